This is an optimization exercise on Yosys and OpenROAD, whose aim is small area and few clock cycles, not a production implementation. In this exercise RTL edits were held to simulation tests only and were not proved equivalent to the original. The runs stand in the order in which they began. Some may have run side by side, so a run need not build on the results above it, and the first need not be the original design. The series may have gaps, and a smaller design here may also do less where the tests do not look.

<file path="flow/config.mk">
export PLATFORM = sky130hd
export DESIGN_NAME = differential_drive_vector_mapper_unit
export DESIGN_NICKNAME = differential_drive_vector_mapper_unit
export VERILOG_FILES = /design/flow/design.v
export SDC_FILE = /design/flow/constraint.sdc
export NUM_CORES = 4
export LEC_CHECK = 0
export ABC_AREA = 1
export CAP_MARGIN = 20
export CORE_MARGIN = 2
export CORE_UTILIZATION = 40
export SLEW_MARGIN = 20
</file>
<file path="flow/constraint.sdc">
create_clock -name core_clock -period 10.0 [get_ports {clk}]
set_input_delay 2.0000 -clock core_clock [delete_from_list [all_inputs] [get_ports {clk}]]
set_output_delay 2.0000 -clock core_clock [all_outputs]
set_load 0.01 [all_outputs]
</file>
<file path="flow/design.v">
`default_nettype none
package ddvm_pkg;
  localparam int TAB_LEN = 24;
  localparam int SQRT_BITS = 16;
  localparam int QUO_BITS = 15;
  localparam int CW = 36;
  localparam int ZW = 32;
  localparam logic [15:0] ONE_Q15 = 16'h8000;
  localparam logic [2:0] REG_STOP  = 3'd0;
  localparam logic [2:0] REG_CAP   = 3'd1;
  localparam logic [2:0] REG_OVER  = 3'd2;
  localparam logic [2:0] REG_LDUTY = 3'd3;
  localparam logic [2:0] REG_RDUTY = 3'd4;
  typedef struct packed {
    logic valid;
    logic x_nz;
    logic right_side;
    logic y_neg;
  } ctl_t;
endpackage
`default_nettype wire
`default_nettype none
import ddvm_pkg::*;
module differential_drive_vector_mapper_unit #(
  parameter int CORDIC_STAGES = 16
) (
  input  wire logic        clk,
  input  wire logic        rst_n,
  input  wire logic        in_valid,
  output logic             in_stall,
  input  wire logic [15:0] in_target_x,
  input  wire logic [15:0] in_target_y,
  output logic             out_valid,
  input  wire logic        out_stall,
  output logic [9:0]       out_left_duty_us,
  output logic [9:0]       out_right_duty_us,
  output logic             out_reverse,
  output logic             out_drive_enable,
  input  wire logic        cfg_we,
  input  wire logic [2:0]  cfg_index,
  input  wire logic [15:0] cfg_wdata
);
  function automatic [31:0] atan_entry(input integer i);
    case (i)
      0: atan_entry = 32'd268435456;  1: atan_entry = 32'd158466703;  2: atan_entry = 32'd83729454;
      3: atan_entry = 32'd42502378;   4: atan_entry = 32'd21333666;   5: atan_entry = 32'd10677233;
      6: atan_entry = 32'd5339919;    7: atan_entry = 32'd2670123;    8: atan_entry = 32'd1335082;
      9: atan_entry = 32'd667543;     10: atan_entry = 32'd333772;    11: atan_entry = 32'd166886;
      12: atan_entry = 32'd83443;     13: atan_entry = 32'd41722;     14: atan_entry = 32'd20861;
      15: atan_entry = 32'd10430;
      default: atan_entry = '0;
    endcase
  endfunction
  function automatic integer cy_w(input integer i);
    case (i)
      0, 1, 2: cy_w = 32;  3: cy_w = 31;  4, 5: cy_w = 30;  6: cy_w = 29;  7: cy_w = 28;
      8: cy_w = 27;  9: cy_w = 26;  10: cy_w = 25;  11: cy_w = 24;  12: cy_w = 23;
      13: cy_w = 22;  14: cy_w = 21;  default: cy_w = 20;
    endcase
  endfunction
  function automatic [33:0] padd(input [33:0] a, input [33:0] b, input cin);
    logic [34:0] g, p, gg, pp, aa, bb;
    aa = {a, cin};
    bb = {b, cin};
    g  = aa & bb;
    p  = aa ^ bb;
    gg = g;
    pp = p;
    for (int l = 1; l <= 6; l++)
      for (int i = (1 << l) - 1; i < 35; i += (1 << l)) begin
        gg[i] = gg[i] | (pp[i] & gg[i - (1 << (l - 1))]);
        pp[i] = pp[i] & pp[i - (1 << (l - 1))];
      end
    for (int l = 5; l >= 1; l--)
      for (int i = 3 * (1 << (l - 1)) - 1; i < 35; i += (1 << l)) begin
        gg[i] = gg[i] | (pp[i] & gg[i - (1 << (l - 1))]);
        pp[i] = pp[i] & pp[i - (1 << (l - 1))];
      end
    padd = p[34:1] ^ gg[33:0];
  endfunction
  function automatic integer popc(input logic [31:0] m);
    popc = 0;
    for (int b = 0; b < 32; b++) if (m[b]) popc = popc + 1;
  endfunction
  localparam logic [15:0] CREG  = 16'b0010_0100_1001_0010;  
  localparam logic [15:0] SREG  = 16'b0001_0000_1000_0000;  
  localparam logic [14:0] DREG  = 15'b100_1000_1000_1000;   
  localparam int SQREG = 1;    
  localparam int DPRE  = 1;    
  localparam int ZREG  = 1;    
  localparam int MREG  = 1;    
  localparam int NCP   = popc(32'(CREG)) + ZREG;
  localparam int NQP   = SQREG + popc(32'(SREG)) + DPRE + popc(32'(DREG));
  localparam int NMX   = (NCP > NQP) ? NCP : NQP;
  localparam int LAT   = NMX + MREG + 1;
  logic [15:0] stop_r, cap_r, over_r;
  logic [9:0]  lduty_r, rduty_r;
  always_ff @(posedge clk) begin
    if (!rst_n) begin
      stop_r  <= 16'd1024;
      cap_r   <= 16'd1536;
      over_r  <= 16'd17920;
      lduty_r <= 10'd550;
      rduty_r <= 10'd600;
    end else if (cfg_we) begin
      unique case (cfg_index)
        REG_STOP:  stop_r  <= cfg_wdata;
        REG_CAP:   cap_r   <= cfg_wdata;
        REG_OVER:  over_r  <= cfg_wdata;
        REG_LDUTY: lduty_r <= cfg_wdata[9:0];
        REG_RDUTY: rduty_r <= cfg_wdata[9:0];
        default: ;
      endcase
    end
  end
  logic adv;
  assign adv = !(out_valid && out_stall);
  assign in_stall = !adv;
  logic [LAT-1:0] vld_r;
  always_ff @(posedge clk) begin
    if (!rst_n) vld_r <= '0;
    else if (adv) vld_r <= {vld_r[LAT-2:0], in_valid};
  end
  assign out_valid = vld_r[LAT-1];
  logic signed [15:0] xs, ys;
  logic [15:0] ax, ay;
  logic [2:0]  flg;    
  always_comb begin
    xs = in_target_x;
    ys = in_target_y;
    ax = xs[15] ? 16'(-xs) : in_target_x;
    ay = ys[15] ? 16'(-ys) : in_target_y;
    flg[2] = (xs != 16'sd0);
    flg[1] = (!ys[15]) == (!xs[15] && xs != 16'sd0);
    flg[0] = ys[15];
  end
  logic [16:0][32:0]        cx;    
  logic [16:0][32:0]        cy;    
  logic [16:0][15:0]        cd;    
  assign cx[0] = {1'b0, ax, 16'd0};
  assign cy[0] = {ay, 16'd0} - 33'd1;
  assign cd[0] = '0;
  for (genvar i = 0; i < 16; i++) begin : g_cor
    localparam int WI = cy_w(i);
    localparam int WN = cy_w(i + 1);
    localparam int WM = WI - i - 1;       
    logic        neg, pos, t;
    logic [32:0] sh, mag, cxn, xsh, cyf;
    logic [WN-1:0] cyn;
    logic [15:0] cdn;
    always_comb begin
      neg  = cy[i][32];
      pos  = !neg;
      sh   = 33'($signed(cy[i]) >>> i);
      mag  = (sh ^ {33{neg}}) & ((33'd1 << WM) - 33'd1);
      t    = (i == 0) ? 1'b1 : &(cy[i] | ~((33'd1 << i) - 33'd1));
      cxn  = 33'(padd({1'b0, cx[i]}, {1'b0, mag}, t ^ neg));
      xsh  = cx[i] >> i;
      cyf  = 33'(padd({1'b0, cy[i]}, {1'b0, xsh ^ {33{pos}}}, pos));
      cyn  = cyf[WN-1:0];
      cdn  = cd[i];
      cdn[i] = pos;
    end
    if (CREG[i]) begin : g_r
      logic [32:0]   cx_r;
      logic [WN-1:0] cy_r;
      logic [i:0]    cd_r;
      always_ff @(posedge clk) if (adv) begin
        cx_r <= cxn;
        cy_r <= cyn;
        cd_r <= cdn[i:0];
      end
      assign cx[i+1] = cx_r;
      assign cy[i+1] = {{(33-WN){cy_r[WN-1]}}, cy_r};
      assign cd[i+1] = 16'(cd_r);
    end else begin : g_w
      assign cx[i+1] = cxn;
      assign cy[i+1] = {{(33-WN){cyn[WN-1]}}, cyn};
      assign cd[i+1] = cdn;
    end
  end
  logic [29:0] zq;
  logic [14:0] ang_nxt;
  ddvm_angsum u_angsum (.d(cd[16]), .y(zq));
  always_comb begin
    if (zq[29])      ang_nxt = '0;
    else if (zq[28]) ang_nxt = 15'd16384;
    else             ang_nxt = {1'b0, zq[27:14]};
  end
  logic [14:0] ang_c;    
  if (ZREG != 0) begin : g_zr
    logic [14:0] r;
    always_ff @(posedge clk) if (adv) r <= ang_nxt;
    assign ang_c = r;
  end else begin : g_zw
    assign ang_c = ang_nxt;
  end
  logic [30:0] sq2;
  ddvm_sumsq u_sumsq (.a(ax[14:0]), .b(ay[14:0]), .y(sq2));
  logic [31:0] ssum;
  assign ssum = {ax[15], 30'd0} + {ay[15], 30'd0} + 32'(sq2);
  logic [16:0][31:0] sv;     
  logic [16:0][16:0] srem;   
  logic [16:0][15:0] sroot;
  if (SQREG != 0) begin : g_sqr
    logic [31:0] r;
    always_ff @(posedge clk) if (adv) r <= ssum;
    assign sv[0] = r;
  end else begin : g_sqw
    assign sv[0] = ssum;
  end
  assign srem[0]  = '0;
  assign sroot[0] = '0;
  for (genvar k = 0; k < 16; k++) begin : g_sq
    localparam int RW = k + 3;    
    logic [RW-1:0] rsh, trial, rn;
    logic [RW:0]   diff;
    logic          take;
    logic [15:0]   rootn;
    logic [31:0]   svn;
    always_comb begin
      rsh   = {srem[k][k:0], sv[k][31:30]};
      trial = RW'({sroot[k], 2'b01});
      diff  = {1'b0, rsh} - {1'b0, trial};
      take  = !diff[RW];
      rn    = take ? diff[RW-1:0] : rsh;
      rootn = {sroot[k][14:0], take};
      svn   = {sv[k][29:0], 2'b00};
    end
    if (SREG[k]) begin : g_r
      logic [k+1:0]  rem_r;
      logic [k:0]    root_r;
      logic [31:0]   sv_r;
      always_ff @(posedge clk) if (adv) begin
        rem_r  <= rn[k+1:0];
        root_r <= rootn[k:0];
        sv_r   <= svn;
      end
      assign srem[k+1]  = 17'(rem_r);
      assign sroot[k+1] = 16'(root_r);
      if (k < 15) begin : g_s
        assign sv[k+1] = {sv_r[31:2*k+2], {(2*k+2){1'b0}}};
      end else begin : g_z
        assign sv[k+1] = 32'd0;
      end
    end else begin : g_w
      assign srem[k+1]  = 17'(rn[k+1:0]);
      assign sroot[k+1] = rootn;
      assign sv[k+1]    = svn;
    end
  end
  logic [15:0] len_raw, len_sh;
  logic        dz_n, ds_n;
  always_comb begin
    len_raw = sroot[16];
    if (len_raw < stop_r)      len_sh = '0;
    else if (len_raw > over_r) len_sh = stop_r;
    else if (len_raw > cap_r)  len_sh = cap_r;
    else                       len_sh = len_raw;
    dz_n = (len_sh == 16'd0);
    ds_n = (len_sh >= cap_r);
  end
  logic [15:0][15:0] drem;
  logic [15:0][14:0] dq;
  logic [15:0]       dz, ds;
  if (DPRE != 0) begin : g_dpr
    logic [15:0] r_rem;
    logic        r_z, r_s;
    always_ff @(posedge clk) if (adv) begin
      r_rem <= len_sh; r_z <= dz_n; r_s <= ds_n;
    end
    assign drem[0] = r_rem; assign dz[0] = r_z; assign ds[0] = r_s;
  end else begin : g_dpw
    assign drem[0] = len_sh; assign dz[0] = dz_n; assign ds[0] = ds_n;
  end
  assign dq[0] = '0;
  for (genvar j = 0; j < 15; j++) begin : g_dv
    logic [16:0] t;
    logic [17:0] df;
    logic        ge;
    logic [15:0] rn;
    logic [14:0] qn;
    always_comb begin
      t  = {drem[j], 1'b0};
      df = {1'b0, t} - {2'b00, cap_r};
      ge = !df[17];
      rn = ge ? df[15:0] : t[15:0];
      qn = {dq[j][13:0], ge};
    end
    if (DREG[j]) begin : g_r
      logic [15:0] rem_r;
      logic [j:0]  q_r;
      logic        z_r, s_r;
      always_ff @(posedge clk) if (adv) begin
        rem_r <= rn; q_r <= qn[j:0]; z_r <= dz[j]; s_r <= ds[j];
      end
      assign drem[j+1] = rem_r; assign dq[j+1] = 15'(q_r);
      assign dz[j+1] = z_r; assign ds[j+1] = s_r;
    end else begin : g_w
      assign drem[j+1] = rn; assign dq[j+1] = qn;
      assign dz[j+1] = dz[j]; assign ds[j+1] = ds[j];
    end
  end
  localparam int DQD = NMX - NQP;    
  localparam int DAD = NMX - NCP;    
  localparam int DFD = NMX + MREG;   
  logic [16:0] qa_in, qa;            
  assign qa_in = {dz[15], ds[15], dq[15]};
  if (DQD == 0) begin : g_qa0
    assign qa = qa_in;
  end else begin : g_qan
    logic [17*DQD-1:0] sr;
    always_ff @(posedge clk) if (adv) sr <= {sr, qa_in};
    assign qa = sr[17*DQD-1 -: 17];
  end
  logic [14:0] ang;
  if (DAD == 0) begin : g_aa0
    assign ang = ang_c;
  end else begin : g_aan
    logic [15*DAD-1:0] sr;
    always_ff @(posedge clk) if (adv) sr <= {sr, ang_c};
    assign ang = sr[15*DAD-1 -: 15];
  end
  logic [2:0] fl;
  begin : g_fl
    logic [3*DFD-1:0] sr;
    always_ff @(posedge clk) if (adv) sr <= {sr, flg};
    assign fl = sr[3*DFD-1 -: 3];
  end
  logic        m_en, m_sat;
  logic [14:0] m_q, m_sc;
  logic [28:0] m_prod;
  ddvm_mul14x15 u_mul_sc (.a(ang[13:0]), .b(m_q), .y(m_prod));
  always_comb begin
    m_en  = !qa[16];
    m_sat = !qa[16] && qa[15];
    m_q   = (qa[16] || qa[15]) ? 15'd0 : qa[14:0];
    if (m_sat)        m_sc = ang;
    else if (ang[14]) m_sc = {1'b0, m_q[14:1]};
    else              m_sc = {1'b0, m_prod[28:15]};
    m_en  = m_sat || (m_q != 15'd0);
  end
  logic        w_en, w_sat;
  logic [14:0] w_q, w_sc;
  if (MREG != 0) begin : g_mr
    logic        r_en, r_sat;
    logic [14:0] r_q, r_sc;
    always_ff @(posedge clk) if (adv) begin
      r_en <= m_en; r_sat <= m_sat; r_q <= m_q; r_sc <= m_sc;
    end
    assign w_en = r_en; assign w_sat = r_sat; assign w_q = r_q; assign w_sc = r_sc;
  end else begin : g_mw
    assign w_en = m_en; assign w_sat = m_sat; assign w_q = m_q; assign w_sc = m_sc;
  end
  logic [24:0] l_prod, r_prod;
  ddvm_mul10x15 u_mul_l (.a(lduty_r), .b(lw), .y(l_prod));
  ddvm_mul10x15 u_mul_r (.a(rduty_r), .b(rw), .y(r_prod));
  logic        l_scl, r_scl;
  logic [14:0] lw, rw;
  logic        lsat, rsat;
  logic [9:0]  ld_n, rd_n;
  always_comb begin
    r_scl = fl[2] && fl[1];
    l_scl = fl[2] && !fl[1];
    lw    = l_scl ? w_sc : w_q;
    rw    = r_scl ? w_sc : w_q;
    lsat  = !l_scl && w_sat;
    rsat  = !r_scl && w_sat;
    ld_n  = lsat ? lduty_r : l_prod[24:15];
    rd_n  = rsat ? rduty_r : r_prod[24:15];
  end
  logic [9:0] ld_r, rd_r;
  logic       rev_r, en_r;
  always_ff @(posedge clk) begin
    if (adv) begin
      ld_r  <= w_en ? ld_n : 10'd0;
      rd_r  <= w_en ? rd_n : 10'd0;
      rev_r <= w_en && fl[0];
      en_r  <= w_en;
    end
  end
  assign out_left_duty_us  = ld_r;
  assign out_right_duty_us = rd_r;
  assign out_reverse       = rev_r;
  assign out_drive_enable  = en_r;
endmodule
module ddvm_sumsq (
  input wire [14:0] a,
  input wire [14:0] b,
  output wire [30:0] y
);
  wire sq1, sq2;
  assign sq1 = (a[0] & a[11]) ^ (a[1] & a[10]);
  assign sq2 = (a[0] & a[11]) & (a[1] & a[10]);
  wire sq3, sq4;
  assign sq3 = (a[0] & a[13]) ^ (a[1] & a[12]) ^ (a[2] & a[11]);
  assign sq4 = ((a[0] & a[13]) & (a[1] & a[12])) | ((a[0] & a[13]) & (a[2] & a[11])) | ((a[1] & a[12]) & (a[2] & a[11]));
  wire sq5, sq6;
  assign sq5 = (a[3] & a[10]) ^ (a[4] & a[9]);
  assign sq6 = (a[3] & a[10]) & (a[4] & a[9]);
  wire sq7, sq8;
  assign sq7 = (a[0] & a[14]) ^ (a[1] & a[13]) ^ (a[2] & a[12]);
  assign sq8 = ((a[0] & a[14]) & (a[1] & a[13])) | ((a[0] & a[14]) & (a[2] & a[12])) | ((a[1] & a[13]) & (a[2] & a[12]));
  wire sq9, sq10;
  assign sq9 = (a[3] & a[11]) ^ (a[4] & a[10]);
  assign sq10 = (a[3] & a[11]) & (a[4] & a[10]);
  wire sq11, sq12;
  assign sq11 = (a[1] & a[14]) ^ (a[2] & a[13]) ^ (a[3] & a[12]);
  assign sq12 = ((a[1] & a[14]) & (a[2] & a[13])) | ((a[1] & a[14]) & (a[3] & a[12])) | ((a[2] & a[13]) & (a[3] & a[12]));
  wire sq13, sq14;
  assign sq13 = (a[4] & a[11]) ^ (a[5] & a[10]) ^ (a[6] & a[9]);
  assign sq14 = ((a[4] & a[11]) & (a[5] & a[10])) | ((a[4] & a[11]) & (a[6] & a[9])) | ((a[5] & a[10]) & (a[6] & a[9]));
  wire sq15, sq16;
  assign sq15 = (a[7] & a[8]) ^ a[8];
  assign sq16 = (a[7] & a[8]) & a[8];
  wire sq17, sq18;
  assign sq17 = (a[2] & a[14]) ^ (a[3] & a[13]) ^ (a[4] & a[12]);
  assign sq18 = ((a[2] & a[14]) & (a[3] & a[13])) | ((a[2] & a[14]) & (a[4] & a[12])) | ((a[3] & a[13]) & (a[4] & a[12]));
  wire sq19, sq20;
  assign sq19 = (a[3] & a[14]) ^ (a[4] & a[13]) ^ (a[5] & a[12]);
  assign sq20 = ((a[3] & a[14]) & (a[4] & a[13])) | ((a[3] & a[14]) & (a[5] & a[12])) | ((a[4] & a[13]) & (a[5] & a[12]));
  wire sq21, sq22;
  assign sq21 = (a[0] & a[7]) ^ (a[1] & a[6]);
  assign sq22 = (a[0] & a[7]) & (a[1] & a[6]);
  wire sq23, sq24;
  assign sq23 = (a[0] & a[9]) ^ (a[1] & a[8]) ^ (a[2] & a[7]);
  assign sq24 = ((a[0] & a[9]) & (a[1] & a[8])) | ((a[0] & a[9]) & (a[2] & a[7])) | ((a[1] & a[8]) & (a[2] & a[7]));
  wire sq25, sq26;
  assign sq25 = (a[3] & a[6]) ^ (a[4] & a[5]);
  assign sq26 = (a[3] & a[6]) & (a[4] & a[5]);
  wire sq27, sq28;
  assign sq27 = (a[0] & a[10]) ^ (a[1] & a[9]) ^ (a[2] & a[8]);
  assign sq28 = ((a[0] & a[10]) & (a[1] & a[9])) | ((a[0] & a[10]) & (a[2] & a[8])) | ((a[1] & a[9]) & (a[2] & a[8]));
  wire sq29, sq30;
  assign sq29 = (a[3] & a[7]) ^ (a[4] & a[6]);
  assign sq30 = (a[3] & a[7]) & (a[4] & a[6]);
  wire sq31, sq32;
  assign sq31 = sq1 ^ (a[2] & a[9]) ^ (a[3] & a[8]);
  assign sq32 = (sq1 & (a[2] & a[9])) | (sq1 & (a[3] & a[8])) | ((a[2] & a[9]) & (a[3] & a[8]));
  wire sq33, sq34;
  assign sq33 = (a[4] & a[7]) ^ (a[5] & a[6]) ^ a[6];
  assign sq34 = ((a[4] & a[7]) & (a[5] & a[6])) | ((a[4] & a[7]) & a[6]) | ((a[5] & a[6]) & a[6]);
  wire sq35, sq36;
  assign sq35 = (b[0] & b[11]) ^ (b[1] & b[10]) ^ (b[2] & b[9]);
  assign sq36 = ((b[0] & b[11]) & (b[1] & b[10])) | ((b[0] & b[11]) & (b[2] & b[9])) | ((b[1] & b[10]) & (b[2] & b[9]));
  wire sq37, sq38;
  assign sq37 = sq2 ^ (a[0] & a[12]) ^ (a[1] & a[11]);
  assign sq38 = (sq2 & (a[0] & a[12])) | (sq2 & (a[1] & a[11])) | ((a[0] & a[12]) & (a[1] & a[11]));
  wire sq39, sq40;
  assign sq39 = (a[2] & a[10]) ^ (a[3] & a[9]) ^ (a[4] & a[8]);
  assign sq40 = ((a[2] & a[10]) & (a[3] & a[9])) | ((a[2] & a[10]) & (a[4] & a[8])) | ((a[3] & a[9]) & (a[4] & a[8]));
  wire sq41, sq42;
  assign sq41 = (a[5] & a[7]) ^ (b[0] & b[12]) ^ (b[1] & b[11]);
  assign sq42 = ((a[5] & a[7]) & (b[0] & b[12])) | ((a[5] & a[7]) & (b[1] & b[11])) | ((b[0] & b[12]) & (b[1] & b[11]));
  wire sq43, sq44;
  assign sq43 = (b[2] & b[10]) ^ (b[3] & b[9]);
  assign sq44 = (b[2] & b[10]) & (b[3] & b[9]);
  wire sq45, sq46;
  assign sq45 = sq3 ^ sq5 ^ (a[5] & a[8]);
  assign sq46 = (sq3 & sq5) | (sq3 & (a[5] & a[8])) | (sq5 & (a[5] & a[8]));
  wire sq47, sq48;
  assign sq47 = (a[6] & a[7]) ^ a[7] ^ (b[0] & b[13]);
  assign sq48 = ((a[6] & a[7]) & a[7]) | ((a[6] & a[7]) & (b[0] & b[13])) | (a[7] & (b[0] & b[13]));
  wire sq49, sq50;
  assign sq49 = (b[1] & b[12]) ^ (b[2] & b[11]) ^ (b[3] & b[10]);
  assign sq50 = ((b[1] & b[12]) & (b[2] & b[11])) | ((b[1] & b[12]) & (b[3] & b[10])) | ((b[2] & b[11]) & (b[3] & b[10]));
  wire sq51, sq52;
  assign sq51 = (b[4] & b[9]) ^ (b[5] & b[8]) ^ (b[6] & b[7]);
  assign sq52 = ((b[4] & b[9]) & (b[5] & b[8])) | ((b[4] & b[9]) & (b[6] & b[7])) | ((b[5] & b[8]) & (b[6] & b[7]));
  wire sq53, sq54;
  assign sq53 = sq4 ^ sq6 ^ sq7;
  assign sq54 = (sq4 & sq6) | (sq4 & sq7) | (sq6 & sq7);
  wire sq55, sq56;
  assign sq55 = sq9 ^ (a[5] & a[9]) ^ (a[6] & a[8]);
  assign sq56 = (sq9 & (a[5] & a[9])) | (sq9 & (a[6] & a[8])) | ((a[5] & a[9]) & (a[6] & a[8]));
  wire sq57, sq58;
  assign sq57 = (b[0] & b[14]) ^ (b[1] & b[13]) ^ (b[2] & b[12]);
  assign sq58 = ((b[0] & b[14]) & (b[1] & b[13])) | ((b[0] & b[14]) & (b[2] & b[12])) | ((b[1] & b[13]) & (b[2] & b[12]));
  wire sq59, sq60;
  assign sq59 = (b[3] & b[11]) ^ (b[4] & b[10]) ^ (b[5] & b[9]);
  assign sq60 = ((b[3] & b[11]) & (b[4] & b[10])) | ((b[3] & b[11]) & (b[5] & b[9])) | ((b[4] & b[10]) & (b[5] & b[9]));
  wire sq61, sq62;
  assign sq61 = sq8 ^ sq10 ^ sq11;
  assign sq62 = (sq8 & sq10) | (sq8 & sq11) | (sq10 & sq11);
  wire sq63, sq64;
  assign sq63 = sq13 ^ sq15 ^ (b[1] & b[14]);
  assign sq64 = (sq13 & sq15) | (sq13 & (b[1] & b[14])) | (sq15 & (b[1] & b[14]));
  wire sq65, sq66;
  assign sq65 = (b[2] & b[13]) ^ (b[3] & b[12]) ^ (b[4] & b[11]);
  assign sq66 = ((b[2] & b[13]) & (b[3] & b[12])) | ((b[2] & b[13]) & (b[4] & b[11])) | ((b[3] & b[12]) & (b[4] & b[11]));
  wire sq67, sq68;
  assign sq67 = (b[5] & b[10]) ^ (b[6] & b[9]) ^ (b[7] & b[8]);
  assign sq68 = ((b[5] & b[10]) & (b[6] & b[9])) | ((b[5] & b[10]) & (b[7] & b[8])) | ((b[6] & b[9]) & (b[7] & b[8]));
  wire sq69, sq70;
  assign sq69 = sq12 ^ sq14 ^ sq16;
  assign sq70 = (sq12 & sq14) | (sq12 & sq16) | (sq14 & sq16);
  wire sq71, sq72;
  assign sq71 = sq17 ^ (a[5] & a[11]) ^ (a[6] & a[10]);
  assign sq72 = (sq17 & (a[5] & a[11])) | (sq17 & (a[6] & a[10])) | ((a[5] & a[11]) & (a[6] & a[10]));
  wire sq73, sq74;
  assign sq73 = (a[7] & a[9]) ^ (b[2] & b[14]) ^ (b[3] & b[13]);
  assign sq74 = ((a[7] & a[9]) & (b[2] & b[14])) | ((a[7] & a[9]) & (b[3] & b[13])) | ((b[2] & b[14]) & (b[3] & b[13]));
  wire sq75, sq76;
  assign sq75 = (b[4] & b[12]) ^ (b[5] & b[11]) ^ (b[6] & b[10]);
  assign sq76 = ((b[4] & b[12]) & (b[5] & b[11])) | ((b[4] & b[12]) & (b[6] & b[10])) | ((b[5] & b[11]) & (b[6] & b[10]));
  wire sq77, sq78;
  assign sq77 = sq18 ^ sq19 ^ (a[6] & a[11]);
  assign sq78 = (sq18 & sq19) | (sq18 & (a[6] & a[11])) | (sq19 & (a[6] & a[11]));
  wire sq79, sq80;
  assign sq79 = (a[7] & a[10]) ^ (a[8] & a[9]) ^ a[9];
  assign sq80 = ((a[7] & a[10]) & (a[8] & a[9])) | ((a[7] & a[10]) & a[9]) | ((a[8] & a[9]) & a[9]);
  wire sq81, sq82;
  assign sq81 = (b[3] & b[14]) ^ (b[4] & b[13]) ^ (b[5] & b[12]);
  assign sq82 = ((b[3] & b[14]) & (b[4] & b[13])) | ((b[3] & b[14]) & (b[5] & b[12])) | ((b[4] & b[13]) & (b[5] & b[12]));
  wire sq83, sq84;
  assign sq83 = (b[6] & b[11]) ^ (b[7] & b[10]) ^ (b[8] & b[9]);
  assign sq84 = ((b[6] & b[11]) & (b[7] & b[10])) | ((b[6] & b[11]) & (b[8] & b[9])) | ((b[7] & b[10]) & (b[8] & b[9]));
  wire sq85, sq86;
  assign sq85 = sq20 ^ (a[4] & a[14]) ^ (a[5] & a[13]);
  assign sq86 = (sq20 & (a[4] & a[14])) | (sq20 & (a[5] & a[13])) | ((a[4] & a[14]) & (a[5] & a[13]));
  wire sq87, sq88;
  assign sq87 = (a[6] & a[12]) ^ (a[7] & a[11]) ^ (a[8] & a[10]);
  assign sq88 = ((a[6] & a[12]) & (a[7] & a[11])) | ((a[6] & a[12]) & (a[8] & a[10])) | ((a[7] & a[11]) & (a[8] & a[10]));
  wire sq89, sq90;
  assign sq89 = (b[4] & b[14]) ^ (b[5] & b[13]) ^ (b[6] & b[12]);
  assign sq90 = ((b[4] & b[14]) & (b[5] & b[13])) | ((b[4] & b[14]) & (b[6] & b[12])) | ((b[5] & b[13]) & (b[6] & b[12]));
  wire sq91, sq92;
  assign sq91 = (a[5] & a[14]) ^ (a[6] & a[13]) ^ (a[7] & a[12]);
  assign sq92 = ((a[5] & a[14]) & (a[6] & a[13])) | ((a[5] & a[14]) & (a[7] & a[12])) | ((a[6] & a[13]) & (a[7] & a[12]));
  wire sq93, sq94;
  assign sq93 = (a[8] & a[11]) ^ (a[9] & a[10]) ^ a[10];
  assign sq94 = ((a[8] & a[11]) & (a[9] & a[10])) | ((a[8] & a[11]) & a[10]) | ((a[9] & a[10]) & a[10]);
  wire sq95, sq96;
  assign sq95 = (b[5] & b[14]) ^ (b[6] & b[13]) ^ (b[7] & b[12]);
  assign sq96 = ((b[5] & b[14]) & (b[6] & b[13])) | ((b[5] & b[14]) & (b[7] & b[12])) | ((b[6] & b[13]) & (b[7] & b[12]));
  wire sq97, sq98;
  assign sq97 = (a[6] & a[14]) ^ (a[7] & a[13]) ^ (a[8] & a[12]);
  assign sq98 = ((a[6] & a[14]) & (a[7] & a[13])) | ((a[6] & a[14]) & (a[8] & a[12])) | ((a[7] & a[13]) & (a[8] & a[12]));
  wire sq99, sq100;
  assign sq99 = (a[7] & a[14]) ^ (a[8] & a[13]) ^ (a[9] & a[12]);
  assign sq100 = ((a[7] & a[14]) & (a[8] & a[13])) | ((a[7] & a[14]) & (a[9] & a[12])) | ((a[8] & a[13]) & (a[9] & a[12]));
  wire sq101, sq102;
  assign sq101 = (a[0] & a[5]) ^ (a[1] & a[4]) ^ (a[2] & a[3]);
  assign sq102 = ((a[0] & a[5]) & (a[1] & a[4])) | ((a[0] & a[5]) & (a[2] & a[3])) | ((a[1] & a[4]) & (a[2] & a[3]));
  wire sq103, sq104;
  assign sq103 = (a[0] & a[6]) ^ (a[1] & a[5]);
  assign sq104 = (a[0] & a[6]) & (a[1] & a[5]);
  wire sq105, sq106;
  assign sq105 = sq21 ^ (a[2] & a[5]) ^ (a[3] & a[4]);
  assign sq106 = (sq21 & (a[2] & a[5])) | (sq21 & (a[3] & a[4])) | ((a[2] & a[5]) & (a[3] & a[4]));
  wire sq107, sq108;
  assign sq107 = a[4] ^ (b[0] & b[7]) ^ (b[1] & b[6]);
  assign sq108 = (a[4] & (b[0] & b[7])) | (a[4] & (b[1] & b[6])) | ((b[0] & b[7]) & (b[1] & b[6]));
  wire sq109, sq110;
  assign sq109 = sq22 ^ (a[0] & a[8]) ^ (a[1] & a[7]);
  assign sq110 = (sq22 & (a[0] & a[8])) | (sq22 & (a[1] & a[7])) | ((a[0] & a[8]) & (a[1] & a[7]));
  wire sq111, sq112;
  assign sq111 = (a[2] & a[6]) ^ (a[3] & a[5]) ^ (b[0] & b[8]);
  assign sq112 = ((a[2] & a[6]) & (a[3] & a[5])) | ((a[2] & a[6]) & (b[0] & b[8])) | ((a[3] & a[5]) & (b[0] & b[8]));
  wire sq113, sq114;
  assign sq113 = (b[1] & b[7]) ^ (b[2] & b[6]);
  assign sq114 = (b[1] & b[7]) & (b[2] & b[6]);
  wire sq115, sq116;
  assign sq115 = sq23 ^ sq25 ^ a[5];
  assign sq116 = (sq23 & sq25) | (sq23 & a[5]) | (sq25 & a[5]);
  wire sq117, sq118;
  assign sq117 = (b[0] & b[9]) ^ (b[1] & b[8]) ^ (b[2] & b[7]);
  assign sq118 = ((b[0] & b[9]) & (b[1] & b[8])) | ((b[0] & b[9]) & (b[2] & b[7])) | ((b[1] & b[8]) & (b[2] & b[7]));
  wire sq119, sq120;
  assign sq119 = (b[3] & b[6]) ^ (b[4] & b[5]) ^ b[5];
  assign sq120 = ((b[3] & b[6]) & (b[4] & b[5])) | ((b[3] & b[6]) & b[5]) | ((b[4] & b[5]) & b[5]);
  wire sq121, sq122;
  assign sq121 = sq24 ^ sq26 ^ sq27;
  assign sq122 = (sq24 & sq26) | (sq24 & sq27) | (sq26 & sq27);
  wire sq123, sq124;
  assign sq123 = sq29 ^ (b[0] & b[10]) ^ (b[1] & b[9]);
  assign sq124 = (sq29 & (b[0] & b[10])) | (sq29 & (b[1] & b[9])) | ((b[0] & b[10]) & (b[1] & b[9]));
  wire sq125, sq126;
  assign sq125 = (b[2] & b[8]) ^ (b[3] & b[7]) ^ (b[4] & b[6]);
  assign sq126 = ((b[2] & b[8]) & (b[3] & b[7])) | ((b[2] & b[8]) & (b[4] & b[6])) | ((b[3] & b[7]) & (b[4] & b[6]));
  wire sq127, sq128;
  assign sq127 = sq28 ^ sq30 ^ sq31;
  assign sq128 = (sq28 & sq30) | (sq28 & sq31) | (sq30 & sq31);
  wire sq129, sq130;
  assign sq129 = sq33 ^ sq35 ^ (b[3] & b[8]);
  assign sq130 = (sq33 & sq35) | (sq33 & (b[3] & b[8])) | (sq35 & (b[3] & b[8]));
  wire sq131, sq132;
  assign sq131 = (b[4] & b[7]) ^ (b[5] & b[6]) ^ b[6];
  assign sq132 = ((b[4] & b[7]) & (b[5] & b[6])) | ((b[4] & b[7]) & b[6]) | ((b[5] & b[6]) & b[6]);
  wire sq133, sq134;
  assign sq133 = sq32 ^ sq34 ^ sq36;
  assign sq134 = (sq32 & sq34) | (sq32 & sq36) | (sq34 & sq36);
  wire sq135, sq136;
  assign sq135 = sq37 ^ sq39 ^ sq41;
  assign sq136 = (sq37 & sq39) | (sq37 & sq41) | (sq39 & sq41);
  wire sq137, sq138;
  assign sq137 = sq43 ^ (b[4] & b[8]) ^ (b[5] & b[7]);
  assign sq138 = (sq43 & (b[4] & b[8])) | (sq43 & (b[5] & b[7])) | ((b[4] & b[8]) & (b[5] & b[7]));
  wire sq139, sq140;
  assign sq139 = sq38 ^ sq40 ^ sq42;
  assign sq140 = (sq38 & sq40) | (sq38 & sq42) | (sq40 & sq42);
  wire sq141, sq142;
  assign sq141 = sq44 ^ sq45 ^ sq47;
  assign sq142 = (sq44 & sq45) | (sq44 & sq47) | (sq45 & sq47);
  wire sq143, sq144;
  assign sq143 = sq49 ^ sq51 ^ b[7];
  assign sq144 = (sq49 & sq51) | (sq49 & b[7]) | (sq51 & b[7]);
  wire sq145, sq146;
  assign sq145 = sq46 ^ sq48 ^ sq50;
  assign sq146 = (sq46 & sq48) | (sq46 & sq50) | (sq48 & sq50);
  wire sq147, sq148;
  assign sq147 = sq52 ^ sq53 ^ sq55;
  assign sq148 = (sq52 & sq53) | (sq52 & sq55) | (sq53 & sq55);
  wire sq149, sq150;
  assign sq149 = sq57 ^ sq59 ^ (b[6] & b[8]);
  assign sq150 = (sq57 & sq59) | (sq57 & (b[6] & b[8])) | (sq59 & (b[6] & b[8]));
  wire sq151, sq152;
  assign sq151 = sq54 ^ sq56 ^ sq58;
  assign sq152 = (sq54 & sq56) | (sq54 & sq58) | (sq56 & sq58);
  wire sq153, sq154;
  assign sq153 = sq60 ^ sq61 ^ sq63;
  assign sq154 = (sq60 & sq61) | (sq60 & sq63) | (sq61 & sq63);
  wire sq155, sq156;
  assign sq155 = sq65 ^ sq67 ^ b[8];
  assign sq156 = (sq65 & sq67) | (sq65 & b[8]) | (sq67 & b[8]);
  wire sq157, sq158;
  assign sq157 = sq62 ^ sq64 ^ sq66;
  assign sq158 = (sq62 & sq64) | (sq62 & sq66) | (sq64 & sq66);
  wire sq159, sq160;
  assign sq159 = sq68 ^ sq69 ^ sq71;
  assign sq160 = (sq68 & sq69) | (sq68 & sq71) | (sq69 & sq71);
  wire sq161, sq162;
  assign sq161 = sq73 ^ sq75 ^ (b[7] & b[9]);
  assign sq162 = (sq73 & sq75) | (sq73 & (b[7] & b[9])) | (sq75 & (b[7] & b[9]));
  wire sq163, sq164;
  assign sq163 = sq70 ^ sq72 ^ sq74;
  assign sq164 = (sq70 & sq72) | (sq70 & sq74) | (sq72 & sq74);
  wire sq165, sq166;
  assign sq165 = sq76 ^ sq77 ^ sq79;
  assign sq166 = (sq76 & sq77) | (sq76 & sq79) | (sq77 & sq79);
  wire sq167, sq168;
  assign sq167 = sq81 ^ sq83 ^ b[9];
  assign sq168 = (sq81 & sq83) | (sq81 & b[9]) | (sq83 & b[9]);
  wire sq169, sq170;
  assign sq169 = sq78 ^ sq80 ^ sq82;
  assign sq170 = (sq78 & sq80) | (sq78 & sq82) | (sq80 & sq82);
  wire sq171, sq172;
  assign sq171 = sq84 ^ sq85 ^ sq87;
  assign sq172 = (sq84 & sq85) | (sq84 & sq87) | (sq85 & sq87);
  wire sq173, sq174;
  assign sq173 = sq89 ^ (b[7] & b[11]) ^ (b[8] & b[10]);
  assign sq174 = (sq89 & (b[7] & b[11])) | (sq89 & (b[8] & b[10])) | ((b[7] & b[11]) & (b[8] & b[10]));
  wire sq175, sq176;
  assign sq175 = sq86 ^ sq88 ^ sq90;
  assign sq176 = (sq86 & sq88) | (sq86 & sq90) | (sq88 & sq90);
  wire sq177, sq178;
  assign sq177 = sq91 ^ sq93 ^ sq95;
  assign sq178 = (sq91 & sq93) | (sq91 & sq95) | (sq93 & sq95);
  wire sq179, sq180;
  assign sq179 = (b[8] & b[11]) ^ (b[9] & b[10]) ^ b[10];
  assign sq180 = ((b[8] & b[11]) & (b[9] & b[10])) | ((b[8] & b[11]) & b[10]) | ((b[9] & b[10]) & b[10]);
  wire sq181, sq182;
  assign sq181 = sq92 ^ sq94 ^ sq96;
  assign sq182 = (sq92 & sq94) | (sq92 & sq96) | (sq94 & sq96);
  wire sq183, sq184;
  assign sq183 = sq97 ^ (a[9] & a[11]) ^ (b[6] & b[14]);
  assign sq184 = (sq97 & (a[9] & a[11])) | (sq97 & (b[6] & b[14])) | ((a[9] & a[11]) & (b[6] & b[14]));
  wire sq185, sq186;
  assign sq185 = (b[7] & b[13]) ^ (b[8] & b[12]) ^ (b[9] & b[11]);
  assign sq186 = ((b[7] & b[13]) & (b[8] & b[12])) | ((b[7] & b[13]) & (b[9] & b[11])) | ((b[8] & b[12]) & (b[9] & b[11]));
  wire sq187, sq188;
  assign sq187 = sq98 ^ sq99 ^ (a[10] & a[11]);
  assign sq188 = (sq98 & sq99) | (sq98 & (a[10] & a[11])) | (sq99 & (a[10] & a[11]));
  wire sq189, sq190;
  assign sq189 = a[11] ^ (b[7] & b[14]) ^ (b[8] & b[13]);
  assign sq190 = (a[11] & (b[7] & b[14])) | (a[11] & (b[8] & b[13])) | ((b[7] & b[14]) & (b[8] & b[13]));
  wire sq191, sq192;
  assign sq191 = (b[9] & b[12]) ^ (b[10] & b[11]) ^ b[11];
  assign sq192 = ((b[9] & b[12]) & (b[10] & b[11])) | ((b[9] & b[12]) & b[11]) | ((b[10] & b[11]) & b[11]);
  wire sq193, sq194;
  assign sq193 = sq100 ^ (a[8] & a[14]) ^ (a[9] & a[13]);
  assign sq194 = (sq100 & (a[8] & a[14])) | (sq100 & (a[9] & a[13])) | ((a[8] & a[14]) & (a[9] & a[13]));
  wire sq195, sq196;
  assign sq195 = (a[10] & a[12]) ^ (b[8] & b[14]) ^ (b[9] & b[13]);
  assign sq196 = ((a[10] & a[12]) & (b[8] & b[14])) | ((a[10] & a[12]) & (b[9] & b[13])) | ((b[8] & b[14]) & (b[9] & b[13]));
  wire sq197, sq198;
  assign sq197 = (a[9] & a[14]) ^ (a[10] & a[13]) ^ (a[11] & a[12]);
  assign sq198 = ((a[9] & a[14]) & (a[10] & a[13])) | ((a[9] & a[14]) & (a[11] & a[12])) | ((a[10] & a[13]) & (a[11] & a[12]));
  wire sq199, sq200;
  assign sq199 = a[12] ^ (b[9] & b[14]) ^ (b[10] & b[13]);
  assign sq200 = (a[12] & (b[9] & b[14])) | (a[12] & (b[10] & b[13])) | ((b[9] & b[14]) & (b[10] & b[13]));
  wire sq201, sq202;
  assign sq201 = (a[0] & a[3]) ^ (a[1] & a[2]) ^ a[2];
  assign sq202 = ((a[0] & a[3]) & (a[1] & a[2])) | ((a[0] & a[3]) & a[2]) | ((a[1] & a[2]) & a[2]);
  wire sq203, sq204;
  assign sq203 = (a[0] & a[4]) ^ (a[1] & a[3]);
  assign sq204 = (a[0] & a[4]) & (a[1] & a[3]);
  wire sq205, sq206;
  assign sq205 = sq101 ^ a[3] ^ (b[0] & b[5]);
  assign sq206 = (sq101 & a[3]) | (sq101 & (b[0] & b[5])) | (a[3] & (b[0] & b[5]));
  wire sq207, sq208;
  assign sq207 = (b[1] & b[4]) ^ (b[2] & b[3]);
  assign sq208 = (b[1] & b[4]) & (b[2] & b[3]);
  wire sq209, sq210;
  assign sq209 = sq102 ^ sq103 ^ (a[2] & a[4]);
  assign sq210 = (sq102 & sq103) | (sq102 & (a[2] & a[4])) | (sq103 & (a[2] & a[4]));
  wire sq211, sq212;
  assign sq211 = (b[0] & b[6]) ^ (b[1] & b[5]) ^ (b[2] & b[4]);
  assign sq212 = ((b[0] & b[6]) & (b[1] & b[5])) | ((b[0] & b[6]) & (b[2] & b[4])) | ((b[1] & b[5]) & (b[2] & b[4]));
  wire sq213, sq214;
  assign sq213 = sq104 ^ sq105 ^ sq107;
  assign sq214 = (sq104 & sq105) | (sq104 & sq107) | (sq105 & sq107);
  wire sq215, sq216;
  assign sq215 = (b[2] & b[5]) ^ (b[3] & b[4]) ^ b[4];
  assign sq216 = ((b[2] & b[5]) & (b[3] & b[4])) | ((b[2] & b[5]) & b[4]) | ((b[3] & b[4]) & b[4]);
  wire sq217, sq218;
  assign sq217 = sq106 ^ sq108 ^ sq109;
  assign sq218 = (sq106 & sq108) | (sq106 & sq109) | (sq108 & sq109);
  wire sq219, sq220;
  assign sq219 = sq111 ^ sq113 ^ (b[3] & b[5]);
  assign sq220 = (sq111 & sq113) | (sq111 & (b[3] & b[5])) | (sq113 & (b[3] & b[5]));
  wire sq221, sq222;
  assign sq221 = sq110 ^ sq112 ^ sq114;
  assign sq222 = (sq110 & sq112) | (sq110 & sq114) | (sq112 & sq114);
  wire sq223, sq224;
  assign sq223 = sq115 ^ sq117 ^ sq119;
  assign sq224 = (sq115 & sq117) | (sq115 & sq119) | (sq117 & sq119);
  wire sq225, sq226;
  assign sq225 = sq116 ^ sq118 ^ sq120;
  assign sq226 = (sq116 & sq118) | (sq116 & sq120) | (sq118 & sq120);
  wire sq227, sq228;
  assign sq227 = sq121 ^ sq123 ^ sq125;
  assign sq228 = (sq121 & sq123) | (sq121 & sq125) | (sq123 & sq125);
  wire sq229, sq230;
  assign sq229 = sq122 ^ sq124 ^ sq126;
  assign sq230 = (sq122 & sq124) | (sq122 & sq126) | (sq124 & sq126);
  wire sq231, sq232;
  assign sq231 = sq127 ^ sq129 ^ sq131;
  assign sq232 = (sq127 & sq129) | (sq127 & sq131) | (sq129 & sq131);
  wire sq233, sq234;
  assign sq233 = sq128 ^ sq130 ^ sq132;
  assign sq234 = (sq128 & sq130) | (sq128 & sq132) | (sq130 & sq132);
  wire sq235, sq236;
  assign sq235 = sq133 ^ sq135 ^ sq137;
  assign sq236 = (sq133 & sq135) | (sq133 & sq137) | (sq135 & sq137);
  wire sq237, sq238;
  assign sq237 = sq134 ^ sq136 ^ sq138;
  assign sq238 = (sq134 & sq136) | (sq134 & sq138) | (sq136 & sq138);
  wire sq239, sq240;
  assign sq239 = sq139 ^ sq141 ^ sq143;
  assign sq240 = (sq139 & sq141) | (sq139 & sq143) | (sq141 & sq143);
  wire sq241, sq242;
  assign sq241 = sq140 ^ sq142 ^ sq144;
  assign sq242 = (sq140 & sq142) | (sq140 & sq144) | (sq142 & sq144);
  wire sq243, sq244;
  assign sq243 = sq145 ^ sq147 ^ sq149;
  assign sq244 = (sq145 & sq147) | (sq145 & sq149) | (sq147 & sq149);
  wire sq245, sq246;
  assign sq245 = sq146 ^ sq148 ^ sq150;
  assign sq246 = (sq146 & sq148) | (sq146 & sq150) | (sq148 & sq150);
  wire sq247, sq248;
  assign sq247 = sq151 ^ sq153 ^ sq155;
  assign sq248 = (sq151 & sq153) | (sq151 & sq155) | (sq153 & sq155);
  wire sq249, sq250;
  assign sq249 = sq152 ^ sq154 ^ sq156;
  assign sq250 = (sq152 & sq154) | (sq152 & sq156) | (sq154 & sq156);
  wire sq251, sq252;
  assign sq251 = sq157 ^ sq159 ^ sq161;
  assign sq252 = (sq157 & sq159) | (sq157 & sq161) | (sq159 & sq161);
  wire sq253, sq254;
  assign sq253 = sq158 ^ sq160 ^ sq162;
  assign sq254 = (sq158 & sq160) | (sq158 & sq162) | (sq160 & sq162);
  wire sq255, sq256;
  assign sq255 = sq163 ^ sq165 ^ sq167;
  assign sq256 = (sq163 & sq165) | (sq163 & sq167) | (sq165 & sq167);
  wire sq257, sq258;
  assign sq257 = sq164 ^ sq166 ^ sq168;
  assign sq258 = (sq164 & sq166) | (sq164 & sq168) | (sq166 & sq168);
  wire sq259, sq260;
  assign sq259 = sq169 ^ sq171 ^ sq173;
  assign sq260 = (sq169 & sq171) | (sq169 & sq173) | (sq171 & sq173);
  wire sq261, sq262;
  assign sq261 = sq170 ^ sq172 ^ sq174;
  assign sq262 = (sq170 & sq172) | (sq170 & sq174) | (sq172 & sq174);
  wire sq263, sq264;
  assign sq263 = sq175 ^ sq177 ^ sq179;
  assign sq264 = (sq175 & sq177) | (sq175 & sq179) | (sq177 & sq179);
  wire sq265, sq266;
  assign sq265 = sq176 ^ sq178 ^ sq180;
  assign sq266 = (sq176 & sq178) | (sq176 & sq180) | (sq178 & sq180);
  wire sq267, sq268;
  assign sq267 = sq181 ^ sq183 ^ sq185;
  assign sq268 = (sq181 & sq183) | (sq181 & sq185) | (sq183 & sq185);
  wire sq269, sq270;
  assign sq269 = sq182 ^ sq184 ^ sq186;
  assign sq270 = (sq182 & sq184) | (sq182 & sq186) | (sq184 & sq186);
  wire sq271, sq272;
  assign sq271 = sq187 ^ sq189 ^ sq191;
  assign sq272 = (sq187 & sq189) | (sq187 & sq191) | (sq189 & sq191);
  wire sq273, sq274;
  assign sq273 = sq188 ^ sq190 ^ sq192;
  assign sq274 = (sq188 & sq190) | (sq188 & sq192) | (sq190 & sq192);
  wire sq275, sq276;
  assign sq275 = sq193 ^ sq195 ^ (b[10] & b[12]);
  assign sq276 = (sq193 & sq195) | (sq193 & (b[10] & b[12])) | (sq195 & (b[10] & b[12]));
  wire sq277, sq278;
  assign sq277 = sq194 ^ sq196 ^ sq197;
  assign sq278 = (sq194 & sq196) | (sq194 & sq197) | (sq196 & sq197);
  wire sq279, sq280;
  assign sq279 = sq199 ^ (b[11] & b[12]) ^ b[12];
  assign sq280 = (sq199 & (b[11] & b[12])) | (sq199 & b[12]) | ((b[11] & b[12]) & b[12]);
  wire sq281, sq282;
  assign sq281 = sq198 ^ sq200 ^ (a[10] & a[14]);
  assign sq282 = (sq198 & sq200) | (sq198 & (a[10] & a[14])) | (sq200 & (a[10] & a[14]));
  wire sq283, sq284;
  assign sq283 = (a[11] & a[13]) ^ (b[10] & b[14]) ^ (b[11] & b[13]);
  assign sq284 = ((a[11] & a[13]) & (b[10] & b[14])) | ((a[11] & a[13]) & (b[11] & b[13])) | ((b[10] & b[14]) & (b[11] & b[13]));
  wire sq285, sq286;
  assign sq285 = (a[11] & a[14]) ^ (a[12] & a[13]) ^ a[13];
  assign sq286 = ((a[11] & a[14]) & (a[12] & a[13])) | ((a[11] & a[14]) & a[13]) | ((a[12] & a[13]) & a[13]);
  wire sq287, sq288;
  assign sq287 = (b[11] & b[14]) ^ (b[12] & b[13]) ^ b[13];
  assign sq288 = ((b[11] & b[14]) & (b[12] & b[13])) | ((b[11] & b[14]) & b[13]) | ((b[12] & b[13]) & b[13]);
  wire sq289, sq290;
  assign sq289 = (a[0] & a[1]) ^ a[1];
  assign sq290 = (a[0] & a[1]) & a[1];
  wire sq291, sq292;
  assign sq291 = sq201 ^ (b[0] & b[3]);
  assign sq292 = sq201 & (b[0] & b[3]);
  wire sq293, sq294;
  assign sq293 = sq202 ^ sq203 ^ (b[0] & b[4]);
  assign sq294 = (sq202 & sq203) | (sq202 & (b[0] & b[4])) | (sq203 & (b[0] & b[4]));
  wire sq295, sq296;
  assign sq295 = sq204 ^ sq205 ^ sq207;
  assign sq296 = (sq204 & sq205) | (sq204 & sq207) | (sq205 & sq207);
  wire sq297, sq298;
  assign sq297 = sq206 ^ sq208 ^ sq209;
  assign sq298 = (sq206 & sq208) | (sq206 & sq209) | (sq208 & sq209);
  wire sq299, sq300;
  assign sq299 = sq210 ^ sq212 ^ sq213;
  assign sq300 = (sq210 & sq212) | (sq210 & sq213) | (sq212 & sq213);
  wire sq301, sq302;
  assign sq301 = sq214 ^ sq216 ^ sq217;
  assign sq302 = (sq214 & sq216) | (sq214 & sq217) | (sq216 & sq217);
  wire sq303, sq304;
  assign sq303 = sq218 ^ sq220 ^ sq221;
  assign sq304 = (sq218 & sq220) | (sq218 & sq221) | (sq220 & sq221);
  wire sq305, sq306;
  assign sq305 = sq222 ^ sq224 ^ sq225;
  assign sq306 = (sq222 & sq224) | (sq222 & sq225) | (sq224 & sq225);
  wire sq307, sq308;
  assign sq307 = sq226 ^ sq228 ^ sq229;
  assign sq308 = (sq226 & sq228) | (sq226 & sq229) | (sq228 & sq229);
  wire sq309, sq310;
  assign sq309 = sq230 ^ sq232 ^ sq233;
  assign sq310 = (sq230 & sq232) | (sq230 & sq233) | (sq232 & sq233);
  wire sq311, sq312;
  assign sq311 = sq234 ^ sq236 ^ sq237;
  assign sq312 = (sq234 & sq236) | (sq234 & sq237) | (sq236 & sq237);
  wire sq313, sq314;
  assign sq313 = sq238 ^ sq240 ^ sq241;
  assign sq314 = (sq238 & sq240) | (sq238 & sq241) | (sq240 & sq241);
  wire sq315, sq316;
  assign sq315 = sq242 ^ sq244 ^ sq245;
  assign sq316 = (sq242 & sq244) | (sq242 & sq245) | (sq244 & sq245);
  wire sq317, sq318;
  assign sq317 = sq246 ^ sq248 ^ sq249;
  assign sq318 = (sq246 & sq248) | (sq246 & sq249) | (sq248 & sq249);
  wire sq319, sq320;
  assign sq319 = sq250 ^ sq252 ^ sq253;
  assign sq320 = (sq250 & sq252) | (sq250 & sq253) | (sq252 & sq253);
  wire sq321, sq322;
  assign sq321 = sq254 ^ sq256 ^ sq257;
  assign sq322 = (sq254 & sq256) | (sq254 & sq257) | (sq256 & sq257);
  wire sq323, sq324;
  assign sq323 = sq258 ^ sq260 ^ sq261;
  assign sq324 = (sq258 & sq260) | (sq258 & sq261) | (sq260 & sq261);
  wire sq325, sq326;
  assign sq325 = sq262 ^ sq264 ^ sq265;
  assign sq326 = (sq262 & sq264) | (sq262 & sq265) | (sq264 & sq265);
  wire sq327, sq328;
  assign sq327 = sq266 ^ sq268 ^ sq269;
  assign sq328 = (sq266 & sq268) | (sq266 & sq269) | (sq268 & sq269);
  wire sq329, sq330;
  assign sq329 = sq270 ^ sq272 ^ sq273;
  assign sq330 = (sq270 & sq272) | (sq270 & sq273) | (sq272 & sq273);
  wire sq331, sq332;
  assign sq331 = sq274 ^ sq276 ^ sq277;
  assign sq332 = (sq274 & sq276) | (sq274 & sq277) | (sq276 & sq277);
  wire sq333, sq334;
  assign sq333 = sq278 ^ sq280 ^ sq281;
  assign sq334 = (sq278 & sq280) | (sq278 & sq281) | (sq280 & sq281);
  wire sq335, sq336;
  assign sq335 = sq282 ^ sq284 ^ sq285;
  assign sq336 = (sq282 & sq284) | (sq282 & sq285) | (sq284 & sq285);
  wire sq337, sq338;
  assign sq337 = sq286 ^ sq288 ^ (a[12] & a[14]);
  assign sq338 = (sq286 & sq288) | (sq286 & (a[12] & a[14])) | (sq288 & (a[12] & a[14]));
  wire sq339, sq340;
  assign sq339 = (a[13] & a[14]) ^ a[14] ^ (b[13] & b[14]);
  assign sq340 = ((a[13] & a[14]) & a[14]) | ((a[13] & a[14]) & (b[13] & b[14])) | (a[14] & (b[13] & b[14]));
  wire sq341, sq342;
  assign sq341 = sq289 ^ (b[0] & b[1]);
  assign sq342 = sq289 & (b[0] & b[1]);
  wire sq343, sq344;
  assign sq343 = sq290 ^ (a[0] & a[2]) ^ (b[0] & b[2]);
  assign sq344 = (sq290 & (a[0] & a[2])) | (sq290 & (b[0] & b[2])) | ((a[0] & a[2]) & (b[0] & b[2]));
  wire sq345, sq346;
  assign sq345 = sq291 ^ (b[1] & b[2]) ^ b[2];
  assign sq346 = (sq291 & (b[1] & b[2])) | (sq291 & b[2]) | ((b[1] & b[2]) & b[2]);
  wire sq347, sq348;
  assign sq347 = sq292 ^ sq293 ^ (b[1] & b[3]);
  assign sq348 = (sq292 & sq293) | (sq292 & (b[1] & b[3])) | (sq293 & (b[1] & b[3]));
  wire sq349, sq350;
  assign sq349 = sq294 ^ sq295 ^ b[3];
  assign sq350 = (sq294 & sq295) | (sq294 & b[3]) | (sq295 & b[3]);
  wire sq351, sq352;
  assign sq351 = sq296 ^ sq297 ^ sq211;
  assign sq352 = (sq296 & sq297) | (sq296 & sq211) | (sq297 & sq211);
  wire sq353, sq354;
  assign sq353 = sq298 ^ sq299 ^ sq215;
  assign sq354 = (sq298 & sq299) | (sq298 & sq215) | (sq299 & sq215);
  wire sq355, sq356;
  assign sq355 = sq300 ^ sq301 ^ sq219;
  assign sq356 = (sq300 & sq301) | (sq300 & sq219) | (sq301 & sq219);
  wire sq357, sq358;
  assign sq357 = sq302 ^ sq303 ^ sq223;
  assign sq358 = (sq302 & sq303) | (sq302 & sq223) | (sq303 & sq223);
  wire sq359, sq360;
  assign sq359 = sq304 ^ sq305 ^ sq227;
  assign sq360 = (sq304 & sq305) | (sq304 & sq227) | (sq305 & sq227);
  wire sq361, sq362;
  assign sq361 = sq306 ^ sq307 ^ sq231;
  assign sq362 = (sq306 & sq307) | (sq306 & sq231) | (sq307 & sq231);
  wire sq363, sq364;
  assign sq363 = sq308 ^ sq309 ^ sq235;
  assign sq364 = (sq308 & sq309) | (sq308 & sq235) | (sq309 & sq235);
  wire sq365, sq366;
  assign sq365 = sq310 ^ sq311 ^ sq239;
  assign sq366 = (sq310 & sq311) | (sq310 & sq239) | (sq311 & sq239);
  wire sq367, sq368;
  assign sq367 = sq312 ^ sq313 ^ sq243;
  assign sq368 = (sq312 & sq313) | (sq312 & sq243) | (sq313 & sq243);
  wire sq369, sq370;
  assign sq369 = sq314 ^ sq315 ^ sq247;
  assign sq370 = (sq314 & sq315) | (sq314 & sq247) | (sq315 & sq247);
  wire sq371, sq372;
  assign sq371 = sq316 ^ sq317 ^ sq251;
  assign sq372 = (sq316 & sq317) | (sq316 & sq251) | (sq317 & sq251);
  wire sq373, sq374;
  assign sq373 = sq318 ^ sq319 ^ sq255;
  assign sq374 = (sq318 & sq319) | (sq318 & sq255) | (sq319 & sq255);
  wire sq375, sq376;
  assign sq375 = sq320 ^ sq321 ^ sq259;
  assign sq376 = (sq320 & sq321) | (sq320 & sq259) | (sq321 & sq259);
  wire sq377, sq378;
  assign sq377 = sq322 ^ sq323 ^ sq263;
  assign sq378 = (sq322 & sq323) | (sq322 & sq263) | (sq323 & sq263);
  wire sq379, sq380;
  assign sq379 = sq324 ^ sq325 ^ sq267;
  assign sq380 = (sq324 & sq325) | (sq324 & sq267) | (sq325 & sq267);
  wire sq381, sq382;
  assign sq381 = sq326 ^ sq327 ^ sq271;
  assign sq382 = (sq326 & sq327) | (sq326 & sq271) | (sq327 & sq271);
  wire sq383, sq384;
  assign sq383 = sq328 ^ sq329 ^ sq275;
  assign sq384 = (sq328 & sq329) | (sq328 & sq275) | (sq329 & sq275);
  wire sq385, sq386;
  assign sq385 = sq330 ^ sq331 ^ sq279;
  assign sq386 = (sq330 & sq331) | (sq330 & sq279) | (sq331 & sq279);
  wire sq387, sq388;
  assign sq387 = sq332 ^ sq333 ^ sq283;
  assign sq388 = (sq332 & sq333) | (sq332 & sq283) | (sq333 & sq283);
  wire sq389, sq390;
  assign sq389 = sq334 ^ sq335 ^ sq287;
  assign sq390 = (sq334 & sq335) | (sq334 & sq287) | (sq335 & sq287);
  wire sq391, sq392;
  assign sq391 = sq336 ^ sq337 ^ (b[12] & b[14]);
  assign sq392 = (sq336 & sq337) | (sq336 & (b[12] & b[14])) | (sq337 & (b[12] & b[14]));
  wire sq393, sq394;
  assign sq393 = sq338 ^ sq339 ^ b[14];
  assign sq394 = (sq338 & sq339) | (sq338 & b[14]) | (sq339 & b[14]);
  wire [29:0] ra, rb;
  assign ra = {sq394, sq392, sq390, sq388, sq386, sq384, sq382, sq380, sq378, sq376, sq374, sq372, sq370, sq368, sq366, sq364, sq362, sq360, sq358, sq356, sq354, sq352, sq350, sq348, sq346, sq344, sq342, sq341, 1'b0, a[0]};
  assign rb = {sq340, sq393, sq391, sq389, sq387, sq385, sq383, sq381, sq379, sq377, sq375, sq373, sq371, sq369, sq367, sq365, sq363, sq361, sq359, sq357, sq355, sq353, sq351, sq349, sq347, sq345, sq343, b[1], 1'b0, b[0]};
  wire [31:0] sum;
  assign sum = 32'(ra) + 32'(rb);
  assign y = sum[30:0];
endmodule
module ddvm_angsum (
  input wire [15:0] d,
  output wire [29:0] y
);
  wire z1, z2;
  assign z1 = d[1] ^ d[2] ^ d[3];
  assign z2 = (d[1] & d[2]) | (d[1] & d[3]) | (d[2] & d[3]);
  wire z3, z4;
  assign z3 = d[4] ^ d[6];
  assign z4 = d[4] & d[6];
  wire z5, z6;
  assign z5 = d[1] ^ d[2];
  assign z6 = d[1] & d[2];
  wire z7, z8;
  assign z7 = d[1] ^ d[2] ^ d[3];
  assign z8 = (d[1] & d[2]) | (d[1] & d[3]) | (d[2] & d[3]);
  wire z9, z10;
  assign z9 = d[6] ^ d[7];
  assign z10 = d[6] & d[7];
  wire z11, z12;
  assign z11 = d[2] ^ d[3] ^ d[4];
  assign z12 = (d[2] & d[3]) | (d[2] & d[4]) | (d[3] & d[4]);
  wire z13, z14;
  assign z13 = d[5] ^ d[7];
  assign z14 = d[5] & d[7];
  wire z15, z16;
  assign z15 = d[3] ^ d[5];
  assign z16 = d[3] & d[5];
  wire z17, z18;
  assign z17 = d[1] ^ d[3] ^ d[4];
  assign z18 = (d[1] & d[3]) | (d[1] & d[4]) | (d[3] & d[4]);
  wire z19, z20;
  assign z19 = d[5] ^ d[6];
  assign z20 = d[5] & d[6];
  wire z21, z22;
  assign z21 = d[1] ^ d[4] ^ d[5];
  assign z22 = (d[1] & d[4]) | (d[1] & d[5]) | (d[4] & d[5]);
  wire z23, z24;
  assign z23 = d[6] ^ d[7];
  assign z24 = d[6] & d[7];
  wire z25, z26;
  assign z25 = d[2] ^ d[3];
  assign z26 = d[2] & d[3];
  wire z27, z28;
  assign z27 = d[1] ^ d[5];
  assign z28 = d[1] & d[5];
  wire z29, z30;
  assign z29 = z1 ^ z3 ^ d[7];
  assign z30 = (z1 & z3) | (z1 & d[7]) | (z3 & d[7]);
  wire z31, z32;
  assign z31 = d[8] ^ d[9] ^ d[11];
  assign z32 = (d[8] & d[9]) | (d[8] & d[11]) | (d[9] & d[11]);
  wire z33, z34;
  assign z33 = z2 ^ z4 ^ z5;
  assign z34 = (z2 & z4) | (z2 & z5) | (z4 & z5);
  wire z35, z36;
  assign z35 = d[6] ^ d[9] ^ d[10];
  assign z36 = (d[6] & d[9]) | (d[6] & d[10]) | (d[9] & d[10]);
  wire z37, z38;
  assign z37 = d[11] ^ d[14];
  assign z38 = d[11] & d[14];
  wire z39, z40;
  assign z39 = z6 ^ z7 ^ z9;
  assign z40 = (z6 & z7) | (z6 & z9) | (z7 & z9);
  wire z41, z42;
  assign z41 = d[8] ^ d[10] ^ d[13];
  assign z42 = (d[8] & d[10]) | (d[8] & d[13]) | (d[10] & d[13]);
  wire z43, z44;
  assign z43 = d[14] ^ d[15] ^ 1'b1;
  assign z44 = (d[14] & d[15]) | (d[14] & 1'b1) | (d[15] & 1'b1);
  wire z45, z46;
  assign z45 = z8 ^ z10 ^ d[5];
  assign z46 = (z8 & z10) | (z8 & d[5]) | (z10 & d[5]);
  wire z47, z48;
  assign z47 = d[9] ^ d[12] ^ d[13];
  assign z48 = (d[9] & d[12]) | (d[9] & d[13]) | (d[12] & d[13]);
  wire z49, z50;
  assign z49 = d[14] ^ d[15] ^ 1'b1;
  assign z50 = (d[14] & d[15]) | (d[14] & 1'b1) | (d[15] & 1'b1);
  wire z51, z52;
  assign z51 = z11 ^ z13 ^ d[8];
  assign z52 = (z11 & z13) | (z11 & d[8]) | (z13 & d[8]);
  wire z53, z54;
  assign z53 = d[11] ^ d[12] ^ d[13];
  assign z54 = (d[11] & d[12]) | (d[11] & d[13]) | (d[12] & d[13]);
  wire z55, z56;
  assign z55 = d[14] ^ d[15] ^ 1'b1;
  assign z56 = (d[14] & d[15]) | (d[14] & 1'b1) | (d[15] & 1'b1);
  wire z57, z58;
  assign z57 = z12 ^ z14 ^ z15;
  assign z58 = (z12 & z14) | (z12 & z15) | (z14 & z15);
  wire z59, z60;
  assign z59 = d[10] ^ d[11] ^ d[12];
  assign z60 = (d[10] & d[11]) | (d[10] & d[12]) | (d[11] & d[12]);
  wire z61, z62;
  assign z61 = d[13] ^ d[14] ^ 1'b1;
  assign z62 = (d[13] & d[14]) | (d[13] & 1'b1) | (d[14] & 1'b1);
  wire z63, z64;
  assign z63 = z16 ^ z17 ^ d[5];
  assign z64 = (z16 & z17) | (z16 & d[5]) | (z17 & d[5]);
  wire z65, z66;
  assign z65 = d[9] ^ d[10] ^ d[11];
  assign z66 = (d[9] & d[10]) | (d[9] & d[11]) | (d[10] & d[11]);
  wire z67, z68;
  assign z67 = d[12] ^ d[13] ^ d[15];
  assign z68 = (d[12] & d[13]) | (d[12] & d[15]) | (d[13] & d[15]);
  wire z69, z70;
  assign z69 = z18 ^ z19 ^ d[8];
  assign z70 = (z18 & z19) | (z18 & d[8]) | (z19 & d[8]);
  wire z71, z72;
  assign z71 = d[9] ^ d[10] ^ d[11];
  assign z72 = (d[9] & d[10]) | (d[9] & d[11]) | (d[10] & d[11]);
  wire z73, z74;
  assign z73 = d[12] ^ d[14] ^ 1'b1;
  assign z74 = (d[12] & d[14]) | (d[12] & 1'b1) | (d[14] & 1'b1);
  wire z75, z76;
  assign z75 = z20 ^ z21 ^ z23;
  assign z76 = (z20 & z21) | (z20 & z23) | (z21 & z23);
  wire z77, z78;
  assign z77 = d[8] ^ d[9] ^ d[10];
  assign z78 = (d[8] & d[9]) | (d[8] & d[10]) | (d[9] & d[10]);
  wire z79, z80;
  assign z79 = d[11] ^ d[13] ^ 1'b1;
  assign z80 = (d[11] & d[13]) | (d[11] & 1'b1) | (d[13] & 1'b1);
  wire z81, z82;
  assign z81 = z22 ^ z24 ^ d[2];
  assign z82 = (z22 & z24) | (z22 & d[2]) | (z24 & d[2]);
  wire z83, z84;
  assign z83 = d[4] ^ d[7] ^ d[8];
  assign z84 = (d[4] & d[7]) | (d[4] & d[8]) | (d[7] & d[8]);
  wire z85, z86;
  assign z85 = d[9] ^ d[10] ^ d[12];
  assign z86 = (d[9] & d[10]) | (d[9] & d[12]) | (d[10] & d[12]);
  wire z87, z88;
  assign z87 = z25 ^ d[5] ^ d[6];
  assign z88 = (z25 & d[5]) | (z25 & d[6]) | (d[5] & d[6]);
  wire z89, z90;
  assign z89 = d[7] ^ d[8] ^ d[9];
  assign z90 = (d[7] & d[8]) | (d[7] & d[9]) | (d[8] & d[9]);
  wire z91, z92;
  assign z91 = d[11] ^ d[15] ^ 1'b1;
  assign z92 = (d[11] & d[15]) | (d[11] & 1'b1) | (d[15] & 1'b1);
  wire z93, z94;
  assign z93 = z26 ^ d[2] ^ d[6];
  assign z94 = (z26 & d[2]) | (z26 & d[6]) | (d[2] & d[6]);
  wire z95, z96;
  assign z95 = d[7] ^ d[8] ^ d[10];
  assign z96 = (d[7] & d[8]) | (d[7] & d[10]) | (d[8] & d[10]);
  wire z97, z98;
  assign z97 = d[5] ^ d[6] ^ d[7];
  assign z98 = (d[5] & d[6]) | (d[5] & d[7]) | (d[6] & d[7]);
  wire z99, z100;
  assign z99 = d[5] ^ d[6];
  assign z100 = d[5] & d[6];
  wire z101, z102;
  assign z101 = d[2] ^ d[3] ^ d[4];
  assign z102 = (d[2] & d[3]) | (d[2] & d[4]) | (d[3] & d[4]);
  wire z103, z104;
  assign z103 = z27 ^ d[6] ^ d[7];
  assign z104 = (z27 & d[6]) | (z27 & d[7]) | (d[6] & d[7]);
  wire z105, z106;
  assign z105 = z28 ^ z29 ^ z31;
  assign z106 = (z28 & z29) | (z28 & z31) | (z29 & z31);
  wire z107, z108;
  assign z107 = d[12] ^ d[13];
  assign z108 = d[12] & d[13];
  wire z109, z110;
  assign z109 = z30 ^ z32 ^ z33;
  assign z110 = (z30 & z32) | (z30 & z33) | (z32 & z33);
  wire z111, z112;
  assign z111 = z35 ^ z37 ^ d[15];
  assign z112 = (z35 & z37) | (z35 & d[15]) | (z37 & d[15]);
  wire z113, z114;
  assign z113 = z34 ^ z36 ^ z38;
  assign z114 = (z34 & z36) | (z34 & z38) | (z36 & z38);
  wire z115, z116;
  assign z115 = z39 ^ z41 ^ z43;
  assign z116 = (z39 & z41) | (z39 & z43) | (z41 & z43);
  wire z117, z118;
  assign z117 = z40 ^ z42 ^ z44;
  assign z118 = (z40 & z42) | (z40 & z44) | (z42 & z44);
  wire z119, z120;
  assign z119 = z45 ^ z47 ^ z49;
  assign z120 = (z45 & z47) | (z45 & z49) | (z47 & z49);
  wire z121, z122;
  assign z121 = z46 ^ z48 ^ z50;
  assign z122 = (z46 & z48) | (z46 & z50) | (z48 & z50);
  wire z123, z124;
  assign z123 = z51 ^ z53 ^ z55;
  assign z124 = (z51 & z53) | (z51 & z55) | (z53 & z55);
  wire z125, z126;
  assign z125 = z52 ^ z54 ^ z56;
  assign z126 = (z52 & z54) | (z52 & z56) | (z54 & z56);
  wire z127, z128;
  assign z127 = z57 ^ z59 ^ z61;
  assign z128 = (z57 & z59) | (z57 & z61) | (z59 & z61);
  wire z129, z130;
  assign z129 = z58 ^ z60 ^ z62;
  assign z130 = (z58 & z60) | (z58 & z62) | (z60 & z62);
  wire z131, z132;
  assign z131 = z63 ^ z65 ^ z67;
  assign z132 = (z63 & z65) | (z63 & z67) | (z65 & z67);
  wire z133, z134;
  assign z133 = z64 ^ z66 ^ z68;
  assign z134 = (z64 & z66) | (z64 & z68) | (z66 & z68);
  wire z135, z136;
  assign z135 = z69 ^ z71 ^ z73;
  assign z136 = (z69 & z71) | (z69 & z73) | (z71 & z73);
  wire z137, z138;
  assign z137 = z70 ^ z72 ^ z74;
  assign z138 = (z70 & z72) | (z70 & z74) | (z72 & z74);
  wire z139, z140;
  assign z139 = z75 ^ z77 ^ z79;
  assign z140 = (z75 & z77) | (z75 & z79) | (z77 & z79);
  wire z141, z142;
  assign z141 = z76 ^ z78 ^ z80;
  assign z142 = (z76 & z78) | (z76 & z80) | (z78 & z80);
  wire z143, z144;
  assign z143 = z81 ^ z83 ^ z85;
  assign z144 = (z81 & z83) | (z81 & z85) | (z83 & z85);
  wire z145, z146;
  assign z145 = z82 ^ z84 ^ z86;
  assign z146 = (z82 & z84) | (z82 & z86) | (z84 & z86);
  wire z147, z148;
  assign z147 = z87 ^ z89 ^ z91;
  assign z148 = (z87 & z89) | (z87 & z91) | (z89 & z91);
  wire z149, z150;
  assign z149 = z88 ^ z90 ^ z92;
  assign z150 = (z88 & z90) | (z88 & z92) | (z90 & z92);
  wire z151, z152;
  assign z151 = z93 ^ z95 ^ d[14];
  assign z152 = (z93 & z95) | (z93 & d[14]) | (z95 & d[14]);
  wire z153, z154;
  assign z153 = z94 ^ z96 ^ z97;
  assign z154 = (z94 & z96) | (z94 & z97) | (z96 & z97);
  wire z155, z156;
  assign z155 = d[9] ^ d[13] ^ d[15];
  assign z156 = (d[9] & d[13]) | (d[9] & d[15]) | (d[13] & d[15]);
  wire z157, z158;
  assign z157 = z98 ^ z99 ^ d[8];
  assign z158 = (z98 & z99) | (z98 & d[8]) | (z99 & d[8]);
  wire z159, z160;
  assign z159 = d[12] ^ d[14] ^ 1'b1;
  assign z160 = (d[12] & d[14]) | (d[12] & 1'b1) | (d[14] & 1'b1);
  wire z161, z162;
  assign z161 = z100 ^ z101 ^ d[5];
  assign z162 = (z100 & z101) | (z100 & d[5]) | (z101 & d[5]);
  wire z163, z164;
  assign z163 = d[7] ^ d[11] ^ d[13];
  assign z164 = (d[7] & d[11]) | (d[7] & d[13]) | (d[11] & d[13]);
  wire z165, z166;
  assign z165 = z102 ^ d[2] ^ d[4];
  assign z166 = (z102 & d[2]) | (z102 & d[4]) | (d[2] & d[4]);
  wire z167, z168;
  assign z167 = d[6] ^ d[10] ^ d[12];
  assign z168 = (d[6] & d[10]) | (d[6] & d[12]) | (d[10] & d[12]);
  wire z169, z170;
  assign z169 = d[1] ^ d[5] ^ d[9];
  assign z170 = (d[1] & d[5]) | (d[1] & d[9]) | (d[5] & d[9]);
  wire z171, z172;
  assign z171 = d[11] ^ 1'b1;
  assign z172 = d[11] & 1'b1;
  wire z173, z174;
  assign z173 = d[2] ^ d[4] ^ d[8];
  assign z174 = (d[2] & d[4]) | (d[2] & d[8]) | (d[4] & d[8]);
  wire z175, z176;
  assign z175 = d[10] ^ 1'b1;
  assign z176 = d[10] & 1'b1;
  wire z177, z178;
  assign z177 = d[2] ^ d[3] ^ d[7];
  assign z178 = (d[2] & d[3]) | (d[2] & d[7]) | (d[3] & d[7]);
  wire z179, z180;
  assign z179 = d[9] ^ 1'b1;
  assign z180 = d[9] & 1'b1;
  wire z181, z182;
  assign z181 = d[1] ^ d[2] ^ d[6];
  assign z182 = (d[1] & d[2]) | (d[1] & d[6]) | (d[2] & d[6]);
  wire z183, z184;
  assign z183 = d[8] ^ 1'b1;
  assign z184 = d[8] & 1'b1;
  wire z185, z186;
  assign z185 = d[1] ^ d[2] ^ d[5];
  assign z186 = (d[1] & d[2]) | (d[1] & d[5]) | (d[2] & d[5]);
  wire z187, z188;
  assign z187 = d[7] ^ 1'b1;
  assign z188 = d[7] & 1'b1;
  wire z189, z190;
  assign z189 = d[1] ^ d[2] ^ d[4];
  assign z190 = (d[1] & d[2]) | (d[1] & d[4]) | (d[2] & d[4]);
  wire z191, z192;
  assign z191 = z103 ^ d[9];
  assign z192 = z103 & d[9];
  wire z193, z194;
  assign z193 = z104 ^ z105 ^ z107;
  assign z194 = (z104 & z105) | (z104 & z107) | (z105 & z107);
  wire z195, z196;
  assign z195 = z106 ^ z108 ^ z109;
  assign z196 = (z106 & z108) | (z106 & z109) | (z108 & z109);
  wire z197, z198;
  assign z197 = z110 ^ z112 ^ z113;
  assign z198 = (z110 & z112) | (z110 & z113) | (z112 & z113);
  wire z199, z200;
  assign z199 = z114 ^ z116 ^ z117;
  assign z200 = (z114 & z116) | (z114 & z117) | (z116 & z117);
  wire z201, z202;
  assign z201 = z118 ^ z120 ^ z121;
  assign z202 = (z118 & z120) | (z118 & z121) | (z120 & z121);
  wire z203, z204;
  assign z203 = z122 ^ z124 ^ z125;
  assign z204 = (z122 & z124) | (z122 & z125) | (z124 & z125);
  wire z205, z206;
  assign z205 = z126 ^ z128 ^ z129;
  assign z206 = (z126 & z128) | (z126 & z129) | (z128 & z129);
  wire z207, z208;
  assign z207 = z130 ^ z132 ^ z133;
  assign z208 = (z130 & z132) | (z130 & z133) | (z132 & z133);
  wire z209, z210;
  assign z209 = z134 ^ z136 ^ z137;
  assign z210 = (z134 & z136) | (z134 & z137) | (z136 & z137);
  wire z211, z212;
  assign z211 = z138 ^ z140 ^ z141;
  assign z212 = (z138 & z140) | (z138 & z141) | (z140 & z141);
  wire z213, z214;
  assign z213 = z142 ^ z144 ^ z145;
  assign z214 = (z142 & z144) | (z142 & z145) | (z144 & z145);
  wire z215, z216;
  assign z215 = z146 ^ z148 ^ z149;
  assign z216 = (z146 & z148) | (z146 & z149) | (z148 & z149);
  wire z217, z218;
  assign z217 = z150 ^ z152 ^ z153;
  assign z218 = (z150 & z152) | (z150 & z153) | (z152 & z153);
  wire z219, z220;
  assign z219 = z154 ^ z156 ^ z157;
  assign z220 = (z154 & z156) | (z154 & z157) | (z156 & z157);
  wire z221, z222;
  assign z221 = z158 ^ z160 ^ z161;
  assign z222 = (z158 & z160) | (z158 & z161) | (z160 & z161);
  wire z223, z224;
  assign z223 = z162 ^ z164 ^ z165;
  assign z224 = (z162 & z164) | (z162 & z165) | (z164 & z165);
  wire z225, z226;
  assign z225 = z166 ^ z168 ^ z169;
  assign z226 = (z166 & z168) | (z166 & z169) | (z168 & z169);
  wire z227, z228;
  assign z227 = z170 ^ z172 ^ z173;
  assign z228 = (z170 & z172) | (z170 & z173) | (z172 & z173);
  wire z229, z230;
  assign z229 = z174 ^ z176 ^ z177;
  assign z230 = (z174 & z176) | (z174 & z177) | (z176 & z177);
  wire z231, z232;
  assign z231 = z178 ^ z180 ^ z181;
  assign z232 = (z178 & z180) | (z178 & z181) | (z180 & z181);
  wire z233, z234;
  assign z233 = z182 ^ z184 ^ z185;
  assign z234 = (z182 & z184) | (z182 & z185) | (z184 & z185);
  wire z235, z236;
  assign z235 = z186 ^ z188 ^ z189;
  assign z236 = (z186 & z188) | (z186 & z189) | (z188 & z189);
  wire z237, z238;
  assign z237 = z190 ^ d[2] ^ d[3];
  assign z238 = (z190 & d[2]) | (z190 & d[3]) | (d[2] & d[3]);
  wire z239, z240;
  assign z239 = z191 ^ d[12];
  assign z240 = z191 & d[12];
  wire z241, z242;
  assign z241 = z192 ^ z193 ^ d[15];
  assign z242 = (z192 & z193) | (z192 & d[15]) | (z193 & d[15]);
  wire z243, z244;
  assign z243 = z194 ^ z195 ^ z111;
  assign z244 = (z194 & z195) | (z194 & z111) | (z195 & z111);
  wire z245, z246;
  assign z245 = z196 ^ z197 ^ z115;
  assign z246 = (z196 & z197) | (z196 & z115) | (z197 & z115);
  wire z247, z248;
  assign z247 = z198 ^ z199 ^ z119;
  assign z248 = (z198 & z199) | (z198 & z119) | (z199 & z119);
  wire z249, z250;
  assign z249 = z200 ^ z201 ^ z123;
  assign z250 = (z200 & z201) | (z200 & z123) | (z201 & z123);
  wire z251, z252;
  assign z251 = z202 ^ z203 ^ z127;
  assign z252 = (z202 & z203) | (z202 & z127) | (z203 & z127);
  wire z253, z254;
  assign z253 = z204 ^ z205 ^ z131;
  assign z254 = (z204 & z205) | (z204 & z131) | (z205 & z131);
  wire z255, z256;
  assign z255 = z206 ^ z207 ^ z135;
  assign z256 = (z206 & z207) | (z206 & z135) | (z207 & z135);
  wire z257, z258;
  assign z257 = z208 ^ z209 ^ z139;
  assign z258 = (z208 & z209) | (z208 & z139) | (z209 & z139);
  wire z259, z260;
  assign z259 = z210 ^ z211 ^ z143;
  assign z260 = (z210 & z211) | (z210 & z143) | (z211 & z143);
  wire z261, z262;
  assign z261 = z212 ^ z213 ^ z147;
  assign z262 = (z212 & z213) | (z212 & z147) | (z213 & z147);
  wire z263, z264;
  assign z263 = z214 ^ z215 ^ z151;
  assign z264 = (z214 & z215) | (z214 & z151) | (z215 & z151);
  wire z265, z266;
  assign z265 = z216 ^ z217 ^ z155;
  assign z266 = (z216 & z217) | (z216 & z155) | (z217 & z155);
  wire z267, z268;
  assign z267 = z218 ^ z219 ^ z159;
  assign z268 = (z218 & z219) | (z218 & z159) | (z219 & z159);
  wire z269, z270;
  assign z269 = z220 ^ z221 ^ z163;
  assign z270 = (z220 & z221) | (z220 & z163) | (z221 & z163);
  wire z271, z272;
  assign z271 = z222 ^ z223 ^ z167;
  assign z272 = (z222 & z223) | (z222 & z167) | (z223 & z167);
  wire z273, z274;
  assign z273 = z224 ^ z225 ^ z171;
  assign z274 = (z224 & z225) | (z224 & z171) | (z225 & z171);
  wire z275, z276;
  assign z275 = z226 ^ z227 ^ z175;
  assign z276 = (z226 & z227) | (z226 & z175) | (z227 & z175);
  wire z277, z278;
  assign z277 = z228 ^ z229 ^ z179;
  assign z278 = (z228 & z229) | (z228 & z179) | (z229 & z179);
  wire z279, z280;
  assign z279 = z230 ^ z231 ^ z183;
  assign z280 = (z230 & z231) | (z230 & z183) | (z231 & z183);
  wire z281, z282;
  assign z281 = z232 ^ z233 ^ z187;
  assign z282 = (z232 & z233) | (z232 & z187) | (z233 & z187);
  wire z283, z284;
  assign z283 = z234 ^ z235 ^ d[6];
  assign z284 = (z234 & z235) | (z234 & d[6]) | (z235 & d[6]);
  wire z285, z286;
  assign z285 = z236 ^ z237 ^ d[5];
  assign z286 = (z236 & z237) | (z236 & d[5]) | (z237 & d[5]);
  wire z287, z288;
  assign z287 = z238 ^ d[1] ^ d[4];
  assign z288 = (z238 & d[1]) | (z238 & d[4]) | (d[1] & d[4]);
  wire z289, z290;
  assign z289 = d[3] ^ 1'b1;
  assign z290 = d[3] & 1'b1;
  wire z291, z292;
  assign z291 = d[2] ^ 1'b1;
  assign z292 = d[2] & 1'b1;
  wire z293, z294;
  assign z293 = d[1] ^ 1'b1;
  assign z294 = d[1] & 1'b1;
  wire [29:0] ra, rb;
  assign ra = {1'b1, z294, z292, z290, z288, z286, z284, z282, z280, z278, z276, z274, z272, z270, z268, z266, z264, z262, z260, z258, z256, z254, z252, z250, z248, z246, z244, z242, z240, z239};
  assign rb = {1'b0, d[0], z293, z291, z289, z287, z285, z283, z281, z279, z277, z275, z273, z271, z269, z267, z265, z263, z261, z259, z257, z255, z253, z251, z249, z247, z245, z243, z241, d[14]};
  wire [30:0] sum;
  assign sum = 31'(ra) + 31'(rb);
  assign y = sum[29:0];
endmodule
module ddvm_mul14x15 (
  input wire [13:0] a,
  input wire [14:0] b,
  output wire [28:0] y
);
  wire m1, m2;
  assign m1 = (a[0] & b[13]) ^ (a[1] & b[12]);
  assign m2 = (a[0] & b[13]) & (a[1] & b[12]);
  wire m3, m4;
  assign m3 = (a[0] & b[14]) ^ (a[1] & b[13]) ^ (a[2] & b[12]);
  assign m4 = ((a[0] & b[14]) & (a[1] & b[13])) | ((a[0] & b[14]) & (a[2] & b[12])) | ((a[1] & b[13]) & (a[2] & b[12]));
  wire m5, m6;
  assign m5 = (a[1] & b[14]) ^ (a[2] & b[13]);
  assign m6 = (a[1] & b[14]) & (a[2] & b[13]);
  wire m7, m8;
  assign m7 = (a[0] & b[9]) ^ (a[1] & b[8]);
  assign m8 = (a[0] & b[9]) & (a[1] & b[8]);
  wire m9, m10;
  assign m9 = (a[0] & b[10]) ^ (a[1] & b[9]) ^ (a[2] & b[8]);
  assign m10 = ((a[0] & b[10]) & (a[1] & b[9])) | ((a[0] & b[10]) & (a[2] & b[8])) | ((a[1] & b[9]) & (a[2] & b[8]));
  wire m11, m12;
  assign m11 = (a[3] & b[7]) ^ (a[4] & b[6]);
  assign m12 = (a[3] & b[7]) & (a[4] & b[6]);
  wire m13, m14;
  assign m13 = (a[0] & b[11]) ^ (a[1] & b[10]) ^ (a[2] & b[9]);
  assign m14 = ((a[0] & b[11]) & (a[1] & b[10])) | ((a[0] & b[11]) & (a[2] & b[9])) | ((a[1] & b[10]) & (a[2] & b[9]));
  wire m15, m16;
  assign m15 = (a[3] & b[8]) ^ (a[4] & b[7]) ^ (a[5] & b[6]);
  assign m16 = ((a[3] & b[8]) & (a[4] & b[7])) | ((a[3] & b[8]) & (a[5] & b[6])) | ((a[4] & b[7]) & (a[5] & b[6]));
  wire m17, m18;
  assign m17 = (a[6] & b[5]) ^ (a[7] & b[4]);
  assign m18 = (a[6] & b[5]) & (a[7] & b[4]);
  wire m19, m20;
  assign m19 = (a[0] & b[12]) ^ (a[1] & b[11]) ^ (a[2] & b[10]);
  assign m20 = ((a[0] & b[12]) & (a[1] & b[11])) | ((a[0] & b[12]) & (a[2] & b[10])) | ((a[1] & b[11]) & (a[2] & b[10]));
  wire m21, m22;
  assign m21 = (a[3] & b[9]) ^ (a[4] & b[8]) ^ (a[5] & b[7]);
  assign m22 = ((a[3] & b[9]) & (a[4] & b[8])) | ((a[3] & b[9]) & (a[5] & b[7])) | ((a[4] & b[8]) & (a[5] & b[7]));
  wire m23, m24;
  assign m23 = (a[6] & b[6]) ^ (a[7] & b[5]) ^ (a[8] & b[4]);
  assign m24 = ((a[6] & b[6]) & (a[7] & b[5])) | ((a[6] & b[6]) & (a[8] & b[4])) | ((a[7] & b[5]) & (a[8] & b[4]));
  wire m25, m26;
  assign m25 = (a[9] & b[3]) ^ (a[10] & b[2]);
  assign m26 = (a[9] & b[3]) & (a[10] & b[2]);
  wire m27, m28;
  assign m27 = m1 ^ (a[2] & b[11]) ^ (a[3] & b[10]);
  assign m28 = (m1 & (a[2] & b[11])) | (m1 & (a[3] & b[10])) | ((a[2] & b[11]) & (a[3] & b[10]));
  wire m29, m30;
  assign m29 = (a[4] & b[9]) ^ (a[5] & b[8]) ^ (a[6] & b[7]);
  assign m30 = ((a[4] & b[9]) & (a[5] & b[8])) | ((a[4] & b[9]) & (a[6] & b[7])) | ((a[5] & b[8]) & (a[6] & b[7]));
  wire m31, m32;
  assign m31 = (a[7] & b[6]) ^ (a[8] & b[5]) ^ (a[9] & b[4]);
  assign m32 = ((a[7] & b[6]) & (a[8] & b[5])) | ((a[7] & b[6]) & (a[9] & b[4])) | ((a[8] & b[5]) & (a[9] & b[4]));
  wire m33, m34;
  assign m33 = (a[10] & b[3]) ^ (a[11] & b[2]) ^ (a[12] & b[1]);
  assign m34 = ((a[10] & b[3]) & (a[11] & b[2])) | ((a[10] & b[3]) & (a[12] & b[1])) | ((a[11] & b[2]) & (a[12] & b[1]));
  wire m35, m36;
  assign m35 = m2 ^ m3 ^ (a[3] & b[11]);
  assign m36 = (m2 & m3) | (m2 & (a[3] & b[11])) | (m3 & (a[3] & b[11]));
  wire m37, m38;
  assign m37 = (a[4] & b[10]) ^ (a[5] & b[9]) ^ (a[6] & b[8]);
  assign m38 = ((a[4] & b[10]) & (a[5] & b[9])) | ((a[4] & b[10]) & (a[6] & b[8])) | ((a[5] & b[9]) & (a[6] & b[8]));
  wire m39, m40;
  assign m39 = (a[7] & b[7]) ^ (a[8] & b[6]) ^ (a[9] & b[5]);
  assign m40 = ((a[7] & b[7]) & (a[8] & b[6])) | ((a[7] & b[7]) & (a[9] & b[5])) | ((a[8] & b[6]) & (a[9] & b[5]));
  wire m41, m42;
  assign m41 = (a[10] & b[4]) ^ (a[11] & b[3]) ^ (a[12] & b[2]);
  assign m42 = ((a[10] & b[4]) & (a[11] & b[3])) | ((a[10] & b[4]) & (a[12] & b[2])) | ((a[11] & b[3]) & (a[12] & b[2]));
  wire m43, m44;
  assign m43 = m4 ^ m5 ^ (a[3] & b[12]);
  assign m44 = (m4 & m5) | (m4 & (a[3] & b[12])) | (m5 & (a[3] & b[12]));
  wire m45, m46;
  assign m45 = (a[4] & b[11]) ^ (a[5] & b[10]) ^ (a[6] & b[9]);
  assign m46 = ((a[4] & b[11]) & (a[5] & b[10])) | ((a[4] & b[11]) & (a[6] & b[9])) | ((a[5] & b[10]) & (a[6] & b[9]));
  wire m47, m48;
  assign m47 = (a[7] & b[8]) ^ (a[8] & b[7]) ^ (a[9] & b[6]);
  assign m48 = ((a[7] & b[8]) & (a[8] & b[7])) | ((a[7] & b[8]) & (a[9] & b[6])) | ((a[8] & b[7]) & (a[9] & b[6]));
  wire m49, m50;
  assign m49 = (a[10] & b[5]) ^ (a[11] & b[4]) ^ (a[12] & b[3]);
  assign m50 = ((a[10] & b[5]) & (a[11] & b[4])) | ((a[10] & b[5]) & (a[12] & b[3])) | ((a[11] & b[4]) & (a[12] & b[3]));
  wire m51, m52;
  assign m51 = m6 ^ (a[2] & b[14]) ^ (a[3] & b[13]);
  assign m52 = (m6 & (a[2] & b[14])) | (m6 & (a[3] & b[13])) | ((a[2] & b[14]) & (a[3] & b[13]));
  wire m53, m54;
  assign m53 = (a[4] & b[12]) ^ (a[5] & b[11]) ^ (a[6] & b[10]);
  assign m54 = ((a[4] & b[12]) & (a[5] & b[11])) | ((a[4] & b[12]) & (a[6] & b[10])) | ((a[5] & b[11]) & (a[6] & b[10]));
  wire m55, m56;
  assign m55 = (a[7] & b[9]) ^ (a[8] & b[8]) ^ (a[9] & b[7]);
  assign m56 = ((a[7] & b[9]) & (a[8] & b[8])) | ((a[7] & b[9]) & (a[9] & b[7])) | ((a[8] & b[8]) & (a[9] & b[7]));
  wire m57, m58;
  assign m57 = (a[10] & b[6]) ^ (a[11] & b[5]) ^ (a[12] & b[4]);
  assign m58 = ((a[10] & b[6]) & (a[11] & b[5])) | ((a[10] & b[6]) & (a[12] & b[4])) | ((a[11] & b[5]) & (a[12] & b[4]));
  wire m59, m60;
  assign m59 = (a[3] & b[14]) ^ (a[4] & b[13]) ^ (a[5] & b[12]);
  assign m60 = ((a[3] & b[14]) & (a[4] & b[13])) | ((a[3] & b[14]) & (a[5] & b[12])) | ((a[4] & b[13]) & (a[5] & b[12]));
  wire m61, m62;
  assign m61 = (a[6] & b[11]) ^ (a[7] & b[10]) ^ (a[8] & b[9]);
  assign m62 = ((a[6] & b[11]) & (a[7] & b[10])) | ((a[6] & b[11]) & (a[8] & b[9])) | ((a[7] & b[10]) & (a[8] & b[9]));
  wire m63, m64;
  assign m63 = (a[9] & b[8]) ^ (a[10] & b[7]) ^ (a[11] & b[6]);
  assign m64 = ((a[9] & b[8]) & (a[10] & b[7])) | ((a[9] & b[8]) & (a[11] & b[6])) | ((a[10] & b[7]) & (a[11] & b[6]));
  wire m65, m66;
  assign m65 = (a[4] & b[14]) ^ (a[5] & b[13]) ^ (a[6] & b[12]);
  assign m66 = ((a[4] & b[14]) & (a[5] & b[13])) | ((a[4] & b[14]) & (a[6] & b[12])) | ((a[5] & b[13]) & (a[6] & b[12]));
  wire m67, m68;
  assign m67 = (a[7] & b[11]) ^ (a[8] & b[10]) ^ (a[9] & b[9]);
  assign m68 = ((a[7] & b[11]) & (a[8] & b[10])) | ((a[7] & b[11]) & (a[9] & b[9])) | ((a[8] & b[10]) & (a[9] & b[9]));
  wire m69, m70;
  assign m69 = (a[5] & b[14]) ^ (a[6] & b[13]) ^ (a[7] & b[12]);
  assign m70 = ((a[5] & b[14]) & (a[6] & b[13])) | ((a[5] & b[14]) & (a[7] & b[12])) | ((a[6] & b[13]) & (a[7] & b[12]));
  wire m71, m72;
  assign m71 = (a[0] & b[6]) ^ (a[1] & b[5]);
  assign m72 = (a[0] & b[6]) & (a[1] & b[5]);
  wire m73, m74;
  assign m73 = (a[0] & b[7]) ^ (a[1] & b[6]) ^ (a[2] & b[5]);
  assign m74 = ((a[0] & b[7]) & (a[1] & b[6])) | ((a[0] & b[7]) & (a[2] & b[5])) | ((a[1] & b[6]) & (a[2] & b[5]));
  wire m75, m76;
  assign m75 = (a[3] & b[4]) ^ (a[4] & b[3]);
  assign m76 = (a[3] & b[4]) & (a[4] & b[3]);
  wire m77, m78;
  assign m77 = (a[0] & b[8]) ^ (a[1] & b[7]) ^ (a[2] & b[6]);
  assign m78 = ((a[0] & b[8]) & (a[1] & b[7])) | ((a[0] & b[8]) & (a[2] & b[6])) | ((a[1] & b[7]) & (a[2] & b[6]));
  wire m79, m80;
  assign m79 = (a[3] & b[5]) ^ (a[4] & b[4]) ^ (a[5] & b[3]);
  assign m80 = ((a[3] & b[5]) & (a[4] & b[4])) | ((a[3] & b[5]) & (a[5] & b[3])) | ((a[4] & b[4]) & (a[5] & b[3]));
  wire m81, m82;
  assign m81 = (a[6] & b[2]) ^ (a[7] & b[1]);
  assign m82 = (a[6] & b[2]) & (a[7] & b[1]);
  wire m83, m84;
  assign m83 = m7 ^ (a[2] & b[7]) ^ (a[3] & b[6]);
  assign m84 = (m7 & (a[2] & b[7])) | (m7 & (a[3] & b[6])) | ((a[2] & b[7]) & (a[3] & b[6]));
  wire m85, m86;
  assign m85 = (a[4] & b[5]) ^ (a[5] & b[4]) ^ (a[6] & b[3]);
  assign m86 = ((a[4] & b[5]) & (a[5] & b[4])) | ((a[4] & b[5]) & (a[6] & b[3])) | ((a[5] & b[4]) & (a[6] & b[3]));
  wire m87, m88;
  assign m87 = (a[7] & b[2]) ^ (a[8] & b[1]) ^ (a[9] & b[0]);
  assign m88 = ((a[7] & b[2]) & (a[8] & b[1])) | ((a[7] & b[2]) & (a[9] & b[0])) | ((a[8] & b[1]) & (a[9] & b[0]));
  wire m89, m90;
  assign m89 = m8 ^ m9 ^ m11;
  assign m90 = (m8 & m9) | (m8 & m11) | (m9 & m11);
  wire m91, m92;
  assign m91 = (a[5] & b[5]) ^ (a[6] & b[4]) ^ (a[7] & b[3]);
  assign m92 = ((a[5] & b[5]) & (a[6] & b[4])) | ((a[5] & b[5]) & (a[7] & b[3])) | ((a[6] & b[4]) & (a[7] & b[3]));
  wire m93, m94;
  assign m93 = (a[8] & b[2]) ^ (a[9] & b[1]) ^ (a[10] & b[0]);
  assign m94 = ((a[8] & b[2]) & (a[9] & b[1])) | ((a[8] & b[2]) & (a[10] & b[0])) | ((a[9] & b[1]) & (a[10] & b[0]));
  wire m95, m96;
  assign m95 = m10 ^ m12 ^ m13;
  assign m96 = (m10 & m12) | (m10 & m13) | (m12 & m13);
  wire m97, m98;
  assign m97 = m15 ^ m17 ^ (a[8] & b[3]);
  assign m98 = (m15 & m17) | (m15 & (a[8] & b[3])) | (m17 & (a[8] & b[3]));
  wire m99, m100;
  assign m99 = (a[9] & b[2]) ^ (a[10] & b[1]) ^ (a[11] & b[0]);
  assign m100 = ((a[9] & b[2]) & (a[10] & b[1])) | ((a[9] & b[2]) & (a[11] & b[0])) | ((a[10] & b[1]) & (a[11] & b[0]));
  wire m101, m102;
  assign m101 = m14 ^ m16 ^ m18;
  assign m102 = (m14 & m16) | (m14 & m18) | (m16 & m18);
  wire m103, m104;
  assign m103 = m19 ^ m21 ^ m23;
  assign m104 = (m19 & m21) | (m19 & m23) | (m21 & m23);
  wire m105, m106;
  assign m105 = m25 ^ (a[11] & b[1]) ^ (a[12] & b[0]);
  assign m106 = (m25 & (a[11] & b[1])) | (m25 & (a[12] & b[0])) | ((a[11] & b[1]) & (a[12] & b[0]));
  wire m107, m108;
  assign m107 = m20 ^ m22 ^ m24;
  assign m108 = (m20 & m22) | (m20 & m24) | (m22 & m24);
  wire m109, m110;
  assign m109 = m26 ^ m27 ^ m29;
  assign m110 = (m26 & m27) | (m26 & m29) | (m27 & m29);
  wire m111, m112;
  assign m111 = m31 ^ m33 ^ (a[13] & b[0]);
  assign m112 = (m31 & m33) | (m31 & (a[13] & b[0])) | (m33 & (a[13] & b[0]));
  wire m113, m114;
  assign m113 = m28 ^ m30 ^ m32;
  assign m114 = (m28 & m30) | (m28 & m32) | (m30 & m32);
  wire m115, m116;
  assign m115 = m34 ^ m35 ^ m37;
  assign m116 = (m34 & m35) | (m34 & m37) | (m35 & m37);
  wire m117, m118;
  assign m117 = m39 ^ m41 ^ (a[13] & b[1]);
  assign m118 = (m39 & m41) | (m39 & (a[13] & b[1])) | (m41 & (a[13] & b[1]));
  wire m119, m120;
  assign m119 = m36 ^ m38 ^ m40;
  assign m120 = (m36 & m38) | (m36 & m40) | (m38 & m40);
  wire m121, m122;
  assign m121 = m42 ^ m43 ^ m45;
  assign m122 = (m42 & m43) | (m42 & m45) | (m43 & m45);
  wire m123, m124;
  assign m123 = m47 ^ m49 ^ (a[13] & b[2]);
  assign m124 = (m47 & m49) | (m47 & (a[13] & b[2])) | (m49 & (a[13] & b[2]));
  wire m125, m126;
  assign m125 = m44 ^ m46 ^ m48;
  assign m126 = (m44 & m46) | (m44 & m48) | (m46 & m48);
  wire m127, m128;
  assign m127 = m50 ^ m51 ^ m53;
  assign m128 = (m50 & m51) | (m50 & m53) | (m51 & m53);
  wire m129, m130;
  assign m129 = m55 ^ m57 ^ (a[13] & b[3]);
  assign m130 = (m55 & m57) | (m55 & (a[13] & b[3])) | (m57 & (a[13] & b[3]));
  wire m131, m132;
  assign m131 = m52 ^ m54 ^ m56;
  assign m132 = (m52 & m54) | (m52 & m56) | (m54 & m56);
  wire m133, m134;
  assign m133 = m58 ^ m59 ^ m61;
  assign m134 = (m58 & m59) | (m58 & m61) | (m59 & m61);
  wire m135, m136;
  assign m135 = m63 ^ (a[12] & b[5]) ^ (a[13] & b[4]);
  assign m136 = (m63 & (a[12] & b[5])) | (m63 & (a[13] & b[4])) | ((a[12] & b[5]) & (a[13] & b[4]));
  wire m137, m138;
  assign m137 = m60 ^ m62 ^ m64;
  assign m138 = (m60 & m62) | (m60 & m64) | (m62 & m64);
  wire m139, m140;
  assign m139 = m65 ^ m67 ^ (a[10] & b[8]);
  assign m140 = (m65 & m67) | (m65 & (a[10] & b[8])) | (m67 & (a[10] & b[8]));
  wire m141, m142;
  assign m141 = (a[11] & b[7]) ^ (a[12] & b[6]) ^ (a[13] & b[5]);
  assign m142 = ((a[11] & b[7]) & (a[12] & b[6])) | ((a[11] & b[7]) & (a[13] & b[5])) | ((a[12] & b[6]) & (a[13] & b[5]));
  wire m143, m144;
  assign m143 = m66 ^ m68 ^ m69;
  assign m144 = (m66 & m68) | (m66 & m69) | (m68 & m69);
  wire m145, m146;
  assign m145 = (a[8] & b[11]) ^ (a[9] & b[10]) ^ (a[10] & b[9]);
  assign m146 = ((a[8] & b[11]) & (a[9] & b[10])) | ((a[8] & b[11]) & (a[10] & b[9])) | ((a[9] & b[10]) & (a[10] & b[9]));
  wire m147, m148;
  assign m147 = (a[11] & b[8]) ^ (a[12] & b[7]) ^ (a[13] & b[6]);
  assign m148 = ((a[11] & b[8]) & (a[12] & b[7])) | ((a[11] & b[8]) & (a[13] & b[6])) | ((a[12] & b[7]) & (a[13] & b[6]));
  wire m149, m150;
  assign m149 = m70 ^ (a[6] & b[14]) ^ (a[7] & b[13]);
  assign m150 = (m70 & (a[6] & b[14])) | (m70 & (a[7] & b[13])) | ((a[6] & b[14]) & (a[7] & b[13]));
  wire m151, m152;
  assign m151 = (a[8] & b[12]) ^ (a[9] & b[11]) ^ (a[10] & b[10]);
  assign m152 = ((a[8] & b[12]) & (a[9] & b[11])) | ((a[8] & b[12]) & (a[10] & b[10])) | ((a[9] & b[11]) & (a[10] & b[10]));
  wire m153, m154;
  assign m153 = (a[11] & b[9]) ^ (a[12] & b[8]) ^ (a[13] & b[7]);
  assign m154 = ((a[11] & b[9]) & (a[12] & b[8])) | ((a[11] & b[9]) & (a[13] & b[7])) | ((a[12] & b[8]) & (a[13] & b[7]));
  wire m155, m156;
  assign m155 = (a[7] & b[14]) ^ (a[8] & b[13]) ^ (a[9] & b[12]);
  assign m156 = ((a[7] & b[14]) & (a[8] & b[13])) | ((a[7] & b[14]) & (a[9] & b[12])) | ((a[8] & b[13]) & (a[9] & b[12]));
  wire m157, m158;
  assign m157 = (a[10] & b[11]) ^ (a[11] & b[10]) ^ (a[12] & b[9]);
  assign m158 = ((a[10] & b[11]) & (a[11] & b[10])) | ((a[10] & b[11]) & (a[12] & b[9])) | ((a[11] & b[10]) & (a[12] & b[9]));
  wire m159, m160;
  assign m159 = (a[8] & b[14]) ^ (a[9] & b[13]) ^ (a[10] & b[12]);
  assign m160 = ((a[8] & b[14]) & (a[9] & b[13])) | ((a[8] & b[14]) & (a[10] & b[12])) | ((a[9] & b[13]) & (a[10] & b[12]));
  wire m161, m162;
  assign m161 = (a[0] & b[4]) ^ (a[1] & b[3]);
  assign m162 = (a[0] & b[4]) & (a[1] & b[3]);
  wire m163, m164;
  assign m163 = (a[0] & b[5]) ^ (a[1] & b[4]) ^ (a[2] & b[3]);
  assign m164 = ((a[0] & b[5]) & (a[1] & b[4])) | ((a[0] & b[5]) & (a[2] & b[3])) | ((a[1] & b[4]) & (a[2] & b[3]));
  wire m165, m166;
  assign m165 = (a[3] & b[2]) ^ (a[4] & b[1]);
  assign m166 = (a[3] & b[2]) & (a[4] & b[1]);
  wire m167, m168;
  assign m167 = m71 ^ (a[2] & b[4]) ^ (a[3] & b[3]);
  assign m168 = (m71 & (a[2] & b[4])) | (m71 & (a[3] & b[3])) | ((a[2] & b[4]) & (a[3] & b[3]));
  wire m169, m170;
  assign m169 = (a[4] & b[2]) ^ (a[5] & b[1]) ^ (a[6] & b[0]);
  assign m170 = ((a[4] & b[2]) & (a[5] & b[1])) | ((a[4] & b[2]) & (a[6] & b[0])) | ((a[5] & b[1]) & (a[6] & b[0]));
  wire m171, m172;
  assign m171 = m72 ^ m73 ^ m75;
  assign m172 = (m72 & m73) | (m72 & m75) | (m73 & m75);
  wire m173, m174;
  assign m173 = (a[5] & b[2]) ^ (a[6] & b[1]) ^ (a[7] & b[0]);
  assign m174 = ((a[5] & b[2]) & (a[6] & b[1])) | ((a[5] & b[2]) & (a[7] & b[0])) | ((a[6] & b[1]) & (a[7] & b[0]));
  wire m175, m176;
  assign m175 = m74 ^ m76 ^ m77;
  assign m176 = (m74 & m76) | (m74 & m77) | (m76 & m77);
  wire m177, m178;
  assign m177 = m79 ^ m81 ^ (a[8] & b[0]);
  assign m178 = (m79 & m81) | (m79 & (a[8] & b[0])) | (m81 & (a[8] & b[0]));
  wire m179, m180;
  assign m179 = m78 ^ m80 ^ m82;
  assign m180 = (m78 & m80) | (m78 & m82) | (m80 & m82);
  wire m181, m182;
  assign m181 = m83 ^ m85 ^ m87;
  assign m182 = (m83 & m85) | (m83 & m87) | (m85 & m87);
  wire m183, m184;
  assign m183 = m84 ^ m86 ^ m88;
  assign m184 = (m84 & m86) | (m84 & m88) | (m86 & m88);
  wire m185, m186;
  assign m185 = m89 ^ m91 ^ m93;
  assign m186 = (m89 & m91) | (m89 & m93) | (m91 & m93);
  wire m187, m188;
  assign m187 = m90 ^ m92 ^ m94;
  assign m188 = (m90 & m92) | (m90 & m94) | (m92 & m94);
  wire m189, m190;
  assign m189 = m95 ^ m97 ^ m99;
  assign m190 = (m95 & m97) | (m95 & m99) | (m97 & m99);
  wire m191, m192;
  assign m191 = m96 ^ m98 ^ m100;
  assign m192 = (m96 & m98) | (m96 & m100) | (m98 & m100);
  wire m193, m194;
  assign m193 = m101 ^ m103 ^ m105;
  assign m194 = (m101 & m103) | (m101 & m105) | (m103 & m105);
  wire m195, m196;
  assign m195 = m102 ^ m104 ^ m106;
  assign m196 = (m102 & m104) | (m102 & m106) | (m104 & m106);
  wire m197, m198;
  assign m197 = m107 ^ m109 ^ m111;
  assign m198 = (m107 & m109) | (m107 & m111) | (m109 & m111);
  wire m199, m200;
  assign m199 = m108 ^ m110 ^ m112;
  assign m200 = (m108 & m110) | (m108 & m112) | (m110 & m112);
  wire m201, m202;
  assign m201 = m113 ^ m115 ^ m117;
  assign m202 = (m113 & m115) | (m113 & m117) | (m115 & m117);
  wire m203, m204;
  assign m203 = m114 ^ m116 ^ m118;
  assign m204 = (m114 & m116) | (m114 & m118) | (m116 & m118);
  wire m205, m206;
  assign m205 = m119 ^ m121 ^ m123;
  assign m206 = (m119 & m121) | (m119 & m123) | (m121 & m123);
  wire m207, m208;
  assign m207 = m120 ^ m122 ^ m124;
  assign m208 = (m120 & m122) | (m120 & m124) | (m122 & m124);
  wire m209, m210;
  assign m209 = m125 ^ m127 ^ m129;
  assign m210 = (m125 & m127) | (m125 & m129) | (m127 & m129);
  wire m211, m212;
  assign m211 = m126 ^ m128 ^ m130;
  assign m212 = (m126 & m128) | (m126 & m130) | (m128 & m130);
  wire m213, m214;
  assign m213 = m131 ^ m133 ^ m135;
  assign m214 = (m131 & m133) | (m131 & m135) | (m133 & m135);
  wire m215, m216;
  assign m215 = m132 ^ m134 ^ m136;
  assign m216 = (m132 & m134) | (m132 & m136) | (m134 & m136);
  wire m217, m218;
  assign m217 = m137 ^ m139 ^ m141;
  assign m218 = (m137 & m139) | (m137 & m141) | (m139 & m141);
  wire m219, m220;
  assign m219 = m138 ^ m140 ^ m142;
  assign m220 = (m138 & m140) | (m138 & m142) | (m140 & m142);
  wire m221, m222;
  assign m221 = m143 ^ m145 ^ m147;
  assign m222 = (m143 & m145) | (m143 & m147) | (m145 & m147);
  wire m223, m224;
  assign m223 = m144 ^ m146 ^ m148;
  assign m224 = (m144 & m146) | (m144 & m148) | (m146 & m148);
  wire m225, m226;
  assign m225 = m149 ^ m151 ^ m153;
  assign m226 = (m149 & m151) | (m149 & m153) | (m151 & m153);
  wire m227, m228;
  assign m227 = m150 ^ m152 ^ m154;
  assign m228 = (m150 & m152) | (m150 & m154) | (m152 & m154);
  wire m229, m230;
  assign m229 = m155 ^ m157 ^ (a[13] & b[8]);
  assign m230 = (m155 & m157) | (m155 & (a[13] & b[8])) | (m157 & (a[13] & b[8]));
  wire m231, m232;
  assign m231 = m156 ^ m158 ^ m159;
  assign m232 = (m156 & m158) | (m156 & m159) | (m158 & m159);
  wire m233, m234;
  assign m233 = (a[11] & b[11]) ^ (a[12] & b[10]) ^ (a[13] & b[9]);
  assign m234 = ((a[11] & b[11]) & (a[12] & b[10])) | ((a[11] & b[11]) & (a[13] & b[9])) | ((a[12] & b[10]) & (a[13] & b[9]));
  wire m235, m236;
  assign m235 = m160 ^ (a[9] & b[14]) ^ (a[10] & b[13]);
  assign m236 = (m160 & (a[9] & b[14])) | (m160 & (a[10] & b[13])) | ((a[9] & b[14]) & (a[10] & b[13]));
  wire m237, m238;
  assign m237 = (a[11] & b[12]) ^ (a[12] & b[11]) ^ (a[13] & b[10]);
  assign m238 = ((a[11] & b[12]) & (a[12] & b[11])) | ((a[11] & b[12]) & (a[13] & b[10])) | ((a[12] & b[11]) & (a[13] & b[10]));
  wire m239, m240;
  assign m239 = (a[10] & b[14]) ^ (a[11] & b[13]) ^ (a[12] & b[12]);
  assign m240 = ((a[10] & b[14]) & (a[11] & b[13])) | ((a[10] & b[14]) & (a[12] & b[12])) | ((a[11] & b[13]) & (a[12] & b[12]));
  wire m241, m242;
  assign m241 = (a[0] & b[3]) ^ (a[1] & b[2]);
  assign m242 = (a[0] & b[3]) & (a[1] & b[2]);
  wire m243, m244;
  assign m243 = m161 ^ (a[2] & b[2]) ^ (a[3] & b[1]);
  assign m244 = (m161 & (a[2] & b[2])) | (m161 & (a[3] & b[1])) | ((a[2] & b[2]) & (a[3] & b[1]));
  wire m245, m246;
  assign m245 = m162 ^ m163 ^ m165;
  assign m246 = (m162 & m163) | (m162 & m165) | (m163 & m165);
  wire m247, m248;
  assign m247 = m164 ^ m166 ^ m167;
  assign m248 = (m164 & m166) | (m164 & m167) | (m166 & m167);
  wire m249, m250;
  assign m249 = m168 ^ m170 ^ m171;
  assign m250 = (m168 & m170) | (m168 & m171) | (m170 & m171);
  wire m251, m252;
  assign m251 = m172 ^ m174 ^ m175;
  assign m252 = (m172 & m174) | (m172 & m175) | (m174 & m175);
  wire m253, m254;
  assign m253 = m176 ^ m178 ^ m179;
  assign m254 = (m176 & m178) | (m176 & m179) | (m178 & m179);
  wire m255, m256;
  assign m255 = m180 ^ m182 ^ m183;
  assign m256 = (m180 & m182) | (m180 & m183) | (m182 & m183);
  wire m257, m258;
  assign m257 = m184 ^ m186 ^ m187;
  assign m258 = (m184 & m186) | (m184 & m187) | (m186 & m187);
  wire m259, m260;
  assign m259 = m188 ^ m190 ^ m191;
  assign m260 = (m188 & m190) | (m188 & m191) | (m190 & m191);
  wire m261, m262;
  assign m261 = m192 ^ m194 ^ m195;
  assign m262 = (m192 & m194) | (m192 & m195) | (m194 & m195);
  wire m263, m264;
  assign m263 = m196 ^ m198 ^ m199;
  assign m264 = (m196 & m198) | (m196 & m199) | (m198 & m199);
  wire m265, m266;
  assign m265 = m200 ^ m202 ^ m203;
  assign m266 = (m200 & m202) | (m200 & m203) | (m202 & m203);
  wire m267, m268;
  assign m267 = m204 ^ m206 ^ m207;
  assign m268 = (m204 & m206) | (m204 & m207) | (m206 & m207);
  wire m269, m270;
  assign m269 = m208 ^ m210 ^ m211;
  assign m270 = (m208 & m210) | (m208 & m211) | (m210 & m211);
  wire m271, m272;
  assign m271 = m212 ^ m214 ^ m215;
  assign m272 = (m212 & m214) | (m212 & m215) | (m214 & m215);
  wire m273, m274;
  assign m273 = m216 ^ m218 ^ m219;
  assign m274 = (m216 & m218) | (m216 & m219) | (m218 & m219);
  wire m275, m276;
  assign m275 = m220 ^ m222 ^ m223;
  assign m276 = (m220 & m222) | (m220 & m223) | (m222 & m223);
  wire m277, m278;
  assign m277 = m224 ^ m226 ^ m227;
  assign m278 = (m224 & m226) | (m224 & m227) | (m226 & m227);
  wire m279, m280;
  assign m279 = m228 ^ m230 ^ m231;
  assign m280 = (m228 & m230) | (m228 & m231) | (m230 & m231);
  wire m281, m282;
  assign m281 = m232 ^ m234 ^ m235;
  assign m282 = (m232 & m234) | (m232 & m235) | (m234 & m235);
  wire m283, m284;
  assign m283 = m236 ^ m238 ^ m239;
  assign m284 = (m236 & m238) | (m236 & m239) | (m238 & m239);
  wire m285, m286;
  assign m285 = m240 ^ (a[11] & b[14]) ^ (a[12] & b[13]);
  assign m286 = (m240 & (a[11] & b[14])) | (m240 & (a[12] & b[13])) | ((a[11] & b[14]) & (a[12] & b[13]));
  wire m287, m288;
  assign m287 = (a[0] & b[2]) ^ (a[1] & b[1]);
  assign m288 = (a[0] & b[2]) & (a[1] & b[1]);
  wire m289, m290;
  assign m289 = m241 ^ (a[2] & b[1]) ^ (a[3] & b[0]);
  assign m290 = (m241 & (a[2] & b[1])) | (m241 & (a[3] & b[0])) | ((a[2] & b[1]) & (a[3] & b[0]));
  wire m291, m292;
  assign m291 = m242 ^ m243 ^ (a[4] & b[0]);
  assign m292 = (m242 & m243) | (m242 & (a[4] & b[0])) | (m243 & (a[4] & b[0]));
  wire m293, m294;
  assign m293 = m244 ^ m245 ^ (a[5] & b[0]);
  assign m294 = (m244 & m245) | (m244 & (a[5] & b[0])) | (m245 & (a[5] & b[0]));
  wire m295, m296;
  assign m295 = m246 ^ m247 ^ m169;
  assign m296 = (m246 & m247) | (m246 & m169) | (m247 & m169);
  wire m297, m298;
  assign m297 = m248 ^ m249 ^ m173;
  assign m298 = (m248 & m249) | (m248 & m173) | (m249 & m173);
  wire m299, m300;
  assign m299 = m250 ^ m251 ^ m177;
  assign m300 = (m250 & m251) | (m250 & m177) | (m251 & m177);
  wire m301, m302;
  assign m301 = m252 ^ m253 ^ m181;
  assign m302 = (m252 & m253) | (m252 & m181) | (m253 & m181);
  wire m303, m304;
  assign m303 = m254 ^ m255 ^ m185;
  assign m304 = (m254 & m255) | (m254 & m185) | (m255 & m185);
  wire m305, m306;
  assign m305 = m256 ^ m257 ^ m189;
  assign m306 = (m256 & m257) | (m256 & m189) | (m257 & m189);
  wire m307, m308;
  assign m307 = m258 ^ m259 ^ m193;
  assign m308 = (m258 & m259) | (m258 & m193) | (m259 & m193);
  wire m309, m310;
  assign m309 = m260 ^ m261 ^ m197;
  assign m310 = (m260 & m261) | (m260 & m197) | (m261 & m197);
  wire m311, m312;
  assign m311 = m262 ^ m263 ^ m201;
  assign m312 = (m262 & m263) | (m262 & m201) | (m263 & m201);
  wire m313, m314;
  assign m313 = m264 ^ m265 ^ m205;
  assign m314 = (m264 & m265) | (m264 & m205) | (m265 & m205);
  wire m315, m316;
  assign m315 = m266 ^ m267 ^ m209;
  assign m316 = (m266 & m267) | (m266 & m209) | (m267 & m209);
  wire m317, m318;
  assign m317 = m268 ^ m269 ^ m213;
  assign m318 = (m268 & m269) | (m268 & m213) | (m269 & m213);
  wire m319, m320;
  assign m319 = m270 ^ m271 ^ m217;
  assign m320 = (m270 & m271) | (m270 & m217) | (m271 & m217);
  wire m321, m322;
  assign m321 = m272 ^ m273 ^ m221;
  assign m322 = (m272 & m273) | (m272 & m221) | (m273 & m221);
  wire m323, m324;
  assign m323 = m274 ^ m275 ^ m225;
  assign m324 = (m274 & m275) | (m274 & m225) | (m275 & m225);
  wire m325, m326;
  assign m325 = m276 ^ m277 ^ m229;
  assign m326 = (m276 & m277) | (m276 & m229) | (m277 & m229);
  wire m327, m328;
  assign m327 = m278 ^ m279 ^ m233;
  assign m328 = (m278 & m279) | (m278 & m233) | (m279 & m233);
  wire m329, m330;
  assign m329 = m280 ^ m281 ^ m237;
  assign m330 = (m280 & m281) | (m280 & m237) | (m281 & m237);
  wire m331, m332;
  assign m331 = m282 ^ m283 ^ (a[13] & b[11]);
  assign m332 = (m282 & m283) | (m282 & (a[13] & b[11])) | (m283 & (a[13] & b[11]));
  wire m333, m334;
  assign m333 = m284 ^ m285 ^ (a[13] & b[12]);
  assign m334 = (m284 & m285) | (m284 & (a[13] & b[12])) | (m285 & (a[13] & b[12]));
  wire m335, m336;
  assign m335 = m286 ^ (a[12] & b[14]) ^ (a[13] & b[13]);
  assign m336 = (m286 & (a[12] & b[14])) | (m286 & (a[13] & b[13])) | ((a[12] & b[14]) & (a[13] & b[13]));
  wire [27:0] ra, rb;
  assign ra = {m336, m334, m332, m330, m328, m326, m324, m322, m320, m318, m316, m314, m312, m310, m308, m306, m304, m302, m300, m298, m296, m294, m292, m290, m288, m287, (a[0] & b[1]), (a[0] & b[0])};
  assign rb = {(a[13] & b[14]), m335, m333, m331, m329, m327, m325, m323, m321, m319, m317, m315, m313, m311, m309, m307, m305, m303, m301, m299, m297, m295, m293, m291, m289, (a[2] & b[0]), (a[1] & b[0]), 1'b0};
  wire [29:0] sum;
  assign sum = 30'(ra) + 30'(rb);
  assign y = sum[28:0];
endmodule
module ddvm_mul10x15 (
  input wire [9:0] a,
  input wire [14:0] b,
  output wire [24:0] y
);
  wire m1, m2;
  assign m1 = (a[0] & b[9]) ^ (a[1] & b[8]);
  assign m2 = (a[0] & b[9]) & (a[1] & b[8]);
  wire m3, m4;
  assign m3 = (a[0] & b[10]) ^ (a[1] & b[9]) ^ (a[2] & b[8]);
  assign m4 = ((a[0] & b[10]) & (a[1] & b[9])) | ((a[0] & b[10]) & (a[2] & b[8])) | ((a[1] & b[9]) & (a[2] & b[8]));
  wire m5, m6;
  assign m5 = (a[0] & b[11]) ^ (a[1] & b[10]) ^ (a[2] & b[9]);
  assign m6 = ((a[0] & b[11]) & (a[1] & b[10])) | ((a[0] & b[11]) & (a[2] & b[9])) | ((a[1] & b[10]) & (a[2] & b[9]));
  wire m7, m8;
  assign m7 = (a[0] & b[12]) ^ (a[1] & b[11]) ^ (a[2] & b[10]);
  assign m8 = ((a[0] & b[12]) & (a[1] & b[11])) | ((a[0] & b[12]) & (a[2] & b[10])) | ((a[1] & b[11]) & (a[2] & b[10]));
  wire m9, m10;
  assign m9 = (a[0] & b[13]) ^ (a[1] & b[12]) ^ (a[2] & b[11]);
  assign m10 = ((a[0] & b[13]) & (a[1] & b[12])) | ((a[0] & b[13]) & (a[2] & b[11])) | ((a[1] & b[12]) & (a[2] & b[11]));
  wire m11, m12;
  assign m11 = (a[0] & b[14]) ^ (a[1] & b[13]) ^ (a[2] & b[12]);
  assign m12 = ((a[0] & b[14]) & (a[1] & b[13])) | ((a[0] & b[14]) & (a[2] & b[12])) | ((a[1] & b[13]) & (a[2] & b[12]));
  wire m13, m14;
  assign m13 = (a[1] & b[14]) ^ (a[2] & b[13]);
  assign m14 = (a[1] & b[14]) & (a[2] & b[13]);
  wire m15, m16;
  assign m15 = (a[0] & b[6]) ^ (a[1] & b[5]);
  assign m16 = (a[0] & b[6]) & (a[1] & b[5]);
  wire m17, m18;
  assign m17 = (a[0] & b[7]) ^ (a[1] & b[6]) ^ (a[2] & b[5]);
  assign m18 = ((a[0] & b[7]) & (a[1] & b[6])) | ((a[0] & b[7]) & (a[2] & b[5])) | ((a[1] & b[6]) & (a[2] & b[5]));
  wire m19, m20;
  assign m19 = (a[3] & b[4]) ^ (a[4] & b[3]);
  assign m20 = (a[3] & b[4]) & (a[4] & b[3]);
  wire m21, m22;
  assign m21 = (a[0] & b[8]) ^ (a[1] & b[7]) ^ (a[2] & b[6]);
  assign m22 = ((a[0] & b[8]) & (a[1] & b[7])) | ((a[0] & b[8]) & (a[2] & b[6])) | ((a[1] & b[7]) & (a[2] & b[6]));
  wire m23, m24;
  assign m23 = (a[3] & b[5]) ^ (a[4] & b[4]) ^ (a[5] & b[3]);
  assign m24 = ((a[3] & b[5]) & (a[4] & b[4])) | ((a[3] & b[5]) & (a[5] & b[3])) | ((a[4] & b[4]) & (a[5] & b[3]));
  wire m25, m26;
  assign m25 = (a[6] & b[2]) ^ (a[7] & b[1]);
  assign m26 = (a[6] & b[2]) & (a[7] & b[1]);
  wire m27, m28;
  assign m27 = m1 ^ (a[2] & b[7]) ^ (a[3] & b[6]);
  assign m28 = (m1 & (a[2] & b[7])) | (m1 & (a[3] & b[6])) | ((a[2] & b[7]) & (a[3] & b[6]));
  wire m29, m30;
  assign m29 = (a[4] & b[5]) ^ (a[5] & b[4]) ^ (a[6] & b[3]);
  assign m30 = ((a[4] & b[5]) & (a[5] & b[4])) | ((a[4] & b[5]) & (a[6] & b[3])) | ((a[5] & b[4]) & (a[6] & b[3]));
  wire m31, m32;
  assign m31 = (a[7] & b[2]) ^ (a[8] & b[1]) ^ (a[9] & b[0]);
  assign m32 = ((a[7] & b[2]) & (a[8] & b[1])) | ((a[7] & b[2]) & (a[9] & b[0])) | ((a[8] & b[1]) & (a[9] & b[0]));
  wire m33, m34;
  assign m33 = m2 ^ m3 ^ (a[3] & b[7]);
  assign m34 = (m2 & m3) | (m2 & (a[3] & b[7])) | (m3 & (a[3] & b[7]));
  wire m35, m36;
  assign m35 = (a[4] & b[6]) ^ (a[5] & b[5]) ^ (a[6] & b[4]);
  assign m36 = ((a[4] & b[6]) & (a[5] & b[5])) | ((a[4] & b[6]) & (a[6] & b[4])) | ((a[5] & b[5]) & (a[6] & b[4]));
  wire m37, m38;
  assign m37 = (a[7] & b[3]) ^ (a[8] & b[2]) ^ (a[9] & b[1]);
  assign m38 = ((a[7] & b[3]) & (a[8] & b[2])) | ((a[7] & b[3]) & (a[9] & b[1])) | ((a[8] & b[2]) & (a[9] & b[1]));
  wire m39, m40;
  assign m39 = m4 ^ m5 ^ (a[3] & b[8]);
  assign m40 = (m4 & m5) | (m4 & (a[3] & b[8])) | (m5 & (a[3] & b[8]));
  wire m41, m42;
  assign m41 = (a[4] & b[7]) ^ (a[5] & b[6]) ^ (a[6] & b[5]);
  assign m42 = ((a[4] & b[7]) & (a[5] & b[6])) | ((a[4] & b[7]) & (a[6] & b[5])) | ((a[5] & b[6]) & (a[6] & b[5]));
  wire m43, m44;
  assign m43 = (a[7] & b[4]) ^ (a[8] & b[3]) ^ (a[9] & b[2]);
  assign m44 = ((a[7] & b[4]) & (a[8] & b[3])) | ((a[7] & b[4]) & (a[9] & b[2])) | ((a[8] & b[3]) & (a[9] & b[2]));
  wire m45, m46;
  assign m45 = m6 ^ m7 ^ (a[3] & b[9]);
  assign m46 = (m6 & m7) | (m6 & (a[3] & b[9])) | (m7 & (a[3] & b[9]));
  wire m47, m48;
  assign m47 = (a[4] & b[8]) ^ (a[5] & b[7]) ^ (a[6] & b[6]);
  assign m48 = ((a[4] & b[8]) & (a[5] & b[7])) | ((a[4] & b[8]) & (a[6] & b[6])) | ((a[5] & b[7]) & (a[6] & b[6]));
  wire m49, m50;
  assign m49 = (a[7] & b[5]) ^ (a[8] & b[4]) ^ (a[9] & b[3]);
  assign m50 = ((a[7] & b[5]) & (a[8] & b[4])) | ((a[7] & b[5]) & (a[9] & b[3])) | ((a[8] & b[4]) & (a[9] & b[3]));
  wire m51, m52;
  assign m51 = m8 ^ m9 ^ (a[3] & b[10]);
  assign m52 = (m8 & m9) | (m8 & (a[3] & b[10])) | (m9 & (a[3] & b[10]));
  wire m53, m54;
  assign m53 = (a[4] & b[9]) ^ (a[5] & b[8]) ^ (a[6] & b[7]);
  assign m54 = ((a[4] & b[9]) & (a[5] & b[8])) | ((a[4] & b[9]) & (a[6] & b[7])) | ((a[5] & b[8]) & (a[6] & b[7]));
  wire m55, m56;
  assign m55 = (a[7] & b[6]) ^ (a[8] & b[5]) ^ (a[9] & b[4]);
  assign m56 = ((a[7] & b[6]) & (a[8] & b[5])) | ((a[7] & b[6]) & (a[9] & b[4])) | ((a[8] & b[5]) & (a[9] & b[4]));
  wire m57, m58;
  assign m57 = m10 ^ m11 ^ (a[3] & b[11]);
  assign m58 = (m10 & m11) | (m10 & (a[3] & b[11])) | (m11 & (a[3] & b[11]));
  wire m59, m60;
  assign m59 = (a[4] & b[10]) ^ (a[5] & b[9]) ^ (a[6] & b[8]);
  assign m60 = ((a[4] & b[10]) & (a[5] & b[9])) | ((a[4] & b[10]) & (a[6] & b[8])) | ((a[5] & b[9]) & (a[6] & b[8]));
  wire m61, m62;
  assign m61 = (a[7] & b[7]) ^ (a[8] & b[6]) ^ (a[9] & b[5]);
  assign m62 = ((a[7] & b[7]) & (a[8] & b[6])) | ((a[7] & b[7]) & (a[9] & b[5])) | ((a[8] & b[6]) & (a[9] & b[5]));
  wire m63, m64;
  assign m63 = m12 ^ m13 ^ (a[3] & b[12]);
  assign m64 = (m12 & m13) | (m12 & (a[3] & b[12])) | (m13 & (a[3] & b[12]));
  wire m65, m66;
  assign m65 = (a[4] & b[11]) ^ (a[5] & b[10]) ^ (a[6] & b[9]);
  assign m66 = ((a[4] & b[11]) & (a[5] & b[10])) | ((a[4] & b[11]) & (a[6] & b[9])) | ((a[5] & b[10]) & (a[6] & b[9]));
  wire m67, m68;
  assign m67 = (a[7] & b[8]) ^ (a[8] & b[7]) ^ (a[9] & b[6]);
  assign m68 = ((a[7] & b[8]) & (a[8] & b[7])) | ((a[7] & b[8]) & (a[9] & b[6])) | ((a[8] & b[7]) & (a[9] & b[6]));
  wire m69, m70;
  assign m69 = m14 ^ (a[2] & b[14]) ^ (a[3] & b[13]);
  assign m70 = (m14 & (a[2] & b[14])) | (m14 & (a[3] & b[13])) | ((a[2] & b[14]) & (a[3] & b[13]));
  wire m71, m72;
  assign m71 = (a[4] & b[12]) ^ (a[5] & b[11]) ^ (a[6] & b[10]);
  assign m72 = ((a[4] & b[12]) & (a[5] & b[11])) | ((a[4] & b[12]) & (a[6] & b[10])) | ((a[5] & b[11]) & (a[6] & b[10]));
  wire m73, m74;
  assign m73 = (a[7] & b[9]) ^ (a[8] & b[8]) ^ (a[9] & b[7]);
  assign m74 = ((a[7] & b[9]) & (a[8] & b[8])) | ((a[7] & b[9]) & (a[9] & b[7])) | ((a[8] & b[8]) & (a[9] & b[7]));
  wire m75, m76;
  assign m75 = (a[3] & b[14]) ^ (a[4] & b[13]) ^ (a[5] & b[12]);
  assign m76 = ((a[3] & b[14]) & (a[4] & b[13])) | ((a[3] & b[14]) & (a[5] & b[12])) | ((a[4] & b[13]) & (a[5] & b[12]));
  wire m77, m78;
  assign m77 = (a[6] & b[11]) ^ (a[7] & b[10]) ^ (a[8] & b[9]);
  assign m78 = ((a[6] & b[11]) & (a[7] & b[10])) | ((a[6] & b[11]) & (a[8] & b[9])) | ((a[7] & b[10]) & (a[8] & b[9]));
  wire m79, m80;
  assign m79 = (a[4] & b[14]) ^ (a[5] & b[13]) ^ (a[6] & b[12]);
  assign m80 = ((a[4] & b[14]) & (a[5] & b[13])) | ((a[4] & b[14]) & (a[6] & b[12])) | ((a[5] & b[13]) & (a[6] & b[12]));
  wire m81, m82;
  assign m81 = (a[0] & b[4]) ^ (a[1] & b[3]);
  assign m82 = (a[0] & b[4]) & (a[1] & b[3]);
  wire m83, m84;
  assign m83 = (a[0] & b[5]) ^ (a[1] & b[4]) ^ (a[2] & b[3]);
  assign m84 = ((a[0] & b[5]) & (a[1] & b[4])) | ((a[0] & b[5]) & (a[2] & b[3])) | ((a[1] & b[4]) & (a[2] & b[3]));
  wire m85, m86;
  assign m85 = (a[3] & b[2]) ^ (a[4] & b[1]);
  assign m86 = (a[3] & b[2]) & (a[4] & b[1]);
  wire m87, m88;
  assign m87 = m15 ^ (a[2] & b[4]) ^ (a[3] & b[3]);
  assign m88 = (m15 & (a[2] & b[4])) | (m15 & (a[3] & b[3])) | ((a[2] & b[4]) & (a[3] & b[3]));
  wire m89, m90;
  assign m89 = (a[4] & b[2]) ^ (a[5] & b[1]) ^ (a[6] & b[0]);
  assign m90 = ((a[4] & b[2]) & (a[5] & b[1])) | ((a[4] & b[2]) & (a[6] & b[0])) | ((a[5] & b[1]) & (a[6] & b[0]));
  wire m91, m92;
  assign m91 = m16 ^ m17 ^ m19;
  assign m92 = (m16 & m17) | (m16 & m19) | (m17 & m19);
  wire m93, m94;
  assign m93 = (a[5] & b[2]) ^ (a[6] & b[1]) ^ (a[7] & b[0]);
  assign m94 = ((a[5] & b[2]) & (a[6] & b[1])) | ((a[5] & b[2]) & (a[7] & b[0])) | ((a[6] & b[1]) & (a[7] & b[0]));
  wire m95, m96;
  assign m95 = m18 ^ m20 ^ m21;
  assign m96 = (m18 & m20) | (m18 & m21) | (m20 & m21);
  wire m97, m98;
  assign m97 = m23 ^ m25 ^ (a[8] & b[0]);
  assign m98 = (m23 & m25) | (m23 & (a[8] & b[0])) | (m25 & (a[8] & b[0]));
  wire m99, m100;
  assign m99 = m22 ^ m24 ^ m26;
  assign m100 = (m22 & m24) | (m22 & m26) | (m24 & m26);
  wire m101, m102;
  assign m101 = m27 ^ m29 ^ m31;
  assign m102 = (m27 & m29) | (m27 & m31) | (m29 & m31);
  wire m103, m104;
  assign m103 = m28 ^ m30 ^ m32;
  assign m104 = (m28 & m30) | (m28 & m32) | (m30 & m32);
  wire m105, m106;
  assign m105 = m33 ^ m35 ^ m37;
  assign m106 = (m33 & m35) | (m33 & m37) | (m35 & m37);
  wire m107, m108;
  assign m107 = m34 ^ m36 ^ m38;
  assign m108 = (m34 & m36) | (m34 & m38) | (m36 & m38);
  wire m109, m110;
  assign m109 = m39 ^ m41 ^ m43;
  assign m110 = (m39 & m41) | (m39 & m43) | (m41 & m43);
  wire m111, m112;
  assign m111 = m40 ^ m42 ^ m44;
  assign m112 = (m40 & m42) | (m40 & m44) | (m42 & m44);
  wire m113, m114;
  assign m113 = m45 ^ m47 ^ m49;
  assign m114 = (m45 & m47) | (m45 & m49) | (m47 & m49);
  wire m115, m116;
  assign m115 = m46 ^ m48 ^ m50;
  assign m116 = (m46 & m48) | (m46 & m50) | (m48 & m50);
  wire m117, m118;
  assign m117 = m51 ^ m53 ^ m55;
  assign m118 = (m51 & m53) | (m51 & m55) | (m53 & m55);
  wire m119, m120;
  assign m119 = m52 ^ m54 ^ m56;
  assign m120 = (m52 & m54) | (m52 & m56) | (m54 & m56);
  wire m121, m122;
  assign m121 = m57 ^ m59 ^ m61;
  assign m122 = (m57 & m59) | (m57 & m61) | (m59 & m61);
  wire m123, m124;
  assign m123 = m58 ^ m60 ^ m62;
  assign m124 = (m58 & m60) | (m58 & m62) | (m60 & m62);
  wire m125, m126;
  assign m125 = m63 ^ m65 ^ m67;
  assign m126 = (m63 & m65) | (m63 & m67) | (m65 & m67);
  wire m127, m128;
  assign m127 = m64 ^ m66 ^ m68;
  assign m128 = (m64 & m66) | (m64 & m68) | (m66 & m68);
  wire m129, m130;
  assign m129 = m69 ^ m71 ^ m73;
  assign m130 = (m69 & m71) | (m69 & m73) | (m71 & m73);
  wire m131, m132;
  assign m131 = m70 ^ m72 ^ m74;
  assign m132 = (m70 & m72) | (m70 & m74) | (m72 & m74);
  wire m133, m134;
  assign m133 = m75 ^ m77 ^ (a[9] & b[8]);
  assign m134 = (m75 & m77) | (m75 & (a[9] & b[8])) | (m77 & (a[9] & b[8]));
  wire m135, m136;
  assign m135 = m76 ^ m78 ^ m79;
  assign m136 = (m76 & m78) | (m76 & m79) | (m78 & m79);
  wire m137, m138;
  assign m137 = (a[7] & b[11]) ^ (a[8] & b[10]) ^ (a[9] & b[9]);
  assign m138 = ((a[7] & b[11]) & (a[8] & b[10])) | ((a[7] & b[11]) & (a[9] & b[9])) | ((a[8] & b[10]) & (a[9] & b[9]));
  wire m139, m140;
  assign m139 = m80 ^ (a[5] & b[14]) ^ (a[6] & b[13]);
  assign m140 = (m80 & (a[5] & b[14])) | (m80 & (a[6] & b[13])) | ((a[5] & b[14]) & (a[6] & b[13]));
  wire m141, m142;
  assign m141 = (a[7] & b[12]) ^ (a[8] & b[11]) ^ (a[9] & b[10]);
  assign m142 = ((a[7] & b[12]) & (a[8] & b[11])) | ((a[7] & b[12]) & (a[9] & b[10])) | ((a[8] & b[11]) & (a[9] & b[10]));
  wire m143, m144;
  assign m143 = (a[6] & b[14]) ^ (a[7] & b[13]) ^ (a[8] & b[12]);
  assign m144 = ((a[6] & b[14]) & (a[7] & b[13])) | ((a[6] & b[14]) & (a[8] & b[12])) | ((a[7] & b[13]) & (a[8] & b[12]));
  wire m145, m146;
  assign m145 = (a[0] & b[3]) ^ (a[1] & b[2]);
  assign m146 = (a[0] & b[3]) & (a[1] & b[2]);
  wire m147, m148;
  assign m147 = m81 ^ (a[2] & b[2]) ^ (a[3] & b[1]);
  assign m148 = (m81 & (a[2] & b[2])) | (m81 & (a[3] & b[1])) | ((a[2] & b[2]) & (a[3] & b[1]));
  wire m149, m150;
  assign m149 = m82 ^ m83 ^ m85;
  assign m150 = (m82 & m83) | (m82 & m85) | (m83 & m85);
  wire m151, m152;
  assign m151 = m84 ^ m86 ^ m87;
  assign m152 = (m84 & m86) | (m84 & m87) | (m86 & m87);
  wire m153, m154;
  assign m153 = m88 ^ m90 ^ m91;
  assign m154 = (m88 & m90) | (m88 & m91) | (m90 & m91);
  wire m155, m156;
  assign m155 = m92 ^ m94 ^ m95;
  assign m156 = (m92 & m94) | (m92 & m95) | (m94 & m95);
  wire m157, m158;
  assign m157 = m96 ^ m98 ^ m99;
  assign m158 = (m96 & m98) | (m96 & m99) | (m98 & m99);
  wire m159, m160;
  assign m159 = m100 ^ m102 ^ m103;
  assign m160 = (m100 & m102) | (m100 & m103) | (m102 & m103);
  wire m161, m162;
  assign m161 = m104 ^ m106 ^ m107;
  assign m162 = (m104 & m106) | (m104 & m107) | (m106 & m107);
  wire m163, m164;
  assign m163 = m108 ^ m110 ^ m111;
  assign m164 = (m108 & m110) | (m108 & m111) | (m110 & m111);
  wire m165, m166;
  assign m165 = m112 ^ m114 ^ m115;
  assign m166 = (m112 & m114) | (m112 & m115) | (m114 & m115);
  wire m167, m168;
  assign m167 = m116 ^ m118 ^ m119;
  assign m168 = (m116 & m118) | (m116 & m119) | (m118 & m119);
  wire m169, m170;
  assign m169 = m120 ^ m122 ^ m123;
  assign m170 = (m120 & m122) | (m120 & m123) | (m122 & m123);
  wire m171, m172;
  assign m171 = m124 ^ m126 ^ m127;
  assign m172 = (m124 & m126) | (m124 & m127) | (m126 & m127);
  wire m173, m174;
  assign m173 = m128 ^ m130 ^ m131;
  assign m174 = (m128 & m130) | (m128 & m131) | (m130 & m131);
  wire m175, m176;
  assign m175 = m132 ^ m134 ^ m135;
  assign m176 = (m132 & m134) | (m132 & m135) | (m134 & m135);
  wire m177, m178;
  assign m177 = m136 ^ m138 ^ m139;
  assign m178 = (m136 & m138) | (m136 & m139) | (m138 & m139);
  wire m179, m180;
  assign m179 = m140 ^ m142 ^ m143;
  assign m180 = (m140 & m142) | (m140 & m143) | (m142 & m143);
  wire m181, m182;
  assign m181 = m144 ^ (a[7] & b[14]) ^ (a[8] & b[13]);
  assign m182 = (m144 & (a[7] & b[14])) | (m144 & (a[8] & b[13])) | ((a[7] & b[14]) & (a[8] & b[13]));
  wire m183, m184;
  assign m183 = (a[0] & b[2]) ^ (a[1] & b[1]);
  assign m184 = (a[0] & b[2]) & (a[1] & b[1]);
  wire m185, m186;
  assign m185 = m145 ^ (a[2] & b[1]) ^ (a[3] & b[0]);
  assign m186 = (m145 & (a[2] & b[1])) | (m145 & (a[3] & b[0])) | ((a[2] & b[1]) & (a[3] & b[0]));
  wire m187, m188;
  assign m187 = m146 ^ m147 ^ (a[4] & b[0]);
  assign m188 = (m146 & m147) | (m146 & (a[4] & b[0])) | (m147 & (a[4] & b[0]));
  wire m189, m190;
  assign m189 = m148 ^ m149 ^ (a[5] & b[0]);
  assign m190 = (m148 & m149) | (m148 & (a[5] & b[0])) | (m149 & (a[5] & b[0]));
  wire m191, m192;
  assign m191 = m150 ^ m151 ^ m89;
  assign m192 = (m150 & m151) | (m150 & m89) | (m151 & m89);
  wire m193, m194;
  assign m193 = m152 ^ m153 ^ m93;
  assign m194 = (m152 & m153) | (m152 & m93) | (m153 & m93);
  wire m195, m196;
  assign m195 = m154 ^ m155 ^ m97;
  assign m196 = (m154 & m155) | (m154 & m97) | (m155 & m97);
  wire m197, m198;
  assign m197 = m156 ^ m157 ^ m101;
  assign m198 = (m156 & m157) | (m156 & m101) | (m157 & m101);
  wire m199, m200;
  assign m199 = m158 ^ m159 ^ m105;
  assign m200 = (m158 & m159) | (m158 & m105) | (m159 & m105);
  wire m201, m202;
  assign m201 = m160 ^ m161 ^ m109;
  assign m202 = (m160 & m161) | (m160 & m109) | (m161 & m109);
  wire m203, m204;
  assign m203 = m162 ^ m163 ^ m113;
  assign m204 = (m162 & m163) | (m162 & m113) | (m163 & m113);
  wire m205, m206;
  assign m205 = m164 ^ m165 ^ m117;
  assign m206 = (m164 & m165) | (m164 & m117) | (m165 & m117);
  wire m207, m208;
  assign m207 = m166 ^ m167 ^ m121;
  assign m208 = (m166 & m167) | (m166 & m121) | (m167 & m121);
  wire m209, m210;
  assign m209 = m168 ^ m169 ^ m125;
  assign m210 = (m168 & m169) | (m168 & m125) | (m169 & m125);
  wire m211, m212;
  assign m211 = m170 ^ m171 ^ m129;
  assign m212 = (m170 & m171) | (m170 & m129) | (m171 & m129);
  wire m213, m214;
  assign m213 = m172 ^ m173 ^ m133;
  assign m214 = (m172 & m173) | (m172 & m133) | (m173 & m133);
  wire m215, m216;
  assign m215 = m174 ^ m175 ^ m137;
  assign m216 = (m174 & m175) | (m174 & m137) | (m175 & m137);
  wire m217, m218;
  assign m217 = m176 ^ m177 ^ m141;
  assign m218 = (m176 & m177) | (m176 & m141) | (m177 & m141);
  wire m219, m220;
  assign m219 = m178 ^ m179 ^ (a[9] & b[11]);
  assign m220 = (m178 & m179) | (m178 & (a[9] & b[11])) | (m179 & (a[9] & b[11]));
  wire m221, m222;
  assign m221 = m180 ^ m181 ^ (a[9] & b[12]);
  assign m222 = (m180 & m181) | (m180 & (a[9] & b[12])) | (m181 & (a[9] & b[12]));
  wire m223, m224;
  assign m223 = m182 ^ (a[8] & b[14]) ^ (a[9] & b[13]);
  assign m224 = (m182 & (a[8] & b[14])) | (m182 & (a[9] & b[13])) | ((a[8] & b[14]) & (a[9] & b[13]));
  wire [23:0] ra, rb;
  assign ra = {m224, m222, m220, m218, m216, m214, m212, m210, m208, m206, m204, m202, m200, m198, m196, m194, m192, m190, m188, m186, m184, m183, (a[0] & b[1]), (a[0] & b[0])};
  assign rb = {(a[9] & b[14]), m223, m221, m219, m217, m215, m213, m211, m209, m207, m205, m203, m201, m199, m197, m195, m193, m191, m189, m187, m185, (a[2] & b[0]), (a[1] & b[0]), 1'b0};
  wire [25:0] sum;
  assign sum = 26'(ra) + 26'(rb);
  assign y = sum[24:0];
endmodule
`default_nettype wire
</file>
<file path="flow/run.sh">
#!/bin/bash
# synth_recipe.tcl (not shown) runs the flow's synth.tcl, then flattens the netlist and writes it again
# the make line also repeats each setting of config.mk as NAME=value (left out here)
make -C /OpenROAD-flow-scripts/flow DESIGN_CONFIG=/design/flow/config.mk WORK_HOME=/design/flow/orfs CLKGATE_MAP_FILE= SYNTH_SCRIPT=/design/flow/synth_recipe.tcl finish
</file>
==> results.sh, run 1 <==
export IMPL_cts_tree="done"
export IMPL_coreArea_sq_mm=0.2512
export IMPL_report_final_slew_viol_count=0
export IMPL_area_delta_synth_final_pct=9.402
export IMPL_hpwlAfterDp_um=209600
export IMPL_ys_seq_area_share_pct=20.31
export IMPL_crit_path_end_kind="register"
export IMPL_antenna_found_initial=9
export IMPL_synthFlopType="edfxtp_1"
export IMPL_cpPeakStageDelay_ns=0.50
export IMPL_synth_top_cell_by_area="edfxtp_1"
export IMPL_drv_cap=0
export IMPL_synth_top_cells_by_area="edfxtp_1 (19%), fa_1 (18%), ha_1 (16%)"
export IMPL_r2r_setup_slack_ns=0.61
export IMPL_portBuffers=79
export IMPL_hold_violations=0
export IMPL_hold_path_class="register to register"
export IMPL_start_util_pct=40.20
export IMPL_post_route_period_util_pct=93.89
export IMPL_crit_type="register to register"
export IMPL_slew_headroom_pct=23.51
export IMPL_hold_ws_ns=0.4142
export IMPL_start_kind="register"
export IMPL_dieHeight_um=506.4
export IMPL_synthTopCellsByCount="inv_1 (2,270), nand2_1 (1,833), ha_1 (1,282), nor2_1 (1,011), fa_1 (924)"
export IMPL_synth_warnings=1
export IMPL_synth_avg_cell_area_sq_um=8.346
export IMPL_syn_inst=12100
export IMPL_track_usage_pct=20.01
export IMPL_grt_ovfl_total=0
export IMPL_fill_cells=24980
export IMPL_dieWidth_um=506.4
export IMPL_row_count=184
export IMPL_ant_nets=0
export IMPL_dr_pass1_iters=6
export IMPL_crit_slowest_cell="edfxtp_1"
export IMPL_yosysTopAreaCellShare_pct=18.77
export IMPL_grt_pass1_vias=77870
export IMPL_async_reset_ff_share_pct=0
export IMPL_outcome="complete, no violations"
export IMPL_fin_skew_ns=0.05946
export IMPL_synth_nets=14360
export IMPL_synth_area_sq_mm=0.1010
export IMPL_gp_congestion=0.9294
export IMPL_worst_pin_slew_ns=1.140
export IMPL_arrival_ns=9.85
export IMPL_wirelength_um=257100
export IMPL_synth_edf_count=631
export IMPL_yosysMostFrequentCell="inv_1"
export IMPL_max_freq_ghz=0.1065
export IMPL_clk_latency_ns=0.77
export IMPL_ios=80
export IMPL_drc_errors=0
export IMPL_cts_max_path_buffers=3
export IMPL_dieArea_sq_mm=0.2565
export IMPL_crit_required_ns=10.46
export IMPL_synth_distinct_cells=77
export IMPL_grt_max_degree=153
export IMPL_wire_per_inst_um=16.38
export IMPL_finalCriticalPeriod_ns=9.389
export IMPL_worstPathMaxFanout=16
export IMPL_cts_sinks=709
export IMPL_grt_pass1_wl_um=415500
export IMPL_nets=14540
export IMPL_synth_seq_cells=709
export IMPL_drtIter0Drc=4377
export IMPL_num_vias=77620
export IMPL_clk_pin_slew_worst_paths_ns=0.06
export IMPL_crit_path_frequent_cell="nand2_1"
export IMPL_vias_per_cell=4.945
export IMPL_cts_root_buf="clkbuf_16"
export IMPL_drive_above_1_share_pct=5.637
export IMPL_htreeDepth=3
export IMPL_cts_buffers=90
export IMPL_setup_viol=0
==> kinds of logic after synthesis <==
family                     synth area share, %
xor gates and xnor gates                 10.75
muxes                                   0.1029
AOI/OAI and AO/OA                        9.792
DFF                                      20.31
buffers and inverters                    9.694
adders and majority gates                34.21
and+or+nand+nor                          15.14
==> stage by stage <==
step / instance area (sq um) / instances / setup TNS (ns) / setup slack (ns) / utilization, %
after detailed placement: 106400 / 15480 / -0.04856 / -0.02656 / 42.37
after CTS: 109400 / 15640 / 0 / 0.06979 / 43.57
after global placement: 106400 / 15480 / 0 / 0.1323 / 42.37
after floorplan: 101000 / 12100 / 0 / 0.05043 / -
after global routing: 110500 / 15700 / -0.5245 / -0.1002 / 43.98
final: 110500 / 15700 / 0 / 0.6108 / 43.98
==> sequential cells by signal (all words and copies together), names as in the netlist, 21 cells and up <==
| signal | cells |
|---|---|
| g_aan.sr | 30 |
| g_dv.g_r.rem_r | 48 |
| g_cor.g_r.cy_r | 119 |
| g_sqr.r | 32 |
| g_cor.g_r.cx_r | 135 |
| g_dv.g_r.q_r | 39 |
| g_sq.g_r.sv_r | 22 |
| g_sq.g_r.root_r | 21 |
| g_sq.g_r.rem_r | 23 |
| g_cor.g_r.cd_r | 40 |
| g_fl.sr | 27 |
==> cell type report <==
cell class	count	area [sq um]	share of cell area (%)
diodes	2	5.005	0.004531
clock buffers	107	2359	2.135
clock inverters	59	643.1	0.5822
inverters	2319	8737	7.910
multi-input cells	8831	71260	64.51
flip-flops and latches	709	20510	18.57
well taps	3348	4189	3.792
repair buffers	321	2744	2.484
repair inverters	2	15.01	0.01359
==> critical path: cells and delay by family, from the launching register on <==
| kind | cells | cell delay, ns |
|---|---|---|
| adder cells (fa/ha/maj) | 6 | 2.04 |
| buffers and inverters | 7 | 0.76 |
| AND/OR/NAND/NOR | 30 | 2.55 |
| AO/OA/AOI/OAI | 13 | 2.62 |
| XOR/XNOR | 4 | 0.59 |
| flip-flops | 1 | 0.50 |
==> metal layers <==
| layer | part of all wire (%) | wire length [um] | GRT usage [%] |
|---|---|---|---|
| met2 | 48 | 123900 | 35.15 |
| met1 | 45 | 115600 | 26.30 |
| met4 | 2.7 | 7047 | 5.104 |
| met5 | 0.010 | 26 | 0 |
| met3 | 4.1 | 10560 | 1.938 |
==> cell usage in the layout, fill, tap and decap left out, drive strengths merged, types with 79 or more instances in the layout <==
cell,synthesis,final
inv,2289,2296
nand2,1874,1879
ha,1282,1282
nor2,1019,1019
fa,924,924
a21oi,779,779
xor2,766,766
edfxtp,631,631
o21ai,526,526
xnor2,472,472
nand3,395,395
buf,97,242
clkbuf,146,108
nand4,105,105
or2,79,79
nor3,79,79
==> final timing paths <==
| kind | depth (start not counted) | to | startpoint |
|---|---|---|---|
| hold / removal | 0 | g_dv[3].g_r.z_r | g_dpr.r_z |
| setup / recovery | 60 | g_cor[7].g_r.cy_r[26] | g_cor[4].g_r.cy_r[29] |
| setup reg to reg | 60 | g_cor[7].g_r.cy_r[26] | g_cor[4].g_r.cy_r[29] |
| hold reg to reg | 0 | g_dv[3].g_r.z_r | g_dpr.r_z |
==> what timing repair did <==
item                                    4_1_cts  5_1_grt
setup buffers                                 0       45
endpoints found under the setup margin        2      178
pin swaps                                     0       39
gates cloned                                  0        8
hold buffers                                  0        0
gates resized for setup                       1      145
Testbench counts, summed over its fixed seeds: cycles 13,949.
Power of run 1 is not shown: default switching activity piles up to over one toggle a cycle in this logic, so the estimate is an artifact.
==> run 2: changes to the inputs <==
--- a/flow/config.mk
+++ b/flow/config.mk
@@ -8,5 +8,5 @@
 export ABC_AREA = 1
 export CAP_MARGIN = 20
 export CORE_MARGIN = 2
-export CORE_UTILIZATION = 40
+export CORE_UTILIZATION = 60
 export SLEW_MARGIN = 20
==> results.sh, run 2 <==
export IMPL_crit_type="register to register"
export IMPL_whs_path_depth=0
export IMPL_yosysMostFrequentCell="inv_1"
export IMPL_grt_pass1_vias=81460
export IMPL_drtIter0Drc=5104
export IMPL_worstPathMaxFanout=15
export IMPL_hp_start="g_aan.sr[2]"
export IMPL_drc_errors=0
export IMPL_top_regs="g_cor.g_r.cx_r: 135 flops, g_cor.g_r.cy_r: 119 flops, g_dv.g_r.rem_r: 48 flops"
export IMPL_ys_seq_area_share_pct=20.31
export IMPL_grt_ovfl_total=0
export IMPL_worst_pin_slew_ns=1.149
export IMPL_async_reset_ff_share_pct=0
export IMPL_syn_inst=12100
export IMPL_ctsHoldBuffers=0
export IMPL_report_final_slew_viol_count=0
export IMPL_slew_headroom_pct=22.60
export IMPL_layout_common_cells="inv_1 (2,258), nand2_1 (1,811), ha_1 (1,280)"
export IMPL_hold_path_end="g_aan.sr[17]"
export IMPL_clk_latency_ns=0.75
export IMPL_start_util_pct=60.38
export IMPL_gp_congestion=0.9625
export IMPL_synth_top_cell_by_area="edfxtp_1"
export IMPL_synth_distinct_cells=77
export IMPL_synth_warnings=1
export IMPL_wire_per_inst_um=17.78
export IMPL_dieArea_sq_mm=0.1716
export IMPL_crit_slowest_cell="edfxtp_1"
export IMPL_mostFrequentLayoutCell="inv_1"
export IMPL_yosysTopAreaCellShare_pct=18.77
export IMPL_arrival_ns=9.93
export IMPL_dieHeight_um=414.2
export IMPL_drv_cap=0
export IMPL_hold_violations=0
export IMPL_placed_cell_area_sq_mm=0.1053
export IMPL_cts_buffers=84
export IMPL_setup_viol=0
export IMPL_synth_nets=14360
export IMPL_synth_avg_cell_area_sq_um=8.346
export IMPL_cts_root_buf="clkbuf_16"
export IMPL_track_usage_pct=30.11
export IMPL_r2r_start="g_cor[4].g_r.cy_r[29]"
export IMPL_grt_pass1_wl_um=419500
export IMPL_dieWidth_um=414.2
export IMPL_synth_edf_count=631
export IMPL_cts_sinks=709
export IMPL_ant_nets=0
export IMPL_antenna_found_initial=3
export IMPL_coreArea_sq_mm=0.1672
export IMPL_start_kind="register"
export IMPL_hold_path_class="register to register"
export IMPL_rr_worst_depth=65
export IMPL_r2r_setup_slack_ns=0.56
export IMPL_cpPeakStageDelay_ns=0.49
export IMPL_grt_max_degree=157
export IMPL_crit_path_frequent_cell="nand2_1"
export IMPL_portBuffers=79
export IMPL_post_route_period_util_pct=94.45
export IMPL_dr_pass1_iters=6
export IMPL_drive_above_1_share_pct=6.102
export IMPL_regMostFlops="g_cor.g_r.cx_r"
export IMPL_synth_top_cells_by_area="edfxtp_1 (19%), fa_1 (18%), ha_1 (16%)"
export IMPL_synth_seq_cells=709
export IMPL_wirelength_um=259200
export IMPL_largest_reg_flops=135
export IMPL_fin_skew_ns=0.04029
export IMPL_hpwlAfterDp_um=210900
export IMPL_crit_required_ns=10.49
export IMPL_cts_max_path_buffers=3
export IMPL_crit_buf_inv=7
export IMPL_max_freq_ghz=0.1059
export IMPL_finalCriticalPeriod_ns=9.445
export IMPL_row_count=150
export IMPL_nets=14570
export IMPL_outcome="complete, no violations"
export IMPL_synthFlopType="edfxtp_1"
export IMPL_htreeDepth=3
export IMPL_cp_top_family="simple AND/OR/NAND/NOR gates"
export IMPL_synth_area_sq_mm=0.1010
export IMPL_crit_path_end_kind="register"
export IMPL_cts_tree="done"
export IMPL_fin_area_sq_mm=0.1095
export IMPL_vias_per_cell=5.509
export IMPL_r2r_end="g_cor[7].g_r.cx_r[31]"
export IMPL_synthTopCellsByCount="inv_1 (2,270), nand2_1 (1,833), ha_1 (1,282), nor2_1 (1,011), fa_1 (924)"
export IMPL_area_delta_synth_final_pct=8.407
export IMPL_fill_cells=14460
export IMPL_clk_pin_slew_worst_paths_ns=0.06
export IMPL_ios=80
export IMPL_num_vias=80310
-- run 2: worst max path at each step --
stage | cells after the start | startpoint | slack [ns] | endpoint
after floorplan | 64 | g_cor[4].g_r.cy_r[29] | 0.05 | g_cor[7].g_r.cy_r[26]
after detailed placement | 54 | g_cor[7].g_r.cy_r[26] | -0.06 | g_cor[10].g_r.cx_r[32]
after CTS | 58 | g_cor[7].g_r.cy_r[5] | 0.02 | g_cor[10].g_r.cx_r[31]
after global placement | 46 | in_target_x[0] | 0.08 | g_sqr.r[30]
after global routing | 65 | g_cor[4].g_r.cy_r[29] | -0.15 | g_cor[7].g_r.cx_r[31]
final | 65 | g_cor[4].g_r.cy_r[29] | 0.56 | g_cor[7].g_r.cx_r[31]
-- run 2: routing by layer --
layer	GRT usage (%)	share of wire [%]	vias to the layer above
li1	-	-	39230
met3	2.776	4.9	494
met1	40.24	44	38560
met4	9.474	3.3	0
met5	0	0	-
met2	51.74	48	2029
-- run 2: layout make-up --
| cell class | count | area, sq um | area share, % |
|---|---|---|---|
| antenna | 1 | 2.502 | 0.002286 |
| clock buffer | 103 | 2226 | 2.034 |
| clock inverter | 50 | 650.6 | 0.5944 |
| inverter | 2319 | 8755 | 7.998 |
| multi-input combinational | 8828 | 71380 | 65.21 |
| sequential | 709 | 20510 | 18.74 |
| tap | 2204 | 2758 | 2.519 |
| timing repair buffer | 360 | 3143 | 2.872 |
| timing repair inverter | 4 | 30.03 | 0.02743 |
-- run 2: repair_timing --
item	in CTS	in global routing
resized for setup	2	195
setup buffers	0	49
gates cloned	0	9
pin swaps	0	26
endpoints found under the setup margin	2	169
-- run 2: metrics by stage --
stage          cells  setup WS (ns)  TNS, ns  hold slack (ns)  utilization [%]
3_3_place_gp   14370        0.08246        0           0.4011            62.94
5_1_grt        14580        -0.1526  -0.8117           0.4219            65.45
3_5_place_dp   14370       -0.06145  -0.1122           0.4045            62.94
2_1_floorplan  12100        0.05043        0           0.4003                -
4_1_cts        14520        0.01976        0           0.4142            64.67
6_report       14580         0.5553        0           0.4130            65.45
-- run 2: worst register-to-register path: cells and delay by family, from the launching register on --
kind / cells / cell delay [ns]
and+or+nand+nor: 36 / 3.45
adders and majority gates: 5 / 1.67
AOI/OAI and AO/OA: 14 / 2.19
buffers and inverters: 7 / 0.93
DFF: 1 / 0.49
xor gates and xnor gates: 3 / 0.45
-- run 2: logic make-up after synthesis --
logic type      Yosys count  share of synthesized area, %
compound gates         1735                         9.792
xor+xnor               1238                         10.75
fa+ha+maj              2206                         34.21
buf+inv                2562                         9.694
flops                   709                         20.31
mux                      10                        0.1029
simple gates           3637                         15.14
Power of run 2 is left out for the same reason.
==> run 3: changes to the inputs <==
--- a/flow/design.v
+++ b/flow/design.v
@@ -84,15 +84,15 @@
   endfunction
   localparam logic [15:0] CREG  = 16'b0010_0100_1001_0010;  
   localparam logic [15:0] SREG  = 16'b0001_0000_1000_0000;  
-  localparam logic [14:0] DREG  = 15'b100_1000_1000_1000;   
+  localparam logic [14:0] DREG  = 15'b001_0001_0001_0001;   
   localparam int SQREG = 1;    
-  localparam int DPRE  = 1;    
+  localparam int DPRE  = 0;    
   localparam int ZREG  = 1;    
   localparam int MREG  = 1;    
   localparam int NCP   = popc(32'(CREG)) + ZREG;
   localparam int NQP   = SQREG + popc(32'(SREG)) + DPRE + popc(32'(DREG));
   localparam int NMX   = (NCP > NQP) ? NCP : NQP;
-  localparam int LAT   = NMX + MREG + 1;
+  localparam int LAT   = NMX + MREG;
   logic [15:0] stop_r, cap_r, over_r;
   logic [9:0]  lduty_r, rduty_r;
   always_ff @(posedge clk) begin
@@ -330,7 +330,7 @@
   logic        m_en, m_sat;
   logic [14:0] m_q, m_sc;
   logic [28:0] m_prod;
-  ddvm_mul14x15 u_mul_sc (.a(ang[13:0]), .b(m_q), .y(m_prod));
+  ddvm_mul14x15 u_mul_sc (.a(ang[13:0]), .bh(m_q[14:2]), .bl(m_q[1:0]), .y(m_prod));
   always_comb begin
     m_en  = !qa[16];
     m_sat = !qa[16] && qa[15];
@@ -369,20 +369,10 @@
     ld_n  = lsat ? lduty_r : l_prod[24:15];
     rd_n  = rsat ? rduty_r : r_prod[24:15];
   end
-  logic [9:0] ld_r, rd_r;
-  logic       rev_r, en_r;
-  always_ff @(posedge clk) begin
-    if (adv) begin
-      ld_r  <= w_en ? ld_n : 10'd0;
-      rd_r  <= w_en ? rd_n : 10'd0;
-      rev_r <= w_en && fl[0];
-      en_r  <= w_en;
-    end
-  end
-  assign out_left_duty_us  = ld_r;
-  assign out_right_duty_us = rd_r;
-  assign out_reverse       = rev_r;
-  assign out_drive_enable  = en_r;
+  assign out_left_duty_us  = w_en ? ld_n : 10'd0;
+  assign out_right_duty_us = w_en ? rd_n : 10'd0;
+  assign out_reverse       = w_en && fl[0];
+  assign out_drive_enable  = w_en;
 endmodule
 module ddvm_sumsq (
   input wire [14:0] a,
@@ -1441,516 +1431,556 @@
 endmodule
 module ddvm_mul14x15 (
   input wire [13:0] a,
-  input wire [14:0] b,
+  input wire [12:0] bh,
+  input wire [1:0] bl,
   output wire [28:0] y
 );
+  wire h1, h2;
+  assign h1 = (a[0] & bh[9]) ^ (a[1] & bh[8]);
+  assign h2 = (a[0] & bh[9]) & (a[1] & bh[8]);
+  wire h3, h4;
+  assign h3 = (a[0] & bh[10]) ^ (a[1] & bh[9]) ^ (a[2] & bh[8]);
+  assign h4 = ((a[0] & bh[10]) & (a[1] & bh[9])) | ((a[0] & bh[10]) & (a[2] & bh[8])) | ((a[1] & bh[9]) & (a[2] & bh[8]));
+  wire h5, h6;
+  assign h5 = (a[3] & bh[7]) ^ (a[4] & bh[6]);
+  assign h6 = (a[3] & bh[7]) & (a[4] & bh[6]);
+  wire h7, h8;
+  assign h7 = (a[0] & bh[11]) ^ (a[1] & bh[10]) ^ (a[2] & bh[9]);
+  assign h8 = ((a[0] & bh[11]) & (a[1] & bh[10])) | ((a[0] & bh[11]) & (a[2] & bh[9])) | ((a[1] & bh[10]) & (a[2] & bh[9]));
+  wire h9, h10;
+  assign h9 = (a[3] & bh[8]) ^ (a[4] & bh[7]) ^ (a[5] & bh[6]);
+  assign h10 = ((a[3] & bh[8]) & (a[4] & bh[7])) | ((a[3] & bh[8]) & (a[5] & bh[6])) | ((a[4] & bh[7]) & (a[5] & bh[6]));
+  wire h11, h12;
+  assign h11 = (a[6] & bh[5]) ^ (a[7] & bh[4]);
+  assign h12 = (a[6] & bh[5]) & (a[7] & bh[4]);
+  wire h13, h14;
+  assign h13 = (a[0] & bh[12]) ^ (a[1] & bh[11]) ^ (a[2] & bh[10]);
+  assign h14 = ((a[0] & bh[12]) & (a[1] & bh[11])) | ((a[0] & bh[12]) & (a[2] & bh[10])) | ((a[1] & bh[11]) & (a[2] & bh[10]));
+  wire h15, h16;
+  assign h15 = (a[3] & bh[9]) ^ (a[4] & bh[8]) ^ (a[5] & bh[7]);
+  assign h16 = ((a[3] & bh[9]) & (a[4] & bh[8])) | ((a[3] & bh[9]) & (a[5] & bh[7])) | ((a[4] & bh[8]) & (a[5] & bh[7]));
+  wire h17, h18;
+  assign h17 = (a[6] & bh[6]) ^ (a[7] & bh[5]) ^ (a[8] & bh[4]);
+  assign h18 = ((a[6] & bh[6]) & (a[7] & bh[5])) | ((a[6] & bh[6]) & (a[8] & bh[4])) | ((a[7] & bh[5]) & (a[8] & bh[4]));
+  wire h19, h20;
+  assign h19 = (a[9] & bh[3]) ^ (a[10] & bh[2]);
+  assign h20 = (a[9] & bh[3]) & (a[10] & bh[2]);
+  wire h21, h22;
+  assign h21 = (a[1] & bh[12]) ^ (a[2] & bh[11]) ^ (a[3] & bh[10]);
+  assign h22 = ((a[1] & bh[12]) & (a[2] & bh[11])) | ((a[1] & bh[12]) & (a[3] & bh[10])) | ((a[2] & bh[11]) & (a[3] & bh[10]));
+  wire h23, h24;
+  assign h23 = (a[4] & bh[9]) ^ (a[5] & bh[8]) ^ (a[6] & bh[7]);
+  assign h24 = ((a[4] & bh[9]) & (a[5] & bh[8])) | ((a[4] & bh[9]) & (a[6] & bh[7])) | ((a[5] & bh[8]) & (a[6] & bh[7]));
+  wire h25, h26;
+  assign h25 = (a[7] & bh[6]) ^ (a[8] & bh[5]) ^ (a[9] & bh[4]);
+  assign h26 = ((a[7] & bh[6]) & (a[8] & bh[5])) | ((a[7] & bh[6]) & (a[9] & bh[4])) | ((a[8] & bh[5]) & (a[9] & bh[4]));
+  wire h27, h28;
+  assign h27 = (a[10] & bh[3]) ^ (a[11] & bh[2]) ^ (a[12] & bh[1]);
+  assign h28 = ((a[10] & bh[3]) & (a[11] & bh[2])) | ((a[10] & bh[3]) & (a[12] & bh[1])) | ((a[11] & bh[2]) & (a[12] & bh[1]));
+  wire h29, h30;
+  assign h29 = (a[2] & bh[12]) ^ (a[3] & bh[11]) ^ (a[4] & bh[10]);
+  assign h30 = ((a[2] & bh[12]) & (a[3] & bh[11])) | ((a[2] & bh[12]) & (a[4] & bh[10])) | ((a[3] & bh[11]) & (a[4] & bh[10]));
+  wire h31, h32;
+  assign h31 = (a[5] & bh[9]) ^ (a[6] & bh[8]) ^ (a[7] & bh[7]);
+  assign h32 = ((a[5] & bh[9]) & (a[6] & bh[8])) | ((a[5] & bh[9]) & (a[7] & bh[7])) | ((a[6] & bh[8]) & (a[7] & bh[7]));
+  wire h33, h34;
+  assign h33 = (a[8] & bh[6]) ^ (a[9] & bh[5]) ^ (a[10] & bh[4]);
+  assign h34 = ((a[8] & bh[6]) & (a[9] & bh[5])) | ((a[8] & bh[6]) & (a[10] & bh[4])) | ((a[9] & bh[5]) & (a[10] & bh[4]));
+  wire h35, h36;
+  assign h35 = (a[11] & bh[3]) ^ (a[12] & bh[2]);
+  assign h36 = (a[11] & bh[3]) & (a[12] & bh[2]);
+  wire h37, h38;
+  assign h37 = (a[3] & bh[12]) ^ (a[4] & bh[11]) ^ (a[5] & bh[10]);
+  assign h38 = ((a[3] & bh[12]) & (a[4] & bh[11])) | ((a[3] & bh[12]) & (a[5] & bh[10])) | ((a[4] & bh[11]) & (a[5] & bh[10]));
+  wire h39, h40;
+  assign h39 = (a[6] & bh[9]) ^ (a[7] & bh[8]) ^ (a[8] & bh[7]);
+  assign h40 = ((a[6] & bh[9]) & (a[7] & bh[8])) | ((a[6] & bh[9]) & (a[8] & bh[7])) | ((a[7] & bh[8]) & (a[8] & bh[7]));
+  wire h41, h42;
+  assign h41 = (a[9] & bh[6]) ^ (a[10] & bh[5]) ^ (a[11] & bh[4]);
+  assign h42 = ((a[9] & bh[6]) & (a[10] & bh[5])) | ((a[9] & bh[6]) & (a[11] & bh[4])) | ((a[10] & bh[5]) & (a[11] & bh[4]));
+  wire h43, h44;
+  assign h43 = (a[4] & bh[12]) ^ (a[5] & bh[11]) ^ (a[6] & bh[10]);
+  assign h44 = ((a[4] & bh[12]) & (a[5] & bh[11])) | ((a[4] & bh[12]) & (a[6] & bh[10])) | ((a[5] & bh[11]) & (a[6] & bh[10]));
+  wire h45, h46;
+  assign h45 = (a[7] & bh[9]) ^ (a[8] & bh[8]) ^ (a[9] & bh[7]);
+  assign h46 = ((a[7] & bh[9]) & (a[8] & bh[8])) | ((a[7] & bh[9]) & (a[9] & bh[7])) | ((a[8] & bh[8]) & (a[9] & bh[7]));
+  wire h47, h48;
+  assign h47 = (a[5] & bh[12]) ^ (a[6] & bh[11]) ^ (a[7] & bh[10]);
+  assign h48 = ((a[5] & bh[12]) & (a[6] & bh[11])) | ((a[5] & bh[12]) & (a[7] & bh[10])) | ((a[6] & bh[11]) & (a[7] & bh[10]));
+  wire h49, h50;
+  assign h49 = (a[0] & bh[6]) ^ (a[1] & bh[5]);
+  assign h50 = (a[0] & bh[6]) & (a[1] & bh[5]);
+  wire h51, h52;
+  assign h51 = (a[0] & bh[7]) ^ (a[1] & bh[6]) ^ (a[2] & bh[5]);
+  assign h52 = ((a[0] & bh[7]) & (a[1] & bh[6])) | ((a[0] & bh[7]) & (a[2] & bh[5])) | ((a[1] & bh[6]) & (a[2] & bh[5]));
+  wire h53, h54;
+  assign h53 = (a[3] & bh[4]) ^ (a[4] & bh[3]);
+  assign h54 = (a[3] & bh[4]) & (a[4] & bh[3]);
+  wire h55, h56;
+  assign h55 = (a[0] & bh[8]) ^ (a[1] & bh[7]) ^ (a[2] & bh[6]);
+  assign h56 = ((a[0] & bh[8]) & (a[1] & bh[7])) | ((a[0] & bh[8]) & (a[2] & bh[6])) | ((a[1] & bh[7]) & (a[2] & bh[6]));
+  wire h57, h58;
+  assign h57 = (a[3] & bh[5]) ^ (a[4] & bh[4]) ^ (a[5] & bh[3]);
+  assign h58 = ((a[3] & bh[5]) & (a[4] & bh[4])) | ((a[3] & bh[5]) & (a[5] & bh[3])) | ((a[4] & bh[4]) & (a[5] & bh[3]));
+  wire h59, h60;
+  assign h59 = (a[6] & bh[2]) ^ (a[7] & bh[1]);
+  assign h60 = (a[6] & bh[2]) & (a[7] & bh[1]);
+  wire h61, h62;
+  assign h61 = h1 ^ (a[2] & bh[7]) ^ (a[3] & bh[6]);
+  assign h62 = (h1 & (a[2] & bh[7])) | (h1 & (a[3] & bh[6])) | ((a[2] & bh[7]) & (a[3] & bh[6]));
+  wire h63, h64;
+  assign h63 = (a[4] & bh[5]) ^ (a[5] & bh[4]) ^ (a[6] & bh[3]);
+  assign h64 = ((a[4] & bh[5]) & (a[5] & bh[4])) | ((a[4] & bh[5]) & (a[6] & bh[3])) | ((a[5] & bh[4]) & (a[6] & bh[3]));
+  wire h65, h66;
+  assign h65 = (a[7] & bh[2]) ^ (a[8] & bh[1]) ^ (a[9] & bh[0]);
+  assign h66 = ((a[7] & bh[2]) & (a[8] & bh[1])) | ((a[7] & bh[2]) & (a[9] & bh[0])) | ((a[8] & bh[1]) & (a[9] & bh[0]));
+  wire h67, h68;
+  assign h67 = h2 ^ h3 ^ h5;
+  assign h68 = (h2 & h3) | (h2 & h5) | (h3 & h5);
+  wire h69, h70;
+  assign h69 = (a[5] & bh[5]) ^ (a[6] & bh[4]) ^ (a[7] & bh[3]);
+  assign h70 = ((a[5] & bh[5]) & (a[6] & bh[4])) | ((a[5] & bh[5]) & (a[7] & bh[3])) | ((a[6] & bh[4]) & (a[7] & bh[3]));
+  wire h71, h72;
+  assign h71 = (a[8] & bh[2]) ^ (a[9] & bh[1]) ^ (a[10] & bh[0]);
+  assign h72 = ((a[8] & bh[2]) & (a[9] & bh[1])) | ((a[8] & bh[2]) & (a[10] & bh[0])) | ((a[9] & bh[1]) & (a[10] & bh[0]));
+  wire h73, h74;
+  assign h73 = h4 ^ h6 ^ h7;
+  assign h74 = (h4 & h6) | (h4 & h7) | (h6 & h7);
+  wire h75, h76;
+  assign h75 = h9 ^ h11 ^ (a[8] & bh[3]);
+  assign h76 = (h9 & h11) | (h9 & (a[8] & bh[3])) | (h11 & (a[8] & bh[3]));
+  wire h77, h78;
+  assign h77 = (a[9] & bh[2]) ^ (a[10] & bh[1]) ^ (a[11] & bh[0]);
+  assign h78 = ((a[9] & bh[2]) & (a[10] & bh[1])) | ((a[9] & bh[2]) & (a[11] & bh[0])) | ((a[10] & bh[1]) & (a[11] & bh[0]));
+  wire h79, h80;
+  assign h79 = h8 ^ h10 ^ h12;
+  assign h80 = (h8 & h10) | (h8 & h12) | (h10 & h12);
+  wire h81, h82;
+  assign h81 = h13 ^ h15 ^ h17;
+  assign h82 = (h13 & h15) | (h13 & h17) | (h15 & h17);
+  wire h83, h84;
+  assign h83 = h19 ^ (a[11] & bh[1]) ^ (a[12] & bh[0]);
+  assign h84 = (h19 & (a[11] & bh[1])) | (h19 & (a[12] & bh[0])) | ((a[11] & bh[1]) & (a[12] & bh[0]));
+  wire h85, h86;
+  assign h85 = h14 ^ h16 ^ h18;
+  assign h86 = (h14 & h16) | (h14 & h18) | (h16 & h18);
+  wire h87, h88;
+  assign h87 = h20 ^ h21 ^ h23;
+  assign h88 = (h20 & h21) | (h20 & h23) | (h21 & h23);
+  wire h89, h90;
+  assign h89 = h25 ^ h27 ^ (a[13] & bh[0]);
+  assign h90 = (h25 & h27) | (h25 & (a[13] & bh[0])) | (h27 & (a[13] & bh[0]));
+  wire h91, h92;
+  assign h91 = h22 ^ h24 ^ h26;
+  assign h92 = (h22 & h24) | (h22 & h26) | (h24 & h26);
+  wire h93, h94;
+  assign h93 = h28 ^ h29 ^ h31;
+  assign h94 = (h28 & h29) | (h28 & h31) | (h29 & h31);
+  wire h95, h96;
+  assign h95 = h33 ^ h35 ^ (a[13] & bh[1]);
+  assign h96 = (h33 & h35) | (h33 & (a[13] & bh[1])) | (h35 & (a[13] & bh[1]));
+  wire h97, h98;
+  assign h97 = h30 ^ h32 ^ h34;
+  assign h98 = (h30 & h32) | (h30 & h34) | (h32 & h34);
+  wire h99, h100;
+  assign h99 = h36 ^ h37 ^ h39;
+  assign h100 = (h36 & h37) | (h36 & h39) | (h37 & h39);
+  wire h101, h102;
+  assign h101 = h41 ^ (a[12] & bh[3]) ^ (a[13] & bh[2]);
+  assign h102 = (h41 & (a[12] & bh[3])) | (h41 & (a[13] & bh[2])) | ((a[12] & bh[3]) & (a[13] & bh[2]));
+  wire h103, h104;
+  assign h103 = h38 ^ h40 ^ h42;
+  assign h104 = (h38 & h40) | (h38 & h42) | (h40 & h42);
+  wire h105, h106;
+  assign h105 = h43 ^ h45 ^ (a[10] & bh[6]);
+  assign h106 = (h43 & h45) | (h43 & (a[10] & bh[6])) | (h45 & (a[10] & bh[6]));
+  wire h107, h108;
+  assign h107 = (a[11] & bh[5]) ^ (a[12] & bh[4]) ^ (a[13] & bh[3]);
+  assign h108 = ((a[11] & bh[5]) & (a[12] & bh[4])) | ((a[11] & bh[5]) & (a[13] & bh[3])) | ((a[12] & bh[4]) & (a[13] & bh[3]));
+  wire h109, h110;
+  assign h109 = h44 ^ h46 ^ h47;
+  assign h110 = (h44 & h46) | (h44 & h47) | (h46 & h47);
+  wire h111, h112;
+  assign h111 = (a[8] & bh[9]) ^ (a[9] & bh[8]) ^ (a[10] & bh[7]);
+  assign h112 = ((a[8] & bh[9]) & (a[9] & bh[8])) | ((a[8] & bh[9]) & (a[10] & bh[7])) | ((a[9] & bh[8]) & (a[10] & bh[7]));
+  wire h113, h114;
+  assign h113 = (a[11] & bh[6]) ^ (a[12] & bh[5]) ^ (a[13] & bh[4]);
+  assign h114 = ((a[11] & bh[6]) & (a[12] & bh[5])) | ((a[11] & bh[6]) & (a[13] & bh[4])) | ((a[12] & bh[5]) & (a[13] & bh[4]));
+  wire h115, h116;
+  assign h115 = h48 ^ (a[6] & bh[12]) ^ (a[7] & bh[11]);
+  assign h116 = (h48 & (a[6] & bh[12])) | (h48 & (a[7] & bh[11])) | ((a[6] & bh[12]) & (a[7] & bh[11]));
+  wire h117, h118;
+  assign h117 = (a[8] & bh[10]) ^ (a[9] & bh[9]) ^ (a[10] & bh[8]);
+  assign h118 = ((a[8] & bh[10]) & (a[9] & bh[9])) | ((a[8] & bh[10]) & (a[10] & bh[8])) | ((a[9] & bh[9]) & (a[10] & bh[8]));
+  wire h119, h120;
+  assign h119 = (a[11] & bh[7]) ^ (a[12] & bh[6]) ^ (a[13] & bh[5]);
+  assign h120 = ((a[11] & bh[7]) & (a[12] & bh[6])) | ((a[11] & bh[7]) & (a[13] & bh[5])) | ((a[12] & bh[6]) & (a[13] & bh[5]));
+  wire h121, h122;
+  assign h121 = (a[7] & bh[12]) ^ (a[8] & bh[11]) ^ (a[9] & bh[10]);
+  assign h122 = ((a[7] & bh[12]) & (a[8] & bh[11])) | ((a[7] & bh[12]) & (a[9] & bh[10])) | ((a[8] & bh[11]) & (a[9] & bh[10]));
+  wire h123, h124;
+  assign h123 = (a[10] & bh[9]) ^ (a[11] & bh[8]) ^ (a[12] & bh[7]);
+  assign h124 = ((a[10] & bh[9]) & (a[11] & bh[8])) | ((a[10] & bh[9]) & (a[12] & bh[7])) | ((a[11] & bh[8]) & (a[12] & bh[7]));
+  wire h125, h126;
+  assign h125 = (a[8] & bh[12]) ^ (a[9] & bh[11]) ^ (a[10] & bh[10]);
+  assign h126 = ((a[8] & bh[12]) & (a[9] & bh[11])) | ((a[8] & bh[12]) & (a[10] & bh[10])) | ((a[9] & bh[11]) & (a[10] & bh[10]));
+  wire h127, h128;
+  assign h127 = (a[0] & bh[4]) ^ (a[1] & bh[3]);
+  assign h128 = (a[0] & bh[4]) & (a[1] & bh[3]);
+  wire h129, h130;
+  assign h129 = (a[0] & bh[5]) ^ (a[1] & bh[4]) ^ (a[2] & bh[3]);
+  assign h130 = ((a[0] & bh[5]) & (a[1] & bh[4])) | ((a[0] & bh[5]) & (a[2] & bh[3])) | ((a[1] & bh[4]) & (a[2] & bh[3]));
+  wire h131, h132;
+  assign h131 = (a[3] & bh[2]) ^ (a[4] & bh[1]);
+  assign h132 = (a[3] & bh[2]) & (a[4] & bh[1]);
+  wire h133, h134;
+  assign h133 = h49 ^ (a[2] & bh[4]) ^ (a[3] & bh[3]);
+  assign h134 = (h49 & (a[2] & bh[4])) | (h49 & (a[3] & bh[3])) | ((a[2] & bh[4]) & (a[3] & bh[3]));
+  wire h135, h136;
+  assign h135 = (a[4] & bh[2]) ^ (a[5] & bh[1]) ^ (a[6] & bh[0]);
+  assign h136 = ((a[4] & bh[2]) & (a[5] & bh[1])) | ((a[4] & bh[2]) & (a[6] & bh[0])) | ((a[5] & bh[1]) & (a[6] & bh[0]));
+  wire h137, h138;
+  assign h137 = h50 ^ h51 ^ h53;
+  assign h138 = (h50 & h51) | (h50 & h53) | (h51 & h53);
+  wire h139, h140;
+  assign h139 = (a[5] & bh[2]) ^ (a[6] & bh[1]) ^ (a[7] & bh[0]);
+  assign h140 = ((a[5] & bh[2]) & (a[6] & bh[1])) | ((a[5] & bh[2]) & (a[7] & bh[0])) | ((a[6] & bh[1]) & (a[7] & bh[0]));
+  wire h141, h142;
+  assign h141 = h52 ^ h54 ^ h55;
+  assign h142 = (h52 & h54) | (h52 & h55) | (h54 & h55);
+  wire h143, h144;
+  assign h143 = h57 ^ h59 ^ (a[8] & bh[0]);
+  assign h144 = (h57 & h59) | (h57 & (a[8] & bh[0])) | (h59 & (a[8] & bh[0]));
+  wire h145, h146;
+  assign h145 = h56 ^ h58 ^ h60;
+  assign h146 = (h56 & h58) | (h56 & h60) | (h58 & h60);
+  wire h147, h148;
+  assign h147 = h61 ^ h63 ^ h65;
+  assign h148 = (h61 & h63) | (h61 & h65) | (h63 & h65);
+  wire h149, h150;
+  assign h149 = h62 ^ h64 ^ h66;
+  assign h150 = (h62 & h64) | (h62 & h66) | (h64 & h66);
+  wire h151, h152;
+  assign h151 = h67 ^ h69 ^ h71;
+  assign h152 = (h67 & h69) | (h67 & h71) | (h69 & h71);
+  wire h153, h154;
+  assign h153 = h68 ^ h70 ^ h72;
+  assign h154 = (h68 & h70) | (h68 & h72) | (h70 & h72);
+  wire h155, h156;
+  assign h155 = h73 ^ h75 ^ h77;
+  assign h156 = (h73 & h75) | (h73 & h77) | (h75 & h77);
+  wire h157, h158;
+  assign h157 = h74 ^ h76 ^ h78;
+  assign h158 = (h74 & h76) | (h74 & h78) | (h76 & h78);
+  wire h159, h160;
+  assign h159 = h79 ^ h81 ^ h83;
+  assign h160 = (h79 & h81) | (h79 & h83) | (h81 & h83);
+  wire h161, h162;
+  assign h161 = h80 ^ h82 ^ h84;
+  assign h162 = (h80 & h82) | (h80 & h84) | (h82 & h84);
+  wire h163, h164;
+  assign h163 = h85 ^ h87 ^ h89;
+  assign h164 = (h85 & h87) | (h85 & h89) | (h87 & h89);
+  wire h165, h166;
+  assign h165 = h86 ^ h88 ^ h90;
+  assign h166 = (h86 & h88) | (h86 & h90) | (h88 & h90);
+  wire h167, h168;
+  assign h167 = h91 ^ h93 ^ h95;
+  assign h168 = (h91 & h93) | (h91 & h95) | (h93 & h95);
+  wire h169, h170;
+  assign h169 = h92 ^ h94 ^ h96;
+  assign h170 = (h92 & h94) | (h92 & h96) | (h94 & h96);
+  wire h171, h172;
+  assign h171 = h97 ^ h99 ^ h101;
+  assign h172 = (h97 & h99) | (h97 & h101) | (h99 & h101);
+  wire h173, h174;
+  assign h173 = h98 ^ h100 ^ h102;
+  assign h174 = (h98 & h100) | (h98 & h102) | (h100 & h102);
+  wire h175, h176;
+  assign h175 = h103 ^ h105 ^ h107;
+  assign h176 = (h103 & h105) | (h103 & h107) | (h105 & h107);
+  wire h177, h178;
+  assign h177 = h104 ^ h106 ^ h108;
+  assign h178 = (h104 & h106) | (h104 & h108) | (h106 & h108);
+  wire h179, h180;
+  assign h179 = h109 ^ h111 ^ h113;
+  assign h180 = (h109 & h111) | (h109 & h113) | (h111 & h113);
+  wire h181, h182;
+  assign h181 = h110 ^ h112 ^ h114;
+  assign h182 = (h110 & h112) | (h110 & h114) | (h112 & h114);
+  wire h183, h184;
+  assign h183 = h115 ^ h117 ^ h119;
+  assign h184 = (h115 & h117) | (h115 & h119) | (h117 & h119);
+  wire h185, h186;
+  assign h185 = h116 ^ h118 ^ h120;
+  assign h186 = (h116 & h118) | (h116 & h120) | (h118 & h120);
+  wire h187, h188;
+  assign h187 = h121 ^ h123 ^ (a[13] & bh[6]);
+  assign h188 = (h121 & h123) | (h121 & (a[13] & bh[6])) | (h123 & (a[13] & bh[6]));
+  wire h189, h190;
+  assign h189 = h122 ^ h124 ^ h125;
+  assign h190 = (h122 & h124) | (h122 & h125) | (h124 & h125);
+  wire h191, h192;
+  assign h191 = (a[11] & bh[9]) ^ (a[12] & bh[8]) ^ (a[13] & bh[7]);
+  assign h192 = ((a[11] & bh[9]) & (a[12] & bh[8])) | ((a[11] & bh[9]) & (a[13] & bh[7])) | ((a[12] & bh[8]) & (a[13] & bh[7]));
+  wire h193, h194;
+  assign h193 = h126 ^ (a[9] & bh[12]) ^ (a[10] & bh[11]);
+  assign h194 = (h126 & (a[9] & bh[12])) | (h126 & (a[10] & bh[11])) | ((a[9] & bh[12]) & (a[10] & bh[11]));
+  wire h195, h196;
+  assign h195 = (a[11] & bh[10]) ^ (a[12] & bh[9]) ^ (a[13] & bh[8]);
+  assign h196 = ((a[11] & bh[10]) & (a[12] & bh[9])) | ((a[11] & bh[10]) & (a[13] & bh[8])) | ((a[12] & bh[9]) & (a[13] & bh[8]));
+  wire h197, h198;
+  assign h197 = (a[10] & bh[12]) ^ (a[11] & bh[11]) ^ (a[12] & bh[10]);
+  assign h198 = ((a[10] & bh[12]) & (a[11] & bh[11])) | ((a[10] & bh[12]) & (a[12] & bh[10])) | ((a[11] & bh[11]) & (a[12] & bh[10]));
+  wire h199, h200;
+  assign h199 = (a[0] & bh[3]) ^ (a[1] & bh[2]);
+  assign h200 = (a[0] & bh[3]) & (a[1] & bh[2]);
+  wire h201, h202;
+  assign h201 = h127 ^ (a[2] & bh[2]) ^ (a[3] & bh[1]);
+  assign h202 = (h127 & (a[2] & bh[2])) | (h127 & (a[3] & bh[1])) | ((a[2] & bh[2]) & (a[3] & bh[1]));
+  wire h203, h204;
+  assign h203 = h128 ^ h129 ^ h131;
+  assign h204 = (h128 & h129) | (h128 & h131) | (h129 & h131);
+  wire h205, h206;
+  assign h205 = h130 ^ h132 ^ h133;
+  assign h206 = (h130 & h132) | (h130 & h133) | (h132 & h133);
+  wire h207, h208;
+  assign h207 = h134 ^ h136 ^ h137;
+  assign h208 = (h134 & h136) | (h134 & h137) | (h136 & h137);
+  wire h209, h210;
+  assign h209 = h138 ^ h140 ^ h141;
+  assign h210 = (h138 & h140) | (h138 & h141) | (h140 & h141);
+  wire h211, h212;
+  assign h211 = h142 ^ h144 ^ h145;
+  assign h212 = (h142 & h144) | (h142 & h145) | (h144 & h145);
+  wire h213, h214;
+  assign h213 = h146 ^ h148 ^ h149;
+  assign h214 = (h146 & h148) | (h146 & h149) | (h148 & h149);
+  wire h215, h216;
+  assign h215 = h150 ^ h152 ^ h153;
+  assign h216 = (h150 & h152) | (h150 & h153) | (h152 & h153);
+  wire h217, h218;
+  assign h217 = h154 ^ h156 ^ h157;
+  assign h218 = (h154 & h156) | (h154 & h157) | (h156 & h157);
+  wire h219, h220;
+  assign h219 = h158 ^ h160 ^ h161;
+  assign h220 = (h158 & h160) | (h158 & h161) | (h160 & h161);
+  wire h221, h222;
+  assign h221 = h162 ^ h164 ^ h165;
+  assign h222 = (h162 & h164) | (h162 & h165) | (h164 & h165);
+  wire h223, h224;
+  assign h223 = h166 ^ h168 ^ h169;
+  assign h224 = (h166 & h168) | (h166 & h169) | (h168 & h169);
+  wire h225, h226;
+  assign h225 = h170 ^ h172 ^ h173;
+  assign h226 = (h170 & h172) | (h170 & h173) | (h172 & h173);
+  wire h227, h228;
+  assign h227 = h174 ^ h176 ^ h177;
+  assign h228 = (h174 & h176) | (h174 & h177) | (h176 & h177);
+  wire h229, h230;
+  assign h229 = h178 ^ h180 ^ h181;
+  assign h230 = (h178 & h180) | (h178 & h181) | (h180 & h181);
+  wire h231, h232;
+  assign h231 = h182 ^ h184 ^ h185;
+  assign h232 = (h182 & h184) | (h182 & h185) | (h184 & h185);
+  wire h233, h234;
+  assign h233 = h186 ^ h188 ^ h189;
+  assign h234 = (h186 & h188) | (h186 & h189) | (h188 & h189);
+  wire h235, h236;
+  assign h235 = h190 ^ h192 ^ h193;
+  assign h236 = (h190 & h192) | (h190 & h193) | (h192 & h193);
+  wire h237, h238;
+  assign h237 = h194 ^ h196 ^ h197;
+  assign h238 = (h194 & h196) | (h194 & h197) | (h196 & h197);
+  wire h239, h240;
+  assign h239 = h198 ^ (a[11] & bh[12]) ^ (a[12] & bh[11]);
+  assign h240 = (h198 & (a[11] & bh[12])) | (h198 & (a[12] & bh[11])) | ((a[11] & bh[12]) & (a[12] & bh[11]));
+  wire h241, h242;
+  assign h241 = (a[0] & bh[2]) ^ (a[1] & bh[1]);
+  assign h242 = (a[0] & bh[2]) & (a[1] & bh[1]);
+  wire h243, h244;
+  assign h243 = h199 ^ (a[2] & bh[1]) ^ (a[3] & bh[0]);
+  assign h244 = (h199 & (a[2] & bh[1])) | (h199 & (a[3] & bh[0])) | ((a[2] & bh[1]) & (a[3] & bh[0]));
+  wire h245, h246;
+  assign h245 = h200 ^ h201 ^ (a[4] & bh[0]);
+  assign h246 = (h200 & h201) | (h200 & (a[4] & bh[0])) | (h201 & (a[4] & bh[0]));
+  wire h247, h248;
+  assign h247 = h202 ^ h203 ^ (a[5] & bh[0]);
+  assign h248 = (h202 & h203) | (h202 & (a[5] & bh[0])) | (h203 & (a[5] & bh[0]));
+  wire h249, h250;
+  assign h249 = h204 ^ h205 ^ h135;
+  assign h250 = (h204 & h205) | (h204 & h135) | (h205 & h135);
+  wire h251, h252;
+  assign h251 = h206 ^ h207 ^ h139;
+  assign h252 = (h206 & h207) | (h206 & h139) | (h207 & h139);
+  wire h253, h254;
+  assign h253 = h208 ^ h209 ^ h143;
+  assign h254 = (h208 & h209) | (h208 & h143) | (h209 & h143);
+  wire h255, h256;
+  assign h255 = h210 ^ h211 ^ h147;
+  assign h256 = (h210 & h211) | (h210 & h147) | (h211 & h147);
+  wire h257, h258;
+  assign h257 = h212 ^ h213 ^ h151;
+  assign h258 = (h212 & h213) | (h212 & h151) | (h213 & h151);
+  wire h259, h260;
+  assign h259 = h214 ^ h215 ^ h155;
+  assign h260 = (h214 & h215) | (h214 & h155) | (h215 & h155);
+  wire h261, h262;
+  assign h261 = h216 ^ h217 ^ h159;
+  assign h262 = (h216 & h217) | (h216 & h159) | (h217 & h159);
+  wire h263, h264;
+  assign h263 = h218 ^ h219 ^ h163;
+  assign h264 = (h218 & h219) | (h218 & h163) | (h219 & h163);
+  wire h265, h266;
+  assign h265 = h220 ^ h221 ^ h167;
+  assign h266 = (h220 & h221) | (h220 & h167) | (h221 & h167);
+  wire h267, h268;
+  assign h267 = h222 ^ h223 ^ h171;
+  assign h268 = (h222 & h223) | (h222 & h171) | (h223 & h171);
+  wire h269, h270;
+  assign h269 = h224 ^ h225 ^ h175;
+  assign h270 = (h224 & h225) | (h224 & h175) | (h225 & h175);
+  wire h271, h272;
+  assign h271 = h226 ^ h227 ^ h179;
+  assign h272 = (h226 & h227) | (h226 & h179) | (h227 & h179);
+  wire h273, h274;
+  assign h273 = h228 ^ h229 ^ h183;
+  assign h274 = (h228 & h229) | (h228 & h183) | (h229 & h183);
+  wire h275, h276;
+  assign h275 = h230 ^ h231 ^ h187;
+  assign h276 = (h230 & h231) | (h230 & h187) | (h231 & h187);
+  wire h277, h278;
+  assign h277 = h232 ^ h233 ^ h191;
+  assign h278 = (h232 & h233) | (h232 & h191) | (h233 & h191);
+  wire h279, h280;
+  assign h279 = h234 ^ h235 ^ h195;
+  assign h280 = (h234 & h235) | (h234 & h195) | (h235 & h195);
+  wire h281, h282;
+  assign h281 = h236 ^ h237 ^ (a[13] & bh[9]);
+  assign h282 = (h236 & h237) | (h236 & (a[13] & bh[9])) | (h237 & (a[13] & bh[9]));
+  wire h283, h284;
+  assign h283 = h238 ^ h239 ^ (a[13] & bh[10]);
+  assign h284 = (h238 & h239) | (h238 & (a[13] & bh[10])) | (h239 & (a[13] & bh[10]));
+  wire h285, h286;
+  assign h285 = h240 ^ (a[12] & bh[12]) ^ (a[13] & bh[11]);
+  assign h286 = (h240 & (a[12] & bh[12])) | (h240 & (a[13] & bh[11])) | ((a[12] & bh[12]) & (a[13] & bh[11]));
   wire m1, m2;
-  assign m1 = (a[0] & b[13]) ^ (a[1] & b[12]);
-  assign m2 = (a[0] & b[13]) & (a[1] & b[12]);
+  assign m1 = (a[0] & bh[1]) ^ (a[1] & bh[0]);
+  assign m2 = (a[0] & bh[1]) & (a[1] & bh[0]);
   wire m3, m4;
-  assign m3 = (a[0] & b[14]) ^ (a[1] & b[13]) ^ (a[2] & b[12]);
-  assign m4 = ((a[0] & b[14]) & (a[1] & b[13])) | ((a[0] & b[14]) & (a[2] & b[12])) | ((a[1] & b[13]) & (a[2] & b[12]));
+  assign m3 = h241 ^ (a[2] & bh[0]) ^ (a[3] & bl[1]);
+  assign m4 = (h241 & (a[2] & bh[0])) | (h241 & (a[3] & bl[1])) | ((a[2] & bh[0]) & (a[3] & bl[1]));
   wire m5, m6;
-  assign m5 = (a[1] & b[14]) ^ (a[2] & b[13]);
-  assign m6 = (a[1] & b[14]) & (a[2] & b[13]);
+  assign m5 = h242 ^ h243 ^ (a[4] & bl[1]);
+  assign m6 = (h242 & h243) | (h242 & (a[4] & bl[1])) | (h243 & (a[4] & bl[1]));
   wire m7, m8;
-  assign m7 = (a[0] & b[9]) ^ (a[1] & b[8]);
-  assign m8 = (a[0] & b[9]) & (a[1] & b[8]);
+  assign m7 = h244 ^ h245 ^ (a[5] & bl[1]);
+  assign m8 = (h244 & h245) | (h244 & (a[5] & bl[1])) | (h245 & (a[5] & bl[1]));
   wire m9, m10;
-  assign m9 = (a[0] & b[10]) ^ (a[1] & b[9]) ^ (a[2] & b[8]);
-  assign m10 = ((a[0] & b[10]) & (a[1] & b[9])) | ((a[0] & b[10]) & (a[2] & b[8])) | ((a[1] & b[9]) & (a[2] & b[8]));
+  assign m9 = h246 ^ h247 ^ (a[6] & bl[1]);
+  assign m10 = (h246 & h247) | (h246 & (a[6] & bl[1])) | (h247 & (a[6] & bl[1]));
   wire m11, m12;
-  assign m11 = (a[3] & b[7]) ^ (a[4] & b[6]);
-  assign m12 = (a[3] & b[7]) & (a[4] & b[6]);
+  assign m11 = h248 ^ h249 ^ (a[7] & bl[1]);
+  assign m12 = (h248 & h249) | (h248 & (a[7] & bl[1])) | (h249 & (a[7] & bl[1]));
   wire m13, m14;
-  assign m13 = (a[0] & b[11]) ^ (a[1] & b[10]) ^ (a[2] & b[9]);
-  assign m14 = ((a[0] & b[11]) & (a[1] & b[10])) | ((a[0] & b[11]) & (a[2] & b[9])) | ((a[1] & b[10]) & (a[2] & b[9]));
+  assign m13 = h250 ^ h251 ^ (a[8] & bl[1]);
+  assign m14 = (h250 & h251) | (h250 & (a[8] & bl[1])) | (h251 & (a[8] & bl[1]));
   wire m15, m16;
-  assign m15 = (a[3] & b[8]) ^ (a[4] & b[7]) ^ (a[5] & b[6]);
-  assign m16 = ((a[3] & b[8]) & (a[4] & b[7])) | ((a[3] & b[8]) & (a[5] & b[6])) | ((a[4] & b[7]) & (a[5] & b[6]));
+  assign m15 = h252 ^ h253 ^ (a[9] & bl[1]);
+  assign m16 = (h252 & h253) | (h252 & (a[9] & bl[1])) | (h253 & (a[9] & bl[1]));
   wire m17, m18;
-  assign m17 = (a[6] & b[5]) ^ (a[7] & b[4]);
-  assign m18 = (a[6] & b[5]) & (a[7] & b[4]);
+  assign m17 = h254 ^ h255 ^ (a[10] & bl[1]);
+  assign m18 = (h254 & h255) | (h254 & (a[10] & bl[1])) | (h255 & (a[10] & bl[1]));
   wire m19, m20;
-  assign m19 = (a[0] & b[12]) ^ (a[1] & b[11]) ^ (a[2] & b[10]);
-  assign m20 = ((a[0] & b[12]) & (a[1] & b[11])) | ((a[0] & b[12]) & (a[2] & b[10])) | ((a[1] & b[11]) & (a[2] & b[10]));
+  assign m19 = h256 ^ h257 ^ (a[11] & bl[1]);
+  assign m20 = (h256 & h257) | (h256 & (a[11] & bl[1])) | (h257 & (a[11] & bl[1]));
   wire m21, m22;
-  assign m21 = (a[3] & b[9]) ^ (a[4] & b[8]) ^ (a[5] & b[7]);
-  assign m22 = ((a[3] & b[9]) & (a[4] & b[8])) | ((a[3] & b[9]) & (a[5] & b[7])) | ((a[4] & b[8]) & (a[5] & b[7]));
+  assign m21 = h258 ^ h259 ^ (a[12] & bl[1]);
+  assign m22 = (h258 & h259) | (h258 & (a[12] & bl[1])) | (h259 & (a[12] & bl[1]));
   wire m23, m24;
-  assign m23 = (a[6] & b[6]) ^ (a[7] & b[5]) ^ (a[8] & b[4]);
-  assign m24 = ((a[6] & b[6]) & (a[7] & b[5])) | ((a[6] & b[6]) & (a[8] & b[4])) | ((a[7] & b[5]) & (a[8] & b[4]));
+  assign m23 = h260 ^ h261;
+  assign m24 = h260 & h261;
   wire m25, m26;
-  assign m25 = (a[9] & b[3]) ^ (a[10] & b[2]);
-  assign m26 = (a[9] & b[3]) & (a[10] & b[2]);
+  assign m25 = (a[0] & bh[0]) ^ (a[1] & bl[1]);
+  assign m26 = (a[0] & bh[0]) & (a[1] & bl[1]);
   wire m27, m28;
-  assign m27 = m1 ^ (a[2] & b[11]) ^ (a[3] & b[10]);
-  assign m28 = (m1 & (a[2] & b[11])) | (m1 & (a[3] & b[10])) | ((a[2] & b[11]) & (a[3] & b[10]));
+  assign m27 = m1 ^ (a[2] & bl[1]) ^ (a[3] & bl[0]);
+  assign m28 = (m1 & (a[2] & bl[1])) | (m1 & (a[3] & bl[0])) | ((a[2] & bl[1]) & (a[3] & bl[0]));
   wire m29, m30;
-  assign m29 = (a[4] & b[9]) ^ (a[5] & b[8]) ^ (a[6] & b[7]);
-  assign m30 = ((a[4] & b[9]) & (a[5] & b[8])) | ((a[4] & b[9]) & (a[6] & b[7])) | ((a[5] & b[8]) & (a[6] & b[7]));
+  assign m29 = m2 ^ m3 ^ (a[4] & bl[0]);
+  assign m30 = (m2 & m3) | (m2 & (a[4] & bl[0])) | (m3 & (a[4] & bl[0]));
   wire m31, m32;
-  assign m31 = (a[7] & b[6]) ^ (a[8] & b[5]) ^ (a[9] & b[4]);
-  assign m32 = ((a[7] & b[6]) & (a[8] & b[5])) | ((a[7] & b[6]) & (a[9] & b[4])) | ((a[8] & b[5]) & (a[9] & b[4]));
+  assign m31 = m4 ^ m5 ^ (a[5] & bl[0]);
+  assign m32 = (m4 & m5) | (m4 & (a[5] & bl[0])) | (m5 & (a[5] & bl[0]));
   wire m33, m34;
-  assign m33 = (a[10] & b[3]) ^ (a[11] & b[2]) ^ (a[12] & b[1]);
-  assign m34 = ((a[10] & b[3]) & (a[11] & b[2])) | ((a[10] & b[3]) & (a[12] & b[1])) | ((a[11] & b[2]) & (a[12] & b[1]));
+  assign m33 = m6 ^ m7 ^ (a[6] & bl[0]);
+  assign m34 = (m6 & m7) | (m6 & (a[6] & bl[0])) | (m7 & (a[6] & bl[0]));
   wire m35, m36;
-  assign m35 = m2 ^ m3 ^ (a[3] & b[11]);
-  assign m36 = (m2 & m3) | (m2 & (a[3] & b[11])) | (m3 & (a[3] & b[11]));
+  assign m35 = m8 ^ m9 ^ (a[7] & bl[0]);
+  assign m36 = (m8 & m9) | (m8 & (a[7] & bl[0])) | (m9 & (a[7] & bl[0]));
   wire m37, m38;
-  assign m37 = (a[4] & b[10]) ^ (a[5] & b[9]) ^ (a[6] & b[8]);
-  assign m38 = ((a[4] & b[10]) & (a[5] & b[9])) | ((a[4] & b[10]) & (a[6] & b[8])) | ((a[5] & b[9]) & (a[6] & b[8]));
+  assign m37 = m10 ^ m11 ^ (a[8] & bl[0]);
+  assign m38 = (m10 & m11) | (m10 & (a[8] & bl[0])) | (m11 & (a[8] & bl[0]));
   wire m39, m40;
-  assign m39 = (a[7] & b[7]) ^ (a[8] & b[6]) ^ (a[9] & b[5]);
-  assign m40 = ((a[7] & b[7]) & (a[8] & b[6])) | ((a[7] & b[7]) & (a[9] & b[5])) | ((a[8] & b[6]) & (a[9] & b[5]));
+  assign m39 = m12 ^ m13 ^ (a[9] & bl[0]);
+  assign m40 = (m12 & m13) | (m12 & (a[9] & bl[0])) | (m13 & (a[9] & bl[0]));
   wire m41, m42;
-  assign m41 = (a[10] & b[4]) ^ (a[11] & b[3]) ^ (a[12] & b[2]);
-  assign m42 = ((a[10] & b[4]) & (a[11] & b[3])) | ((a[10] & b[4]) & (a[12] & b[2])) | ((a[11] & b[3]) & (a[12] & b[2]));
+  assign m41 = m14 ^ m15 ^ (a[10] & bl[0]);
+  assign m42 = (m14 & m15) | (m14 & (a[10] & bl[0])) | (m15 & (a[10] & bl[0]));
   wire m43, m44;
-  assign m43 = m4 ^ m5 ^ (a[3] & b[12]);
-  assign m44 = (m4 & m5) | (m4 & (a[3] & b[12])) | (m5 & (a[3] & b[12]));
+  assign m43 = m16 ^ m17 ^ (a[11] & bl[0]);
+  assign m44 = (m16 & m17) | (m16 & (a[11] & bl[0])) | (m17 & (a[11] & bl[0]));
   wire m45, m46;
-  assign m45 = (a[4] & b[11]) ^ (a[5] & b[10]) ^ (a[6] & b[9]);
-  assign m46 = ((a[4] & b[11]) & (a[5] & b[10])) | ((a[4] & b[11]) & (a[6] & b[9])) | ((a[5] & b[10]) & (a[6] & b[9]));
+  assign m45 = m18 ^ m19 ^ (a[12] & bl[0]);
+  assign m46 = (m18 & m19) | (m18 & (a[12] & bl[0])) | (m19 & (a[12] & bl[0]));
   wire m47, m48;
-  assign m47 = (a[7] & b[8]) ^ (a[8] & b[7]) ^ (a[9] & b[6]);
-  assign m48 = ((a[7] & b[8]) & (a[8] & b[7])) | ((a[7] & b[8]) & (a[9] & b[6])) | ((a[8] & b[7]) & (a[9] & b[6]));
+  assign m47 = m20 ^ m21 ^ (a[13] & bl[0]);
+  assign m48 = (m20 & m21) | (m20 & (a[13] & bl[0])) | (m21 & (a[13] & bl[0]));
   wire m49, m50;
-  assign m49 = (a[10] & b[5]) ^ (a[11] & b[4]) ^ (a[12] & b[3]);
-  assign m50 = ((a[10] & b[5]) & (a[11] & b[4])) | ((a[10] & b[5]) & (a[12] & b[3])) | ((a[11] & b[4]) & (a[12] & b[3]));
+  assign m49 = m22 ^ m23 ^ (a[13] & bl[1]);
+  assign m50 = (m22 & m23) | (m22 & (a[13] & bl[1])) | (m23 & (a[13] & bl[1]));
   wire m51, m52;
-  assign m51 = m6 ^ (a[2] & b[14]) ^ (a[3] & b[13]);
-  assign m52 = (m6 & (a[2] & b[14])) | (m6 & (a[3] & b[13])) | ((a[2] & b[14]) & (a[3] & b[13]));
+  assign m51 = m24 ^ h262 ^ h263;
+  assign m52 = (m24 & h262) | (m24 & h263) | (h262 & h263);
   wire m53, m54;
-  assign m53 = (a[4] & b[12]) ^ (a[5] & b[11]) ^ (a[6] & b[10]);
-  assign m54 = ((a[4] & b[12]) & (a[5] & b[11])) | ((a[4] & b[12]) & (a[6] & b[10])) | ((a[5] & b[11]) & (a[6] & b[10]));
+  assign m53 = h264 ^ h265;
+  assign m54 = h264 & h265;
   wire m55, m56;
-  assign m55 = (a[7] & b[9]) ^ (a[8] & b[8]) ^ (a[9] & b[7]);
-  assign m56 = ((a[7] & b[9]) & (a[8] & b[8])) | ((a[7] & b[9]) & (a[9] & b[7])) | ((a[8] & b[8]) & (a[9] & b[7]));
+  assign m55 = h266 ^ h267;
+  assign m56 = h266 & h267;
   wire m57, m58;
-  assign m57 = (a[10] & b[6]) ^ (a[11] & b[5]) ^ (a[12] & b[4]);
-  assign m58 = ((a[10] & b[6]) & (a[11] & b[5])) | ((a[10] & b[6]) & (a[12] & b[4])) | ((a[11] & b[5]) & (a[12] & b[4]));
+  assign m57 = h268 ^ h269;
+  assign m58 = h268 & h269;
   wire m59, m60;
-  assign m59 = (a[3] & b[14]) ^ (a[4] & b[13]) ^ (a[5] & b[12]);
-  assign m60 = ((a[3] & b[14]) & (a[4] & b[13])) | ((a[3] & b[14]) & (a[5] & b[12])) | ((a[4] & b[13]) & (a[5] & b[12]));
+  assign m59 = h270 ^ h271;
+  assign m60 = h270 & h271;
   wire m61, m62;
-  assign m61 = (a[6] & b[11]) ^ (a[7] & b[10]) ^ (a[8] & b[9]);
-  assign m62 = ((a[6] & b[11]) & (a[7] & b[10])) | ((a[6] & b[11]) & (a[8] & b[9])) | ((a[7] & b[10]) & (a[8] & b[9]));
+  assign m61 = h272 ^ h273;
+  assign m62 = h272 & h273;
   wire m63, m64;
-  assign m63 = (a[9] & b[8]) ^ (a[10] & b[7]) ^ (a[11] & b[6]);
-  assign m64 = ((a[9] & b[8]) & (a[10] & b[7])) | ((a[9] & b[8]) & (a[11] & b[6])) | ((a[10] & b[7]) & (a[11] & b[6]));
+  assign m63 = h274 ^ h275;
+  assign m64 = h274 & h275;
   wire m65, m66;
-  assign m65 = (a[4] & b[14]) ^ (a[5] & b[13]) ^ (a[6] & b[12]);
-  assign m66 = ((a[4] & b[14]) & (a[5] & b[13])) | ((a[4] & b[14]) & (a[6] & b[12])) | ((a[5] & b[13]) & (a[6] & b[12]));
+  assign m65 = h276 ^ h277;
+  assign m66 = h276 & h277;
   wire m67, m68;
-  assign m67 = (a[7] & b[11]) ^ (a[8] & b[10]) ^ (a[9] & b[9]);
-  assign m68 = ((a[7] & b[11]) & (a[8] & b[10])) | ((a[7] & b[11]) & (a[9] & b[9])) | ((a[8] & b[10]) & (a[9] & b[9]));
+  assign m67 = h278 ^ h279;
+  assign m68 = h278 & h279;
   wire m69, m70;
-  assign m69 = (a[5] & b[14]) ^ (a[6] & b[13]) ^ (a[7] & b[12]);
-  assign m70 = ((a[5] & b[14]) & (a[6] & b[13])) | ((a[5] & b[14]) & (a[7] & b[12])) | ((a[6] & b[13]) & (a[7] & b[12]));
+  assign m69 = h280 ^ h281;
+  assign m70 = h280 & h281;
   wire m71, m72;
-  assign m71 = (a[0] & b[6]) ^ (a[1] & b[5]);
-  assign m72 = (a[0] & b[6]) & (a[1] & b[5]);
+  assign m71 = h282 ^ h283;
+  assign m72 = h282 & h283;
   wire m73, m74;
-  assign m73 = (a[0] & b[7]) ^ (a[1] & b[6]) ^ (a[2] & b[5]);
-  assign m74 = ((a[0] & b[7]) & (a[1] & b[6])) | ((a[0] & b[7]) & (a[2] & b[5])) | ((a[1] & b[6]) & (a[2] & b[5]));
+  assign m73 = h284 ^ h285;
+  assign m74 = h284 & h285;
   wire m75, m76;
-  assign m75 = (a[3] & b[4]) ^ (a[4] & b[3]);
-  assign m76 = (a[3] & b[4]) & (a[4] & b[3]);
-  wire m77, m78;
-  assign m77 = (a[0] & b[8]) ^ (a[1] & b[7]) ^ (a[2] & b[6]);
-  assign m78 = ((a[0] & b[8]) & (a[1] & b[7])) | ((a[0] & b[8]) & (a[2] & b[6])) | ((a[1] & b[7]) & (a[2] & b[6]));
-  wire m79, m80;
-  assign m79 = (a[3] & b[5]) ^ (a[4] & b[4]) ^ (a[5] & b[3]);
-  assign m80 = ((a[3] & b[5]) & (a[4] & b[4])) | ((a[3] & b[5]) & (a[5] & b[3])) | ((a[4] & b[4]) & (a[5] & b[3]));
-  wire m81, m82;
-  assign m81 = (a[6] & b[2]) ^ (a[7] & b[1]);
-  assign m82 = (a[6] & b[2]) & (a[7] & b[1]);
-  wire m83, m84;
-  assign m83 = m7 ^ (a[2] & b[7]) ^ (a[3] & b[6]);
-  assign m84 = (m7 & (a[2] & b[7])) | (m7 & (a[3] & b[6])) | ((a[2] & b[7]) & (a[3] & b[6]));
-  wire m85, m86;
-  assign m85 = (a[4] & b[5]) ^ (a[5] & b[4]) ^ (a[6] & b[3]);
-  assign m86 = ((a[4] & b[5]) & (a[5] & b[4])) | ((a[4] & b[5]) & (a[6] & b[3])) | ((a[5] & b[4]) & (a[6] & b[3]));
-  wire m87, m88;
-  assign m87 = (a[7] & b[2]) ^ (a[8] & b[1]) ^ (a[9] & b[0]);
-  assign m88 = ((a[7] & b[2]) & (a[8] & b[1])) | ((a[7] & b[2]) & (a[9] & b[0])) | ((a[8] & b[1]) & (a[9] & b[0]));
-  wire m89, m90;
-  assign m89 = m8 ^ m9 ^ m11;
-  assign m90 = (m8 & m9) | (m8 & m11) | (m9 & m11);
-  wire m91, m92;
-  assign m91 = (a[5] & b[5]) ^ (a[6] & b[4]) ^ (a[7] & b[3]);
-  assign m92 = ((a[5] & b[5]) & (a[6] & b[4])) | ((a[5] & b[5]) & (a[7] & b[3])) | ((a[6] & b[4]) & (a[7] & b[3]));
-  wire m93, m94;
-  assign m93 = (a[8] & b[2]) ^ (a[9] & b[1]) ^ (a[10] & b[0]);
-  assign m94 = ((a[8] & b[2]) & (a[9] & b[1])) | ((a[8] & b[2]) & (a[10] & b[0])) | ((a[9] & b[1]) & (a[10] & b[0]));
-  wire m95, m96;
-  assign m95 = m10 ^ m12 ^ m13;
-  assign m96 = (m10 & m12) | (m10 & m13) | (m12 & m13);
-  wire m97, m98;
-  assign m97 = m15 ^ m17 ^ (a[8] & b[3]);
-  assign m98 = (m15 & m17) | (m15 & (a[8] & b[3])) | (m17 & (a[8] & b[3]));
-  wire m99, m100;
-  assign m99 = (a[9] & b[2]) ^ (a[10] & b[1]) ^ (a[11] & b[0]);
-  assign m100 = ((a[9] & b[2]) & (a[10] & b[1])) | ((a[9] & b[2]) & (a[11] & b[0])) | ((a[10] & b[1]) & (a[11] & b[0]));
-  wire m101, m102;
-  assign m101 = m14 ^ m16 ^ m18;
-  assign m102 = (m14 & m16) | (m14 & m18) | (m16 & m18);
-  wire m103, m104;
-  assign m103 = m19 ^ m21 ^ m23;
-  assign m104 = (m19 & m21) | (m19 & m23) | (m21 & m23);
-  wire m105, m106;
-  assign m105 = m25 ^ (a[11] & b[1]) ^ (a[12] & b[0]);
-  assign m106 = (m25 & (a[11] & b[1])) | (m25 & (a[12] & b[0])) | ((a[11] & b[1]) & (a[12] & b[0]));
-  wire m107, m108;
-  assign m107 = m20 ^ m22 ^ m24;
-  assign m108 = (m20 & m22) | (m20 & m24) | (m22 & m24);
-  wire m109, m110;
-  assign m109 = m26 ^ m27 ^ m29;
-  assign m110 = (m26 & m27) | (m26 & m29) | (m27 & m29);
-  wire m111, m112;
-  assign m111 = m31 ^ m33 ^ (a[13] & b[0]);
-  assign m112 = (m31 & m33) | (m31 & (a[13] & b[0])) | (m33 & (a[13] & b[0]));
-  wire m113, m114;
-  assign m113 = m28 ^ m30 ^ m32;
-  assign m114 = (m28 & m30) | (m28 & m32) | (m30 & m32);
-  wire m115, m116;
-  assign m115 = m34 ^ m35 ^ m37;
-  assign m116 = (m34 & m35) | (m34 & m37) | (m35 & m37);
-  wire m117, m118;
-  assign m117 = m39 ^ m41 ^ (a[13] & b[1]);
-  assign m118 = (m39 & m41) | (m39 & (a[13] & b[1])) | (m41 & (a[13] & b[1]));
-  wire m119, m120;
-  assign m119 = m36 ^ m38 ^ m40;
-  assign m120 = (m36 & m38) | (m36 & m40) | (m38 & m40);
-  wire m121, m122;
-  assign m121 = m42 ^ m43 ^ m45;
-  assign m122 = (m42 & m43) | (m42 & m45) | (m43 & m45);
-  wire m123, m124;
-  assign m123 = m47 ^ m49 ^ (a[13] & b[2]);
-  assign m124 = (m47 & m49) | (m47 & (a[13] & b[2])) | (m49 & (a[13] & b[2]));
-  wire m125, m126;
-  assign m125 = m44 ^ m46 ^ m48;
-  assign m126 = (m44 & m46) | (m44 & m48) | (m46 & m48);
-  wire m127, m128;
-  assign m127 = m50 ^ m51 ^ m53;
-  assign m128 = (m50 & m51) | (m50 & m53) | (m51 & m53);
-  wire m129, m130;
-  assign m129 = m55 ^ m57 ^ (a[13] & b[3]);
-  assign m130 = (m55 & m57) | (m55 & (a[13] & b[3])) | (m57 & (a[13] & b[3]));
-  wire m131, m132;
-  assign m131 = m52 ^ m54 ^ m56;
-  assign m132 = (m52 & m54) | (m52 & m56) | (m54 & m56);
-  wire m133, m134;
-  assign m133 = m58 ^ m59 ^ m61;
-  assign m134 = (m58 & m59) | (m58 & m61) | (m59 & m61);
-  wire m135, m136;
-  assign m135 = m63 ^ (a[12] & b[5]) ^ (a[13] & b[4]);
-  assign m136 = (m63 & (a[12] & b[5])) | (m63 & (a[13] & b[4])) | ((a[12] & b[5]) & (a[13] & b[4]));
-  wire m137, m138;
-  assign m137 = m60 ^ m62 ^ m64;
-  assign m138 = (m60 & m62) | (m60 & m64) | (m62 & m64);
-  wire m139, m140;
-  assign m139 = m65 ^ m67 ^ (a[10] & b[8]);
-  assign m140 = (m65 & m67) | (m65 & (a[10] & b[8])) | (m67 & (a[10] & b[8]));
-  wire m141, m142;
-  assign m141 = (a[11] & b[7]) ^ (a[12] & b[6]) ^ (a[13] & b[5]);
-  assign m142 = ((a[11] & b[7]) & (a[12] & b[6])) | ((a[11] & b[7]) & (a[13] & b[5])) | ((a[12] & b[6]) & (a[13] & b[5]));
-  wire m143, m144;
-  assign m143 = m66 ^ m68 ^ m69;
-  assign m144 = (m66 & m68) | (m66 & m69) | (m68 & m69);
-  wire m145, m146;
-  assign m145 = (a[8] & b[11]) ^ (a[9] & b[10]) ^ (a[10] & b[9]);
-  assign m146 = ((a[8] & b[11]) & (a[9] & b[10])) | ((a[8] & b[11]) & (a[10] & b[9])) | ((a[9] & b[10]) & (a[10] & b[9]));
-  wire m147, m148;
-  assign m147 = (a[11] & b[8]) ^ (a[12] & b[7]) ^ (a[13] & b[6]);
-  assign m148 = ((a[11] & b[8]) & (a[12] & b[7])) | ((a[11] & b[8]) & (a[13] & b[6])) | ((a[12] & b[7]) & (a[13] & b[6]));
-  wire m149, m150;
-  assign m149 = m70 ^ (a[6] & b[14]) ^ (a[7] & b[13]);
-  assign m150 = (m70 & (a[6] & b[14])) | (m70 & (a[7] & b[13])) | ((a[6] & b[14]) & (a[7] & b[13]));
-  wire m151, m152;
-  assign m151 = (a[8] & b[12]) ^ (a[9] & b[11]) ^ (a[10] & b[10]);
-  assign m152 = ((a[8] & b[12]) & (a[9] & b[11])) | ((a[8] & b[12]) & (a[10] & b[10])) | ((a[9] & b[11]) & (a[10] & b[10]));
-  wire m153, m154;
-  assign m153 = (a[11] & b[9]) ^ (a[12] & b[8]) ^ (a[13] & b[7]);
-  assign m154 = ((a[11] & b[9]) & (a[12] & b[8])) | ((a[11] & b[9]) & (a[13] & b[7])) | ((a[12] & b[8]) & (a[13] & b[7]));
-  wire m155, m156;
-  assign m155 = (a[7] & b[14]) ^ (a[8] & b[13]) ^ (a[9] & b[12]);
-  assign m156 = ((a[7] & b[14]) & (a[8] & b[13])) | ((a[7] & b[14]) & (a[9] & b[12])) | ((a[8] & b[13]) & (a[9] & b[12]));
-  wire m157, m158;
-  assign m157 = (a[10] & b[11]) ^ (a[11] & b[10]) ^ (a[12] & b[9]);
-  assign m158 = ((a[10] & b[11]) & (a[11] & b[10])) | ((a[10] & b[11]) & (a[12] & b[9])) | ((a[11] & b[10]) & (a[12] & b[9]));
-  wire m159, m160;
-  assign m159 = (a[8] & b[14]) ^ (a[9] & b[13]) ^ (a[10] & b[12]);
-  assign m160 = ((a[8] & b[14]) & (a[9] & b[13])) | ((a[8] & b[14]) & (a[10] & b[12])) | ((a[9] & b[13]) & (a[10] & b[12]));
-  wire m161, m162;
-  assign m161 = (a[0] & b[4]) ^ (a[1] & b[3]);
-  assign m162 = (a[0] & b[4]) & (a[1] & b[3]);
-  wire m163, m164;
-  assign m163 = (a[0] & b[5]) ^ (a[1] & b[4]) ^ (a[2] & b[3]);
-  assign m164 = ((a[0] & b[5]) & (a[1] & b[4])) | ((a[0] & b[5]) & (a[2] & b[3])) | ((a[1] & b[4]) & (a[2] & b[3]));
-  wire m165, m166;
-  assign m165 = (a[3] & b[2]) ^ (a[4] & b[1]);
-  assign m166 = (a[3] & b[2]) & (a[4] & b[1]);
-  wire m167, m168;
-  assign m167 = m71 ^ (a[2] & b[4]) ^ (a[3] & b[3]);
-  assign m168 = (m71 & (a[2] & b[4])) | (m71 & (a[3] & b[3])) | ((a[2] & b[4]) & (a[3] & b[3]));
-  wire m169, m170;
-  assign m169 = (a[4] & b[2]) ^ (a[5] & b[1]) ^ (a[6] & b[0]);
-  assign m170 = ((a[4] & b[2]) & (a[5] & b[1])) | ((a[4] & b[2]) & (a[6] & b[0])) | ((a[5] & b[1]) & (a[6] & b[0]));
-  wire m171, m172;
-  assign m171 = m72 ^ m73 ^ m75;
-  assign m172 = (m72 & m73) | (m72 & m75) | (m73 & m75);
-  wire m173, m174;
-  assign m173 = (a[5] & b[2]) ^ (a[6] & b[1]) ^ (a[7] & b[0]);
-  assign m174 = ((a[5] & b[2]) & (a[6] & b[1])) | ((a[5] & b[2]) & (a[7] & b[0])) | ((a[6] & b[1]) & (a[7] & b[0]));
-  wire m175, m176;
-  assign m175 = m74 ^ m76 ^ m77;
-  assign m176 = (m74 & m76) | (m74 & m77) | (m76 & m77);
-  wire m177, m178;
-  assign m177 = m79 ^ m81 ^ (a[8] & b[0]);
-  assign m178 = (m79 & m81) | (m79 & (a[8] & b[0])) | (m81 & (a[8] & b[0]));
-  wire m179, m180;
-  assign m179 = m78 ^ m80 ^ m82;
-  assign m180 = (m78 & m80) | (m78 & m82) | (m80 & m82);
-  wire m181, m182;
-  assign m181 = m83 ^ m85 ^ m87;
-  assign m182 = (m83 & m85) | (m83 & m87) | (m85 & m87);
-  wire m183, m184;
-  assign m183 = m84 ^ m86 ^ m88;
-  assign m184 = (m84 & m86) | (m84 & m88) | (m86 & m88);
-  wire m185, m186;
-  assign m185 = m89 ^ m91 ^ m93;
-  assign m186 = (m89 & m91) | (m89 & m93) | (m91 & m93);
-  wire m187, m188;
-  assign m187 = m90 ^ m92 ^ m94;
-  assign m188 = (m90 & m92) | (m90 & m94) | (m92 & m94);
-  wire m189, m190;
-  assign m189 = m95 ^ m97 ^ m99;
-  assign m190 = (m95 & m97) | (m95 & m99) | (m97 & m99);
-  wire m191, m192;
-  assign m191 = m96 ^ m98 ^ m100;
-  assign m192 = (m96 & m98) | (m96 & m100) | (m98 & m100);
-  wire m193, m194;
-  assign m193 = m101 ^ m103 ^ m105;
-  assign m194 = (m101 & m103) | (m101 & m105) | (m103 & m105);
-  wire m195, m196;
-  assign m195 = m102 ^ m104 ^ m106;
-  assign m196 = (m102 & m104) | (m102 & m106) | (m104 & m106);
-  wire m197, m198;
-  assign m197 = m107 ^ m109 ^ m111;
-  assign m198 = (m107 & m109) | (m107 & m111) | (m109 & m111);
-  wire m199, m200;
-  assign m199 = m108 ^ m110 ^ m112;
-  assign m200 = (m108 & m110) | (m108 & m112) | (m110 & m112);
-  wire m201, m202;
-  assign m201 = m113 ^ m115 ^ m117;
-  assign m202 = (m113 & m115) | (m113 & m117) | (m115 & m117);
-  wire m203, m204;
-  assign m203 = m114 ^ m116 ^ m118;
-  assign m204 = (m114 & m116) | (m114 & m118) | (m116 & m118);
-  wire m205, m206;
-  assign m205 = m119 ^ m121 ^ m123;
-  assign m206 = (m119 & m121) | (m119 & m123) | (m121 & m123);
-  wire m207, m208;
-  assign m207 = m120 ^ m122 ^ m124;
-  assign m208 = (m120 & m122) | (m120 & m124) | (m122 & m124);
-  wire m209, m210;
-  assign m209 = m125 ^ m127 ^ m129;
-  assign m210 = (m125 & m127) | (m125 & m129) | (m127 & m129);
-  wire m211, m212;
-  assign m211 = m126 ^ m128 ^ m130;
-  assign m212 = (m126 & m128) | (m126 & m130) | (m128 & m130);
-  wire m213, m214;
-  assign m213 = m131 ^ m133 ^ m135;
-  assign m214 = (m131 & m133) | (m131 & m135) | (m133 & m135);
-  wire m215, m216;
-  assign m215 = m132 ^ m134 ^ m136;
-  assign m216 = (m132 & m134) | (m132 & m136) | (m134 & m136);
-  wire m217, m218;
-  assign m217 = m137 ^ m139 ^ m141;
-  assign m218 = (m137 & m139) | (m137 & m141) | (m139 & m141);
-  wire m219, m220;
-  assign m219 = m138 ^ m140 ^ m142;
-  assign m220 = (m138 & m140) | (m138 & m142) | (m140 & m142);
-  wire m221, m222;
-  assign m221 = m143 ^ m145 ^ m147;
-  assign m222 = (m143 & m145) | (m143 & m147) | (m145 & m147);
-  wire m223, m224;
-  assign m223 = m144 ^ m146 ^ m148;
-  assign m224 = (m144 & m146) | (m144 & m148) | (m146 & m148);
-  wire m225, m226;
-  assign m225 = m149 ^ m151 ^ m153;
-  assign m226 = (m149 & m151) | (m149 & m153) | (m151 & m153);
-  wire m227, m228;
-  assign m227 = m150 ^ m152 ^ m154;
-  assign m228 = (m150 & m152) | (m150 & m154) | (m152 & m154);
-  wire m229, m230;
-  assign m229 = m155 ^ m157 ^ (a[13] & b[8]);
-  assign m230 = (m155 & m157) | (m155 & (a[13] & b[8])) | (m157 & (a[13] & b[8]));
-  wire m231, m232;
-  assign m231 = m156 ^ m158 ^ m159;
-  assign m232 = (m156 & m158) | (m156 & m159) | (m158 & m159);
-  wire m233, m234;
-  assign m233 = (a[11] & b[11]) ^ (a[12] & b[10]) ^ (a[13] & b[9]);
-  assign m234 = ((a[11] & b[11]) & (a[12] & b[10])) | ((a[11] & b[11]) & (a[13] & b[9])) | ((a[12] & b[10]) & (a[13] & b[9]));
-  wire m235, m236;
-  assign m235 = m160 ^ (a[9] & b[14]) ^ (a[10] & b[13]);
-  assign m236 = (m160 & (a[9] & b[14])) | (m160 & (a[10] & b[13])) | ((a[9] & b[14]) & (a[10] & b[13]));
-  wire m237, m238;
-  assign m237 = (a[11] & b[12]) ^ (a[12] & b[11]) ^ (a[13] & b[10]);
-  assign m238 = ((a[11] & b[12]) & (a[12] & b[11])) | ((a[11] & b[12]) & (a[13] & b[10])) | ((a[12] & b[11]) & (a[13] & b[10]));
-  wire m239, m240;
-  assign m239 = (a[10] & b[14]) ^ (a[11] & b[13]) ^ (a[12] & b[12]);
-  assign m240 = ((a[10] & b[14]) & (a[11] & b[13])) | ((a[10] & b[14]) & (a[12] & b[12])) | ((a[11] & b[13]) & (a[12] & b[12]));
-  wire m241, m242;
-  assign m241 = (a[0] & b[3]) ^ (a[1] & b[2]);
-  assign m242 = (a[0] & b[3]) & (a[1] & b[2]);
-  wire m243, m244;
-  assign m243 = m161 ^ (a[2] & b[2]) ^ (a[3] & b[1]);
-  assign m244 = (m161 & (a[2] & b[2])) | (m161 & (a[3] & b[1])) | ((a[2] & b[2]) & (a[3] & b[1]));
-  wire m245, m246;
-  assign m245 = m162 ^ m163 ^ m165;
-  assign m246 = (m162 & m163) | (m162 & m165) | (m163 & m165);
-  wire m247, m248;
-  assign m247 = m164 ^ m166 ^ m167;
-  assign m248 = (m164 & m166) | (m164 & m167) | (m166 & m167);
-  wire m249, m250;
-  assign m249 = m168 ^ m170 ^ m171;
-  assign m250 = (m168 & m170) | (m168 & m171) | (m170 & m171);
-  wire m251, m252;
-  assign m251 = m172 ^ m174 ^ m175;
-  assign m252 = (m172 & m174) | (m172 & m175) | (m174 & m175);
-  wire m253, m254;
-  assign m253 = m176 ^ m178 ^ m179;
-  assign m254 = (m176 & m178) | (m176 & m179) | (m178 & m179);
-  wire m255, m256;
-  assign m255 = m180 ^ m182 ^ m183;
-  assign m256 = (m180 & m182) | (m180 & m183) | (m182 & m183);
-  wire m257, m258;
-  assign m257 = m184 ^ m186 ^ m187;
-  assign m258 = (m184 & m186) | (m184 & m187) | (m186 & m187);
-  wire m259, m260;
-  assign m259 = m188 ^ m190 ^ m191;
-  assign m260 = (m188 & m190) | (m188 & m191) | (m190 & m191);
-  wire m261, m262;
-  assign m261 = m192 ^ m194 ^ m195;
-  assign m262 = (m192 & m194) | (m192 & m195) | (m194 & m195);
-  wire m263, m264;
-  assign m263 = m196 ^ m198 ^ m199;
-  assign m264 = (m196 & m198) | (m196 & m199) | (m198 & m199);
-  wire m265, m266;
-  assign m265 = m200 ^ m202 ^ m203;
-  assign m266 = (m200 & m202) | (m200 & m203) | (m202 & m203);
-  wire m267, m268;
-  assign m267 = m204 ^ m206 ^ m207;
-  assign m268 = (m204 & m206) | (m204 & m207) | (m206 & m207);
-  wire m269, m270;
-  assign m269 = m208 ^ m210 ^ m211;
-  assign m270 = (m208 & m210) | (m208 & m211) | (m210 & m211);
-  wire m271, m272;
-  assign m271 = m212 ^ m214 ^ m215;
-  assign m272 = (m212 & m214) | (m212 & m215) | (m214 & m215);
-  wire m273, m274;
-  assign m273 = m216 ^ m218 ^ m219;
-  assign m274 = (m216 & m218) | (m216 & m219) | (m218 & m219);
-  wire m275, m276;
-  assign m275 = m220 ^ m222 ^ m223;
-  assign m276 = (m220 & m222) | (m220 & m223) | (m222 & m223);
-  wire m277, m278;
-  assign m277 = m224 ^ m226 ^ m227;
-  assign m278 = (m224 & m226) | (m224 & m227) | (m226 & m227);
-  wire m279, m280;
-  assign m279 = m228 ^ m230 ^ m231;
-  assign m280 = (m228 & m230) | (m228 & m231) | (m230 & m231);
-  wire m281, m282;
-  assign m281 = m232 ^ m234 ^ m235;
-  assign m282 = (m232 & m234) | (m232 & m235) | (m234 & m235);
-  wire m283, m284;
-  assign m283 = m236 ^ m238 ^ m239;
-  assign m284 = (m236 & m238) | (m236 & m239) | (m238 & m239);
-  wire m285, m286;
-  assign m285 = m240 ^ (a[11] & b[14]) ^ (a[12] & b[13]);
-  assign m286 = (m240 & (a[11] & b[14])) | (m240 & (a[12] & b[13])) | ((a[11] & b[14]) & (a[12] & b[13]));
-  wire m287, m288;
-  assign m287 = (a[0] & b[2]) ^ (a[1] & b[1]);
-  assign m288 = (a[0] & b[2]) & (a[1] & b[1]);
-  wire m289, m290;
-  assign m289 = m241 ^ (a[2] & b[1]) ^ (a[3] & b[0]);
-  assign m290 = (m241 & (a[2] & b[1])) | (m241 & (a[3] & b[0])) | ((a[2] & b[1]) & (a[3] & b[0]));
-  wire m291, m292;
-  assign m291 = m242 ^ m243 ^ (a[4] & b[0]);
-  assign m292 = (m242 & m243) | (m242 & (a[4] & b[0])) | (m243 & (a[4] & b[0]));
-  wire m293, m294;
-  assign m293 = m244 ^ m245 ^ (a[5] & b[0]);
-  assign m294 = (m244 & m245) | (m244 & (a[5] & b[0])) | (m245 & (a[5] & b[0]));
-  wire m295, m296;
-  assign m295 = m246 ^ m247 ^ m169;
-  assign m296 = (m246 & m247) | (m246 & m169) | (m247 & m169);
-  wire m297, m298;
-  assign m297 = m248 ^ m249 ^ m173;
-  assign m298 = (m248 & m249) | (m248 & m173) | (m249 & m173);
-  wire m299, m300;
-  assign m299 = m250 ^ m251 ^ m177;
-  assign m300 = (m250 & m251) | (m250 & m177) | (m251 & m177);
-  wire m301, m302;
-  assign m301 = m252 ^ m253 ^ m181;
-  assign m302 = (m252 & m253) | (m252 & m181) | (m253 & m181);
-  wire m303, m304;
-  assign m303 = m254 ^ m255 ^ m185;
-  assign m304 = (m254 & m255) | (m254 & m185) | (m255 & m185);
-  wire m305, m306;
-  assign m305 = m256 ^ m257 ^ m189;
-  assign m306 = (m256 & m257) | (m256 & m189) | (m257 & m189);
-  wire m307, m308;
-  assign m307 = m258 ^ m259 ^ m193;
-  assign m308 = (m258 & m259) | (m258 & m193) | (m259 & m193);
-  wire m309, m310;
-  assign m309 = m260 ^ m261 ^ m197;
-  assign m310 = (m260 & m261) | (m260 & m197) | (m261 & m197);
-  wire m311, m312;
-  assign m311 = m262 ^ m263 ^ m201;
-  assign m312 = (m262 & m263) | (m262 & m201) | (m263 & m201);
-  wire m313, m314;
-  assign m313 = m264 ^ m265 ^ m205;
-  assign m314 = (m264 & m265) | (m264 & m205) | (m265 & m205);
-  wire m315, m316;
-  assign m315 = m266 ^ m267 ^ m209;
-  assign m316 = (m266 & m267) | (m266 & m209) | (m267 & m209);
-  wire m317, m318;
-  assign m317 = m268 ^ m269 ^ m213;
-  assign m318 = (m268 & m269) | (m268 & m213) | (m269 & m213);
-  wire m319, m320;
-  assign m319 = m270 ^ m271 ^ m217;
-  assign m320 = (m270 & m271) | (m270 & m217) | (m271 & m217);
-  wire m321, m322;
-  assign m321 = m272 ^ m273 ^ m221;
-  assign m322 = (m272 & m273) | (m272 & m221) | (m273 & m221);
-  wire m323, m324;
-  assign m323 = m274 ^ m275 ^ m225;
-  assign m324 = (m274 & m275) | (m274 & m225) | (m275 & m225);
-  wire m325, m326;
-  assign m325 = m276 ^ m277 ^ m229;
-  assign m326 = (m276 & m277) | (m276 & m229) | (m277 & m229);
-  wire m327, m328;
-  assign m327 = m278 ^ m279 ^ m233;
-  assign m328 = (m278 & m279) | (m278 & m233) | (m279 & m233);
-  wire m329, m330;
-  assign m329 = m280 ^ m281 ^ m237;
-  assign m330 = (m280 & m281) | (m280 & m237) | (m281 & m237);
-  wire m331, m332;
-  assign m331 = m282 ^ m283 ^ (a[13] & b[11]);
-  assign m332 = (m282 & m283) | (m282 & (a[13] & b[11])) | (m283 & (a[13] & b[11]));
-  wire m333, m334;
-  assign m333 = m284 ^ m285 ^ (a[13] & b[12]);
-  assign m334 = (m284 & m285) | (m284 & (a[13] & b[12])) | (m285 & (a[13] & b[12]));
-  wire m335, m336;
-  assign m335 = m286 ^ (a[12] & b[14]) ^ (a[13] & b[13]);
-  assign m336 = (m286 & (a[12] & b[14])) | (m286 & (a[13] & b[13])) | ((a[12] & b[14]) & (a[13] & b[13]));
-  wire [27:0] ra, rb;
-  assign ra = {m336, m334, m332, m330, m328, m326, m324, m322, m320, m318, m316, m314, m312, m310, m308, m306, m304, m302, m300, m298, m296, m294, m292, m290, m288, m287, (a[0] & b[1]), (a[0] & b[0])};
-  assign rb = {(a[13] & b[14]), m335, m333, m331, m329, m327, m325, m323, m321, m319, m317, m315, m313, m311, m309, m307, m305, m303, m301, m299, m297, m295, m293, m291, m289, (a[2] & b[0]), (a[1] & b[0]), 1'b0};
+  assign m75 = h286 ^ (a[13] & bh[12]);
+  assign m76 = h286 & (a[13] & bh[12]);
+  wire [28:0] ra, rb;
+  assign ra = {m76, m74, m72, m70, m68, m66, m64, m62, m60, m58, m56, m54, m52, m50, m48, m46, m44, m42, m40, m38, m36, m34, m32, m30, m28, m26, m25, (a[0] & bl[1]), (a[0] & bl[0])};
+  assign rb = {1'b0, m75, m73, m71, m69, m67, m65, m63, m61, m59, m57, m55, m53, m51, m49, m47, m45, m43, m41, m39, m37, m35, m33, m31, m29, m27, (a[2] & bl[0]), (a[1] & bl[0]), 1'b0};
   wire [29:0] sum;
   assign sum = 30'(ra) + 30'(rb);
   assign y = sum[28:0];
--- a/flow/config.mk
+++ b/flow/config.mk
@@ -8,5 +8,5 @@
 export ABC_AREA = 1
 export CAP_MARGIN = 20
 export CORE_MARGIN = 2
-export CORE_UTILIZATION = 60
+export CORE_UTILIZATION = 40
 export SLEW_MARGIN = 20
==> results.sh, run 3 <==
export IMPL_outcome="complete, no violations"
export IMPL_fin_skew_ns=0.04744
export IMPL_wirelength_um=256900
export IMPL_dieHeight_um=504.2
export IMPL_synthSimpleGateAreaFrac_pct=15.86
export IMPL_synth_comb_area_leader="adder cells"
export IMPL_regMostFlops="g_cor.g_r.cx_r"
export IMPL_dieWidth_um=504.2
export IMPL_arrival_ns=10.07
export IMPL_clk_pin_slew_worst_paths_ns=0.08
export IMPL_synthFlopType="edfxtp_1"
export IMPL_max_freq_ghz=0.1037
export IMPL_rsz0062_at_grt="true"
export IMPL_slew_headroom_pct=32.30
export IMPL_synth_seq_cells=654
export IMPL_synth_nets=14380
export IMPL_vias_per_cell=4.975
export IMPL_grt_pass1_vias=77610
export IMPL_hold_path_class="register to register"
export IMPL_grt_max_degree=158
export IMPL_r2r_end="g_cor[7].g_r.cx_r[32]"
export IMPL_drtIter0Drc=4551
export IMPL_dieArea_sq_mm=0.2542
export IMPL_drv_cap=0
export IMPL_utilization_pct=44.20
export IMPL_synth_compound_area_share_pct=10.08
export IMPL_synth_area_sq_mm=0.1001
export IMPL_crit_buf_inv=6
export IMPL_largest_reg_flops=135
export IMPL_async_reset_ff_share_pct=0
export IMPL_cts_root_buf="clkbuf_16"
export IMPL_worst_pin_slew_ns=1.009
export IMPL_start_kind="register"
export IMPL_r2r_setup_slack_ns=0.35
export IMPL_cts_tree="done"
export IMPL_hp_start="g_zr.r[4]"
export IMPL_synth_top_cell_by_area="fa_1"
export IMPL_portBuffers=79
export IMPL_cp_top_family="compound AO/OA/AOI/OAI gates"
export IMPL_grt_pass1_wl_um=413600
export IMPL_ctsHoldBuffers=0
export IMPL_antenna_found_initial=11
export IMPL_crit_path_end_kind="register"
export IMPL_start_util_pct=40.25
export IMPL_syn_inst=12100
export IMPL_worstPathMaxFanout=6
export IMPL_muxShareOfSynthArea_pct=0.06251
export IMPL_synth_adder_area_share_pct=34.70
export IMPL_post_route_period_util_pct=96.46
export IMPL_grt_ovfl_total=0
export IMPL_finalCriticalPeriod_ns=9.646
export IMPL_row_count=183
export IMPL_setup_viol=0
export IMPL_ant_nets=0
export IMPL_synth_distinct_cells=83
export IMPL_crit_slowest_cell="edfxtp_1"
export IMPL_dr_pass1_iters=6
export IMPL_cpPeakStageDelay_ns=0.55
export IMPL_report_final_slew_viol_count=0
export IMPL_cts_max_path_buffers=3
export IMPL_crit_type="register to register"
export IMPL_yosysMostFrequentCell="inv_1"
export IMPL_gp_congestion=0.9287
export IMPL_area_delta_synth_final_pct=9.809
export IMPL_synth_xor_area_share_pct=10.83
export IMPL_mostFrequentLayoutCell="inv_1"
export IMPL_synth_top_cells_by_area="fa_1 (18%), edfxtp_1 (17%), ha_1 (16%)"
export IMPL_nets=14600
export IMPL_whs_path_depth=0
export IMPL_cts_buffers=80
export IMPL_layout_common_cells="inv_1 (2,202), nand2_1 (1,816), ha_1 (1,293)"
export IMPL_drive_above_1_share_pct=6.722
export IMPL_synthTopCellsByCount="inv_1 (2,214), nand2_1 (1,847), ha_1 (1,297), nor2_1 (1,036), fa_1 (924)"
export IMPL_crit_required_ns=10.42
export IMPL_clk_latency_ns=0.72
export IMPL_crit_path_frequent_cell="nand2_1"
export IMPL_rr_worst_depth=58
export IMPL_wire_per_inst_um=16.34
export IMPL_synth_avg_cell_area_sq_um=8.273
export IMPL_htreeDepth=3
export IMPL_coreArea_sq_mm=0.2487
export IMPL_track_usage_pct=20.01
export IMPL_synth_warnings=1
export IMPL_r2r_start="g_cor[4].g_r.cy_r[29]"
export IMPL_ios=80
export IMPL_top_regs="g_cor.g_r.cx_r: 135 flops, g_cor.g_r.cy_r: 119 flops, g_dv.g_r.rem_r: 64 flops"
export IMPL_hold_violations=0
export IMPL_ys_seq_area_share_pct=18.86
export IMPL_hold_path_end="g_aan.sr[4]"
export IMPL_yosysTopAreaCellShare_pct=18.48
export IMPL_synth_edf_count=578
export IMPL_drc_errors=0
export IMPL_num_vias=78230
export IMPL_hpwlAfterDp_um=212000
export IMPL_cts_sinks=654
==> run 3: changes by cell type in the layout (fill, tap and decap cells not counted), moves of 13 or more <==
cell      before   now
inv_1       2258  2202
edfxtp_1     631   578
nand3_1      376   420
buf_4        259   284
nor2_1      1008  1032
xor2_1       748   724
o21ai_0      427   406
a31oi_1       67    50
or2_2         75    58
o21ai_2       23    38
ha_1        1280  1293
nand2_2       37    50
==> run 3: final cells by class <==
cell class                      count  area (sq um)
Fill cell                       24820        138800
Sequential cell                   654         18880
Clock buffer                       95          2121
Tap cell                         3330          4167
Timing Repair Buffer              379          3126
Clock inverter                     52         640.6
Multi-Input combinational cell   8937         72360
Antenna cell                        2         5.005
Inverter                         2275          8605
==> run 3: kinds of logic (layout without fill, tap and decap cells) <==
group	Yosys count	in the layout
adder cells (fa/ha/maj)	2221	2221
XOR/XNOR	1232	1232
buffers and inverters	2509	2801
other	0	2
AO/OA/AOI/OAI	1744	1744
AND/OR/NAND/NOR	3732	3734
multiplexers	6	6
flip-flops	654	654
==> run 3: routing by layer <==
| layer | routed length [um] | GRT usage (%) | part of all wire (%) |
|---|---|---|---|
| met5 | 26 | 0 | 0.010 |
| met4 | 7099 | 5.118 | 2.8 |
| met3 | 11380 | 2.150 | 4.4 |
| met2 | 120400 | 34.08 | 47 |
| met1 | 118000 | 26.99 | 46 |
==> run 3: worst max path at each step <==
stage,startpoint,slack [ns],depth (start not counted),end
after floorplan,g_cor[1].g_r.cy_r[31],0.05,65,g_cor[4].g_r.cx_r[32]
after global placement,g_sq[12].g_r.root_r[2],0.08,68,g_dv[0].g_r.rem_r[3]
after detailed placement,g_cor[7].g_r.cy_r[26],0.02,60,g_cor[10].g_r.cx_r[32]
after CTS,g_cor[7].g_r.cy_r[26],0.002,60,g_cor[10].g_r.cx_r[32]
after global routing,g_cor[4].g_r.cy_r[29],-0.25,58,g_cor[7].g_r.cx_r[32]
final,g_cor[4].g_r.cy_r[29],0.35,58,g_cor[7].g_r.cx_r[32]
==> run 3: repair_timing <==
action | CTS | global route
setup buffers | 0 | 77
endpoints found under the setup margin | 1 | 192
pin swaps | 0 | 45
resized for setup | 1 | 213
cloned | 0 | 2
==> run 3: through the flow <==
step           cells  cell area, sq um  setup TNS, ns  hold slack [ns]  setup slack, ns
6_report       15720            109900              0           0.4026           0.3537
2_1_floorplan  12100            100100              0           0.4003          0.05453
4_1_cts        15640            108500              0           0.4016         0.002381
3_5_place_dp   15500            105700              0           0.4045          0.01786
3_3_place_gp   15500            105700              0           0.4002          0.07982
5_1_grt        15720            109900         -1.332           0.4083          -0.2543
Testbench counts for the RTL of run 3, summed over its fixed seeds: cycles 13,890.
Power of run 3 is left out for the same reason.
==> run 4: changes to the inputs <==
==> flow/design.v: back to that of run 1 <==
--- a/flow/config.mk
+++ b/flow/config.mk
@@ -6,7 +6,9 @@
 export NUM_CORES = 4
 export LEC_CHECK = 0
 export ABC_AREA = 1
-export CAP_MARGIN = 20
+export CAP_MARGIN = 10
 export CORE_MARGIN = 2
 export CORE_UTILIZATION = 40
-export SLEW_MARGIN = 20
+export CTS_CLUSTER_DIAMETER = 100
+export CTS_CLUSTER_SIZE = 40
+export SLEW_MARGIN = 10
==> results.sh, run 4 <==
export IMPL_grt_max_degree=153
export IMPL_outcome="complete, no violations"
export IMPL_gp_congestion=0.9294
export IMPL_cts_tree="done"
export IMPL_start_util_pct=40.20
export IMPL_synth_warnings=1
export IMPL_synth_area_sq_mm=0.1010
export IMPL_track_usage_pct=19.88
export IMPL_antenna_found_initial=12
export IMPL_cpPeakStageDelay_ns=0.52
export IMPL_dp_slack_ns=-0.02656
export IMPL_num_vias=77430
export IMPL_synth_nets=14360
export IMPL_layout_common_cells="inv_1 (2,261), nand2_1 (1,811), ha_1 (1,280)"
export IMPL_yosysTopAreaCellShare_pct=18.77
export IMPL_wire_per_inst_um=16.37
export IMPL_max_freq_ghz=0.1066
export IMPL_clk_latency_ns=0.80
export IMPL_rsz0062_at_grt="true"
export IMPL_r2r_setup_slack_ns=0.62
export IMPL_synth_distinct_cells=77
export IMPL_ant_nets=0
export IMPL_cts_max_path_buffers=3
export IMPL_ctsHoldBuffers=0
export IMPL_grt_ovfl_total=0
export IMPL_async_reset_ff_share_pct=0
export IMPL_crit_path_frequent_cell="nand2_1"
export IMPL_synthTopCellsByCount="inv_1 (2,270), nand2_1 (1,833), ha_1 (1,282), nor2_1 (1,011), fa_1 (924)"
export IMPL_slew_headroom_pct=21.78
export IMPL_crit_buf_inv=8
export IMPL_dieArea_sq_mm=0.2565
export IMPL_crit_end="g_cor[7].g_r.cy_r[24]"
export IMPL_area_delta_synth_final_pct=8.840
export IMPL_grt_pass1_wl_um=412900
export IMPL_setup_viol=0
export IMPL_crit_required_ns=10.53
export IMPL_fin_skew_ns=0.1380
export IMPL_yosysMostFrequentCell="inv_1"
export IMPL_cts_sinks=709
export IMPL_start_kind="register"
export IMPL_arrival_ns=9.91
export IMPL_cp_top_family="compound AO/OA/AOI/OAI gates"
export IMPL_seq_area_sq_mm=0.02051
export IMPL_row_count=184
export IMPL_drv_cap=0
export IMPL_portBuffers=79
export IMPL_report_final_slew_viol_count=0
export IMPL_vias_per_cell=4.951
export IMPL_post_route_period_util_pct=93.80
export IMPL_ios=80
export IMPL_utilization_pct=43.75
export IMPL_regMostFlops="g_cor.g_r.cx_r"
export IMPL_clk_pin_slew_worst_paths_ns=0.12
export IMPL_crit_path_end_kind="register"
export IMPL_r2r_start="g_cor[4].g_r.cy_r[29]"
export IMPL_wirelength_um=256100
export IMPL_dieHeight_um=506.4
export IMPL_top_regs="g_cor.g_r.cx_r: 135 flops, g_cor.g_r.cy_r: 119 flops, g_dv.g_r.rem_r: 48 flops"
export IMPL_mostFrequentLayoutCell="inv_1"
export IMPL_syn_inst=12100
export IMPL_cp_startpoint="g_cor[4].g_r.cy_r[29]"
export IMPL_worst_pin_slew_ns=1.165
export IMPL_worstPathMaxFanout=16
export IMPL_coreArea_sq_mm=0.2512
export IMPL_synth_seq_cells=709
export IMPL_grt_pass1_vias=77490
export IMPL_rr_worst_depth=59
export IMPL_drc_errors=0
export IMPL_synth_avg_cell_area_sq_um=8.346
export IMPL_synth_edf_count=631
export IMPL_finalCriticalPeriod_ns=9.380
export IMPL_hold_path_class="register to register"
export IMPL_fill_cells=25020
export IMPL_crit_slowest_cell="edfxtp_1"
export IMPL_dieWidth_um=506.4
export IMPL_ys_seq_area_share_pct=20.31
export IMPL_drive_above_1_share_pct=5.444
export IMPL_path_depth=59
export IMPL_multiInputGateArea_sq_mm=0.07127
export IMPL_htreeDepth=2
export IMPL_hpwlAfterDp_um=209600
export IMPL_r2r_end="g_cor[7].g_r.cy_r[24]"
export IMPL_largest_reg_flops=135
export IMPL_setup_slack_ns=0.6198
export IMPL_dr_pass1_iters=5
export IMPL_cts_buffers=52
export IMPL_nets=14510
export IMPL_fin_tns_setup_ns=0
export IMPL_hold_violations=0
export IMPL_crit_type="register to register"
export IMPL_synth_top_cell_by_area="edfxtp_1"
export IMPL_synthFlopType="edfxtp_1"
export IMPL_drtIter0Drc=4247
export IMPL_synth_top_cells_by_area="edfxtp_1 (19%), fa_1 (18%), ha_1 (16%)"
export IMPL_cts_root_buf="clkbuf_16"
-- run 4: how the worst min path moves through the flow --
stage / end / depth (start not counted) / startpoint
finish: g_sq[7].g_r.sv_r[24] / 0 / g_sqr.r[8]
floorplan: g_aan.sr[0] / 0 / g_zr.r[0]
detailed placement: g_aan.sr[0] / 0 / g_zr.r[0]
CTS: g_sq[7].g_r.sv_r[24] / 0 / g_sqr.r[8]
global route: g_sq[7].g_r.sv_r[24] / 0 / g_sqr.r[8]
global placement: g_aan.sr[3] / 0 / g_zr.r[3]
-- run 4: area by class of cell --
class	instances	area share [%]
multi-input cells	8830	64.86
flip-flops and latches	709	18.66
inverters	2319	7.951
well taps	3348	3.812
repair buffers	331	2.580
clock buffers	52	1.184
clock inverters	46	0.9336
repair inverters	2	0.01139
diodes	2	0.004554
-- run 4: routing by layer --
layer	global-route usage [%]	part of all wire, %
met5	0	0.025
met4	4.992	2.6
met3	1.844	4.2
met2	34.99	48
met1	26.13	45
-- run 4: kinds of logic after synthesis --
| family | count (synthesis) | share of synthesized area, % |
|---|---|---|
| simple gates | 3637 | 15.14 |
| buf+inv | 2562 | 9.694 |
| fa+ha+maj | 2206 | 34.21 |
| compound gates | 1735 | 9.792 |
| xor+xnor | 1238 | 10.75 |
| flops | 709 | 20.31 |
| mux | 10 | 0.1029 |
-- run 4: through the flow --
step / instance area [sq um] / std cells / hold WS (ns)
2_1_floorplan: 101000 / 12100 / 0.4003
3_3_place_gp: 106400 / 15480 / 0.4004
3_5_place_dp: 106400 / 15480 / 0.4045
4_1_cts: 108800 / 15580 / 0.3023
5_1_grt: 109900 / 15640 / 0.3305
6_report: 109900 / 15640 / 0.3150
-- run 4: repair_timing --
item                                    4_1_cts  5_1_grt
cloned                                        0        7
gates resized for setup                       2      150
endpoints found under the setup margin        2      182
pin swaps                                     0       39
setup buffers                                 0       55
Testbench counts for the RTL of run 4, summed over its fixed seeds: cycles 13,949.
Power of run 4 is left out for the same reason.
==> run 5: changes to the inputs <==
==> flow/design.v: back to that of run 3 <==
--- a/flow/config.mk
+++ b/flow/config.mk
@@ -9,6 +9,4 @@
 export CAP_MARGIN = 10
 export CORE_MARGIN = 2
 export CORE_UTILIZATION = 40
-export CTS_CLUSTER_DIAMETER = 100
-export CTS_CLUSTER_SIZE = 40
 export SLEW_MARGIN = 10
==> results.sh, run 5 <==
export IMPL_drtIter0Drc=4551
export IMPL_grt_max_degree=158
export IMPL_ant_nets=0
export IMPL_ios=80
export IMPL_setup_viol=0
export IMPL_row_count=183
export IMPL_crit_type="register to register"
export IMPL_cpPeakStageDelay_ns=0.55
export IMPL_report_final_slew_viol_count=0
export IMPL_top_regs="g_cor.g_r.cx_r: 135 flops, g_cor.g_r.cy_r: 119 flops, g_dv.g_r.rem_r: 64 flops"
export IMPL_dieHeight_um=504.2
export IMPL_crit_required_ns=10.42
export IMPL_clk_pin_slew_worst_paths_ns=0.08
export IMPL_htreeDepth=3
export IMPL_cp_top_family="compound AO/OA/AOI/OAI gates"
export IMPL_async_reset_ff_share_pct=0
export IMPL_cts_tree="done"
export IMPL_wire_per_inst_um=16.34
export IMPL_synth_avg_cell_area_sq_um=8.273
export IMPL_clk_latency_ns=0.72
export IMPL_antenna_found_initial=11
export IMPL_drc_errors=0
export IMPL_hpwlAfterDp_um=212000
export IMPL_worstPathMaxFanout=6
export IMPL_synthFlopType="edfxtp_1"
export IMPL_crit_path_frequent_cell="nand2_1"
export IMPL_synth_warnings=1
export IMPL_dr_pass1_iters=6
export IMPL_yosysTopAreaCellShare_pct=18.48
export IMPL_hold_violations=0
export IMPL_fin_skew_ns=0.04744
export IMPL_dp_slack_ns=0.01786
export IMPL_start_kind="register"
export IMPL_max_freq_ghz=0.1037
export IMPL_mostFrequentLayoutCell="inv_1"
export IMPL_cts_root_buf="clkbuf_16"
export IMPL_track_usage_pct=20.01
export IMPL_nets=14600
export IMPL_cts_buffers=80
export IMPL_coreArea_sq_mm=0.2487
export IMPL_finalCriticalPeriod_ns=9.646
export IMPL_synth_edf_count=578
export IMPL_layout_common_cells="inv_1 (2,202), nand2_1 (1,816), ha_1 (1,293)"
export IMPL_synth_seq_cells=654
export IMPL_ys_seq_area_share_pct=18.86
export IMPL_cts_max_path_buffers=3
export IMPL_rsz0062_at_grt="true"
export IMPL_portBuffers=79
export IMPL_worst_pin_slew_ns=1.009
export IMPL_synth_nets=14380
export IMPL_ctsHoldBuffers=0
export IMPL_synth_top_cells_by_area="fa_1 (18%), edfxtp_1 (17%), ha_1 (16%)"
export IMPL_regMostFlops="g_cor.g_r.cx_r"
export IMPL_wirelength_um=256900
export IMPL_dieWidth_um=504.2
export IMPL_largest_reg_flops=135
export IMPL_syn_inst=12100
export IMPL_dieArea_sq_mm=0.2542
export IMPL_grt_pass1_vias=77610
export IMPL_slew_headroom_pct=32.30
export IMPL_crit_path_end_kind="register"
export IMPL_area_delta_synth_final_pct=9.809
export IMPL_outcome="complete, no violations"
export IMPL_arrival_ns=10.07
export IMPL_synthTopCellsByCount="inv_1 (2,214), nand2_1 (1,847), ha_1 (1,297), nor2_1 (1,036), fa_1 (924)"
export IMPL_crit_slowest_cell="edfxtp_1"
export IMPL_synth_top_cell_by_area="fa_1"
export IMPL_setup_slack_ns=0.3537
export IMPL_yosysMostFrequentCell="inv_1"
export IMPL_synth_distinct_cells=83
export IMPL_drive_above_1_share_pct=6.722
export IMPL_drv_cap=0
export IMPL_vias_per_cell=4.975
export IMPL_num_vias=78230
export IMPL_crit_buf_inv=6
export IMPL_hold_path_class="register to register"
export IMPL_grt_ovfl_total=0
export IMPL_post_route_period_util_pct=96.46
export IMPL_fill_cells=24820
export IMPL_grt_pass1_wl_um=413600
export IMPL_synth_area_sq_mm=0.1001
export IMPL_cts_sinks=654
export IMPL_gp_congestion=0.9287
export IMPL_start_util_pct=40.25
[run 5: cell count changes in the layout (fill, tap and decap cells not counted), sizes merged, moves of 19 or more]
cell	change
buf	+49
edfxtp	-53
a31oi	-19
inv	-58
clkbuf	+42
nand3	+57
nor2	+25
[run 5: kinds of logic after synthesis]
family	share of synthesized area [%]
adders and majority gates	34.70
muxes	0.06251
and+or+nand+nor	15.86
xor gates and xnor gates	10.83
buffers and inverters	9.611
DFF	18.86
AOI/OAI and AO/OA	10.08
[run 5: repair_timing]
item,4_1_cts,5_1_grt
gates cloned,0,2
gates resized for setup,1,213
setup endpoints to repair,1,192
setup buffers,0,77
pin swaps,0,45
[run 5: metal layers]
layer	share of wire, %	vias to the layer above	track usage [%]	wire length [um]
met5	0.010	-	0	26
met4	2.8	4	5.118	7099
met3	4.4	382	2.150	11380
met2	47	1546	34.08	120400
met1	46	36880	26.99	118000
li1	-	39420	-	-
[run 5: cell type report]
cell class                      instances  area [sq um]  share of cell area [%]
Clock buffer                           95          2121                   1.930
Sequential cell                       654         18880                   17.18
Antenna cell                            2         5.005                0.004554
Timing Repair Buffer                  379          3126                   2.844
Multi-Input combinational cell       8937         72360                   65.84
Inverter                             2275          8605                   7.829
Tap cell                             3330          4167                   3.791
Clock inverter                         52         640.6                  0.5829
[run 5: per-stage QoR]
| stage | hold WS, ns | cell area (sq um) | util (%) | TNS (ns) | std cells |
|---|---|---|---|---|---|
| final | 0.4026 | 109900 | 44.20 | 0 | 15720 |
| after global routing | 0.4083 | 109900 | 44.20 | -1.332 | 15720 |
| after CTS | 0.4016 | 108500 | 43.64 | 0 | 15640 |
| after detailed placement | 0.4045 | 105700 | 42.52 | 0 | 15500 |
| after global placement | 0.4002 | 105700 | 42.52 | 0 | 15500 |
| after floorplan | 0.4003 | 100100 | - | 0 | 12100 |
[run 5: path summary, 6_finish.rpt]
check	from	to	slack, ns	cells after the start
setup / recovery	g_cor[4].g_r.cy_r[29]	g_cor[7].g_r.cx_r[32]	0.35	58
hold / removal	g_zr.r[4]	g_aan.sr[4]	0.40	0
setup reg to reg	g_cor[4].g_r.cy_r[29]	g_cor[7].g_r.cx_r[32]	0.35	58
hold reg to reg	g_zr.r[4]	g_aan.sr[4]	0.40	0
[run 5: worst reg2reg max path: cells and delay by family, from the launching register on]
family	cells	cell delay, ns
AOI/OAI and AO/OA	22	3.48
and+or+nand+nor	21	2.43
adders and majority gates	5	1.60
buffers and inverters	6	0.74
xor gates and xnor gates	4	0.54
DFF	1	0.55
Testbench counts for the RTL of run 5, summed over its fixed seeds: cycles 13,890.
Power of run 5 is left out for the same reason.
==> run 6: changes to the inputs <==
--- a/flow/design.v
+++ b/flow/design.v
@@ -974,7 +974,201 @@
   assign ra = {sq394, sq392, sq390, sq388, sq386, sq384, sq382, sq380, sq378, sq376, sq374, sq372, sq370, sq368, sq366, sq364, sq362, sq360, sq358, sq356, sq354, sq352, sq350, sq348, sq346, sq344, sq342, sq341, 1'b0, a[0]};
   assign rb = {sq340, sq393, sq391, sq389, sq387, sq385, sq383, sq381, sq379, sq377, sq375, sq373, sq371, sq369, sq367, sq365, sq363, sq361, sq359, sq357, sq355, sq353, sq351, sq349, sq347, sq345, sq343, b[1], 1'b0, b[0]};
   wire [31:0] sum;
-  assign sum = 32'(ra) + 32'(rb);
+  wire [30:0] ya, yb;
+  assign ya = 31'(ra);
+  wire [30:0] ys;
+  assign yb = 31'(rb);
+  wire [30:0] ys_g0, ys_p0;
+  assign ys_g0 = ya & yb;
+  assign ys_p0 = ya ^ yb;
+  wire ys_g1, ys_q1;
+  assign ys_g1 = ys_g0[1] | (ys_p0[1] & ys_g0[0]);
+  assign ys_q1 = ys_p0[1] & ys_p0[0];
+  wire ys_g2, ys_q2;
+  assign ys_g2 = ys_g0[3] | (ys_p0[3] & ys_g0[2]);
+  assign ys_q2 = ys_p0[3] & ys_p0[2];
+  wire ys_g3, ys_q3;
+  assign ys_g3 = ys_g0[5] | (ys_p0[5] & ys_g0[4]);
+  assign ys_q3 = ys_p0[5] & ys_p0[4];
+  wire ys_g4, ys_q4;
+  assign ys_g4 = ys_g0[7] | (ys_p0[7] & ys_g0[6]);
+  assign ys_q4 = ys_p0[7] & ys_p0[6];
+  wire ys_g5, ys_q5;
+  assign ys_g5 = ys_g0[9] | (ys_p0[9] & ys_g0[8]);
+  assign ys_q5 = ys_p0[9] & ys_p0[8];
+  wire ys_g6, ys_q6;
+  assign ys_g6 = ys_g0[11] | (ys_p0[11] & ys_g0[10]);
+  assign ys_q6 = ys_p0[11] & ys_p0[10];
+  wire ys_g7, ys_q7;
+  assign ys_g7 = ys_g0[13] | (ys_p0[13] & ys_g0[12]);
+  assign ys_q7 = ys_p0[13] & ys_p0[12];
+  wire ys_g8, ys_q8;
+  assign ys_g8 = ys_g0[15] | (ys_p0[15] & ys_g0[14]);
+  assign ys_q8 = ys_p0[15] & ys_p0[14];
+  wire ys_g9, ys_q9;
+  assign ys_g9 = ys_g0[17] | (ys_p0[17] & ys_g0[16]);
+  assign ys_q9 = ys_p0[17] & ys_p0[16];
+  wire ys_g10, ys_q10;
+  assign ys_g10 = ys_g0[19] | (ys_p0[19] & ys_g0[18]);
+  assign ys_q10 = ys_p0[19] & ys_p0[18];
+  wire ys_g11, ys_q11;
+  assign ys_g11 = ys_g0[21] | (ys_p0[21] & ys_g0[20]);
+  assign ys_q11 = ys_p0[21] & ys_p0[20];
+  wire ys_g12, ys_q12;
+  assign ys_g12 = ys_g0[23] | (ys_p0[23] & ys_g0[22]);
+  assign ys_q12 = ys_p0[23] & ys_p0[22];
+  wire ys_g13, ys_q13;
+  assign ys_g13 = ys_g0[25] | (ys_p0[25] & ys_g0[24]);
+  assign ys_q13 = ys_p0[25] & ys_p0[24];
+  wire ys_g14, ys_q14;
+  assign ys_g14 = ys_g0[27] | (ys_p0[27] & ys_g0[26]);
+  assign ys_q14 = ys_p0[27] & ys_p0[26];
+  wire ys_g15, ys_q15;
+  assign ys_g15 = ys_g0[29] | (ys_p0[29] & ys_g0[28]);
+  assign ys_q15 = ys_p0[29] & ys_p0[28];
+  wire ys_g16, ys_q16;
+  assign ys_g16 = ys_g2 | (ys_q2 & ys_g1);
+  assign ys_q16 = ys_q2 & ys_q1;
+  wire ys_g17, ys_q17;
+  assign ys_g17 = ys_g4 | (ys_q4 & ys_g3);
+  assign ys_q17 = ys_q4 & ys_q3;
+  wire ys_g18, ys_q18;
+  assign ys_g18 = ys_g6 | (ys_q6 & ys_g5);
+  assign ys_q18 = ys_q6 & ys_q5;
+  wire ys_g19, ys_q19;
+  assign ys_g19 = ys_g8 | (ys_q8 & ys_g7);
+  assign ys_q19 = ys_q8 & ys_q7;
+  wire ys_g20, ys_q20;
+  assign ys_g20 = ys_g10 | (ys_q10 & ys_g9);
+  assign ys_q20 = ys_q10 & ys_q9;
+  wire ys_g21, ys_q21;
+  assign ys_g21 = ys_g12 | (ys_q12 & ys_g11);
+  assign ys_q21 = ys_q12 & ys_q11;
+  wire ys_g22, ys_q22;
+  assign ys_g22 = ys_g14 | (ys_q14 & ys_g13);
+  assign ys_q22 = ys_q14 & ys_q13;
+  wire ys_g23, ys_q23;
+  assign ys_g23 = ys_g17 | (ys_q17 & ys_g16);
+  assign ys_q23 = ys_q17 & ys_q16;
+  wire ys_g24, ys_q24;
+  assign ys_g24 = ys_g19 | (ys_q19 & ys_g18);
+  assign ys_q24 = ys_q19 & ys_q18;
+  wire ys_g25, ys_q25;
+  assign ys_g25 = ys_g21 | (ys_q21 & ys_g20);
+  assign ys_q25 = ys_q21 & ys_q20;
+  wire ys_g26, ys_q26;
+  assign ys_g26 = ys_g24 | (ys_q24 & ys_g23);
+  assign ys_q26 = ys_q24 & ys_q23;
+  wire ys_g27, ys_q27;
+  assign ys_g27 = ys_g25 | (ys_q25 & ys_g26);
+  assign ys_q27 = ys_q25 & ys_q26;
+  wire ys_g28, ys_q28;
+  assign ys_g28 = ys_g18 | (ys_q18 & ys_g23);
+  assign ys_q28 = ys_q18 & ys_q23;
+  wire ys_g29, ys_q29;
+  assign ys_g29 = ys_g20 | (ys_q20 & ys_g26);
+  assign ys_q29 = ys_q20 & ys_q26;
+  wire ys_g30, ys_q30;
+  assign ys_g30 = ys_g22 | (ys_q22 & ys_g27);
+  assign ys_q30 = ys_q22 & ys_q27;
+  wire ys_g31, ys_q31;
+  assign ys_g31 = ys_g3 | (ys_q3 & ys_g16);
+  assign ys_q31 = ys_q3 & ys_q16;
+  wire ys_g32, ys_q32;
+  assign ys_g32 = ys_g5 | (ys_q5 & ys_g23);
+  assign ys_q32 = ys_q5 & ys_q23;
+  wire ys_g33, ys_q33;
+  assign ys_g33 = ys_g7 | (ys_q7 & ys_g28);
+  assign ys_q33 = ys_q7 & ys_q28;
+  wire ys_g34, ys_q34;
+  assign ys_g34 = ys_g9 | (ys_q9 & ys_g26);
+  assign ys_q34 = ys_q9 & ys_q26;
+  wire ys_g35, ys_q35;
+  assign ys_g35 = ys_g11 | (ys_q11 & ys_g29);
+  assign ys_q35 = ys_q11 & ys_q29;
+  wire ys_g36, ys_q36;
+  assign ys_g36 = ys_g13 | (ys_q13 & ys_g27);
+  assign ys_q36 = ys_q13 & ys_q27;
+  wire ys_g37, ys_q37;
+  assign ys_g37 = ys_g15 | (ys_q15 & ys_g30);
+  assign ys_q37 = ys_q15 & ys_q30;
+  wire ys_g38, ys_q38;
+  assign ys_g38 = ys_g0[2] | (ys_p0[2] & ys_g1);
+  assign ys_q38 = ys_p0[2] & ys_q1;
+  wire ys_g39, ys_q39;
+  assign ys_g39 = ys_g0[4] | (ys_p0[4] & ys_g16);
+  assign ys_q39 = ys_p0[4] & ys_q16;
+  wire ys_g40, ys_q40;
+  assign ys_g40 = ys_g0[6] | (ys_p0[6] & ys_g31);
+  assign ys_q40 = ys_p0[6] & ys_q31;
+  wire ys_g41, ys_q41;
+  assign ys_g41 = ys_g0[8] | (ys_p0[8] & ys_g23);
+  assign ys_q41 = ys_p0[8] & ys_q23;
+  wire ys_g42, ys_q42;
+  assign ys_g42 = ys_g0[10] | (ys_p0[10] & ys_g32);
+  assign ys_q42 = ys_p0[10] & ys_q32;
+  wire ys_g43, ys_q43;
+  assign ys_g43 = ys_g0[12] | (ys_p0[12] & ys_g28);
+  assign ys_q43 = ys_p0[12] & ys_q28;
+  wire ys_g44, ys_q44;
+  assign ys_g44 = ys_g0[14] | (ys_p0[14] & ys_g33);
+  assign ys_q44 = ys_p0[14] & ys_q33;
+  wire ys_g45, ys_q45;
+  assign ys_g45 = ys_g0[16] | (ys_p0[16] & ys_g26);
+  assign ys_q45 = ys_p0[16] & ys_q26;
+  wire ys_g46, ys_q46;
+  assign ys_g46 = ys_g0[18] | (ys_p0[18] & ys_g34);
+  assign ys_q46 = ys_p0[18] & ys_q34;
+  wire ys_g47, ys_q47;
+  assign ys_g47 = ys_g0[20] | (ys_p0[20] & ys_g29);
+  assign ys_q47 = ys_p0[20] & ys_q29;
+  wire ys_g48, ys_q48;
+  assign ys_g48 = ys_g0[22] | (ys_p0[22] & ys_g35);
+  assign ys_q48 = ys_p0[22] & ys_q35;
+  wire ys_g49, ys_q49;
+  assign ys_g49 = ys_g0[24] | (ys_p0[24] & ys_g27);
+  assign ys_q49 = ys_p0[24] & ys_q27;
+  wire ys_g50, ys_q50;
+  assign ys_g50 = ys_g0[26] | (ys_p0[26] & ys_g36);
+  assign ys_q50 = ys_p0[26] & ys_q36;
+  wire ys_g51, ys_q51;
+  assign ys_g51 = ys_g0[28] | (ys_p0[28] & ys_g30);
+  assign ys_q51 = ys_p0[28] & ys_q30;
+  wire ys_g52, ys_q52;
+  assign ys_g52 = ys_g0[30] | (ys_p0[30] & ys_g37);
+  assign ys_q52 = ys_p0[30] & ys_q37;
+  assign ys[0] = ys_p0[0];
+  assign ys[1] = ys_p0[1] ^ ys_g0[0];
+  assign ys[2] = ys_p0[2] ^ ys_g1;
+  assign ys[3] = ys_p0[3] ^ ys_g38;
+  assign ys[4] = ys_p0[4] ^ ys_g16;
+  assign ys[5] = ys_p0[5] ^ ys_g39;
+  assign ys[6] = ys_p0[6] ^ ys_g31;
+  assign ys[7] = ys_p0[7] ^ ys_g40;
+  assign ys[8] = ys_p0[8] ^ ys_g23;
+  assign ys[9] = ys_p0[9] ^ ys_g41;
+  assign ys[10] = ys_p0[10] ^ ys_g32;
+  assign ys[11] = ys_p0[11] ^ ys_g42;
+  assign ys[12] = ys_p0[12] ^ ys_g28;
+  assign ys[13] = ys_p0[13] ^ ys_g43;
+  assign ys[14] = ys_p0[14] ^ ys_g33;
+  assign ys[15] = ys_p0[15] ^ ys_g44;
+  assign ys[16] = ys_p0[16] ^ ys_g26;
+  assign ys[17] = ys_p0[17] ^ ys_g45;
+  assign ys[18] = ys_p0[18] ^ ys_g34;
+  assign ys[19] = ys_p0[19] ^ ys_g46;
+  assign ys[20] = ys_p0[20] ^ ys_g29;
+  assign ys[21] = ys_p0[21] ^ ys_g47;
+  assign ys[22] = ys_p0[22] ^ ys_g35;
+  assign ys[23] = ys_p0[23] ^ ys_g48;
+  assign ys[24] = ys_p0[24] ^ ys_g27;
+  assign ys[25] = ys_p0[25] ^ ys_g49;
+  assign ys[26] = ys_p0[26] ^ ys_g36;
+  assign ys[27] = ys_p0[27] ^ ys_g50;
+  assign ys[28] = ys_p0[28] ^ ys_g30;
+  assign ys[29] = ys_p0[29] ^ ys_g51;
+  assign ys[30] = ys_p0[30] ^ ys_g37;
+  assign sum = 32'(ys);
   assign y = sum[30:0];
 endmodule
 module ddvm_angsum (
@@ -1426,7 +1620,197 @@
   assign ra = {1'b1, z294, z292, z290, z288, z286, z284, z282, z280, z278, z276, z274, z272, z270, z268, z266, z264, z262, z260, z258, z256, z254, z252, z250, z248, z246, z244, z242, z240, z239};
   assign rb = {1'b0, d[0], z293, z291, z289, z287, z285, z283, z281, z279, z277, z275, z273, z271, z269, z267, z265, z263, z261, z259, z257, z255, z253, z251, z249, z247, z245, z243, z241, d[14]};
   wire [30:0] sum;
-  assign sum = 31'(ra) + 31'(rb);
+  wire [29:0] ya, yb;
+  assign ya = 30'(ra);
+  wire [29:0] ys;
+  assign yb = 30'(rb);
+  wire [29:0] ys_g0, ys_p0;
+  assign ys_g0 = ya & yb;
+  assign ys_p0 = ya ^ yb;
+  wire ys_g1, ys_q1;
+  assign ys_g1 = ys_g0[1] | (ys_p0[1] & ys_g0[0]);
+  assign ys_q1 = ys_p0[1] & ys_p0[0];
+  wire ys_g2, ys_q2;
+  assign ys_g2 = ys_g0[3] | (ys_p0[3] & ys_g0[2]);
+  assign ys_q2 = ys_p0[3] & ys_p0[2];
+  wire ys_g3, ys_q3;
+  assign ys_g3 = ys_g0[5] | (ys_p0[5] & ys_g0[4]);
+  assign ys_q3 = ys_p0[5] & ys_p0[4];
+  wire ys_g4, ys_q4;
+  assign ys_g4 = ys_g0[7] | (ys_p0[7] & ys_g0[6]);
+  assign ys_q4 = ys_p0[7] & ys_p0[6];
+  wire ys_g5, ys_q5;
+  assign ys_g5 = ys_g0[9] | (ys_p0[9] & ys_g0[8]);
+  assign ys_q5 = ys_p0[9] & ys_p0[8];
+  wire ys_g6, ys_q6;
+  assign ys_g6 = ys_g0[11] | (ys_p0[11] & ys_g0[10]);
+  assign ys_q6 = ys_p0[11] & ys_p0[10];
+  wire ys_g7, ys_q7;
+  assign ys_g7 = ys_g0[13] | (ys_p0[13] & ys_g0[12]);
+  assign ys_q7 = ys_p0[13] & ys_p0[12];
+  wire ys_g8, ys_q8;
+  assign ys_g8 = ys_g0[15] | (ys_p0[15] & ys_g0[14]);
+  assign ys_q8 = ys_p0[15] & ys_p0[14];
+  wire ys_g9, ys_q9;
+  assign ys_g9 = ys_g0[17] | (ys_p0[17] & ys_g0[16]);
+  assign ys_q9 = ys_p0[17] & ys_p0[16];
+  wire ys_g10, ys_q10;
+  assign ys_g10 = ys_g0[19] | (ys_p0[19] & ys_g0[18]);
+  assign ys_q10 = ys_p0[19] & ys_p0[18];
+  wire ys_g11, ys_q11;
+  assign ys_g11 = ys_g0[21] | (ys_p0[21] & ys_g0[20]);
+  assign ys_q11 = ys_p0[21] & ys_p0[20];
+  wire ys_g12, ys_q12;
+  assign ys_g12 = ys_g0[23] | (ys_p0[23] & ys_g0[22]);
+  assign ys_q12 = ys_p0[23] & ys_p0[22];
+  wire ys_g13, ys_q13;
+  assign ys_g13 = ys_g0[25] | (ys_p0[25] & ys_g0[24]);
+  assign ys_q13 = ys_p0[25] & ys_p0[24];
+  wire ys_g14, ys_q14;
+  assign ys_g14 = ys_g0[27] | (ys_p0[27] & ys_g0[26]);
+  assign ys_q14 = ys_p0[27] & ys_p0[26];
+  wire ys_g15, ys_q15;
+  assign ys_g15 = ys_g0[29] | (ys_p0[29] & ys_g0[28]);
+  assign ys_q15 = ys_p0[29] & ys_p0[28];
+  wire ys_g16, ys_q16;
+  assign ys_g16 = ys_g2 | (ys_q2 & ys_g1);
+  assign ys_q16 = ys_q2 & ys_q1;
+  wire ys_g17, ys_q17;
+  assign ys_g17 = ys_g4 | (ys_q4 & ys_g3);
+  assign ys_q17 = ys_q4 & ys_q3;
+  wire ys_g18, ys_q18;
+  assign ys_g18 = ys_g6 | (ys_q6 & ys_g5);
+  assign ys_q18 = ys_q6 & ys_q5;
+  wire ys_g19, ys_q19;
+  assign ys_g19 = ys_g8 | (ys_q8 & ys_g7);
+  assign ys_q19 = ys_q8 & ys_q7;
+  wire ys_g20, ys_q20;
+  assign ys_g20 = ys_g10 | (ys_q10 & ys_g9);
+  assign ys_q20 = ys_q10 & ys_q9;
+  wire ys_g21, ys_q21;
+  assign ys_g21 = ys_g12 | (ys_q12 & ys_g11);
+  assign ys_q21 = ys_q12 & ys_q11;
+  wire ys_g22, ys_q22;
+  assign ys_g22 = ys_g14 | (ys_q14 & ys_g13);
+  assign ys_q22 = ys_q14 & ys_q13;
+  wire ys_g23, ys_q23;
+  assign ys_g23 = ys_g17 | (ys_q17 & ys_g16);
+  assign ys_q23 = ys_q17 & ys_q16;
+  wire ys_g24, ys_q24;
+  assign ys_g24 = ys_g19 | (ys_q19 & ys_g18);
+  assign ys_q24 = ys_q19 & ys_q18;
+  wire ys_g25, ys_q25;
+  assign ys_g25 = ys_g21 | (ys_q21 & ys_g20);
+  assign ys_q25 = ys_q21 & ys_q20;
+  wire ys_g26, ys_q26;
+  assign ys_g26 = ys_g24 | (ys_q24 & ys_g23);
+  assign ys_q26 = ys_q24 & ys_q23;
+  wire ys_g27, ys_q27;
+  assign ys_g27 = ys_g25 | (ys_q25 & ys_g26);
+  assign ys_q27 = ys_q25 & ys_q26;
+  wire ys_g28, ys_q28;
+  assign ys_g28 = ys_g18 | (ys_q18 & ys_g23);
+  assign ys_q28 = ys_q18 & ys_q23;
+  wire ys_g29, ys_q29;
+  assign ys_g29 = ys_g20 | (ys_q20 & ys_g26);
+  assign ys_q29 = ys_q20 & ys_q26;
+  wire ys_g30, ys_q30;
+  assign ys_g30 = ys_g22 | (ys_q22 & ys_g27);
+  assign ys_q30 = ys_q22 & ys_q27;
+  wire ys_g31, ys_q31;
+  assign ys_g31 = ys_g3 | (ys_q3 & ys_g16);
+  assign ys_q31 = ys_q3 & ys_q16;
+  wire ys_g32, ys_q32;
+  assign ys_g32 = ys_g5 | (ys_q5 & ys_g23);
+  assign ys_q32 = ys_q5 & ys_q23;
+  wire ys_g33, ys_q33;
+  assign ys_g33 = ys_g7 | (ys_q7 & ys_g28);
+  assign ys_q33 = ys_q7 & ys_q28;
+  wire ys_g34, ys_q34;
+  assign ys_g34 = ys_g9 | (ys_q9 & ys_g26);
+  assign ys_q34 = ys_q9 & ys_q26;
+  wire ys_g35, ys_q35;
+  assign ys_g35 = ys_g11 | (ys_q11 & ys_g29);
+  assign ys_q35 = ys_q11 & ys_q29;
+  wire ys_g36, ys_q36;
+  assign ys_g36 = ys_g13 | (ys_q13 & ys_g27);
+  assign ys_q36 = ys_q13 & ys_q27;
+  wire ys_g37, ys_q37;
+  assign ys_g37 = ys_g15 | (ys_q15 & ys_g30);
+  assign ys_q37 = ys_q15 & ys_q30;
+  wire ys_g38, ys_q38;
+  assign ys_g38 = ys_g0[2] | (ys_p0[2] & ys_g1);
+  assign ys_q38 = ys_p0[2] & ys_q1;
+  wire ys_g39, ys_q39;
+  assign ys_g39 = ys_g0[4] | (ys_p0[4] & ys_g16);
+  assign ys_q39 = ys_p0[4] & ys_q16;
+  wire ys_g40, ys_q40;
+  assign ys_g40 = ys_g0[6] | (ys_p0[6] & ys_g31);
+  assign ys_q40 = ys_p0[6] & ys_q31;
+  wire ys_g41, ys_q41;
+  assign ys_g41 = ys_g0[8] | (ys_p0[8] & ys_g23);
+  assign ys_q41 = ys_p0[8] & ys_q23;
+  wire ys_g42, ys_q42;
+  assign ys_g42 = ys_g0[10] | (ys_p0[10] & ys_g32);
+  assign ys_q42 = ys_p0[10] & ys_q32;
+  wire ys_g43, ys_q43;
+  assign ys_g43 = ys_g0[12] | (ys_p0[12] & ys_g28);
+  assign ys_q43 = ys_p0[12] & ys_q28;
+  wire ys_g44, ys_q44;
+  assign ys_g44 = ys_g0[14] | (ys_p0[14] & ys_g33);
+  assign ys_q44 = ys_p0[14] & ys_q33;
+  wire ys_g45, ys_q45;
+  assign ys_g45 = ys_g0[16] | (ys_p0[16] & ys_g26);
+  assign ys_q45 = ys_p0[16] & ys_q26;
+  wire ys_g46, ys_q46;
+  assign ys_g46 = ys_g0[18] | (ys_p0[18] & ys_g34);
+  assign ys_q46 = ys_p0[18] & ys_q34;
+  wire ys_g47, ys_q47;
+  assign ys_g47 = ys_g0[20] | (ys_p0[20] & ys_g29);
+  assign ys_q47 = ys_p0[20] & ys_q29;
+  wire ys_g48, ys_q48;
+  assign ys_g48 = ys_g0[22] | (ys_p0[22] & ys_g35);
+  assign ys_q48 = ys_p0[22] & ys_q35;
+  wire ys_g49, ys_q49;
+  assign ys_g49 = ys_g0[24] | (ys_p0[24] & ys_g27);
+  assign ys_q49 = ys_p0[24] & ys_q27;
+  wire ys_g50, ys_q50;
+  assign ys_g50 = ys_g0[26] | (ys_p0[26] & ys_g36);
+  assign ys_q50 = ys_p0[26] & ys_q36;
+  wire ys_g51, ys_q51;
+  assign ys_g51 = ys_g0[28] | (ys_p0[28] & ys_g30);
+  assign ys_q51 = ys_p0[28] & ys_q30;
+  assign ys[0] = ys_p0[0];
+  assign ys[1] = ys_p0[1] ^ ys_g0[0];
+  assign ys[2] = ys_p0[2] ^ ys_g1;
+  assign ys[3] = ys_p0[3] ^ ys_g38;
+  assign ys[4] = ys_p0[4] ^ ys_g16;
+  assign ys[5] = ys_p0[5] ^ ys_g39;
+  assign ys[6] = ys_p0[6] ^ ys_g31;
+  assign ys[7] = ys_p0[7] ^ ys_g40;
+  assign ys[8] = ys_p0[8] ^ ys_g23;
+  assign ys[9] = ys_p0[9] ^ ys_g41;
+  assign ys[10] = ys_p0[10] ^ ys_g32;
+  assign ys[11] = ys_p0[11] ^ ys_g42;
+  assign ys[12] = ys_p0[12] ^ ys_g28;
+  assign ys[13] = ys_p0[13] ^ ys_g43;
+  assign ys[14] = ys_p0[14] ^ ys_g33;
+  assign ys[15] = ys_p0[15] ^ ys_g44;
+  assign ys[16] = ys_p0[16] ^ ys_g26;
+  assign ys[17] = ys_p0[17] ^ ys_g45;
+  assign ys[18] = ys_p0[18] ^ ys_g34;
+  assign ys[19] = ys_p0[19] ^ ys_g46;
+  assign ys[20] = ys_p0[20] ^ ys_g29;
+  assign ys[21] = ys_p0[21] ^ ys_g47;
+  assign ys[22] = ys_p0[22] ^ ys_g35;
+  assign ys[23] = ys_p0[23] ^ ys_g48;
+  assign ys[24] = ys_p0[24] ^ ys_g27;
+  assign ys[25] = ys_p0[25] ^ ys_g49;
+  assign ys[26] = ys_p0[26] ^ ys_g36;
+  assign ys[27] = ys_p0[27] ^ ys_g50;
+  assign ys[28] = ys_p0[28] ^ ys_g30;
+  assign ys[29] = ys_p0[29] ^ ys_g51;
+  assign sum = 31'(ys);
   assign y = sum[29:0];
 endmodule
 module ddvm_mul14x15 (
@@ -1982,7 +2366,190 @@
   assign ra = {m76, m74, m72, m70, m68, m66, m64, m62, m60, m58, m56, m54, m52, m50, m48, m46, m44, m42, m40, m38, m36, m34, m32, m30, m28, m26, m25, (a[0] & bl[1]), (a[0] & bl[0])};
   assign rb = {1'b0, m75, m73, m71, m69, m67, m65, m63, m61, m59, m57, m55, m53, m51, m49, m47, m45, m43, m41, m39, m37, m35, m33, m31, m29, m27, (a[2] & bl[0]), (a[1] & bl[0]), 1'b0};
   wire [29:0] sum;
-  assign sum = 30'(ra) + 30'(rb);
+  wire [28:0] ya, yb;
+  assign ya = 29'(ra);
+  wire [28:0] ys;
+  assign yb = 29'(rb);
+  wire [28:0] ys_g0, ys_p0;
+  assign ys_g0 = ya & yb;
+  assign ys_p0 = ya ^ yb;
+  wire ys_g1, ys_q1;
+  assign ys_g1 = ys_g0[1] | (ys_p0[1] & ys_g0[0]);
+  assign ys_q1 = ys_p0[1] & ys_p0[0];
+  wire ys_g2, ys_q2;
+  assign ys_g2 = ys_g0[3] | (ys_p0[3] & ys_g0[2]);
+  assign ys_q2 = ys_p0[3] & ys_p0[2];
+  wire ys_g3, ys_q3;
+  assign ys_g3 = ys_g0[5] | (ys_p0[5] & ys_g0[4]);
+  assign ys_q3 = ys_p0[5] & ys_p0[4];
+  wire ys_g4, ys_q4;
+  assign ys_g4 = ys_g0[7] | (ys_p0[7] & ys_g0[6]);
+  assign ys_q4 = ys_p0[7] & ys_p0[6];
+  wire ys_g5, ys_q5;
+  assign ys_g5 = ys_g0[9] | (ys_p0[9] & ys_g0[8]);
+  assign ys_q5 = ys_p0[9] & ys_p0[8];
+  wire ys_g6, ys_q6;
+  assign ys_g6 = ys_g0[11] | (ys_p0[11] & ys_g0[10]);
+  assign ys_q6 = ys_p0[11] & ys_p0[10];
+  wire ys_g7, ys_q7;
+  assign ys_g7 = ys_g0[13] | (ys_p0[13] & ys_g0[12]);
+  assign ys_q7 = ys_p0[13] & ys_p0[12];
+  wire ys_g8, ys_q8;
+  assign ys_g8 = ys_g0[15] | (ys_p0[15] & ys_g0[14]);
+  assign ys_q8 = ys_p0[15] & ys_p0[14];
+  wire ys_g9, ys_q9;
+  assign ys_g9 = ys_g0[17] | (ys_p0[17] & ys_g0[16]);
+  assign ys_q9 = ys_p0[17] & ys_p0[16];
+  wire ys_g10, ys_q10;
+  assign ys_g10 = ys_g0[19] | (ys_p0[19] & ys_g0[18]);
+  assign ys_q10 = ys_p0[19] & ys_p0[18];
+  wire ys_g11, ys_q11;
+  assign ys_g11 = ys_g0[21] | (ys_p0[21] & ys_g0[20]);
+  assign ys_q11 = ys_p0[21] & ys_p0[20];
+  wire ys_g12, ys_q12;
+  assign ys_g12 = ys_g0[23] | (ys_p0[23] & ys_g0[22]);
+  assign ys_q12 = ys_p0[23] & ys_p0[22];
+  wire ys_g13, ys_q13;
+  assign ys_g13 = ys_g0[25] | (ys_p0[25] & ys_g0[24]);
+  assign ys_q13 = ys_p0[25] & ys_p0[24];
+  wire ys_g14, ys_q14;
+  assign ys_g14 = ys_g0[27] | (ys_p0[27] & ys_g0[26]);
+  assign ys_q14 = ys_p0[27] & ys_p0[26];
+  wire ys_g15, ys_q15;
+  assign ys_g15 = ys_g2 | (ys_q2 & ys_g1);
+  assign ys_q15 = ys_q2 & ys_q1;
+  wire ys_g16, ys_q16;
+  assign ys_g16 = ys_g4 | (ys_q4 & ys_g3);
+  assign ys_q16 = ys_q4 & ys_q3;
+  wire ys_g17, ys_q17;
+  assign ys_g17 = ys_g6 | (ys_q6 & ys_g5);
+  assign ys_q17 = ys_q6 & ys_q5;
+  wire ys_g18, ys_q18;
+  assign ys_g18 = ys_g8 | (ys_q8 & ys_g7);
+  assign ys_q18 = ys_q8 & ys_q7;
+  wire ys_g19, ys_q19;
+  assign ys_g19 = ys_g10 | (ys_q10 & ys_g9);
+  assign ys_q19 = ys_q10 & ys_q9;
+  wire ys_g20, ys_q20;
+  assign ys_g20 = ys_g12 | (ys_q12 & ys_g11);
+  assign ys_q20 = ys_q12 & ys_q11;
+  wire ys_g21, ys_q21;
+  assign ys_g21 = ys_g14 | (ys_q14 & ys_g13);
+  assign ys_q21 = ys_q14 & ys_q13;
+  wire ys_g22, ys_q22;
+  assign ys_g22 = ys_g16 | (ys_q16 & ys_g15);
+  assign ys_q22 = ys_q16 & ys_q15;
+  wire ys_g23, ys_q23;
+  assign ys_g23 = ys_g18 | (ys_q18 & ys_g17);
+  assign ys_q23 = ys_q18 & ys_q17;
+  wire ys_g24, ys_q24;
+  assign ys_g24 = ys_g20 | (ys_q20 & ys_g19);
+  assign ys_q24 = ys_q20 & ys_q19;
+  wire ys_g25, ys_q25;
+  assign ys_g25 = ys_g23 | (ys_q23 & ys_g22);
+  assign ys_q25 = ys_q23 & ys_q22;
+  wire ys_g26, ys_q26;
+  assign ys_g26 = ys_g24 | (ys_q24 & ys_g25);
+  assign ys_q26 = ys_q24 & ys_q25;
+  wire ys_g27, ys_q27;
+  assign ys_g27 = ys_g17 | (ys_q17 & ys_g22);
+  assign ys_q27 = ys_q17 & ys_q22;
+  wire ys_g28, ys_q28;
+  assign ys_g28 = ys_g19 | (ys_q19 & ys_g25);
+  assign ys_q28 = ys_q19 & ys_q25;
+  wire ys_g29, ys_q29;
+  assign ys_g29 = ys_g21 | (ys_q21 & ys_g26);
+  assign ys_q29 = ys_q21 & ys_q26;
+  wire ys_g30, ys_q30;
+  assign ys_g30 = ys_g3 | (ys_q3 & ys_g15);
+  assign ys_q30 = ys_q3 & ys_q15;
+  wire ys_g31, ys_q31;
+  assign ys_g31 = ys_g5 | (ys_q5 & ys_g22);
+  assign ys_q31 = ys_q5 & ys_q22;
+  wire ys_g32, ys_q32;
+  assign ys_g32 = ys_g7 | (ys_q7 & ys_g27);
+  assign ys_q32 = ys_q7 & ys_q27;
+  wire ys_g33, ys_q33;
+  assign ys_g33 = ys_g9 | (ys_q9 & ys_g25);
+  assign ys_q33 = ys_q9 & ys_q25;
+  wire ys_g34, ys_q34;
+  assign ys_g34 = ys_g11 | (ys_q11 & ys_g28);
+  assign ys_q34 = ys_q11 & ys_q28;
+  wire ys_g35, ys_q35;
+  assign ys_g35 = ys_g13 | (ys_q13 & ys_g26);
+  assign ys_q35 = ys_q13 & ys_q26;
+  wire ys_g36, ys_q36;
+  assign ys_g36 = ys_g0[2] | (ys_p0[2] & ys_g1);
+  assign ys_q36 = ys_p0[2] & ys_q1;
+  wire ys_g37, ys_q37;
+  assign ys_g37 = ys_g0[4] | (ys_p0[4] & ys_g15);
+  assign ys_q37 = ys_p0[4] & ys_q15;
+  wire ys_g38, ys_q38;
+  assign ys_g38 = ys_g0[6] | (ys_p0[6] & ys_g30);
+  assign ys_q38 = ys_p0[6] & ys_q30;
+  wire ys_g39, ys_q39;
+  assign ys_g39 = ys_g0[8] | (ys_p0[8] & ys_g22);
+  assign ys_q39 = ys_p0[8] & ys_q22;
+  wire ys_g40, ys_q40;
+  assign ys_g40 = ys_g0[10] | (ys_p0[10] & ys_g31);
+  assign ys_q40 = ys_p0[10] & ys_q31;
+  wire ys_g41, ys_q41;
+  assign ys_g41 = ys_g0[12] | (ys_p0[12] & ys_g27);
+  assign ys_q41 = ys_p0[12] & ys_q27;
+  wire ys_g42, ys_q42;
+  assign ys_g42 = ys_g0[14] | (ys_p0[14] & ys_g32);
+  assign ys_q42 = ys_p0[14] & ys_q32;
+  wire ys_g43, ys_q43;
+  assign ys_g43 = ys_g0[16] | (ys_p0[16] & ys_g25);
+  assign ys_q43 = ys_p0[16] & ys_q25;
+  wire ys_g44, ys_q44;
+  assign ys_g44 = ys_g0[18] | (ys_p0[18] & ys_g33);
+  assign ys_q44 = ys_p0[18] & ys_q33;
+  wire ys_g45, ys_q45;
+  assign ys_g45 = ys_g0[20] | (ys_p0[20] & ys_g28);
+  assign ys_q45 = ys_p0[20] & ys_q28;
+  wire ys_g46, ys_q46;
+  assign ys_g46 = ys_g0[22] | (ys_p0[22] & ys_g34);
+  assign ys_q46 = ys_p0[22] & ys_q34;
+  wire ys_g47, ys_q47;
+  assign ys_g47 = ys_g0[24] | (ys_p0[24] & ys_g26);
+  assign ys_q47 = ys_p0[24] & ys_q26;
+  wire ys_g48, ys_q48;
+  assign ys_g48 = ys_g0[26] | (ys_p0[26] & ys_g35);
+  assign ys_q48 = ys_p0[26] & ys_q35;
+  wire ys_g49, ys_q49;
+  assign ys_g49 = ys_g0[28] | (ys_p0[28] & ys_g29);
+  assign ys_q49 = ys_p0[28] & ys_q29;
+  assign ys[0] = ys_p0[0];
+  assign ys[1] = ys_p0[1] ^ ys_g0[0];
+  assign ys[2] = ys_p0[2] ^ ys_g1;
+  assign ys[3] = ys_p0[3] ^ ys_g36;
+  assign ys[4] = ys_p0[4] ^ ys_g15;
+  assign ys[5] = ys_p0[5] ^ ys_g37;
+  assign ys[6] = ys_p0[6] ^ ys_g30;
+  assign ys[7] = ys_p0[7] ^ ys_g38;
+  assign ys[8] = ys_p0[8] ^ ys_g22;
+  assign ys[9] = ys_p0[9] ^ ys_g39;
+  assign ys[10] = ys_p0[10] ^ ys_g31;
+  assign ys[11] = ys_p0[11] ^ ys_g40;
+  assign ys[12] = ys_p0[12] ^ ys_g27;
+  assign ys[13] = ys_p0[13] ^ ys_g41;
+  assign ys[14] = ys_p0[14] ^ ys_g32;
+  assign ys[15] = ys_p0[15] ^ ys_g42;
+  assign ys[16] = ys_p0[16] ^ ys_g25;
+  assign ys[17] = ys_p0[17] ^ ys_g43;
+  assign ys[18] = ys_p0[18] ^ ys_g33;
+  assign ys[19] = ys_p0[19] ^ ys_g44;
+  assign ys[20] = ys_p0[20] ^ ys_g28;
+  assign ys[21] = ys_p0[21] ^ ys_g45;
+  assign ys[22] = ys_p0[22] ^ ys_g34;
+  assign ys[23] = ys_p0[23] ^ ys_g46;
+  assign ys[24] = ys_p0[24] ^ ys_g26;
+  assign ys[25] = ys_p0[25] ^ ys_g47;
+  assign ys[26] = ys_p0[26] ^ ys_g35;
+  assign ys[27] = ys_p0[27] ^ ys_g48;
+  assign ys[28] = ys_p0[28] ^ ys_g29;
+  assign sum = 30'(ys);
   assign y = sum[28:0];
 endmodule
 module ddvm_mul10x15 (
--- a/flow/config.mk
+++ b/flow/config.mk
@@ -6,7 +6,7 @@
 export NUM_CORES = 4
 export LEC_CHECK = 0
 export ABC_AREA = 1
-export CAP_MARGIN = 10
+export CAP_MARGIN = 20
 export CORE_MARGIN = 2
 export CORE_UTILIZATION = 40
-export SLEW_MARGIN = 10
+export SLEW_MARGIN = 20
==> results.sh, run 6 <==
export IMPL_placed_cell_area_sq_mm=0.1049
export IMPL_finalCriticalPeriod_ns=9.471
export IMPL_utilization_pct=44.10
export IMPL_dieArea_sq_mm=0.2524
export IMPL_cts_sinks=654
export IMPL_slew_headroom_pct=31.68
export IMPL_setup_viol=0
export IMPL_antenna_found_initial=6
export IMPL_grt_max_degree=159
export IMPL_drv_cap=0
export IMPL_arrival_ns=7.47
export IMPL_grt_ovfl_total=0
export IMPL_wire_per_inst_um=16.10
export IMPL_largest_reg_flops=135
export IMPL_nets=14270
export IMPL_hold_path_class="register to register"
export IMPL_portBuffers=79
export IMPL_cts_max_path_buffers=3
export IMPL_max_freq_ghz=0.1056
export IMPL_synth_top_cells_by_area="fa_1 (19%), edfxtp_1 (17%), ha_1 (16%)"
export IMPL_dieWidth_um=502.4
export IMPL_track_usage_pct=19.71
export IMPL_ys_seq_area_share_pct=19.00
export IMPL_start_util_pct=40.33
export IMPL_yosysMostFrequentCell="inv_1"
export IMPL_synth_seq_cells=654
export IMPL_cts_buffers=84
export IMPL_clk_latency_ns=0.74
export IMPL_crit_type="register to primary output"
export IMPL_synthTopCellsByCount="inv_1 (2,059), nand2_1 (1,721), ha_1 (1,295), nor2_1 (1,029), fa_1 (952)"
export IMPL_post_route_period_util_pct=94.71
export IMPL_async_reset_ff_share_pct=0
export IMPL_syn_inst=11780
export IMPL_row_count=182
export IMPL_drtIter0Drc=4390
export IMPL_num_vias=75710
export IMPL_drive_above_1_share_pct=6.540
export IMPL_synth_distinct_cells=87
export IMPL_fin_area_sq_mm=0.1087
export IMPL_synth_warnings=1
export IMPL_rsz0062_at_grt="true"
export IMPL_cts_root_buf="clkbuf_16"
export IMPL_report_final_slew_viol_count=0
export IMPL_vias_per_cell=4.933
export IMPL_hold_violations=0
export IMPL_dp_slack_ns=-0.09985
export IMPL_dp_cells=15150
export IMPL_area_delta_synth_final_pct=9.357
export IMPL_r2r_setup_slack_ns=0.73
export IMPL_final_cells=15350
export IMPL_synthFlopType="edfxtp_1"
export IMPL_outcome="complete, no violations"
export IMPL_grt_pass1_wl_um=403100
export IMPL_dieHeight_um=502.4
export IMPL_worstPathMaxFanout=31
export IMPL_ctsHoldBuffers=0
export IMPL_synth_avg_cell_area_sq_um=8.438
export IMPL_wirelength_um=247200
export IMPL_coreArea_sq_mm=0.2464
export IMPL_htreeDepth=3
export IMPL_top_regs="g_cor.g_r.cx_r: 135 flops, g_cor.g_r.cy_r: 119 flops, g_dv.g_r.rem_r: 64 flops"
export IMPL_crit_required_ns=8.00
export IMPL_drc_errors=0
export IMPL_fin_skew_ns=0.05906
export IMPL_synth_area_sq_mm=0.09937
export IMPL_synth_top_cell_by_area="fa_1"
export IMPL_cts_tree="done"
export IMPL_dr_pass1_iters=5
export IMPL_grt_pass1_vias=75360
export IMPL_crit_path_end_kind="primary output"
export IMPL_ios=80
export IMPL_synth_nets=14080
export IMPL_synth_edf_count=578
export IMPL_setup_slack_ns=0.5289
export IMPL_gp_congestion=0.9026
export IMPL_clk_pin_slew_worst_paths_ns=0.06
export IMPL_hpwlAfterDp_um=203100
export IMPL_mostFrequentLayoutCell="inv_1"
export IMPL_yosysTopAreaCellShare_pct=19.18
export IMPL_regMostFlops="g_cor.g_r.cx_r"
export IMPL_layout_common_cells="inv_1 (2,057), nand2_1 (1,708), ha_1 (1,294)"
export IMPL_start_kind="register"
export IMPL_ant_nets=0
export IMPL_worst_pin_slew_ns=1.018
-- run 6: cell types whose count changed after synthesis, moves of 20 or more --
cell | previous run | this run
o21ai_0 | 437 | 405
xnor2_1 | 484 | 461
fa_1 | 924 | 952
nand2_1 | 1847 | 1721
inv_1 | 2214 | 2059
nand2_2 | 29 | 49
nand3_1 | 427 | 403
xor2_1 | 743 | 771
-- run 6: path summary, 6_finish.rpt --
kind,startpoint,end,cells past startpoint
max,g_fl.sr[23],out_right_duty_us[9],25
min,g_fl.sr[15],g_fl.sr[18],0
max reg2reg,g_cor[4].g_r.cy_r[29],g_cor[7].g_r.cx_r[32],59
min reg2reg,g_fl.sr[15],g_fl.sr[18],0
-- run 6: cell families (layout without fill, tap and decap cells) --
kind of cell    count (synthesis)  after routing  share of synthesized area [%]
xor+xnor                     1234           1234                          10.89
simple gates                 3598           3602                          15.59
other cells                     0              1                              0
buf+inv                      2358           2612                          9.189
fa+ha+maj                    2247           2247                          35.48
mux                             5              5                        0.05414
flops                         654            654                          19.00
compound gates               1680           1680                          9.794
-- run 6: through the flow --
| stage | hold slack, ns | setup TNS (ns) |
|---|---|---|
| floorplan | 0.4003 | 0 |
| global placement | 0.4006 | 0 |
| detailed placement | 0.4045 | -0.1864 |
| CTS | 0.4057 | 0 |
| global route | 0.4150 | -0.3038 |
| finish | 0.4051 | 0 |
-- run 6: layer usage --
| layer | vias to the layer above | global-route usage, % | share of wire [%] |
|---|---|---|---|
| met5 | - | 0 | 0 |
| met4 | 0 | 4.807 | 2.3 |
| met3 | 277 | 1.846 | 4.3 |
| met2 | 1334 | 32.68 | 46 |
| met1 | 35700 | 27.63 | 48 |
| li1 | 38400 | - | - |
-- run 6: area by class of cell --
type / instances / area, sq um
diodes: 1 / 2.502
inverters: 2121 / 7998
clock buffers: 103 / 2287
clock inverters: 51 / 681.9
fillers: 24500 / 137700
well taps: 3312 / 4144
flip-flops and latches: 654 / 18880
multi-input cells: 8768 / 71900
repair buffers: 337 / 2779
-- run 6: critical path, stage by stage, from the launching register on --
cell             delay [ns]
edfxtp_1               0.47
nand2_1                0.12
buf_4                  0.30
o21ai_1                0.28
inv_1                  0.19
nand2_1                0.09
fa_1                   0.55
inv_1                  0.06
fa_1                   0.50
inv_1                  0.06
fa_1                   0.42
inv_1                  0.08
fa_1                   0.45
fa_1                   0.48
ha_1                   0.34
nand4_1                0.15
o21ai_0                0.39
a21oi_1                0.16
inv_1                  0.08
nand2_1                0.05
nand2_1                0.10
a21oi_1                0.10
o21ai_0                0.31
nand2_1                0.09
a221oi_1               0.33
clkdlybuf4s50_1        0.62
-- run 6: what timing repair did --
| item | 4_1_cts | 5_1_grt |
|---|---|---|
| setup buffers | 0 | 37 |
| setup endpoints to repair | 2 | 163 |
| pin swaps | 0 | 16 |
| gates cloned | 0 | 4 |
| resized for setup | 2 | 121 |
Testbench counts for the RTL of run 6, summed over its fixed seeds: cycles 13,890.
Power of run 6 is left out for the same reason.
==> run 7: changes to the inputs <==
--- a/flow/design.v
+++ b/flow/design.v
@@ -332,7 +332,6 @@
   logic [28:0] m_prod;
   ddvm_mul14x15 u_mul_sc (.a(ang[13:0]), .bh(m_q[14:2]), .bl(m_q[1:0]), .y(m_prod));
   always_comb begin
-    m_en  = !qa[16];
     m_sat = !qa[16] && qa[15];
     m_q   = (qa[16] || qa[15]) ? 15'd0 : qa[14:0];
     if (m_sat)        m_sc = ang;
@@ -352,13 +351,13 @@
   end else begin : g_mw
     assign w_en = m_en; assign w_sat = m_sat; assign w_q = m_q; assign w_sc = m_sc;
   end
-  logic [24:0] l_prod, r_prod;
-  ddvm_mul10x15 u_mul_l (.a(lduty_r), .b(lw), .y(l_prod));
-  ddvm_mul10x15 u_mul_r (.a(rduty_r), .b(rw), .y(r_prod));
   logic        l_scl, r_scl;
   logic [14:0] lw, rw;
   logic        lsat, rsat;
   logic [9:0]  ld_n, rd_n;
+  logic [24:0] l_prod, r_prod;
+  ddvm_mul10x15 u_mul_l (.a(lduty_r), .b(lw), .y(l_prod));
+  ddvm_mul10x15 u_mul_r (.a(rduty_r), .b(rw), .y(r_prod));
   always_comb begin
     r_scl = fl[2] && fl[1];
     l_scl = fl[2] && !fl[1];
==> results.sh, run 7 <==
export IMPL_grt_pass1_wl_um=403100
export IMPL_dieWidth_um=502.4
export IMPL_syn_inst=11780
export IMPL_clk_latency_ns=0.74
export IMPL_regMostFlops="g_cor.g_r.cx_r"
export IMPL_dieHeight_um=502.4
export IMPL_grt_ovfl_total=0
export IMPL_ctsHoldBuffers=0
export IMPL_rsz0062_at_grt="true"
export IMPL_mostFrequentLayoutCell="inv_1"
export IMPL_fin_tns_setup_ns=0
export IMPL_htreeDepth=3
export IMPL_hold_ws_ns=0.4051
export IMPL_largest_reg_flops=135
export IMPL_outcome="complete, no violations"
export IMPL_crit_type="register to primary output"
export IMPL_clk_pin_slew_worst_paths_ns=0.06
export IMPL_worst_pin_slew_ns=1.018
export IMPL_portBuffers=79
export IMPL_layout_common_cells="inv_1 (2,057), nand2_1 (1,708), ha_1 (1,294)"
export IMPL_gp_congestion=0.9026
export IMPL_ios=80
export IMPL_wirelength_um=247200
export IMPL_drv_cap=0
export IMPL_cts_root_buf="clkbuf_16"
export IMPL_slew_headroom_pct=31.68
export IMPL_fill_cells=24500
export IMPL_top_regs="g_cor.g_r.cx_r: 135 flops, g_cor.g_r.cy_r: 119 flops, g_dv.g_r.rem_r: 64 flops"
export IMPL_coreArea_sq_mm=0.2464
export IMPL_start_kind="register"
export IMPL_synth_warnings=1
export IMPL_crit_required_ns=8.00
export IMPL_max_freq_ghz=0.1056
export IMPL_setup_viol=0
export IMPL_cpPeakStageDelay_ns=0.62
export IMPL_drc_errors=0
export IMPL_synth_avg_cell_area_sq_um=8.438
export IMPL_placed_cell_area_sq_mm=0.1049
export IMPL_crit_slowest_cell="clkdlybuf4s50_1"
export IMPL_hold_violations=0
export IMPL_drive_above_1_share_pct=6.540
export IMPL_ant_nets=0
export IMPL_crit_path_end_kind="primary output"
export IMPL_cts_tree="done"
export IMPL_nets=14270
export IMPL_dr_pass1_iters=5
export IMPL_area_delta_synth_final_pct=9.357
export IMPL_synth_top_cells_by_area="fa_1 (19%), edfxtp_1 (17%), ha_1 (16%)"
export IMPL_num_vias=75710
export IMPL_final_cells=15350
export IMPL_post_route_period_util_pct=94.71
export IMPL_cts_max_path_buffers=3
export IMPL_hold_path_class="register to register"
export IMPL_worstPathMaxFanout=31
export IMPL_synth_distinct_cells=87
export IMPL_grt_max_degree=159
export IMPL_finalCriticalPeriod_ns=9.471
export IMPL_start_util_pct=40.33
export IMPL_vias_per_cell=4.933
export IMPL_fin_skew_ns=0.05906
export IMPL_drtIter0Drc=4390
export IMPL_ys_seq_area_share_pct=19.00
export IMPL_async_reset_ff_share_pct=0
export IMPL_synth_seq_cells=654
export IMPL_synth_top_cell_by_area="fa_1"
export IMPL_synth_nets=14080
export IMPL_crit_buf_inv=7
export IMPL_fin_area_sq_mm=0.1087
export IMPL_antenna_found_initial=6
export IMPL_dieArea_sq_mm=0.2524
export IMPL_row_count=182
export IMPL_seq_area_sq_mm=0.01888
export IMPL_multiInputGateArea_sq_mm=0.07190
export IMPL_cts_buffers=84
export IMPL_cp_top_family="adder cells"
export IMPL_yosysTopAreaCellShare_pct=19.18
export IMPL_hpwlAfterDp_um=203100
export IMPL_synth_area_sq_mm=0.09937
export IMPL_cts_sinks=654
export IMPL_dp_cells=15150
export IMPL_yosysMostFrequentCell="inv_1"
export IMPL_synthTopCellsByCount="inv_1 (2,059), nand2_1 (1,721), ha_1 (1,295), nor2_1 (1,029), fa_1 (952)"
export IMPL_grt_pass1_vias=75360
export IMPL_synthFlopType="edfxtp_1"
export IMPL_track_usage_pct=19.71
export IMPL_wire_per_inst_um=16.10
export IMPL_report_final_slew_viol_count=0
export IMPL_arrival_ns=7.47
export IMPL_synth_edf_count=578
run 7: cell counts in the layout (fill, tap and decap cells not counted):
No cell type changed its count.
run 7: path summary, 6_finish.rpt:
check                   startpoint                     to  slack [ns]  cells after the start
max                    g_fl.sr[23]   out_right_duty_us[9]        0.53                     25
min                    g_fl.sr[15]            g_fl.sr[18]        0.41                      0
max reg2reg  g_cor[4].g_r.cy_r[29]  g_cor[7].g_r.cx_r[32]        0.73                     59
min reg2reg            g_fl.sr[15]            g_fl.sr[18]        0.41                      0
run 7: per-stage QoR:
| step | worst slack [ns] | util, % |
|---|---|---|
| floorplan | 0.1580 | - |
| global placement | 0.1193 | 42.57 |
| detailed placement | -0.09985 | 42.57 |
| CTS | 0.06131 | 43.78 |
| global route | -0.1016 | 44.10 |
| finish | 0.5289 | 44.10 |
run 7: final cells by class:
cell class,instances,share of cell area [%]
Antenna cell,1,0.002303
Clock buffer,103,2.105
Clock inverter,51,0.6275
Inverter,2121,7.360
Multi-Input combinational cell,8768,66.16
Sequential cell,654,17.37
Tap cell,3312,3.813
Timing Repair Buffer,337,2.557
run 7: logic make-up after synthesis:
family,count (synthesis),share of synthesized area [%]
xor+xnor,1234,10.89
fa+ha+maj,2247,35.48
compound gates,1680,9.794
buf+inv,2358,9.189
mux,5,0.05414
flops,654,19.00
simple gates,3598,15.59
run 7: layer usage:
| layer | GRT usage [%] | share of wire (%) |
|---|---|---|
| met2 | 32.68 | 46 |
| met4 | 4.807 | 2.3 |
| met5 | 0 | 0 |
| met3 | 1.846 | 4.3 |
| met1 | 27.63 | 48 |
run 7: timing repair:
item,4_1_cts,5_1_grt
gates resized for setup,2,121
endpoints found under the setup margin,2,163
setup buffers,0,37
pin swaps,0,16
cloned,0,4
Testbench counts for the RTL of run 7, summed over its fixed seeds: cycles 13,890.
Power of run 7 is left out for the same reason.
==> run 8: changes to the inputs <==
--- a/flow/design.v
+++ b/flow/design.v
@@ -195,10 +195,8 @@
   end else begin : g_zw
     assign ang_c = ang_nxt;
   end
-  logic [30:0] sq2;
-  ddvm_sumsq u_sumsq (.a(ax[14:0]), .b(ay[14:0]), .y(sq2));
   logic [31:0] ssum;
-  assign ssum = {ax[15], 30'd0} + {ay[15], 30'd0} + 32'(sq2);
+  ddvm_sumsq u_sumsq (.a15(ax[15]), .a(ax[14:0]), .b15(ay[15]), .b(ay[14:0]), .y(ssum));
   logic [16:0][31:0] sv;     
   logic [16:0][16:0] srem;   
   logic [16:0][15:0] sroot;
@@ -374,9 +372,11 @@
   assign out_drive_enable  = w_en;
 endmodule
 module ddvm_sumsq (
+  input wire a15,
   input wire [14:0] a,
+  input wire b15,
   input wire [14:0] b,
-  output wire [30:0] y
+  output wire [31:0] y
 );
   wire sq1, sq2;
   assign sq1 = (a[0] & a[11]) ^ (a[1] & a[10]);
@@ -969,15 +969,15 @@
   wire sq393, sq394;
   assign sq393 = sq338 ^ sq339 ^ b[14];
   assign sq394 = (sq338 & sq339) | (sq338 & b[14]) | (sq339 & b[14]);
-  wire [29:0] ra, rb;
-  assign ra = {sq394, sq392, sq390, sq388, sq386, sq384, sq382, sq380, sq378, sq376, sq374, sq372, sq370, sq368, sq366, sq364, sq362, sq360, sq358, sq356, sq354, sq352, sq350, sq348, sq346, sq344, sq342, sq341, 1'b0, a[0]};
-  assign rb = {sq340, sq393, sq391, sq389, sq387, sq385, sq383, sq381, sq379, sq377, sq375, sq373, sq371, sq369, sq367, sq365, sq363, sq361, sq359, sq357, sq355, sq353, sq351, sq349, sq347, sq345, sq343, b[1], 1'b0, b[0]};
-  wire [31:0] sum;
-  wire [30:0] ya, yb;
-  assign ya = 31'(ra);
-  wire [30:0] ys;
-  assign yb = 31'(rb);
-  wire [30:0] ys_g0, ys_p0;
+  wire [30:0] ra, rb;
+  assign ra = {a15, sq394, sq392, sq390, sq388, sq386, sq384, sq382, sq380, sq378, sq376, sq374, sq372, sq370, sq368, sq366, sq364, sq362, sq360, sq358, sq356, sq354, sq352, sq350, sq348, sq346, sq344, sq342, sq341, 1'b0, a[0]};
+  assign rb = {b15, sq340, sq393, sq391, sq389, sq387, sq385, sq383, sq381, sq379, sq377, sq375, sq373, sq371, sq369, sq367, sq365, sq363, sq361, sq359, sq357, sq355, sq353, sq351, sq349, sq347, sq345, sq343, b[1], 1'b0, b[0]};
+  wire [32:0] sum;
+  wire [31:0] ya, yb;
+  assign ya = 32'(ra);
+  wire [31:0] ys;
+  assign yb = 32'(rb);
+  wire [31:0] ys_g0, ys_p0;
   assign ys_g0 = ya & yb;
   assign ys_p0 = ya ^ yb;
   wire ys_g1, ys_q1;
@@ -1026,149 +1026,165 @@
   assign ys_g15 = ys_g0[29] | (ys_p0[29] & ys_g0[28]);
   assign ys_q15 = ys_p0[29] & ys_p0[28];
   wire ys_g16, ys_q16;
-  assign ys_g16 = ys_g2 | (ys_q2 & ys_g1);
-  assign ys_q16 = ys_q2 & ys_q1;
+  assign ys_g16 = ys_g0[31] | (ys_p0[31] & ys_g0[30]);
+  assign ys_q16 = ys_p0[31] & ys_p0[30];
   wire ys_g17, ys_q17;
-  assign ys_g17 = ys_g4 | (ys_q4 & ys_g3);
-  assign ys_q17 = ys_q4 & ys_q3;
+  assign ys_g17 = ys_g2 | (ys_q2 & ys_g1);
+  assign ys_q17 = ys_q2 & ys_q1;
   wire ys_g18, ys_q18;
-  assign ys_g18 = ys_g6 | (ys_q6 & ys_g5);
-  assign ys_q18 = ys_q6 & ys_q5;
+  assign ys_g18 = ys_g4 | (ys_q4 & ys_g3);
+  assign ys_q18 = ys_q4 & ys_q3;
   wire ys_g19, ys_q19;
-  assign ys_g19 = ys_g8 | (ys_q8 & ys_g7);
-  assign ys_q19 = ys_q8 & ys_q7;
+  assign ys_g19 = ys_g6 | (ys_q6 & ys_g5);
+  assign ys_q19 = ys_q6 & ys_q5;
   wire ys_g20, ys_q20;
-  assign ys_g20 = ys_g10 | (ys_q10 & ys_g9);
-  assign ys_q20 = ys_q10 & ys_q9;
+  assign ys_g20 = ys_g8 | (ys_q8 & ys_g7);
+  assign ys_q20 = ys_q8 & ys_q7;
   wire ys_g21, ys_q21;
-  assign ys_g21 = ys_g12 | (ys_q12 & ys_g11);
-  assign ys_q21 = ys_q12 & ys_q11;
+  assign ys_g21 = ys_g10 | (ys_q10 & ys_g9);
+  assign ys_q21 = ys_q10 & ys_q9;
   wire ys_g22, ys_q22;
-  assign ys_g22 = ys_g14 | (ys_q14 & ys_g13);
-  assign ys_q22 = ys_q14 & ys_q13;
+  assign ys_g22 = ys_g12 | (ys_q12 & ys_g11);
+  assign ys_q22 = ys_q12 & ys_q11;
   wire ys_g23, ys_q23;
-  assign ys_g23 = ys_g17 | (ys_q17 & ys_g16);
-  assign ys_q23 = ys_q17 & ys_q16;
+  assign ys_g23 = ys_g14 | (ys_q14 & ys_g13);
+  assign ys_q23 = ys_q14 & ys_q13;
   wire ys_g24, ys_q24;
-  assign ys_g24 = ys_g19 | (ys_q19 & ys_g18);
-  assign ys_q24 = ys_q19 & ys_q18;
+  assign ys_g24 = ys_g16 | (ys_q16 & ys_g15);
+  assign ys_q24 = ys_q16 & ys_q15;
   wire ys_g25, ys_q25;
-  assign ys_g25 = ys_g21 | (ys_q21 & ys_g20);
-  assign ys_q25 = ys_q21 & ys_q20;
+  assign ys_g25 = ys_g18 | (ys_q18 & ys_g17);
+  assign ys_q25 = ys_q18 & ys_q17;
   wire ys_g26, ys_q26;
-  assign ys_g26 = ys_g24 | (ys_q24 & ys_g23);
-  assign ys_q26 = ys_q24 & ys_q23;
+  assign ys_g26 = ys_g20 | (ys_q20 & ys_g19);
+  assign ys_q26 = ys_q20 & ys_q19;
   wire ys_g27, ys_q27;
-  assign ys_g27 = ys_g25 | (ys_q25 & ys_g26);
-  assign ys_q27 = ys_q25 & ys_q26;
+  assign ys_g27 = ys_g22 | (ys_q22 & ys_g21);
+  assign ys_q27 = ys_q22 & ys_q21;
   wire ys_g28, ys_q28;
-  assign ys_g28 = ys_g18 | (ys_q18 & ys_g23);
-  assign ys_q28 = ys_q18 & ys_q23;
+  assign ys_g28 = ys_g24 | (ys_q24 & ys_g23);
+  assign ys_q28 = ys_q24 & ys_q23;
   wire ys_g29, ys_q29;
-  assign ys_g29 = ys_g20 | (ys_q20 & ys_g26);
-  assign ys_q29 = ys_q20 & ys_q26;
+  assign ys_g29 = ys_g26 | (ys_q26 & ys_g25);
+  assign ys_q29 = ys_q26 & ys_q25;
   wire ys_g30, ys_q30;
-  assign ys_g30 = ys_g22 | (ys_q22 & ys_g27);
-  assign ys_q30 = ys_q22 & ys_q27;
+  assign ys_g30 = ys_g28 | (ys_q28 & ys_g27);
+  assign ys_q30 = ys_q28 & ys_q27;
   wire ys_g31, ys_q31;
-  assign ys_g31 = ys_g3 | (ys_q3 & ys_g16);
-  assign ys_q31 = ys_q3 & ys_q16;
+  assign ys_g31 = ys_g30 | (ys_q30 & ys_g29);
+  assign ys_q31 = ys_q30 & ys_q29;
   wire ys_g32, ys_q32;
-  assign ys_g32 = ys_g5 | (ys_q5 & ys_g23);
-  assign ys_q32 = ys_q5 & ys_q23;
+  assign ys_g32 = ys_g27 | (ys_q27 & ys_g29);
+  assign ys_q32 = ys_q27 & ys_q29;
   wire ys_g33, ys_q33;
-  assign ys_g33 = ys_g7 | (ys_q7 & ys_g28);
-  assign ys_q33 = ys_q7 & ys_q28;
+  assign ys_g33 = ys_g19 | (ys_q19 & ys_g25);
+  assign ys_q33 = ys_q19 & ys_q25;
   wire ys_g34, ys_q34;
-  assign ys_g34 = ys_g9 | (ys_q9 & ys_g26);
-  assign ys_q34 = ys_q9 & ys_q26;
+  assign ys_g34 = ys_g21 | (ys_q21 & ys_g29);
+  assign ys_q34 = ys_q21 & ys_q29;
   wire ys_g35, ys_q35;
-  assign ys_g35 = ys_g11 | (ys_q11 & ys_g29);
-  assign ys_q35 = ys_q11 & ys_q29;
+  assign ys_g35 = ys_g23 | (ys_q23 & ys_g32);
+  assign ys_q35 = ys_q23 & ys_q32;
   wire ys_g36, ys_q36;
-  assign ys_g36 = ys_g13 | (ys_q13 & ys_g27);
-  assign ys_q36 = ys_q13 & ys_q27;
+  assign ys_g36 = ys_g3 | (ys_q3 & ys_g17);
+  assign ys_q36 = ys_q3 & ys_q17;
   wire ys_g37, ys_q37;
-  assign ys_g37 = ys_g15 | (ys_q15 & ys_g30);
-  assign ys_q37 = ys_q15 & ys_q30;
+  assign ys_g37 = ys_g5 | (ys_q5 & ys_g25);
+  assign ys_q37 = ys_q5 & ys_q25;
   wire ys_g38, ys_q38;
-  assign ys_g38 = ys_g0[2] | (ys_p0[2] & ys_g1);
-  assign ys_q38 = ys_p0[2] & ys_q1;
+  assign ys_g38 = ys_g7 | (ys_q7 & ys_g33);
+  assign ys_q38 = ys_q7 & ys_q33;
   wire ys_g39, ys_q39;
-  assign ys_g39 = ys_g0[4] | (ys_p0[4] & ys_g16);
-  assign ys_q39 = ys_p0[4] & ys_q16;
+  assign ys_g39 = ys_g9 | (ys_q9 & ys_g29);
+  assign ys_q39 = ys_q9 & ys_q29;
   wire ys_g40, ys_q40;
-  assign ys_g40 = ys_g0[6] | (ys_p0[6] & ys_g31);
-  assign ys_q40 = ys_p0[6] & ys_q31;
+  assign ys_g40 = ys_g11 | (ys_q11 & ys_g34);
+  assign ys_q40 = ys_q11 & ys_q34;
   wire ys_g41, ys_q41;
-  assign ys_g41 = ys_g0[8] | (ys_p0[8] & ys_g23);
-  assign ys_q41 = ys_p0[8] & ys_q23;
+  assign ys_g41 = ys_g13 | (ys_q13 & ys_g32);
+  assign ys_q41 = ys_q13 & ys_q32;
   wire ys_g42, ys_q42;
-  assign ys_g42 = ys_g0[10] | (ys_p0[10] & ys_g32);
-  assign ys_q42 = ys_p0[10] & ys_q32;
+  assign ys_g42 = ys_g15 | (ys_q15 & ys_g35);
+  assign ys_q42 = ys_q15 & ys_q35;
   wire ys_g43, ys_q43;
-  assign ys_g43 = ys_g0[12] | (ys_p0[12] & ys_g28);
-  assign ys_q43 = ys_p0[12] & ys_q28;
+  assign ys_g43 = ys_g0[2] | (ys_p0[2] & ys_g1);
+  assign ys_q43 = ys_p0[2] & ys_q1;
   wire ys_g44, ys_q44;
-  assign ys_g44 = ys_g0[14] | (ys_p0[14] & ys_g33);
-  assign ys_q44 = ys_p0[14] & ys_q33;
+  assign ys_g44 = ys_g0[4] | (ys_p0[4] & ys_g17);
+  assign ys_q44 = ys_p0[4] & ys_q17;
   wire ys_g45, ys_q45;
-  assign ys_g45 = ys_g0[16] | (ys_p0[16] & ys_g26);
-  assign ys_q45 = ys_p0[16] & ys_q26;
+  assign ys_g45 = ys_g0[6] | (ys_p0[6] & ys_g36);
+  assign ys_q45 = ys_p0[6] & ys_q36;
   wire ys_g46, ys_q46;
-  assign ys_g46 = ys_g0[18] | (ys_p0[18] & ys_g34);
-  assign ys_q46 = ys_p0[18] & ys_q34;
+  assign ys_g46 = ys_g0[8] | (ys_p0[8] & ys_g25);
+  assign ys_q46 = ys_p0[8] & ys_q25;
   wire ys_g47, ys_q47;
-  assign ys_g47 = ys_g0[20] | (ys_p0[20] & ys_g29);
-  assign ys_q47 = ys_p0[20] & ys_q29;
+  assign ys_g47 = ys_g0[10] | (ys_p0[10] & ys_g37);
+  assign ys_q47 = ys_p0[10] & ys_q37;
   wire ys_g48, ys_q48;
-  assign ys_g48 = ys_g0[22] | (ys_p0[22] & ys_g35);
-  assign ys_q48 = ys_p0[22] & ys_q35;
+  assign ys_g48 = ys_g0[12] | (ys_p0[12] & ys_g33);
+  assign ys_q48 = ys_p0[12] & ys_q33;
   wire ys_g49, ys_q49;
-  assign ys_g49 = ys_g0[24] | (ys_p0[24] & ys_g27);
-  assign ys_q49 = ys_p0[24] & ys_q27;
+  assign ys_g49 = ys_g0[14] | (ys_p0[14] & ys_g38);
+  assign ys_q49 = ys_p0[14] & ys_q38;
   wire ys_g50, ys_q50;
-  assign ys_g50 = ys_g0[26] | (ys_p0[26] & ys_g36);
-  assign ys_q50 = ys_p0[26] & ys_q36;
+  assign ys_g50 = ys_g0[16] | (ys_p0[16] & ys_g29);
+  assign ys_q50 = ys_p0[16] & ys_q29;
   wire ys_g51, ys_q51;
-  assign ys_g51 = ys_g0[28] | (ys_p0[28] & ys_g30);
-  assign ys_q51 = ys_p0[28] & ys_q30;
+  assign ys_g51 = ys_g0[18] | (ys_p0[18] & ys_g39);
+  assign ys_q51 = ys_p0[18] & ys_q39;
   wire ys_g52, ys_q52;
-  assign ys_g52 = ys_g0[30] | (ys_p0[30] & ys_g37);
-  assign ys_q52 = ys_p0[30] & ys_q37;
+  assign ys_g52 = ys_g0[20] | (ys_p0[20] & ys_g34);
+  assign ys_q52 = ys_p0[20] & ys_q34;
+  wire ys_g53, ys_q53;
+  assign ys_g53 = ys_g0[22] | (ys_p0[22] & ys_g40);
+  assign ys_q53 = ys_p0[22] & ys_q40;
+  wire ys_g54, ys_q54;
+  assign ys_g54 = ys_g0[24] | (ys_p0[24] & ys_g32);
+  assign ys_q54 = ys_p0[24] & ys_q32;
+  wire ys_g55, ys_q55;
+  assign ys_g55 = ys_g0[26] | (ys_p0[26] & ys_g41);
+  assign ys_q55 = ys_p0[26] & ys_q41;
+  wire ys_g56, ys_q56;
+  assign ys_g56 = ys_g0[28] | (ys_p0[28] & ys_g35);
+  assign ys_q56 = ys_p0[28] & ys_q35;
+  wire ys_g57, ys_q57;
+  assign ys_g57 = ys_g0[30] | (ys_p0[30] & ys_g42);
+  assign ys_q57 = ys_p0[30] & ys_q42;
   assign ys[0] = ys_p0[0];
   assign ys[1] = ys_p0[1] ^ ys_g0[0];
   assign ys[2] = ys_p0[2] ^ ys_g1;
-  assign ys[3] = ys_p0[3] ^ ys_g38;
-  assign ys[4] = ys_p0[4] ^ ys_g16;
-  assign ys[5] = ys_p0[5] ^ ys_g39;
-  assign ys[6] = ys_p0[6] ^ ys_g31;
-  assign ys[7] = ys_p0[7] ^ ys_g40;
-  assign ys[8] = ys_p0[8] ^ ys_g23;
-  assign ys[9] = ys_p0[9] ^ ys_g41;
-  assign ys[10] = ys_p0[10] ^ ys_g32;
-  assign ys[11] = ys_p0[11] ^ ys_g42;
-  assign ys[12] = ys_p0[12] ^ ys_g28;
-  assign ys[13] = ys_p0[13] ^ ys_g43;
-  assign ys[14] = ys_p0[14] ^ ys_g33;
-  assign ys[15] = ys_p0[15] ^ ys_g44;
-  assign ys[16] = ys_p0[16] ^ ys_g26;
-  assign ys[17] = ys_p0[17] ^ ys_g45;
-  assign ys[18] = ys_p0[18] ^ ys_g34;
-  assign ys[19] = ys_p0[19] ^ ys_g46;
-  assign ys[20] = ys_p0[20] ^ ys_g29;
-  assign ys[21] = ys_p0[21] ^ ys_g47;
-  assign ys[22] = ys_p0[22] ^ ys_g35;
-  assign ys[23] = ys_p0[23] ^ ys_g48;
-  assign ys[24] = ys_p0[24] ^ ys_g27;
-  assign ys[25] = ys_p0[25] ^ ys_g49;
-  assign ys[26] = ys_p0[26] ^ ys_g36;
-  assign ys[27] = ys_p0[27] ^ ys_g50;
-  assign ys[28] = ys_p0[28] ^ ys_g30;
-  assign ys[29] = ys_p0[29] ^ ys_g51;
-  assign ys[30] = ys_p0[30] ^ ys_g37;
-  assign sum = 32'(ys);
-  assign y = sum[30:0];
+  assign ys[3] = ys_p0[3] ^ ys_g43;
+  assign ys[4] = ys_p0[4] ^ ys_g17;
+  assign ys[5] = ys_p0[5] ^ ys_g44;
+  assign ys[6] = ys_p0[6] ^ ys_g36;
+  assign ys[7] = ys_p0[7] ^ ys_g45;
+  assign ys[8] = ys_p0[8] ^ ys_g25;
+  assign ys[9] = ys_p0[9] ^ ys_g46;
+  assign ys[10] = ys_p0[10] ^ ys_g37;
+  assign ys[11] = ys_p0[11] ^ ys_g47;
+  assign ys[12] = ys_p0[12] ^ ys_g33;
+  assign ys[13] = ys_p0[13] ^ ys_g48;
+  assign ys[14] = ys_p0[14] ^ ys_g38;
+  assign ys[15] = ys_p0[15] ^ ys_g49;
+  assign ys[16] = ys_p0[16] ^ ys_g29;
+  assign ys[17] = ys_p0[17] ^ ys_g50;
+  assign ys[18] = ys_p0[18] ^ ys_g39;
+  assign ys[19] = ys_p0[19] ^ ys_g51;
+  assign ys[20] = ys_p0[20] ^ ys_g34;
+  assign ys[21] = ys_p0[21] ^ ys_g52;
+  assign ys[22] = ys_p0[22] ^ ys_g40;
+  assign ys[23] = ys_p0[23] ^ ys_g53;
+  assign ys[24] = ys_p0[24] ^ ys_g32;
+  assign ys[25] = ys_p0[25] ^ ys_g54;
+  assign ys[26] = ys_p0[26] ^ ys_g41;
+  assign ys[27] = ys_p0[27] ^ ys_g55;
+  assign ys[28] = ys_p0[28] ^ ys_g35;
+  assign ys[29] = ys_p0[29] ^ ys_g56;
+  assign ys[30] = ys_p0[30] ^ ys_g42;
+  assign ys[31] = ys_p0[31] ^ ys_g57;
+  assign sum = 33'(ys);
+  assign y = sum[31:0];
 endmodule
 module ddvm_angsum (
   input wire [15:0] d,
==> results.sh, run 8 <==
export IMPL_outcome="complete, no violations"
export IMPL_drtIter0Drc=4497
export IMPL_track_usage_pct=19.43
export IMPL_hold_violations=0
export IMPL_wirelength_um=244400
export IMPL_ant_nets=0
export IMPL_largest_reg_flops=135
export IMPL_grtUsageMet3_pct=2.278
export IMPL_grt_ovfl_total=0
export IMPL_gr_max_usage_layer="met2"
export IMPL_cts_max_path_buffers=3
export IMPL_cpPeakStageDelay_ns=0.55
export IMPL_hpwlAfterDp_um=202400
export IMPL_placed_cell_area_sq_mm=0.1050
export IMPL_syn_inst=11820
export IMPL_report_final_slew_viol_count=0
export IMPL_coreArea_sq_mm=0.2462
export IMPL_yosysTopAreaCellShare_pct=19.21
export IMPL_wire_per_inst_um=15.89
export IMPL_synth_nets=14120
export IMPL_cts_root_buf="clkbuf_16"
export IMPL_synth_distinct_cells=83
export IMPL_regMostFlops="g_cor.g_r.cx_r"
export IMPL_nets=14320
export IMPL_synth_top_cell_by_area="fa_1"
export IMPL_arrival_ns=7.52
export IMPL_synth_area_sq_mm=0.09920
export IMPL_grtUsageMet1_pct=26.14
export IMPL_synth_warnings=1
export IMPL_fill_cells=24380
export IMPL_synth_top_cells_by_area="fa_1 (19%), edfxtp_1 (17%), ha_1 (16%)"
export IMPL_synth_seq_cells=654
export IMPL_synth_edf_count=578
export IMPL_post_route_period_util_pct=95.17
export IMPL_htreeDepth=3
export IMPL_rsz0062_at_grt="true"
export IMPL_clk_pin_slew_worst_paths_ns=0.06
export IMPL_cts_tree="done"
export IMPL_crit_slowest_cell="clkdlybuf4s50_1"
export IMPL_start_util_pct=40.30
export IMPL_max_freq_ghz=0.1051
export IMPL_finalCriticalPeriod_ns=9.517
export IMPL_slew_headroom_pct=25.00
export IMPL_fin_area_sq_mm=0.1086
export IMPL_num_vias=75670
export IMPL_dp_cells=15210
export IMPL_setup_viol=0
export IMPL_fin_tns_setup_ns=0
export IMPL_async_reset_ff_share_pct=0
export IMPL_area_delta_synth_final_pct=9.500
export IMPL_crit_required_ns=8.00
export IMPL_ys_seq_area_share_pct=19.03
export IMPL_worstPathMaxFanout=29
export IMPL_drive_above_1_share_pct=6.619
export IMPL_fin_skew_ns=0.02656
export IMPL_grt_use_met2_pct=32.76
export IMPL_dr_pass1_iters=5
export IMPL_synthTopCellsByCount="inv_1 (2,103), nand2_1 (1,827), ha_1 (1,295), nor2_1 (970), fa_1 (952)"
export IMPL_clk_latency_ns=0.71
export IMPL_synthFlopType="edfxtp_1"
export IMPL_drv_cap=0
export IMPL_vias_per_cell=4.918
export IMPL_layout_common_cells="inv_1 (2,096), nand2_1 (1,807), ha_1 (1,294)"
export IMPL_start_kind="register"
export IMPL_crit_buf_inv=8
export IMPL_cts_buffers=81
export IMPL_row_count=182
export IMPL_dieWidth_um=502.0
export IMPL_grt_pass1_vias=75090
export IMPL_top_regs="g_cor.g_r.cx_r: 135 flops, g_cor.g_r.cy_r: 119 flops, g_dv.g_r.rem_r: 64 flops"
export IMPL_grt_pass1_wl_um=395500
export IMPL_dieArea_sq_mm=0.2520
export IMPL_ios=80
export IMPL_dieHeight_um=502.0
export IMPL_drc_errors=0
export IMPL_ctsHoldBuffers=0
export IMPL_synth_avg_cell_area_sq_um=8.396
export IMPL_crit_path_end_kind="primary output"
export IMPL_gp_congestion=0.8976
export IMPL_cp_top_family="adder cells"
export IMPL_hold_path_class="register to register"
export IMPL_grt_max_degree=168
export IMPL_cts_sinks=654
export IMPL_yosysMostFrequentCell="inv_1"
export IMPL_portBuffers=79
export IMPL_mostFrequentLayoutCell="inv_1"
export IMPL_antenna_found_initial=4
export IMPL_final_cells=15390
export IMPL_worst_pin_slew_ns=1.097
export IMPL_crit_type="register to primary output"
[run 8: path summary, 6_finish.rpt]
check | cells after the start | slack [ns] | end | startpoint
min reg2reg | 0 | 0.41 | g_fl.sr[20] | g_fl.sr[17]
max | 30 | 0.48 | out_right_duty_us[8] | g_fl.sr[22]
max reg2reg | 47 | 0.73 | g_sq[12].g_r.rem_r[10] | g_sq[7].g_r.root_r[4]
min | 0 | 0.41 | g_fl.sr[20] | g_fl.sr[17]
[run 8: per-stage QoR]
step	util [%]	setup WS, ns	hold slack [ns]
finish	44.13	0.4829	0.4088
global route	44.13	-0.1087	0.4197
CTS	43.75	0.07348	0.4103
detailed placement	42.65	0.02293	0.4045
global placement	42.65	0.1200	0.4004
floorplan	-	0.1605	0.4003
[run 8: cell type report]
cell class | count | area [sq um] | area share (%)
tap | 3312 | 4144 | 3.815
sequential | 654 | 18880 | 17.38
timing repair inverter | 1 | 7.507 | 0.006911
clock inverter | 50 | 580.6 | 0.5345
inverter | 2166 | 8183 | 7.533
antenna | 2 | 5.005 | 0.004607
multi-input combinational | 8763 | 71780 | 66.09
clock buffer | 92 | 2111 | 1.943
timing repair buffer | 346 | 2930 | 2.698
[run 8: worst reg2reg max path: cells and delay by family, from the launching register on]
kind,cells,cell delay (ns)
compound gates,13,2.49
fa+ha+maj,5,1.78
buf+inv,9,1.53
flops,1,0.46
simple gates,20,2.76
[run 8: layer usage]
layer	wire length, um	part of all wire [%]	vias to the layer above
met3	11080	4.5	349
met4	6744	2.8	4
met5	32	0.013	-
li1	-	-	38440
met1	112100	46	35500
met2	114500	47	1383
[run 8: repair_timing]
item                                    in CTS  in global routing
endpoints found under the hold margin        0                  0
gates resized for setup                      1                158
pin swaps                                    0                 34
endpoints found under the setup margin       2                167
cloned                                       0                  4
setup buffers                                0                 28
[run 8: cell families (layout without fill, tap and decap cells)]
kind of cell	Yosys count	in the layout	synth area share, %
AO/OA/AOI/OAI	1652	1652	9.616
flip-flops	654	654	19.03
other	0	2	0
adder cells (fa/ha/maj)	2247	2247	35.55
AND/OR/NAND/NOR	3634	3636	15.67
XOR/XNOR	1221	1221	10.79
multiplexers	7	7	0.07316
buffers and inverters	2400	2655	9.273
Testbench counts for the RTL of run 8, summed over its fixed seeds: cycles 13,890.
Power of run 8 is left out for the same reason.

## re-timing with driven ports
How much do the figures lean on ideal ports? The routed layouts below were timed once more, with nothing changed but the port constraints. Step 1: set_driving_cell puts a clkbuf_16 on clk and a buf_2 on each other input, an assumption about the parent block. Step 2 adds t to the input delays and takes it off the output delays; t is the mean of the earliest and latest rising clock arrival at the registers after step 1. Input paths then give back, and output paths get back, about the clock's delay inside the block. Three values: no drivers, after step 1, after step 2; two values: the first two.
| run | shift t [ns] | slack for setup (ns) | worst setup path after step 2 | worst slew at a driven data input, ns |
|---|---|---|---|---|
| run 1 | 0.834 | 0.611 / 0.611 / 0.114 | input to register | 0.15 |
| run 2 | 0.822 | 0.555 / 0.555 / 0.111 | input to register | 0.06 |
| run 3 | 0.783 | 0.354 / 0.354 / 0.354 | register to register | 0.08 |
| run 4 | 0.825 | 0.620 / 0.620 / 0.069 | input to register | 0.15 |
| run 5 | 0.783 | 0.354 / 0.354 / 0.354 | register to register | 0.08 |
| run 6 | 0.800 | 0.529 / 0.439 / 0.250 | input to register | 0.05 |
| run 7 | 0.800 | 0.529 / 0.439 / 0.250 | input to register | 0.05 |
| run 8 | 0.781 | 0.483 / 0.401 / 0.254 | input to register | 0.07 |
After both steps setup and hold are still met in every run listed. The setup slack of run 4, which loses most, moves by 0.000 ns with the drivers and by -0.551 ns with both steps.
